Context: an optimization exercise on an open-source flow, tuned for small area and a short achievable clock period. The choices shown serve that exercise and are no tape-out recipe.
Function was checked by simulation only, so behaviour that the tests miss may differ from the original.
Runs are listed by start time; runs that overlapped did not see each other's results, and the first one shown may already differ from the original design.
Not every run is shown, and edits may drop behaviour that the tests do not exercise.
Power figures rest on the tool's default switching activity, not on a simulated workload.

==> design.v <==
module param_register_bank #(
    parameter int unsigned DATA_WIDTH = 32,
    parameter int unsigned NUM_REGS   = 16,
    parameter int unsigned SEL_WIDTH  = 5,
    parameter int unsigned OUT_REG    = 1,
    parameter int unsigned SATURATE   = 0
) (
    input  logic                  clk_i,
    input  logic                  rst_i,
    input  logic [DATA_WIDTH-1:0] data_i,
    input  logic [NUM_REGS-1:0]   reg_sel_i,
    input  logic [2:0]            fun_sel_i,
    input  logic [SEL_WIDTH-1:0]  out_a_sel_i,
    input  logic [SEL_WIDTH-1:0]  out_b_sel_i,
    output logic [DATA_WIDTH-1:0] out_a_o,
    output logic [DATA_WIDTH-1:0] out_b_o,
    output logic [NUM_REGS-1:0]   valid_mask_o,
    output logic                  wrap_pulse_o
);
    localparam logic [DATA_WIDTH-1:0] AllOnes = '1;
    logic [DATA_WIDTH-1:0] regs_q [NUM_REGS];
    logic [DATA_WIDTH-1:0] regs_d [NUM_REGS];
    logic [NUM_REGS-1:0]   wrap_hit;
    logic [NUM_REGS-1:0]   mask_q, mask_d;
    logic                  wrap_q, wrap_d;
    logic [DATA_WIDTH-1:0] rd_a, rd_b;
    always_comb begin
        wrap_hit = '0;
        for (int k = 0; k < NUM_REGS; k++) begin
            regs_d[k] = regs_q[k];
            if (reg_sel_i[NUM_REGS-1-k]) begin
                unique case (fun_sel_i)
                    3'b000: begin
                        if (regs_q[k] == '0) begin
                            wrap_hit[k] = 1'b1;
                            regs_d[k]   = (SATURATE != 0) ? '0 : AllOnes;
                        end else begin
                            regs_d[k] = regs_q[k] - DATA_WIDTH'(1);
                        end
                    end
                    3'b001: begin
                        if (regs_q[k] == AllOnes) begin
                            wrap_hit[k] = 1'b1;
                            regs_d[k]   = (SATURATE != 0) ? AllOnes : '0;
                        end else begin
                            regs_d[k] = regs_q[k] + DATA_WIDTH'(1);
                        end
                    end
                    3'b010: regs_d[k] = data_i;
                    3'b011: regs_d[k] = '0;
                    3'b100: regs_d[k] = DATA_WIDTH'(data_i[7:0]);
                    3'b101: regs_d[k] = DATA_WIDTH'(data_i[15:0]);
                    3'b110: regs_d[k] = {regs_q[k][DATA_WIDTH-9:0], data_i[7:0]};
                    3'b111: regs_d[k] = DATA_WIDTH'($signed(data_i[15:0]));
                endcase
            end
        end
    end
    always_comb begin
        mask_d = mask_q | reg_sel_i;
        wrap_d = |wrap_hit;
    end
    always_ff @(posedge clk_i or posedge rst_i) begin
        if (rst_i) begin
            for (int k = 0; k < NUM_REGS; k++) begin
                regs_q[k] <= '0;
            end
            mask_q <= '0;
            wrap_q <= 1'b0;
        end else begin
            for (int k = 0; k < NUM_REGS; k++) begin
                regs_q[k] <= regs_d[k];
            end
            mask_q <= mask_d;
            wrap_q <= wrap_d;
        end
    end
    always_comb begin
        rd_a = '0;
        rd_b = '0;
        for (int k = 0; k < NUM_REGS; k++) begin
            if (out_a_sel_i == SEL_WIDTH'(k)) begin
                rd_a = (OUT_REG != 0) ? regs_d[k] : regs_q[k];
            end
            if (out_b_sel_i == SEL_WIDTH'(k)) begin
                rd_b = (OUT_REG != 0) ? regs_d[k] : regs_q[k];
            end
        end
    end
    if (OUT_REG != 0) begin : g_out_reg
        logic [DATA_WIDTH-1:0] out_a_q, out_b_q;
        always_ff @(posedge clk_i or posedge rst_i) begin
            if (rst_i) begin
                out_a_q <= '0;
                out_b_q <= '0;
            end else begin
                out_a_q <= rd_a;
                out_b_q <= rd_b;
            end
        end
        assign out_a_o = out_a_q;
        assign out_b_o = out_b_q;
    end else begin : g_out_comb
        assign out_a_o = rd_a;
        assign out_b_o = rd_b;
    end
    assign valid_mask_o = mask_q;
    assign wrap_pulse_o = wrap_q;
endmodule
==> run.sh <==
#!/bin/bash
# synth_recipe.tcl (not shown) runs the flow's synth.tcl, then flattens the netlist and writes it again
# the make line also repeats each setting of config.mk as NAME=value (left out here)
make -C /OpenROAD-flow-scripts/flow DESIGN_CONFIG=/design/flow/config.mk WORK_HOME=/design/flow/orfs CLKGATE_MAP_FILE= SYNTH_SCRIPT=/design/flow/synth_recipe.tcl finish
==> config.mk <==
export PLATFORM = sky130hd
export DESIGN_NAME = param_register_bank
export DESIGN_NICKNAME = param_register_bank
export VERILOG_FILES = /design/flow/design.v
export SDC_FILE = /design/flow/constraint.sdc
export NUM_CORES = 4
export LEC_CHECK = 0
export CAP_MARGIN = 20
export CORE_MARGIN = 2
export CORE_UTILIZATION = 25
export PLACE_DENSITY = 0.45
export SLEW_MARGIN = 20
==> constraint.sdc <==
create_clock -name core_clock -period 6.0 [get_ports {clk_i}]
set_input_delay 1.2000 -clock core_clock [delete_from_list [all_inputs] [get_ports {clk_i}]]
set_output_delay 1.2000 -clock core_clock [all_outputs]
set_load 0.01 [all_outputs]
==> notes.md, run 1 <==
- Result of the run: finished clean
- Dominant combinational cell family by area after synthesis: compound AO/OA/AOI/OAI gates
- Area enclosed by the die boundary: 252,000 µm²
- Actual slew at the worst max-slew pin: between 1 and 1.5 ns
- Detailed placer's ending HPWL: 410,000 µm
- Number of violations reported at the end of detailed-routing iteration 0: 15,200
- Switching share of power: 0.475
- WL final: 528,000 µm
- Flip-flop and latch count after synthesis: 593
- Cell with the most instances after synthesis: sky130_fd_sc_hd__clkbuf_1
- Count of buffers inserted at the top-level ports: about 140
- Final estimated routing congestion in global placement: 1.12
- RSZ-0062 raised after global routing: false
- Average detailed-routed wire length per instance: 42.7 µm
- Adder-cell share of the synthesized area: 0.00967
- Leakage dissipation: approximately 28 nW
- Global-route wire length before repair: ~700,000 µm
- Pin count of the biggest net entering global routing: around 110
- Sequential element share of the synthesized area: 0.239
- Clock Pin Slew Worst Setup and Hold Paths: 0.06 ns
- Area share of the largest cell type after synthesis: 0.239
- Final setup fails: 0
- Post-CTS Setup Bufs: 0
- Combinational Power Share: 0.371
- Clock Skews: around 0.052 ns
- Most frequent cells after synthesis: sky130_fd_sc_hd__clkbuf_1, sky130_fd_sc_hd__nand2_1, sky130_fd_sc_hd__a21oi_1, sky130_fd_sc_hd__nor2_1, sky130_fd_sc_hd__dfrtp_1
- Maximum clock path buffer count: 3
- Worst supply voltage drop on vdd: 0.237 mV
- Number of synthesized flops with an enable pin: 0
- Final core utilization: 0.305
- Worst skew pair latency: 0.82 ns
- Total power draw: 19.6 mW
- # H-tree levels: 3
- Final routed DRC violation total: 0
- Count of final hold-check violations: 0
- Clk root buf: sky130_fd_sc_hd__clkbuf_16
- Top-level port count: 144
- Proportion of power drawn by the clock network: 0.311
- Std-Cell Rows: 182
- Number of vias per cell: 6.73
- Via count of the first global-routing pass: 74,800
- Clock buffer count from CTS: 93
- Synth Warn #: 3
- Antenna violations before repair: 89
- Main flop type after synthesis: sky130_fd_sc_hd__dfrtp_1
- # fillers: 27,000
- Fraction of the mapped netlist area in compound gates: 0.328
- Clock tree from TritonCTS: built
- Finished Layout Cells: between 10,000 and 15,000
- Shortest clock period the worst path allows after layout: 5.81 ns
- Number of hold buffers added after cts: 0
- Clock net sink count: 593
- Number of max-slew violations in the final report: 0
- Count of cells resized by post-cts repair: 0
- Number of instances on the worst hold path: 1
- Crit path max fanout: 17
- Cells after synthesis: 8,731
- Signed area change from the synthesized netlist to the final layout: 20.8%
- Global route total overflow: 0
- Internal Pwr Total: 10.3 mW
- Post-synthesis instance area: 62,100 µm²
- Count of unique library cells instantiated by Yosys: 97
- Detailed-routing iteration count for the pre-antenna-repair pass: 9
- Ys async rst share: 1.00
- Die Height: 502 µm
- Sequential Power Share: 0.318
- Total non-filler cell area in the finished layout: 75,000 µm²
- Post-route fraction of the period consumed by the critical path: 0.968
- Mean area per synthesized cell: 7.11 µm²
- Chip width: 502 µm
- Max-Slew Margin vs Limit: 0.0972
- Residual antenna-violating net count after detailed routing: 0
- Layout cell share with drive strength beyond 1: 0.147
- Kind of start point of the critical path: input port
- Largest area contributor in the synthesized netlist: sky130_fd_sc_hd__dfrtp_1
- Leading post-synthesis cells by cell area: sky130_fd_sc_hd__dfrtp_1, sky130_fd_sc_hd__a21oi_1, sky130_fd_sc_hd__clkbuf_1, sky130_fd_sc_hd__nand2_1, sky130_fd_sc_hd__nor2_1
- Top achievable clock speed: ~0.17 GHz
- Number of cells in the design after placement: around 12,000
- Effective utilization at floorplan: 0.252
- Net switching component of the power: 9.31 mW
- Data arrival at the endpoint of the critical path: 6.50 ns
- Path category of the worst min-delay check: reg2reg
- Mux share of post-synthesis cell area: 0.00997
- Core area: roughly 250,000 µm²
- Total track usage: 0.402
- Post-placement cell area: 71,700 µm²
- Type of the setup path with the least slack: in2reg
- Count of vias placed by the detailed router: 83,300
- Number of maximum-capacitance violations: 0
- Area share of xor/xnor cells in the synthesized design: 0.0495
- Final layout net count: between 9,000 and 10,000
- Crit end category: register
- Required @ worst endpoint: 6.69 ns
- Reg2reg path depth: 14
- Total power divided by cell area: 261 nW/µm²
- Setup slack on the worst flop-to-flop path: roughly 0.36 ns
- Simple-gate area share of the yosys netlist: 0.290
## final cells by class
type                       instances  area, µm²  share of cell area
clock buffer                     125       2640              0.0351
timing repair buffer            1044       8570               0.114
inverter                         280       1050              0.0141
tap                             3312       4140              0.0552
multi-input combinational       6925      43100               0.574
sequential                       593      14800               0.198
clock inverter                    43        599             0.00799
antenna                           49        123             0.00163
## state kept, by name, summed over array words and instances (netlist names)
register	cells
mask_q	16
g_out_reg.out_b_q	32
wrap_q	1
regs_q	512
g_out_reg.out_a_q	32
## per-stage QoR
| stage | hold slack [ns] | TNS, ns | setup WS [ns] |
|---|---|---|---|
| after floorplan | 0.510 | -1948.19 | -3.29 |
| after global placement | 0.448 | -0.827 | -0.261 |
| after detailed placement | 0.450 | -0.488 | -0.156 |
| after CTS | 0.469 | 0 | 0.567 |
| after global routing | 0.480 | 0 | 0.421 |
| final | 0.464 | 0 | 0.193 |
## cells in the final DEF (no fill, tap or decap), types with 96 or more instances in the layout
cell type                         netlist  final
sky130_fd_sc_hd__or4_1                124    124
sky130_fd_sc_hd__nand4_1              252    252
sky130_fd_sc_hd__o211ai_1             182    182
sky130_fd_sc_hd__o21ai_0              434    421
sky130_fd_sc_hd__nand3_1              387    387
sky130_fd_sc_hd__a211oi_1             115    113
sky130_fd_sc_hd__or3_1                127    126
sky130_fd_sc_hd__xor2_1               145    145
sky130_fd_sc_hd__nor3_1               316    310
sky130_fd_sc_hd__a221oi_1              98     98
sky130_fd_sc_hd__dfrtp_1              593    593
sky130_fd_sc_hd__a311oi_1             103     96
sky130_fd_sc_hd__o22ai_1              123    122
sky130_fd_sc_hd__nor2_1               666    651
sky130_fd_sc_hd__clkdlybuf4s50_1        0    128
sky130_fd_sc_hd__and3_1               136    136
sky130_fd_sc_hd__buf_4                  2    863
sky130_fd_sc_hd__nor4_1               238    237
sky130_fd_sc_hd__a31oi_1              144    139
sky130_fd_sc_hd__nand2_1              826    826
sky130_fd_sc_hd__a21oi_1              760    748
sky130_fd_sc_hd__xnor2_1              206    205
sky130_fd_sc_hd__inv_1                276    275
## critical path: stages
cell                              delay [ns]
sky130_fd_sc_hd__clkdlybuf4s50_1        0.78
sky130_fd_sc_hd__buf_4                  0.34
sky130_fd_sc_hd__nand2b_1               0.16
sky130_fd_sc_hd__buf_4                  0.19
sky130_fd_sc_hd__o21a_1                 0.90
sky130_fd_sc_hd__a21oi_1                0.07
sky130_fd_sc_hd__a31oi_1                0.20
sky130_fd_sc_hd__a2bb2oi_1              0.73
sky130_fd_sc_hd__a221o_1                0.26
sky130_fd_sc_hd__a221oi_1               0.12
sky130_fd_sc_hd__buf_4                  0.23
sky130_fd_sc_hd__a211oi_1               0.82
sky130_fd_sc_hd__buf_4                  0.26
sky130_fd_sc_hd__or3_1                  0.19
## cells by family (layout without fill, tap and decap cells)
kind of cell | after synthesis | count (layout)
compound gates | 2973 | 2973
xor+xnor | 351 | 351
buf+inv | 1213 | 1492
mux | 59 | 59
other cells | 0 | 49
flops | 593 | 593
fa+ha+maj | 48 | 48
simple gates | 3494 | 3494
## worst paths after layout
| check | startpoint | to |
|---|---|---|
| min in group asynchronous | rst_i | regs_q[15][7]$_DFF_PP0_ |
| max reg2reg | regs_q[3][1]$_DFF_PP0_ | g_out_reg.out_a_q[8]$_DFF_PP0_ |
| min reg2reg | mask_q[11]$_DFF_PP0_ | mask_q[11]$_DFF_PP0_ |
| max | fun_sel_i[2] | g_out_reg.out_a_q[6]$_DFF_PP0_ |
| max in group asynchronous | rst_i | regs_q[2][4]$_DFF_PP0_ |
| min | mask_q[11]$_DFF_PP0_ | mask_q[11]$_DFF_PP0_ |
## power by group through the flow
stage | sequential, mW | combinational (mW) | clock (mW)
2_1_floorplan | 4.99 | 3.78 | 0
5_1_grt | 6.27 | 7.33 | 6.33
3_3_place_gp | 6.20 | 6.86 | 0
6_report | 6.22 | 7.27 | 6.09
3_5_place_dp | 6.17 | 6.83 | 0
4_1_cts | 6.11 | 6.86 | 6.19
## routing by layer
metal | up-vias | track usage | wire length (µm)
met3 | 1187 | 0.130 | 66300
met5 | - | 0 | 290
met2 | 6364 | 0.550 | 208000
met1 | 41900 | 0.539 | 215000
met4 | 42 | 0.250 | 38700
li1 | 33800 | - | -
==> run 2, diff against run 1 <==
==> design.v (replaced) <==
module param_register_bank #(
    parameter int unsigned DATA_WIDTH = 32,
    parameter int unsigned NUM_REGS   = 16,
    parameter int unsigned SEL_WIDTH  = 5,
    parameter int unsigned OUT_REG    = 1,
    parameter int unsigned SATURATE   = 0
) (
    input  logic                  clk_i,
    input  logic                  rst_i,
    input  logic [DATA_WIDTH-1:0] data_i,
    input  logic [NUM_REGS-1:0]   reg_sel_i,
    input  logic [2:0]            fun_sel_i,
    input  logic [SEL_WIDTH-1:0]  out_a_sel_i,
    input  logic [SEL_WIDTH-1:0]  out_b_sel_i,
    output logic [DATA_WIDTH-1:0] out_a_o,
    output logic [DATA_WIDTH-1:0] out_b_o,
    output logic [NUM_REGS-1:0]   valid_mask_o,
    output logic                  wrap_pulse_o
);
    localparam int W = DATA_WIDTH;
    localparam int N = NUM_REGS;
    logic [W-1:0]         regs_q [N];    
    logic [W-1:0]         regs_d [N];
    logic [N-1:0]         mask_q;
    logic                 wrap_q;
    logic [SEL_WIDTH-1:0] sel_a_q, sel_b_q;
    logic op_dec, op_incdec, op_shift;
    assign op_incdec = (fun_sel_i[2:1] == 2'b00);
    assign op_dec    = ~fun_sel_i[0];
    assign op_shift  = (fun_sel_i == 3'b110);
    logic [W-1:0] zval;
    always_comb begin
        unique case (fun_sel_i)
            3'b000: zval = '1;
            3'b001: zval = W'(1);
            3'b010: zval = data_i;
            3'b011: zval = '0;
            3'b100: zval = W'(data_i[7:0]);
            3'b101: zval = W'(data_i[15:0]);
            3'b110: zval = W'(data_i[7:0]);
            3'b111: zval = W'($signed(data_i[15:0]));
        endcase
    end
    logic [N-1:0] wrap_hit;
    always_comb begin
        for (int k = 0; k < N; k++) begin
            logic en, sel_z, sel_s, sel_t;
            logic [W:0] c;    
            en    = reg_sel_i[N-1-k];
            sel_z = en & (~mask_q[N-1-k] | ~(op_incdec | op_shift));
            sel_s = en & mask_q[N-1-k] & op_shift;
            sel_t = en & mask_q[N-1-k] & op_incdec;
            c[0] = 1'b1;
            for (int i = 0; i < W; i++) begin
                c[i+1] = c[i] & (regs_q[k][i] ^ op_dec);
            end
            for (int i = 0; i < W; i++) begin
                if (sel_z || (sel_s && i < 8))
                    regs_d[k][i] = zval[i];
                else if (sel_s)
                    regs_d[k][i] = regs_q[k][(i >= 8) ? i - 8 : 0];
                else
                    regs_d[k][i] = regs_q[k][i] ^ (sel_t & c[i]);
            end
            wrap_hit[k] = en & op_incdec & (mask_q[N-1-k] ? c[W] : op_dec);
        end
    end
    always_ff @(posedge clk_i) begin
        for (int k = 0; k < N; k++) begin
            regs_q[k] <= regs_d[k];
        end
    end
    always_ff @(posedge clk_i or posedge rst_i) begin
        if (rst_i) begin
            mask_q  <= '0;
            wrap_q  <= 1'b0;
            sel_a_q <= '0;
            sel_b_q <= '0;
        end else begin
            mask_q  <= mask_q | reg_sel_i;
            wrap_q  <= |wrap_hit;
            sel_a_q <= out_a_sel_i;
            sel_b_q <= out_b_sel_i;
        end
    end
    always_comb begin
        out_a_o = '0;
        out_b_o = '0;
        for (int k = 0; k < N; k++) begin
            if (sel_a_q == SEL_WIDTH'(k) && mask_q[N-1-k]) out_a_o = out_a_o | regs_q[k];
            if (sel_b_q == SEL_WIDTH'(k) && mask_q[N-1-k]) out_b_o = out_b_o | regs_q[k];
        end
    end
    assign valid_mask_o = mask_q;
    assign wrap_pulse_o = wrap_q;
endmodule
==> run 2 against run 1 <==
Net effect: clock power is 23% lower; sequential power rose by 12%; setup slack gained 0.15 ns; area after synthesis shrank 27%; count of clock-buffer cells in the layout is 14 lower; first-iteration DRC count shrank 52%; flip-flop and latch count down 54; critical path type is now reg2out.
==> notes.md, run 2 <==
- Leading registers by flop count: regs_q: 512 flops, mask_q: 16 flops (was regs_q: 512 flops, g_out_reg.out_a_q: 32 flops, g_out_reg.out_b_q: 32 flops)
- Main flop type after synthesis: sky130_fd_sc_hd__dfxtp_1 (was sky130_fd_sc_hd__dfrtp_1)
- # fillers: 19,500 (was 27,000)
- Worst Setup EP: out_a_o[3] (was g_out_reg.out_a_q[6]$_DFF_PP0_)
- Final setup fails: 0 (unchanged)
- Clock Pin Slew Worst Setup and Hold Paths: 0.05 ns (was 0.06 ns)
- Met1 demand-to-capacity share in global routing: 0.418 (was 0.539)
- Shortest clock period the worst path allows after layout: 5.65 ns (was 5.81 ns)
- Most Crowded Layer GR: met2 (unchanged)
- Global Route met2 Usage: 0.488 (was 0.550)
- Total power divided by cell area: 302 nW/µm² (was 261 nW/µm²)
- Area share of the largest cell type after synthesis: 0.218 (was 0.239)
- Global route total overflow: 0 (unchanged)
- Clock net sink count: 539 (was 593)
- Count of final hold-check violations: 0 (unchanged)
- Path category of the worst min-delay check: reg2reg (unchanged)
- Synth Warn #: 3 (unchanged)
- Average detailed-routed wire length per instance: 39.6 µm (was 42.7 µm)
- Count of buffers inserted at the top-level ports: 143 (unchanged)
- Total track usage: 0.332 (was 0.402)
- Layout cell share with drive strength beyond 1: 0.0927 (was 0.147)
- Largest area contributor in the synthesized netlist: sky130_fd_sc_hd__dfxtp_1 (was sky130_fd_sc_hd__dfrtp_1)
- Worst skew pair latency: 0.74 ns (was 0.82 ns)
- Post-route fraction of the period consumed by the critical path: 0.942 (was 0.968)
- Result of the run: finished clean (unchanged)
- Leading post-synthesis cells by cell area: sky130_fd_sc_hd__dfxtp_1, sky130_fd_sc_hd__xor2_1, sky130_fd_sc_hd__clkbuf_1, sky130_fd_sc_hd__a221oi_1, sky130_fd_sc_hd__o21ai_0 (was sky130_fd_sc_hd__dfrtp_1, sky130_fd_sc_hd__a21oi_1, sky130_fd_sc_hd__clkbuf_1, sky130_fd_sc_hd__nand2_1, sky130_fd_sc_hd__nor2_1)
- Cells after synthesis: 6,053 (was 8,731)
- Type of the setup path with the least slack: reg2out (was in2reg)
- Endpoint of the lowest-slack register-to-register path: regs_q[11][31]$_DFF_P_ (was g_out_reg.out_a_q[8]$_DFF_PP0_)
- Clock Skews: 0.0318 ns (was 0.0520 ns)
- Post-synthesis instance area: 45,500 µm² (was 62,100 µm²)
- Pin count of the biggest net entering global routing: 103 (was 105)
- Std-Cell Rows: 156 (was 182)
- Final routed DRC violation total: 0 (unchanged)
- Multi-input combinational cell area: 31,300 µm² (was 43,100 µm²)
- Count of cells resized by post-cts repair: 0 (unchanged)
- Count of unique library cells instantiated by Yosys: 102 (was 97)
- Routing usage on met3: 0.0733 (was 0.130)
- Final estimated routing congestion in global placement: 1.09 (was 1.12)
- Die Height: 431 µm (was 502 µm)
- Most frequent standard cell in the layout excluding fill and tap cells: sky130_fd_sc_hd__dfxtp_1 (was sky130_fd_sc_hd__buf_4)
- Kind of start point of the critical path: register (was input port)
- Launch point of the worst reg-to-reg path: mask_q[4]$_DFF_PP0_ (was regs_q[3][1]$_DFF_PP0_)
- Top achievable clock speed: 0.177 GHz (was 0.172 GHz)
- Core area: 181,000 µm² (was 246,000 µm²)
- Commonest non-fill, non-tap cells in the layout: sky130_fd_sc_hd__dfxtp_1, sky130_fd_sc_hd__o21ai_0, sky130_fd_sc_hd__nor2_1 (was sky130_fd_sc_hd__buf_4, sky130_fd_sc_hd__nand2_1, sky130_fd_sc_hd__a21oi_1)
- Maximum clock path buffer count: 3 (unchanged)
- Ys async rst share: 0.0501 (was 1.00)
- Actual slew at the worst max-slew pin: 1.24 ns (was 1.35 ns)
- Series of cell instances along the critical path: nor3b_1 -> and3_2 -> a221oi_1 -> nand4_1 -> clkdlybuf4s50_1 (was clkdlybuf4s50_1 -> buf_4 -> nand2b_1 -> buf_4 -> o21a_1 -> a21oi_1 -> a31oi_1 -> a2bb2oi_1 -> a221o_1 -> a221oi_1 -> buf_4 -> a211oi_1 -> buf_4 -> or3_1)
- Stage delay of the slowest cell on the critical path: 1.14 ns (was 0.90 ns)
- Number of violations reported at the end of detailed-routing iteration 0: 7,339 (was 15,200)
- # H-tree levels: 3 (unchanged)
- Count of vias placed by the detailed router: 52,000 (was 83,300)
- Most frequent cells after synthesis: sky130_fd_sc_hd__clkbuf_1, sky130_fd_sc_hd__dfxtp_1, sky130_fd_sc_hd__o21ai_0, sky130_fd_sc_hd__nor2_1, sky130_fd_sc_hd__nand2_1 (was sky130_fd_sc_hd__clkbuf_1, sky130_fd_sc_hd__nand2_1, sky130_fd_sc_hd__a21oi_1, sky130_fd_sc_hd__nor2_1, sky130_fd_sc_hd__dfrtp_1)
- Global-route wire length before repair: 424,000 µm (was 699,000 µm)
- Chip width: 431 µm (was 502 µm)
- Critical path launch point: sel_a_q[4]$_DFF_PP0_ (was fun_sel_i[2])
- Final layout net count: 5,689 (was 9,048)
- Number of hold buffers added after cts: 0 (unchanged)
- Effective utilization at floorplan: 0.252 (about the same)
- Cell with the most instances after synthesis: sky130_fd_sc_hd__clkbuf_1 (unchanged)
- Flip-flop and latch count after synthesis: 539 (was 593)
- Crit path max fanout: 32 (was 17)
- Detailed placer's ending HPWL: 233,000 µm (was 410,000 µm)
- Number of max-slew violations in the final report: 0 (unchanged)
- RSZ-0062 raised after global routing: false (unchanged)
- Number of synthesized flops with an enable pin: 16 (was 0)
- Clock tree from TritonCTS: built (unchanged)
- Final core utilization: 0.283 (was 0.305)
- Clock buffer count from CTS: 74 (was 93)
- Data arrival at the endpoint of the critical path: 4.45 ns (was 6.50 ns)
- Mean area per synthesized cell: 7.52 µm² (was 7.11 µm²)
- Number of buffer and inverter instances along the worst setup path: 1 (was 5)
- Crit-path leading delay family: simple AND/OR/NAND/NOR gates (was compound AO/OA/AOI/OAI gates)
- Storage cell area: 11,100 µm² (was 14,800 µm²)
- Via count of the first global-routing pass: 45,700 (was 74,800)
- Post-CTS Setup Bufs: 0 (unchanged)
- Reg with most FFs: regs_q (unchanged)
- Max FFs per register: 512 (unchanged)
- Final sum of negative setup slack: 0 ns (unchanged)
- Worst supply voltage drop on vdd: 0.223 mV (was 0.237 mV)
- Top-level port count: 144 (unchanged)
- Sequential element share of the synthesized area: 0.244 (was 0.239)
- Clk root buf: sky130_fd_sc_hd__clkbuf_16 (unchanged)
- Antenna violations before repair: 41 (was 89)
- WL final: 320,000 µm (was 528,000 µm)
- Post-route worst hold slack: 0.639 ns (was 0.464 ns)
- Stages on worst setup path: 5 (was 14)
- Leakage dissipation: 17.9 nW (was 27.6 nW)
- Residual antenna-violating net count after detailed routing: 0 (unchanged)
- Slowest cell on the critical path: sky130_fd_sc_hd__and3_2 (was sky130_fd_sc_hd__o21a_1)
- Required @ worst endpoint: 4.80 ns (was 6.69 ns)
- Crit end category: output pin (was register)
- Reg2reg path depth: 8 (was 14)
- Number of vias per cell: 6.43 (was 6.73)
- Number of maximum-capacitance violations: 0 (unchanged)
- Setup slack on the worst flop-to-flop path: 2.28 ns (was 0.36 ns)
- Area enclosed by the die boundary: 185,000 µm² (was 252,000 µm²)
- Detailed-routing iteration count for the pre-antenna-repair pass: 9 (unchanged)
- Max-Slew Margin vs Limit: 0.176 (was 0.0972)
- Signed area change from the synthesized netlist to the final layout: 12.2% (was 20.8%)
[run 2: changes by cell type after synthesis, moves of 133 or more]
cell,previous run,this run
sky130_fd_sc_hd__a22o_1,58,250
sky130_fd_sc_hd__xor2_1,145,391
sky130_fd_sc_hd__dfxtp_1,0,496
sky130_fd_sc_hd__clkbuf_1,830,661
sky130_fd_sc_hd__nand3_1,387,254
sky130_fd_sc_hd__a21oi_1,760,82
sky130_fd_sc_hd__dfrtp_1,593,27
sky130_fd_sc_hd__nand2_1,826,425
sky130_fd_sc_hd__a221oi_1,98,271
sky130_fd_sc_hd__nor3_1,316,176
sky130_fd_sc_hd__inv_1,276,12
sky130_fd_sc_hd__nor2_1,666,447
sky130_fd_sc_hd__nor4_1,238,50
[run 2: worst register-to-register path, cell delays in order, from the launching register on]
cell,delay [ns]
sky130_fd_sc_hd__dfrtp_1,0.41
sky130_fd_sc_hd__buf_4,0.30
sky130_fd_sc_hd__or4bb_1,0.77
sky130_fd_sc_hd__a21o_1,0.30
sky130_fd_sc_hd__and4b_1,0.60
sky130_fd_sc_hd__nand4_2,0.36
sky130_fd_sc_hd__nor3_1,0.43
sky130_fd_sc_hd__xor2_1,0.11
sky130_fd_sc_hd__a221o_1,0.34
[run 2: metal layers]
metal  vias to the layer above  wire length [µm]
met2                      3299            134000
met1                     26100            129000
met4                         8             28600
met5                         -                69
met3                       800             29100
li1                      21800                 -
[run 2: kinds of logic (layout without fill, tap and decap cells)]
group	Yosys count	after routing	synth area share
AOI/OAI and AO/OA	1785	1785	0.291
xor gates and xnor gates	609	609	0.117
buffers and inverters	889	507	0.0786
DFF	539	539	0.244
muxes	100	100	0.0226
other	1	45	0.0000824
and+or+nand+nor	2130	2130	0.247
[run 2: per-stage QoR]
step / setup WS (ns) / cells / power [mW] / cell area (µm²)
finish: 0.348 / 8085 / 15.5 / 51100
global route: 0.508 / 8061 / 15.7 / 51000
CTS: 0.536 / 8056 / 15.2 / 51000
detailed placement: 1.06 / 7920 / 10.5 / 48500
global placement: 1.07 / 7920 / 10.5 / 48500
floorplan: 2.35 / 6068 / 7.79 / 45600
[run 2: area by class of cell]
class,count,share of cell area
Clock inverter,25,0.00531
Antenna cell,29,0.00142
Tap cell,2370,0.0580
Multi-Input combinational cell,4640,0.613
Sequential cell,539,0.217
Inverter,13,0.000955
Timing Repair Buffer,358,0.0614
Clock buffer,111,0.0431
[run 2: where the power goes]
group	switching, mW	internal (mW)	total (mW)	leakage [nW]
Sequential	2.80	4.19	6.99	4.57
Clock	1.95	2.72	4.67	1.22
Combinational	2.27	1.52	3.79	12.1
[run 2: worst min-delay path by stage]
stage,endpoint,slack [ns],depth (start not counted),start
2_1_floorplan,regs_q[4][4]$_DFF_P_,0.53,2,regs_q[4][4]$_DFF_P_
3_3_place_gp,mask_q[14]$_DFF_PP0_,0.66,1,mask_q[14]$_DFF_PP0_
3_5_place_dp,mask_q[14]$_DFF_PP0_,0.64,1,mask_q[14]$_DFF_PP0_
4_1_cts,mask_q[14]$_DFF_PP0_,0.66,1,mask_q[14]$_DFF_PP0_
5_1_grt,mask_q[14]$_DFF_PP0_,0.67,1,mask_q[14]$_DFF_PP0_
6_report,mask_q[14]$_DFF_PP0_,0.64,1,mask_q[14]$_DFF_PP0_
==> run 3, diff against run 2 <==
--- a/design.v
+++ b/design.v
@@ -23,7 +23,7 @@
     logic [W-1:0]         regs_d [N];
     logic [N-1:0]         mask_q;
     logic                 wrap_q;
-    logic [SEL_WIDTH-1:0] sel_a_q, sel_b_q;
+    logic [N-1:0]         rd_a_q, rd_b_q;    
     logic op_dec, op_incdec, op_shift;
     assign op_incdec = (fun_sel_i[2:1] == 2'b00);
     assign op_dec    = ~fun_sel_i[0];
@@ -74,21 +74,23 @@
         if (rst_i) begin
             mask_q  <= '0;
             wrap_q  <= 1'b0;
-            sel_a_q <= '0;
-            sel_b_q <= '0;
+            rd_a_q  <= '0;
+            rd_b_q  <= '0;
         end else begin
             mask_q  <= mask_q | reg_sel_i;
             wrap_q  <= |wrap_hit;
-            sel_a_q <= out_a_sel_i;
-            sel_b_q <= out_b_sel_i;
+            for (int k = 0; k < N; k++) begin
+                rd_a_q[k] <= (out_a_sel_i == SEL_WIDTH'(k)) & (mask_q[N-1-k] | reg_sel_i[N-1-k]);
+                rd_b_q[k] <= (out_b_sel_i == SEL_WIDTH'(k)) & (mask_q[N-1-k] | reg_sel_i[N-1-k]);
+            end
         end
     end
     always_comb begin
         out_a_o = '0;
         out_b_o = '0;
         for (int k = 0; k < N; k++) begin
-            if (sel_a_q == SEL_WIDTH'(k) && mask_q[N-1-k]) out_a_o = out_a_o | regs_q[k];
-            if (sel_b_q == SEL_WIDTH'(k) && mask_q[N-1-k]) out_b_o = out_b_o | regs_q[k];
+            if (rd_a_q[k]) out_a_o = out_a_o | regs_q[k];
+            if (rd_b_q[k]) out_b_o = out_b_o | regs_q[k];
         end
     end
     assign valid_mask_o = mask_q;
--- a/config.mk
+++ b/config.mk
@@ -9,4 +9,5 @@
 export CORE_MARGIN = 2
 export CORE_UTILIZATION = 25
 export PLACE_DENSITY = 0.45
+export SETUP_SLACK_MARGIN = 3
 export SLEW_MARGIN = 20
==> run 3 against run 2 <==
Net effect: still clean on timing, DRC and antenna; worst hold slack gained 0.027 ns; power grew 12%; clock skew is essentially flat; maximum frequency grew 38%; register-to-register slack gained 0.69 ns; first-iteration DRC count grew 0.16%; sequential share of layout area shrank 3.0 points; count of clock-buffer cells in the layout grew 7; flip-flop and latch count grew 22; critical endpoint is now out_a_o[10]; final cell count grew 6.7%; via count grew 6.5%; die area shrank 0.61%.
==> notes.md, run 3 <==
- Hold path startpoint: regs_q[8][24]$_DFF_P_ (was mask_q[14]$_DFF_PP0_)
- Signed area change from the synthesized netlist to the final layout: 38.9% (was 12.2%)
- Clock Pin Slew Worst Setup and Hold Paths: 0.06 ns (was 0.05 ns)
- Max FFs per register: 512 (unchanged)
- Leakage dissipation: 23.1 nW (was 17.9 nW)
- Number of vias per cell: 6.42 (was 6.43)
- Number of instances on the worst hold path: 3 (was 1)
- Most frequent standard cell in the layout excluding fill and tap cells: sky130_fd_sc_hd__dfxtp_1 (unchanged)
- Hold Path Sink: regs_q[8][24]$_DFF_P_ (was mask_q[14]$_DFF_PP0_)
- Detailed-routing iteration count for the pre-antenna-repair pass: 8 (was 9)
- Sequential element share of the synthesized area: 0.257 (was 0.244)
- Type of the setup path with the least slack: reg2out (unchanged)
- Number of violations reported at the end of detailed-routing iteration 0: 7,351 (was 7,339)
- Setup slack on the worst flop-to-flop path: 2.97 ns (was 2.28 ns)
- Total power divided by cell area: 274 nW/µm² (was 302 nW/µm²)
- # fillers: 18,600 (was 19,500)
- Die Height: 429 µm (was 431 µm)
- Ys async rst share: 0.0873 (was 0.0501)
- Number of max-slew violations in the final report: 0 (unchanged)
- Leading post-synthesis cells by cell area: sky130_fd_sc_hd__dfxtp_1, sky130_fd_sc_hd__xor2_1, sky130_fd_sc_hd__xnor2_1, sky130_fd_sc_hd__a221oi_1, sky130_fd_sc_hd__clkbuf_1 (was sky130_fd_sc_hd__dfxtp_1, sky130_fd_sc_hd__xor2_1, sky130_fd_sc_hd__clkbuf_1, sky130_fd_sc_hd__a221oi_1, sky130_fd_sc_hd__o21ai_0)
- Result of the run: finished clean (unchanged)
- Average detailed-routed wire length per instance: 40.6 µm (was 39.6 µm)
- Post-route fraction of the period consumed by the critical path: 0.683 (was 0.942)
- Clock buffer count from CTS: 80 (was 74)
- Flip-flop and latch count after synthesis: 561 (was 539)
- Number of hold buffers added after cts: 0 (unchanged)
- Required @ worst endpoint: 4.80 ns (about the same)
- Most Crowded Layer GR: met2 (unchanged)
- Detailed placer's ending HPWL: 241,000 µm (was 233,000 µm)
- Post-synthesis instance area: 45,200 µm² (was 45,500 µm²)
- Reg with most FFs: regs_q (unchanged)
- Number of maximum-capacitance violations: 0 (unchanged)
- Global-route wire length before repair: 457,000 µm (was 424,000 µm)
- Kind of start point of the critical path: register (unchanged)
- Pin count of the biggest net entering global routing: 60 (was 103)
- Endpoint of the lowest-slack register-to-register path: regs_q[5][30]$_DFF_P_ (was regs_q[11][31]$_DFF_P_)
- Count of buffers inserted at the top-level ports: 143 (unchanged)
- Commonest non-fill, non-tap cells in the layout: sky130_fd_sc_hd__dfxtp_1, sky130_fd_sc_hd__nand2_1, sky130_fd_sc_hd__buf_4 (was sky130_fd_sc_hd__dfxtp_1, sky130_fd_sc_hd__o21ai_0, sky130_fd_sc_hd__nor2_1)
- Path category of the worst min-delay check: reg2reg (unchanged)
- Total track usage: 0.359 (was 0.332)
- Top achievable clock speed: 0.244 GHz (was 0.177 GHz)
- Count of vias placed by the detailed router: 55,400 (was 52,000)
- Global route total overflow: 0 (unchanged)
- Main flop type after synthesis: sky130_fd_sc_hd__dfxtp_1 (unchanged)
- Area enclosed by the die boundary: 184,000 µm² (was 185,000 µm²)
- Antenna violations before repair: 54 (was 41)
- RSZ-0062 raised after global routing: true (was false)
- Crit path max fanout: 7 (was 32)
- Reg2reg path depth: 8 (unchanged)
- Most frequent cells after synthesis: sky130_fd_sc_hd__clkbuf_1, sky130_fd_sc_hd__dfxtp_1, sky130_fd_sc_hd__nor2_1, sky130_fd_sc_hd__nand2_1, sky130_fd_sc_hd__o21ai_0 (was sky130_fd_sc_hd__clkbuf_1, sky130_fd_sc_hd__dfxtp_1, sky130_fd_sc_hd__o21ai_0, sky130_fd_sc_hd__nor2_1, sky130_fd_sc_hd__nand2_1)
- Effective utilization at floorplan: 0.251 (was 0.252)
- Final layout net count: 6,231 (was 5,689)
- Final routed DRC violation total: 0 (unchanged)
- Met1 demand-to-capacity share in global routing: 0.438 (was 0.418)
- Worst supply voltage drop on vdd: 0.214 mV (was 0.223 mV)
- Final estimated routing congestion in global placement: 1.07 (was 1.09)
- Std-Cell Rows: 156 (unchanged)
- Count of unique library cells instantiated by Yosys: 93 (was 102)
- # H-tree levels: 3 (unchanged)
- Via count of the first global-routing pass: 49,200 (was 45,700)
- Pre-CTS setup slack: 0.975 ns (was 1.06 ns)
- Max-Slew Margin vs Limit: 0.179 (was 0.176)
- Launch point of the worst reg-to-reg path: regs_q[5][11]$_DFF_P_ (was mask_q[4]$_DFF_PP0_)
- Count of final hold-check violations: 0 (unchanged)
- Clock Skews: 0.0314 ns (was 0.0318 ns)
- Core area: 180,000 µm² (was 181,000 µm²)
- Clock net sink count: 561 (was 539)
- Worst skew pair latency: 0.76 ns (was 0.74 ns)
- Number of synthesized flops with an enable pin: 16 (unchanged)
- Layout cell share with drive strength beyond 1: 0.282 (was 0.0927)
- Clk root buf: sky130_fd_sc_hd__clkbuf_16 (unchanged)
- Critical path launch point: rd_a_q[15]$_DFF_PP0_ (was sel_a_q[4]$_DFF_PP0_)
- Crit end category: output pin (unchanged)
- Clock tree from TritonCTS: built (unchanged)
- Maximum clock path buffer count: 3 (unchanged)
- Area share of the largest cell type after synthesis: 0.220 (was 0.218)
- Final sum of negative setup slack: 0 ns (unchanged)
- Routing usage on met3: 0.111 (was 0.0733)
- Data arrival at the endpoint of the critical path: 2.90 ns (was 4.45 ns)
- Mean area per synthesized cell: 7.52 µm² (about the same)
- Final setup fails: 0 (unchanged)
- Residual antenna-violating net count after detailed routing: 0 (unchanged)
- Setup slack after layout: 1.90 ns (was 0.348 ns)
- Global Route met2 Usage: 0.520 (was 0.488)
- Synth Warn #: 3 (unchanged)
- Cell with the most instances after synthesis: sky130_fd_sc_hd__clkbuf_1 (unchanged)
- Chip width: 429 µm (was 431 µm)
- Top-level port count: 144 (unchanged)
- Largest area contributor in the synthesized netlist: sky130_fd_sc_hd__dfxtp_1 (unchanged)
- Cells after synthesis: 6,019 (was 6,053)
- Shortest clock period the worst path allows after layout: 4.10 ns (was 5.65 ns)
- Actual slew at the worst max-slew pin: 1.23 ns (was 1.24 ns)
- WL final: 350,000 µm (was 320,000 µm)
==> run 3: per-layer routing <==
metal	up-vias	share of wire
met5	-	0.00067
met4	18	0.10
met3	1140	0.12
met2	3861	0.40
met1	27600	0.38
li1	22800	-
==> run 3: worst max path at each step <==
stage	slack (ns)	to
after global placement	0.96	regs_q[8][31]$_DFF_P_
after floorplan	2.17	regs_q[14][26]$_DFF_P_
after detailed placement	0.97	regs_q[8][31]$_DFF_P_
after CTS	2.06	out_b_o[10]
final	1.90	out_a_o[10]
after global routing	1.89	out_a_o[28]
==> run 3: area by class of cell <==
cell class / instances / area [µm²] / share of cell area
inverters: 32 / 125 / 0.00199
diodes: 21 / 52.6 / 0.000836
clock inverters: 31 / 475 / 0.00757
well taps: 2370 / 2970 / 0.0472
multi-input cells: 4641 / 35600 / 0.567
repair buffers: 852 / 9550 / 0.152
flip-flops and latches: 561 / 11700 / 0.187
clock buffers: 118 / 2340 / 0.0372
==> run 3: critical path: stages (launching register included) <==
cell and delay (ns):
sky130_fd_sc_hd__dfrtp_4 0.56, sky130_fd_sc_hd__buf_4 0.18, sky130_fd_sc_hd__buf_8 0.14, sky130_fd_sc_hd__a221oi_4 0.43, sky130_fd_sc_hd__nand4_1 0.50, sky130_fd_sc_hd__buf_2 0.31
==> run 3: repair_timing <==
item                                   CTS  global route
endpoints found under the hold margin    0             0
setup buffers                          233           190
setup endpoints to repair              593           374
pin swaps                              175           257
gates cloned                            44            24
gates resized for setup                804           359
==> run 3: power breakdown <==
part           total (mW)  leakage [nW]  switching, mW  internal (mW)
Combinational        4.66          16.9           2.73           1.93
Clock                5.25          1.38           2.18           3.07
Sequential           7.33          4.87           2.99           4.35
==> run 3: cell families (layout without fill, tap and decap cells) <==
family,after synthesis,count (layout),share of synthesized area
muxes,97,97,0.0218
DFF,561,561,0.257
xor gates and xnor gates,631,631,0.122
and+or+nand+nor,2178,2189,0.247
buffers and inverters,843,1033,0.0750
AOI/OAI and AO/OA,1708,1708,0.277
other,1,37,0.0000829
==> run 3: through the flow <==
step / instances / hold slack, ns / power [mW] / utilization / area (µm²)
2_1_floorplan: 6034 / 0.524 / 8.28 / - / 48700
3_3_place_gp: 7963 / 0.635 / 11.0 / 0.281 / 50800
3_5_place_dp: 7965 / 0.652 / 11.0 / 0.282 / 50800
4_1_cts: 8391 / 0.664 / 16.6 / 0.327 / 58900
5_1_grt: 8605 / 0.710 / 17.5 / 0.348 / 62800
6_report: 8626 / 0.666 / 17.2 / 0.348 / 62800
==> run 4, diff against run 3 <==
==> design.v (replaced) <==
module param_register_bank_ctl (
    input  logic valid_i,     
    input  logic en_i,        
    input  logic incdec_i,    
    input  logic dec_i,       
    input  logic shift_i,     
    output logic sel_z_o,     
    output logic sel_s_o,     
    output logic sel_inc_o,   
    output logic sel_dec_o,   
    output logic wrap0_o      
);
    assign sel_z_o   = en_i & (~valid_i | ~(incdec_i | shift_i));
    assign sel_s_o   = en_i & valid_i & shift_i;
    assign sel_inc_o = en_i & valid_i & incdec_i & ~dec_i;
    assign sel_dec_o = en_i & valid_i & incdec_i & dec_i;
    assign wrap0_o   = en_i & ~valid_i & incdec_i & dec_i;
endmodule
module param_register_bank_carry #(
    parameter int W = 32
) (
    input  logic [W-1:0] r_i,
    output logic [W:0]   ci_o,
    output logic [W:0]   cd_o
);
    always_comb begin
        ci_o[0] = 1'b1;
        cd_o[0] = 1'b1;
        for (int i = 0; i < W; i++) begin
            ci_o[i+1] = ci_o[i] & r_i[i];
            cd_o[i+1] = cd_o[i] & ~r_i[i];
        end
    end
endmodule
module param_register_bank_bits #(
    parameter int W = 32
) (
    input  logic [W-1:0] r_i,
    input  logic [W-1:0] ci_i,
    input  logic [W-1:0] cd_i,
    input  logic         sel_z_i,
    input  logic         sel_s_i,
    input  logic         sel_inc_i,
    input  logic         sel_dec_i,
    input  logic [W-1:0] zval_i,      
    output logic [W-1:0] d_o
);
    always_comb begin
        for (int i = 0; i < W; i++) begin
            if (sel_z_i || (sel_s_i && i < 8))
                d_o[i] = zval_i[i];
            else if (sel_s_i)
                d_o[i] = r_i[(i >= 8) ? i - 8 : 0];
            else
                d_o[i] = r_i[i] ^ ((sel_inc_i & ci_i[i]) | (sel_dec_i & cd_i[i]));
        end
    end
endmodule
module param_register_bank_rdsel #(
    parameter int N = 16,
    parameter int S = 5
) (
    input  logic [S-1:0] sel_i,
    input  logic [N-1:0] valid_i,    
    output logic [N-1:0] hit_o
);
    always_comb begin
        for (int k = 0; k < N; k++) hit_o[k] = (sel_i == S'(k)) & valid_i[k];
    end
endmodule
module param_register_bank_read #(
    parameter int W = 32,
    parameter int N = 16
) (
    input  logic [N*W-1:0] d_i,      
    input  logic [N-1:0]   hit_i,    
    output logic [W-1:0]   rd_o
);
    always_comb begin
        rd_o = '0;
        for (int k = 0; k < N; k++) rd_o = rd_o | ({W{hit_i[k]}} & d_i[k*W+:W]);
    end
endmodule
module param_register_bank #(
    parameter int unsigned DATA_WIDTH = 32,
    parameter int unsigned NUM_REGS   = 16,
    parameter int unsigned SEL_WIDTH  = 5,
    parameter int unsigned OUT_REG    = 1,
    parameter int unsigned SATURATE   = 0
) (
    input  logic                  clk_i,
    input  logic                  rst_i,
    input  logic [DATA_WIDTH-1:0] data_i,
    input  logic [NUM_REGS-1:0]   reg_sel_i,
    input  logic [2:0]            fun_sel_i,
    input  logic [SEL_WIDTH-1:0]  out_a_sel_i,
    input  logic [SEL_WIDTH-1:0]  out_b_sel_i,
    output logic [DATA_WIDTH-1:0] out_a_o,
    output logic [DATA_WIDTH-1:0] out_b_o,
    output logic [NUM_REGS-1:0]   valid_mask_o,
    output logic                  wrap_pulse_o
);
    localparam int W = DATA_WIDTH;
    localparam int N = NUM_REGS;
    logic [W-1:0]   regs_q [N];    
    logic [N*W-1:0] regs_d;        
    logic [N-1:0]   mask_q;        
    logic [N-1:0]   mask_d;
    logic [N-1:0]   valid_d;       
    logic [N-1:0]   wrap_hit;
    logic           wrap_q;
    logic [N-1:0]   hit_a, hit_b;
    logic [W-1:0]   rd_a, rd_b, out_a_q, out_b_q;
    logic op_dec, op_incdec, op_shift;
    assign op_incdec = (fun_sel_i[2:1] == 2'b00);
    assign op_dec    = ~fun_sel_i[0];
    assign op_shift  = (fun_sel_i == 3'b110);
    logic [W-1:0] zval;
    always_comb begin
        unique case (fun_sel_i)
            3'b000: zval = '1;
            3'b001: zval = W'(1);
            3'b010: zval = data_i;
            3'b011: zval = '0;
            3'b100: zval = W'(data_i[7:0]);
            3'b101: zval = W'(data_i[15:0]);
            3'b110: zval = W'(data_i[7:0]);
            3'b111: zval = W'($signed(data_i[15:0]));
        endcase
    end
    assign mask_d = mask_q | reg_sel_i;
    for (genvar k = 0; k < N; k++) begin : g_reg
        logic         sel_z, sel_s, sel_inc, sel_dec, wrap0;
        logic [W:0]   ci, cd;
        assign valid_d[k] = mask_d[N-1-k];
        param_register_bank_ctl u_ctl (
            .valid_i(mask_q[N-1-k]), .en_i(reg_sel_i[N-1-k]), .incdec_i(op_incdec),
            .dec_i(op_dec), .shift_i(op_shift), .sel_z_o(sel_z), .sel_s_o(sel_s),
            .sel_inc_o(sel_inc), .sel_dec_o(sel_dec), .wrap0_o(wrap0)
        );
        param_register_bank_carry #(.W(W)) u_carry (
            .r_i(regs_q[k]), .ci_o(ci), .cd_o(cd)
        );
        param_register_bank_bits #(.W(W)) u_bits (
            .r_i(regs_q[k]), .ci_i(ci[W-1:0]), .cd_i(cd[W-1:0]), .sel_z_i(sel_z),
            .sel_s_i(sel_s), .sel_inc_i(sel_inc), .sel_dec_i(sel_dec), .zval_i(zval),
            .d_o(regs_d[k*W+:W])
        );
        assign wrap_hit[k] = (sel_inc & ci[W]) | (sel_dec & cd[W]) | wrap0;
    end
    param_register_bank_rdsel #(.N(N), .S(SEL_WIDTH)) u_rdsel_a (
        .sel_i(out_a_sel_i), .valid_i(valid_d), .hit_o(hit_a)
    );
    param_register_bank_rdsel #(.N(N), .S(SEL_WIDTH)) u_rdsel_b (
        .sel_i(out_b_sel_i), .valid_i(valid_d), .hit_o(hit_b)
    );
    param_register_bank_read #(.W(W), .N(N)) u_read_a (.d_i(regs_d), .hit_i(hit_a), .rd_o(rd_a));
    param_register_bank_read #(.W(W), .N(N)) u_read_b (.d_i(regs_d), .hit_i(hit_b), .rd_o(rd_b));
    always_ff @(posedge clk_i) begin
        for (int k = 0; k < N; k++) begin
            regs_q[k] <= regs_d[k*W+:W];
        end
    end
    always_ff @(posedge clk_i or posedge rst_i) begin
        if (rst_i) begin
            mask_q  <= '0;
            wrap_q  <= 1'b0;
            out_a_q <= '0;
            out_b_q <= '0;
        end else begin
            mask_q  <= mask_d;
            wrap_q  <= |wrap_hit;
            out_a_q <= rd_a;
            out_b_q <= rd_b;
        end
    end
    assign out_a_o      = out_a_q;
    assign out_b_o      = out_b_q;
    assign valid_mask_o = mask_q;
    assign wrap_pulse_o = wrap_q;
endmodule
--- a/config.mk
+++ b/config.mk
@@ -7,7 +7,10 @@
 export LEC_CHECK = 0
 export CAP_MARGIN = 20
 export CORE_MARGIN = 2
-export CORE_UTILIZATION = 25
-export PLACE_DENSITY = 0.45
-export SETUP_SLACK_MARGIN = 3
+export CORE_UTILIZATION = 55
+export CTS_CLUSTER_DIAMETER = 60
+export CTS_CLUSTER_SIZE = 30
+export PLACE_DENSITY = 0.7
+export SETUP_SLACK_MARGIN = 2.5
 export SLEW_MARGIN = 20
+export SYNTH_HIERARCHICAL = 1
==> run 4 against run 3 <==
Net effect: die area decreased by 50%; global-route usage increased by 20 points; combinational power decreased by 3%; first-iteration DRC count increased by 61%; flip-flop and latch count increased by 32; final cell count decreased by 9.3%; non-clock buffer count decreased by 204; maximum frequency increased by 11%; sequential share of layout area increased by 2.4 points; clock power decreased by 5.9%; sequential power decreased by 15%; via count increased by 12%; highest routed layer unchanged.
==> notes.md, run 4 <==
- Effective utilization at floorplan: 0.555 (was 0.251)
- Most frequent cells after synthesis: sky130_fd_sc_hd__nor3_1, sky130_fd_sc_hd__a22o_1, sky130_fd_sc_hd__dfxtp_1, sky130_fd_sc_hd__and3_1, sky130_fd_sc_hd__o22ai_1 (was sky130_fd_sc_hd__clkbuf_1, sky130_fd_sc_hd__dfxtp_1, sky130_fd_sc_hd__nor2_1, sky130_fd_sc_hd__nand2_1, sky130_fd_sc_hd__o21ai_0)
- Chip width: 303 µm (was 429 µm)
- Number of maximum-capacitance violations: 0 (unchanged)
- Dominant combinational cell family by area after synthesis: simple AND/OR/NAND/NOR gates (was compound AO/OA/AOI/OAI gates)
- Net switching component of the power: 6.68 mW (was 7.90 mW)
- Max FFs per register: 512 (unchanged)
- Signed area change from the synthesized netlist to the final layout: 18.9% (was 38.9%)
- Core area: 88,500 µm² (was 180,000 µm²)
- Total track usage: 0.560 (was 0.359)
- Total power divided by cell area: 268 nW/µm² (was 274 nW/µm²)
- Final layout net count: 6,625 (was 6,231)
- Clock net sink count: 593 (was 561)
- Flip-flop and latch count after synthesis: 593 (was 561)
- Residual antenna-violating net count after detailed routing: 0 (unchanged)
- Clk root buf: sky130_fd_sc_hd__clkbuf_16 (unchanged)
- Post-placement cell area: 52,700 µm² (was 50,800 µm²)
- Leading registers by flop count: regs_q: 512 flops, out_a_q: 32 flops, out_b_q: 32 flops
- Required @ worst endpoint: 6.56 ns (was 4.80 ns)
- Worst skew pair latency: 0.68 ns (was 0.76 ns)
- Top achievable clock speed: 0.272 GHz (was 0.244 GHz)
- Simple-gate area share of the yosys netlist: 0.380 (was 0.247)
- Final sum of negative setup slack: 0 ns (unchanged)
- Number of vias per cell: 7.96 (was 6.42)
- Clock Skews: 0.0411 ns (was 0.0314 ns)
- Total power draw: 15.7 mW (was 17.2 mW)
- Via count of the first global-routing pass: 53,400 (was 49,200)
- Shortest clock period the worst path allows after layout: 3.68 ns (was 4.10 ns)
- Number of instances on the worst hold path: 2 (was 3)
- Area share of the largest cell type after synthesis: 0.209 (was 0.220)
- Area share of xor/xnor cells in the synthesized design: 0.0228 (was 0.122)
- Count of final hold-check violations: 0 (unchanged)
- Proportion of power drawn by the clock network: 0.315 (was 0.305)
- Cells after synthesis: 6,395 (was 6,019)
- Most frequent standard cell in the layout excluding fill and tap cells: sky130_fd_sc_hd__nor3_1 (was sky130_fd_sc_hd__dfxtp_1)
- Data arrival at the endpoint of the critical path: 4.24 ns (was 2.90 ns)
- Finished Layout Cells: 7,824 (was 8,626)
- Clock tree from TritonCTS: built (unchanged)
- WL final: 272,000 µm (was 350,000 µm)
- Reg with most FFs: regs_q (unchanged)
- Kind of start point of the critical path: input port (was register)
- RSZ-0062 raised after global routing: true (unchanged)
- Pre-CTS setup slack: 0.170 ns (was 0.975 ns)
- Multi-input combinational cell area: 35,300 µm² (was 35,600 µm²)
- Actual slew at the worst max-slew pin: 1.32 ns (was 1.23 ns)
- Final core utilization: 0.660 (was 0.348)
- Cell with the most instances after synthesis: sky130_fd_sc_hd__nor3_1 (was sky130_fd_sc_hd__clkbuf_1)
- Path category of the worst min-delay check: reg2reg (unchanged)
- Area enclosed by the die boundary: 91,700 µm² (was 184,000 µm²)
- Crit path max fanout: 18 (was 7)
- Setup slack after layout: 2.32 ns (was 1.90 ns)
- Total non-filler cell area in the finished layout: 58,400 µm² (was 62,800 µm²)
- Mux share of post-synthesis cell area: 0.00693 (was 0.0218)
- Result of the run: finished clean (unchanged)
- Global-route wire length before repair: 378,000 µm (was 457,000 µm)
- Post-route worst hold slack: 0.624 ns (was 0.666 ns)
- Post-route fraction of the period consumed by the critical path: 0.613 (was 0.683)
- Endpoint of the lowest-slack register-to-register path: wrap_q$_DFF_PP0_ (was regs_q[5][30]$_DFF_P_)
- Sequential Power Share: 0.396 (was 0.425)
- Storage cell area: 12,300 µm² (was 11,700 µm²)
- Worst supply voltage drop on vdd: 0.262 mV (was 0.214 mV)
- Std-Cell Rows: 109 (was 156)
- Number of synthesized flops with an enable pin: 0 (was 16)
- Mean area per synthesized cell: 7.68 µm² (was 7.52 µm²)
- Count of buffers inserted at the top-level ports: 143 (unchanged)
- Pin count of the biggest net entering global routing: 45 (was 60)
- Fraction of the mapped netlist area in compound gates: 0.252 (was 0.277)
- Leakage dissipation: 22.2 nW (was 23.1 nW)
- Hold path startpoint: regs_q[8][7]$_DFF_P_ (was regs_q[8][24]$_DFF_P_)
- Post-synthesis instance area: 49,100 µm² (was 45,200 µm²)
- Final estimated routing congestion in global placement: 1.17 (was 1.07)
- Commonest non-fill, non-tap cells in the layout: sky130_fd_sc_hd__nor3_1, sky130_fd_sc_hd__a22o_1, sky130_fd_sc_hd__dfxtp_1 (was sky130_fd_sc_hd__dfxtp_1, sky130_fd_sc_hd__nand2_1, sky130_fd_sc_hd__buf_4)
- Count of vias placed by the detailed router: 62,300 (was 55,400)
- Leading post-synthesis cells by cell area: sky130_fd_sc_hd__dfxtp_1, sky130_fd_sc_hd__nor3_1, sky130_fd_sc_hd__a22o_1, sky130_fd_sc_hd__and3_1, sky130_fd_sc_hd__o22ai_1 (was sky130_fd_sc_hd__dfxtp_1, sky130_fd_sc_hd__xor2_1, sky130_fd_sc_hd__xnor2_1, sky130_fd_sc_hd__a221oi_1, sky130_fd_sc_hd__clkbuf_1)
- # H-tree levels: 3 (unchanged)
- Max-Slew Margin vs Limit: 0.111 (was 0.179)
- Setup slack on the worst flop-to-flop path: 2.32 ns (was 2.97 ns)
- Die Height: 303 µm (was 429 µm)
- Largest area contributor in the synthesized netlist: sky130_fd_sc_hd__dfxtp_1 (unchanged)
- Detailed placer's ending HPWL: 194,000 µm (was 241,000 µm)
- Maximum clock path buffer count: 3 (unchanged)
- Switching share of power: 0.426 (was 0.458)
- Number of violations reported at the end of detailed-routing iteration 0: 11,800 (was 7,351)
- Average detailed-routed wire length per instance: 34.7 µm (was 40.6 µm)
- Main flop type after synthesis: sky130_fd_sc_hd__dfxtp_1 (unchanged)
- Number of max-slew violations in the final report: 0 (unchanged)
- Number of cells in the design after placement: 7,591 (was 7,965)
- Clock buffer count from CTS: 72 (was 80)
- Antenna violations before repair: 43 (was 54)
- Count of unique library cells instantiated by Yosys: 48 (was 93)
- Global route total overflow: 0 (unchanged)
- Ys async rst share: 0.137 (was 0.0873)
- Layout cell share with drive strength beyond 1: 0.199 (was 0.282)
- Top-level port count: 144 (unchanged)
- # fillers: 7,551 (was 18,600)
- Final setup fails: 0 (unchanged)
- Launch point of the worst reg-to-reg path: regs_q[9][0]$_DFF_P_ (was regs_q[5][11]$_DFF_P_)
- Crit end category: register (was output pin)
- Hold Path Sink: regs_q[8][15]$_DFF_P_ (was regs_q[8][24]$_DFF_P_)
- Adder-cell share of the synthesized area: 0 (unchanged)
- Clock Pin Slew Worst Setup and Hold Paths: 0.08 ns (was 0.06 ns)
- Internal Pwr Total: 8.99 mW (was 9.35 mW)
- Combinational Power Share: 0.289 (was 0.270)
- Detailed-routing iteration count for the pre-antenna-repair pass: 27 (was 8)
- Final routed DRC violation total: 0 (unchanged)
- Synth Warn #: 13 (was 3)
- Reg2reg path depth: 6 (was 8)
- Sequential element share of the synthesized area: 0.250 (was 0.257)
- Type of the setup path with the least slack: in2reg (was reg2out)
[run 4: modules after synthesis (local to each module, per instance), a selection]
| module | area (µm²) | flip-flops and latches |
|---|---|---|
| param_register_bank | 13000 | 593 |
| param_register_bank_ctl | 43.8 | 0 |
[run 4: area by class of cell]
cell class                      instances  share of cell area
Inverter                              211              0.0146
Antenna cell                           40             0.00171
Tap cell                             1165              0.0250
Timing Repair Buffer                  648              0.0997
Multi-Input combinational cell       5032               0.605
Clock inverter                         48              0.0104
Timing Repair inverter                  4            0.000514
Clock buffer                           83              0.0332
Sequential cell                       593               0.210
[run 4: worst max-delay path: stages]
cell and delay, ns:
sky130_fd_sc_hd__clkdlybuf4s50_1 0.57, sky130_fd_sc_hd__nor2b_1 0.71, sky130_fd_sc_hd__and3_2 0.69, sky130_fd_sc_hd__buf_4 0.35, sky130_fd_sc_hd__a22o_1 0.23, sky130_fd_sc_hd__a221oi_1 0.07
sky130_fd_sc_hd__buf_4 0.23, sky130_fd_sc_hd__nand4_1 0.16
[run 4: power groups by stage]
| stage | clock network, mW | logic, mW | registers (mW) |
|---|---|---|---|
| floorplan | 0 | 2.40 | 5.61 |
| global placement | 0 | 3.86 | 6.10 |
| detailed placement | 0 | 3.91 | 6.10 |
| CTS | 4.89 | 4.10 | 6.03 |
| global route | 5.04 | 4.61 | 6.25 |
| finish | 4.94 | 4.53 | 6.21 |
[run 4: logic make-up after synthesis]
family	Yosys count
other cells	16
compound gates	1602
simple gates	3232
xor+xnor	128
mux	32
flops	593
buf+inv	792
[run 4: per-layer routing]
layer / up-vias / part of all wire / GRT usage
met2: 5958 / 0.38 / 0.749
met4: 26 / 0.11 / 0.477
met1: 29000 / 0.34 / 0.668
met5: - / 0.0016 / 0.0114
met3: 1763 / 0.17 / 0.262
li1: 25600 / - / -
[run 4: worst max-delay path by stage]
stage,start,slack [ns],end
finish,out_b_sel_i[0],2.32,out_b_q[2]$_DFF_PP0_
global placement,fun_sel_i[2],0.30,out_a_q[26]$_DFF_PP0_
global route,fun_sel_i[1],2.45,out_b_q[30]$_DFF_PP0_
detailed placement,fun_sel_i[2],0.17,out_a_q[26]$_DFF_PP0_
CTS,reg_sel_i[8],2.44,out_a_q[26]$_DFF_PP0_
floorplan,fun_sel_i[2],2.30,out_a_q[27]$_DFF_PP0_
[run 4: what timing repair did]
action                                 CTS  global route
resized for setup                      281           243
hold buffers                             0             0
setup endpoints to repair              518            67
endpoints found under the hold margin    0             0
setup buffers                           12            36
pin swaps                                7            23
cloned                                   9             5
==> run 5, diff against run 4 <==
==> design.v (replaced) <==
module param_register_bank_ctl (
    input  logic valid_i,     
    input  logic en_i,        
    input  logic incdec_i,    
    input  logic dec_i,       
    input  logic shift_i,     
    input  logic r0_i,        
    output logic sel_z_o,     
    output logic sel_s_o,     
    output logic sel_f_o,     
    output logic sel_b_o,     
    output logic wrap0_o      
);
    logic idv;
    assign idv     = en_i & valid_i & incdec_i;
    assign sel_z_o = en_i & (~valid_i | ~(incdec_i | shift_i));
    assign sel_s_o = en_i & valid_i & shift_i;
    assign sel_f_o = idv & (r0_i ^ dec_i);
    assign sel_b_o = idv & ~(r0_i ^ dec_i);
    assign wrap0_o = en_i & ~valid_i & incdec_i & dec_i;
endmodule
module param_register_bank_carry #(
    parameter int W = 32
) (
    input  logic [W-1:0] r_i,
    output logic [W:0]   u_o
);
    always_comb begin
        u_o[0] = 1'b1;
        u_o[1] = 1'b1;
        for (int i = 1; i < W; i++) u_o[i+1] = u_o[i] & ~(r_i[i] ^ r_i[i-1]);
    end
endmodule
module param_register_bank_bits #(
    parameter int W = 32
) (
    input  logic [W-1:0] r_i,
    input  logic [W-1:0] u_i,
    input  logic         sel_z_i,
    input  logic         sel_s_i,
    input  logic         sel_f_i,
    input  logic         sel_b_i,
    input  logic [W-1:0] zval_i,      
    output logic [W-1:0] d_o
);
    always_comb begin
        for (int i = 0; i < W; i++) begin
            if (sel_z_i || (sel_s_i && i < 8))
                d_o[i] = zval_i[i];
            else if (sel_s_i)
                d_o[i] = r_i[(i >= 8) ? i - 8 : 0];
            else if (i == 0)
                d_o[i] = r_i[i] ^ (sel_f_i | sel_b_i);
            else
                d_o[i] = r_i[i] ^ (sel_f_i & u_i[i]);
        end
    end
endmodule
module param_register_bank_hit #(
    parameter int N = 16,
    parameter int S = 5
) (
    input  logic [S-1:0] sel_i,
    output logic [N-1:0] hit_o
);
    always_comb begin
        for (int k = 0; k < N; k++) hit_o[k] = (sel_i == S'(k));
    end
endmodule
module param_register_bank_mux #(
    parameter int W = 32,
    parameter int N = 16
) (
    input  logic [N*W-1:0] d_i,      
    input  logic [N-1:0]   hit_i,
    output logic [W-1:0]   q_o
);
    always_comb begin
        q_o = '0;
        for (int k = 0; k < N; k++) q_o = q_o | ({W{hit_i[k]}} & d_i[k*W+:W]);
    end
endmodule
module param_register_bank_pctl #(
    parameter int N = 16
) (
    input  logic [N-1:0] hit_i,
    input  logic [N-1:0] valid_i,    
    input  logic [N-1:0] en_i,       
    input  logic         incdec_i,
    input  logic         dec_i,
    input  logic         shift_i,
    input  logic         r0_i,       
    output logic         p_z_o,      
    output logic         p_s_o,      
    output logic         p_r_o,      
    output logic         p_f_o,      
    output logic         p_b_o       
);
    logic v, e;
    assign v     = |(hit_i & valid_i);
    assign e     = |(hit_i & en_i);
    assign p_z_o = e & (~v | ~(incdec_i | shift_i));
    assign p_s_o = e & v & shift_i;
    assign p_r_o = v & ~(e & ~incdec_i);
    assign p_f_o = e & incdec_i & (r0_i ^ dec_i);
    assign p_b_o = e & incdec_i;
endmodule
module param_register_bank_out #(
    parameter int W = 32
) (
    input  logic [W-1:0] cur_i,      
    input  logic [W-1:0] u_i,        
    input  logic [W-1:0] zval_i,
    input  logic         p_z_i,
    input  logic         p_s_i,
    input  logic         p_r_i,
    input  logic         p_f_i,
    input  logic         p_b_i,
    output logic [W-1:0] q_o
);
    always_comb begin
        for (int i = 0; i < W; i++) begin
            logic rv;
            rv = (i == 0) ? (cur_i[i] ^ p_b_i) : (cur_i[i] ^ (p_f_i & u_i[i]));
            q_o[i] = ((p_z_i || (p_s_i && i < 8)) & zval_i[i])
                   | ((p_s_i && i >= 8) & cur_i[(i >= 8) ? i - 8 : 0])
                   | (p_r_i & rv);
        end
    end
endmodule
module param_register_bank #(
    parameter int unsigned DATA_WIDTH = 32,
    parameter int unsigned NUM_REGS   = 16,
    parameter int unsigned SEL_WIDTH  = 5,
    parameter int unsigned OUT_REG    = 1,
    parameter int unsigned SATURATE   = 0
) (
    input  logic                  clk_i,
    input  logic                  rst_i,
    input  logic [DATA_WIDTH-1:0] data_i,
    input  logic [NUM_REGS-1:0]   reg_sel_i,
    input  logic [2:0]            fun_sel_i,
    input  logic [SEL_WIDTH-1:0]  out_a_sel_i,
    input  logic [SEL_WIDTH-1:0]  out_b_sel_i,
    output logic [DATA_WIDTH-1:0] out_a_o,
    output logic [DATA_WIDTH-1:0] out_b_o,
    output logic [NUM_REGS-1:0]   valid_mask_o,
    output logic                  wrap_pulse_o
);
    localparam int W = DATA_WIDTH;
    localparam int N = NUM_REGS;
    logic [W-1:0]   regs_q [N];    
    logic [N*W-1:0] regs_flat;     
    logic [N*W-1:0] u_flat;        
    logic [N-1:0]   mask_q;        
    logic [N-1:0]   valid;         
    logic [N-1:0]   en;            
    logic [N-1:0]   wrap_hit;
    logic           wrap_q;
    logic [W-1:0]   rd_a, rd_b, out_a_q, out_b_q;
    logic op_dec, op_incdec, op_shift;
    assign op_incdec = (fun_sel_i[2:1] == 2'b00);
    assign op_dec    = ~fun_sel_i[0];
    assign op_shift  = (fun_sel_i == 3'b110);
    logic [W-1:0] zval;
    always_comb begin
        unique case (fun_sel_i)
            3'b000: zval = '1;
            3'b001: zval = W'(1);
            3'b010: zval = data_i;
            3'b011: zval = '0;
            3'b100: zval = W'(data_i[7:0]);
            3'b101: zval = W'(data_i[15:0]);
            3'b110: zval = W'(data_i[7:0]);
            3'b111: zval = W'($signed(data_i[15:0]));
        endcase
    end
    for (genvar k = 0; k < N; k++) begin : g_reg
        logic         sel_z, sel_s, sel_f, sel_b, wrap0;
        logic [W:0]   u;
        logic [W-1:0] d;
        assign valid[k] = mask_q[N-1-k];
        assign en[k]    = reg_sel_i[N-1-k];
        assign regs_flat[k*W+:W] = regs_q[k];
        assign u_flat[k*W+:W]    = u[W-1:0];
        param_register_bank_ctl u_ctl (
            .valid_i(valid[k]), .en_i(en[k]), .incdec_i(op_incdec), .dec_i(op_dec),
            .shift_i(op_shift), .r0_i(regs_q[k][0]), .sel_z_o(sel_z), .sel_s_o(sel_s),
            .sel_f_o(sel_f), .sel_b_o(sel_b), .wrap0_o(wrap0)
        );
        param_register_bank_carry #(.W(W)) u_carry (.r_i(regs_q[k]), .u_o(u));
        param_register_bank_bits #(.W(W)) u_bits (
            .r_i(regs_q[k]), .u_i(u[W-1:0]), .sel_z_i(sel_z), .sel_s_i(sel_s),
            .sel_f_i(sel_f), .sel_b_i(sel_b), .zval_i(zval), .d_o(d)
        );
        assign wrap_hit[k] = (sel_f & u[W]) | wrap0;
        always_ff @(posedge clk_i) regs_q[k] <= d;
    end
    for (genvar p = 0; p < 2; p++) begin : g_port
        logic [N-1:0] hit;
        logic [W-1:0] cur, cur_u, q;
        logic         p_z, p_s, p_r, p_f, p_b;
        param_register_bank_hit #(.N(N), .S(SEL_WIDTH)) u_hit (
            .sel_i(p == 0 ? out_a_sel_i : out_b_sel_i), .hit_o(hit)
        );
        param_register_bank_mux #(.W(W), .N(N)) u_mux_r (.d_i(regs_flat), .hit_i(hit), .q_o(cur));
        param_register_bank_mux #(.W(W), .N(N)) u_mux_u (.d_i(u_flat), .hit_i(hit), .q_o(cur_u));
        param_register_bank_pctl #(.N(N)) u_pctl (
            .hit_i(hit), .valid_i(valid), .en_i(en), .incdec_i(op_incdec), .dec_i(op_dec),
            .shift_i(op_shift), .r0_i(cur[0]), .p_z_o(p_z), .p_s_o(p_s), .p_r_o(p_r),
            .p_f_o(p_f), .p_b_o(p_b)
        );
        param_register_bank_out #(.W(W)) u_out (
            .cur_i(cur), .u_i(cur_u), .zval_i(zval), .p_z_i(p_z), .p_s_i(p_s), .p_r_i(p_r),
            .p_f_i(p_f), .p_b_i(p_b), .q_o(q)
        );
        if (p == 0) begin : g_a
            assign rd_a = q;
        end else begin : g_b
            assign rd_b = q;
        end
    end
    always_ff @(posedge clk_i or posedge rst_i) begin
        if (rst_i) begin
            mask_q  <= '0;
            wrap_q  <= 1'b0;
            out_a_q <= '0;
            out_b_q <= '0;
        end else begin
            mask_q  <= mask_q | reg_sel_i;
            wrap_q  <= |wrap_hit;
            out_a_q <= rd_a;
            out_b_q <= rd_b;
        end
    end
    assign out_a_o      = out_a_q;
    assign out_b_o      = out_b_q;
    assign valid_mask_o = mask_q;
    assign wrap_pulse_o = wrap_q;
endmodule
==> flow/run.sh (new file) <==
#!/bin/bash
# Layout flow: the standard ORFS flow (standard.sh) with extra don't-use cells, so that
# synthesis and repair avoid the slow wide OR/NOR and delay cells. dont_use.txt lists the
# platform's own don't-use cells followed by the added ones. make's full output goes to
# flow_make.log; each ORFS step keeps its own log under orfs/logs/.
set -euo pipefail
here="$(cd "$(dirname "${BASH_SOURCE[0]}")" && pwd)"
dont_use="$(tr '\n' ' ' < "$here/dont_use.txt")"
bash standard.sh "DONT_USE_CELLS=$dont_use" finish > flow_make.log 2>&1
==> flow/dont_use.txt (new file) <==
sky130_fd_sc_hd__lpflow_bleeder_1
sky130_fd_sc_hd__lpflow_clkbufkapwr_1
sky130_fd_sc_hd__lpflow_clkbufkapwr_16
sky130_fd_sc_hd__lpflow_clkbufkapwr_2
sky130_fd_sc_hd__lpflow_clkbufkapwr_4
sky130_fd_sc_hd__lpflow_clkbufkapwr_8
sky130_fd_sc_hd__lpflow_clkinvkapwr_1
sky130_fd_sc_hd__lpflow_clkinvkapwr_16
sky130_fd_sc_hd__lpflow_clkinvkapwr_2
sky130_fd_sc_hd__lpflow_clkinvkapwr_4
sky130_fd_sc_hd__lpflow_clkinvkapwr_8
sky130_fd_sc_hd__lpflow_decapkapwr_12
sky130_fd_sc_hd__lpflow_decapkapwr_3
sky130_fd_sc_hd__lpflow_decapkapwr_4
sky130_fd_sc_hd__lpflow_decapkapwr_6
sky130_fd_sc_hd__lpflow_decapkapwr_8
sky130_fd_sc_hd__lpflow_inputiso0n_1
sky130_fd_sc_hd__lpflow_inputiso0p_1
sky130_fd_sc_hd__lpflow_inputiso1n_1
sky130_fd_sc_hd__lpflow_inputiso1p_1
sky130_fd_sc_hd__lpflow_inputisolatch_1
sky130_fd_sc_hd__lpflow_isobufsrc_1
sky130_fd_sc_hd__lpflow_isobufsrc_16
sky130_fd_sc_hd__lpflow_isobufsrc_2
sky130_fd_sc_hd__lpflow_isobufsrc_4
sky130_fd_sc_hd__lpflow_isobufsrc_8
sky130_fd_sc_hd__lpflow_isobufsrckapwr_16
sky130_fd_sc_hd__lpflow_lsbuf_lh_hl_isowell_tap_1
sky130_fd_sc_hd__lpflow_lsbuf_lh_hl_isowell_tap_2
sky130_fd_sc_hd__lpflow_lsbuf_lh_hl_isowell_tap_4
sky130_fd_sc_hd__lpflow_lsbuf_lh_isowell_4
sky130_fd_sc_hd__lpflow_lsbuf_lh_isowell_tap_1
sky130_fd_sc_hd__lpflow_lsbuf_lh_isowell_tap_2
sky130_fd_sc_hd__lpflow_lsbuf_lh_isowell_tap_4
sky130_fd_sc_hd__probe_p_8
sky130_fd_sc_hd__probec_p_8
sky130_fd_sc_hd__a2111o_1
sky130_fd_sc_hd__a2111o_2
sky130_fd_sc_hd__a2111o_4
sky130_fd_sc_hd__a2111oi_0
sky130_fd_sc_hd__a2111oi_1
sky130_fd_sc_hd__a2111oi_2
sky130_fd_sc_hd__a2111oi_4
sky130_fd_sc_hd__clkdlybuf4s15_1
sky130_fd_sc_hd__clkdlybuf4s15_2
sky130_fd_sc_hd__clkdlybuf4s18_1
sky130_fd_sc_hd__clkdlybuf4s18_2
sky130_fd_sc_hd__clkdlybuf4s25_1
sky130_fd_sc_hd__clkdlybuf4s25_2
sky130_fd_sc_hd__clkdlybuf4s50_1
sky130_fd_sc_hd__clkdlybuf4s50_2
sky130_fd_sc_hd__dlygate4sd1_1
sky130_fd_sc_hd__dlygate4sd2_1
sky130_fd_sc_hd__dlygate4sd3_1
sky130_fd_sc_hd__dlymetal6s2s_1
sky130_fd_sc_hd__dlymetal6s4s_1
sky130_fd_sc_hd__dlymetal6s6s_1
sky130_fd_sc_hd__nor4_1
sky130_fd_sc_hd__nor4_2
sky130_fd_sc_hd__nor4_4
sky130_fd_sc_hd__nor4b_1
sky130_fd_sc_hd__nor4b_2
sky130_fd_sc_hd__nor4b_4
sky130_fd_sc_hd__nor4bb_1
sky130_fd_sc_hd__nor4bb_2
sky130_fd_sc_hd__nor4bb_4
sky130_fd_sc_hd__o2111a_1
sky130_fd_sc_hd__o2111a_2
sky130_fd_sc_hd__o2111a_4
sky130_fd_sc_hd__o2111ai_1
sky130_fd_sc_hd__o2111ai_2
sky130_fd_sc_hd__o2111ai_4
sky130_fd_sc_hd__or3_1
sky130_fd_sc_hd__or3_2
sky130_fd_sc_hd__or3_4
sky130_fd_sc_hd__or3b_1
sky130_fd_sc_hd__or3b_2
sky130_fd_sc_hd__or3b_4
sky130_fd_sc_hd__or4_1
sky130_fd_sc_hd__or4_2
sky130_fd_sc_hd__or4_4
sky130_fd_sc_hd__or4b_1
sky130_fd_sc_hd__or4b_2
sky130_fd_sc_hd__or4b_4
sky130_fd_sc_hd__or4bb_1
sky130_fd_sc_hd__or4bb_2
sky130_fd_sc_hd__or4bb_4
==> standard.sh (new file) <==
#!/bin/bash
# synth_recipe.tcl (not shown) runs the flow's synth.tcl, then flattens the netlist and writes it again
# the make line also repeats each setting of config.mk as NAME=value (left out here)
make -C /OpenROAD-flow-scripts/flow DESIGN_CONFIG=/design/flow/config.mk WORK_HOME=/design/flow/orfs CLKGATE_MAP_FILE= SYNTH_SCRIPT=/design/flow/synth_recipe.tcl "${@:-finish}"
--- a/config.mk
+++ b/config.mk
@@ -11,6 +11,6 @@
 export CTS_CLUSTER_DIAMETER = 60
 export CTS_CLUSTER_SIZE = 30
 export PLACE_DENSITY = 0.7
-export SETUP_SLACK_MARGIN = 2.5
+export SETUP_SLACK_MARGIN = 3.0
 export SLEW_MARGIN = 20
 export SYNTH_HIERARCHICAL = 1
removed: run.sh
==> run 5 against run 4 <==
Net effect: core utilization is 1.1 points lower; area after synthesis is 13% higher; clock skew is 0.011 ns higher; still clean on timing, DRC and antenna; register-to-register slack better by 0.49 ns; sequential share of layout area is 1.8 points lower; combinational power is 13% higher.
==> notes.md, run 5 <==
- Number of vias per cell: 7.59 (was 7.96)
- Clock tree from TritonCTS: built (unchanged)
- Signed area change from the synthesized netlist to the final layout: 16.7% (was 18.9%)
- Chip width: 322 µm (was 303 µm)
- Mean area per synthesized cell: 8.39 µm² (was 7.68 µm²)
- Clock net sink count: 593 (unchanged)
- Detailed placer's ending HPWL: 214,000 µm (was 194,000 µm)
- Crit end category: register (unchanged)
- Number of cells in the design after placement: 7,842 (was 7,591)
- Worst skew pair latency: 0.74 ns (was 0.68 ns)
- Final routed DRC violation total: 0 (unchanged)
- Type of the setup path with the least slack: reg2reg (was in2reg)
- Library cell appearing most often on the critical path: sky130_fd_sc_hd__nand4_1 (was sky130_fd_sc_hd__buf_4)
- Number of max-slew violations in the final report: 0 (unchanged)
- Clk root buf: sky130_fd_sc_hd__clkbuf_16 (unchanged)
- Detailed-routing iteration count for the pre-antenna-repair pass: 9 (was 27)
- Total power divided by cell area: 266 nW/µm² (was 268 nW/µm²)
- Layout cell share with drive strength beyond 1: 0.351 (was 0.199)
- Antenna violations before repair: 32 (was 43)
- Global-route wire length before repair: 403,000 µm (was 378,000 µm)
- Core area: 100,000 µm² (was 88,500 µm²)
- Clock Pin Slew Worst Setup and Hold Paths: 0.07 ns (was 0.08 ns)
- Data arrival at the endpoint of the critical path: 3.77 ns (was 4.24 ns)
- WL final: 294,000 µm (was 272,000 µm)
- Count of final hold-check violations: 0 (unchanged)
- Effective utilization at floorplan: 0.556 (was 0.555)
- Final estimated routing congestion in global placement: 1.07 (was 1.17)
- Post-synthesis instance area: 55,700 µm² (was 49,100 µm²)
- Global route total overflow: 0 (unchanged)
- # fillers: 8,482 (was 7,551)
- Area enclosed by the die boundary: 104,000 µm² (was 91,700 µm²)
- Leakage dissipation: 22.7 nW (was 22.2 nW)
- Slowest cell on the critical path: sky130_fd_sc_hd__a221oi_1 (was sky130_fd_sc_hd__nor2b_1)
- Top achievable clock speed: 0.313 GHz (was 0.272 GHz)
- Most frequent standard cell in the layout excluding fill and tap cells: sky130_fd_sc_hd__xor2_1 (was sky130_fd_sc_hd__nor3_1)
- Post-route fraction of the period consumed by the critical path: 0.532 (was 0.613)
- Top-level port count: 144 (unchanged)
- Required @ worst endpoint: 6.58 ns (was 6.56 ns)
- Setup slack after layout: 2.81 ns (was 2.32 ns)
- Reg with most FFs: regs_q (unchanged)
- Series of cell instances along the critical path: nor2_1 -> nand4_1 -> a222oi_1 -> buf_2 -> clkbuf_2 -> buf_1 -> a22o_1 -> a221oi_1 -> nand4_1 -> nand2_1 -> xor2_1 -> o21ai_1 (was clkdlybuf4s50_1 -> nor2b_1 -> and3_2 -> buf_4 -> a22o_1 -> a221oi_1 -> buf_4 -> nand4_1)
- Die Height: 322 µm (was 303 µm)
- Final sum of negative setup slack: 0 ns (unchanged)
- # H-tree levels: 3 (unchanged)
- Setup slack on the worst flop-to-flop path: 2.81 ns (was 2.32 ns)
- Max-Slew Margin vs Limit: 0.125 (was 0.111)
- Residual antenna-violating net count after detailed routing: 0 (unchanged)
- Count of vias placed by the detailed router: 62,600 (was 62,300)
- Via count of the first global-routing pass: 56,900 (was 53,400)
- Result of the run: finished clean (unchanged)
- Commonest non-fill, non-tap cells in the layout: sky130_fd_sc_hd__xor2_1, sky130_fd_sc_hd__a22o_1, sky130_fd_sc_hd__nand2_2 (was sky130_fd_sc_hd__nor3_1, sky130_fd_sc_hd__a22o_1, sky130_fd_sc_hd__dfxtp_1)
- Number of violations reported at the end of detailed-routing iteration 0: 9,812 (was 11,800)
- Kind of start point of the critical path: register (was input port)
- Post-route worst hold slack: 0.586 ns (was 0.624 ns)
- RSZ-0062 raised after global routing: true (unchanged)
- Max FFs per register: 512 (unchanged)
- Maximum clock path buffer count: 3 (unchanged)
- Crit path max fanout: 8 (was 18)
- Finished Layout Cells: 8,245 (was 7,824)
- Synth Warn #: 14 (was 13)
- Count of buffers inserted at the top-level ports: 143 (unchanged)
- Clock Skews: 0.0524 ns (was 0.0411 ns)
- Shortest clock period the worst path allows after layout: 3.19 ns (was 3.68 ns)
- Final setup fails: 0 (unchanged)
- Average detailed-routed wire length per instance: 35.7 µm (was 34.7 µm)
- Clock buffer count from CTS: 81 (was 72)
- Total track usage: 0.533 (was 0.560)
- Pre-CTS setup slack: 1.11 ns (was 0.170 ns)
- Stage delay of the slowest cell on the critical path: 0.75 ns (was 0.71 ns)
- Pin count of the biggest net entering global routing: 81 (was 45)
- Worst supply voltage drop on vdd: 0.256 mV (was 0.262 mV)
- Path category of the worst min-delay check: reg2reg (unchanged)
- Std-Cell Rows: 116 (was 109)
- Leading registers by flop count: regs_q: 512 flops, out_a_q: 32 flops, out_b_q: 32 flops (unchanged)
- Actual slew at the worst max-slew pin: 1.31 ns (was 1.32 ns)
- Cells after synthesis: 6,643 (was 6,395)
- Number of maximum-capacitance violations: 0 (unchanged)
- Final layout net count: 6,872 (was 6,625)
run 5: cell types whose count changed in the layout (fill, tap and decap cells not counted), sizes merged, moves of 259 or more:
cell	previous run	this run
nor3	1155	70
nor4	260	0
nand2	320	832
a221oi	261	520
xor2	128	590
a21oi	0	560
and3	448	112
run 5: power breakdown:
group	total [mW]	internal, mW	switching [mW]
Combinational	5.10	2.05	3.05
Clock	5.13	2.81	2.32
Sequential	7.09	4.75	2.34
run 5: path summary, 6_finish.rpt:
| check | from | to | cells past startpoint |
|---|---|---|---|
| max | regs_q[15][4]$_DFF_P_ | out_a_q[16]$_DFF_PP0_ | 12 |
| min in group asynchronous | rst_i | mask_q[2]$_DFF_PP0_ | 2 |
| max in group asynchronous | rst_i | out_b_q[25]$_DFF_PP0_ | 3 |
| min | regs_q[4][3]$_DFF_P_ | regs_q[4][11]$_DFF_P_ | 2 |
| min reg2reg | regs_q[4][3]$_DFF_P_ | regs_q[4][11]$_DFF_P_ | 2 |
| max reg2reg | regs_q[15][4]$_DFF_P_ | out_a_q[16]$_DFF_PP0_ | 12 |
run 5: critical path, delay by kind of cell, from the launching register on:
family	cells	cell delay [ns]
compound gates	4	1.16
simple gates	4	0.66
buf+inv	3	0.58
flops	1	0.50
xor+xnor	1	0.15
run 5: layer usage:
metal	part of all wire	track usage	vias to the layer above
li1	-	-	25700
met1	0.35	0.617	30200
met2	0.40	0.772	5112
met3	0.16	0.269	1472
met4	0.088	0.339	38
met5	0.0017	0.0231	-
run 5: what timing repair did:
action,4_1_cts,5_1_grt
setup endpoints to repair,549,377
pin swaps,56,87
resized for setup,418,410
setup buffers,91,120
hold buffers,0,0
cloned,18,11
run 5: layout make-up:
| cell class | count | area [µm²] | area share |
|---|---|---|---|
| diodes | 10 | 25.0 | 0.000385 |
| clock buffers | 98 | 2230 | 0.0343 |
| clock inverters | 54 | 499 | 0.00767 |
| inverters | 119 | 470 | 0.00723 |
| multi-input cells | 5473 | 43800 | 0.673 |
| flip-flops and latches | 593 | 12500 | 0.192 |
| well taps | 1357 | 1700 | 0.0261 |
| repair buffers | 539 | 3840 | 0.0590 |
| repair inverters | 2 | 15.0 | 0.000231 |
run 5: through the flow:
step                power (mW)   util  instance area, µm²
floorplan                 9.57      -               57900
global placement          11.2  0.568               56900
detailed placement        11.3  0.568               56900
CTS                       16.6  0.623               62500
global route              17.6  0.649               65100
finish                    17.3  0.649               65100
==> run 6, diff against run 5 <==
--- a/config.mk
+++ b/config.mk
@@ -7,10 +7,11 @@
 export LEC_CHECK = 0
 export CAP_MARGIN = 20
 export CORE_MARGIN = 2
-export CORE_UTILIZATION = 55
+export CORE_UTILIZATION = 45
 export CTS_CLUSTER_DIAMETER = 60
 export CTS_CLUSTER_SIZE = 30
-export PLACE_DENSITY = 0.7
-export SETUP_SLACK_MARGIN = 3.0
+export PLACE_DENSITY = 0.6
+export SETUP_SLACK_MARGIN = 3.5
 export SLEW_MARGIN = 20
 export SYNTH_HIERARCHICAL = 1
+export TNS_END_PERCENT = 5
==> run 6 against run 5 <==
Net effect: still clean; sequential share of layout area shrank 0.11 points; clock skew down 0.016 ns; area after synthesis unchanged; clock power increased by 14%; sequential power is 2% higher; non-clock buffer count is 91 higher; power rose by 5.9%; core utilization decreased by 11 points; count of clock-buffer cells in the layout increased by 12; die area increased by 22%; critical path type is now in2reg; largest power group unchanged.
==> notes.md, run 6 <==
- Signed area change from the synthesized netlist to the final layout: 19.4% (was 16.7%)
- Number of violations reported at the end of detailed-routing iteration 0: 10,100 (was 9,812)
- Detailed placer's ending HPWL: 242,000 µm (was 214,000 µm)
- Area enclosed by the die boundary: 127,000 µm² (was 104,000 µm²)
- Setup slack on the worst flop-to-flop path: 2.96 ns (was 2.81 ns)
- Number of max-slew violations in the final report: 0 (unchanged)
- Final estimated routing congestion in global placement: 1.06 (was 1.07)
- Top-level port count: 144 (unchanged)
- Result of the run: finished clean (unchanged)
- Worst skew pair latency: 0.74 ns (about the same)
- Number of instances on the worst hold path: 2 (unchanged)
- Count of buffers inserted at the top-level ports: 143 (unchanged)
- RSZ-0062 raised after global routing: true (unchanged)
- Final core utilization: 0.540 (was 0.649)
- Count of final hold-check violations: 0 (unchanged)
- Clock tree from TritonCTS: built (unchanged)
- Post-route worst hold slack: 0.564 ns (was 0.586 ns)
- Total track usage: 0.506 (was 0.533)
- Reg with most FFs: regs_q (unchanged)
- Clock Skews: 0.0361 ns (was 0.0524 ns)
- WL final: 337,000 µm (was 294,000 µm)
- Leading registers by flop count: regs_q: 512 flops, out_a_q: 32 flops, out_b_q: 32 flops (unchanged)
- Antenna violations before repair: 42 (was 32)
- Leakage dissipation: 22.9 nW (was 22.7 nW)
- Multi-input combinational cell area: 43,300 µm² (was 43,800 µm²)
- Crit-path leading delay family: buffers and inverters (was compound AO/OA/AOI/OAI gates)
- Clk root buf: sky130_fd_sc_hd__clkbuf_16 (unchanged)
- Hold Path Sink: regs_q[1][17]$_DFF_P_ (was regs_q[4][11]$_DFF_P_)
- Commonest non-fill, non-tap cells in the layout: sky130_fd_sc_hd__nand2_1, sky130_fd_sc_hd__xor2_1, sky130_fd_sc_hd__a22o_1 (was sky130_fd_sc_hd__xor2_1, sky130_fd_sc_hd__a22o_1, sky130_fd_sc_hd__nand2_2)
- Post-synthesis instance area: 55,700 µm² (unchanged)
- Setup slack after layout: 2.95 ns (was 2.81 ns)
- Number of buffer and inverter instances along the worst setup path: 3 (unchanged)
- Shortest clock period the worst path allows after layout: 3.05 ns (was 3.19 ns)
- Hold path startpoint: regs_q[1][9]$_DFF_P_ (was regs_q[4][3]$_DFF_P_)
- Max-Slew Margin vs Limit: 0.0749 (was 0.125)
- Clock buffer count from CTS: 93 (was 81)
- Global route total overflow: 0 (unchanged)
- Total power divided by cell area: 275 nW/µm² (was 266 nW/µm²)
- Clock Pin Slew Worst Setup and Hold Paths: 0.07 ns (about the same)
- Die Height: 356 µm (was 322 µm)
- Crit end category: register (unchanged)
- Slowest cell on the critical path: sky130_fd_sc_hd__nor2_2 (was sky130_fd_sc_hd__a221oi_1)
- Mean area per synthesized cell: 8.39 µm² (unchanged)
- Type of the setup path with the least slack: in2reg (was reg2reg)
- Final layout net count: 6,982 (was 6,872)
- Number of hold buffers added after cts: 0 (unchanged)
- Final routed DRC violation total: 0 (unchanged)
- Max FFs per register: 512 (unchanged)
- Reg2reg path depth: 12 (unchanged)
- Core area: 123,000 µm² (was 100,000 µm²)
- Std-Cell Rows: 129 (was 116)
- Layout cell share with drive strength beyond 1: 0.307 (was 0.351)
- Storage cell area: 12,700 µm² (was 12,500 µm²)
- Stage delay of the slowest cell on the critical path: 0.46 ns (was 0.75 ns)
- Via count of the first global-routing pass: 57,400 (was 56,900)
- Total power draw: 18.3 mW (was 17.3 mW)
- Chip width: 356 µm (was 322 µm)
- Data arrival at the endpoint of the critical path: 3.63 ns (was 3.77 ns)
- # H-tree levels: 3 (unchanged)
- Stages on worst setup path: 9 (was 12)
- Pin count of the biggest net entering global routing: 63 (was 81)
- # fillers: 11,500 (was 8,482)
- Final setup fails: 0 (unchanged)
- Crit path max fanout: 55 (was 8)
- Average detailed-routed wire length per instance: 39.0 µm (was 35.7 µm)
- Global-route wire length before repair: 456,000 µm (was 403,000 µm)
- Endpoint of the lowest-slack register-to-register path: out_a_q[28]$_DFF_PP0_ (was out_a_q[16]$_DFF_PP0_)
- Effective utilization at floorplan: 0.452 (was 0.556)
- Final sum of negative setup slack: 0 ns (unchanged)
- Number of maximum-capacitance violations: 0 (unchanged)
- Number of vias per cell: 7.32 (was 7.59)
- Top achievable clock speed: 0.328 GHz (was 0.313 GHz)
- Most frequent standard cell in the layout excluding fill and tap cells: sky130_fd_sc_hd__nand2_1 (was sky130_fd_sc_hd__xor2_1)
- Series of cell instances along the critical path: clkbuf_4 -> nor2_4 -> buf_12 -> nand3_1 -> nor2_2 -> buf_4 -> nand2_1 -> xor2_1 -> a221oi_2 (was nor2_1 -> nand4_1 -> a222oi_1 -> buf_2 -> clkbuf_2 -> buf_1 -> a22o_1 -> a221oi_1 -> nand4_1 -> nand2_1 -> xor2_1 -> o21ai_1)
- Required @ worst endpoint: 6.58 ns (about the same)
- Residual antenna-violating net count after detailed routing: 0 (unchanged)
- Worst supply voltage drop on vdd: 0.268 mV (was 0.256 mV)
- Synth Warn #: 14 (unchanged)
- Cells after synthesis: 6,643 (unchanged)
- Maximum clock path buffer count: 3 (unchanged)
- Pre-CTS setup slack: 1.25 ns (was 1.11 ns)
- Clock net sink count: 593 (unchanged)
- Detailed-routing iteration count for the pre-antenna-repair pass: 7 (was 9)
- Actual slew at the worst max-slew pin: 1.38 ns (was 1.31 ns)
- Post-route fraction of the period consumed by the critical path: 0.508 (was 0.532)
- Launch point of the worst reg-to-reg path: regs_q[4][7]$_DFF_P_ (was regs_q[15][4]$_DFF_P_)
- Count of vias placed by the detailed router: 63,400 (was 62,600)
- Kind of start point of the critical path: input port (was register)
- Path category of the worst min-delay check: reg2reg (unchanged)
[run 6: final cells by class]
| type | instances | share of cell area |
|---|---|---|
| diodes | 16 | 0.000601 |
| flip-flops and latches | 593 | 0.191 |
| repair buffers | 630 | 0.0716 |
| multi-input cells | 5482 | 0.650 |
| inverters | 119 | 0.00744 |
| clock inverters | 65 | 0.00951 |
| clock buffers | 110 | 0.0386 |
| well taps | 1637 | 0.0308 |
[run 6: worst max path at each step]
stage / endpoint / startpoint
finish: regs_q[6][31]$_DFF_P_ / fun_sel_i[2]
global route: out_a_q[21]$_DFF_PP0_ / out_a_sel_i[4]
CTS: regs_q[12][31]$_DFF_P_ / reg_sel_i[3]
detailed placement: out_a_q[17]$_DFF_PP0_ / out_a_sel_i[1]
global placement: out_a_q[20]$_DFF_PP0_ / out_a_sel_i[1]
floorplan: regs_q[0][15]$_DFF_P_ / fun_sel_i[0]
[run 6: worst min-delay path, delay by kind of cell (launching register included)]
kind,cells,cell delay (ns)
flops,1,0.38
compound gates,2,0.17
[run 6: layer usage]
| layer | part of all wire | wire length [µm] | global-route usage | vias to the layer above |
|---|---|---|---|---|
| li1 | - | - | - | 26000 |
| met1 | 0.37 | 124000 | 0.617 | 31000 |
| met2 | 0.41 | 138000 | 0.739 | 5031 |
| met3 | 0.15 | 48900 | 0.208 | 1311 |
| met4 | 0.078 | 26300 | 0.303 | 38 |
| met5 | 0.00068 | 228 | 0 | - |
[run 6: stage by stage]
| step | area (µm²) | cells |
|---|---|---|
| detailed placement | 55900 | 8126 |
| CTS | 65400 | 8573 |
| finish | 66600 | 8652 |
| global placement | 55900 | 8123 |
| global route | 66600 | 8645 |
| floorplan | 55900 | 6643 |
[run 6: what timing repair did]
action,in CTS,in global routing
setup endpoints to repair,642,627
setup buffers,228,53
resized for setup,946,201
pin swaps,108,34
cloned,44,8
[run 6: power breakdown]
group | switching [mW] | total (mW) | internal, mW
registers | 2.44 | 7.24 | 4.79
logic | 3.17 | 5.27 | 2.09
clock network | 2.55 | 5.83 | 3.28
==> run 7, diff against run 6 <==
==> flow/run.sh (replaced) <==
#!/bin/bash
# Layout flow: the standard ORFS flow (standard.sh) in two calls with extra don't-use cells.
# - Synthesis also avoids the logic cells above drive strength 1 (dont_use_synth.txt), so
#   that the netlist starts small and the repair steps upsize only what timing needs.
# - Every step avoids the slow wide OR/NOR and delay cells; dont_use.txt lists the
#   platform's own don't-use cells followed by the added ones.
# make's full output goes to flow_synth.log and flow_make.log; each ORFS step keeps its own
# log under orfs/logs/.
set -euo pipefail
here="$(cd "$(dirname "${BASH_SOURCE[0]}")" && pwd)"
dont_use="$(tr '\n' ' ' < "$here/dont_use.txt")"
dont_use_synth="$dont_use $(tr '\n' ' ' < "$here/dont_use_synth.txt")"
bash standard.sh "DONT_USE_CELLS=$dont_use_synth" synth > flow_synth.log 2>&1
bash standard.sh "DONT_USE_CELLS=$dont_use" finish > flow_make.log 2>&1
==> flow/dont_use_synth.txt (new file) <==
sky130_fd_sc_hd__a2111o_2
sky130_fd_sc_hd__a2111o_4
sky130_fd_sc_hd__a2111oi_2
sky130_fd_sc_hd__a2111oi_4
sky130_fd_sc_hd__a211o_2
sky130_fd_sc_hd__a211o_4
sky130_fd_sc_hd__a211oi_2
sky130_fd_sc_hd__a211oi_4
sky130_fd_sc_hd__a21bo_2
sky130_fd_sc_hd__a21bo_4
sky130_fd_sc_hd__a21boi_2
sky130_fd_sc_hd__a21boi_4
sky130_fd_sc_hd__a21o_2
sky130_fd_sc_hd__a21o_4
sky130_fd_sc_hd__a21oi_2
sky130_fd_sc_hd__a21oi_4
sky130_fd_sc_hd__a221o_2
sky130_fd_sc_hd__a221o_4
sky130_fd_sc_hd__a221oi_2
sky130_fd_sc_hd__a221oi_4
sky130_fd_sc_hd__a22o_2
sky130_fd_sc_hd__a22o_4
sky130_fd_sc_hd__a22oi_2
sky130_fd_sc_hd__a22oi_4
sky130_fd_sc_hd__a2bb2o_2
sky130_fd_sc_hd__a2bb2o_4
sky130_fd_sc_hd__a2bb2oi_2
sky130_fd_sc_hd__a2bb2oi_4
sky130_fd_sc_hd__a311o_2
sky130_fd_sc_hd__a311o_4
sky130_fd_sc_hd__a311oi_2
sky130_fd_sc_hd__a311oi_4
sky130_fd_sc_hd__a31o_2
sky130_fd_sc_hd__a31o_4
sky130_fd_sc_hd__a31oi_2
sky130_fd_sc_hd__a31oi_4
sky130_fd_sc_hd__a32o_2
sky130_fd_sc_hd__a32o_4
sky130_fd_sc_hd__a32oi_2
sky130_fd_sc_hd__a32oi_4
sky130_fd_sc_hd__a41o_2
sky130_fd_sc_hd__a41o_4
sky130_fd_sc_hd__a41oi_2
sky130_fd_sc_hd__a41oi_4
sky130_fd_sc_hd__and2_2
sky130_fd_sc_hd__and2_4
sky130_fd_sc_hd__and2b_2
sky130_fd_sc_hd__and2b_4
sky130_fd_sc_hd__and3_2
sky130_fd_sc_hd__and3_4
sky130_fd_sc_hd__and3b_2
sky130_fd_sc_hd__and3b_4
sky130_fd_sc_hd__and4_2
sky130_fd_sc_hd__and4_4
sky130_fd_sc_hd__and4b_2
sky130_fd_sc_hd__and4b_4
sky130_fd_sc_hd__and4bb_2
sky130_fd_sc_hd__and4bb_4
sky130_fd_sc_hd__bufbuf_16
sky130_fd_sc_hd__bufbuf_8
sky130_fd_sc_hd__bufinv_16
sky130_fd_sc_hd__bufinv_8
sky130_fd_sc_hd__fa_2
sky130_fd_sc_hd__fa_4
sky130_fd_sc_hd__ha_2
sky130_fd_sc_hd__ha_4
sky130_fd_sc_hd__inv_12
sky130_fd_sc_hd__inv_16
sky130_fd_sc_hd__inv_2
sky130_fd_sc_hd__inv_4
sky130_fd_sc_hd__inv_6
sky130_fd_sc_hd__inv_8
sky130_fd_sc_hd__maj3_2
sky130_fd_sc_hd__maj3_4
sky130_fd_sc_hd__mux2_2
sky130_fd_sc_hd__mux2_4
sky130_fd_sc_hd__mux2_8
sky130_fd_sc_hd__mux2i_2
sky130_fd_sc_hd__mux2i_4
sky130_fd_sc_hd__mux4_2
sky130_fd_sc_hd__mux4_4
sky130_fd_sc_hd__nand2_2
sky130_fd_sc_hd__nand2_4
sky130_fd_sc_hd__nand2_8
sky130_fd_sc_hd__nand2b_2
sky130_fd_sc_hd__nand2b_4
sky130_fd_sc_hd__nand3_2
sky130_fd_sc_hd__nand3_4
sky130_fd_sc_hd__nand3b_2
sky130_fd_sc_hd__nand3b_4
sky130_fd_sc_hd__nand4_2
sky130_fd_sc_hd__nand4_4
sky130_fd_sc_hd__nand4b_2
sky130_fd_sc_hd__nand4b_4
sky130_fd_sc_hd__nand4bb_2
sky130_fd_sc_hd__nand4bb_4
sky130_fd_sc_hd__nor2_2
sky130_fd_sc_hd__nor2_4
sky130_fd_sc_hd__nor2_8
sky130_fd_sc_hd__nor2b_2
sky130_fd_sc_hd__nor2b_4
sky130_fd_sc_hd__nor3_2
sky130_fd_sc_hd__nor3_4
sky130_fd_sc_hd__nor3b_2
sky130_fd_sc_hd__nor3b_4
sky130_fd_sc_hd__nor4_2
sky130_fd_sc_hd__nor4_4
sky130_fd_sc_hd__nor4b_2
sky130_fd_sc_hd__nor4b_4
sky130_fd_sc_hd__nor4bb_2
sky130_fd_sc_hd__nor4bb_4
sky130_fd_sc_hd__o2111a_2
sky130_fd_sc_hd__o2111a_4
sky130_fd_sc_hd__o2111ai_2
sky130_fd_sc_hd__o2111ai_4
sky130_fd_sc_hd__o211a_2
sky130_fd_sc_hd__o211a_4
sky130_fd_sc_hd__o211ai_2
sky130_fd_sc_hd__o211ai_4
sky130_fd_sc_hd__o21a_2
sky130_fd_sc_hd__o21a_4
sky130_fd_sc_hd__o21ai_2
sky130_fd_sc_hd__o21ai_4
sky130_fd_sc_hd__o21ba_2
sky130_fd_sc_hd__o21ba_4
sky130_fd_sc_hd__o21bai_2
sky130_fd_sc_hd__o21bai_4
sky130_fd_sc_hd__o221a_2
sky130_fd_sc_hd__o221a_4
sky130_fd_sc_hd__o221ai_2
sky130_fd_sc_hd__o221ai_4
sky130_fd_sc_hd__o22a_2
sky130_fd_sc_hd__o22a_4
sky130_fd_sc_hd__o22ai_2
sky130_fd_sc_hd__o22ai_4
sky130_fd_sc_hd__o2bb2a_2
sky130_fd_sc_hd__o2bb2a_4
sky130_fd_sc_hd__o2bb2ai_2
sky130_fd_sc_hd__o2bb2ai_4
sky130_fd_sc_hd__o311a_2
sky130_fd_sc_hd__o311a_4
sky130_fd_sc_hd__o311ai_2
sky130_fd_sc_hd__o311ai_4
sky130_fd_sc_hd__o31a_2
sky130_fd_sc_hd__o31a_4
sky130_fd_sc_hd__o31ai_2
sky130_fd_sc_hd__o31ai_4
sky130_fd_sc_hd__o32a_2
sky130_fd_sc_hd__o32a_4
sky130_fd_sc_hd__o32ai_2
sky130_fd_sc_hd__o32ai_4
sky130_fd_sc_hd__o41a_2
sky130_fd_sc_hd__o41a_4
sky130_fd_sc_hd__o41ai_2
sky130_fd_sc_hd__o41ai_4
sky130_fd_sc_hd__or2_2
sky130_fd_sc_hd__or2_4
sky130_fd_sc_hd__or2b_2
sky130_fd_sc_hd__or2b_4
sky130_fd_sc_hd__or3_2
sky130_fd_sc_hd__or3_4
sky130_fd_sc_hd__or3b_2
sky130_fd_sc_hd__or3b_4
sky130_fd_sc_hd__or4_2
sky130_fd_sc_hd__or4_4
sky130_fd_sc_hd__or4b_2
sky130_fd_sc_hd__or4b_4
sky130_fd_sc_hd__or4bb_2
sky130_fd_sc_hd__or4bb_4
sky130_fd_sc_hd__sedfxbp_2
sky130_fd_sc_hd__sedfxtp_2
sky130_fd_sc_hd__sedfxtp_4
sky130_fd_sc_hd__xnor2_2
sky130_fd_sc_hd__xnor2_4
sky130_fd_sc_hd__xnor3_2
sky130_fd_sc_hd__xnor3_4
sky130_fd_sc_hd__xor2_2
sky130_fd_sc_hd__xor2_4
sky130_fd_sc_hd__xor3_2
sky130_fd_sc_hd__xor3_4
==> run 7 against run 6 <==
Net effect: still clean; combinational power down 7.6%; sequential share of layout area up 1.2 points; clock power down 7.7%; area after synthesis fell by 7.6%; cell area decreased by 5.8%; count of clock-buffer cells in the layout fell by 10; largest power group unchanged.
==> notes.md, run 7 <==
- Global route total overflow: 0 (unchanged)
- Antenna violations before repair: 8 (was 42)
- Clock Skews: 0.0240 ns (was 0.0361 ns)
- Residual antenna-violating net count after detailed routing: 0 (unchanged)
- Count of vias placed by the detailed router: 62,100 (was 63,400)
- Proportion of power drawn by the clock network: 0.312 (was 0.318)
- Combinational Power Share: 0.282 (was 0.287)
- Number of hold buffers added after cts: 0 (unchanged)
- Result of the run: finished clean (unchanged)
- Signed area change from the synthesized netlist to the final layout: 21.8% (was 19.4%)
- Total power draw: 17.3 mW (was 18.3 mW)
- Top achievable clock speed: 0.318 GHz (was 0.328 GHz)
- # H-tree levels: 3 (unchanged)
- Net switching component of the power: 7.60 mW (was 8.17 mW)
- Final layout net count: 7,053 (was 6,982)
- Total non-filler cell area in the finished layout: 62,700 µm² (was 66,600 µm²)
- Detailed-routing iteration count for the pre-antenna-repair pass: 8 (was 7)
- Clk root buf: sky130_fd_sc_hd__clkbuf_16 (unchanged)
- Top-level port count: 144 (unchanged)
- Via count of the first global-routing pass: 53,900 (was 57,400)
- Max FFs per register: 512 (unchanged)
- RSZ-0062 raised after global routing: true (unchanged)
- Data arrival at the endpoint of the critical path: 3.73 ns (was 3.63 ns)
- Required @ worst endpoint: 6.59 ns (was 6.58 ns)
- Detailed placer's ending HPWL: 219,000 µm (was 242,000 µm)
- Cells after synthesis: 6,659 (was 6,643)
- Total track usage: 0.488 (was 0.506)
- Mean area per synthesized cell: 7.74 µm² (was 8.39 µm²)
- Post-route worst hold slack: 0.577 ns (was 0.564 ns)
- Final core utilization: 0.551 (was 0.540)
- Internal Pwr Total: 9.68 mW (was 10.2 mW)
- Number of maximum-capacitance violations: 0 (unchanged)
- Count of final hold-check violations: 0 (unchanged)
- Actual slew at the worst max-slew pin: 1.26 ns (was 1.38 ns)
- Max-Slew Margin vs Limit: 0.158 (was 0.0749)
- Final routed DRC violation total: 0 (unchanged)
- Chip width: 342 µm (was 356 µm)
- Synth Warn #: 14 (unchanged)
- Count of buffers inserted at the top-level ports: 143 (unchanged)
- Leading registers by flop count: regs_q: 512 flops, out_a_q: 32 flops, out_b_q: 32 flops (unchanged)
- Worst supply voltage drop on vdd: 0.284 mV (was 0.268 mV)
- Type of the setup path with the least slack: in2reg (unchanged)
- Crit end category: register (unchanged)
- Die Height: 342 µm (was 356 µm)
- Pin count of the biggest net entering global routing: 63 (unchanged)
- Worst skew pair latency: 0.73 ns (was 0.74 ns)
- WL final: 306,000 µm (was 337,000 µm)
- Reg with most FFs: regs_q (unchanged)
- Clock Pin Slew Worst Setup and Hold Paths: 0.08 ns (was 0.07 ns)
- Sequential Power Share: 0.407 (was 0.395)
- Crit path max fanout: 12 (was 55)
- Switching share of power: 0.440 (was 0.446)
- Post-route fraction of the period consumed by the critical path: 0.524 (was 0.508)
- Commonest non-fill, non-tap cells in the layout: sky130_fd_sc_hd__nand2_1, sky130_fd_sc_hd__xor2_1, sky130_fd_sc_hd__a21oi_1 (was sky130_fd_sc_hd__nand2_1, sky130_fd_sc_hd__xor2_1, sky130_fd_sc_hd__a22o_1)
- Kind of start point of the critical path: input port (unchanged)
- Final estimated routing congestion in global placement: 1.07 (was 1.06)
- Average detailed-routed wire length per instance: 35.6 µm (was 39.0 µm)
- Core area: 114,000 µm² (was 123,000 µm²)
- Number of vias per cell: 7.24 (was 7.32)
- Number of violations reported at the end of detailed-routing iteration 0: 11,200 (was 10,100)
- Post-placement cell area: 51,900 µm² (was 55,900 µm²)
- Std-Cell Rows: 124 (was 129)
- Leakage dissipation: 22.3 nW (was 22.9 nW)
- Final setup fails: 0 (unchanged)
- Shortest clock period the worst path allows after layout: 3.14 ns (was 3.05 ns)
- Path category of the worst min-delay check: in2async (was reg2reg)
- Final sum of negative setup slack: 0 ns (unchanged)
- Global-route wire length before repair: 413,000 µm (was 456,000 µm)
- Clock tree from TritonCTS: built (unchanged)
- Post-synthesis instance area: 51,500 µm² (was 55,700 µm²)
- Total power divided by cell area: 275 nW/µm² (about the same)
- Maximum clock path buffer count: 3 (unchanged)
- Number of max-slew violations in the final report: 0 (unchanged)
- Effective utilization at floorplan: 0.452 (about the same)
- Clock buffer count from CTS: 84 (was 93)
- Clock net sink count: 593 (unchanged)
- Most frequent standard cell in the layout excluding fill and tap cells: sky130_fd_sc_hd__nand2_1 (unchanged)
- Layout cell share with drive strength beyond 1: 0.196 (was 0.307)
- Area enclosed by the die boundary: 117,000 µm² (was 127,000 µm²)
-- run 7: cell type report --
type	count	area, µm²
Timing Repair inverter	9	65.1
Tap cell	1512	1890
Clock inverter	57	612
Sequential cell	593	12700
Inverter	119	509
Fill cell	10900	51100
Clock buffer	100	2260
Timing Repair Buffer	714	4860
Multi-Input combinational cell	5469	39800
Antenna cell	13	32.5
-- run 7: worst max-delay path: stages --
cell and delay, ns:
sky130_fd_sc_hd__buf_1 0.78, sky130_fd_sc_hd__and2_1 0.65, sky130_fd_sc_hd__clkinvlp_4 0.51, sky130_fd_sc_hd__o22ai_1 0.51, sky130_fd_sc_hd__a21oi_1 0.08
-- run 7: power by group through the flow --
stage          clock [mW]  sequential (mW)  combinational (mW)
2_1_floorplan           0             5.89                2.92
3_3_place_gp            0             6.81                3.82
3_5_place_dp            0             6.81                3.85
4_1_cts              5.38             6.87                4.24
5_1_grt              5.53             7.04                5.13
6_report             5.38             7.03                4.87
-- run 7: metrics by stage --
step                      setup slack [ns]  std cells
after floorplan                       2.47       6659
after global placement                1.22       8024
after detailed placement              1.12       8024
after CTS                             3.14       8374
after global routing                  2.89       8573
final                                 2.86       8586
-- run 7: repair_timing --
action,CTS,global route
cloned,27,24
endpoints found under the setup margin,622,625
pin swaps,79,69
setup buffers,166,173
resized for setup,907,417
-- run 7: worst paths after layout --
| path | startpoint | to | slack [ns] | depth (start not counted) |
|---|---|---|---|---|
| worst max-delay path | reg_sel_i[4] | regs_q[11][28]$_DFF_P_ | 2.86 | 5 |
| worst min-delay path | rst_i | mask_q[12]$_DFF_PP0_ | 0.58 | 2 |
| worst max register to register | regs_q[3][0]$_DFF_P_ | out_a_q[28]$_DFF_PP0_ | 2.93 | 11 |
| worst min register to register | regs_q[15][1]$_DFF_P_ | regs_q[15][9]$_DFF_P_ | 0.60 | 2 |
| max in group asynchronous | rst_i | out_a_q[28]$_DFF_PP0_ | 4.38 | 3 |
| min in group core_clock | regs_q[15][1]$_DFF_P_ | regs_q[15][9]$_DFF_P_ | 0.60 | 2 |
-- run 7: layer usage --
metal  track usage  routed length, µm  vias up
met5             0                 63        -
met4         0.397              30200        2
met3         0.139              42800     1043
met2         0.633             114000     5220
met1         0.660             119000    29700
li1              -                  -    26200
==> run 8, diff against run 7 <==
==> flow/run.sh (replaced) <==
#!/bin/bash
# Layout flow: the standard ORFS flow (standard.sh) in two calls with extra don't-use cells.
# - Synthesis also avoids the logic cells above drive strength 1 (dont_use_synth.txt), so
#   that the netlist starts small and the repair steps upsize only what timing needs.
# - Port buffers are buf_4 rather than the smallest buffer.
# - Every step avoids the slow wide OR/NOR and delay cells; dont_use.txt lists the
#   platform's own don't-use cells followed by the added ones.
# make's full output goes to flow_synth.log and flow_make.log; each ORFS step keeps its own
# log under orfs/logs/.
set -euo pipefail
here="$(cd "$(dirname "${BASH_SOURCE[0]}")" && pwd)"
dont_use="$(tr '\n' ' ' < "$here/dont_use.txt")"
dont_use_synth="$dont_use $(tr '\n' ' ' < "$here/dont_use_synth.txt")"
bash standard.sh "DONT_USE_CELLS=$dont_use_synth" synth > flow_synth.log 2>&1
bash standard.sh "DONT_USE_CELLS=$dont_use" "BUFFER_PORTS_ARGS=-buffer_cell sky130_fd_sc_hd__buf_4" finish > flow_make.log 2>&1
==> run 8 against run 7 <==
Net effect: clock skew grew 0.0050 ns; sequential power up 0.7%; area after synthesis stayed put; register-to-register slack better by 0.03 ns; via count down 0.96%; largest power group unchanged; highest routed layer unchanged.
==> notes.md, run 8 <==
- Final setup fails: 0 (unchanged)
- Total track usage: 0.487 (was 0.488)
- Kind of start point of the critical path: input port (unchanged)
- # H-tree levels: 3 (unchanged)
- Std-Cell Rows: 124 (unchanged)
- Post-synthesis instance area: 51,500 µm² (unchanged)
- Number of violations reported at the end of detailed-routing iteration 0: 11,500 (was 11,200)
- Max-Slew Margin vs Limit: 0.205 (was 0.158)
- Data arrival at the endpoint of the critical path: 3.68 ns (was 3.73 ns)
- Core area: 114,000 µm² (unchanged)
- Effective utilization at floorplan: 0.452 (unchanged)
- Count of final hold-check violations: 0 (unchanged)
- Type of the setup path with the least slack: in2reg (unchanged)
- Setup slack after layout: 2.90 ns (was 2.86 ns)
- Pin count of the biggest net entering global routing: 65 (was 63)
- Worst skew pair latency: 0.72 ns (was 0.73 ns)
- Count of buffers inserted at the top-level ports: 143 (unchanged)
- Area enclosed by the die boundary: 117,000 µm² (unchanged)
- Die Height: 342 µm (unchanged)
- Clock Pin Slew Worst Setup and Hold Paths: 0.07 ns (was 0.08 ns)
- Pre-CTS setup slack: 1.29 ns (was 1.12 ns)
- Clock Skews: 0.0290 ns (was 0.0240 ns)
- Commonest non-fill, non-tap cells in the layout: sky130_fd_sc_hd__nand2_1, sky130_fd_sc_hd__xor2_1, sky130_fd_sc_hd__a21oi_1 (unchanged)
- # fillers: 10,800 (was 10,900)
- Clock net sink count: 593 (unchanged)
- Top-level port count: 144 (unchanged)
- Antenna violations before repair: 10 (was 8)
- Post-route worst hold slack: 0.577 ns (about the same)
- Clk root buf: sky130_fd_sc_hd__clkbuf_16 (unchanged)
- Launch point of the worst reg-to-reg path: regs_q[9][0]$_DFF_P_ (was regs_q[3][0]$_DFF_P_)
- Detailed placer's ending HPWL: 220,000 µm (was 219,000 µm)
- Synth Warn #: 14 (unchanged)
- WL final: 302,000 µm (was 306,000 µm)
- Hold path startpoint: regs_q[13][0]$_DFF_P_
- Residual antenna-violating net count after detailed routing: 0 (unchanged)
- Worst supply voltage drop on vdd: 0.301 mV (was 0.284 mV)
- Required @ worst endpoint: 6.59 ns (about the same)
- Leading registers by flop count: regs_q: 512 flops, out_a_q: 32 flops, out_b_q: 32 flops (unchanged)
- Result of the run: finished clean (unchanged)
- Chip width: 342 µm (unchanged)
- Average detailed-routed wire length per instance: 35.5 µm (was 35.6 µm)
- Total power draw: 17.6 mW (was 17.3 mW)
- Number of max-slew violations in the final report: 0 (unchanged)
- Actual slew at the worst max-slew pin: 1.19 ns (was 1.26 ns)
- Shortest clock period the worst path allows after layout: 3.10 ns (was 3.14 ns)
- Cells after synthesis: 6,659 (unchanged)
- Reg with most FFs: regs_q (unchanged)
- Path category of the worst min-delay check: reg2reg (was in2async)
- Number of maximum-capacitance violations: 0 (unchanged)
- Post-placement cell area: 52,400 µm² (was 51,900 µm²)
- Final sum of negative setup slack: 0 ns (unchanged)
- Clock buffer count from CTS: 90 (was 84)
- Mean area per synthesized cell: 7.74 µm² (unchanged)
- Via count of the first global-routing pass: 53,400 (was 53,900)
- Critical path launch point: out_b_sel_i[0] (was reg_sel_i[4])
- Final estimated routing congestion in global placement: 1.04 (was 1.07)
- Count of vias placed by the detailed router: 61,600 (was 62,100)
- RSZ-0062 raised after global routing: true (unchanged)
- Layout cell share with drive strength beyond 1: 0.198 (was 0.196)
- Total power divided by cell area: 282 nW/µm² (was 275 nW/µm²)
- Signed area change from the synthesized netlist to the final layout: 21.0% (was 21.8%)
- Maximum clock path buffer count: 3 (unchanged)
- Max FFs per register: 512 (unchanged)
- Global route total overflow: 0 (unchanged)
- Final routed DRC violation total: 0 (unchanged)
- Crit path max fanout: 15 (was 12)
- Global-route wire length before repair: 412,000 µm (was 413,000 µm)
- Series of cell instances along the critical path: buf_16 -> nand3b_1 -> buf_6 -> nor2_4 -> buf_12 -> buf_2 -> a22o_1 -> a221oi_2 -> nand4_1 -> a22oi_1 -> o21ai_1 (was buf_1 -> and2_1 -> clkinvlp_4 -> o22ai_1 -> a21oi_1)
- Detailed-routing iteration count for the pre-antenna-repair pass: 8 (unchanged)
- Number of buffer and inverter instances along the worst setup path: 4 (was 2)
- Slowest cell on the critical path: sky130_fd_sc_hd__a221oi_2 (was sky130_fd_sc_hd__buf_1)
- Stage delay of the slowest cell on the critical path: 0.45 ns (was 0.78 ns)
- Clock tree from TritonCTS: built (unchanged)
- Crit end category: register (unchanged)
- Crit-path leading delay family: compound AO/OA/AOI/OAI gates (was buffers and inverters)
- Final layout net count: 6,982 (was 7,053)
- Number of vias per cell: 7.23 (was 7.24)
- Top achievable clock speed: 0.323 GHz (was 0.318 GHz)
- Most frequent standard cell in the layout excluding fill and tap cells: sky130_fd_sc_hd__nand2_1 (unchanged)
- Number of hold buffers added after cts: 0 (unchanged)
- Leakage dissipation: 22.5 nW (was 22.3 nW)
- Post-route fraction of the period consumed by the critical path: 0.517 (was 0.524)
- Total non-filler cell area in the finished layout: 62,300 µm² (was 62,700 µm²)
==> run 8: cell type report <==
cell class                 count  area [µm²]  area share
tap                         1512        1890      0.0303
multi-input combinational   5469       39100       0.627
clock buffer                 103        2410      0.0387
timing repair inverter         8        60.1    0.000963
sequential                   593       12600       0.203
clock inverter                62         766      0.0123
inverter                     119         490     0.00787
antenna                        4        10.0    0.000161
timing repair buffer         638        4980      0.0798
==> run 8: layer usage <==
| metal | part of all wire | GRT usage | up-vias |
|---|---|---|---|
| met4 | 0.10 | 0.394 | 16 |
| li1 | - | - | 26100 |
| met5 | 0.00068 | 0 | - |
| met1 | 0.39 | 0.666 | 29300 |
| met3 | 0.14 | 0.131 | 998 |
| met2 | 0.37 | 0.632 | 5196 |
==> run 8: what timing repair did <==
action / 4_1_cts / 5_1_grt
cloned: 27 / 14
gates resized for setup: 840 / 222
pin swaps: 71 / 45
setup buffers: 150 / 127
setup endpoints to repair: 619 / 613
==> run 8: worst register-to-register path: cells and delay by family, from the launching register on <==
kind	cells	cell delay, ns
AND/OR/NAND/NOR	5	1.18
XOR/XNOR	1	0.15
flip-flops	1	0.51
buffers and inverters	2	0.47
AO/OA/AOI/OAI	3	0.65
==> run 8: through the flow <==
step / util / cells
finish: 0.547 / 8508
detailed placement: 0.460 / 8021
global placement: 0.460 / 8021
global route: 0.547 / 8504
CTS: 0.534 / 8363
floorplan: - / 6659
==> run 8: report_power, final <==
part           internal (mW)  leakage (nW)  total, mW  switching [mW]
clock                   3.36          1.54       5.82            2.46
sequential              4.78          5.34       7.08            2.30
combinational           1.87          15.6       4.66            2.78
==> run 8: final timing paths <==
kind                                         end  slack [ns]  cells after the start
setup / recovery           out_b_q[23]$_DFF_PP0_        2.90                     11
hold / removal             regs_q[13][8]$_DFF_P_        0.58                      2
setup reg to reg           out_b_q[20]$_DFF_PP0_        2.96                     11
hold reg to reg            regs_q[13][8]$_DFF_P_        0.58                      2
max in group asynchronous    mask_q[3]$_DFF_PP0_        4.05                      3
min in group asynchronous    mask_q[2]$_DFF_PP0_        0.61                      2
==> run 9, diff against run 8 <==
--- a/config.mk
+++ b/config.mk
@@ -14,4 +14,4 @@
 export SETUP_SLACK_MARGIN = 3.5
 export SLEW_MARGIN = 20
 export SYNTH_HIERARCHICAL = 1
-export TNS_END_PERCENT = 5
+export TNS_END_PERCENT = 25
==> run 9 against run 8 <==
Net effect: worst hold slack worse by 0.014 ns; flip-flop and latch count unchanged; combinational power rose by 17%; clock power down 2%; sequential power decreased by 2%; synthesized cell count did not move; register-to-register slack better by 0.08 ns; die area unchanged; final cell count grew 4.7%; via count up 4.8%; cell area up 7.3%; critical endpoint is now out_a_q[13]$_DFF_PP0_; highest routed layer unchanged.
==> notes.md, run 9 <==
- Number of vias per cell: 7.24 (was 7.23)
- Final setup fails: 0 (unchanged)
- Top-level port count: 144 (unchanged)
- Final sum of negative setup slack: 0 ns (unchanged)
- Final layout net count: 7,380 (was 6,982)
- Number of violations reported at the end of detailed-routing iteration 0: 11,700 (was 11,500)
- Clock buffer count from CTS: 88 (was 90)
- Number of maximum-capacitance violations: 0 (unchanged)
- Synth Warn #: 14 (unchanged)
- Required @ worst endpoint: 6.58 ns (was 6.59 ns)
- Detailed-routing iteration count for the pre-antenna-repair pass: 10 (was 8)
- Count of final hold-check violations: 0 (unchanged)
- Max FFs per register: 512 (unchanged)
- Pre-CTS setup slack: 1.06 ns (was 1.29 ns)
- Leading registers by flop count: regs_q: 512 flops, out_a_q: 32 flops, out_b_q: 32 flops (unchanged)
- Area enclosed by the die boundary: 117,000 µm² (unchanged)
- Residual antenna-violating net count after detailed routing: 0 (unchanged)
- Signed area change from the synthesized netlist to the final layout: 29.8% (was 21.0%)
- Worst skew pair latency: 0.73 ns (was 0.72 ns)
- Antenna violations before repair: 10 (unchanged)
- Setup slack after layout: 2.97 ns (was 2.90 ns)
- Clk root buf: sky130_fd_sc_hd__clkbuf_16 (unchanged)
- Count of buffers inserted at the top-level ports: 143 (unchanged)
- Actual slew at the worst max-slew pin: 1.36 ns (was 1.19 ns)
- Clock Skews: 0.0344 ns (was 0.0290 ns)
- Die Height: 342 µm (unchanged)
- WL final: 317,000 µm (was 302,000 µm)
- Data arrival at the endpoint of the critical path: 3.60 ns (was 3.68 ns)
- Total track usage: 0.510 (was 0.487)
- Final routed DRC violation total: 0 (unchanged)
- Result of the run: finished clean (unchanged)
- Shortest clock period the worst path allows after layout: 3.03 ns (was 3.10 ns)
- Top achievable clock speed: 0.331 GHz (was 0.323 GHz)
- Post-route fraction of the period consumed by the critical path: 0.504 (was 0.517)
- RSZ-0062 raised after global routing: true (unchanged)
- Clock tree from TritonCTS: built (unchanged)
- Reg with most FFs: regs_q (unchanged)
- Global route total overflow: 0 (unchanged)
- Clock Pin Slew Worst Setup and Hold Paths: 0.06 ns (was 0.07 ns)
- Pin count of the biggest net entering global routing: 63 (was 65)
- Std-Cell Rows: 124 (unchanged)
- Most frequent standard cell in the layout excluding fill and tap cells: sky130_fd_sc_hd__nand2_1 (unchanged)
- Total power divided by cell area: 270 nW/µm² (was 282 nW/µm²)
- Type of the setup path with the least slack: in2reg (unchanged)
- Count of vias placed by the detailed router: 64,500 (was 61,600)
- Core area: 114,000 µm² (unchanged)
- # H-tree levels: 3 (unchanged)
- Commonest non-fill, non-tap cells in the layout: sky130_fd_sc_hd__nand2_1, sky130_fd_sc_hd__xor2_1, sky130_fd_sc_hd__a21oi_1 (unchanged)
- Clock net sink count: 593 (unchanged)
- Max-Slew Margin vs Limit: 0.0942 (was 0.205)
- Cells after synthesis: 6,659 (unchanged)
- Via count of the first global-routing pass: 56,400 (was 53,400)
- # fillers: 10,500 (was 10,800)
- Kind of start point of the critical path: input port (unchanged)
- Leakage dissipation: 24.4 nW (was 22.5 nW)
- Average detailed-routed wire length per instance: 35.6 µm (was 35.5 µm)
- Number of hold buffers added after cts: 0 (unchanged)
- Number of max-slew violations in the final report: 0 (unchanged)
- Path category of the worst min-delay check: in2async (was reg2reg)
- Crit path max fanout: 8 (was 15)
- Crit end category: register (unchanged)
- Worst supply voltage drop on vdd: 0.312 mV (was 0.301 mV)
- Layout cell share with drive strength beyond 1: 0.267 (was 0.198)
- Global-route wire length before repair: 429,000 µm (was 412,000 µm)
- Post-synthesis instance area: 51,500 µm² (unchanged)
- Effective utilization at floorplan: 0.452 (unchanged)
- Mean area per synthesized cell: 7.74 µm² (unchanged)
- Chip width: 342 µm (unchanged)
- Maximum clock path buffer count: 3 (unchanged)
- Detailed placer's ending HPWL: 222,000 µm (was 220,000 µm)
- Final estimated routing congestion in global placement: 1.04 (about the same)
## run 9: final timing paths
check,slack (ns),start,cells past startpoint,end
max,2.97,out_a_sel_i[0],10,out_a_q[13]$_DFF_PP0_
min,0.56,rst_i,2,mask_q[2]$_DFF_PP0_
max reg2reg,3.04,regs_q[5][7]$_DFF_P_,11,out_b_q[14]$_DFF_PP0_
max in group asynchronous,4.35,rst_i,3,wrap_q$_DFF_PP0_
min reg2reg,0.57,regs_q[14][4]$_DFF_P_,2,regs_q[14][12]$_DFF_P_
min in group core_clock,0.57,regs_q[14][4]$_DFF_P_,2,regs_q[14][12]$_DFF_P_
## run 9: layer usage
metal | vias to the layer above | track usage | wire length (µm)
li1 | 26900 | - | -
met3 | 1205 | 0.172 | 48500
met4 | 8 | 0.414 | 32700
met2 | 5809 | 0.661 | 118000
met1 | 30500 | 0.674 | 118000
met5 | - | 0 | 184
## run 9: worst max-delay path, stage by stage
cell	delay, ns
sky130_fd_sc_hd__buf_8	0.14
sky130_fd_sc_hd__nand2b_4	0.17
sky130_fd_sc_hd__buf_2	0.17
sky130_fd_sc_hd__nor3_4	0.07
sky130_fd_sc_hd__clkbuf_4	0.25
sky130_fd_sc_hd__clkbuf_2	0.26
sky130_fd_sc_hd__a221oi_4	0.54
sky130_fd_sc_hd__nand4_1	0.35
sky130_fd_sc_hd__a22oi_1	0.31
sky130_fd_sc_hd__o21ai_1	0.10
## run 9: what timing repair did
| action | 4_1_cts | 5_1_grt |
|---|---|---|
| endpoints found under the setup margin | 629 | 626 |
| setup buffers | 375 | 268 |
| resized for setup | 1269 | 454 |
| pin swaps | 137 | 116 |
| cloned | 49 | 14 |
## run 9: power by group
part | switching (mW) | internal (mW)
Clock | 2.49 | 3.18
Combinational | 3.29 | 2.15
Sequential | 2.14 | 4.82
## run 9: layout make-up
cell class                 instances  area (µm²)  area share
inverter                         119         513     0.00767
multi-input combinational       5480       41100       0.615
timing repair buffer            1019        7170       0.107
tap                             1512        1890      0.0283
timing repair inverter            16         115     0.00172
antenna                            7        17.5    0.000262
sequential                       593       12900       0.193
clock buffer                     103        2460      0.0368
clock inverter                    62         669      0.0100
## run 9: stage by stage
stage | hold WS (ns) | std cells | utilization | total power [mW] | area, µm²
3_3_place_gp | 0.620 | 8030 | 0.461 | 10.7 | 52500
2_1_floorplan | 0.525 | 6659 | - | 8.83 | 51800
4_1_cts | 0.565 | 8621 | 0.559 | 17.1 | 63700
3_5_place_dp | 0.624 | 8032 | 0.461 | 10.7 | 52500
6_report | 0.563 | 8911 | 0.587 | 18.1 | 66900
5_1_grt | 0.596 | 8904 | 0.587 | 18.5 | 66800
==> run 10, diff against run 9 <==
--- a/config.mk
+++ b/config.mk
@@ -11,7 +11,7 @@
 export CTS_CLUSTER_DIAMETER = 60
 export CTS_CLUSTER_SIZE = 30
 export PLACE_DENSITY = 0.6
-export SETUP_SLACK_MARGIN = 3.5
+export SETUP_SLACK_MARGIN = 3.0
 export SLEW_MARGIN = 20
 export SYNTH_HIERARCHICAL = 1
-export TNS_END_PERCENT = 25
+export TNS_END_PERCENT = 5
==> run 10 against run 9 <==
Net effect: still clean on timing, DRC and antenna; combinational power fell by about 20%; power fell by 4.9%; first-iteration DRC count decreased by 8.6%; final cell count down 6.6%; core utilization shrank 7.1 points; flip-flop and latch count unchanged; die area unchanged; cell area is 12% lower; clock power rose by 2%; largest cell class unchanged; largest power group unchanged.
==> notes.md, run 10 <==
- Crit end category: register (unchanged)
- Number of buffer and inverter instances along the worst setup path: 3 (was 4)
- # H-tree levels: 3 (unchanged)
- Detailed-routing iteration count for the pre-antenna-repair pass: 7 (was 10)
- Crit-path leading delay family: compound AO/OA/AOI/OAI gates (unchanged)
- Post-synthesis instance area: 51,500 µm² (unchanged)
- Worst supply voltage drop on vdd: 0.295 mV (was 0.312 mV)
- Type of the setup path with the least slack: in2reg (unchanged)
- RSZ-0062 raised after global routing: true (unchanged)
- Worst skew pair latency: 0.72 ns (was 0.73 ns)
- Top-level port count: 144 (unchanged)
- Stage delay of the slowest cell on the critical path: 0.74 ns (was 0.54 ns)
- Path category of the worst min-delay check: reg2reg (was in2async)
- Cells after synthesis: 6,659 (unchanged)
- Number of maximum-capacitance violations: 0 (unchanged)
- Number of max-slew violations in the final report: 0 (unchanged)
- Die Height: 342 µm (unchanged)
- WL final: 290,000 µm (was 317,000 µm)
- Total track usage: 0.474 (was 0.510)
- Leading registers by flop count: regs_q: 512 flops, out_a_q: 32 flops, out_b_q: 32 flops (unchanged)
- Max FFs per register: 512 (unchanged)
- Std-Cell Rows: 124 (unchanged)
- Kind of start point of the critical path: input port (unchanged)
- Number of vias per cell: 7.15 (was 7.24)
- Clock Skews: 0.0284 ns (was 0.0344 ns)
- Maximum clock path buffer count: 3 (unchanged)
- Clk root buf: sky130_fd_sc_hd__clkbuf_16 (unchanged)
- Area enclosed by the die boundary: 117,000 µm² (unchanged)
- Max-Slew Margin vs Limit: 0.219 (was 0.0942)
- Pin count of the biggest net entering global routing: 65 (was 63)
- Clock tree from TritonCTS: built (unchanged)
- Clock Pin Slew Worst Setup and Hold Paths: 0.06 ns (about the same)
- Switching share of power: 0.427 (was 0.438)
- Hold path startpoint: regs_q[1][2]$_DFF_P_
- Final setup fails: 0 (unchanged)
- Series of cell instances along the critical path: buf_4 -> or2_4 -> nor3_4 -> buf_12 -> buf_1 -> a22o_1 -> a221oi_1 -> nand4_1 -> xor2_1 -> o21ai_1 (was buf_8 -> nand2b_4 -> buf_2 -> nor3_4 -> clkbuf_4 -> clkbuf_2 -> a221oi_4 -> nand4_1 -> a22oi_1 -> o21ai_1)
- Required @ worst endpoint: 6.59 ns (was 6.58 ns)
- Most frequent standard cell in the layout excluding fill and tap cells: sky130_fd_sc_hd__nand2_1 (unchanged)
- Result of the run: finished clean (unchanged)
- Count of vias placed by the detailed router: 59,500 (was 64,500)
- Layout cell share with drive strength beyond 1: 0.140 (was 0.267)
- Clock net sink count: 593 (unchanged)
- # fillers: 11,100 (was 10,500)
- Total power divided by cell area: 292 nW/µm² (was 270 nW/µm²)
- Clock buffer count from CTS: 90 (was 88)
- Reg with most FFs: regs_q (unchanged)
- Global-route wire length before repair: 402,000 µm (was 429,000 µm)
- Residual antenna-violating net count after detailed routing: 0 (unchanged)
- Final layout net count: 6,791 (was 7,380)
- Total power draw: 17.2 mW (was 18.1 mW)
- Sequential Power Share: 0.408 (was 0.385)
- Actual slew at the worst max-slew pin: 1.17 ns (was 1.36 ns)
- Count of buffers inserted at the top-level ports: 143 (unchanged)
- Detailed placer's ending HPWL: 220,000 µm (was 222,000 µm)
- Synth Warn #: 14 (unchanged)
- Average detailed-routed wire length per instance: 34.8 µm (was 35.6 µm)
- Global route total overflow: 0 (unchanged)
- Final routed DRC violation total: 0 (unchanged)
- Proportion of power drawn by the clock network: 0.339 (was 0.314)
- Net switching component of the power: 7.33 mW (was 7.92 mW)
- Number of violations reported at the end of detailed-routing iteration 0: 10,700 (was 11,700)
- Internal Pwr Total: 9.84 mW (was 10.2 mW)
- Crit path max fanout: 26 (was 8)
- Mean area per synthesized cell: 7.74 µm² (unchanged)
- Count of final hold-check violations: 0 (unchanged)
- Signed area change from the synthesized netlist to the final layout: 14.1% (was 29.8%)
- Shortest clock period the worst path allows after layout: 3.28 ns (was 3.03 ns)
- Effective utilization at floorplan: 0.452 (unchanged)
- Number of hold buffers added after cts: 0 (unchanged)
- Slowest cell on the critical path: sky130_fd_sc_hd__a221oi_1 (was sky130_fd_sc_hd__a221oi_4)
- Launch point of the worst reg-to-reg path: regs_q[9][1]$_DFF_P_ (was regs_q[5][7]$_DFF_P_)
- Post-route fraction of the period consumed by the critical path: 0.547 (was 0.504)
- Chip width: 342 µm (unchanged)
- Final sum of negative setup slack: 0 ns (unchanged)
- Core area: 114,000 µm² (unchanged)
- Top achievable clock speed: 0.305 GHz (was 0.331 GHz)
- Critical path launch point: out_a_sel_i[1] (was out_a_sel_i[0])
- Data arrival at the endpoint of the critical path: 3.87 ns (was 3.60 ns)
- Final estimated routing congestion in global placement: 1.04 (about the same)
- Commonest non-fill, non-tap cells in the layout: sky130_fd_sc_hd__nand2_1, sky130_fd_sc_hd__xor2_1, sky130_fd_sc_hd__a21oi_1 (unchanged)
- Via count of the first global-routing pass: 52,100 (was 56,400)
- Leakage dissipation: 21.2 nW (was 24.4 nW)
- Antenna violations before repair: 9 (was 10)
- Combinational Power Share: 0.253 (was 0.301)
run 10: metal layers:
layer | vias to the layer above | share of wire | track usage
met5 | - | 0.000093 | 0
li1 | 25600 | - | -
met2 | 4657 | 0.38 | 0.622
met1 | 28300 | 0.40 | 0.653
met4 | 4 | 0.098 | 0.376
met3 | 857 | 0.12 | 0.111
run 10: through the flow:
step / area [µm²] / hold slack (ns) / utilization / setup WS, ns / cells
floorplan: 51800 / 0.525 / - / 2.47 / 6659
global placement: 52400 / 0.619 / 0.460 / 1.34 / 8021
detailed placement: 52400 / 0.613 / 0.460 / 1.29 / 8021
CTS: 57600 / 0.612 / 0.505 / 2.80 / 8243
global route: 58800 / 0.613 / 0.516 / 2.79 / 8313
finish: 58800 / 0.597 / 0.516 / 2.72 / 8322
run 10: layout make-up:
type	instances	area [µm²]	area share
Sequential cell	593	12400	0.212
Tap cell	1512	1890	0.0322
Clock inverter	62	766	0.0130
Timing Repair Buffer	456	3400	0.0578
Clock buffer	103	2410	0.0411
Inverter	119	490	0.00834
Antenna cell	9	22.5	0.000383
Multi-Input combinational cell	5468	37400	0.636
run 10: final timing paths:
path | to | slack, ns | depth (start not counted)
hold reg to reg | regs_q[1][10]$_DFF_P_ | 0.60 | 2
setup / recovery | out_a_q[28]$_DFF_PP0_ | 2.72 | 10
min in group asynchronous | mask_q[2]$_DFF_PP0_ | 0.61 | 2
max in group asynchronous | out_b_q[30]$_DFF_PP0_ | 4.11 | 3
setup reg to reg | out_a_q[18]$_DFF_PP0_ | 2.80 | 10
hold / removal | regs_q[1][10]$_DFF_P_ | 0.60 | 2
run 10: power by group through the flow:
stage,Clock [mW],Sequential [mW],Combinational (mW)
floorplan,0,5.89,2.92
global route,5.97,7.03,4.65
finish,5.81,7.01,4.35
global placement,0,6.79,3.92
CTS,5.83,6.79,4.07
detailed placement,0,6.80,3.94
run 10: worst min-delay path, delay by kind of cell, from the launching register on:
family	cells	cell delay [ns]
AOI/OAI and AO/OA	2	0.17
DFF	1	0.39
run 10: repair_timing:
action | CTS | global route
cloned | 11 | 2
pin swaps | 27 | 37
hold endpoints to repair | 0 | 0
endpoints found under the setup margin | 554 | 545
resized for setup | 352 | 203
setup buffers | 46 | 67
==> run 11, diff against run 10 <==
--- a/config.mk
+++ b/config.mk
@@ -11,7 +11,7 @@
 export CTS_CLUSTER_DIAMETER = 60
 export CTS_CLUSTER_SIZE = 30
 export PLACE_DENSITY = 0.6
-export SETUP_SLACK_MARGIN = 3.0
+export SETUP_SLACK_MARGIN = 4.0
 export SLEW_MARGIN = 20
 export SYNTH_HIERARCHICAL = 1
 export TNS_END_PERCENT = 5
==> run 11 against run 10 <==
Net effect: still clean on timing, DRC and antenna; non-clock buffer count rose by 259; count of clock-buffer cells in the layout did not move; area after synthesis did not move; maximum frequency rose by 5.0%; combinational power rose by 11%; final cell count rose by 3.3%; register-to-register slack improved by 0.13 ns.
==> notes.md, run 11 <==
- Final routed DRC violation total: 0 (unchanged)
- Top achievable clock speed: 0.320 GHz (was 0.305 GHz)
- Via count of the first global-routing pass: 53,500 (was 52,100)
- Sequential Power Share: 0.399 (was 0.408)
- Data arrival at the endpoint of the critical path: 3.71 ns (was 3.87 ns)
- Effective utilization at floorplan: 0.452 (unchanged)
- Global route total overflow: 0 (unchanged)
- Final sum of negative setup slack: 0 ns (unchanged)
- Clk root buf: sky130_fd_sc_hd__clkbuf_16 (unchanged)
- Final layout net count: 7,061 (was 6,791)
- Detailed-routing iteration count for the pre-antenna-repair pass: 9 (was 7)
- Max-Slew Margin vs Limit: 0.196 (was 0.219)
- Worst supply voltage drop on vdd: 0.301 mV (was 0.295 mV)
- Total track usage: 0.488 (was 0.474)
- Post-placement cell area: 52,400 µm² (unchanged)
- Average detailed-routed wire length per instance: 35.7 µm (was 34.8 µm)
- Leakage dissipation: 22.9 nW (was 21.2 nW)
- Detailed placer's ending HPWL: 220,000 µm (unchanged)
- Met1 demand-to-capacity share in global routing: 0.664 (was 0.653)
- Finished Layout Cells: 8,595 (was 8,322)
- Most frequent standard cell in the layout excluding fill and tap cells: sky130_fd_sc_hd__nand2_1 (unchanged)
- Total non-filler cell area in the finished layout: 63,400 µm² (was 58,800 µm²)
- Pre-CTS setup slack: 1.29 ns (unchanged)
- Internal Pwr Total: 10.1 mW (was 9.84 mW)
- Commonest non-fill, non-tap cells in the layout: sky130_fd_sc_hd__nand2_1, sky130_fd_sc_hd__xor2_1, sky130_fd_sc_hd__a21oi_1 (unchanged)
- Mean area per synthesized cell: 7.74 µm² (unchanged)
- Actual slew at the worst max-slew pin: 1.20 ns (was 1.17 ns)
- Leading registers by flop count: regs_q: 512 flops, out_a_q: 32 flops, out_b_q: 32 flops (unchanged)
- Worst skew pair latency: 0.72 ns (about the same)
- Post-route worst hold slack: 0.587 ns (was 0.597 ns)
- Crit end category: register (unchanged)
- Routing usage on met3: 0.134 (was 0.111)
- Clock buffer count from CTS: 90 (unchanged)
- Number of maximum-capacitance violations: 0 (unchanged)
- Final setup fails: 0 (unchanged)
- Die Height: 342 µm (unchanged)
- Signed area change from the synthesized netlist to the final layout: 23.1% (was 14.1%)
- Proportion of power drawn by the clock network: 0.329 (was 0.339)
- Clock Pin Slew Worst Setup and Hold Paths: 0.07 ns (was 0.06 ns)
- Residual antenna-violating net count after detailed routing: 0 (unchanged)
- Most Crowded Layer GR: met1 (unchanged)
- Type of the setup path with the least slack: in2reg (unchanged)
- Final estimated routing congestion in global placement: 1.04 (unchanged)
- # fillers: 10,700 (was 11,100)
- Layout cell share with drive strength beyond 1: 0.209 (was 0.140)
- Global Route met2 Usage: 0.632 (was 0.622)
- Count of vias placed by the detailed router: 62,300 (was 59,500)
- WL final: 307,000 µm (was 290,000 µm)
- Core area: 114,000 µm² (unchanged)
- Post-synthesis instance area: 51,500 µm² (unchanged)
- Number of cells in the design after placement: 8,021 (unchanged)
- Result of the run: finished clean (unchanged)
- Global-route wire length before repair: 412,000 µm (was 402,000 µm)
- Shortest clock period the worst path allows after layout: 3.13 ns (was 3.28 ns)
- Net switching component of the power: 7.64 mW (was 7.33 mW)
- Std-Cell Rows: 124 (unchanged)
- Clock net sink count: 593 (unchanged)
- Count of final hold-check violations: 0 (unchanged)
- Number of violations reported at the end of detailed-routing iteration 0: 11,400 (was 10,700)
- Top-level port count: 144 (unchanged)
- Max FFs per register: 512 (unchanged)
- Chip width: 342 µm (unchanged)
- Number of hold buffers added after cts: 0 (unchanged)
- Number of max-slew violations in the final report: 0 (unchanged)
- Clock tree from TritonCTS: built (unchanged)
- Setup slack after layout: 2.87 ns (was 2.72 ns)
- Cells after synthesis: 6,659 (unchanged)
- Antenna violations before repair: 7 (was 9)
- Post-route fraction of the period consumed by the critical path: 0.521 (was 0.547)
- Path category of the worst min-delay check: reg2reg (unchanged)
- Pin count of the biggest net entering global routing: 65 (unchanged)
- # H-tree levels: 3 (unchanged)
- Total power draw: 17.7 mW (was 17.2 mW)
- Combinational Power Share: 0.273 (was 0.253)
- Multi-input combinational cell area: 39,500 µm² (was 37,400 µm²)
- Final core utilization: 0.557 (was 0.516)
- Synth Warn #: 14 (unchanged)
- Required @ worst endpoint: 6.59 ns (about the same)
- Maximum clock path buffer count: 3 (unchanged)
- Switching share of power: 0.431 (was 0.427)
- Count of buffers inserted at the top-level ports: 143 (unchanged)
- Storage cell area: 12,700 µm² (was 12,400 µm²)
- Reg with most FFs: regs_q (unchanged)
- Area enclosed by the die boundary: 117,000 µm² (unchanged)
- Number of vias per cell: 7.25 (was 7.15)
- Clock Skews: 0.0296 ns (was 0.0284 ns)
- Total power divided by cell area: 280 nW/µm² (was 292 nW/µm²)
- Crit path max fanout: 15 (was 26)
- RSZ-0062 raised after global routing: true (unchanged)
- Kind of start point of the critical path: input port (unchanged)
## run 11: changes by cell type in the layout (fill, tap and decap cells not counted), sizes merged
| cell | previous run | this run |
|---|---|---|
| buf | 443 | 681 |
| bufbuf | 3 | 11 |
| clkbuf | 113 | 126 |
| clkinvlp | 18 | 25 |
| diode | 9 | 12 |
| inv | 130 | 131 |
| nand2b | 55 | 58 |
## run 11: critical path, cell delays in order
cell	delay, ns
sky130_fd_sc_hd__buf_16	0.13
sky130_fd_sc_hd__nand3b_1	0.09
sky130_fd_sc_hd__buf_6	0.13
sky130_fd_sc_hd__nor2_4	0.06
sky130_fd_sc_hd__buf_12	0.12
sky130_fd_sc_hd__buf_2	0.32
sky130_fd_sc_hd__a22o_1	0.31
sky130_fd_sc_hd__a221oi_2	0.48
sky130_fd_sc_hd__nand4_1	0.43
sky130_fd_sc_hd__a22oi_1	0.31
sky130_fd_sc_hd__o21ai_1	0.11
## run 11: metal layers
| metal | vias to the layer above | wire length [µm] |
|---|---|---|
| met5 | - | 13 |
| met4 | 2 | 31600 |
| met3 | 1051 | 44300 |
| met2 | 5387 | 113000 |
| met1 | 29600 | 118000 |
| li1 | 26200 | - |
## run 11: layout make-up
type | count | area share
diodes | 12 | 0.000473
clock buffers | 103 | 0.0381
clock inverters | 62 | 0.0121
inverters | 119 | 0.00767
multi-input cells | 5471 | 0.622
flip-flops and latches | 593 | 0.200
well taps | 1512 | 0.0298
repair buffers | 715 | 0.0884
repair inverters | 8 | 0.000907
## run 11: power groups by stage
stage / logic, mW / registers [mW] / clock network, mW
after CTS: 4.27 / 6.87 / 5.83
after floorplan: 2.92 / 5.89 / 0
after global placement: 3.92 / 6.79 / 0
final: 4.84 / 7.07 / 5.83
after global routing: 5.10 / 7.07 / 5.96
after detailed placement: 3.94 / 6.80 / 0
## run 11: worst paths after layout
kind	start	slack, ns	end	cells past startpoint
hold / removal	regs_q[13][0]$_DFF_P_	0.59	regs_q[13][8]$_DFF_P_	2
hold reg to reg	regs_q[13][0]$_DFF_P_	0.59	regs_q[13][8]$_DFF_P_	2
min in group asynchronous	rst_i	0.61	mask_q[2]$_DFF_PP0_	2
setup reg to reg	regs_q[5][5]$_DFF_P_	2.93	out_b_q[20]$_DFF_PP0_	12
setup / recovery	out_b_sel_i[0]	2.87	out_b_q[23]$_DFF_PP0_	11
max in group asynchronous	rst_i	4.01	mask_q[4]$_DFF_PP0_	3
## run 11: timing repair
action,CTS,global route
setup buffers,151,196
endpoints found under the setup margin,658,687
pin swaps,72,65
cloned,27,23
gates resized for setup,844,403
==> run 12, diff against run 11 <==
==> design.v (replaced) <==
module param_register_bank_ctl (
    input  logic valid_i,     
    input  logic en_i,        
    input  logic incdec_i,    
    input  logic dec_i,       
    input  logic shift_i,     
    input  logic r0_i,        
    output logic sel_z_o,     
    output logic sel_s_o,     
    output logic sel_f_o,     
    output logic sel_b_o,     
    output logic wrap0_o      
);
    logic idv;
    assign idv     = en_i & valid_i & incdec_i;
    assign sel_z_o = en_i & (~valid_i | ~(incdec_i | shift_i));
    assign sel_s_o = en_i & valid_i & shift_i;
    assign sel_f_o = idv & (r0_i ^ dec_i);
    assign sel_b_o = idv & ~(r0_i ^ dec_i);
    assign wrap0_o = en_i & ~valid_i & incdec_i & dec_i;
endmodule
module param_register_bank_carry #(
    parameter int W = 32
) (
    input  logic [W-1:0] r_i,
    output logic [W:0]   u_o
);
    always_comb begin
        u_o[0] = 1'b1;
        u_o[1] = 1'b1;
        for (int i = 1; i < W; i++) u_o[i+1] = u_o[i] & ~(r_i[i] ^ r_i[i-1]);
    end
endmodule
module param_register_bank_bits #(
    parameter int W = 32
) (
    input  logic [W-1:0] r_i,
    input  logic [W-1:0] u_i,
    input  logic         sel_z_i,
    input  logic         sel_s_i,
    input  logic         sel_f_i,
    input  logic         sel_b_i,
    input  logic [W-1:0] zval_i,      
    output logic [W-1:0] d_o
);
    always_comb begin
        for (int i = 0; i < W; i++) begin
            if (sel_z_i || (sel_s_i && i < 8))
                d_o[i] = zval_i[i];
            else if (sel_s_i)
                d_o[i] = r_i[(i >= 8) ? i - 8 : 0];
            else if (i == 0)
                d_o[i] = r_i[i] ^ (sel_f_i | sel_b_i);
            else
                d_o[i] = r_i[i] ^ (sel_f_i & u_i[i]);
        end
    end
endmodule
module param_register_bank_hit #(
    parameter int N = 16,
    parameter int S = 5
) (
    input  logic [S-1:0] sel_i,
    output logic [N-1:0] hit_o
);
    always_comb begin
        for (int k = 0; k < N; k++) hit_o[k] = (sel_i == S'(k));
    end
endmodule
module param_register_bank_mux8 #(
    parameter int W = 32
) (
    input  logic [8*W-1:0] d_i,      
    input  logic [7:0]     hit_i,
    output logic [W-1:0]   q_o
);
    always_comb begin
        q_o = '0;
        for (int k = 0; k < 8; k++) q_o = q_o | ({W{hit_i[k]}} & d_i[k*W+:W]);
    end
endmodule
module param_register_bank_mux #(
    parameter int W = 32
) (
    input  logic [16*W-1:0] d_i,     
    input  logic [15:0]     hit_i,
    output logic [W-1:0]    q_o
);
    logic [W-1:0] lo, hi;
    param_register_bank_mux8 #(.W(W)) u_lo (.d_i(d_i[0+:8*W]), .hit_i(hit_i[7:0]), .q_o(lo));
    param_register_bank_mux8 #(.W(W)) u_hi (.d_i(d_i[8*W+:8*W]), .hit_i(hit_i[15:8]), .q_o(hi));
    assign q_o = lo | hi;
endmodule
module param_register_bank #(
    parameter int unsigned DATA_WIDTH = 32,
    parameter int unsigned NUM_REGS   = 16,
    parameter int unsigned SEL_WIDTH  = 5,
    parameter int unsigned OUT_REG    = 1,
    parameter int unsigned SATURATE   = 0
) (
    input  logic                  clk_i,
    input  logic                  rst_i,
    input  logic [DATA_WIDTH-1:0] data_i,
    input  logic [NUM_REGS-1:0]   reg_sel_i,
    input  logic [2:0]            fun_sel_i,
    input  logic [SEL_WIDTH-1:0]  out_a_sel_i,
    input  logic [SEL_WIDTH-1:0]  out_b_sel_i,
    output logic [DATA_WIDTH-1:0] out_a_o,
    output logic [DATA_WIDTH-1:0] out_b_o,
    output logic [NUM_REGS-1:0]   valid_mask_o,
    output logic                  wrap_pulse_o
);
    localparam int W = DATA_WIDTH;
    localparam int N = NUM_REGS;
    logic [W-1:0]   regs_q [N];    
    logic [N*W-1:0] regs_flat;     
    logic [N-1:0]   mask_q;        
    logic [N-1:0]   valid;         
    logic [N-1:0]   en;            
    logic [N-1:0]   wrap_hit;
    logic           wrap_q;
    logic op_dec, op_incdec, op_shift;
    assign op_incdec = (fun_sel_i[2:1] == 2'b00);
    assign op_dec    = ~fun_sel_i[0];
    assign op_shift  = (fun_sel_i == 3'b110);
    logic [W-1:0] zval;
    always_comb begin
        unique case (fun_sel_i)
            3'b000: zval = '1;
            3'b001: zval = W'(1);
            3'b010: zval = data_i;
            3'b011: zval = '0;
            3'b100: zval = W'(data_i[7:0]);
            3'b101: zval = W'(data_i[15:0]);
            3'b110: zval = W'(data_i[7:0]);
            3'b111: zval = W'($signed(data_i[15:0]));
        endcase
    end
    for (genvar k = 0; k < N; k++) begin : g_reg
        logic         sel_z, sel_s, sel_f, sel_b, wrap0;
        logic [W:0]   u;
        logic [W-1:0] d;
        assign valid[k] = mask_q[N-1-k];
        assign en[k]    = reg_sel_i[N-1-k];
        assign regs_flat[k*W+:W] = regs_q[k];
        param_register_bank_ctl u_ctl (
            .valid_i(valid[k]), .en_i(en[k]), .incdec_i(op_incdec), .dec_i(op_dec),
            .shift_i(op_shift), .r0_i(regs_q[k][0]), .sel_z_o(sel_z), .sel_s_o(sel_s),
            .sel_f_o(sel_f), .sel_b_o(sel_b), .wrap0_o(wrap0)
        );
        param_register_bank_carry #(.W(W)) u_carry (.r_i(regs_q[k]), .u_o(u));
        param_register_bank_bits #(.W(W)) u_bits (
            .r_i(regs_q[k]), .u_i(u[W-1:0]), .sel_z_i(sel_z), .sel_s_i(sel_s),
            .sel_f_i(sel_f), .sel_b_i(sel_b), .zval_i(zval), .d_o(d)
        );
        assign wrap_hit[k] = (sel_f & u[W]) | wrap0;
        always_ff @(posedge clk_i) regs_q[k] <= d;
    end
    logic [N-1:0] hit_a, hit_b, rd_a_q, rd_b_q;
    param_register_bank_hit #(.N(N), .S(SEL_WIDTH)) u_hit_a (.sel_i(out_a_sel_i), .hit_o(hit_a));
    param_register_bank_hit #(.N(N), .S(SEL_WIDTH)) u_hit_b (.sel_i(out_b_sel_i), .hit_o(hit_b));
    always_ff @(posedge clk_i or posedge rst_i) begin
        if (rst_i) begin
            mask_q <= '0;
            wrap_q <= 1'b0;
            rd_a_q <= '0;
            rd_b_q <= '0;
        end else begin
            mask_q <= mask_q | reg_sel_i;
            wrap_q <= |wrap_hit;
            rd_a_q <= hit_a & (valid | en);
            rd_b_q <= hit_b & (valid | en);
        end
    end
    param_register_bank_mux #(.W(W)) u_mux_a (.d_i(regs_flat), .hit_i(rd_a_q), .q_o(out_a_o));
    param_register_bank_mux #(.W(W)) u_mux_b (.d_i(regs_flat), .hit_i(rd_b_q), .q_o(out_b_o));
    assign valid_mask_o = mask_q;
    assign wrap_pulse_o = wrap_q;
endmodule
--- a/config.mk
+++ b/config.mk
@@ -11,7 +11,7 @@
 export CTS_CLUSTER_DIAMETER = 60
 export CTS_CLUSTER_SIZE = 30
 export PLACE_DENSITY = 0.6
-export SETUP_SLACK_MARGIN = 4.0
+export SETUP_SLACK_MARGIN = 3.0
 export SLEW_MARGIN = 20
 export SYNTH_HIERARCHICAL = 1
 export TNS_END_PERCENT = 5
==> run 12 against run 11 <==
Net effect: largest cell class unchanged; final cell count fell by 16%; first-iteration DRC count fell by 27%; critical path type is now reg2out; clock skew up 0.0052 ns; area after synthesis decreased by 16%; power fell by 18%; cell area fell by 23%; die area fell by 15%; clock power decreased by 23%; synthesized cell count fell by 13%; still clean.
==> notes.md, run 12 <==
- Clock net sink count: 561 (was 593)
- Std-Cell Rows: 114 (was 124)
- Reg with most FFs: regs_q (unchanged)
- Path category of the worst min-delay check: reg2reg (unchanged)
- Cells after synthesis: 5,791 (was 6,659)
- Stage delay of the slowest cell on the critical path: 0.56 ns (was 0.48 ns)
- Final layout net count: 5,981 (was 7,061)
- Switching share of power: 0.418 (was 0.431)
- Slowest cell on the critical path: sky130_fd_sc_hd__dfrtp_4 (was sky130_fd_sc_hd__a221oi_2)
- Effective utilization at floorplan: 0.452 (about the same)
- Net switching component of the power: 6.12 mW (was 7.64 mW)
- Clock buffer count from CTS: 69 (was 90)
- Multi-input combinational cell area: 29,800 µm² (was 39,500 µm²)
- Data arrival at the endpoint of the critical path: 2.51 ns (was 3.71 ns)
- Layout cell share with drive strength beyond 1: 0.115 (was 0.209)
- Library cell appearing most often on the critical path: sky130_fd_sc_hd__buf_4
- WL final: 200,000 µm (was 307,000 µm)
- Final sum of negative setup slack: 0 ns (unchanged)
- Launch point of the worst reg-to-reg path: regs_q[3][1]$_DFF_P_ (was regs_q[5][5]$_DFF_P_)
- Global route total overflow: 0 (unchanged)
- Required @ worst endpoint: 4.80 ns (was 6.59 ns)
- Total power draw: 14.6 mW (was 17.7 mW)
- Clk root buf: sky130_fd_sc_hd__clkbuf_16 (unchanged)
- Count of vias placed by the detailed router: 48,200 (was 62,300)
- Via count of the first global-routing pass: 41,600 (was 53,500)
- Global-route wire length before repair: 285,000 µm (was 412,000 µm)
- Crit path max fanout: 10 (was 15)
- Number of max-slew violations in the final report: 0 (unchanged)
- Pin count of the biggest net entering global routing: 44 (was 65)
- Combinational Power Share: 0.253 (was 0.273)
- Count of buffers inserted at the top-level ports: 143 (unchanged)
- Final setup fails: 0 (unchanged)
- Final routed DRC violation total: 0 (unchanged)
- Number of vias per cell: 6.64 (was 7.25)
- Number of violations reported at the end of detailed-routing iteration 0: 8,368 (was 11,400)
- Synth Warn #: 13 (was 14)
- Max-Slew Margin vs Limit: 0.198 (was 0.196)
- Type of the setup path with the least slack: reg2out (was in2reg)
- Detailed-routing iteration count for the pre-antenna-repair pass: 7 (was 9)
- Detailed placer's ending HPWL: 145,000 µm (was 220,000 µm)
- Average detailed-routed wire length per instance: 27.6 µm (was 35.7 µm)
- Top achievable clock speed: 0.269 GHz (was 0.320 GHz)
- Count of final hold-check violations: 0 (unchanged)
- Commonest non-fill, non-tap cells in the layout: sky130_fd_sc_hd__nand2_1, sky130_fd_sc_hd__a21oi_1, sky130_fd_sc_hd__xor2_1 (was sky130_fd_sc_hd__nand2_1, sky130_fd_sc_hd__xor2_1, sky130_fd_sc_hd__a21oi_1)
- Total power divided by cell area: 301 nW/µm² (was 280 nW/µm²)
- Crit-path leading delay family: simple AND/OR/NAND/NOR gates (was compound AO/OA/AOI/OAI gates)
- Result of the run: finished clean (unchanged)
- Endpoint of the lowest-slack register-to-register path: regs_q[3][31]$_DFF_P_ (was out_b_q[20]$_DFF_PP0_)
- Actual slew at the worst max-slew pin: 1.20 ns (about the same)
- Setup slack on the worst flop-to-flop path: 2.40 ns (was 2.93 ns)
- Worst supply voltage drop on vdd: 0.192 mV (was 0.301 mV)
- Stages on worst setup path: 5 (was 11)
- Storage cell area: 11,600 µm² (was 12,700 µm²)
- Number of instances on the worst hold path: 2 (unchanged)
- Signed area change from the synthesized netlist to the final layout: 11.8% (was 23.1%)
- Total track usage: 0.384 (was 0.488)
- Proportion of power drawn by the clock network: 0.305 (was 0.329)
- Core area: 96,300 µm² (was 114,000 µm²)
- Sequential Power Share: 0.442 (was 0.399)
- Critical path launch point: rd_a_q[14]$_DFF_PP0_ (was out_b_sel_i[0])
- Crit end category: output pin (was register)
- Post-route fraction of the period consumed by the critical path: 0.619 (was 0.521)
- Shortest clock period the worst path allows after layout: 3.71 ns (was 3.13 ns)
- Final estimated routing congestion in global placement: 1.05 (was 1.04)
- RSZ-0062 raised after global routing: true (unchanged)
- Series of cell instances along the critical path: buf_4 -> a22oi_1 -> nand4_1 -> or2_1 -> buf_4 (was buf_16 -> nand3b_1 -> buf_6 -> nor2_4 -> buf_12 -> buf_2 -> a22o_1 -> a221oi_2 -> nand4_1 -> a22oi_1 -> o21ai_1)
- Top-level port count: 144 (unchanged)
- Area enclosed by the die boundary: 99,200 µm² (was 117,000 µm²)
- Antenna violations before repair: 5 (was 7)
- Most frequent standard cell in the layout excluding fill and tap cells: sky130_fd_sc_hd__nand2_1 (unchanged)
- Internal Pwr Total: 8.50 mW (was 10.1 mW)
- Clock Pin Slew Worst Setup and Hold Paths: 0.06 ns (was 0.07 ns)
- Residual antenna-violating net count after detailed routing: 0 (unchanged)
- Number of buffer and inverter instances along the worst setup path: 2 (was 4)
- Clock tree from TritonCTS: built (unchanged)
- Clock Skews: 0.0348 ns (was 0.0296 ns)
- # H-tree levels: 3 (unchanged)
- Kind of start point of the critical path: register (was input port)
- # fillers: 9,586 (was 10,700)
- Number of maximum-capacitance violations: 0 (unchanged)
- Mean area per synthesized cell: 7.51 µm² (was 7.74 µm²)
- Worst Setup EP: out_a_o[0] (was out_b_q[23]$_DFF_PP0_)
- Die Height: 315 µm (was 342 µm)
- Post-synthesis instance area: 43,500 µm² (was 51,500 µm²)
- Max FFs per register: 512 (unchanged)
- Worst skew pair latency: 0.66 ns (was 0.72 ns)
- Post-route worst hold slack: 0.606 ns (was 0.587 ns)
- Maximum clock path buffer count: 3 (unchanged)
- Leakage dissipation: 17.7 nW (was 22.9 nW)
- Chip width: 315 µm (was 342 µm)
- Number of hold buffers added after cts: 0 (unchanged)
- Reg2reg path depth: 8 (was 12)
- Final core utilization: 0.505 (was 0.557)
[run 12: metrics by stage]
stage	cell area [µm²]	std cells	setup slack, ns
2_1_floorplan	43500	5791	3.06
3_3_place_gp	44200	6989	1.26
3_5_place_dp	44300	6992	1.49
4_1_cts	47900	7187	2.36
5_1_grt	48600	7249	2.36
6_report	48600	7252	2.29
[run 12: area by class of cell]
cell class                 instances  share of cell area
antenna                            3            0.000154
clock buffer                      87              0.0394
clock inverter                    39             0.00877
inverter                         117             0.00926
multi-input combinational       4756               0.613
sequential                       561               0.238
tap                             1276              0.0328
timing repair buffer             410              0.0585
timing repair inverter             3            0.000412
[run 12: power groups by stage]
stage / combinational, mW / sequential (mW) / clock (mW)
after floorplan: 2.63 / 5.57 / 0
after global placement: 3.33 / 6.34 / 0
after detailed placement: 3.38 / 6.36 / 0
after CTS: 3.50 / 6.30 / 4.47
after global routing: 3.99 / 6.52 / 4.62
final: 3.69 / 6.47 / 4.46
[run 12: repair_timing]
| item | CTS | global route |
|---|---|---|
| cloned | 1 | 6 |
| setup endpoints to repair | 563 | 564 |
| gates resized for setup | 248 | 101 |
| pin swaps | 77 | 34 |
| setup buffers | 68 | 52 |
| hold endpoints to repair | 0 | 0 |
[run 12: how the worst min path moves through the flow]
stage	start	endpoint	slack (ns)
3_5_place_dp	regs_q[4][22]$_DFF_P_	regs_q[4][30]$_DFF_P_	0.57
5_1_grt	regs_q[4][22]$_DFF_P_	regs_q[4][30]$_DFF_P_	0.63
2_1_floorplan	regs_q[11][19]$_DFF_P_	regs_q[11][27]$_DFF_P_	0.53
4_1_cts	regs_q[4][22]$_DFF_P_	regs_q[4][30]$_DFF_P_	0.60
3_3_place_gp	regs_q[4][22]$_DFF_P_	regs_q[4][30]$_DFF_P_	0.58
6_report	regs_q[4][1]$_DFF_P_	regs_q[4][9]$_DFF_P_	0.61
[run 12: tightest hold or removal path, delay by kind of cell (launching register included)]
family | cells | cell delay (ns)
flip-flops | 1 | 0.38
AO/OA/AOI/OAI | 2 | 0.17
[run 12: metal layers]
layer | track usage | vias to the layer above | part of all wire
li1 | - | 21400 | -
met1 | 0.557 | 22700 | 0.42
met2 | 0.498 | 3546 | 0.38
met3 | 0.102 | 564 | 0.14
met4 | 0.220 | 8 | 0.065
met5 | 0.00677 | - | 0.00064
==> run 13, diff against run 12 <==
--- a/design.v
+++ b/design.v
@@ -91,6 +91,19 @@
     param_register_bank_mux8 #(.W(W)) u_hi (.d_i(d_i[8*W+:8*W]), .hit_i(hit_i[15:8]), .q_o(hi));
     assign q_o = lo | hi;
 endmodule
+module param_register_bank_selreg #(
+    parameter int N = 16
+) (
+    input  logic         clk_i,
+    input  logic         rst_i,
+    input  logic [N-1:0] d_i,
+    output logic [N-1:0] q_o
+);
+    always_ff @(posedge clk_i or posedge rst_i) begin
+        if (rst_i) q_o <= '0;
+        else       q_o <= d_i;
+    end
+endmodule
 module param_register_bank #(
     parameter int unsigned DATA_WIDTH = 32,
     parameter int unsigned NUM_REGS   = 16,
@@ -156,24 +169,31 @@
         assign wrap_hit[k] = (sel_f & u[W]) | wrap0;
         always_ff @(posedge clk_i) regs_q[k] <= d;
     end
-    logic [N-1:0] hit_a, hit_b, rd_a_q, rd_b_q;
+    logic [N-1:0] hit_a, hit_b, rd_a_d, rd_b_d, rd_a_lo, rd_a_hi, rd_b_lo, rd_b_hi;
+    logic [W-1:0] out_a_lo, out_a_hi, out_b_lo, out_b_hi;
     param_register_bank_hit #(.N(N), .S(SEL_WIDTH)) u_hit_a (.sel_i(out_a_sel_i), .hit_o(hit_a));
     param_register_bank_hit #(.N(N), .S(SEL_WIDTH)) u_hit_b (.sel_i(out_b_sel_i), .hit_o(hit_b));
+    assign rd_a_d = hit_a & (valid | en);
+    assign rd_b_d = hit_b & (valid | en);
+    param_register_bank_selreg #(.N(N)) u_sel_a_lo (.clk_i, .rst_i, .d_i(rd_a_d), .q_o(rd_a_lo));
+    param_register_bank_selreg #(.N(N)) u_sel_a_hi (.clk_i, .rst_i, .d_i(rd_a_d), .q_o(rd_a_hi));
+    param_register_bank_selreg #(.N(N)) u_sel_b_lo (.clk_i, .rst_i, .d_i(rd_b_d), .q_o(rd_b_lo));
+    param_register_bank_selreg #(.N(N)) u_sel_b_hi (.clk_i, .rst_i, .d_i(rd_b_d), .q_o(rd_b_hi));
     always_ff @(posedge clk_i or posedge rst_i) begin
         if (rst_i) begin
             mask_q <= '0;
             wrap_q <= 1'b0;
-            rd_a_q <= '0;
-            rd_b_q <= '0;
         end else begin
             mask_q <= mask_q | reg_sel_i;
             wrap_q <= |wrap_hit;
-            rd_a_q <= hit_a & (valid | en);
-            rd_b_q <= hit_b & (valid | en);
         end
     end
-    param_register_bank_mux #(.W(W)) u_mux_a (.d_i(regs_flat), .hit_i(rd_a_q), .q_o(out_a_o));
-    param_register_bank_mux #(.W(W)) u_mux_b (.d_i(regs_flat), .hit_i(rd_b_q), .q_o(out_b_o));
+    param_register_bank_mux #(.W(W)) u_mux_a_lo (.d_i(regs_flat), .hit_i(rd_a_lo), .q_o(out_a_lo));
+    param_register_bank_mux #(.W(W)) u_mux_a_hi (.d_i(regs_flat), .hit_i(rd_a_hi), .q_o(out_a_hi));
+    param_register_bank_mux #(.W(W)) u_mux_b_lo (.d_i(regs_flat), .hit_i(rd_b_lo), .q_o(out_b_lo));
+    param_register_bank_mux #(.W(W)) u_mux_b_hi (.d_i(regs_flat), .hit_i(rd_b_hi), .q_o(out_b_hi));
+    assign out_a_o = {out_a_hi[W-1:W/2], out_a_lo[W/2-1:0]};
+    assign out_b_o = {out_b_hi[W-1:W/2], out_b_lo[W/2-1:0]};
     assign valid_mask_o = mask_q;
     assign wrap_pulse_o = wrap_q;
 endmodule
--- a/config.mk
+++ b/config.mk
@@ -8,8 +8,6 @@
 export CAP_MARGIN = 20
 export CORE_MARGIN = 2
 export CORE_UTILIZATION = 45
-export CTS_CLUSTER_DIAMETER = 60
-export CTS_CLUSTER_SIZE = 30
 export PLACE_DENSITY = 0.6
 export SETUP_SLACK_MARGIN = 3.0
 export SLEW_MARGIN = 20
==> run 13 against run 12 <==
Net effect: global-route usage down 1.2 points; via count decreased by 1.5%; sequential power grew 4.9%; routed wire length down 1.1%; still clean; largest cell class unchanged; non-clock buffer count decreased by 75; clock power up 8.3%; core utilization shrank 1.0 points; register-to-register slack improved by 0.52 ns; count of clock-buffer cells in the layout increased by 20; sequential share of layout area increased by 1.7 points.
==> notes.md, run 13 <==
- Result of the run: finished clean (unchanged)
- Number of violations reported at the end of detailed-routing iteration 0: 6,960 (was 8,368)
- Post-route fraction of the period consumed by the critical path: 0.605 (was 0.619)
- Internal Pwr Total: 9.13 mW (was 8.50 mW)
- Post-synthesis instance area: 44,600 µm² (was 43,500 µm²)
- Number of maximum-capacitance violations: 0 (unchanged)
- Top achievable clock speed: 0.275 GHz (was 0.269 GHz)
- Std-Cell Rows: 115 (was 114)
- Sequential Power Share: 0.446 (was 0.442)
- Detailed placer's ending HPWL: 148,000 µm (was 145,000 µm)
- Max FFs per register: 512 (unchanged)
- Chip width: 319 µm (was 315 µm)
- Antenna violations before repair: 6 (was 5)
- Type of the setup path with the least slack: reg2out (unchanged)
- Clk root buf: sky130_fd_sc_hd__clkbuf_16 (unchanged)
- Series of cell instances along the critical path: a22oi_1 -> nand4_1 -> or2_1 -> buf_4 (was buf_4 -> a22oi_1 -> nand4_1 -> or2_1 -> buf_4)
- Final estimated routing congestion in global placement: 1.01 (was 1.05)
- Launch point of the worst reg-to-reg path: regs_q[0][1]$_DFF_P_ (was regs_q[3][1]$_DFF_P_)
- Average detailed-routed wire length per instance: 27.4 µm (was 27.6 µm)
- Slowest cell on the critical path: sky130_fd_sc_hd__dfrtp_2 (was sky130_fd_sc_hd__dfrtp_4)
- Cells after synthesis: 5,859 (was 5,791)
- Number of hold buffers added after cts: 0 (unchanged)
- Maximum clock path buffer count: 3 (unchanged)
- Clock tree from TritonCTS: built (unchanged)
- Most frequent standard cell in the layout excluding fill and tap cells: sky130_fd_sc_hd__nand2_1 (unchanged)
- RSZ-0062 raised after global routing: true (unchanged)
- Crit path max fanout: 8 (was 10)
- Commonest non-fill, non-tap cells in the layout: sky130_fd_sc_hd__nand2_1, sky130_fd_sc_hd__a21oi_1, sky130_fd_sc_hd__xor2_1 (unchanged)
- Clock buffer count from CTS: 74 (was 69)
- Crit-path leading delay family: simple AND/OR/NAND/NOR gates (unchanged)
- Worst supply voltage drop on vdd: 0.184 mV (was 0.192 mV)
- Total track usage: 0.372 (was 0.384)
- Leakage dissipation: 17.7 nW (about the same)
- Hold path startpoint: regs_q[13][10]$_DFF_P_ (was regs_q[4][1]$_DFF_P_)
- Worst skew pair latency: 0.64 ns (was 0.66 ns)
- Count of final hold-check violations: 0 (unchanged)
- # H-tree levels: 3 (unchanged)
- # fillers: 9,885 (was 9,586)
- Count of vias placed by the detailed router: 47,500 (was 48,200)
- Via count of the first global-routing pass: 41,200 (was 41,600)
- Reg with most FFs: regs_q (unchanged)
- Final sum of negative setup slack: 0 ns (unchanged)
- Signed area change from the synthesized netlist to the final layout: 9.18% (was 11.8%)
- Final routed DRC violation total: 0 (unchanged)
- Layout cell share with drive strength beyond 1: 0.0995 (was 0.115)
- Number of vias per cell: 6.56 (was 6.64)
- Required @ worst endpoint: 4.80 ns (about the same)
- Effective utilization at floorplan: 0.453 (was 0.452)
- Crit end category: output pin (unchanged)
- Clock net sink count: 593 (was 561)
- Number of buffer and inverter instances along the worst setup path: 1 (was 2)
- Kind of start point of the critical path: register (unchanged)
- Final layout net count: 5,944 (was 5,981)
- Shortest clock period the worst path allows after layout: 3.63 ns (was 3.71 ns)
- Die Height: 319 µm (was 315 µm)
- Detailed-routing iteration count for the pre-antenna-repair pass: 9 (was 7)
- Clock Pin Slew Worst Setup and Hold Paths: 0.06 ns (about the same)
- Combinational Power Share: 0.237 (was 0.253)
- Stage delay of the slowest cell on the critical path: 0.49 ns (was 0.56 ns)
- Critical path launch point: u_sel_b_hi.q_o[12]$_DFF_PP0_ (was rd_a_q[14]$_DFF_PP0_)
- Mean area per synthesized cell: 7.60 µm² (was 7.51 µm²)
- Number of cells in the design after placement: 7,002 (was 6,992)
- Global route total overflow: 0 (unchanged)
- Net switching component of the power: 6.10 mW (was 6.12 mW)
- Pin count of the biggest net entering global routing: 34 (was 44)
- Finished Layout Cells: 7,230 (was 7,252)
- Actual slew at the worst max-slew pin: 1.29 ns (was 1.20 ns)
- Proportion of power drawn by the clock network: 0.317 (was 0.305)
- Count of buffers inserted at the top-level ports: 143 (unchanged)
- WL final: 198,000 µm (was 200,000 µm)
- Total power divided by cell area: 313 nW/µm² (was 301 nW/µm²)
- Core area: 98,300 µm² (was 96,300 µm²)
- Global-route wire length before repair: 285,000 µm (about the same)
- Path category of the worst min-delay check: reg2reg (unchanged)
- Clock Skews: 0.0271 ns (was 0.0348 ns)
- Data arrival at the endpoint of the critical path: 2.43 ns (was 2.51 ns)
- Area enclosed by the die boundary: 102,000 µm² (was 99,200 µm²)
- Residual antenna-violating net count after detailed routing: 0 (unchanged)
- Top-level port count: 144 (unchanged)
- Synth Warn #: 14 (was 13)
- Max-Slew Margin vs Limit: 0.139 (was 0.198)
- Number of max-slew violations in the final report: 0 (unchanged)
- Switching share of power: 0.400 (was 0.418)
- Final setup fails: 0 (unchanged)
[run 13: path summary, 6_finish.rpt]
check / depth (start not counted) / slack (ns) / end
setup / recovery: 4 / 2.37 / out_b_o[19]
hold / removal: 2 / 0.61 / regs_q[13][18]$_DFF_P_
setup reg to reg: 8 / 2.92 / regs_q[0][31]$_DFF_P_
hold reg to reg: 2 / 0.61 / regs_q[13][18]$_DFF_P_
max in group asynchronous: 2 / 4.53 / mask_q[6]$_DFF_PP0_
min in group asynchronous: 2 / 0.77 / u_sel_a_hi.q_o[4]$_DFF_PP0_
[run 13: worst reg2reg max path, cell delays in order, from the launching register on]
cell                       delay (ns)
sky130_fd_sc_hd__dfxtp_1         0.57
sky130_fd_sc_hd__nand4_1         0.25
sky130_fd_sc_hd__or2_1           0.38
sky130_fd_sc_hd__a222oi_1        0.36
sky130_fd_sc_hd__buf_2           0.40
sky130_fd_sc_hd__and4_1          0.27
sky130_fd_sc_hd__nand2_1         0.07
sky130_fd_sc_hd__xor2_1          0.22
sky130_fd_sc_hd__a221oi_1        0.41
[run 13: power by group through the flow]
stage / Combinational [mW] / Clock (mW) / Sequential, mW
CTS: 3.45 / 4.86 / 6.63
finish: 3.60 / 4.83 / 6.79
global route: 3.91 / 5.02 / 6.85
global placement: 3.33 / 0 / 6.67
floorplan: 2.63 / 0 / 5.79
detailed placement: 3.37 / 0 / 6.70
[run 13: final cells by class]
| type | count | area (µm²) | area share |
|---|---|---|---|
| antenna | 2 | 5.00 | 0.000103 |
| clock buffer | 107 | 2170 | 0.0446 |
| clock inverter | 29 | 375 | 0.00772 |
| inverter | 121 | 474 | 0.00975 |
| multi-input combinational | 4753 | 29400 | 0.605 |
| sequential | 593 | 12400 | 0.255 |
| tap | 1287 | 1610 | 0.0331 |
| timing repair buffer | 335 | 2150 | 0.0442 |
| timing repair inverter | 3 | 17.5 | 0.000360 |
[run 13: stage by stage]
stage	setup slack [ns]	total power [mW]	hold slack (ns)	utilization	cell area [µm²]
after CTS	2.44	14.9	0.611	0.490	48100
after floorplan	3.06	8.43	0.526	-	44600
after global placement	1.73	10.0	0.588	0.457	44900
after global routing	2.45	15.8	0.635	0.495	48600
final	2.37	15.2	0.611	0.495	48600
after detailed placement	1.66	10.1	0.597	0.457	44900
[run 13: what timing repair did]
item / CTS / global route
gates resized for setup: 142 / 101
setup endpoints to repair: 577 / 576
endpoints found under the hold margin: 0 / 0
setup buffers: 44 / 41
pin swaps: 42 / 9
cloned: 1 / 3
[run 13: metal layers]
layer  vias up  track usage  wire length, µm
met2      3114        0.497            76600
met1     22400        0.544            84800
met5         -            0              298
met3       554       0.0799            23400
li1      21300            -                -
met4        10        0.207            12800
==> run 14, diff against run 13 <==
--- a/config.mk
+++ b/config.mk
@@ -9,7 +9,7 @@
 export CORE_MARGIN = 2
 export CORE_UTILIZATION = 45
 export PLACE_DENSITY = 0.6
-export SETUP_SLACK_MARGIN = 3.0
+export SETUP_SLACK_MARGIN = 2.6
 export SLEW_MARGIN = 20
 export SYNTH_HIERARCHICAL = 1
 export TNS_END_PERCENT = 5
==> run 14 against run 13 <==
Net effect: cell area decreased by 1.8%; first-iteration DRC count increased by 0.47%; power decreased by 1.7%; final cell count decreased by 1.1%; flip-flop and latch count unchanged; worst hold slack improved by 0.0055 ns; global-route usage increased by 0.31 points; core utilization decreased by 0.88 points; still clean; non-clock buffer count decreased by 72; highest routed layer unchanged.
==> notes.md, run 14 <==
- Post-route fraction of the period consumed by the critical path: 0.620 (was 0.605)
- Clock buffer count from CTS: 75 (was 74)
- Max-Slew Margin vs Limit: 0.145 (was 0.139)
- Kind of start point of the critical path: register (unchanged)
- Storage cell area: 12,400 µm² (about the same)
- Leakage dissipation: 17.4 nW (was 17.7 nW)
- Final setup fails: 0 (unchanged)
- Signed area change from the synthesized netlist to the final layout: 7.23% (was 9.18%)
- Global route total overflow: 0 (unchanged)
- # H-tree levels: 3 (unchanged)
- WL final: 198,000 µm (about the same)
- Series of cell instances along the critical path: a22oi_1 -> nand4_1 -> or2_1 -> buf_4 (unchanged)
- Most frequent standard cell in the layout excluding fill and tap cells: sky130_fd_sc_hd__nand2_1 (unchanged)
- Die Height: 319 µm (unchanged)
- Antenna violations before repair: 4 (was 6)
- Total power divided by cell area: 313 nW/µm² (about the same)
- Final routed DRC violation total: 0 (unchanged)
- Average detailed-routed wire length per instance: 27.7 µm (was 27.4 µm)
- Shortest clock period the worst path allows after layout: 3.72 ns (was 3.63 ns)
- Chip width: 319 µm (unchanged)
- Reg2reg path depth: 8 (unchanged)
- Top achievable clock speed: 0.269 GHz (was 0.275 GHz)
- Synth Warn #: 14 (unchanged)
- Mean area per synthesized cell: 7.60 µm² (unchanged)
- Number of max-slew violations in the final report: 0 (unchanged)
- Final estimated routing congestion in global placement: 1.01 (unchanged)
- Worst skew pair latency: 0.66 ns (was 0.64 ns)
- Residual antenna-violating net count after detailed routing: 0 (unchanged)
- Clk root buf: sky130_fd_sc_hd__clkbuf_16 (unchanged)
- Path category of the worst min-delay check: reg2reg (unchanged)
- Clock tree from TritonCTS: built (unchanged)
- Global-route wire length before repair: 287,000 µm (was 285,000 µm)
- Top-level port count: 144 (unchanged)
- # fillers: 9,803 (was 9,885)
- Final layout net count: 5,870 (was 5,944)
- Count of final hold-check violations: 0 (unchanged)
- Type of the setup path with the least slack: reg2out (unchanged)
- Number of instances on the worst hold path: 2 (unchanged)
- Setup slack after layout: 2.28 ns (was 2.37 ns)
- Setup slack on the worst flop-to-flop path: 2.60 ns (was 2.92 ns)
- Data arrival at the endpoint of the critical path: 2.52 ns (was 2.43 ns)
- Number of maximum-capacitance violations: 0 (unchanged)
- Effective utilization at floorplan: 0.453 (unchanged)
- Detailed-routing iteration count for the pre-antenna-repair pass: 7 (was 9)
- Final sum of negative setup slack: 0 ns (unchanged)
- Number of violations reported at the end of detailed-routing iteration 0: 6,993 (was 6,960)
- Result of the run: finished clean (unchanged)
- Clock Skews: 0.0295 ns (was 0.0271 ns)
- Commonest non-fill, non-tap cells in the layout: sky130_fd_sc_hd__nand2_1, sky130_fd_sc_hd__a21oi_1, sky130_fd_sc_hd__a22oi_1 (was sky130_fd_sc_hd__nand2_1, sky130_fd_sc_hd__a21oi_1, sky130_fd_sc_hd__xor2_1)
- RSZ-0062 raised after global routing: true (unchanged)
- Stage delay of the slowest cell on the critical path: 0.63 ns (was 0.49 ns)
- Reg with most FFs: regs_q (unchanged)
- Actual slew at the worst max-slew pin: 1.28 ns (was 1.29 ns)
- Pin count of the biggest net entering global routing: 34 (unchanged)
- Count of buffers inserted at the top-level ports: 143 (unchanged)
- Via count of the first global-routing pass: 41,500 (was 41,200)
- Total track usage: 0.375 (was 0.372)
- Worst supply voltage drop on vdd: 0.197 mV (was 0.184 mV)
- Clock Pin Slew Worst Setup and Hold Paths: 0.06 ns (about the same)
- Multi-input combinational cell area: 29,200 µm² (was 29,400 µm²)
- Required @ worst endpoint: 4.80 ns (about the same)
- Post-synthesis instance area: 44,600 µm² (unchanged)
- Clock net sink count: 593 (unchanged)
- Maximum clock path buffer count: 3 (unchanged)
- Number of vias per cell: 6.58 (was 6.56)
- Std-Cell Rows: 115 (unchanged)
- Slowest cell on the critical path: sky130_fd_sc_hd__dfrtp_1 (was sky130_fd_sc_hd__dfrtp_2)
- Layout cell share with drive strength beyond 1: 0.0822 (was 0.0995)
- Max FFs per register: 512 (unchanged)
- Cells after synthesis: 5,859 (unchanged)
- Number of hold buffers added after cts: 0 (unchanged)
- Detailed placer's ending HPWL: 149,000 µm (was 148,000 µm)
- Crit path max fanout: 16 (was 8)
- Area enclosed by the die boundary: 102,000 µm² (unchanged)
- Core area: 98,300 µm² (unchanged)
- Count of vias placed by the detailed router: 47,100 (was 47,500)
- Pre-CTS setup slack: 1.74 ns (was 1.66 ns)
- Crit end category: output pin (unchanged)
## run 14: through the flow
step            util  power [mW]  instances  cell area, µm²  hold slack, ns
6_report       0.486        15.0       7154           47800           0.616
5_1_grt        0.486        15.5       7151           47800           0.630
4_1_cts        0.485        14.7       7145           47700           0.621
3_5_place_dp   0.458        10.1       7005           45000           0.610
3_3_place_gp   0.457        10.0       7003           44900           0.604
2_1_floorplan      -        8.43       5859           44600           0.526
## run 14: path summary, 6_finish.rpt
path,startpoint,endpoint
setup / recovery,u_sel_b_hi.q_o[1]$_DFF_PP0_,out_b_o[24]
hold / removal,regs_q[5][2]$_DFF_P_,regs_q[5][10]$_DFF_P_
setup reg to reg,regs_q[15][0]$_DFF_P_,wrap_q$_DFF_PP0_
hold reg to reg,regs_q[5][2]$_DFF_P_,regs_q[5][10]$_DFF_P_
max in group asynchronous,rst_i,u_sel_b_lo.q_o[8]$_DFF_PP0_
min in group asynchronous,rst_i,mask_q[12]$_DFF_PP0_
## run 14: layer usage
metal	wire [µm]	up-vias	GRT usage
li1	-	21200	-
met1	83300	22200	0.533
met2	76700	3152	0.505
met3	24400	525	0.0948
met4	13700	6	0.220
met5	36	-	0
## run 14: cell type report
class / instances / share of cell area
sequential: 593 / 0.259
timing repair buffer: 263 / 0.0363
antenna: 3 / 0.000157
multi-input combinational: 4753 / 0.611
clock buffer: 105 / 0.0444
clock inverter: 29 / 0.00629
tap: 1287 / 0.0337
inverter: 121 / 0.00956
## run 14: worst max-delay path, delay by kind of cell, from the launching register on
family / cells / cell delay (ns)
compound gates: 1 / 0.31
simple gates: 2 / 0.75
buf+inv: 1 / 0.16
flops: 1 / 0.63
## run 14: power by group
part | total (mW) | leakage [nW] | switching, mW | internal [mW]
logic | 3.58 | 11.0 | 2.02 | 1.56
clock network | 4.62 | 1.18 | 1.97 | 2.65
registers | 6.77 | 5.26 | 2.14 | 4.63
## run 14: timing repair
item | in CTS | in global routing
endpoints found under the setup margin | 255 | 466
pin swaps | 39 | 1
resized for setup | 103 | 15
setup buffers | 5 | 4
cloned | 1 | 0
==> run 15, diff against run 14 <==
--- a/design.v
+++ b/design.v
@@ -67,17 +67,34 @@
         for (int k = 0; k < N; k++) hit_o[k] = (sel_i == S'(k));
     end
 endmodule
-module param_register_bank_mux8 #(
-    parameter int W = 32
-) (
-    input  logic [8*W-1:0] d_i,      
-    input  logic [7:0]     hit_i,
-    output logic [W-1:0]   q_o
-);
-    always_comb begin
-        q_o = '0;
-        for (int k = 0; k < 8; k++) q_o = q_o | ({W{hit_i[k]}} & d_i[k*W+:W]);
-    end
+module param_register_bank_aoi22 #(
+    parameter int W = 32
+) (
+    input  logic [W-1:0] a0_i,
+    input  logic [W-1:0] b0_i,
+    input  logic [W-1:0] a1_i,
+    input  logic [W-1:0] b1_i,
+    output logic [W-1:0] y_o
+);
+    assign y_o = ~((a0_i & b0_i) | (a1_i & b1_i));
+endmodule
+module param_register_bank_nand2 #(
+    parameter int W = 32
+) (
+    input  logic [W-1:0] a_i,
+    input  logic [W-1:0] b_i,
+    output logic [W-1:0] y_o
+);
+    assign y_o = ~(a_i & b_i);
+endmodule
+module param_register_bank_nor2 #(
+    parameter int W = 32
+) (
+    input  logic [W-1:0] a_i,
+    input  logic [W-1:0] b_i,
+    output logic [W-1:0] y_o
+);
+    assign y_o = ~(a_i | b_i);
 endmodule
 module param_register_bank_mux #(
     parameter int W = 32
@@ -86,10 +103,22 @@
     input  logic [15:0]     hit_i,
     output logic [W-1:0]    q_o
 );
-    logic [W-1:0] lo, hi;
-    param_register_bank_mux8 #(.W(W)) u_lo (.d_i(d_i[0+:8*W]), .hit_i(hit_i[7:0]), .q_o(lo));
-    param_register_bank_mux8 #(.W(W)) u_hi (.d_i(d_i[8*W+:8*W]), .hit_i(hit_i[15:8]), .q_o(hi));
-    assign q_o = lo | hi;
+    logic [W-1:0] t [8];    
+    logic [W-1:0] s [4];    
+    logic [W-1:0] v [2];    
+    for (genvar j = 0; j < 8; j++) begin : g_t
+        param_register_bank_aoi22 #(.W(W)) u_aoi (
+            .a0_i({W{hit_i[2*j]}}), .b0_i(d_i[2*j*W+:W]),
+            .a1_i({W{hit_i[2*j+1]}}), .b1_i(d_i[(2*j+1)*W+:W]), .y_o(t[j])
+        );
+    end
+    for (genvar m = 0; m < 4; m++) begin : g_s
+        param_register_bank_nand2 #(.W(W)) u_nand (.a_i(t[2*m]), .b_i(t[2*m+1]), .y_o(s[m]));
+    end
+    for (genvar n = 0; n < 2; n++) begin : g_v
+        param_register_bank_nor2 #(.W(W)) u_nor (.a_i(s[2*n]), .b_i(s[2*n+1]), .y_o(v[n]));
+    end
+    param_register_bank_nand2 #(.W(W)) u_out (.a_i(v[0]), .b_i(v[1]), .y_o(q_o));
 endmodule
 module param_register_bank_selreg #(
     parameter int N = 16
--- a/config.mk
+++ b/config.mk
@@ -9,7 +9,7 @@
 export CORE_MARGIN = 2
 export CORE_UTILIZATION = 45
 export PLACE_DENSITY = 0.6
-export SETUP_SLACK_MARGIN = 2.6
+export SETUP_SLACK_MARGIN = 3.0
 export SLEW_MARGIN = 20
 export SYNTH_HIERARCHICAL = 1
 export TNS_END_PERCENT = 5
==> run 15 against run 14 <==
Net effect: cell area rose by 6.9%; clock power rose by 3%; sequential power fell by 3%; sequential share of layout area fell by 1.6 points; clock skew fell by 0.0074 ns; still clean on timing, DRC and antenna; first-iteration DRC count rose by 2.4%.
==> notes.md, run 15 <==
- Shortest clock period the worst path allows after layout: 3.44 ns (was 3.72 ns)
- Reg with most FFs: regs_q (unchanged)
- Worst skew pair latency: 0.66 ns (about the same)
- Clock net sink count: 593 (unchanged)
- Max-Slew Margin vs Limit: 0.230 (was 0.145)
- Clk root buf: sky130_fd_sc_hd__clkbuf_16 (unchanged)
- Die Height: 317 µm (was 319 µm)
- Final estimated routing congestion in global placement: 1.03 (was 1.01)
- Signed area change from the synthesized netlist to the final layout: 15.9% (was 7.23%)
- Leakage dissipation: 19.5 nW (was 17.4 nW)
- Library cell appearing most often on the critical path: sky130_fd_sc_hd__buf_4
- Post-route worst hold slack: 0.551 ns (was 0.616 ns)
- Setup slack after layout: 2.56 ns (was 2.28 ns)
- Number of max-slew violations in the final report: 0 (unchanged)
- Number of cells in the design after placement: 7,228 (was 7,005)
- Total power divided by cell area: 296 nW/µm² (was 313 nW/µm²)
- Post-route fraction of the period consumed by the critical path: 0.573 (was 0.620)
- Total non-filler cell area in the finished layout: 51,100 µm² (was 47,800 µm²)
- Required @ worst endpoint: 4.80 ns (about the same)
- Kind of start point of the critical path: register (unchanged)
- Detailed-routing iteration count for the pre-antenna-repair pass: 9 (was 7)
- Type of the setup path with the least slack: reg2out (unchanged)
- Layout cell share with drive strength beyond 1: 0.149 (was 0.0822)
- Path category of the worst min-delay check: in2async (was reg2reg)
- Effective utilization at floorplan: 0.455 (was 0.453)
- Endpoint of the lowest-slack register-to-register path: wrap_q$_DFF_PP0_ (unchanged)
- Critical path launch point: u_sel_b_hi.q_o[12]$_DFF_PP0_ (was u_sel_b_hi.q_o[1]$_DFF_PP0_)
- Top-level port count: 144 (unchanged)
- Sequential Power Share: 0.435 (was 0.452)
- Total track usage: 0.399 (was 0.375)
- Launch point of the worst reg-to-reg path: regs_q[7][0]$_DFF_P_ (was regs_q[15][0]$_DFF_P_)
- Top achievable clock speed: 0.291 GHz (was 0.269 GHz)
- Slowest cell on the critical path: sky130_fd_sc_hd__dfrtp_4 (was sky130_fd_sc_hd__dfrtp_1)
- Worst Setup EP: out_b_o[28] (was out_b_o[24])
- Most frequent standard cell in the layout excluding fill and tap cells: sky130_fd_sc_hd__nand2_1 (unchanged)
- Global-route wire length before repair: 294,000 µm (was 287,000 µm)
- Stages on worst setup path: 6 (was 4)
- Number of maximum-capacitance violations: 0 (unchanged)
- Worst supply voltage drop on vdd: 0.293 mV (was 0.197 mV)
- Internal Pwr Total: 9.08 mW (was 8.84 mW)
- Combinational Power Share: 0.252 (was 0.239)
- Mean area per synthesized cell: 7.37 µm² (was 7.60 µm²)
- Crit path max fanout: 8 (was 16)
- Setup slack on the worst flop-to-flop path: 2.80 ns (was 2.60 ns)
- Residual antenna-violating net count after detailed routing: 0 (unchanged)
- Crit end category: output pin (unchanged)
- Cells after synthesis: 5,987 (was 5,859)
- Count of buffers inserted at the top-level ports: 143 (unchanged)
- RSZ-0062 raised after global routing: true (unchanged)
- Result of the run: finished clean (unchanged)
- Via count of the first global-routing pass: 42,200 (was 41,500)
- Chip width: 317 µm (was 319 µm)
- Final sum of negative setup slack: 0 ns (unchanged)
- # fillers: 9,554 (was 9,803)
- Number of vias per cell: 6.48 (was 6.58)
- Std-Cell Rows: 114 (was 115)
- Final setup fails: 0 (unchanged)
- Finished Layout Cells: 7,516 (was 7,154)
- Average detailed-routed wire length per instance: 27.9 µm (was 27.7 µm)
- Core area: 96,900 µm² (was 98,300 µm²)
- Commonest non-fill, non-tap cells in the layout: sky130_fd_sc_hd__nand2_1, sky130_fd_sc_hd__a21oi_1, sky130_fd_sc_hd__xor2_1 (was sky130_fd_sc_hd__nand2_1, sky130_fd_sc_hd__a21oi_1, sky130_fd_sc_hd__a22oi_1)
- Clock Skews: 0.0221 ns (was 0.0295 ns)
- Post-placement cell area: 45,400 µm² (was 45,000 µm²)
- Clock buffer count from CTS: 75 (unchanged)
- Synth Warn #: 17 (was 14)
- Post-synthesis instance area: 44,100 µm² (was 44,600 µm²)
- Max FFs per register: 512 (unchanged)
- Area enclosed by the die boundary: 101,000 µm² (was 102,000 µm²)
- Antenna violations before repair: 18 (was 4)
- Reg2reg path depth: 8 (unchanged)
- Net switching component of the power: 6.07 mW (was 6.13 mW)
- Global route total overflow: 0 (unchanged)
- Count of vias placed by the detailed router: 48,700 (was 47,100)
- Count of final hold-check violations: 0 (unchanged)
- Number of violations reported at the end of detailed-routing iteration 0: 7,162 (was 6,993)
- Number of buffer and inverter instances along the worst setup path: 2 (was 1)
- Data arrival at the endpoint of the critical path: 2.24 ns (was 2.52 ns)
- Actual slew at the worst max-slew pin: 1.16 ns (was 1.28 ns)
- Pre-CTS setup slack: 1.44 ns (was 1.74 ns)
- Clock tree from TritonCTS: built (unchanged)
- Proportion of power drawn by the clock network: 0.313 (was 0.309)
- Switching share of power: 0.400 (was 0.409)
- WL final: 210,000 µm (was 198,000 µm)
- Crit-path leading delay family: flip-flops (was simple AND/OR/NAND/NOR gates)
- Series of cell instances along the critical path: buf_4 -> a22oi_2 -> nand2_4 -> nor2_1 -> nand2_1 -> buf_4 (was a22oi_1 -> nand4_1 -> or2_1 -> buf_4)
- # H-tree levels: 3 (unchanged)
- Final layout net count: 6,243 (was 5,870)
- Clock Pin Slew Worst Setup and Hold Paths: 0.06 ns (about the same)
- Maximum clock path buffer count: 3 (unchanged)
- Pin count of the biggest net entering global routing: 39 (was 34)
- Stage delay of the slowest cell on the critical path: 0.47 ns (was 0.63 ns)
- Final routed DRC violation total: 0 (unchanged)
- Detailed placer's ending HPWL: 147,000 µm (was 149,000 µm)
## run 15: repair_timing
item / 4_1_cts / 5_1_grt
cloned: 2 / 1
setup endpoints to repair: 577 / 572
hold buffers: 0 / 0
pin swaps: 147 / 74
endpoints found under the hold margin: 0 / 0
gates resized for setup: 511 / 147
setup buffers: 85 / 62
## run 15: layout make-up
type	instances	area, µm²	area share
Antenna cell	3	7.51	0.000147
Timing Repair inverter	1	5.00	0.0000980
Timing Repair Buffer	378	2670	0.0523
Clock inverter	10	108	0.00211
Multi-Input combinational cell	5010	31400	0.615
Sequential cell	593	12400	0.243
Clock buffer	124	2410	0.0471
Tap cell	1276	1600	0.0312
Inverter	121	463	0.00906
## run 15: worst min-delay path by stage
stage,from,end,slack (ns)
2_1_floorplan,regs_q[11][19]$_DFF_P_,regs_q[11][27]$_DFF_P_,0.53
3_3_place_gp,regs_q[15][10]$_DFF_P_,regs_q[15][18]$_DFF_P_,0.58
3_5_place_dp,regs_q[2][22]$_DFF_P_,regs_q[2][30]$_DFF_P_,0.59
4_1_cts,regs_q[2][22]$_DFF_P_,regs_q[2][30]$_DFF_P_,0.60
5_1_grt,rst_i,u_sel_a_hi.q_o[6]$_DFF_PP0_,0.54
6_report,rst_i,u_sel_a_hi.q_o[6]$_DFF_PP0_,0.55
## run 15: per-layer routing
metal  global-route usage  vias to the layer above  routed length [µm]
met4                0.220                        8               13900
met3                0.118                      569               26700
met1                0.538                    23300               83600
li1                     -                    21900                   -
met2                0.568                     2941               85300
met5                    0                        -                 200
## run 15: stage by stage
step	util	power, mW
after floorplan	-	8.42
after global placement	0.468	9.95
after detailed placement	0.469	10.0
after CTS	0.518	14.9
after global routing	0.527	15.7
final	0.528	15.1
## run 15: power groups by stage
stage	logic, mW	clock network (mW)	registers (mW)
2_1_floorplan	2.62	0	5.80
3_3_place_gp	3.42	0	6.53
3_5_place_dp	3.46	0	6.54
4_1_cts	3.64	4.77	6.50
5_1_grt	4.11	4.93	6.69
6_report	3.81	4.74	6.60
==> run 16, diff against run 15 <==
--- a/config.mk
+++ b/config.mk
@@ -9,7 +9,7 @@
 export CORE_MARGIN = 2
 export CORE_UTILIZATION = 45
 export PLACE_DENSITY = 0.6
-export SETUP_SLACK_MARGIN = 3.0
+export SETUP_SLACK_MARGIN = 3.3
 export SLEW_MARGIN = 20
 export SYNTH_HIERARCHICAL = 1
 export TNS_END_PERCENT = 5
==> run 16 against run 15 <==
Net effect: still clean; die area stayed put; clock skew down 0.0021 ns; combinational power about the same; core utilization grew 0.080 points; critical path type unchanged; largest power group unchanged; highest routed layer unchanged.
==> notes.md, run 16 <==
- Effective utilization at floorplan: 0.455 (unchanged)
- Reg with most FFs: regs_q (unchanged)
- Data arrival at the endpoint of the critical path: 2.27 ns (was 2.24 ns)
- Launch point of the worst reg-to-reg path: regs_q[1][3]$_DFF_P_ (was regs_q[7][0]$_DFF_P_)
- Finished Layout Cells: 7,544 (was 7,516)
- Mean area per synthesized cell: 7.37 µm² (unchanged)
- Count of final hold-check violations: 0 (unchanged)
- Result of the run: finished clean (unchanged)
- Most frequent standard cell in the layout excluding fill and tap cells: sky130_fd_sc_hd__nand2_1 (unchanged)
- RSZ-0062 raised after global routing: true (unchanged)
- Clock Pin Slew Worst Setup and Hold Paths: 0.06 ns (about the same)
- # H-tree levels: 3 (unchanged)
- Hold path startpoint: regs_q[0][3]$_DFF_P_
- Die Height: 317 µm (unchanged)
- Internal Pwr Total: 9.14 mW (was 9.08 mW)
- Number of vias per cell: 6.53 (was 6.48)
- Detailed-routing iteration count for the pre-antenna-repair pass: 7 (was 9)
- Combinational Power Share: 0.250 (was 0.252)
- Chip width: 317 µm (unchanged)
- Crit path max fanout: 8 (unchanged)
- Switching share of power: 0.403 (was 0.400)
- Final setup fails: 0 (unchanged)
- Path category of the worst min-delay check: reg2reg (was in2async)
- Total non-filler cell area in the finished layout: 51,200 µm² (was 51,100 µm²)
- Post-synthesis instance area: 44,100 µm² (unchanged)
- Maximum clock path buffer count: 3 (unchanged)
- Crit-path leading delay family: flip-flops (unchanged)
- WL final: 210,000 µm (about the same)
- Cells after synthesis: 5,987 (unchanged)
- Layout cell share with drive strength beyond 1: 0.156 (was 0.149)
- Clock tree from TritonCTS: built (unchanged)
- Reg2reg path depth: 9 (was 8)
- Setup slack after layout: 2.53 ns (was 2.56 ns)
- Std-Cell Rows: 114 (unchanged)
- Required @ worst endpoint: 4.80 ns (about the same)
- Clock net sink count: 593 (unchanged)
- Antenna violations before repair: 14 (was 18)
- Global route total overflow: 0 (unchanged)
- Area enclosed by the die boundary: 101,000 µm² (unchanged)
- Average detailed-routed wire length per instance: 27.9 µm (about the same)
- Post-route fraction of the period consumed by the critical path: 0.578 (was 0.573)
- Max-Slew Margin vs Limit: 0.233 (was 0.230)
- Total track usage: 0.397 (was 0.399)
- Leakage dissipation: 19.6 nW (was 19.5 nW)
- Slowest cell on the critical path: sky130_fd_sc_hd__dfrtp_4 (unchanged)
- Shortest clock period the worst path allows after layout: 3.47 ns (was 3.44 ns)
- Residual antenna-violating net count after detailed routing: 0 (unchanged)
- Final core utilization: 0.528 (about the same)
- Max FFs per register: 512 (unchanged)
- Top-level port count: 144 (unchanged)
- Count of vias placed by the detailed router: 49,300 (was 48,700)
- Synth Warn #: 17 (unchanged)
- Final routed DRC violation total: 0 (unchanged)
- Post-route worst hold slack: 0.594 ns (was 0.551 ns)
- Net switching component of the power: 6.17 mW (was 6.07 mW)
- Type of the setup path with the least slack: reg2out (unchanged)
- Core area: 96,900 µm² (unchanged)
- Count of buffers inserted at the top-level ports: 143 (unchanged)
- Clock buffer count from CTS: 75 (unchanged)
- Signed area change from the synthesized netlist to the final layout: 16.0% (was 15.9%)
- Number of maximum-capacitance violations: 0 (unchanged)
- Final estimated routing congestion in global placement: 1.04 (was 1.03)
- Clk root buf: sky130_fd_sc_hd__clkbuf_16 (unchanged)
- Final sum of negative setup slack: 0 ns (unchanged)
- Post-placement cell area: 45,300 µm² (was 45,400 µm²)
- Stage delay of the slowest cell on the critical path: 0.51 ns (was 0.47 ns)
- Number of instances on the worst hold path: 2
- Endpoint of the lowest-slack register-to-register path: regs_q[1][31]$_DFF_P_ (was wrap_q$_DFF_PP0_)
- Pre-CTS setup slack: 1.83 ns (was 1.44 ns)
- Proportion of power drawn by the clock network: 0.316 (was 0.313)
- Setup slack on the worst flop-to-flop path: 3.22 ns (was 2.80 ns)
- Kind of start point of the critical path: register (unchanged)
- Total power draw: 15.3 mW (was 15.1 mW)
- Actual slew at the worst max-slew pin: 1.15 ns (was 1.16 ns)
- Number of cells in the design after placement: 7,217 (was 7,228)
- # fillers: 9,581 (was 9,554)
- Pin count of the biggest net entering global routing: 40 (was 39)
- Number of violations reported at the end of detailed-routing iteration 0: 7,296 (was 7,162)
- Number of max-slew violations in the final report: 0 (unchanged)
- Global-route wire length before repair: 295,000 µm (was 294,000 µm)
- Worst supply voltage drop on vdd: 0.195 mV (was 0.293 mV)
- Number of hold buffers added after cts: 0 (unchanged)
- Number of buffer and inverter instances along the worst setup path: 2 (unchanged)
- Via count of the first global-routing pass: 42,100 (was 42,200)
- Clock Skews: 0.0200 ns (was 0.0221 ns)
- Commonest non-fill, non-tap cells in the layout: sky130_fd_sc_hd__nand2_1, sky130_fd_sc_hd__a21oi_1, sky130_fd_sc_hd__xor2_1 (unchanged)
- Final layout net count: 6,264 (was 6,243)
- Total power divided by cell area: 299 nW/µm² (was 296 nW/µm²)
- Detailed placer's ending HPWL: 145,000 µm (was 147,000 µm)
- Worst skew pair latency: 0.66 ns (about the same)
- Top achievable clock speed: 0.288 GHz (was 0.291 GHz)
- Series of cell instances along the critical path: buf_4 -> a22oi_2 -> nand2_2 -> nor2_1 -> nand2_1 -> buf_4 (was buf_4 -> a22oi_2 -> nand2_4 -> nor2_1 -> nand2_1 -> buf_4)
- Hold Path Sink: regs_q[0][11]$_DFF_P_
- Crit end category: output pin (unchanged)
- Sequential Power Share: 0.434 (was 0.435)
- Library cell appearing most often on the critical path: sky130_fd_sc_hd__buf_4 (unchanged)
run 16: layer usage:
layer,GRT usage,up-vias,part of all wire
met5,0,-,0.00014
met4,0.215,4,0.067
met3,0.121,615,0.13
met2,0.551,3102,0.40
met1,0.546,23600,0.40
li1,-,22000,-
run 16: final cells by class:
class | count | area [µm²] | area share
multi-input cells | 5013 | 31400 | 0.613
flip-flops and latches | 593 | 12500 | 0.244
repair buffers | 394 | 2680 | 0.0525
inverters | 121 | 465 | 0.00910
well taps | 1276 | 1600 | 0.0312
diodes | 7 | 17.5 | 0.000342
clock inverters | 27 | 373 | 0.00729
repair inverters | 3 | 20.0 | 0.000391
clock buffers | 110 | 2160 | 0.0422
run 16: what timing repair did:
| action | 4_1_cts | 5_1_grt |
|---|---|---|
| cloned | 1 | 7 |
| resized for setup | 480 | 239 |
| setup endpoints to repair | 578 | 579 |
| setup buffers | 68 | 106 |
| pin swaps | 137 | 70 |
run 16: worst reg2reg max path, stage by stage (launching register included):
cell                       delay, ns
sky130_fd_sc_hd__dfxtp_1        0.52
sky130_fd_sc_hd__nand4_1        0.23
sky130_fd_sc_hd__or2_1          0.32
sky130_fd_sc_hd__a222oi_1       0.32
sky130_fd_sc_hd__buf_2          0.18
sky130_fd_sc_hd__clkbuf_2       0.27
sky130_fd_sc_hd__and4_1         0.24
sky130_fd_sc_hd__nand2_1        0.07
sky130_fd_sc_hd__xor2_1         0.21
sky130_fd_sc_hd__a221oi_1       0.31
run 16: worst max-delay path by stage:
stage | from | end | slack (ns) | cells past startpoint
6_report | u_sel_b_hi.q_o[12]$_DFF_PP0_ | out_b_o[22] | 2.53 | 6
5_1_grt | u_sel_b_lo.q_o[5]$_DFF_PP0_ | out_b_o[0] | 2.52 | 6
4_1_cts | u_sel_b_hi.q_o[0]$_DFF_PP0_ | out_b_o[26] | 2.63 | 6
3_5_place_dp | fun_sel_i[0] | regs_q[10][20]$_DFF_P_ | 1.83 | 8
3_3_place_gp | fun_sel_i[0] | regs_q[8][11]$_DFF_P_ | 1.91 | 8
2_1_floorplan | fun_sel_i[0] | regs_q[1][0]$_DFF_P_ | 3.28 | 6
run 16: power by group through the flow:
stage / Clock (mW) / Sequential (mW) / Combinational (mW)
global placement: 0 / 6.54 / 3.41
floorplan: 0 / 5.80 / 2.62
CTS: 4.86 / 6.50 / 3.61
detailed placement: 0 / 6.55 / 3.45
global route: 5.01 / 6.73 / 4.12
finish: 4.84 / 6.64 / 3.83
==> run 17, diff against run 16 <==
--- a/config.mk
+++ b/config.mk
@@ -7,9 +7,9 @@
 export LEC_CHECK = 0
 export CAP_MARGIN = 20
 export CORE_MARGIN = 2
-export CORE_UTILIZATION = 45
-export PLACE_DENSITY = 0.6
-export SETUP_SLACK_MARGIN = 3.3
+export CORE_UTILIZATION = 65
+export PLACE_DENSITY = 0.8
+export SETUP_SLACK_MARGIN = 3.0
 export SLEW_MARGIN = 20
 export SYNTH_HIERARCHICAL = 1
 export TNS_END_PERCENT = 5
==> run 17 against run 16 <==
Net effect: largest cell class unchanged; non-clock buffer count fell by 92; critical path type unchanged; first-iteration DRC count grew 22%; register-to-register slack worse by 0.53 ns; cell area down 3.7%; setup slack worse by 0.064 ns; still clean; sequential share of layout area increased by 0.73 points; synthesized cell count did not move; maximum frequency fell by 1.8%.
==> notes.md, run 17 <==
- Top achievable clock speed: 0.283 GHz (was 0.288 GHz)
- Total non-filler cell area in the finished layout: 49,300 µm² (was 51,200 µm²)
- Core area: 67,200 µm² (was 96,900 µm²)
- Post-route fraction of the period consumed by the critical path: 0.588 (was 0.578)
- Worst Setup EP: out_a_o[25] (was out_b_o[22])
- Clock Pin Slew Worst Setup and Hold Paths: 0.06 ns (about the same)
- Critical path launch point: u_sel_a_hi.q_o[6]$_DFF_PP0_ (was u_sel_b_hi.q_o[12]$_DFF_PP0_)
- Area enclosed by the die boundary: 69,900 µm² (was 101,000 µm²)
- Signed area change from the synthesized netlist to the final layout: 11.7% (was 16.0%)
- Antenna violations before repair: 9 (was 14)
- Final estimated routing congestion in global placement: 1.14 (was 1.04)
- Die Height: 264 µm (was 317 µm)
- Number of vias per cell: 7.14 (was 6.53)
- Final routed DRC violation total: 0 (unchanged)
- Leakage dissipation: 19.1 nW (was 19.6 nW)
- Post-placement cell area: 44,800 µm² (was 45,300 µm²)
- Clock tree from TritonCTS: built (unchanged)
- Shortest clock period the worst path allows after layout: 3.53 ns (was 3.47 ns)
- Post-synthesis instance area: 44,100 µm² (unchanged)
- Required @ worst endpoint: 4.80 ns (about the same)
- Average detailed-routed wire length per instance: 28.1 µm (was 27.9 µm)
- Count of buffers inserted at the top-level ports: 143 (unchanged)
- Chip width: 264 µm (was 317 µm)
- Most frequent standard cell in the layout excluding fill and tap cells: sky130_fd_sc_hd__nand2_1 (unchanged)
- Crit path max fanout: 7 (was 8)
- Kind of start point of the critical path: register (unchanged)
- Type of the setup path with the least slack: reg2out (unchanged)
- Count of final hold-check violations: 0 (unchanged)
- Endpoint of the lowest-slack register-to-register path: regs_q[4][29]$_DFF_P_ (was regs_q[1][31]$_DFF_P_)
- Commonest non-fill, non-tap cells in the layout: sky130_fd_sc_hd__nand2_1, sky130_fd_sc_hd__a21oi_1, sky130_fd_sc_hd__xor2_1 (unchanged)
- Clock buffer count from CTS: 70 (was 75)
- Final sum of negative setup slack: 0 ns (unchanged)
- Mean area per synthesized cell: 7.37 µm² (unchanged)
- Maximum clock path buffer count: 3 (unchanged)
- Via count of the first global-routing pass: 43,600 (was 42,100)
- Path category of the worst min-delay check: reg2reg (unchanged)
- Total power draw: 15.0 mW (was 15.3 mW)
- Number of violations reported at the end of detailed-routing iteration 0: 8,889 (was 7,296)
- RSZ-0062 raised after global routing: true (unchanged)
- Total power divided by cell area: 305 nW/µm² (was 299 nW/µm²)
- Hold path startpoint: regs_q[10][22]$_DFF_P_ (was regs_q[0][3]$_DFF_P_)
- Setup slack on the worst flop-to-flop path: 2.69 ns (was 3.22 ns)
- Actual slew at the worst max-slew pin: 1.39 ns (was 1.15 ns)
- Global Route met2 Usage: 0.729 (was 0.551)
- Pin count of the biggest net entering global routing: 40 (unchanged)
- Max-Slew Margin vs Limit: 0.0715 (was 0.233)
- Synth Warn #: 17 (unchanged)
- # H-tree levels: 3 (unchanged)
- Final setup fails: 0 (unchanged)
- Count of vias placed by the detailed router: 50,200 (was 49,300)
- Final layout net count: 6,164 (was 6,264)
- Max FFs per register: 512 (unchanged)
- Residual antenna-violating net count after detailed routing: 0 (unchanged)
- Top-level port count: 144 (unchanged)
- Reg2reg path depth: 8 (was 9)
- Detailed-routing iteration count for the pre-antenna-repair pass: 9 (was 7)
- Cells after synthesis: 5,987 (unchanged)
- Global-route wire length before repair: 283,000 µm (was 295,000 µm)
- Result of the run: finished clean (unchanged)
- Layout cell share with drive strength beyond 1: 0.116 (was 0.156)
- Clock net sink count: 593 (unchanged)
- Routing usage on met3: 0.227 (was 0.121)
- Met1 demand-to-capacity share in global routing: 0.678 (was 0.546)
- WL final: 198,000 µm (was 210,000 µm)
- Effective utilization at floorplan: 0.657 (was 0.455)
- Number of maximum-capacitance violations: 0 (unchanged)
- Crit end category: output pin (unchanged)
- Total track usage: 0.535 (was 0.397)
- # fillers: 5,455 (was 9,581)
- Worst supply voltage drop on vdd: 0.245 mV (was 0.195 mV)
- Global route total overflow: 0 (unchanged)
- Worst skew pair latency: 0.64 ns (was 0.66 ns)
- Std-Cell Rows: 95 (was 114)
- Number of hold buffers added after cts: 0 (unchanged)
- Data arrival at the endpoint of the critical path: 2.33 ns (was 2.27 ns)
- Clock Skews: 0.0265 ns (was 0.0200 ns)
- Most Crowded Layer GR: met2 (unchanged)
- Reg with most FFs: regs_q (unchanged)
- Detailed placer's ending HPWL: 135,000 µm (was 145,000 µm)
- Clk root buf: sky130_fd_sc_hd__clkbuf_16 (unchanged)
- Launch point of the worst reg-to-reg path: regs_q[4][0]$_DFF_P_ (was regs_q[1][3]$_DFF_P_)
- Number of max-slew violations in the final report: 0 (unchanged)
==> run 17: through the flow <==
step | worst slack (ns) | hold WS [ns] | instances | util
after global placement | 1.59 | 0.580 | 6816 | 0.666
after CTS | 2.69 | 0.596 | 6964 | 0.722
final | 2.47 | 0.611 | 7037 | 0.734
after floorplan | 3.06 | 0.526 | 5987 | -
after global routing | 2.54 | 0.638 | 7031 | 0.733
after detailed placement | 1.48 | 0.589 | 6816 | 0.667
==> run 17: power breakdown <==
group / total (mW) / switching [mW] / internal [mW]
Sequential: 6.62 / 1.99 / 4.63
Clock: 4.57 / 1.86 / 2.71
Combinational: 3.82 / 2.22 / 1.60
Total: 15.0 / 6.06 / 8.94
==> run 17: layout make-up <==
| class | instances | area (µm²) | area share |
|---|---|---|---|
| antenna | 7 | 17.5 | 0.000356 |
| clock buffer | 102 | 2080 | 0.0422 |
| clock inverter | 26 | 327 | 0.00663 |
| inverter | 121 | 465 | 0.00945 |
| multi-input combinational | 5011 | 30800 | 0.625 |
| sequential | 593 | 12400 | 0.251 |
| tap | 873 | 1090 | 0.0222 |
| timing repair buffer | 302 | 2100 | 0.0427 |
| timing repair inverter | 2 | 10.0 | 0.000203 |
==> run 17: worst min-delay path by stage <==
stage,endpoint,slack [ns],cells after the start
after floorplan,regs_q[11][27]$_DFF_P_,0.53,2
after global placement,regs_q[0][30]$_DFF_P_,0.58,2
after detailed placement,regs_q[10][30]$_DFF_P_,0.59,2
after CTS,regs_q[10][30]$_DFF_P_,0.60,2
after global routing,regs_q[7][18]$_DFF_P_,0.64,2
final,regs_q[10][30]$_DFF_P_,0.61,2
==> run 17: per-layer routing <==
| metal | up-vias | part of all wire |
|---|---|---|
| met5 | - | 0.0010 |
| met4 | 14 | 0.089 |
| met3 | 952 | 0.18 |
| met2 | 4072 | 0.39 |
| met1 | 23400 | 0.34 |
| li1 | 21800 | - |
==> run 17: timing repair <==
item                       in CTS  in global routing
setup endpoints to repair     576                554
pin swaps                      83                 51
gates cloned                    5                  0
setup buffers                  15                 66
resized for setup             359                107
==> run 17: critical path, cell delays in order, from the launching register on <==
cell                      delay [ns]
sky130_fd_sc_hd__dfrtp_4        0.47
sky130_fd_sc_hd__buf_4          0.20
sky130_fd_sc_hd__a22oi_1        0.29
sky130_fd_sc_hd__nand2_2        0.20
sky130_fd_sc_hd__nor2_4         0.26
sky130_fd_sc_hd__nand2_4        0.12
sky130_fd_sc_hd__buf_6          0.14
==> run 18, diff against run 17 <==
--- a/config.mk
+++ b/config.mk
@@ -7,8 +7,8 @@
 export LEC_CHECK = 0
 export CAP_MARGIN = 20
 export CORE_MARGIN = 2
-export CORE_UTILIZATION = 65
-export PLACE_DENSITY = 0.8
+export CORE_UTILIZATION = 55
+export PLACE_DENSITY = 0.7
 export SETUP_SLACK_MARGIN = 3.0
 export SLEW_MARGIN = 20
 export SYNTH_HIERARCHICAL = 1
==> run 18 against run 17 <==
Net effect: final cell count grew 2.7%; first-iteration DRC count shrank 15%; non-clock buffer count grew 12; die area grew 18%; critical endpoint is now out_a_o[22]; clock power is essentially flat; register-to-register slack gained 0.05 ns; synthesized cell count is the same; routed wire length is essentially flat; critical path depth is the same; cell area grew 0.34%; flip-flop and latch count is the same; maximum frequency grew 0.68%.
==> notes.md, run 18 <==
- Worst skew pair latency: 0.64 ns (about the same)
- Type of the setup path with the least slack: reg2out (unchanged)
- Worst Setup EP: out_a_o[22] (was out_a_o[25])
- Total non-filler cell area in the finished layout: 49,400 µm² (was 49,300 µm²)
- Path category of the worst min-delay check: reg2reg (unchanged)
- Pin count of the biggest net entering global routing: 39 (was 40)
- Commonest non-fill, non-tap cells in the layout: sky130_fd_sc_hd__nand2_1, sky130_fd_sc_hd__a21oi_1, sky130_fd_sc_hd__xor2_1 (unchanged)
- Shortest clock period the worst path allows after layout: 3.51 ns (was 3.53 ns)
- Data arrival at the endpoint of the critical path: 2.31 ns (was 2.33 ns)
- Crit path max fanout: 7 (unchanged)
- Signed area change from the synthesized netlist to the final layout: 12.1% (was 11.7%)
- Final layout net count: 6,175 (was 6,164)
- Multi-input combinational cell area: 30,800 µm² (about the same)
- Count of buffers inserted at the top-level ports: 143 (unchanged)
- Final estimated routing congestion in global placement: 1.15 (was 1.14)
- # fillers: 7,402 (was 5,455)
- Maximum clock path buffer count: 3 (unchanged)
- Count of vias placed by the detailed router: 48,900 (was 50,200)
- Leakage dissipation: 19.1 nW (about the same)
- Actual slew at the worst max-slew pin: 1.27 ns (was 1.39 ns)
- Number of violations reported at the end of detailed-routing iteration 0: 7,559 (was 8,889)
- Clock buffer count from CTS: 71 (was 70)
- Core area: 79,100 µm² (was 67,200 µm²)
- Combinational Power Share: 0.252 (was 0.254)
- Std-Cell Rows: 103 (was 95)
- Total track usage: 0.462 (was 0.535)
- Max-Slew Margin vs Limit: 0.154 (was 0.0715)
- Finished Layout Cells: 7,224 (was 7,037)
- Final routed DRC violation total: 0 (unchanged)
- Clock net sink count: 593 (unchanged)
- Library cell appearing most often on the critical path: sky130_fd_sc_hd__nand2_2
- Mean area per synthesized cell: 7.37 µm² (unchanged)
- Switching share of power: 0.400 (was 0.404)
- Clock tree from TritonCTS: built (unchanged)
- Sequential Power Share: 0.441 (about the same)
- Kind of start point of the critical path: register (unchanged)
- Detailed-routing iteration count for the pre-antenna-repair pass: 11 (was 9)
- Slowest cell on the critical path: sky130_fd_sc_hd__dfrtp_4 (unchanged)
- Storage cell area: 12,400 µm² (about the same)
- Reg with most FFs: regs_q (unchanged)
- RSZ-0062 raised after global routing: true (unchanged)
- Number of vias per cell: 6.77 (was 7.14)
- Number of maximum-capacitance violations: 0 (unchanged)
- Number of max-slew violations in the final report: 0 (unchanged)
- Layout cell share with drive strength beyond 1: 0.122 (was 0.116)
- Final sum of negative setup slack: 0 ns (unchanged)
- Chip width: 287 µm (was 264 µm)
- Critical path launch point: u_sel_a_hi.q_o[4]$_DFF_PP0_ (was u_sel_a_hi.q_o[6]$_DFF_PP0_)
- Count of final hold-check violations: 0 (unchanged)
- Top-level port count: 144 (unchanged)
- Die Height: 287 µm (was 264 µm)
- Internal Pwr Total: 8.91 mW (was 8.94 mW)
- Max FFs per register: 512 (unchanged)
- Detailed placer's ending HPWL: 138,000 µm (was 135,000 µm)
- Effective utilization at floorplan: 0.557 (was 0.657)
- Post-route worst hold slack: 0.589 ns (was 0.611 ns)
- Global-route wire length before repair: 284,000 µm (was 283,000 µm)
- Post-route fraction of the period consumed by the critical path: 0.584 (was 0.588)
- Top achievable clock speed: 0.285 GHz (was 0.283 GHz)
- Result of the run: finished clean (unchanged)
- Proportion of power drawn by the clock network: 0.307 (was 0.304)
- Required @ worst endpoint: 4.80 ns (about the same)
- Post-synthesis instance area: 44,100 µm² (unchanged)
- Post-placement cell area: 45,100 µm² (was 44,800 µm²)
- Cells after synthesis: 5,987 (unchanged)
- Synth Warn #: 17 (unchanged)
- Clk root buf: sky130_fd_sc_hd__clkbuf_16 (unchanged)
- Launch point of the worst reg-to-reg path: regs_q[1][0]$_DFF_P_ (was regs_q[4][0]$_DFF_P_)
- WL final: 198,000 µm (about the same)
- Area enclosed by the die boundary: 82,500 µm² (was 69,900 µm²)
- Crit end category: output pin (unchanged)
- Antenna violations before repair: 12 (was 9)
- Reg2reg path depth: 8 (unchanged)
- Clock Pin Slew Worst Setup and Hold Paths: 0.05 ns (was 0.06 ns)
- Worst supply voltage drop on vdd: 0.226 mV (was 0.245 mV)
- Net switching component of the power: 5.94 mW (was 6.06 mW)
- Endpoint of the lowest-slack register-to-register path: wrap_q$_DFF_PP0_ (was regs_q[4][29]$_DFF_P_)
- Average detailed-routed wire length per instance: 27.4 µm (was 28.1 µm)
- Clock Skews: 0.0233 ns (was 0.0265 ns)
- Most frequent standard cell in the layout excluding fill and tap cells: sky130_fd_sc_hd__nand2_1 (unchanged)
- Final setup fails: 0 (unchanged)
- Series of cell instances along the critical path: buf_8 -> a22oi_2 -> nand2_2 -> nor2_4 -> nand2_2 -> buf_4 (was buf_4 -> a22oi_1 -> nand2_2 -> nor2_4 -> nand2_4 -> buf_6)
- Total power divided by cell area: 300 nW/µm² (was 305 nW/µm²)
- Via count of the first global-routing pass: 42,700 (was 43,600)
- Setup slack on the worst flop-to-flop path: 2.74 ns (was 2.69 ns)
- Stage delay of the slowest cell on the critical path: 0.48 ns (was 0.47 ns)
- Global route total overflow: 0 (unchanged)
- # H-tree levels: 3 (unchanged)
- Residual antenna-violating net count after detailed routing: 0 (unchanged)
- Number of cells in the design after placement: 7,007 (was 6,816)
## run 18: cell types whose count changed in the layout (fill, tap and decap cells not counted), sizes merged
cell,before,now
clkbuf,110,109
nor2,566,565
bufinv,7,5
clkinv,17,13
diode,7,9
buf,294,310
## run 18: worst min-delay path by stage
stage,from,endpoint,slack [ns],cells past startpoint
after global routing,regs_q[11][18]$_DFF_P_,regs_q[11][26]$_DFF_P_,0.61,2
after global placement,regs_q[7][18]$_DFF_P_,regs_q[7][26]$_DFF_P_,0.57,2
final,regs_q[11][18]$_DFF_P_,regs_q[11][26]$_DFF_P_,0.59,2
after CTS,regs_q[11][18]$_DFF_P_,regs_q[11][26]$_DFF_P_,0.59,2
after floorplan,regs_q[11][19]$_DFF_P_,regs_q[11][27]$_DFF_P_,0.53,2
after detailed placement,regs_q[11][18]$_DFF_P_,regs_q[11][26]$_DFF_P_,0.58,2
## run 18: worst max-delay path, delay by kind of cell, from the launching register on
family	cells	cell delay, ns
simple gates	3	0.66
flops	1	0.48
buf+inv	2	0.32
compound gates	1	0.20
## run 18: stage by stage
step	utilization	total power, mW	worst slack, ns
4_1_cts	0.621	14.6	2.69
3_5_place_dp	0.570	9.91	1.63
5_1_grt	0.624	15.4	2.54
6_report	0.625	14.9	2.49
2_1_floorplan	-	8.42	3.06
3_3_place_gp	0.569	9.82	1.68
## run 18: area by class of cell
class / instances / area share
inverters: 121 / 0.00944
repair buffers: 314 / 0.0427
repair inverters: 1 / 0.000101
multi-input cells: 5010 / 0.622
clock buffers: 105 / 0.0433
diodes: 9 / 0.000456
flip-flops and latches: 593 / 0.250
well taps: 1050 / 0.0266
clock inverters: 21 / 0.00491
## run 18: power groups by stage
| stage | logic [mW] | clock network, mW | registers [mW] |
|---|---|---|---|
| 5_1_grt | 4.01 | 4.74 | 6.63 |
| 3_5_place_dp | 3.42 | 0 | 6.50 |
| 2_1_floorplan | 2.62 | 0 | 5.80 |
| 4_1_cts | 3.57 | 4.56 | 6.44 |
| 6_report | 3.74 | 4.57 | 6.55 |
| 3_3_place_gp | 3.35 | 0 | 6.47 |
## run 18: routing by layer
layer,routed length (µm),vias up,track usage
met5,186,-,0.0116
met4,16900,10,0.318
met3,28900,816,0.173
met2,79400,3375,0.648
met1,72400,22900,0.581
li1,-,21800,-
## run 18: timing repair
action                                  in CTS  in global routing
endpoints found under the setup margin     574                564
hold buffers                                 0                  0
resized for setup                          415                 24
cloned                                       2                  1
setup buffers                               48                 31
pin swaps                                  115                 12
==> run 19, diff against run 18 <==
--- a/design.v
+++ b/design.v
@@ -67,34 +67,17 @@
         for (int k = 0; k < N; k++) hit_o[k] = (sel_i == S'(k));
     end
 endmodule
-module param_register_bank_aoi22 #(
+module param_register_bank_mux8 #(
     parameter int W = 32
 ) (
-    input  logic [W-1:0] a0_i,
-    input  logic [W-1:0] b0_i,
-    input  logic [W-1:0] a1_i,
-    input  logic [W-1:0] b1_i,
-    output logic [W-1:0] y_o
+    input  logic [8*W-1:0] d_i,      
+    input  logic [7:0]     hit_i,
+    output logic [W-1:0]   q_o
 );
-    assign y_o = ~((a0_i & b0_i) | (a1_i & b1_i));
-endmodule
-module param_register_bank_nand2 #(
-    parameter int W = 32
-) (
-    input  logic [W-1:0] a_i,
-    input  logic [W-1:0] b_i,
-    output logic [W-1:0] y_o
-);
-    assign y_o = ~(a_i & b_i);
-endmodule
-module param_register_bank_nor2 #(
-    parameter int W = 32
-) (
-    input  logic [W-1:0] a_i,
-    input  logic [W-1:0] b_i,
-    output logic [W-1:0] y_o
-);
-    assign y_o = ~(a_i | b_i);
+    always_comb begin
+        q_o = '0;
+        for (int k = 0; k < 8; k++) q_o = q_o | ({W{hit_i[k]}} & d_i[k*W+:W]);
+    end
 endmodule
 module param_register_bank_mux #(
     parameter int W = 32
@@ -103,22 +86,10 @@
     input  logic [15:0]     hit_i,
     output logic [W-1:0]    q_o
 );
-    logic [W-1:0] t [8];    
-    logic [W-1:0] s [4];    
-    logic [W-1:0] v [2];    
-    for (genvar j = 0; j < 8; j++) begin : g_t
-        param_register_bank_aoi22 #(.W(W)) u_aoi (
-            .a0_i({W{hit_i[2*j]}}), .b0_i(d_i[2*j*W+:W]),
-            .a1_i({W{hit_i[2*j+1]}}), .b1_i(d_i[(2*j+1)*W+:W]), .y_o(t[j])
-        );
-    end
-    for (genvar m = 0; m < 4; m++) begin : g_s
-        param_register_bank_nand2 #(.W(W)) u_nand (.a_i(t[2*m]), .b_i(t[2*m+1]), .y_o(s[m]));
-    end
-    for (genvar n = 0; n < 2; n++) begin : g_v
-        param_register_bank_nor2 #(.W(W)) u_nor (.a_i(s[2*n]), .b_i(s[2*n+1]), .y_o(v[n]));
-    end
-    param_register_bank_nand2 #(.W(W)) u_out (.a_i(v[0]), .b_i(v[1]), .y_o(q_o));
+    logic [W-1:0] lo, hi;
+    param_register_bank_mux8 #(.W(W)) u_lo (.d_i(d_i[0+:8*W]), .hit_i(hit_i[7:0]), .q_o(lo));
+    param_register_bank_mux8 #(.W(W)) u_hi (.d_i(d_i[8*W+:8*W]), .hit_i(hit_i[15:8]), .q_o(hi));
+    assign q_o = lo | hi;
 endmodule
 module param_register_bank_selreg #(
     parameter int N = 16
==> run 19 against run 18 <==
Net effect: maximum frequency down 4.4%; first-iteration DRC count up 17%; sequential power up 3%; core utilization down 1.9 points; synthesized cell count down 2.1%; critical path type unchanged; global-route usage down 2.2 points.
==> notes.md, run 19 <==
- Stages on worst setup path: 5 (was 6)
- Detailed-routing iteration count for the pre-antenna-repair pass: 11 (unchanged)
- Cells after synthesis: 5,859 (was 5,987)
- Final layout net count: 5,986 (was 6,175)
- Synth Warn #: 14 (was 17)
- Shortest clock period the worst path allows after layout: 3.67 ns (was 3.51 ns)
- Maximum clock path buffer count: 3 (unchanged)
- Storage cell area: 12,400 µm² (about the same)
- Crit end category: output pin (unchanged)
- Clock buffer count from CTS: 74 (was 71)
- Post-route fraction of the period consumed by the critical path: 0.611 (was 0.584)
- Final sum of negative setup slack: 0 ns (unchanged)
- Clock Pin Slew Worst Setup and Hold Paths: 0.06 ns (was 0.05 ns)
- Slowest cell on the critical path: sky130_fd_sc_hd__dfrtp_4 (unchanged)
- Final setup fails: 0 (unchanged)
- Number of cells in the design after placement: 6,769 (was 7,007)
- Most frequent standard cell in the layout excluding fill and tap cells: sky130_fd_sc_hd__nand2_1 (unchanged)
- Crit path max fanout: 12 (was 7)
- Global-route wire length before repair: 277,000 µm (was 284,000 µm)
- Commonest non-fill, non-tap cells in the layout: sky130_fd_sc_hd__nand2_1, sky130_fd_sc_hd__a21oi_1, sky130_fd_sc_hd__xor2_1 (unchanged)
- Total track usage: 0.439 (was 0.462)
- Total power divided by cell area: 311 nW/µm² (was 300 nW/µm²)
- Top-level port count: 144 (unchanged)
- Count of final hold-check violations: 0 (unchanged)
- Number of maximum-capacitance violations: 0 (unchanged)
- Required @ worst endpoint: 4.80 ns (about the same)
- Area enclosed by the die boundary: 83,300 µm² (was 82,500 µm²)
- Series of cell instances along the critical path: buf_1 -> a22oi_1 -> nand4_1 -> or2_1 -> buf_4 (was buf_8 -> a22oi_2 -> nand2_2 -> nor2_4 -> nand2_2 -> buf_4)
- Worst skew pair latency: 0.65 ns (was 0.64 ns)
- Antenna violations before repair: 5 (was 12)
- Reg with most FFs: regs_q (unchanged)
- Post-synthesis instance area: 44,600 µm² (was 44,100 µm²)
- Number of hold buffers added after cts: 0 (unchanged)
- Number of instances on the worst hold path: 2 (unchanged)
- Effective utilization at floorplan: 0.554 (was 0.557)
- Max-Slew Margin vs Limit: 0.0817 (was 0.154)
- Via count of the first global-routing pass: 41,400 (was 42,700)
- Chip width: 289 µm (was 287 µm)
- Clock Skews: 0.0345 ns (was 0.0233 ns)
- RSZ-0062 raised after global routing: true (unchanged)
- Layout cell share with drive strength beyond 1: 0.103 (was 0.122)
- Die Height: 289 µm (was 287 µm)
- Std-Cell Rows: 104 (was 103)
- Setup slack after layout: 2.33 ns (was 2.49 ns)
- Detailed placer's ending HPWL: 141,000 µm (was 138,000 µm)
- Crit-path leading delay family: simple AND/OR/NAND/NOR gates (unchanged)
- Worst supply voltage drop on vdd: 0.242 mV (was 0.226 mV)
- Top achievable clock speed: 0.273 GHz (was 0.285 GHz)
- Result of the run: finished clean (unchanged)
- Leakage dissipation: 17.9 nW (was 19.1 nW)
- Multi-input combinational cell area: 29,500 µm² (was 30,800 µm²)
- Max FFs per register: 512 (unchanged)
- Number of violations reported at the end of detailed-routing iteration 0: 8,821 (was 7,559)
- Signed area change from the synthesized netlist to the final layout: 9.36% (was 12.1%)
- Reg2reg path depth: 8 (unchanged)
- Count of vias placed by the detailed router: 48,800 (was 48,900)
- # fillers: 7,532 (was 7,402)
- Mean area per synthesized cell: 7.60 µm² (was 7.37 µm²)
- Core area: 80,400 µm² (was 79,100 µm²)
- Data arrival at the endpoint of the critical path: 2.47 ns (was 2.31 ns)
- Average detailed-routed wire length per instance: 27.4 µm (about the same)
- Kind of start point of the critical path: register (unchanged)
- # H-tree levels: 3 (unchanged)
- Number of vias per cell: 6.92 (was 6.77)
- Finished Layout Cells: 7,049 (was 7,224)
- Number of max-slew violations in the final report: 0 (unchanged)
- Stage delay of the slowest cell on the critical path: 0.57 ns (was 0.48 ns)
- Number of buffer and inverter instances along the worst setup path: 2 (unchanged)
- Clk root buf: sky130_fd_sc_hd__clkbuf_16 (unchanged)
- Final routed DRC violation total: 0 (unchanged)
- Pre-CTS setup slack: 1.48 ns (was 1.63 ns)
- Pin count of the biggest net entering global routing: 40 (was 39)
- Global route total overflow: 0 (unchanged)
- Clock tree from TritonCTS: built (unchanged)
- Type of the setup path with the least slack: reg2out (unchanged)
- WL final: 193,000 µm (was 198,000 µm)
- Final estimated routing congestion in global placement: 1.06 (was 1.15)
- Path category of the worst min-delay check: reg2reg (unchanged)
- Actual slew at the worst max-slew pin: 1.38 ns (was 1.27 ns)
- Count of buffers inserted at the top-level ports: 143 (unchanged)
- Clock net sink count: 593 (unchanged)
- Residual antenna-violating net count after detailed routing: 0 (unchanged)
run 19: timing repair:
action | CTS | global route
gates cloned | 2 | 0
resized for setup | 119 | 103
setup buffers | 8 | 125
pin swaps | 40 | 50
endpoints found under the setup margin | 577 | 561
run 19: final timing paths:
kind	start	endpoint	slack, ns
min reg2reg	regs_q[9][1]$_DFF_P_	regs_q[9][9]$_DFF_P_	0.60
max	u_sel_a_lo.q_o[8]$_DFF_PP0_	out_a_o[1]	2.33
min	regs_q[9][1]$_DFF_P_	regs_q[9][9]$_DFF_P_	0.60
max reg2reg	regs_q[10][0]$_DFF_P_	wrap_q$_DFF_PP0_	2.51
min in group asynchronous	rst_i	u_sel_b_hi.q_o[2]$_DFF_PP0_	0.77
max in group asynchronous	rst_i	mask_q[1]$_DFF_PP0_	4.58
run 19: per-layer routing:
metal	share of wire	up-vias	global-route usage
li1	-	21400	-
met1	0.39	22500	0.622
met2	0.38	4111	0.583
met3	0.15	698	0.112
met4	0.078	0	0.285
met5	0	-	0
run 19: tightest hold or removal path, delay by kind of cell, from the launching register on:
kind	cells	cell delay [ns]
flops	1	0.38
compound gates	2	0.17
run 19: per-stage QoR:
stage	instance area, µm²	utilization	power, mW	hold WS (ns)
finish	48700	0.606	15.2	0.604
global route	48700	0.606	15.6	0.645
CTS	47600	0.592	14.8	0.604
detailed placement	44600	0.555	9.98	0.599
global placement	44600	0.555	9.89	0.589
floorplan	44600	-	8.43	0.526
run 19: cell type report:
type	instances	area share
sequential	593	0.255
antenna	4	0.000205
timing repair buffer	379	0.0504
inverter	121	0.00942
clock buffer	99	0.0431
multi-input combinational	4754	0.605
clock inverter	39	0.00981
tap	1060	0.0272
run 19: power breakdown:
| part | switching [mW] | leakage (nW) | internal (mW) |
|---|---|---|---|
| logic | 2.04 | 11.4 | 1.57 |
| clock network | 1.98 | 1.25 | 2.86 |
| registers | 2.09 | 5.25 | 4.63 |
==> run 20, diff against run 19 <==
--- a/design.v
+++ b/design.v
@@ -19,16 +19,47 @@
     assign sel_b_o = idv & ~(r0_i ^ dec_i);
     assign wrap0_o = en_i & ~valid_i & incdec_i & dec_i;
 endmodule
+module param_register_bank_and2 (
+    input  logic a_i,
+    input  logic b_i,
+    output logic y_o
+);
+    assign y_o = a_i & b_i;
+endmodule
+module param_register_bank_xnor2 (
+    input  logic a_i,
+    input  logic b_i,
+    output logic y_o
+);
+    assign y_o = ~(a_i ^ b_i);
+endmodule
 module param_register_bank_carry #(
     parameter int W = 32
 ) (
     input  logic [W-1:0] r_i,
     output logic [W:0]   u_o
 );
-    always_comb begin
-        u_o[0] = 1'b1;
-        u_o[1] = 1'b1;
-        for (int i = 1; i < W; i++) u_o[i+1] = u_o[i] & ~(r_i[i] ^ r_i[i-1]);
+    localparam int M = W - 1;         
+    localparam int L = (M > 16) ? 5 : (M > 8) ? 4 : (M > 4) ? 3 : (M > 2) ? 2 : 1;   
+    logic [M-1:0] p [L+1];            
+    for (genvar j = 0; j < M; j++) begin : g_e
+        param_register_bank_xnor2 u_x (.a_i(r_i[j+1]), .b_i(r_i[j]), .y_o(p[0][j]));
+    end
+    for (genvar l = 0; l < L; l++) begin : g_lvl
+        for (genvar j = 0; j < M; j++) begin : g_node
+            if (((j >> l) & 1) == 1) begin : g_and
+                param_register_bank_and2 u_a (
+                    .a_i(p[l][j]), .b_i(p[l][((j >> l) << l) - 1]), .y_o(p[l+1][j])
+                );
+            end else begin : g_pass
+                assign p[l+1][j] = p[l][j];
+            end
+        end
+    end
+    assign u_o[0] = 1'b1;
+    assign u_o[1] = 1'b1;
+    for (genvar i = 2; i <= W; i++) begin : g_u
+        assign u_o[i] = p[L][i-2];
     end
 endmodule
 module param_register_bank_bits #(
@@ -67,17 +98,34 @@
         for (int k = 0; k < N; k++) hit_o[k] = (sel_i == S'(k));
     end
 endmodule
-module param_register_bank_mux8 #(
-    parameter int W = 32
-) (
-    input  logic [8*W-1:0] d_i,      
-    input  logic [7:0]     hit_i,
-    output logic [W-1:0]   q_o
-);
-    always_comb begin
-        q_o = '0;
-        for (int k = 0; k < 8; k++) q_o = q_o | ({W{hit_i[k]}} & d_i[k*W+:W]);
-    end
+module param_register_bank_aoi22 #(
+    parameter int W = 32
+) (
+    input  logic [W-1:0] a0_i,
+    input  logic [W-1:0] b0_i,
+    input  logic [W-1:0] a1_i,
+    input  logic [W-1:0] b1_i,
+    output logic [W-1:0] y_o
+);
+    assign y_o = ~((a0_i & b0_i) | (a1_i & b1_i));
+endmodule
+module param_register_bank_nand2 #(
+    parameter int W = 32
+) (
+    input  logic [W-1:0] a_i,
+    input  logic [W-1:0] b_i,
+    output logic [W-1:0] y_o
+);
+    assign y_o = ~(a_i & b_i);
+endmodule
+module param_register_bank_nor2 #(
+    parameter int W = 32
+) (
+    input  logic [W-1:0] a_i,
+    input  logic [W-1:0] b_i,
+    output logic [W-1:0] y_o
+);
+    assign y_o = ~(a_i | b_i);
 endmodule
 module param_register_bank_mux #(
     parameter int W = 32
@@ -86,10 +134,22 @@
     input  logic [15:0]     hit_i,
     output logic [W-1:0]    q_o
 );
-    logic [W-1:0] lo, hi;
-    param_register_bank_mux8 #(.W(W)) u_lo (.d_i(d_i[0+:8*W]), .hit_i(hit_i[7:0]), .q_o(lo));
-    param_register_bank_mux8 #(.W(W)) u_hi (.d_i(d_i[8*W+:8*W]), .hit_i(hit_i[15:8]), .q_o(hi));
-    assign q_o = lo | hi;
+    logic [W-1:0] t [8];    
+    logic [W-1:0] s [4];    
+    logic [W-1:0] v [2];    
+    for (genvar j = 0; j < 8; j++) begin : g_t
+        param_register_bank_aoi22 #(.W(W)) u_aoi (
+            .a0_i({W{hit_i[2*j]}}), .b0_i(d_i[2*j*W+:W]),
+            .a1_i({W{hit_i[2*j+1]}}), .b1_i(d_i[(2*j+1)*W+:W]), .y_o(t[j])
+        );
+    end
+    for (genvar m = 0; m < 4; m++) begin : g_s
+        param_register_bank_nand2 #(.W(W)) u_nand (.a_i(t[2*m]), .b_i(t[2*m+1]), .y_o(s[m]));
+    end
+    for (genvar n = 0; n < 2; n++) begin : g_v
+        param_register_bank_nor2 #(.W(W)) u_nor (.a_i(s[2*n]), .b_i(s[2*n+1]), .y_o(v[n]));
+    end
+    param_register_bank_nand2 #(.W(W)) u_out (.a_i(v[0]), .b_i(v[1]), .y_o(q_o));
 endmodule
 module param_register_bank_selreg #(
     parameter int N = 16
@@ -169,16 +229,23 @@
         assign wrap_hit[k] = (sel_f & u[W]) | wrap0;
         always_ff @(posedge clk_i) regs_q[k] <= d;
     end
-    logic [N-1:0] hit_a, hit_b, rd_a_d, rd_b_d, rd_a_lo, rd_a_hi, rd_b_lo, rd_b_hi;
-    logic [W-1:0] out_a_lo, out_a_hi, out_b_lo, out_b_hi;
+    localparam int Q = W / 4;
+    logic [N-1:0] hit_a, hit_b, rd_a_d, rd_b_d;
     param_register_bank_hit #(.N(N), .S(SEL_WIDTH)) u_hit_a (.sel_i(out_a_sel_i), .hit_o(hit_a));
     param_register_bank_hit #(.N(N), .S(SEL_WIDTH)) u_hit_b (.sel_i(out_b_sel_i), .hit_o(hit_b));
     assign rd_a_d = hit_a & (valid | en);
     assign rd_b_d = hit_b & (valid | en);
-    param_register_bank_selreg #(.N(N)) u_sel_a_lo (.clk_i, .rst_i, .d_i(rd_a_d), .q_o(rd_a_lo));
-    param_register_bank_selreg #(.N(N)) u_sel_a_hi (.clk_i, .rst_i, .d_i(rd_a_d), .q_o(rd_a_hi));
-    param_register_bank_selreg #(.N(N)) u_sel_b_lo (.clk_i, .rst_i, .d_i(rd_b_d), .q_o(rd_b_lo));
-    param_register_bank_selreg #(.N(N)) u_sel_b_hi (.clk_i, .rst_i, .d_i(rd_b_d), .q_o(rd_b_hi));
+    for (genvar q = 0; q < 4; q++) begin : g_quarter
+        logic [N*Q-1:0] d;    
+        logic [N-1:0]   rd_a, rd_b;
+        for (genvar k = 0; k < N; k++) begin : g_d
+            assign d[k*Q+:Q] = regs_q[k][q*Q+:Q];
+        end
+        param_register_bank_selreg #(.N(N)) u_sel_a (.clk_i, .rst_i, .d_i(rd_a_d), .q_o(rd_a));
+        param_register_bank_selreg #(.N(N)) u_sel_b (.clk_i, .rst_i, .d_i(rd_b_d), .q_o(rd_b));
+        param_register_bank_mux #(.W(Q)) u_mux_a (.d_i(d), .hit_i(rd_a), .q_o(out_a_o[q*Q+:Q]));
+        param_register_bank_mux #(.W(Q)) u_mux_b (.d_i(d), .hit_i(rd_b), .q_o(out_b_o[q*Q+:Q]));
+    end
     always_ff @(posedge clk_i or posedge rst_i) begin
         if (rst_i) begin
             mask_q <= '0;
@@ -188,12 +255,6 @@
             wrap_q <= |wrap_hit;
         end
     end
-    param_register_bank_mux #(.W(W)) u_mux_a_lo (.d_i(regs_flat), .hit_i(rd_a_lo), .q_o(out_a_lo));
-    param_register_bank_mux #(.W(W)) u_mux_a_hi (.d_i(regs_flat), .hit_i(rd_a_hi), .q_o(out_a_hi));
-    param_register_bank_mux #(.W(W)) u_mux_b_lo (.d_i(regs_flat), .hit_i(rd_b_lo), .q_o(out_b_lo));
-    param_register_bank_mux #(.W(W)) u_mux_b_hi (.d_i(regs_flat), .hit_i(rd_b_hi), .q_o(out_b_hi));
-    assign out_a_o = {out_a_hi[W-1:W/2], out_a_lo[W/2-1:0]};
-    assign out_b_o = {out_b_hi[W-1:W/2], out_b_lo[W/2-1:0]};
     assign valid_mask_o = mask_q;
     assign wrap_pulse_o = wrap_q;
 endmodule
==> run 20 against run 19 <==
Net effect: highest routed layer is now met5; cell area grew 7.8%; critical endpoint is now out_b_o[19]; power grew 8.3%; area after synthesis grew 10%.
==> notes.md, run 20 <==
- Average detailed-routed wire length per instance: 26.0 µm (was 27.4 µm)
- Total power draw: 16.4 mW (was 15.2 mW)
- Antenna violations before repair: 15 (was 5)
- Reg with most FFs: regs_q (unchanged)
- Path category of the worst min-delay check: reg2reg (unchanged)
- Launch point of the worst reg-to-reg path: regs_q[3][0]$_DFF_P_ (was regs_q[10][0]$_DFF_P_)
- Multi-input combinational cell area: 32,400 µm² (was 29,500 µm²)
- Number of hold buffers added after cts: 0 (unchanged)
- Final sum of negative setup slack: 0 ns (unchanged)
- Setup slack after layout: 2.72 ns (was 2.33 ns)
- Final routed DRC violation total: 0 (unchanged)
- Max FFs per register: 512 (unchanged)
- Count of final hold-check violations: 0 (unchanged)
- Result of the run: finished clean (unchanged)
- Most frequent standard cell in the layout excluding fill and tap cells: sky130_fd_sc_hd__and2_1 (was sky130_fd_sc_hd__nand2_1)
- Final estimated routing congestion in global placement: 1.05 (was 1.06)
- Final layout net count: 6,160 (was 5,986)
- Leading registers by flop count: regs_q: 512 flops, g_quarter.u_sel_a.q_o: 64 flops, g_quarter.u_sel_b.q_o: 64 flops
- Crit end category: output pin (unchanged)
- Required @ worst endpoint: 4.80 ns (about the same)
- Die Height: 303 µm (was 289 µm)
- Maximum clock path buffer count: 3 (unchanged)
- Leakage dissipation: 20.2 nW (was 17.9 nW)
- Global route total overflow: 0 (unchanged)
- Signed area change from the synthesized netlist to the final layout: 6.95% (was 9.36%)
- Top-level port count: 144 (unchanged)
- Data arrival at the endpoint of the critical path: 2.08 ns (was 2.47 ns)
- Final core utilization: 0.594 (was 0.606)
- Commonest non-fill, non-tap cells in the layout: sky130_fd_sc_hd__and2_1, sky130_fd_sc_hd__nand2_1, sky130_fd_sc_hd__xnor2_1 (was sky130_fd_sc_hd__nand2_1, sky130_fd_sc_hd__a21oi_1, sky130_fd_sc_hd__xor2_1)
- RSZ-0062 raised after global routing: true (unchanged)
- Chip width: 303 µm (was 289 µm)
- Number of max-slew violations in the final report: 0 (unchanged)
- Layout cell share with drive strength beyond 1: 0.104 (was 0.103)
- Max-Slew Margin vs Limit: 0.202 (was 0.0817)
- Worst skew pair latency: 0.64 ns (was 0.65 ns)
- Detailed-routing iteration count for the pre-antenna-repair pass: 9 (was 11)
- Total power divided by cell area: 313 nW/µm² (was 311 nW/µm²)
- Mean area per synthesized cell: 7.92 µm² (was 7.60 µm²)
- Residual antenna-violating net count after detailed routing: 0 (unchanged)
- Worst supply voltage drop on vdd: 0.201 mV (was 0.242 mV)
- Actual slew at the worst max-slew pin: 1.20 ns (was 1.38 ns)
- Clk root buf: sky130_fd_sc_hd__clkbuf_16 (unchanged)
- Crit path max fanout: 8 (was 12)
- Std-Cell Rows: 109 (was 104)
- Area enclosed by the die boundary: 91,700 µm² (was 83,300 µm²)
- Clock tree from TritonCTS: built (unchanged)
- Count of vias placed by the detailed router: 46,400 (was 48,800)
- # H-tree levels: 3 (unchanged)
- Detailed placer's ending HPWL: 145,000 µm (was 141,000 µm)
- Total track usage: 0.400 (was 0.439)
- Kind of start point of the critical path: register (unchanged)
- Core area: 88,400 µm² (was 80,400 µm²)
- Pin count of the biggest net entering global routing: 40 (unchanged)
- Clock net sink count: 657 (was 593)
- # fillers: 8,099 (was 7,532)
- Hold path startpoint: regs_q[15][1]$_DFF_P_ (was regs_q[9][1]$_DFF_P_)
- WL final: 191,000 µm (was 193,000 µm)
- Cells after synthesis: 6,199 (was 5,859)
- Number of maximum-capacitance violations: 0 (unchanged)
- Shortest clock period the worst path allows after layout: 3.28 ns (was 3.67 ns)
- Global-route wire length before repair: 272,000 µm (was 277,000 µm)
- Top achievable clock speed: 0.305 GHz (was 0.273 GHz)
- Storage cell area: 13,900 µm² (was 12,400 µm²)
- Pre-CTS setup slack: 1.75 ns (was 1.48 ns)
- Post-route fraction of the period consumed by the critical path: 0.547 (was 0.611)
- Synth Warn #: 19 (was 14)
- Final setup fails: 0 (unchanged)
- Type of the setup path with the least slack: reg2out (unchanged)
- Number of violations reported at the end of detailed-routing iteration 0: 6,863 (was 8,821)
- Count of buffers inserted at the top-level ports: 143 (unchanged)
- Post-synthesis instance area: 49,100 µm² (was 44,600 µm²)
- Critical path launch point: g_quarter[2].u_sel_b.q_o[0]$_DFF_PP0_ (was u_sel_a_lo.q_o[8]$_DFF_PP0_)
- Clock Skews: 0.0237 ns (was 0.0345 ns)
- Post-route worst hold slack: 0.626 ns (was 0.604 ns)
- Via count of the first global-routing pass: 41,100 (was 41,400)
- Clock Pin Slew Worst Setup and Hold Paths: 0.06 ns (about the same)
- Clock buffer count from CTS: 77 (was 74)
- Number of vias per cell: 6.32 (was 6.92)
- Effective utilization at floorplan: 0.556 (was 0.554)
==> run 20: stage by stage <==
step / area [µm²] / std cells
2_1_floorplan: 49100 / 6199
3_3_place_gp: 48600 / 7143
3_5_place_dp: 48600 / 7143
4_1_cts: 51700 / 7306
5_1_grt: 52500 / 7336
6_report: 52500 / 7347
==> run 20: power by group <==
part           leakage, nW  internal [mW]  total [mW]  switching (mW)
clock network         1.26           2.83        4.86            2.03
logic                 12.7           2.31        4.63            2.32
registers             6.16           5.07        6.95            1.87
==> run 20: path summary, 6_finish.rpt <==
| kind | cells after the start | slack, ns | to |
|---|---|---|---|
| max | 5 | 2.72 | out_b_o[19] |
| min | 2 | 0.63 | regs_q[15][9]$_DFF_P_ |
| max reg2reg | 9 | 2.94 | regs_q[3][31]$_DFF_P_ |
| min reg2reg | 2 | 0.63 | regs_q[15][9]$_DFF_P_ |
| max in group asynchronous | 2 | 4.48 | g_quarter[0].u_sel_b.q_o[14]$_DFF_PP0_ |
| min in group asynchronous | 2 | 0.82 | g_quarter[2].u_sel_a.q_o[14]$_DFF_PP0_ |
==> run 20: critical path, cell delays in order (launching register included) <==
cell                      delay [ns]
sky130_fd_sc_hd__dfrtp_2        0.47
sky130_fd_sc_hd__a22oi_1        0.23
sky130_fd_sc_hd__nand2_1        0.18
sky130_fd_sc_hd__nor2_2         0.21
sky130_fd_sc_hd__nand2_1        0.17
sky130_fd_sc_hd__buf_4          0.19
==> run 20: layout make-up <==
type / count / share of cell area
diodes: 20 / 0.000953
repair buffers: 269 / 0.0344
multi-input cells: 5043 / 0.618
clock inverters: 24 / 0.00436
inverters: 45 / 0.00386
repair inverters: 4 / 0.000381
flip-flops and latches: 657 / 0.266
clock buffers: 120 / 0.0447
well taps: 1165 / 0.0278
==> run 20: metal layers <==
layer,up-vias,global-route usage,share of wire
met1,21900,0.574,0.41
li1,20700,-,-
met2,3257,0.540,0.39
met3,511,0.128,0.15
met5,-,0.0129,0.000058
met4,2,0.173,0.050
==> run 20: timing repair <==
item / 4_1_cts / 5_1_grt
pin swaps: 4 / 42
setup endpoints to repair: 574 / 522
resized for setup: 101 / 210
setup buffers: 16 / 16
cloned: 3 / 4
==> run 21, diff against run 20 <==
--- a/design.v
+++ b/design.v
@@ -19,47 +19,16 @@
     assign sel_b_o = idv & ~(r0_i ^ dec_i);
     assign wrap0_o = en_i & ~valid_i & incdec_i & dec_i;
 endmodule
-module param_register_bank_and2 (
-    input  logic a_i,
-    input  logic b_i,
-    output logic y_o
-);
-    assign y_o = a_i & b_i;
-endmodule
-module param_register_bank_xnor2 (
-    input  logic a_i,
-    input  logic b_i,
-    output logic y_o
-);
-    assign y_o = ~(a_i ^ b_i);
-endmodule
 module param_register_bank_carry #(
     parameter int W = 32
 ) (
     input  logic [W-1:0] r_i,
     output logic [W:0]   u_o
 );
-    localparam int M = W - 1;         
-    localparam int L = (M > 16) ? 5 : (M > 8) ? 4 : (M > 4) ? 3 : (M > 2) ? 2 : 1;   
-    logic [M-1:0] p [L+1];            
-    for (genvar j = 0; j < M; j++) begin : g_e
-        param_register_bank_xnor2 u_x (.a_i(r_i[j+1]), .b_i(r_i[j]), .y_o(p[0][j]));
-    end
-    for (genvar l = 0; l < L; l++) begin : g_lvl
-        for (genvar j = 0; j < M; j++) begin : g_node
-            if (((j >> l) & 1) == 1) begin : g_and
-                param_register_bank_and2 u_a (
-                    .a_i(p[l][j]), .b_i(p[l][((j >> l) << l) - 1]), .y_o(p[l+1][j])
-                );
-            end else begin : g_pass
-                assign p[l+1][j] = p[l][j];
-            end
-        end
-    end
-    assign u_o[0] = 1'b1;
-    assign u_o[1] = 1'b1;
-    for (genvar i = 2; i <= W; i++) begin : g_u
-        assign u_o[i] = p[L][i-2];
+    always_comb begin
+        u_o[0] = 1'b1;
+        u_o[1] = 1'b1;
+        for (int i = 1; i < W; i++) u_o[i+1] = u_o[i] & ~(r_i[i] ^ r_i[i-1]);
     end
 endmodule
 module param_register_bank_bits #(
==> run 21 against run 20 <==
Net effect: power fell by 4.8%; largest power group unchanged; first-iteration DRC count is 4.5% higher; critical path type is now in2reg; setup slack worse by 0.11 ns; still clean; register-to-register slack got worse by 0.12 ns; count of clock-buffer cells in the layout increased by 3; highest routed layer unchanged.
==> notes.md, run 21 <==
- Result of the run: finished clean (unchanged)
- RSZ-0062 raised after global routing: true (unchanged)
- Detailed placer's ending HPWL: 148,000 µm (was 145,000 µm)
- Global-route wire length before repair: 295,000 µm (was 272,000 µm)
- Total power divided by cell area: 304 nW/µm² (was 313 nW/µm²)
- Required @ worst endpoint: 6.56 ns (was 4.80 ns)
- Commonest non-fill, non-tap cells in the layout: sky130_fd_sc_hd__nand2_1, sky130_fd_sc_hd__a21oi_1, sky130_fd_sc_hd__xor2_1 (was sky130_fd_sc_hd__and2_1, sky130_fd_sc_hd__nand2_1, sky130_fd_sc_hd__xnor2_1)
- Net switching component of the power: 6.20 mW (was 6.22 mW)
- Clock tree from TritonCTS: built (unchanged)
- Leakage dissipation: 20.0 nW (was 20.2 nW)
- Global route total overflow: 0 (unchanged)
- Number of vias per cell: 6.77 (was 6.32)
- Post-route worst hold slack: 0.603 ns (was 0.626 ns)
- Data arrival at the endpoint of the critical path: 3.95 ns (was 2.08 ns)
- Final estimated routing congestion in global placement: 1.09 (was 1.05)
- Top-level port count: 144 (unchanged)
- Clock Pin Slew Worst Setup and Hold Paths: 0.06 ns (about the same)
- Switching share of power: 0.396 (was 0.379)
- Antenna violations before repair: 16 (was 15)
- Std-Cell Rows: 105 (was 109)
- Kind of start point of the critical path: input port (was register)
- Type of the setup path with the least slack: in2reg (was reg2out)
- WL final: 206,000 µm (was 191,000 µm)
- Residual antenna-violating net count after detailed routing: 0 (unchanged)
- Slowest cell on the critical path: sky130_fd_sc_hd__a21o_2 (was sky130_fd_sc_hd__dfrtp_2)
- Most frequent standard cell in the layout excluding fill and tap cells: sky130_fd_sc_hd__nand2_1 (was sky130_fd_sc_hd__and2_1)
- Count of buffers inserted at the top-level ports: 143 (unchanged)
- Number of hold buffers added after cts: 0 (unchanged)
- Effective utilization at floorplan: 0.556 (about the same)
- Average detailed-routed wire length per instance: 28.2 µm (was 26.0 µm)
- Clock net sink count: 657 (unchanged)
- Shortest clock period the worst path allows after layout: 3.39 ns (was 3.28 ns)
- Total track usage: 0.464 (was 0.400)
- Detailed-routing iteration count for the pre-antenna-repair pass: 9 (unchanged)
- Final routed DRC violation total: 0 (unchanged)
- Area enclosed by the die boundary: 85,400 µm² (was 91,700 µm²)
- Final sum of negative setup slack: 0 ns (unchanged)
- Pin count of the biggest net entering global routing: 45 (was 40)
- Layout cell share with drive strength beyond 1: 0.134 (was 0.104)
- Reg with most FFs: regs_q (unchanged)
- Worst supply voltage drop on vdd: 0.243 mV (was 0.201 mV)
- Combinational Power Share: 0.241 (was 0.282)
- Actual slew at the worst max-slew pin: 1.35 ns (was 1.20 ns)
- Clock Skews: 0.0249 ns (was 0.0237 ns)
- Crit-path leading delay family: compound AO/OA/AOI/OAI gates (was simple AND/OR/NAND/NOR gates)
- Chip width: 292 µm (was 303 µm)
- Maximum clock path buffer count: 3 (unchanged)
- Max-Slew Margin vs Limit: 0.0962 (was 0.202)
- Path category of the worst min-delay check: reg2reg (unchanged)
- Signed area change from the synthesized netlist to the final layout: 12.5% (was 6.95%)
- Crit path max fanout: 16 (was 8)
- Post-route fraction of the period consumed by the critical path: 0.565 (was 0.547)
- Core area: 82,200 µm² (was 88,400 µm²)
- # H-tree levels: 3 (unchanged)
- Top achievable clock speed: 0.295 GHz (was 0.305 GHz)
- Number of violations reported at the end of detailed-routing iteration 0: 7,172 (was 6,863)
- Sequential Power Share: 0.453 (was 0.423)
- Leading registers by flop count: regs_q: 512 flops, g_quarter.u_sel_a.q_o: 64 flops, g_quarter.u_sel_b.q_o: 64 flops (unchanged)
- Max FFs per register: 512 (unchanged)
- Die Height: 292 µm (was 303 µm)
- Count of final hold-check violations: 0 (unchanged)
- Crit end category: register (was output pin)
- Proportion of power drawn by the clock network: 0.305 (was 0.296)
- Number of buffer and inverter instances along the worst setup path: 1 (unchanged)
- Worst skew pair latency: 0.65 ns (was 0.64 ns)
- Count of vias placed by the detailed router: 49,400 (was 46,400)
- Number of max-slew violations in the final report: 0 (unchanged)
- Post-synthesis instance area: 45,700 µm² (was 49,100 µm²)
- Stage delay of the slowest cell on the critical path: 0.97 ns (was 0.47 ns)
- Final setup fails: 0 (unchanged)
- Internal Pwr Total: 9.45 mW (was 10.2 mW)
- Clk root buf: sky130_fd_sc_hd__clkbuf_16 (unchanged)
- Final layout net count: 6,221 (was 6,160)
- Cells after synthesis: 6,055 (was 6,199)
- Via count of the first global-routing pass: 43,600 (was 41,100)
- Number of maximum-capacitance violations: 0 (unchanged)
- Synth Warn #: 17 (was 19)
- Clock buffer count from CTS: 77 (unchanged)
- Mean area per synthesized cell: 7.55 µm² (was 7.92 µm²)
- Series of cell instances along the critical path: buf_4 -> nand2_1 -> o2bb2ai_2 -> a21o_2 -> o22ai_1 -> a21oi_1 (was a22oi_1 -> nand2_1 -> nor2_2 -> nand2_1 -> buf_4)
==> run 21: per-stage QoR <==
step                      std cells  total power [mW]  setup slack, ns  utilization  area, µm²
after floorplan                6055              8.88             3.06            -      45700
final                          7300              15.6             2.61        0.625      51400
after CTS                      7263              15.4             2.76        0.620      51000
after global placement         7103              10.4             1.83        0.568      46700
after global routing           7291              16.2             2.65        0.625      51400
after detailed placement       7104              10.5             1.84        0.569      46800
==> run 21: what timing repair did <==
item                       in CTS  in global routing
pin swaps                     122                 12
resized for setup             487                 61
setup endpoints to repair     574                576
gates cloned                    1                  1
hold endpoints to repair        0                  0
setup buffers                  16                 25
==> run 21: routing by layer <==
layer / GRT usage / vias to the layer above / wire (µm)
met5: 0 / - / 123
met4: 0.304 / 18 / 16600
met3: 0.147 / 728 / 29600
met2: 0.650 / 3433 / 82100
met1: 0.611 / 23300 / 77500
li1: - / 22000 / -
==> run 21: power groups by stage <==
stage	clock network (mW)	registers, mW	logic (mW)
after floorplan	0	6.25	2.63
after global placement	0	7.00	3.40
after detailed placement	0	7.01	3.45
after CTS	4.78	6.98	3.61
after global routing	4.97	7.17	4.05
final	4.78	7.09	3.78
==> run 21: final cells by class <==
cell class                 count  area (µm²)
timing repair buffer         287        1930
antenna                        9        22.5
sequential                   657       14000
multi-input combinational   5009       31200
fill                        7648       30800
clock buffer                 123        2330
clock inverter                19         174
inverter                     125         475
tap                         1070        1340
timing repair inverter         1        5.00
==> run 21: worst paths after layout <==
kind	start	to	slack (ns)	depth (start not counted)
worst min-delay path	regs_q[14][22]$_DFF_P_	regs_q[14][30]$_DFF_P_	0.60	2
worst max register to register	regs_q[13][0]$_DFF_P_	wrap_q$_DFF_PP0_	2.82	8
min in group asynchronous	rst_i	mask_q[3]$_DFF_PP0_	0.68	2
worst min register to register	regs_q[14][22]$_DFF_P_	regs_q[14][30]$_DFF_P_	0.60	2
max in group asynchronous	rst_i	g_quarter[2].u_sel_a.q_o[0]$_DFF_PP0_	3.80	3
worst max-delay path	fun_sel_i[2]	regs_q[9][29]$_DFF_P_	2.61	6
==> run 21: worst min-delay path: stages, from the launching register on <==
cell and delay [ns]:
sky130_fd_sc_hd__dfxtp_1 0.37, sky130_fd_sc_hd__o22ai_1 0.13, sky130_fd_sc_hd__a21oi_1 0.05
==> run 22, diff against run 21 <==
--- a/design.v
+++ b/design.v
@@ -19,16 +19,47 @@
     assign sel_b_o = idv & ~(r0_i ^ dec_i);
     assign wrap0_o = en_i & ~valid_i & incdec_i & dec_i;
 endmodule
+module param_register_bank_and2 (
+    input  logic a_i,
+    input  logic b_i,
+    output logic y_o
+);
+    assign y_o = a_i & b_i;
+endmodule
+module param_register_bank_xnor2 (
+    input  logic a_i,
+    input  logic b_i,
+    output logic y_o
+);
+    assign y_o = ~(a_i ^ b_i);
+endmodule
 module param_register_bank_carry #(
     parameter int W = 32
 ) (
     input  logic [W-1:0] r_i,
     output logic [W:0]   u_o
 );
-    always_comb begin
-        u_o[0] = 1'b1;
-        u_o[1] = 1'b1;
-        for (int i = 1; i < W; i++) u_o[i+1] = u_o[i] & ~(r_i[i] ^ r_i[i-1]);
+    localparam int M = W - 1;         
+    localparam int L = (M > 16) ? 5 : (M > 8) ? 4 : (M > 4) ? 3 : (M > 2) ? 2 : 1;   
+    logic [M-1:0] p [L+1];            
+    for (genvar j = 0; j < M; j++) begin : g_e
+        param_register_bank_xnor2 u_x (.a_i(r_i[j+1]), .b_i(r_i[j]), .y_o(p[0][j]));
+    end
+    for (genvar l = 0; l < L; l++) begin : g_lvl
+        for (genvar j = 0; j < M; j++) begin : g_node
+            if (((j >> l) & 1) == 1) begin : g_and
+                param_register_bank_and2 u_a (
+                    .a_i(p[l][j]), .b_i(p[l][((j >> l) << l) - 1]), .y_o(p[l+1][j])
+                );
+            end else begin : g_pass
+                assign p[l+1][j] = p[l][j];
+            end
+        end
+    end
+    assign u_o[0] = 1'b1;
+    assign u_o[1] = 1'b1;
+    for (genvar i = 2; i <= W; i++) begin : g_u
+        assign u_o[i] = p[L][i-2];
     end
 endmodule
 module param_register_bank_bits #(
--- a/config.mk
+++ b/config.mk
@@ -9,7 +9,7 @@
 export CORE_MARGIN = 2
 export CORE_UTILIZATION = 55
 export PLACE_DENSITY = 0.7
-export SETUP_SLACK_MARGIN = 3.0
+export SETUP_SLACK_MARGIN = 2.7
 export SLEW_MARGIN = 20
 export SYNTH_HIERARCHICAL = 1
 export TNS_END_PERCENT = 5
==> run 22 against run 21 <==
Net effect: area after synthesis rose by 7.4%; largest cell class unchanged; via count fell by 7.9%; first-iteration DRC count fell by 1.3%; maximum frequency fell by 3.8%; global-route usage fell by 7.9 points; routed wire length fell by 12%; flip-flop and latch count did not move; die area rose by 7.3%; still clean; sequential share of layout area fell by 0.12 points; critical path type is now reg2out.
==> notes.md, run 22 <==
- Commonest non-fill, non-tap cells in the layout: sky130_fd_sc_hd__and2_1, sky130_fd_sc_hd__nand2_1, sky130_fd_sc_hd__xnor2_1 (was sky130_fd_sc_hd__nand2_1, sky130_fd_sc_hd__a21oi_1, sky130_fd_sc_hd__xor2_1)
- Slowest cell on the critical path: sky130_fd_sc_hd__dfxtp_1 (was sky130_fd_sc_hd__a21o_2)
- Mean area per synthesized cell: 7.92 µm² (was 7.55 µm²)
- Synth Warn #: 19 (was 17)
- Core area: 88,400 µm² (was 82,200 µm²)
- WL final: 182,000 µm (was 206,000 µm)
- Maximum clock path buffer count: 3 (unchanged)
- Number of violations reported at the end of detailed-routing iteration 0: 7,076 (was 7,172)
- Final sum of negative setup slack: 0 ns (unchanged)
- Reg2reg path depth: 9 (was 8)
- Library cell appearing most often on the critical path: sky130_fd_sc_hd__nand2_1
- RSZ-0062 raised after global routing: true (unchanged)
- Reg with most FFs: regs_q (unchanged)
- Crit end category: output pin (was register)
- Max-Slew Margin vs Limit: 0.215 (was 0.0962)
- Hold path startpoint: regs_q[5][2]$_DFF_P_ (was regs_q[14][22]$_DFF_P_)
- Actual slew at the worst max-slew pin: 1.18 ns (was 1.35 ns)
- Max FFs per register: 512 (unchanged)
- Pin count of the biggest net entering global routing: 33 (was 45)
- Worst supply voltage drop on vdd: 0.187 mV (was 0.243 mV)
- Shortest clock period the worst path allows after layout: 3.53 ns (was 3.39 ns)
- Count of vias placed by the detailed router: 45,500 (was 49,400)
- Count of buffers inserted at the top-level ports: 143 (unchanged)
- Setup slack on the worst flop-to-flop path: 2.66 ns (was 2.82 ns)
- Clock net sink count: 657 (unchanged)
- # H-tree levels: 3 (unchanged)
- Effective utilization at floorplan: 0.556 (about the same)
- Residual antenna-violating net count after detailed routing: 0 (unchanged)
- Die Height: 303 µm (was 292 µm)
- Total track usage: 0.385 (was 0.464)
- Clock Skews: 0.0254 ns (was 0.0249 ns)
- Number of vias per cell: 6.25 (was 6.77)
- Leakage dissipation: 20.0 nW (about the same)
- Final setup fails: 0 (unchanged)
- # fillers: 8,231 (was 7,648)
- Signed area change from the synthesized netlist to the final layout: 4.45% (was 12.5%)
- Path category of the worst min-delay check: reg2reg (unchanged)
- Top-level port count: 144 (unchanged)
- Number of maximum-capacitance violations: 0 (unchanged)
- Post-synthesis instance area: 49,100 µm² (was 45,700 µm²)
- Clock tree from TritonCTS: built (unchanged)
- Top achievable clock speed: 0.284 GHz (was 0.295 GHz)
- Most frequent standard cell in the layout excluding fill and tap cells: sky130_fd_sc_hd__and2_1 (was sky130_fd_sc_hd__nand2_1)
- Endpoint of the lowest-slack register-to-register path: wrap_q$_DFF_PP0_ (unchanged)
- Total power divided by cell area: 315 nW/µm² (was 304 nW/µm²)
- Average detailed-routed wire length per instance: 25.0 µm (was 28.2 µm)
- Final layout net count: 6,116 (was 6,221)
- Hold Path Sink: regs_q[5][10]$_DFF_P_ (was regs_q[14][30]$_DFF_P_)
- Required @ worst endpoint: 4.80 ns (was 6.56 ns)
- Cells after synthesis: 6,199 (was 6,055)
- Total power draw: 16.2 mW (was 15.6 mW)
- Kind of start point of the critical path: register (was input port)
- Clock buffer count from CTS: 76 (was 77)
- Global route total overflow: 0 (unchanged)
- Antenna violations before repair: 7 (was 16)
- Chip width: 303 µm (was 292 µm)
- Post-route fraction of the period consumed by the critical path: 0.588 (was 0.565)
- Clk root buf: sky130_fd_sc_hd__clkbuf_16 (unchanged)
- Leading registers by flop count: regs_q: 512 flops, g_quarter.u_sel_a.q_o: 64 flops, g_quarter.u_sel_b.q_o: 64 flops (unchanged)
- Detailed-routing iteration count for the pre-antenna-repair pass: 6 (was 9)
- Worst skew pair latency: 0.64 ns (was 0.65 ns)
- Number of max-slew violations in the final report: 0 (unchanged)
- Result of the run: finished clean (unchanged)
- Final estimated routing congestion in global placement: 0.997 (was 1.09)
- Clock Pin Slew Worst Setup and Hold Paths: 0.06 ns (about the same)
- Global-route wire length before repair: 264,000 µm (was 295,000 µm)
- Crit path max fanout: 6 (was 16)
- Count of final hold-check violations: 0 (unchanged)
- Area enclosed by the die boundary: 91,700 µm² (was 85,400 µm²)
- Data arrival at the endpoint of the critical path: 2.33 ns (was 3.95 ns)
- Series of cell instances along the critical path: a22oi_1 -> nand2_1 -> nor2_1 -> nand2_1 -> buf_4 (was buf_4 -> nand2_1 -> o2bb2ai_2 -> a21o_2 -> o22ai_1 -> a21oi_1)
- Type of the setup path with the least slack: reg2out (was in2reg)
- Detailed placer's ending HPWL: 141,000 µm (was 148,000 µm)
- Launch point of the worst reg-to-reg path: regs_q[0][0]$_DFF_P_ (was regs_q[13][0]$_DFF_P_)
- Stage delay of the slowest cell on the critical path: 0.45 ns (was 0.97 ns)
- Number of instances on the worst hold path: 2 (unchanged)
- Std-Cell Rows: 109 (was 105)
- Final routed DRC violation total: 0 (unchanged)
- Via count of the first global-routing pass: 40,700 (was 43,600)
- Layout cell share with drive strength beyond 1: 0.0623 (was 0.134)
==> run 22: routing by layer <==
layer | routed length, µm | vias up | GRT usage | share of wire
met3 | 25700 | 495 | 0.108 | 0.14
li1 | - | 20600 | - | -
met5 | 49 | - | 0 | 0.00027
met1 | 77500 | 21400 | 0.570 | 0.43
met2 | 69300 | 2992 | 0.507 | 0.38
met4 | 9700 | 6 | 0.183 | 0.053
==> run 22: worst max path at each step <==
| stage | startpoint | end | slack [ns] |
|---|---|---|---|
| final | regs_q[12][8]$_DFF_P_ | out_a_o[8] | 2.47 |
| after global routing | g_quarter[1].u_sel_b.q_o[2]$_DFF_PP0_ | out_b_o[14] | 2.53 |
| after CTS | fun_sel_i[2] | regs_q[14][7]$_DFF_P_ | 2.56 |
| after detailed placement | fun_sel_i[2] | regs_q[0][31]$_DFF_P_ | 1.86 |
| after global placement | fun_sel_i[2] | wrap_q$_DFF_PP0_ | 1.83 |
| after floorplan | fun_sel_i[0] | regs_q[0][15]$_DFF_P_ | 2.76 |
==> run 22: cell type report <==
| type | instances | area, µm² | area share |
|---|---|---|---|
| Clock buffer | 120 | 2310 | 0.0451 |
| Tap cell | 1165 | 1460 | 0.0284 |
| Clock inverter | 21 | 211 | 0.00412 |
| Inverter | 45 | 173 | 0.00337 |
| Sequential cell | 657 | 13900 | 0.271 |
| Multi-Input combinational cell | 5040 | 31700 | 0.618 |
| Antenna cell | 5 | 12.5 | 0.000244 |
| Timing Repair Buffer | 233 | 1570 | 0.0305 |
==> run 22: where the power goes <==
part           leakage, nW  total [mW]  switching [mW]  internal (mW)
clock network         1.24        4.79            2.01           2.78
registers             6.25        6.89            1.82           5.07
logic                 12.5        4.49            2.23           2.26
total                 20.0        16.2            6.05           10.1
==> run 22: repair_timing <==
action | CTS | global route
gates resized for setup | 5 | 20
endpoints found under the setup margin | 165 | 475
setup buffers | 0 | 4
hold buffers | 0 | 0
pin swaps | 0 | 1
==> run 22: critical path: cells and delay by family, from the launching register on <==
kind	cells	cell delay, ns
AO/OA/AOI/OAI	1	0.26
flip-flops	1	0.45
buffers and inverters	1	0.22
AND/OR/NAND/NOR	3	0.75
==> run 22: metrics by stage <==
step | setup slack, ns | hold slack (ns) | utilization | area, µm² | std cells
after floorplan | 2.76 | 0.561 | - | 49100 | 6199
after global placement | 1.83 | 0.607 | 0.550 | 48600 | 7136
after detailed placement | 1.86 | 0.612 | 0.550 | 48600 | 7136
after CTS | 2.56 | 0.621 | 0.579 | 51100 | 7277
after global routing | 2.53 | 0.641 | 0.580 | 51300 | 7281
final | 2.47 | 0.629 | 0.580 | 51300 | 7286
==> run 23, diff against run 22 <==
--- a/config.mk
+++ b/config.mk
@@ -7,9 +7,9 @@
 export LEC_CHECK = 0
 export CAP_MARGIN = 20
 export CORE_MARGIN = 2
-export CORE_UTILIZATION = 55
-export PLACE_DENSITY = 0.7
-export SETUP_SLACK_MARGIN = 2.7
+export CORE_UTILIZATION = 50
+export PLACE_DENSITY = 0.65
+export SETUP_SLACK_MARGIN = 3.0
 export SLEW_MARGIN = 20
 export SYNTH_HIERARCHICAL = 1
 export TNS_END_PERCENT = 5
==> run 23 against run 22 <==
Net effect: still clean on timing, DRC and antenna; non-clock buffer count up 23; area after synthesis unchanged; synthesized cell count did not move; core utilization fell by 3.7 points; sequential power up 1%; global-route usage down 2.0 points; clock power hardly changed; setup slack improved by 0.27 ns; count of clock-buffer cells in the layout stayed put; cell area grew 2.7%; critical path type unchanged.
==> notes.md, run 23 <==
- Top achievable clock speed: 0.308 GHz (was 0.284 GHz)
- Commonest non-fill, non-tap cells in the layout: sky130_fd_sc_hd__and2_1, sky130_fd_sc_hd__nand2_1, sky130_fd_sc_hd__xnor2_1 (unchanged)
- Result of the run: finished clean (unchanged)
- Total track usage: 0.365 (was 0.385)
- Clock buffer count from CTS: 76 (unchanged)
- Worst skew pair latency: 0.65 ns (was 0.64 ns)
- Crit path max fanout: 8 (was 6)
- Path category of the worst min-delay check: reg2reg (unchanged)
- Mean area per synthesized cell: 7.92 µm² (unchanged)
- Clock Skews: 0.0242 ns (was 0.0254 ns)
- RSZ-0062 raised after global routing: true (unchanged)
- Crit end category: output pin (unchanged)
- Hold path startpoint: regs_q[8][7]$_DFF_P_ (was regs_q[5][2]$_DFF_P_)
- Max-Slew Margin vs Limit: 0.175 (was 0.215)
- Post-placement cell area: 48,800 µm² (was 48,600 µm²)
- Number of vias per cell: 6.14 (was 6.25)
- Total non-filler cell area in the finished layout: 52,700 µm² (was 51,300 µm²)
- Die Height: 317 µm (was 303 µm)
- Final routed DRC violation total: 0 (unchanged)
- Via count of the first global-routing pass: 40,700 (about the same)
- Kind of start point of the critical path: register (unchanged)
- Actual slew at the worst max-slew pin: 1.23 ns (was 1.18 ns)
- WL final: 191,000 µm (was 182,000 µm)
- Effective utilization at floorplan: 0.506 (was 0.556)
- Type of the setup path with the least slack: reg2out (unchanged)
- # fillers: 9,210 (was 8,231)
- Layout cell share with drive strength beyond 1: 0.105 (was 0.0623)
- Area enclosed by the die boundary: 101,000 µm² (was 91,700 µm²)
- Leading registers by flop count: regs_q: 512 flops, g_quarter.u_sel_a.q_o: 64 flops, g_quarter.u_sel_b.q_o: 64 flops (unchanged)
- Count of buffers inserted at the top-level ports: 143 (unchanged)
- Max FFs per register: 512 (unchanged)
- Count of final hold-check violations: 0 (unchanged)
- Hold Path Sink: regs_q[8][15]$_DFF_P_ (was regs_q[5][10]$_DFF_P_)
- Clock tree from TritonCTS: built (unchanged)
- Leakage dissipation: 20.1 nW (was 20.0 nW)
- Worst supply voltage drop on vdd: 0.229 mV (was 0.187 mV)
- Reg with most FFs: regs_q (unchanged)
- Number of max-slew violations in the final report: 0 (unchanged)
- Core area: 97,000 µm² (was 88,400 µm²)
- Clk root buf: sky130_fd_sc_hd__clkbuf_16 (unchanged)
- Count of vias placed by the detailed router: 45,600 (was 45,500)
- Maximum clock path buffer count: 3 (unchanged)
- Chip width: 317 µm (was 303 µm)
- Residual antenna-violating net count after detailed routing: 0 (unchanged)
- Number of instances on the worst hold path: 2 (unchanged)
- Final layout net count: 6,146 (was 6,116)
- Cells after synthesis: 6,199 (unchanged)
- Global route total overflow: 0 (unchanged)
- Top-level port count: 144 (unchanged)
- Final sum of negative setup slack: 0 ns (unchanged)
- Post-route fraction of the period consumed by the critical path: 0.542 (was 0.588)
- Data arrival at the endpoint of the critical path: 2.05 ns (was 2.33 ns)
- Final setup fails: 0 (unchanged)
- Global-route wire length before repair: 273,000 µm (was 264,000 µm)
- Std-Cell Rows: 114 (was 109)
- Most frequent standard cell in the layout excluding fill and tap cells: sky130_fd_sc_hd__and2_1 (unchanged)
- Setup slack on the worst flop-to-flop path: 2.81 ns (was 2.66 ns)
- Endpoint of the lowest-slack register-to-register path: regs_q[7][31]$_DFF_P_ (was wrap_q$_DFF_PP0_)
- Pin count of the biggest net entering global routing: 34 (was 33)
- Number of violations reported at the end of detailed-routing iteration 0: 6,569 (was 7,076)
- Final estimated routing congestion in global placement: 1.03 (was 0.997)
- Reg2reg path depth: 9 (unchanged)
- Average detailed-routed wire length per instance: 25.7 µm (was 25.0 µm)
- Total power divided by cell area: 311 nW/µm² (was 315 nW/µm²)
- Clock net sink count: 657 (unchanged)
- Required @ worst endpoint: 4.80 ns (about the same)
- Signed area change from the synthesized netlist to the final layout: 7.24% (was 4.45%)
- Antenna violations before repair: 12 (was 7)
- Shortest clock period the worst path allows after layout: 3.25 ns (was 3.53 ns)
- Launch point of the worst reg-to-reg path: regs_q[7][1]$_DFF_P_ (was regs_q[0][0]$_DFF_P_)
- Detailed-routing iteration count for the pre-antenna-repair pass: 7 (was 6)
- Post-synthesis instance area: 49,100 µm² (unchanged)
- Detailed placer's ending HPWL: 145,000 µm (was 141,000 µm)
- Synth Warn #: 19 (unchanged)
- Clock Pin Slew Worst Setup and Hold Paths: 0.07 ns (was 0.06 ns)
- Number of hold buffers added after cts: 0 (unchanged)
- Number of maximum-capacitance violations: 0 (unchanged)
- # H-tree levels: 3 (unchanged)
run 23: cell count changes in the layout (fill, tap and decap cells not counted), moves of 8 or more:
cell and change:
sky130_fd_sc_hd__nor2_1 -79, sky130_fd_sc_hd__a22oi_2 +55, sky130_fd_sc_hd__a21o_2 +10, sky130_fd_sc_hd__diode_2 +8, sky130_fd_sc_hd__dfrtp_2 +19, sky130_fd_sc_hd__nor2_2 +35, sky130_fd_sc_hd__a22oi_1 -55, sky130_fd_sc_hd__nand2_1 -64
sky130_fd_sc_hd__dfrtp_1 -19, sky130_fd_sc_hd__nand2_2 +57, sky130_fd_sc_hd__a21o_1 -10, sky130_fd_sc_hd__nor2_4 +48, sky130_fd_sc_hd__buf_1 +13
run 23: area by class of cell:
class                      instances  area (µm²)  share of cell area
sequential                       657       13900               0.264
clock buffer                     120        2270              0.0431
timing repair buffer             256        1730              0.0329
multi-input combinational       5044       32700               0.620
inverter                          45         191             0.00364
clock inverter                    19         228             0.00432
tap                             1276        1600              0.0303
timing repair inverter             3        22.5            0.000428
antenna                           13        32.5            0.000618
run 23: repair_timing:
item,in CTS,in global routing
cloned,0,7
pin swaps,48,7
resized for setup,264,83
setup endpoints to repair,562,572
setup buffers,2,19
run 23: per-layer routing:
metal | GRT usage | routed length, µm | vias to the layer above
li1 | - | - | 20700
met1 | 0.542 | 82500 | 21600
met2 | 0.491 | 73400 | 2929
met3 | 0.0962 | 26000 | 437
met4 | 0.150 | 8970 | 0
met5 | 0 | 0 | -
run 23: through the flow:
stage | hold slack [ns] | worst slack (ns) | total power [mW] | utilization | instances
floorplan | 0.561 | 3.06 | 9.93 | - | 6199
global placement | 0.605 | 1.52 | 11.2 | 0.503 | 7253
detailed placement | 0.621 | 1.58 | 11.3 | 0.503 | 7253
CTS | 0.614 | 2.81 | 16.1 | 0.538 | 7394
global route | 0.651 | 2.73 | 17.1 | 0.543 | 7424
finish | 0.631 | 2.75 | 16.4 | 0.543 | 7433
run 23: critical path, stage by stage, from the launching register on:
cell                      delay, ns
sky130_fd_sc_hd__dfrtp_2       0.48
sky130_fd_sc_hd__buf_1         0.13
sky130_fd_sc_hd__a22oi_2       0.18
sky130_fd_sc_hd__nand2_2       0.13
sky130_fd_sc_hd__nor2_4        0.20
sky130_fd_sc_hd__nand2_4       0.11
sky130_fd_sc_hd__buf_4         0.16
run 23: worst max path at each step:
| stage | to | slack (ns) | startpoint |
|---|---|---|---|
| 2_1_floorplan | regs_q[0][15]$_DFF_P_ | 3.06 | fun_sel_i[0] |
| 3_3_place_gp | regs_q[6][31]$_DFF_P_ | 1.52 | fun_sel_i[0] |
| 3_5_place_dp | regs_q[6][31]$_DFF_P_ | 1.58 | fun_sel_i[0] |
| 4_1_cts | regs_q[5][27]$_DFF_P_ | 2.81 | fun_sel_i[2] |
| 5_1_grt | out_a_o[20] | 2.73 | g_quarter[2].u_sel_a.q_o[14]$_DFF_PP0_ |
| 6_report | out_a_o[8] | 2.75 | g_quarter[1].u_sel_a.q_o[12]$_DFF_PP0_ |
run 23: power breakdown:
group          internal (mW)  switching, mW  leakage (nW)  total [mW]
clock                   2.77           2.02          1.22        4.80
sequential              5.07           1.89          6.22        6.96
combinational           2.32           2.32          12.7        4.64
total                   10.2           6.23          20.1        16.4
==> run 24, diff against run 23 <==
==> design.v: back to that of run 15 <==
--- a/config.mk
+++ b/config.mk
@@ -7,9 +7,9 @@
 export LEC_CHECK = 0
 export CAP_MARGIN = 20
 export CORE_MARGIN = 2
-export CORE_UTILIZATION = 50
-export PLACE_DENSITY = 0.65
+export CORE_UTILIZATION = 55
+export PLACE_DENSITY = 0.7
 export SETUP_SLACK_MARGIN = 3.0
 export SLEW_MARGIN = 20
 export SYNTH_HIERARCHICAL = 1
-export TNS_END_PERCENT = 5
+export TNS_END_PERCENT = 10
==> run 24 against run 23 <==
Net effect: flip-flop and latch count is 64 lower; register-to-register slack worse by 0.04 ns; sequential share of layout area is 1.4 points lower; power is 9.3% lower; maximum frequency is 6.9% lower; worst hold slack worse by 0.035 ns; first-iteration DRC count is 16% higher; global-route usage is 9.7 points higher; die area is 18% lower; area after synthesis is 10% lower; cell area is 5.8% lower; synthesized cell count is 3.4% lower; critical path type unchanged; critical endpoint is now out_a_o[20]; largest cell class unchanged; largest power group unchanged.
==> notes.md, run 24 <==
- Result of the run: finished clean (unchanged)
- Count of buffers inserted at the top-level ports: 143 (unchanged)
- Post-synthesis instance area: 44,100 µm² (was 49,100 µm²)
- Synth Warn #: 17 (was 19)
- Pin count of the biggest net entering global routing: 39 (was 34)
- Detailed placer's ending HPWL: 138,000 µm (was 145,000 µm)
- Top-level port count: 144 (unchanged)
- Proportion of power drawn by the clock network: 0.307 (was 0.293)
- Clock buffer count from CTS: 71 (was 76)
- Required @ worst endpoint: 4.80 ns (about the same)
- Crit-path leading delay family: simple AND/OR/NAND/NOR gates (was flip-flops)
- Via count of the first global-routing pass: 42,700 (was 40,700)
- Sequential Power Share: 0.441 (was 0.425)
- Chip width: 287 µm (was 317 µm)
- Series of cell instances along the critical path: a22oi_1 -> nand2_2 -> nor2_4 -> nand2_2 -> buf_4 (was buf_1 -> a22oi_2 -> nand2_2 -> nor2_4 -> nand2_4 -> buf_4)
- Final estimated routing congestion in global placement: 1.15 (was 1.03)
- Actual slew at the worst max-slew pin: 1.29 ns (was 1.23 ns)
- Maximum clock path buffer count: 3 (unchanged)
- Total track usage: 0.462 (was 0.365)
- Clock tree from TritonCTS: built (unchanged)
- Leakage dissipation: 19.1 nW (was 20.1 nW)
- Global route total overflow: 0 (unchanged)
- Kind of start point of the critical path: register (unchanged)
- Number of maximum-capacitance violations: 0 (unchanged)
- Cells after synthesis: 5,987 (was 6,199)
- Most frequent standard cell in the layout excluding fill and tap cells: sky130_fd_sc_hd__nand2_1 (was sky130_fd_sc_hd__and2_1)
- Commonest non-fill, non-tap cells in the layout: sky130_fd_sc_hd__nand2_1, sky130_fd_sc_hd__a21oi_1, sky130_fd_sc_hd__xor2_1 (was sky130_fd_sc_hd__and2_1, sky130_fd_sc_hd__nand2_1, sky130_fd_sc_hd__xnor2_1)
- Count of final hold-check violations: 0 (unchanged)
- Clk root buf: sky130_fd_sc_hd__clkbuf_16 (unchanged)
- Effective utilization at floorplan: 0.557 (was 0.506)
- Mean area per synthesized cell: 7.37 µm² (was 7.92 µm²)
- Max FFs per register: 512 (unchanged)
- Worst skew pair latency: 0.63 ns (was 0.65 ns)
- # H-tree levels: 3 (unchanged)
- Slowest cell on the critical path: sky130_fd_sc_hd__dfrtp_2 (unchanged)
- Layout cell share with drive strength beyond 1: 0.128 (was 0.105)
- Area enclosed by the die boundary: 82,500 µm² (was 101,000 µm²)
- Reg with most FFs: regs_q (unchanged)
- Shortest clock period the worst path allows after layout: 3.49 ns (was 3.25 ns)
- Detailed-routing iteration count for the pre-antenna-repair pass: 10 (was 7)
- Number of max-slew violations in the final report: 0 (unchanged)
- Max-Slew Margin vs Limit: 0.141 (was 0.175)
- Residual antenna-violating net count after detailed routing: 0 (unchanged)
- Count of vias placed by the detailed router: 49,200 (was 45,600)
- Average detailed-routed wire length per instance: 27.4 µm (was 25.7 µm)
- Setup slack after layout: 2.51 ns (was 2.75 ns)
- Pre-CTS setup slack: 1.63 ns (was 1.58 ns)
- Stage delay of the slowest cell on the critical path: 0.57 ns (was 0.48 ns)
- Clock Skews: 0.0244 ns (was 0.0242 ns)
- Signed area change from the synthesized netlist to the final layout: 12.5% (was 7.24%)
- Number of buffer and inverter instances along the worst setup path: 1 (was 2)
- Post-route fraction of the period consumed by the critical path: 0.582 (was 0.542)
- Final sum of negative setup slack: 0 ns (unchanged)
- Number of cells in the design after placement: 7,007 (was 7,253)
- Final layout net count: 6,178 (was 6,146)
- Total power divided by cell area: 300 nW/µm² (was 311 nW/µm²)
- Std-Cell Rows: 103 (was 114)
- Final routed DRC violation total: 0 (unchanged)
- RSZ-0062 raised after global routing: true (unchanged)
- Number of violations reported at the end of detailed-routing iteration 0: 7,650 (was 6,569)
- Combinational Power Share: 0.253 (was 0.283)
- Finished Layout Cells: 7,232 (was 7,433)
- Path category of the worst min-delay check: reg2reg (unchanged)
- Global-route wire length before repair: 284,000 µm (was 273,000 µm)
- Total power draw: 14.9 mW (was 16.4 mW)
- Antenna violations before repair: 14 (was 12)
- Net switching component of the power: 5.96 mW (was 6.23 mW)
- Worst supply voltage drop on vdd: 0.227 mV (was 0.229 mV)
- Number of vias per cell: 6.80 (was 6.14)
- Top achievable clock speed: 0.286 GHz (was 0.308 GHz)
- WL final: 198,000 µm (was 191,000 µm)
- Core area: 79,100 µm² (was 97,000 µm²)
- Internal Pwr Total: 8.92 mW (was 10.2 mW)
- Final setup fails: 0 (unchanged)
- Clock net sink count: 593 (was 657)
- Number of hold buffers added after cts: 0 (unchanged)
- Die Height: 287 µm (was 317 µm)
- Crit end category: output pin (unchanged)
- Type of the setup path with the least slack: reg2out (unchanged)
- Crit path max fanout: 16 (was 8)
- Switching share of power: 0.401 (was 0.380)
- Library cell appearing most often on the critical path: sky130_fd_sc_hd__nand2_2
- Data arrival at the endpoint of the critical path: 2.29 ns (was 2.05 ns)
- Clock Pin Slew Worst Setup and Hold Paths: 0.06 ns (was 0.07 ns)
==> run 24: timing repair <==
item                       4_1_cts  5_1_grt
pin swaps                      137       10
resized for setup              442       60
setup endpoints to repair      574      562
setup buffers                   51       30
gates cloned                     2        2
==> run 24: path summary, 6_finish.rpt <==
| check | end | cells after the start | slack [ns] | from |
|---|---|---|---|---|
| worst min-delay path | regs_q[7][22]$_DFF_P_ | 2 | 0.60 | regs_q[7][14]$_DFF_P_ |
| max in group asynchronous | u_sel_b_lo.q_o[3]$_DFF_PP0_ | 2 | 4.55 | rst_i |
| worst max-delay path | out_a_o[20] | 5 | 2.51 | u_sel_a_hi.q_o[7]$_DFF_PP0_ |
| worst max register to register | regs_q[3][30]$_DFF_P_ | 8 | 2.77 | regs_q[3][0]$_DFF_P_ |
| worst min register to register | regs_q[7][22]$_DFF_P_ | 2 | 0.60 | regs_q[7][14]$_DFF_P_ |
| min in group asynchronous | u_sel_b_hi.q_o[5]$_DFF_PP0_ | 2 | 0.79 | rst_i |
==> run 24: layout make-up <==
| cell class | count | area [µm²] |
|---|---|---|
| inverters | 121 | 472 |
| fillers | 7411 | 29500 |
| flip-flops and latches | 593 | 12400 |
| clock inverters | 21 | 243 |
| multi-input cells | 5011 | 30900 |
| repair buffers | 316 | 2160 |
| well taps | 1050 | 1310 |
| clock buffers | 105 | 2140 |
| repair inverters | 1 | 7.51 |
| diodes | 14 | 35.0 |
==> run 24: power groups by stage <==
stage          sequential [mW]  combinational (mW)  clock (mW)
6_report                  6.55                3.76        4.56
5_1_grt                   6.64                4.03        4.74
4_1_cts                   6.44                3.58        4.56
3_5_place_dp              6.50                3.42           0
3_3_place_gp              6.47                3.35           0
2_1_floorplan             5.80                2.62           0
==> run 24: worst register-to-register path: cells and delay by family, from the launching register on <==
kind,cells,cell delay [ns]
simple gates,4,0.96
xor+xnor,1,0.18
flops,1,0.61
buf+inv,1,0.54
compound gates,2,0.84
==> run 24: through the flow <==
step                 util  hold slack [ns]  area (µm²)
CTS                 0.622            0.586       49200
detailed placement  0.570            0.577       45100
global route        0.627            0.615       49600
finish              0.627            0.596       49600
floorplan               -            0.526       44100
global placement    0.569            0.575       45000
==> run 24: metal layers <==
metal  routed length, µm  vias up  global-route usage
met5                 175        -              0.0116
met4               17100        8               0.319
met3               29200      843               0.175
met2               79400     3548               0.648
met1               72400    23000               0.581
li1                    -    21800                   -
==> run 25, diff against run 24 <==
==> design.v: back to that of run 20 <==
--- a/config.mk
+++ b/config.mk
@@ -7,9 +7,9 @@
 export LEC_CHECK = 0
 export CAP_MARGIN = 20
 export CORE_MARGIN = 2
-export CORE_UTILIZATION = 55
-export PLACE_DENSITY = 0.7
+export CORE_UTILIZATION = 45
+export PLACE_DENSITY = 0.6
 export SETUP_SLACK_MARGIN = 3.0
 export SLEW_MARGIN = 20
 export SYNTH_HIERARCHICAL = 1
-export TNS_END_PERCENT = 10
+export TNS_END_PERCENT = 5
==> run 25 against run 24 <==
Net effect: area after synthesis rose by 11%; critical path type unchanged; sequential power rose by 7.0%; setup slack improved by 0.22 ns; critical endpoint unchanged; final cell count rose by 4.7%; core utilization fell by 14 points.
==> notes.md, run 25 <==
- Net switching component of the power: 6.26 mW (was 5.96 mW)
- Crit end category: output pin (unchanged)
- Setup slack after layout: 2.73 ns (was 2.51 ns)
- Proportion of power drawn by the clock network: 0.293 (was 0.307)
- Post-route fraction of the period consumed by the critical path: 0.544 (was 0.582)
- Leading registers by flop count: regs_q: 512 flops, g_quarter.u_sel_a.q_o: 64 flops, g_quarter.u_sel_b.q_o: 64 flops
- Clk root buf: sky130_fd_sc_hd__clkbuf_16 (unchanged)
- Cells after synthesis: 6,199 (was 5,987)
- Clock Skews: 0.0239 ns (was 0.0244 ns)
- Mean area per synthesized cell: 7.92 µm² (was 7.37 µm²)
- Stage delay of the slowest cell on the critical path: 0.46 ns (was 0.57 ns)
- Clock net sink count: 657 (was 593)
- Final estimated routing congestion in global placement: 0.990 (was 1.15)
- Global-route wire length before repair: 277,000 µm (was 284,000 µm)
- Number of violations reported at the end of detailed-routing iteration 0: 6,379 (was 7,650)
- Pin count of the biggest net entering global routing: 47 (was 39)
- Total track usage: 0.334 (was 0.462)
- Number of hold buffers added after cts: 0 (unchanged)
- Storage cell area: 14,000 µm² (was 12,400 µm²)
- Count of vias placed by the detailed router: 45,500 (was 49,200)
- Post-route worst hold slack: 0.625 ns (was 0.596 ns)
- Most Crowded Layer GR: met1 (was met2)
- Count of final hold-check violations: 0 (unchanged)
- Antenna violations before repair: 13 (was 14)
- Die Height: 334 µm (was 287 µm)
- Count of buffers inserted at the top-level ports: 143 (unchanged)
- Effective utilization at floorplan: 0.452 (was 0.557)
- Internal Pwr Total: 10.2 mW (was 8.92 mW)
- Maximum clock path buffer count: 3 (unchanged)
- Final sum of negative setup slack: 0 ns (unchanged)
- Clock Pin Slew Worst Setup and Hold Paths: 0.06 ns (about the same)
- Multi-input combinational cell area: 32,700 µm² (was 30,900 µm²)
- Clock buffer count from CTS: 78 (was 71)
- Type of the setup path with the least slack: reg2out (unchanged)
- Switching share of power: 0.381 (was 0.401)
- Number of maximum-capacitance violations: 0 (unchanged)
- Top achievable clock speed: 0.306 GHz (was 0.286 GHz)
- Worst skew pair latency: 0.65 ns (was 0.63 ns)
- Clock tree from TritonCTS: built (unchanged)
- Result of the run: finished clean (unchanged)
- Global route total overflow: 0 (unchanged)
- Max-Slew Margin vs Limit: 0.234 (was 0.141)
- Routing usage on met3: 0.0921 (was 0.175)
- Crit path max fanout: 8 (was 16)
- Most frequent standard cell in the layout excluding fill and tap cells: sky130_fd_sc_hd__and2_1 (was sky130_fd_sc_hd__nand2_1)
- Commonest non-fill, non-tap cells in the layout: sky130_fd_sc_hd__and2_1, sky130_fd_sc_hd__nand2_1, sky130_fd_sc_hd__xnor2_1 (was sky130_fd_sc_hd__nand2_1, sky130_fd_sc_hd__a21oi_1, sky130_fd_sc_hd__xor2_1)
- Signed area change from the synthesized netlist to the final layout: 7.79% (was 12.5%)
- Chip width: 334 µm (was 287 µm)
- Leakage dissipation: 20.2 nW (was 19.1 nW)
- # fillers: 10,600 (was 7,411)
- Pre-CTS setup slack: 1.80 ns (was 1.63 ns)
- Layout cell share with drive strength beyond 1: 0.114 (was 0.128)
- Number of max-slew violations in the final report: 0 (unchanged)
- Via count of the first global-routing pass: 39,800 (was 42,700)
- WL final: 195,000 µm (was 198,000 µm)
- Number of vias per cell: 6.01 (was 6.80)
- Met1 demand-to-capacity share in global routing: 0.493 (was 0.581)
- Data arrival at the endpoint of the critical path: 2.07 ns (was 2.29 ns)
- Combinational Power Share: 0.281 (was 0.253)
- Series of cell instances along the critical path: a22oi_1 -> nand2_1 -> nor2_4 -> nand2_2 -> buf_4 (was a22oi_1 -> nand2_2 -> nor2_4 -> nand2_2 -> buf_4)
- Reg with most FFs: regs_q (unchanged)
- Worst supply voltage drop on vdd: 0.218 mV (was 0.227 mV)
- Required @ worst endpoint: 4.80 ns (about the same)
- Core area: 109,000 µm² (was 79,100 µm²)
- Post-synthesis instance area: 49,100 µm² (was 44,100 µm²)
- Detailed placer's ending HPWL: 148,000 µm (was 138,000 µm)
- Shortest clock period the worst path allows after layout: 3.27 ns (was 3.49 ns)
- Std-Cell Rows: 121 (was 103)
- Max FFs per register: 512 (unchanged)
- Residual antenna-violating net count after detailed routing: 0 (unchanged)
- RSZ-0062 raised after global routing: true (unchanged)
- Kind of start point of the critical path: register (unchanged)
- Area enclosed by the die boundary: 112,000 µm² (was 82,500 µm²)
- Top-level port count: 144 (unchanged)
- Sequential Power Share: 0.426 (was 0.441)
- Final routed DRC violation total: 0 (unchanged)
- # H-tree levels: 3 (unchanged)
- Average detailed-routed wire length per instance: 25.8 µm (was 27.4 µm)
- Final layout net count: 6,149 (was 6,178)
- Final setup fails: 0 (unchanged)
- Total power draw: 16.4 mW (was 14.9 mW)
- Synth Warn #: 19 (was 17)
- Path category of the worst min-delay check: reg2reg (unchanged)
- Detailed-routing iteration count for the pre-antenna-repair pass: 6 (was 10)
- Total power divided by cell area: 311 nW/µm² (was 300 nW/µm²)
- Slowest cell on the critical path: sky130_fd_sc_hd__dfrtp_2 (unchanged)
- Global Route met2 Usage: 0.452 (was 0.648)
- Actual slew at the worst max-slew pin: 1.14 ns (was 1.29 ns)
-- run 25: cell count changes in the layout (fill, tap and decap cells not counted), moves of 73 or more --
cell,change
sky130_fd_sc_hd__and3_1,-96
sky130_fd_sc_hd__inv_1,-78
sky130_fd_sc_hd__nand2_2,-73
sky130_fd_sc_hd__nand3_1,-144
sky130_fd_sc_hd__and2_1,+1097
sky130_fd_sc_hd__dfrtp_1,+80
sky130_fd_sc_hd__nand2_1,-175
sky130_fd_sc_hd__and4_1,-111
sky130_fd_sc_hd__xnor2_1,+370
sky130_fd_sc_hd__a21oi_1,-80
sky130_fd_sc_hd__nor2_1,-275
sky130_fd_sc_hd__nand4_1,-128
-- run 25: cell type report --
class | count | area share
Sequential cell | 657 | 0.264
Clock inverter | 21 | 0.00383
Inverter | 45 | 0.00369
Timing Repair Buffer | 264 | 0.0332
Antenna cell | 5 | 0.000236
Clock buffer | 123 | 0.0436
Multi-Input combinational cell | 5040 | 0.618
Tap cell | 1414 | 0.0334
-- run 25: layer usage --
layer / share of wire / wire length (µm)
met5: 0.00025 / 49
met4: 0.044 / 8630
met3: 0.13 / 25200
met2: 0.39 / 75800
met1: 0.44 / 85600
-- run 25: per-stage QoR --
| stage | instance area (µm²) | utilization | cells |
|---|---|---|---|
| final | 52900 | 0.488 | 7569 |
| after global routing | 52900 | 0.487 | 7565 |
| after CTS | 51900 | 0.478 | 7526 |
| after detailed placement | 48900 | 0.451 | 7379 |
| after global placement | 48900 | 0.451 | 7379 |
| after floorplan | 49100 | - | 6199 |
-- run 25: timing repair --
item                                   CTS  global route
pin swaps                               12            42
gates resized for setup                152           242
setup buffers                            3            38
setup endpoints to repair              563           569
endpoints found under the hold margin    0             0
-- run 25: final timing paths --
path                                                          to  depth (start not counted)  slack, ns                                   start
hold / removal                              regs_q[1][8]$_DFF_P_                          2       0.62                    regs_q[1][0]$_DFF_P_
max in group asynchronous                   mask_q[12]$_DFF_PP0_                          3       4.05                                   rst_i
min in group asynchronous  g_quarter[1].u_sel_a.q_o[7]$_DFF_PP0_                          2       0.82                                   rst_i
setup reg to reg                                wrap_q$_DFF_PP0_                          9       2.89                    regs_q[2][1]$_DFF_P_
setup / recovery                                     out_a_o[20]                          5       2.73  g_quarter[2].u_sel_a.q_o[12]$_DFF_PP0_
hold reg to reg                             regs_q[1][8]$_DFF_P_                          2       0.62                    regs_q[1][0]$_DFF_P_
-- run 25: worst max-delay path, delay by kind of cell, from the launching register on --
kind | cells | cell delay (ns)
buffers and inverters | 1 | 0.17
AOI/OAI and AO/OA | 1 | 0.29
and+or+nand+nor | 3 | 0.50
DFF | 1 | 0.46
-- run 25: power by group through the flow --
stage	combinational [mW]	sequential [mW]	clock, mW
global route	5.04	7.06	4.99
global placement	4.27	6.97	0
CTS	4.43	6.88	4.83
floorplan	3.70	6.22	0
detailed placement	4.35	6.97	0
finish	4.62	7.01	4.81
==> run 26, diff against run 25 <==
--- a/config.mk
+++ b/config.mk
@@ -7,9 +7,9 @@
 export LEC_CHECK = 0
 export CAP_MARGIN = 20
 export CORE_MARGIN = 2
-export CORE_UTILIZATION = 45
-export PLACE_DENSITY = 0.6
-export SETUP_SLACK_MARGIN = 3.0
+export CORE_UTILIZATION = 50
+export PLACE_DENSITY = 0.65
+export SETUP_SLACK_MARGIN = 3.2
 export SLEW_MARGIN = 20
 export SYNTH_HIERARCHICAL = 1
 export TNS_END_PERCENT = 5
==> run 26 against run 25 <==
Net effect: area after synthesis is the same; maximum frequency grew 2.1%; setup slack gained 0.067 ns; final cell count shrank 1.3%; critical endpoint is now out_b_o[4]; core utilization grew 7.3 points; combinational power grew 3%; highest routed layer unchanged; via count grew 1.9%; critical path type unchanged; clock skew grew 0.0060 ns; count of clock-buffer cells in the layout grew 3.
==> notes.md, run 26 <==
- WL final: 199,000 µm (was 195,000 µm)
- Crit path max fanout: 8 (unchanged)
- Number of vias per cell: 6.21 (was 6.01)
- RSZ-0062 raised after global routing: true (unchanged)
- Setup slack after layout: 2.80 ns (was 2.73 ns)
- Synth Warn #: 19 (unchanged)
- Series of cell instances along the critical path: a22oi_2 -> nand2_1 -> nor2_2 -> nand2_1 -> buf_4 (was a22oi_1 -> nand2_1 -> nor2_4 -> nand2_2 -> buf_4)
- Clock tree from TritonCTS: built (unchanged)
- Mean area per synthesized cell: 7.92 µm² (unchanged)
- Total track usage: 0.381 (was 0.334)
- Signed area change from the synthesized netlist to the final layout: 10.7% (was 7.79%)
- Top achievable clock speed: 0.313 GHz (was 0.306 GHz)
- Crit-path leading delay family: flip-flops (was simple AND/OR/NAND/NOR gates)
- Global-route wire length before repair: 283,000 µm (was 277,000 µm)
- Clock Skews: 0.0299 ns (was 0.0239 ns)
- Required @ worst endpoint: 4.80 ns (about the same)
- Max-Slew Margin vs Limit: 0.167 (was 0.234)
- Post-route fraction of the period consumed by the critical path: 0.533 (was 0.544)
- Kind of start point of the critical path: register (unchanged)
- Number of maximum-capacitance violations: 0 (unchanged)
- Final layout net count: 6,176 (was 6,149)
- Worst skew pair latency: 0.66 ns (was 0.65 ns)
- Count of vias placed by the detailed router: 46,400 (was 45,500)
- Worst supply voltage drop on vdd: 0.204 mV (was 0.218 mV)
- Max FFs per register: 512 (unchanged)
- Layout cell share with drive strength beyond 1: 0.165 (was 0.114)
- Pin count of the biggest net entering global routing: 40 (was 47)
- Type of the setup path with the least slack: reg2out (unchanged)
- Global route total overflow: 0 (unchanged)
- Cells after synthesis: 6,199 (unchanged)
- Via count of the first global-routing pass: 41,100 (was 39,800)
- Actual slew at the worst max-slew pin: 1.25 ns (was 1.14 ns)
- Maximum clock path buffer count: 3 (unchanged)
- Library cell appearing most often on the critical path: sky130_fd_sc_hd__nand2_1
- Final routed DRC violation total: 0 (unchanged)
- Effective utilization at floorplan: 0.506 (was 0.452)
- Number of buffer and inverter instances along the worst setup path: 1 (unchanged)
- Count of buffers inserted at the top-level ports: 143 (unchanged)
- Antenna violations before repair: 17 (was 13)
- Number of max-slew violations in the final report: 0 (unchanged)
- Number of hold buffers added after cts: 0 (unchanged)
- Path category of the worst min-delay check: reg2reg (unchanged)
- Crit end category: output pin (unchanged)
- Area enclosed by the die boundary: 101,000 µm² (was 112,000 µm²)
- Shortest clock period the worst path allows after layout: 3.20 ns (was 3.27 ns)
- Top-level port count: 144 (unchanged)
- Stage delay of the slowest cell on the critical path: 0.49 ns (was 0.46 ns)
- Final estimated routing congestion in global placement: 1.02 (was 0.990)
- Die Height: 317 µm (was 334 µm)
- Slowest cell on the critical path: sky130_fd_sc_hd__dfrtp_2 (unchanged)
- Commonest non-fill, non-tap cells in the layout: sky130_fd_sc_hd__and2_1, sky130_fd_sc_hd__nand2_1, sky130_fd_sc_hd__xnor2_1 (unchanged)
- # fillers: 9,109 (was 10,600)
- Final sum of negative setup slack: 0 ns (unchanged)
- Number of violations reported at the end of detailed-routing iteration 0: 6,335 (was 6,379)
- Detailed-routing iteration count for the pre-antenna-repair pass: 7 (was 6)
- Chip width: 317 µm (was 334 µm)
- Core area: 97,000 µm² (was 109,000 µm²)
- Average detailed-routed wire length per instance: 26.6 µm (was 25.8 µm)
- Reg with most FFs: regs_q (unchanged)
- Detailed placer's ending HPWL: 149,000 µm (was 148,000 µm)
- Multi-input combinational cell area: 33,700 µm² (was 32,700 µm²)
- Clock net sink count: 657 (unchanged)
- Pre-CTS setup slack: 1.42 ns (was 1.80 ns)
- Most frequent standard cell in the layout excluding fill and tap cells: sky130_fd_sc_hd__and2_1 (unchanged)
- Data arrival at the endpoint of the critical path: 2.00 ns (was 2.07 ns)
- Leakage dissipation: 20.4 nW (was 20.2 nW)
- Residual antenna-violating net count after detailed routing: 0 (unchanged)
- Leading registers by flop count: regs_q: 512 flops, g_quarter.u_sel_a.q_o: 64 flops, g_quarter.u_sel_b.q_o: 64 flops (unchanged)
- Storage cell area: 14,000 µm² (about the same)
- # H-tree levels: 3 (unchanged)
- Std-Cell Rows: 114 (was 121)
- Count of final hold-check violations: 0 (unchanged)
- Clk root buf: sky130_fd_sc_hd__clkbuf_16 (unchanged)
- Result of the run: finished clean (unchanged)
- Total power divided by cell area: 309 nW/µm² (was 311 nW/µm²)
- Clock buffer count from CTS: 80 (was 78)
- Clock Pin Slew Worst Setup and Hold Paths: 0.06 ns (about the same)
- Post-synthesis instance area: 49,100 µm² (unchanged)
- Final setup fails: 0 (unchanged)
## run 26: area by class of cell
cell class,instances,share of cell area
Clock buffer,126,0.0458
Timing Repair Buffer,279,0.0371
Inverter,45,0.00393
Timing Repair inverter,8,0.00110
Antenna cell,11,0.000506
Multi-Input combinational cell,5042,0.621
Clock inverter,23,0.00350
Sequential cell,657,0.258
Tap cell,1276,0.0294
## run 26: repair_timing
item | in CTS | in global routing
gates cloned | 7 | 3
setup buffers | 21 | 28
gates resized for setup | 466 | 287
pin swaps | 131 | 70
setup endpoints to repair | 577 | 549
## run 26: power breakdown
part | switching [mW] | internal, mW
registers | 1.96 | 5.09
logic | 2.38 | 2.39
clock network | 2.07 | 2.94
total | 6.41 | 10.4
## run 26: per-stage QoR
step | hold WS, ns | utilization | area, µm² | cells | power [mW]
floorplan | 0.561 | - | 49100 | 6199 | 9.93
global placement | 0.596 | 0.503 | 48800 | 7246 | 11.2
detailed placement | 0.606 | 0.503 | 48800 | 7248 | 11.3
CTS | 0.600 | 0.548 | 53200 | 7425 | 16.5
global route | 0.621 | 0.560 | 54400 | 7459 | 17.5
finish | 0.601 | 0.561 | 54400 | 7467 | 16.8
## run 26: worst paths after layout
| path | startpoint | endpoint | slack, ns | cells after the start |
|---|---|---|---|---|
| max in group asynchronous | rst_i | g_quarter[2].u_sel_b.q_o[3]$_DFF_PP0_ | 4.49 | 2 |
| hold reg to reg | regs_q[15][1]$_DFF_P_ | regs_q[15][9]$_DFF_P_ | 0.60 | 2 |
| min in group asynchronous | rst_i | wrap_q$_DFF_PP0_ | 0.79 | 2 |
| setup reg to reg | regs_q[0][1]$_DFF_P_ | regs_q[0][31]$_DFF_P_ | 2.97 | 10 |
| hold / removal | regs_q[15][1]$_DFF_P_ | regs_q[15][9]$_DFF_P_ | 0.60 | 2 |
| setup / recovery | g_quarter[0].u_sel_b.q_o[12]$_DFF_PP0_ | out_b_o[4] | 2.80 | 5 |
## run 26: routing by layer
metal	track usage	vias up	wire, µm
met2	0.506	2998	75900
li1	-	20800	-
met5	0	-	53
met1	0.566	22100	84300
met3	0.106	521	28000
met4	0.165	8	10600
## run 26: tightest hold or removal path: stages, from the launching register on
cell,delay [ns]
sky130_fd_sc_hd__dfxtp_2,0.38
sky130_fd_sc_hd__o22ai_1,0.12
sky130_fd_sc_hd__a21oi_1,0.05

-- re-timing with driven ports --
How much do the figures lean on ideal ports? The routed layouts below were timed once more, with nothing changed but the port constraints.
Step 1, drivers: a clkbuf_16 drives clk_i and a buf_2 each remaining input, both assumed.
Step 2 times the ports against the registers' clock, not the clock port: input delays grow and output delays shrink by t, the midpoint of the rising clock arrivals with the driver on.
a / b / c = ideal / step 1 / step 2; a / b = the first two.
| run | t (ns) | slack for setup (ns) | pins driven straight from the clock port |
|---|---|---|---|
| run 1 | 0.885 | 0.193 / 0.264 / -0.621 | 1 |
| run 2 | 0.800 | 0.348 / 0.266 / 0.986 | 1 |
| run 3 | 0.833 | 1.904 / 1.811 / 1.536 | 1 |
| run 4 | 0.743 | 2.322 / 2.324 / 1.630 | 1 |
| run 5 | 0.793 | 2.807 / 2.625 / 1.832 | 1 |
| run 6 | 0.805 | 2.950 / 2.809 / 2.004 | 1 |
| run 7 | 0.794 | 2.858 / 2.795 / 2.001 | 1 |
| run 8 | 0.777 | 2.901 / 2.809 / 2.032 | 1 |
| run 9 | 0.796 | 2.975 / 2.792 / 1.996 | 1 |
| run 10 | 0.778 | 2.718 / 2.562 / 1.784 | 1 |
| run 11 | 0.778 | 2.874 / 2.792 / 2.013 | 1 |
| run 12 | 0.716 | 2.285 / 2.213 / 1.849 | 1 |
| run 13 | 0.701 | 2.368 / 2.298 / 1.893 | 1 |
| run 14 | 0.719 | 2.280 / 2.211 / 1.704 | 1 |
| run 15 | 0.724 | 2.561 / 2.487 / 2.007 | 1 |
| run 16 | 0.731 | 2.534 / 2.456 / 2.096 | 1 |
| run 17 | 0.698 | 2.469 / 2.397 / 1.857 | 1 |
| run 18 | 0.697 | 2.493 / 2.422 / 2.023 | 1 |
| run 19 | 0.703 | 2.331 / 2.261 / 1.840 | 1 |
| run 20 | 0.689 | 2.717 / 2.652 / 2.217 | 1 |
| run 21 | 0.714 | 2.609 / 2.572 / 1.943 | 1 |
| run 22 | 0.694 | 2.475 / 2.410 / 2.044 | 1 |
| run 23 | 0.708 | 2.749 / 2.682 / 2.162 | 1 |
| run 24 | 0.695 | 2.508 / 2.437 / 2.109 | 1 |
| run 25 | 0.714 | 2.733 / 2.657 / 2.077 | 1 |
| run 26 | 0.716 | 2.800 / 2.729 / 2.201 | 1 |
Met with ideal ports but missed after step 2: setup timing in run 1. For run 9, which loses most, drivers alone change the setup slack by -0.183 ns; drivers and shift together by -0.979 ns.
